Context: an optimization exercise on an open-source flow, tuned for small area and a short achievable clock period. The choices shown serve that exercise and are no tape-out recipe.
Function was checked by simulation only, so behaviour that the tests miss may differ from the original.
Order is by start time. A run may have started before the one above it ended, and the first run may already hold edits.
Some runs may be left out. An edit can pass the tests and still lose a function that they never use.
Power figures rest on the tool's default switching activity, not on a simulated workload.

## flow/config.mk

```make
export PLATFORM = sky130hd
export DESIGN_NAME = if_stage
export DESIGN_NICKNAME = if_stage
export VERILOG_FILES = /design/flow/design.v
export SDC_FILE = /design/flow/constraint.sdc
export NUM_CORES = 4
export LEC_CHECK = 0
export CAP_MARGIN = 20
export CORE_MARGIN = 2
export CORE_UTILIZATION = 40
export SETUP_SLACK_MARGIN = 0.1
export SLEW_MARGIN = 20
```

## flow/constraint.sdc

```tcl
create_clock -name core_clock -period 6.0 [get_ports {clk}]
set_input_delay 1.2000 -clock core_clock [delete_from_list [all_inputs] [get_ports {clk}]]
set_output_delay 1.2000 -clock core_clock [all_outputs]
set_load 0.01 [all_outputs]
```

## flow/design.v

```verilog
module if_stage #(
    parameter int unsigned BTB_IDX_BITS = 4,
    parameter logic [31:0] RESET_PC     = 32'h0000_0000,
    parameter logic [31:0] NOP_INST     = 32'h0000_0013
) (
    input  logic        clk,
    input  logic        reset,
    input  logic        stall,
    input  logic        flush,
    input  logic [31:0] redirect_pc,
    input  logic        upd_valid,
    input  logic [31:0] upd_pc,
    input  logic        upd_taken,
    input  logic [31:0] upd_target,
    output logic [31:0] imem_addr,
    input  logic [31:0] imem_inst,
    output logic [31:0] if_id_inst,
    output logic [31:0] if_id_pc,
    output logic        if_id_valid,
    output logic        if_id_pred_taken,
    output logic [31:0] if_id_pred_target
);
    localparam int unsigned ENTRIES = 1 << BTB_IDX_BITS;
    localparam int unsigned TAG_W   = 30 - BTB_IDX_BITS;
    logic [31:0] pc_q, pc_d;
    logic [31:0] inst_q, inst_d;
    logic [31:0] id_pc_q, id_pc_d;
    logic        valid_q, valid_d;
    logic        pt_q, pt_d;
    logic [31:0] ptgt_q, ptgt_d;
    logic [ENTRIES-1:0] btb_v_q, btb_v_d;
    logic [ENTRIES-1:0][TAG_W-1:0] btb_tag_q, btb_tag_d;
    logic [ENTRIES-1:0][31:0]      btb_tgt_q, btb_tgt_d;
    logic [ENTRIES-1:0][1:0]       btb_ctr_q, btb_ctr_d;
    logic [BTB_IDX_BITS-1:0] idx, uidx;
    logic                    hit, uhit, pred_taken;
    logic [31:0]             pred_next;
    logic [1:0]              uctr;
    logic                    unused_upd_lsb;
    assign unused_upd_lsb = ^upd_pc[1:0];
    assign idx        = pc_q[BTB_IDX_BITS+1:2];
    assign hit        = btb_v_q[idx] && (btb_tag_q[idx] == pc_q[31:BTB_IDX_BITS+2]);
    assign pred_taken = hit && btb_ctr_q[idx][1];
    assign pred_next  = pred_taken ? btb_tgt_q[idx] : pc_q + 32'd4;
    assign uidx = upd_pc[BTB_IDX_BITS+1:2];
    assign uhit = btb_v_q[uidx] && (btb_tag_q[uidx] == upd_pc[31:BTB_IDX_BITS+2]);
    assign uctr = btb_ctr_q[uidx];
    always_comb begin
        pc_d    = pc_q;
        inst_d  = inst_q;
        id_pc_d = id_pc_q;
        valid_d = valid_q;
        pt_d    = pt_q;
        ptgt_d  = ptgt_q;
        if (flush) begin
            pc_d    = redirect_pc;
            inst_d  = NOP_INST;
            id_pc_d = 32'd0;
            valid_d = 1'b0;
            pt_d    = 1'b0;
            ptgt_d  = 32'd0;
        end else if (!stall) begin
            pc_d    = pred_next;
            inst_d  = imem_inst;
            id_pc_d = pc_q;
            valid_d = 1'b1;
            pt_d    = pred_taken;
            ptgt_d  = pred_next;
        end
    end
    always_comb begin
        btb_v_d   = btb_v_q;
        btb_tag_d = btb_tag_q;
        btb_tgt_d = btb_tgt_q;
        btb_ctr_d = btb_ctr_q;
        if (upd_valid && uhit) begin
            btb_tgt_d[uidx] = upd_taken ? upd_target : btb_tgt_q[uidx];
            btb_ctr_d[uidx] = upd_taken ? ((uctr == 2'd3) ? 2'd3 : uctr + 2'd1)
                                        : ((uctr == 2'd0) ? 2'd0 : uctr - 2'd1);
        end else if (upd_valid && upd_taken) begin
            btb_v_d[uidx]   = 1'b1;
            btb_tag_d[uidx] = upd_pc[31:BTB_IDX_BITS+2];
            btb_tgt_d[uidx] = upd_target;
            btb_ctr_d[uidx] = 2'b10;
        end
    end
    always_ff @(posedge clk) begin
        if (reset) begin
            pc_q    <= RESET_PC;
            inst_q  <= NOP_INST;
            id_pc_q <= 32'd0;
            valid_q <= 1'b0;
            pt_q    <= 1'b0;
            ptgt_q  <= 32'd0;
            btb_v_q <= '0;
        end else begin
            pc_q    <= pc_d;
            inst_q  <= inst_d;
            id_pc_q <= id_pc_d;
            valid_q <= valid_d;
            pt_q    <= pt_d;
            ptgt_q  <= ptgt_d;
            btb_v_q <= btb_v_d;
        end
    end
    always_ff @(posedge clk) begin
        btb_tag_q <= btb_tag_d;
        btb_tgt_q <= btb_tgt_d;
        btb_ctr_q <= btb_ctr_d;
    end
    assign imem_addr         = pc_q;
    assign if_id_inst        = inst_q;
    assign if_id_pc          = id_pc_q;
    assign if_id_valid       = valid_q;
    assign if_id_pred_taken  = pt_q;
    assign if_id_pred_target = ptgt_q;
endmodule
```

## flow/run.sh

```bash
#!/bin/bash
# synth_recipe.tcl (not shown) runs the flow's synth.tcl, then flattens the netlist and writes it again
# the make line also repeats each setting of config.mk as NAME=value (left out here)
make -C /OpenROAD-flow-scripts/flow DESIGN_CONFIG=/design/flow/config.mk WORK_HOME=/design/flow/orfs CLKGATE_MAP_FILE= SYNTH_SCRIPT=/design/flow/synth_recipe.tcl finish
```

==> metrics.cfg, run 1 <==
[synth]
synthFlopType=edfxtp_1
syn_area_sq_um=66500
async_flop_share_pct=0
synth_edf_count=960
post_synth.cell_area_avg_sq_um=11.3
syn_nets=6043
yosysWarnings=1
synthCells=5887
synth-seq-cells=1106
synth.yosys.seq_area_share_pct=47.7
synth_cell_types=85

[cells_and_area]
design_area_sq_um=82600
area_growth_pct=24.1
final_cell_mix=nand2_1 (1067), edfxtp_1 (960), o21ai_0 (768), buf_4 (737), mux4_2 (517)
drive_gt1_share_pct=25.2
multiInputGateArea_sq_um=32800
layout_commonest_cell=nand2_1
fin_nets=6779
register_area_sq_um=31800
nFillCells=14800

[sta]
finClkSkew_ps=49.2
rsz0062_at_grt=false
relSlewSlack_pct=14.5
finalSetupViolCount=0
max_freq_mhz=177
fin_hold_ws_ps=447
worst_slew_pin_slew_ps=1280
finalHoldViolations=0
worst_slack_ps=345
timing.final.crit_share_pct=94.2
slew_violations=0
finalCriticalPeriod_ps=5650

[floorplan]
core_area_sq_um=165000
io_pins=264
placementRows=149
die_h_um=412
start_util_pct=40.3
dieArea_sq_um=170000
die_width_um=412

[pwr]
cellLeakagePower_nw=30.0
cellPowerDensity_nw_per_um2=319
ir_drop_v=0.000313
p_total_mw=26.3

[worst_setup_path]
critical-path-slowest-cell=a31oi_1
cp-start-kind=input pin
crit_fanout=9
worstPathCellList=clkdlybuf4s50_1 -> buf_4 -> inv_6 -> ha_1 -> ha_1 -> inv_1 -> fa_1 -> or3b_2 -> nor2_1 -> nand2_1 -> nor2_1 -> ha_1 -> buf_12 -> inv_1 -> nand2_1 -> nor2_1 -> buf_12 -> a32o_1 -> a31oi_1 -> o21ai_0 -> nand3_1
worstPathRequired_ps=6630
worstSetupPathType=in -> reg
max_stage_delay_ps=910
rr_startpoint=pc_q[3]
arrival_ps=6280
setup.worst_path.end_class=register
critPathLaunch=upd_pc[4]
cpLargestDelayFamily=compound AO/OA/AOI/OAI gates
cp.buffers_inverters=7

[drt]
detail-route-antenna-nets=0
drt_iter0_drc=10400
routedWlPerCell_um=39.3
num_vias=61100
viasPerCell=6.84
dr.pass1.iters=10
drc=0
routed_wl_um=351000

[cts]
clkTransAtPathRegs_ps=60
numClockSinks=1106
cts_tree=done
cts_max_level=4
postCtsHoldBufs=0
cts_buffer_depth=3
clockRootBuffer=clkbuf_16
cts_resized=0
post_cts_buffers=0
numCtsBuffers=132
clock_latency_ps=820

[global_routing]
grt_pass1_vias=57100
grt.overflow.total=0
antenna_found_initial=34
grt_pass1_wl_um=477000
grt_max_degree=101
grt_usage_pct=40.8

[flow_run]
maxCapViolations=0

[hold_path]
hp-class=reg -> reg
hold_start=ptgt_q[1]

[place]
place_area_sq_um=78200
gp_congestion=1.15
dp_slack_ps=-359
dp_hpwl_um=252000
portBuffers=261

[run_status]
status=finished clean

through the flow:
step                      utilization [%]  TNS (ps)  cells
final                                50.1         0   8931
after global routing                 50.0         0   8918
after CTS                            50.0         0   8917
after detailed placement             47.4    -12820   8678
after global placement               47.4    -13900   8678
after floorplan                         -  -3056580   5887
worst min-delay path, delay by kind of cell (launching register included):
family           cells  cell delay [ps]
flip-flops           1              310
AND/OR/NAND/NOR      2               90
power breakdown:
group	switching [mW]	leakage [nW]	internal, mW
Clock	3.65	2.09	4.54
Combinational	5.63	17.7	3.07
Sequential	0.478	10.2	8.98
Total	9.75	30.0	16.6
path summary, 6_finish.rpt:
kind / depth (start not counted) / slack, ps / to
worst max register to register: 13 / 1070 / ptgt_q[5]
worst max-delay path: 21 / 350 / btb_tag_q[78]
worst min register to register: 2 / 450 / ptgt_q[1]
worst min-delay path: 2 / 450 / ptgt_q[1]
sequential cells by signal, summed over array words and instances (netlist names):
register and count:
btb_v_q 16, pt_q 1, inst_q 32, id_pc_q 32, btb_tag_q 416, ptgt_q 32
btb_tgt_q 512, btb_ctr_q 32, valid_q 1, pc_q 32
area by class of cell:
cell class	count	share of cell area (%)
Sequential cell	1106	38.5
Clock buffer	167	4.28
Antenna cell	14	0.0424
Tap cell	2189	3.32
Clock inverter	72	0.942
Timing Repair Buffer	1128	13.0
Multi-Input combinational cell	4216	39.7
Inverter	39	0.191
synthesized netlist by cell type (all sizes together), types with 6 or more instances:
library cell  count  area [sq um]
o21ai          1083          5420
nand2          1081          4060
edfxtp          960         28800
mux4            517         11600
clkbuf          382          1430
mux2i           250          2500
nor2            233           875
a22oi           151          1130
dfxtp           146          2920
buf             144           697
nand3            92           460
o221ai           88           771
a21oi            72           360
xnor2            63           552
nor3             49           245
mux2             41           462
inv              37           139
a32oi            30           263
and3             29           181
a22o             28           245
o22ai            28           175
xor2             27           236
a221o            24           240
ha               21           263
nand4            21           131
o211ai           19           143
a221oi           18           158
o21a             18           135
a21o             17           128
o32ai            17           149
a31oi            16           100
and2             16           100
a211oi           15           113
nor4             13          96.3
o31ai            13          97.6
nor2b            11          68.8
or3              10          62.6
nand2b            9          56.3
o2111ai           9          78.8
a222oi            7          70.1
nor3b             7          52.6
a32o              6          60.1
and4              6          52.6
or2               6          37.5
kinds of logic after synthesis:
group | share of synthesized area (%)
compound gates | 15.3
simple gates | 9.94
flops | 47.7
mux | 22.0
buf+inv | 3.42
xor+xnor | 1.22
fa+ha+maj | 0.455
per-layer routing:
layer | up-vias | routed length (um) | part of all wire [%] | track usage [%]
met5 | - | 189 | 0.054 | 0
met4 | 28 | 27900 | 8.0 | 26.3
met3 | 1054 | 52300 | 15 | 15.3
met2 | 5094 | 144000 | 41 | 56.9
met1 | 30500 | 127000 | 36 | 53.0
li1 | 24400 | - | - | -
==> run 2, diff against run 1 <==
==> flow/design.v (replaced) <==
module if_stage #(
    parameter int unsigned BTB_IDX_BITS = 4,
    parameter logic [31:0] RESET_PC     = 32'h0000_0000,
    parameter logic [31:0] NOP_INST     = 32'h0000_0013
) (
    input  logic        clk,
    input  logic        reset,
    input  logic        stall,
    input  logic        flush,
    input  logic [31:0] redirect_pc,
    input  logic        upd_valid,
    input  logic [31:0] upd_pc,
    input  logic        upd_taken,
    input  logic [31:0] upd_target,
    output logic [31:0] imem_addr,
    input  logic [31:0] imem_inst,
    output logic [31:0] if_id_inst,
    output logic [31:0] if_id_pc,
    output logic        if_id_valid,
    output logic        if_id_pred_taken,
    output logic [31:0] if_id_pred_target
);
    localparam int unsigned ENTRIES = 1 << BTB_IDX_BITS;
    localparam int unsigned TAG_W   = 30 - BTB_IDX_BITS;
    logic [31:0] pc_q;
    logic [31:0] inst_q;
    logic [31:0] id_pc_q;
    logic        valid_q;
    logic        pt_q;
    logic [31:0] ptgt_q;
    logic [ENTRIES-1:0]            btb_v_q;
    logic [ENTRIES-1:0][TAG_W-1:0] btb_tag_q;
    logic [ENTRIES-1:0][31:0]      btb_tgt_q;
    logic [ENTRIES-1:0][1:0]       btb_ctr_q;
    logic [BTB_IDX_BITS-1:0] idx, uidx;
    logic [ENTRIES-1:0]      lhit_e, uhit_e, usel;
    logic                    pred_taken;
    logic [31:0]             tgt_rd, pc_inc, pred_next;
    logic                    unused_upd_lsb;
    assign unused_upd_lsb = ^upd_pc[1:0];
    assign idx  = pc_q[BTB_IDX_BITS+1:2];
    assign uidx = upd_pc[BTB_IDX_BITS+1:2];
    always_comb begin
        for (int e = 0; e < ENTRIES; e++) begin
            lhit_e[e] = btb_v_q[e] && btb_ctr_q[e][1] && (btb_tag_q[e] == pc_q[31:BTB_IDX_BITS+2]);
            uhit_e[e] = btb_v_q[e] && (btb_tag_q[e] == upd_pc[31:BTB_IDX_BITS+2]);
            usel[e]   = upd_valid && (uidx == e[BTB_IDX_BITS-1:0]);
        end
    end
    assign pred_taken = lhit_e[idx];
    assign tgt_rd     = btb_tgt_q[idx];
    assign pc_inc     = pc_q + 32'd4;
    assign pred_next  = pred_taken ? tgt_rd : pc_inc;
    always_ff @(posedge clk) begin
        if (reset) begin
            pc_q    <= RESET_PC;
            inst_q  <= NOP_INST;
            id_pc_q <= 32'd0;
            valid_q <= 1'b0;
            pt_q    <= 1'b0;
            ptgt_q  <= 32'd0;
        end else if (flush) begin
            pc_q    <= redirect_pc;
            inst_q  <= NOP_INST;
            id_pc_q <= 32'd0;
            valid_q <= 1'b0;
            pt_q    <= 1'b0;
            ptgt_q  <= 32'd0;
        end else if (!stall) begin
            pc_q    <= pred_next;
            inst_q  <= imem_inst;
            id_pc_q <= pc_q;
            valid_q <= 1'b1;
            pt_q    <= pred_taken;
            ptgt_q  <= pred_next;
        end
    end
    always_ff @(posedge clk) begin
        for (int e = 0; e < ENTRIES; e++) begin
            if (reset)
                btb_v_q[e] <= 1'b0;
            else if (usel[e] && upd_taken)
                btb_v_q[e] <= 1'b1;
        end
    end
    always_ff @(posedge clk) begin
        for (int e = 0; e < ENTRIES; e++) begin
            if (usel[e] && upd_taken) begin
                btb_tag_q[e] <= upd_pc[31:BTB_IDX_BITS+2];
                btb_tgt_q[e] <= upd_target;
            end
            if (usel[e]) begin
                if (uhit_e[e]) begin
                    if (upd_taken) begin
                        if (btb_ctr_q[e] != 2'd3) btb_ctr_q[e] <= btb_ctr_q[e] + 2'd1;
                    end else begin
                        if (btb_ctr_q[e] != 2'd0) btb_ctr_q[e] <= btb_ctr_q[e] - 2'd1;
                    end
                end else if (upd_taken) begin
                    btb_ctr_q[e] <= 2'b10;
                end
            end
        end
    end
    assign imem_addr         = pc_q;
    assign if_id_inst        = inst_q;
    assign if_id_pc          = id_pc_q;
    assign if_id_valid       = valid_q;
    assign if_id_pred_taken  = pt_q;
    assign if_id_pred_target = ptgt_q;
endmodule
==> run 2 against run 1 <==
Net effect: clock power decreased by 9.8%; area after synthesis shrank 26%; critical path type is now reg -> reg; critical path depth shrank 10; setup slack improved by 1100 ps; register-to-register slack improved by 420 ps; critical endpoint is now pc_q[2]; non-clock buffer count down 718.
==> metrics.cfg, run 2 <==
[run_status]
status=finished clean  ; unchanged

[cells_and_area]
top_regs=btb_tgt_q (512), btb_tag_q (416)  ; unchanged
nFillCells=10600  ; was 14800
drive_gt1_share_pct=15.9  ; was 25.2%
top_register=btb_tgt_q  ; unchanged
layout_commonest_cell=edfxtp_1  ; was nand2_1
area_growth_pct=17.9  ; was 24.1%
final_cell_mix=edfxtp_1 (960), xnor2_1 (579), xor2_1 (313), clkdlybuf4s50_1 (232)  ; was nand2_1 (1067), edfxtp_1 (960), o21ai_0 (768), buf_4 (737), mux4_2 (517)
fin_nets=3684  ; was 6779
largest_register_ffs=512  ; unchanged

[worst_setup_path]
cp-start-kind=register  ; was input pin
worstSetupPathType=reg -> reg  ; was in -> reg
max_stage_delay_ps=840  ; was 910 ps
crit_fanout=34  ; was 9
crit_top_cell=buf_4
critical-path-slowest-cell=dfxtp_2  ; was a31oi_1
arrival_ps=5100  ; was 6280 ps
worstPathCellList=buf_4 -> xor2_1 -> nor4_1 -> nand4_1 -> o22ai_1 -> o22ai_2 -> nor2_4 -> mux2i_4 -> buf_4 -> mux2i_1 -> o21ai_0  ; was clkdlybuf4s50_1 -> buf_4 -> inv_6 -> ha_1 -> ha_1 -> inv_1 -> fa_1 -> or3b_2 -> nor2_1 -> nand2_1 -> nor2_1 -> ha_1 -> buf_12 -> inv_1 -> nand2_1 -> nor2_1 -> buf_12 -> a32o_1 -> a31oi_1 -> o21ai_0 -> nand3_1
setup.worst_path.end_class=register  ; unchanged
worstPathRequired_ps=6590  ; was 6630 ps

[place]
portBuffers=261  ; unchanged
dp_slack_ps=1500  ; was -359 ps
dp_hpwl_um=100000  ; was 252000 um
gp_congestion=0.860  ; was 1.15

[drt]
viasPerCell=5.65  ; was 6.84
routed_wl_um=158000  ; was 351000 um
num_vias=29900  ; was 61100
drc=0  ; unchanged
dr.pass1.iters=5  ; was 10
detail-route-antenna-nets=0  ; unchanged
drt_iter0_drc=3317  ; was 10400
routedWlPerCell_um=29.8  ; was 39.3 um

[global_routing]
antenna_found_initial=11  ; was 34
grt_pass1_wl_um=221000  ; was 477000 um
grt_pass1_vias=29400  ; was 57100
grt_max_degree=96  ; was 101
grt.overflow.total=0  ; unchanged
grt_usage_pct=24.6  ; was 40.8%

[floorplan]
dieArea_sq_um=126000  ; was 170000 sq um
die_h_um=356  ; was 412 um
io_pins=264  ; unchanged
placementRows=129  ; was 149
die_width_um=356  ; was 412 um
start_util_pct=40.2  ; was 40.3%
core_area_sq_um=123000  ; was 165000 sq um

[pwr]
cellPowerDensity_nw_per_um2=305  ; was 319 nW/um^2
cellLeakagePower_nw=18.8  ; was 30.0 nW
ir_drop_v=0.000261  ; was 0.000313 V

[sta]
finalHoldViolations=0  ; unchanged
fin_hold_ws_ps=452  ; was 447 ps
timing.final.crit_share_pct=75.2  ; was 94.2%
relSlewSlack_pct=24.2  ; was 14.5%
worst_slack_ps=1490  ; was 345 ps
slew_violations=0  ; unchanged
finClkSkew_ps=59.1  ; was 49.2 ps
worst_slew_pin_slew_ps=1140  ; was 1280 ps
finalSetupViolCount=0  ; unchanged
rsz0062_at_grt=false  ; unchanged
max_freq_mhz=222  ; was 177 MHz
fin_tns_setup_ps=0  ; unchanged
finalCriticalPeriod_ps=4510  ; was 5650 ps

[cts]
clock_latency_ps=750  ; was 820 ps
cts_max_level=3  ; was 4
clockRootBuffer=clkbuf_16  ; unchanged
numClockSinks=1106  ; unchanged
cts_resized=0  ; unchanged
cts_buffer_depth=3  ; unchanged
postCtsHoldBufs=0  ; unchanged
numCtsBuffers=118  ; was 132
post_cts_buffers=0  ; unchanged
clkTransAtPathRegs_ps=60  ; about the same
cts_tree=done  ; unchanged

[synth]
synth_cell_types=50  ; was 85
async_flop_share_pct=0  ; unchanged
synth_area_leader_cell=edfxtp_1  ; unchanged
synth.top_cell.area_share_pct=58.3  ; was 43.3%
synth_edf_count=960  ; unchanged
post_synth.cell_area_avg_sq_um=15.4  ; was 11.3 sq um
synthTopCellsByArea=edfxtp_1 (58%), xnor2_1 (10%), mux4_2 (7.3%), dfxtp_1 (5.9%), xor2_1 (5.5%)  ; was edfxtp_1 (43%), mux4_2 (18%), nand2_1 (6.1%), o21ai_0 (5.8%), dfxtp_1 (4.4%)
synthCells=3214  ; was 5887
syn_area_sq_um=49500  ; was 66500 sq um
synthFlopType=edfxtp_1  ; unchanged
yosysMostFrequentCell=edfxtp_1  ; was nand2_1
synthTopCellsByCount=edfxtp_1 (960), xnor2_1 (579), xor2_1 (313)  ; was nand2_1 (1081), edfxtp_1 (960), o21ai_0 (776)
yosysWarnings=1  ; unchanged
synth.yosys.seq_area_share_pct=64.2  ; was 47.7%
synth-seq-cells=1106  ; unchanged
syn_nets=3349  ; was 6043

[hold_path]
hp-class=reg -> reg  ; unchanged

[flow_run]
maxCapViolations=0  ; unchanged

-- run 2: cell count changes after synthesis, moves of 72 or more --
cell      delta
xor2_1     +286
clkbuf_1   -338
o21ai_1    -245
xnor2_1    +516
nor4_1      +72
mux2i_1    -160
o21ai_0    -765
nor2_1     -102
nand2_1   -1003
o221ai_1    -88
mux4_2     -357
a22oi_1    -125
nand4_1    +139
-- run 2: power by group --
group | total, mW | switching [mW] | internal (mW)
Combinational | 1.66 | 0.945 | 0.718
Sequential | 8.73 | 0.261 | 8.47
Clock | 7.39 | 3.14 | 4.26
Total | 17.8 | 4.34 | 13.4
-- run 2: critical path: cells and delay by family (launching register included) --
kind                   cells  cell delay (ps)
AND/OR/NAND/NOR            3              700
multiplexers               2              600
XOR/XNOR                   1              130
AO/OA/AOI/OAI              3             1180
flip-flops                 1              840
buffers and inverters      2              840
-- run 2: path summary, 6_finish.rpt --
path	end	start	slack, ps	cells after the start
worst min-delay path	ptgt_q[10]	ptgt_q[10]	450	2
worst max-delay path	pc_q[2]	pc_q[11]	1490	11
worst max register to register	pc_q[2]	pc_q[11]	1490	11
worst min register to register	ptgt_q[10]	ptgt_q[10]	450	2
-- run 2: layout make-up --
class / instances / area [sq um] / share of cell area (%)
diodes: 2 / 5.00 / 0.00858
inverters: 9 / 33.8 / 0.0579
repair buffers: 410 / 3810 / 6.54
clock buffers: 155 / 3220 / 5.52
clock inverters: 70 / 733 / 1.26
well taps: 1637 / 2050 / 3.51
multi-input cells: 1904 / 16700 / 28.6
flip-flops and latches: 1106 / 31800 / 54.5
-- run 2: logic make-up (layout without fill, tap and decap cells) --
group           count (synthesis)  after routing  share of synthesized area [%]
compound gates                150            150                           1.90
mux                           251            251                           9.15
flops                        1106           1106                           64.2
other cells                     0              2                              0
fa+ha+maj                       1              1                         0.0253
simple gates                  610            610                           6.56
xor+xnor                      892            892                           15.8
buf+inv                       204            644                           2.38
-- run 2: metrics by stage --
stage                     total power, mW  cell area (sq um)  utilization, %  cells
after global routing                 18.3              58300            47.4   5293
after detailed placement             10.5              54400            44.1   5066
final                                17.8              58300            47.4   5293
after global placement               10.5              54400            44.1   5066
after floorplan                      9.74              49500               -   3214
after CTS                            17.9              58300            47.3   5291
-- run 2: layer usage --
metal | vias up | GRT usage, % | part of all wire (%)
met1 | 15600 | 35.2 | 43
met4 | 12 | 6.05 | 2.4
li1 | 12700 | - | -
met5 | - | 0 | 0.051
met2 | 1345 | 38.6 | 46
met3 | 229 | 4.90 | 8.4
==> run 3, diff against run 2 <==
--- a/flow/config.mk
+++ b/flow/config.mk
@@ -7,6 +7,6 @@
 export LEC_CHECK = 0
 export CAP_MARGIN = 20
 export CORE_MARGIN = 2
-export CORE_UTILIZATION = 40
-export SETUP_SLACK_MARGIN = 0.1
+export CORE_UTILIZATION = 55
+export SETUP_SLACK_MARGIN = 3.5
 export SLEW_MARGIN = 20
==> run 3 against run 2 <==
Net effect: first-iteration DRC count rose by 38%; critical path depth is 3 higher; area after synthesis did not move; fmax grew 49%; still clean on timing, DRC and antenna.
==> metrics.cfg, run 3 <==
[synth]
synth-seq-cells=1106  ; unchanged
synth_cell_types=50  ; unchanged
yosysWarnings=1  ; unchanged
synthCells=3214  ; unchanged
synthFlopType=edfxtp_1  ; unchanged
async_flop_share_pct=0  ; unchanged
synth_comb_area_leader=XOR/XNOR gates  ; unchanged
yosys.area_share.simple_pct=6.56  ; unchanged
synth-compound-area-share_pct=1.90  ; unchanged
synthXorXnorAreaFrac_pct=15.8  ; unchanged
post_synth.cell_area_avg_sq_um=15.4  ; unchanged
synth_adder_area_share_pct=0.0253  ; unchanged
synthTopCellsByCount=edfxtp_1 (960), xnor2_1 (579), xor2_1 (313)  ; unchanged
syn_nets=3349  ; unchanged
synth_area_leader_cell=edfxtp_1  ; unchanged
synth.top_cell.area_share_pct=58.3  ; unchanged
syn_area_sq_um=49500  ; unchanged
synth_edf_count=960  ; unchanged
synthTopCellsByArea=edfxtp_1 (58%), xnor2_1 (10%), mux4_2 (7.3%), dfxtp_1 (5.9%), xor2_1 (5.5%)  ; unchanged
synth.yosys.seq_area_share_pct=64.2  ; unchanged
synthMuxAreaShare_pct=9.15  ; unchanged
yosysMostFrequentCell=edfxtp_1  ; unchanged

[sta]
finClkSkew_ps=41.2  ; was 59.1 ps
relSlewSlack_pct=27.2  ; was 24.2%
worst_slew_pin_slew_ps=1090  ; was 1140 ps
slew_violations=0  ; unchanged
finalSetupViolCount=0  ; unchanged
finalCriticalPeriod_ps=3040  ; was 4510 ps
timing.final.crit_share_pct=50.7  ; was 75.2%
fin_tns_setup_ps=0  ; unchanged
max_freq_mhz=329  ; was 222 MHz
rsz0062_at_grt=true  ; was false
finalHoldViolations=0  ; unchanged

[cts]
cts_tree=done  ; unchanged
clock_latency_ps=730  ; was 750 ps
clkTransAtPathRegs_ps=60  ; about the same
clockRootBuffer=clkbuf_16  ; unchanged
postCtsHoldBufs=0  ; unchanged
numClockSinks=1106  ; unchanged
cts_max_level=3  ; unchanged
numCtsBuffers=114  ; was 118
cts_buffer_depth=3  ; unchanged

[cells_and_area]
top_register=btb_tgt_q  ; unchanged
drive_gt1_share_pct=36.0  ; was 15.9%
fin_nets=4096  ; was 3684
top_regs=btb_tgt_q (512), btb_tag_q (416)  ; unchanged
layout_commonest_cell=edfxtp_1  ; unchanged
area_growth_pct=33.7  ; was 17.9%
nFillCells=5327  ; was 10600
design_area_sq_um=66100  ; was 58300 sq um
largest_register_ffs=512  ; unchanged
final_cell_mix=edfxtp_1 (960), xnor2_1 (457), xor2_1 (303), buf_4 (299)  ; was edfxtp_1 (960), xnor2_1 (579), xor2_1 (313), clkdlybuf4s50_1 (232)

[drt]
num_vias=33700  ; was 29900
drt_iter0_drc=4567  ; was 3317
drc=0  ; unchanged
routed_wl_um=180000  ; was 158000 um
viasPerCell=6.45  ; was 5.65
detail-route-antenna-nets=0  ; unchanged
dr.pass1.iters=6  ; was 5
routedWlPerCell_um=34.5  ; was 29.8 um

[global_routing]
grt_usage_pct=38.5  ; was 24.6%
grt_max_degree=66  ; was 96
grt.overflow.total=0  ; unchanged
antenna_found_initial=3  ; was 11
grt_pass1_vias=33000  ; was 29400
grt_pass1_wl_um=249000  ; was 221000 um

[place]
place_area_sq_um=54200  ; was 54400 sq um
gp_congestion=0.910  ; was 0.860
dp_hpwl_um=94700  ; was 100000 um
portBuffers=261  ; unchanged

[floorplan]
io_pins=264  ; unchanged
die_h_um=304  ; was 356 um
start_util_pct=55.7  ; was 40.2%
placementRows=109  ; was 129
core_area_sq_um=88800  ; was 123000 sq um
dieArea_sq_um=92400  ; was 126000 sq um
die_width_um=304  ; was 356 um

[pwr]
p_total_mw=18.7  ; was 17.8 mW
cellPowerDensity_nw_per_um2=282  ; was 305 nW/um^2
ir_drop_v=0.000345  ; was 0.000261 V
cellLeakagePower_nw=23.3  ; was 18.8 nW

[flow_run]
maxCapViolations=0  ; unchanged

[hold_path]
hp-class=reg -> reg  ; unchanged

[worst_setup_path]
cp-start-kind=register  ; unchanged
setup.worst_path.end_class=register  ; unchanged
critPathLaunch=pc_q[14]  ; was pc_q[11]
crit_fanout=8  ; was 34
worstSetupPathType=reg -> reg  ; unchanged
r2r_setup_slack_ps=2960  ; was 1490 ps
rr_startpoint=pc_q[14]  ; was pc_q[11]
crit_end=pc_q[14]  ; was pc_q[2]
worstPathRequired_ps=6570  ; was 6590 ps
worst-r2r-cell-count=14  ; was 11
arrival_ps=3610  ; was 5100 ps
timing.rr.end=pc_q[14]  ; was pc_q[2]

[run_status]
status=finished clean  ; unchanged

run 3: final cells by class:
type	count	area (sq um)	share of cell area, %
multi-input cells	1914	19300	29.2
inverters	9	37.5	0.0568
repair buffers	816	9470	14.3
well taps	1165	1460	2.20
clock inverters	56	646	0.976
clock buffers	162	3260	4.93
diodes	2	5.00	0.00757
flip-flops and latches	1106	31900	48.2
run 3: what timing repair did:
item                                    4_1_cts  5_1_grt
pin swaps                                   109       93
cloned                                       34        1
setup buffers                               345       57
endpoints found under the setup margin     1253      374
gates resized for setup                    1096      191
run 3: logic make-up (layout without fill, tap and decap cells):
logic type	count (synthesis)	count (layout)
flip-flops	1106	1106
buffers and inverters	204	1043
multiplexers	251	251
AND/OR/NAND/NOR	610	620
other	0	2
AO/OA/AOI/OAI	150	150
XOR/XNOR	892	892
adder cells (fa/ha/maj)	1	1
run 3: through the flow:
step	hold slack, ps	std cells	worst slack, ps	util (%)
floorplan	462	3214	2890	-
global placement	438	4573	1660	61.1
detailed placement	441	4573	1630	61.1
CTS	454	5170	3040	73.1
global route	480	5229	2910	74.5
finish	450	5230	2960	74.5
run 3: how the worst min path moves through the flow:
stage	start	end	slack (ps)	cells after the start
2_1_floorplan	btb_v_q[11]	btb_v_q[11]	460	2
4_1_cts	ptgt_q[21]	ptgt_q[21]	450	2
5_1_grt	ptgt_q[5]	ptgt_q[5]	480	2
3_3_place_gp	ptgt_q[18]	ptgt_q[18]	440	2
6_report	ptgt_q[19]	ptgt_q[19]	450	2
3_5_place_dp	ptgt_q[11]	ptgt_q[11]	440	2
run 3: worst max-delay path, stage by stage (launching register included):
cell	delay, ps
dfxtp_4	390
buf_12	170
buf_4	170
xor2_1	190
nor4_2	350
nand4_1	190
o21ai_2	230
o211ai_2	160
o31ai_4	100
buf_12	160
mux2i_4	90
buf_12	170
buf_16	160
mux2i_4	250
o21ai_1	90
run 3: metal layers:
layer | vias to the layer above | global-route usage (%) | part of all wire [%]
met3 | 557 | 7.03 | 11
met4 | 4 | 20.4 | 6.8
li1 | 13600 | - | -
met5 | - | 0 | 0.015
met2 | 2334 | 60.4 | 46
met1 | 17200 | 51.6 | 36
run 3: power by group:
part | internal [mW] | leakage, nW | total (mW) | switching (mW)
Sequential | 8.47 | 9.93 | 8.57 | 0.108
Clock | 4.23 | 1.92 | 7.36 | 3.12
Combinational | 1.30 | 11.4 | 2.73 | 1.43
==> run 4, diff against run 3 <==
--- a/flow/design.v
+++ b/flow/design.v
@@ -33,7 +33,8 @@
     logic [ENTRIES-1:0][31:0]      btb_tgt_q;
     logic [ENTRIES-1:0][1:0]       btb_ctr_q;
     logic [BTB_IDX_BITS-1:0] idx, uidx;
-    logic [ENTRIES-1:0]      lhit_e, uhit_e, usel;
+    logic [ENTRIES-1:0]      usel;
+    logic                    uhit;
     logic                    pred_taken;
     logic [31:0]             tgt_rd, pc_inc, pred_next;
     logic                    unused_upd_lsb;
@@ -42,12 +43,11 @@
     assign uidx = upd_pc[BTB_IDX_BITS+1:2];
     always_comb begin
         for (int e = 0; e < ENTRIES; e++) begin
-            lhit_e[e] = btb_v_q[e] && btb_ctr_q[e][1] && (btb_tag_q[e] == pc_q[31:BTB_IDX_BITS+2]);
-            uhit_e[e] = btb_v_q[e] && (btb_tag_q[e] == upd_pc[31:BTB_IDX_BITS+2]);
             usel[e]   = upd_valid && (uidx == e[BTB_IDX_BITS-1:0]);
         end
     end
-    assign pred_taken = lhit_e[idx];
+    assign uhit = btb_v_q[uidx] && (btb_tag_q[uidx] == upd_pc[31:BTB_IDX_BITS+2]);
+    assign pred_taken = btb_v_q[idx] && btb_ctr_q[idx][1] && (btb_tag_q[idx] == pc_q[31:BTB_IDX_BITS+2]);
     assign tgt_rd     = btb_tgt_q[idx];
     assign pc_inc     = pc_q + 32'd4;
     assign pred_next  = pred_taken ? tgt_rd : pc_inc;
@@ -90,7 +90,7 @@
                 btb_tgt_q[e] <= upd_target;
             end
             if (usel[e]) begin
-                if (uhit_e[e]) begin
+                if (uhit) begin
                     if (upd_taken) begin
                         if (btb_ctr_q[e] != 2'd3) btb_ctr_q[e] <= btb_ctr_q[e] + 2'd1;
                     end else begin
==> run 4 against run 3 <==
Net effect: clock skew decreased by 24 ps; highest routed layer unchanged; fmax decreased by 24%; die area decreased by 4.0%; total power decreased by 4.1%; synthesized cell count decreased by 18%; setup slack got worse by 950 ps; cell count decreased by 16%; worst hold slack got worse by 1.1 ps; critical endpoint is now btb_ctr_q[23].
==> metrics.cfg, run 4 <==
[run_status]
status=finished clean  ; unchanged

[worst_setup_path]
crit_fanout=33  ; was 8
worstPathCellList=buf_12 -> buf_12 -> mux4_2 -> mux2i_1 -> o21ai_0 -> o31ai_1 -> nand4_1 -> or4_4 -> buf_12 -> clkbuf_16 -> o21bai_4 -> a21oi_2  ; was buf_12 -> buf_4 -> xor2_1 -> nor4_2 -> nand4_1 -> o21ai_2 -> o211ai_2 -> o31ai_4 -> buf_12 -> mux2i_4 -> buf_12 -> buf_16 -> mux2i_4 -> o21ai_1
worst-path-stages=12  ; was 14
setup.worst_path.end_class=register  ; unchanged
worst-r2r-cell-count=14  ; unchanged
cpLargestDelayFamily=simple AND/OR/NAND/NOR gates  ; was buffers and inverters
cp-start-kind=input pin  ; was register
worstSetupPathType=in -> reg  ; was reg -> reg
worstPathRequired_ps=6390  ; was 6570 ps
max_stage_delay_ps=640  ; was 390 ps
arrival_ps=4380  ; was 3610 ps
critical-path-slowest-cell=or4_4  ; was dfxtp_4
crit_top_cell=buf_12  ; unchanged
cp.buffers_inverters=4  ; was 5

[global_routing]
grt_pass1_vias=29100  ; was 33000
grt_pass1_wl_um=213000  ; was 249000 um
antenna_found_initial=4  ; was 3
grt_usage_pct=34.0  ; was 38.5%
grt_max_degree=64  ; was 66
grt.overflow.total=0  ; unchanged

[cells_and_area]
top_register=btb_tgt_q  ; unchanged
final_cell_mix=edfxtp_1 (960), mux4_2 (357), mux2i_1 (159), buf_4 (142), nor2_1 (134)  ; was edfxtp_1 (960), xnor2_1 (457), xor2_1 (303), buf_4 (299)
fin_nets=3286  ; was 4096
top_regs=btb_tgt_q (512), btb_tag_q (416)  ; unchanged
drive_gt1_share_pct=35.5  ; was 36.0%
layout_commonest_cell=edfxtp_1  ; unchanged
design_area_sq_um=60400  ; was 66100 sq um
largest_register_ffs=512  ; unchanged
area_growth_pct=27.3  ; was 33.7%

[pwr]
clkPwrFrac_pct=42.1  ; was 39.4%
cellLeakagePower_nw=20.5  ; was 23.3 nW
comb_power_share_pct=10.4  ; was 14.6%
cellPowerDensity_nw_per_um2=296  ; was 282 nW/um^2
swShare_pct=22.8  ; was 25.0%
ir_drop_v=0.000238  ; was 0.000345 V
switchingPower_mw=4.09  ; was 4.67 mW
sequentialPowerShare_pct=47.6  ; was 45.9%
p_total_mw=17.9  ; was 18.7 mW
p_int_mw=13.8  ; was 14.0 mW

[cts]
clkTransAtPathRegs_ps=60  ; about the same
cts_max_level=3  ; unchanged
numClockSinks=1106  ; unchanged
cts_buffer_depth=3  ; unchanged
postCtsHoldBufs=0  ; unchanged
clock_latency_ps=700  ; was 730 ps
clockRootBuffer=clkbuf_16  ; unchanged
cts_tree=done  ; unchanged
numCtsBuffers=113  ; was 114

[sta]
fin_tns_setup_ps=0  ; unchanged
finalHoldViolations=0  ; unchanged
rsz0062_at_grt=true  ; unchanged
timing.final.crit_share_pct=66.5  ; was 50.7%
slew_violations=0  ; unchanged
finClkSkew_ps=17.0  ; was 41.2 ps
fin_hold_ws_ps=449  ; was 450 ps
max_freq_mhz=251  ; was 329 MHz
worst_slew_pin_slew_ps=908  ; was 1090 ps
worst_slack_ps=2010  ; was 2960 ps
finalSetupViolCount=0  ; unchanged
relSlewSlack_pct=39.4  ; was 27.2%
finalCriticalPeriod_ps=3990  ; was 3040 ps

[floorplan]
placementRows=107  ; was 109
core_area_sq_um=85300  ; was 88800 sq um
die_h_um=298  ; was 304 um
start_util_pct=55.7  ; about the same
io_pins=264  ; unchanged
dieArea_sq_um=88700  ; was 92400 sq um
die_width_um=298  ; was 304 um

[synth]
async_flop_share_pct=0  ; unchanged
synth.yosys.seq_area_share_pct=66.9  ; was 64.2%
synth_area_leader_cell=edfxtp_1  ; unchanged
synth_cell_types=69  ; was 50
synthTopCellsByArea=edfxtp_1 (61%), mux4_2 (17%), dfxtp_1 (6.2%), mux2i_1 (4.0%), nor2_1 (1.3%)  ; was edfxtp_1 (58%), xnor2_1 (10%), mux4_2 (7.3%), dfxtp_1 (5.9%), xor2_1 (5.5%)
synthFlopType=edfxtp_1  ; unchanged
post_synth.cell_area_avg_sq_um=17.9  ; was 15.4 sq um
syn_area_sq_um=47500  ; was 49500 sq um
synth.top_cell.area_share_pct=60.7  ; was 58.3%
synthCells=2646  ; was 3214
synth-seq-cells=1106  ; unchanged
synth_edf_count=960  ; unchanged
synthTopCellsByCount=edfxtp_1 (960), mux4_2 (357), mux2i_1 (190)  ; was edfxtp_1 (960), xnor2_1 (579), xor2_1 (313)
yosysWarnings=1  ; unchanged
syn_nets=2781  ; was 3349
yosysMostFrequentCell=edfxtp_1  ; unchanged

[drt]
routed_wl_um=154000  ; was 180000 um
drc=0  ; unchanged
detail-route-antenna-nets=0  ; unchanged
num_vias=29600  ; was 33700
dr.pass1.iters=7  ; was 6
routedWlPerCell_um=35.0  ; was 34.5 um
drt_iter0_drc=3902  ; was 4567
viasPerCell=6.72  ; was 6.45

[flow_run]
maxCapViolations=0  ; unchanged

[place]
dp_hpwl_um=80000  ; was 94700 um
gp_congestion=0.870  ; was 0.910
place_area_sq_um=51900  ; was 54200 sq um
dp_slack_ps=514  ; was 1630 ps
portBuffers=261  ; unchanged

[hold_path]
holdPathStages=2  ; unchanged
hp-class=reg -> reg  ; unchanged

-- run 4: changes by cell type after synthesis, sizes merged, moves of 26 or more --
cell / before / now
xnor2: 579 / 71
xor2: 313 / 32
mux4: 160 / 357
nand4: 161 / 16
mux2i: 91 / 190
nor4: 84 / 4
buf: 151 / 88
clkbuf: 44 / 95
nand2: 78 / 116
nor2: 132 / 170
a221o: 0 / 26
-- run 4: area by class of cell --
cell class	count	area (sq um)
clock inverters	73	1000
repair buffers	573	7090
well taps	1144	1430
multi-input cells	1346	15900
fillers	5401	24900
flip-flops and latches	1106	31900
inverters	11	53.8
clock buffers	143	3010
diodes	3	7.51
-- run 4: path summary, 6_finish.rpt --
kind / start / end / slack, ps
worst max-delay path: upd_pc[5] / btb_ctr_q[23] / 2010
worst min-delay path: ptgt_q[2] / ptgt_q[2] / 450
worst max register to register: pc_q[2] / pc_q[3] / 2160
worst min register to register: ptgt_q[2] / ptgt_q[2] / 450
-- run 4: worst min-delay path, cell delays in order (launching register included) --
cell and delay [ps]:
dfxtp_1 310, nand2_1 50, o21ai_1 50
-- run 4: per-stage QoR --
step,utilization [%],instances
finish,70.8,4399
global route,70.8,4398
CTS,69.7,4345
detailed placement,60.9,3961
global placement,60.9,3961
floorplan,-,2646
-- run 4: logic make-up (layout without fill, tap and decap cells) --
| family | Yosys count | count (layout) | synth area share [%] |
|---|---|---|---|
| mux | 564 | 564 | 21.4 |
| compound gates | 233 | 233 | 3.58 |
| simple gates | 445 | 445 | 4.31 |
| flops | 1106 | 1106 | 66.9 |
| xor+xnor | 103 | 103 | 1.90 |
| buf+inv | 194 | 800 | 1.93 |
| other cells | 0 | 3 | 0 |
| fa+ha+maj | 1 | 1 | 0.0264 |
-- run 4: per-layer routing --
metal | vias to the layer above | track usage (%) | routed length [um] | part of all wire, %
li1 | 11800 | - | - | -
met1 | 15600 | 48.2 | 59300 | 39
met2 | 1938 | 53.6 | 72200 | 47
met3 | 264 | 6.83 | 17400 | 11
met4 | 2 | 10.9 | 5060 | 3.3
met5 | - | 0 | 13 | 0.0084
-- run 4: power groups by stage --
stage               logic (mW)  clock network, mW  registers, mW
finish                    1.85               7.53           8.51
global placement          1.44                  0           8.72
floorplan                0.945                  0           8.67
global route              1.93               7.91           8.52
detailed placement        1.46                  0           8.73
CTS                       1.76               7.61           8.51
-- run 4: repair_timing --
| item | CTS | global route |
|---|---|---|
| setup buffers | 135 | 33 |
| setup endpoints to repair | 1203 | 317 |
| cloned | 33 | 18 |
| pin swaps | 25 | 18 |
| resized for setup | 656 | 133 |
==> run 5, diff against run 4 <==
--- a/flow/design.v
+++ b/flow/design.v
@@ -33,46 +33,46 @@
     logic [ENTRIES-1:0][31:0]      btb_tgt_q;
     logic [ENTRIES-1:0][1:0]       btb_ctr_q;
     logic [BTB_IDX_BITS-1:0] idx, uidx;
-    logic [ENTRIES-1:0]      usel;
-    logic                    uhit;
+    logic [ENTRIES-1:0]      lhit_e, uhit_e, usel;
     logic                    pred_taken;
-    logic [31:0]             tgt_rd, pc_inc, pred_next;
+    logic [31:0]             tgt_rd, pc_inc;
     logic                    unused_upd_lsb;
     assign unused_upd_lsb = ^upd_pc[1:0];
     assign idx  = pc_q[BTB_IDX_BITS+1:2];
     assign uidx = upd_pc[BTB_IDX_BITS+1:2];
     always_comb begin
         for (int e = 0; e < ENTRIES; e++) begin
+            lhit_e[e] = btb_v_q[e] && btb_ctr_q[e][1] && (btb_tag_q[e] == pc_q[31:BTB_IDX_BITS+2]);
+            uhit_e[e] = btb_v_q[e] && (btb_tag_q[e] == upd_pc[31:BTB_IDX_BITS+2]);
             usel[e]   = upd_valid && (uidx == e[BTB_IDX_BITS-1:0]);
         end
     end
-    assign uhit = btb_v_q[uidx] && (btb_tag_q[uidx] == upd_pc[31:BTB_IDX_BITS+2]);
-    assign pred_taken = btb_v_q[idx] && btb_ctr_q[idx][1] && (btb_tag_q[idx] == pc_q[31:BTB_IDX_BITS+2]);
+    assign pred_taken = lhit_e[idx];
     assign tgt_rd     = btb_tgt_q[idx];
     assign pc_inc     = pc_q + 32'd4;
-    assign pred_next  = pred_taken ? tgt_rd : pc_inc;
+    logic        adv, clr;
+    logic [31:0] pc_hold, ptgt_hold;
+    logic [31:0] pc_tk, pc_nt, ptgt_tk, ptgt_nt;
+    assign clr       = reset || flush;
+    assign adv       = !clr && !stall;
+    assign pc_hold   = reset ? RESET_PC : (flush ? redirect_pc : pc_q);
+    assign ptgt_hold = clr ? 32'd0 : ptgt_q;
+    assign pc_tk     = adv ? tgt_rd : pc_hold;
+    assign pc_nt     = adv ? pc_inc : pc_hold;
+    assign ptgt_tk   = adv ? tgt_rd : ptgt_hold;
+    assign ptgt_nt   = adv ? pc_inc : ptgt_hold;
     always_ff @(posedge clk) begin
-        if (reset) begin
-            pc_q    <= RESET_PC;
+        pc_q    <= pred_taken ? pc_tk : pc_nt;
+        ptgt_q  <= pred_taken ? ptgt_tk : ptgt_nt;
+        pt_q    <= adv ? pred_taken : (!clr && pt_q);
+        if (clr) begin
             inst_q  <= NOP_INST;
             id_pc_q <= 32'd0;
             valid_q <= 1'b0;
-            pt_q    <= 1'b0;
-            ptgt_q  <= 32'd0;
-        end else if (flush) begin
-            pc_q    <= redirect_pc;
-            inst_q  <= NOP_INST;
-            id_pc_q <= 32'd0;
-            valid_q <= 1'b0;
-            pt_q    <= 1'b0;
-            ptgt_q  <= 32'd0;
         end else if (!stall) begin
-            pc_q    <= pred_next;
             inst_q  <= imem_inst;
             id_pc_q <= pc_q;
             valid_q <= 1'b1;
-            pt_q    <= pred_taken;
-            ptgt_q  <= pred_next;
         end
     end
     always_ff @(posedge clk) begin
@@ -90,7 +90,7 @@
                 btb_tgt_q[e] <= upd_target;
             end
             if (usel[e]) begin
-                if (uhit) begin
+                if (uhit_e[e]) begin
                     if (upd_taken) begin
                         if (btb_ctr_q[e] != 2'd3) btb_ctr_q[e] <= btb_ctr_q[e] + 2'd1;
                     end else begin
==> run 5 against run 4 <==
Net effect: critical endpoint is now pc_q[2]; first-iteration DRC count increased by 15%; via count up 13%; die area grew 3.6%; total power up 3.6%; clock-buffer cell count rose by 14; routed wire length is 18% higher; largest power group unchanged; global-route usage is 4.8 points higher; clock power fell by 2.7%; area after synthesis up 3.7%; critical path depth is the same; flip-flop and latch count is the same; still clean on timing, DRC and antenna.
==> metrics.cfg, run 5 <==
[run_status]
status=finished clean  ; unchanged

[synth]
yosysWarnings=1  ; unchanged
synth.yosys.seq_area_share_pct=64.6  ; was 66.9%
synthTopCellsByArea=edfxtp_1 (59%), xnor2_1 (11%), mux4_2 (7.3%), dfxtp_1 (5.9%), xor2_1 (5.1%)  ; was edfxtp_1 (61%), mux4_2 (17%), dfxtp_1 (6.2%), mux2i_1 (4.0%), nor2_1 (1.3%)
yosysMostFrequentCell=edfxtp_1  ; unchanged
syn_nets=3307  ; was 2781
synthFlopType=edfxtp_1  ; unchanged
synth_cell_types=49  ; was 69
synth_comb_area_leader=XOR/XNOR gates  ; was multiplexers
synth-compound-area-share_pct=3.04  ; was 3.58%
async_flop_share_pct=0  ; unchanged
yosys.area_share.simple_pct=6.24  ; was 4.31%
synth-seq-cells=1106  ; unchanged
synth_area_leader_cell=edfxtp_1  ; unchanged
synthXorXnorAreaFrac_pct=15.9  ; was 1.90%
post_synth.cell_area_avg_sq_um=15.5  ; was 17.9 sq um
synth_adder_area_share_pct=0.0254  ; was 0.0264%
synthMuxAreaShare_pct=7.96  ; was 21.4%
syn_area_sq_um=49200  ; was 47500 sq um
synth.top_cell.area_share_pct=58.7  ; was 60.7%
synth_edf_count=962  ; was 960
synthTopCellsByCount=edfxtp_1 (962), xnor2_1 (606), xor2_1 (286)  ; was edfxtp_1 (960), mux4_2 (357), mux2i_1 (190)
synthCells=3172  ; was 2646

[pwr]
comb_power_share_pct=14.1  ; was 10.4%
cellLeakagePower_nw=21.5  ; was 20.5 nW
p_int_mw=13.9  ; was 13.8 mW
clkPwrFrac_pct=39.6  ; was 42.1%
switchingPower_mw=4.66  ; was 4.09 mW
cellPowerDensity_nw_per_um2=294  ; was 296 nW/um^2
swShare_pct=25.1  ; was 22.8%
sequentialPowerShare_pct=46.4  ; was 47.6%
ir_drop_v=0.000267  ; was 0.000238 V

[drt]
detail-route-antenna-nets=0  ; unchanged
viasPerCell=6.56  ; was 6.72
met3RoutedLength_um=20100  ; was 17400 um
drt_iter0_drc=4483  ; was 3902
dr.pass1.iters=8  ; was 7
drc=0  ; unchanged
routed_wl_um=181000  ; was 154000 um
num_vias=33300  ; was 29600
routedWlPerCell_um=35.7  ; was 35.0 um
top_layer_used=met5  ; unchanged
wl_met2_um=82600  ; was 72200 um
met1_length_um=65600  ; was 59300 um

[cts]
cts_max_level=3  ; unchanged
numCtsBuffers=114  ; was 113
clock_latency_ps=730  ; was 700 ps
postCtsHoldBufs=0  ; unchanged
cts_tree=done  ; unchanged
clkTransAtPathRegs_ps=60  ; about the same
clockRootBuffer=clkbuf_16  ; unchanged
numClockSinks=1106  ; unchanged
cts_buffer_depth=3  ; unchanged

[hold_path]
holdPathStages=2  ; unchanged
hp-class=reg -> reg  ; unchanged

[sta]
timing.final.crit_share_pct=49.8  ; was 66.5%
max_freq_mhz=335  ; was 251 MHz
finClkSkew_ps=35.9  ; was 17.0 ps
slew_violations=0  ; unchanged
finalCriticalPeriod_ps=2990  ; was 3990 ps
fin_tns_setup_ps=0  ; unchanged
finalSetupViolCount=0  ; unchanged
worst_slew_pin_slew_ps=967  ; was 908 ps
relSlewSlack_pct=35.5  ; was 39.4%
finalHoldViolations=0  ; unchanged
rsz0062_at_grt=true  ; unchanged

[floorplan]
io_pins=264  ; unchanged
die_h_um=303  ; was 298 um
core_area_sq_um=88500  ; was 85300 sq um
start_util_pct=55.6  ; was 55.7%
die_width_um=303  ; was 298 um
placementRows=109  ; was 107
dieArea_sq_um=91900  ; was 88700 sq um

[cells_and_area]
top_regs=btb_tgt_q (512), btb_tag_q (416)  ; unchanged
fin_cells=5080  ; was 4399
drive_gt1_share_pct=32.0  ; was 35.5%
top_register=btb_tgt_q  ; unchanged
layout_commonest_cell=edfxtp_1  ; unchanged
area_growth_pct=28.3  ; was 27.3%
final_cell_mix=edfxtp_1 (962), xnor2_1 (565), xor2_1 (282), buf_4 (247), nand4_1 (169)  ; was edfxtp_1 (960), mux4_2 (357), mux2i_1 (159), buf_4 (142), nor2_1 (134)
largest_register_ffs=512  ; unchanged
fin_nets=3945  ; was 3286

[global_routing]
grt_pass1_vias=32300  ; was 29100
grt.overflow.total=0  ; unchanged
grt_pass1_wl_um=245000  ; was 213000 um
antenna_found_initial=9  ; was 4
grt_usage_pct=38.8  ; was 34.0%
grt_max_degree=60  ; was 64

[flow_run]
maxCapViolations=0  ; unchanged

[place]
dp_hpwl_um=96600  ; was 80000 um
gp_congestion=0.909  ; was 0.870
portBuffers=261  ; unchanged
dp_cells=4541  ; was 3961

[worst_setup_path]
worst-r2r-cell-count=12  ; was 14
cp-start-kind=register  ; was input pin
worstPathCellList=buf_4 -> xnor2_1 -> nand4_1 -> or4_4 -> nor3_4 -> o22ai_4 -> a211oi_4 -> buf_6 -> buf_12 -> buf_16 -> o21ai_4 -> o211ai_1  ; was buf_12 -> buf_12 -> mux4_2 -> mux2i_1 -> o21ai_0 -> o31ai_1 -> nand4_1 -> or4_4 -> buf_12 -> clkbuf_16 -> o21bai_4 -> a21oi_2
max_stage_delay_ps=500  ; was 640 ps
worstPathRequired_ps=6600  ; was 6390 ps
cp.buffers_inverters=4  ; unchanged
crit_fanout=7  ; was 33
worstSetupPathType=reg -> reg  ; was in -> reg
setup.worst_path.end_class=register  ; unchanged
worst-path-stages=12  ; unchanged
critical-path-slowest-cell=dfxtp_4  ; was or4_4
arrival_ps=3580  ; was 4380 ps
cpLargestDelayFamily=simple AND/OR/NAND/NOR gates  ; unchanged

## run 5: cell types whose count changed after synthesis, moves of 27 or more
cell / change
mux4_2: -197
clkbuf_1: -32
xor2_1: +254
mux2i_1: -188
nor2_1: -110
xnor2_1: +535
nor4_1: +80
nand4_1: +153
a22o_1: +50
o21ai_1: +27
o211ai_1: +57
## run 5: final timing paths
path	startpoint	end	slack, ps
hold / removal	pt_q	pt_q	460
setup / recovery	pc_q[23]	pc_q[2]	3010
setup reg to reg	pc_q[23]	pc_q[2]	3010
hold reg to reg	pt_q	pt_q	460
## run 5: worst min-delay path, delay by kind of cell (launching register included)
| family | cells | cell delay [ps] |
|---|---|---|
| flops | 1 | 320 |
| simple gates | 2 | 100 |
## run 5: power by group through the flow
stage	sequential, mW	combinational [mW]	clock [mW]
after global placement	8.88	1.80	0
after CTS	8.59	2.44	7.35
after global routing	8.60	2.67	7.65
final	8.60	2.61	7.33
after detailed placement	8.89	1.81	0
after floorplan	8.72	1.13	0
## run 5: cell type report
| cell class | instances | area [sq um] |
|---|---|---|
| well taps | 1165 | 1460 |
| clock inverters | 60 | 682 |
| inverters | 9 | 33.8 |
| repair buffers | 705 | 7820 |
| diodes | 4 | 10.0 |
| fillers | 5735 | 25400 |
| flip-flops and latches | 1106 | 31900 |
| multi-input cells | 1874 | 18000 |
| clock buffers | 157 | 3200 |
## run 5: through the flow
stage                     utilization (%)  power, mW  setup slack (ps)  area (sq um)  hold WS [ps]
after floorplan                         -       9.85              2570         49500           454
after global placement               60.5       10.7              1480         53600           443
after detailed placement             60.5       10.7              1540         53600           452
after CTS                            69.8       18.4              3130         61800           463
after global routing                 71.3       18.9              2990         63100           475
final                                71.3       18.5              3010         63100           458
## run 5: logic make-up (layout without fill, tap and decap cells)
kind of cell    count (synthesis)  count (layout)
other cells                     0               4
flops                        1106            1106
fa+ha+maj                       1               1
simple gates                  568             579
compound gates                212             214
xor+xnor                      892             892
buf+inv                       205             931
mux                           188             188
## run 5: what timing repair did
| action | CTS | global route |
|---|---|---|
| endpoints found under the setup margin | 1260 | 195 |
| pin swaps | 100 | 72 |
| resized for setup | 994 | 179 |
| setup buffers | 237 | 52 |
| gates cloned | 22 | 7 |
## run 5: per-layer routing
layer	vias up	global-route usage, %
li1	13300	-
met1	17100	51.3
met2	2358	60.2
met3	605	8.38
met4	8	21.3
met5	-	0
==> run 6, diff against run 5 <==
--- a/flow/design.v
+++ b/flow/design.v
@@ -35,7 +35,7 @@
     logic [BTB_IDX_BITS-1:0] idx, uidx;
     logic [ENTRIES-1:0]      lhit_e, uhit_e, usel;
     logic                    pred_taken;
-    logic [31:0]             tgt_rd, pc_inc;
+    logic [31:0]             tgt_rd, pc_inc, pred_next;
     logic                    unused_upd_lsb;
     assign unused_upd_lsb = ^upd_pc[1:0];
     assign idx  = pc_q[BTB_IDX_BITS+1:2];
@@ -50,29 +50,29 @@
     assign pred_taken = lhit_e[idx];
     assign tgt_rd     = btb_tgt_q[idx];
     assign pc_inc     = pc_q + 32'd4;
-    logic        adv, clr;
-    logic [31:0] pc_hold, ptgt_hold;
-    logic [31:0] pc_tk, pc_nt, ptgt_tk, ptgt_nt;
-    assign clr       = reset || flush;
-    assign adv       = !clr && !stall;
-    assign pc_hold   = reset ? RESET_PC : (flush ? redirect_pc : pc_q);
-    assign ptgt_hold = clr ? 32'd0 : ptgt_q;
-    assign pc_tk     = adv ? tgt_rd : pc_hold;
-    assign pc_nt     = adv ? pc_inc : pc_hold;
-    assign ptgt_tk   = adv ? tgt_rd : ptgt_hold;
-    assign ptgt_nt   = adv ? pc_inc : ptgt_hold;
+    assign pred_next  = pred_taken ? tgt_rd : pc_inc;
     always_ff @(posedge clk) begin
-        pc_q    <= pred_taken ? pc_tk : pc_nt;
-        ptgt_q  <= pred_taken ? ptgt_tk : ptgt_nt;
-        pt_q    <= adv ? pred_taken : (!clr && pt_q);
-        if (clr) begin
+        if (reset) begin
+            pc_q    <= RESET_PC;
             inst_q  <= NOP_INST;
             id_pc_q <= 32'd0;
             valid_q <= 1'b0;
+            pt_q    <= 1'b0;
+            ptgt_q  <= 32'd0;
+        end else if (flush) begin
+            pc_q    <= redirect_pc;
+            inst_q  <= NOP_INST;
+            id_pc_q <= 32'd0;
+            valid_q <= 1'b0;
+            pt_q    <= 1'b0;
+            ptgt_q  <= 32'd0;
         end else if (!stall) begin
+            pc_q    <= pred_next;
             inst_q  <= imem_inst;
             id_pc_q <= pc_q;
             valid_q <= 1'b1;
+            pt_q    <= pred_taken;
+            ptgt_q  <= pred_next;
         end
     end
     always_ff @(posedge clk) begin
--- a/flow/config.mk
+++ b/flow/config.mk
@@ -7,6 +7,6 @@
 export LEC_CHECK = 0
 export CAP_MARGIN = 20
 export CORE_MARGIN = 2
-export CORE_UTILIZATION = 55
-export SETUP_SLACK_MARGIN = 3.5
+export CORE_UTILIZATION = 60
+export SETUP_SLACK_MARGIN = 4.2
 export SLEW_MARGIN = 20
==> run 6 against run 5 <==
Net effect: still clean on timing, DRC and antenna; cell count increased by 5.3%; non-clock buffer count increased by 328; fmax decreased by 15%; critical path type unchanged; critical endpoint is now ptgt_q[24]; largest cell class unchanged.
==> metrics.cfg, run 6 <==
[cells_and_area]
largest_register_ffs=512  ; unchanged
area_growth_pct=43.7  ; was 28.3%
final_cell_mix=edfxtp_1 (960), xnor2_1 (456), xor2_1 (307), buf_4 (297), buf_6 (260)  ; was edfxtp_1 (962), xnor2_1 (565), xor2_1 (282), buf_4 (247), nand4_1 (169)
design_area_sq_um=71100  ; was 63100 sq um
top_register=btb_tgt_q  ; unchanged
layout_commonest_cell=edfxtp_1  ; unchanged
nFillCells=3310  ; was 5735
drive_gt1_share_pct=41.0  ; was 32.0%
fin_nets=4311  ; was 3945
top_regs=btb_tgt_q (512), btb_tag_q (416)  ; unchanged

[worst_setup_path]
arrival_ps=4110  ; was 3580 ps
worstPathCellList=buf_4 -> xor2_1 -> nor4_1 -> a41o_2 -> a31oi_4 -> o31ai_4 -> mux2i_4 -> buf_12 -> buf_16 -> mux2i_4 -> o21ai_1  ; was buf_4 -> xnor2_1 -> nand4_1 -> or4_4 -> nor3_4 -> o22ai_4 -> a211oi_4 -> buf_6 -> buf_12 -> buf_16 -> o21ai_4 -> o211ai_1
crit_top_cell=mux2i_4
crit_fanout=8  ; was 7
worstPathRequired_ps=6580  ; was 6600 ps
critical-path-slowest-cell=dfxtp_4  ; unchanged
cp-start-kind=register  ; unchanged
worst-r2r-cell-count=11  ; was 12
setup.worst_path.end_class=register  ; unchanged
worstSetupPathType=reg -> reg  ; unchanged
max_stage_delay_ps=490  ; was 500 ps

[flow_run]
maxCapViolations=0  ; unchanged

[synth]
synthCells=3214  ; was 3172
yosysWarnings=1  ; unchanged
synth_area_leader_cell=edfxtp_1  ; unchanged
synthFlopType=edfxtp_1  ; unchanged
synth.top_cell.area_share_pct=58.3  ; was 58.7%
post_synth.cell_area_avg_sq_um=15.4  ; was 15.5 sq um
syn_nets=3349  ; was 3307
synth_cell_types=50  ; was 49
synth-seq-cells=1106  ; unchanged
async_flop_share_pct=0  ; unchanged
synth_edf_count=960  ; was 962
syn_area_sq_um=49500  ; was 49200 sq um
synthTopCellsByCount=edfxtp_1 (960), xnor2_1 (579), xor2_1 (313)  ; was edfxtp_1 (962), xnor2_1 (606), xor2_1 (286)
synth.yosys.seq_area_share_pct=64.2  ; was 64.6%
synthTopCellsByArea=edfxtp_1 (58%), xnor2_1 (10%), mux4_2 (7.3%), dfxtp_1 (5.9%), xor2_1 (5.5%)  ; was edfxtp_1 (59%), xnor2_1 (11%), mux4_2 (7.3%), dfxtp_1 (5.9%), xor2_1 (5.1%)
yosysMostFrequentCell=edfxtp_1  ; unchanged

[sta]
fin_hold_ws_ps=467  ; was 458 ps
finalCriticalPeriod_ps=3520  ; was 2990 ps
finalHoldViolations=0  ; unchanged
relSlewSlack_pct=33.2  ; was 35.5%
worst_slew_pin_slew_ps=998  ; was 967 ps
max_freq_mhz=284  ; was 335 MHz
fin_tns_setup_ps=0  ; unchanged
timing.final.crit_share_pct=58.7  ; was 49.8%
finalSetupViolCount=0  ; unchanged
finClkSkew_ps=34.0  ; was 35.9 ps
slew_violations=0  ; unchanged
rsz0062_at_grt=true  ; unchanged

[floorplan]
die_width_um=291  ; was 303 um
start_util_pct=60.4  ; was 55.6%
core_area_sq_um=81800  ; was 88500 sq um
io_pins=264  ; unchanged
placementRows=105  ; was 109
dieArea_sq_um=84800  ; was 91900 sq um
die_h_um=291  ; was 303 um

[global_routing]
grt_pass1_vias=36200  ; was 32300
antenna_found_initial=14  ; was 9
grt_max_degree=79  ; was 60
grt_usage_pct=46.7  ; was 38.8%
grt.overflow.total=0  ; unchanged
grt_pass1_wl_um=274000  ; was 245000 um

[cts]
numClockSinks=1106  ; unchanged
clockRootBuffer=clkbuf_16  ; unchanged
numCtsBuffers=111  ; was 114
cts_tree=done  ; unchanged
clock_latency_ps=730  ; about the same
cts_max_level=3  ; unchanged
cts_buffer_depth=3  ; unchanged
clkTransAtPathRegs_ps=70  ; was 60 ps

[drt]
routed_wl_um=221000  ; was 181000 um
num_vias=38200  ; was 33300
drc=0  ; unchanged
drt_iter0_drc=6996  ; was 4483
routedWlPerCell_um=41.3  ; was 35.7 um
detail-route-antenna-nets=0  ; unchanged
dr.pass1.iters=6  ; was 8
viasPerCell=7.14  ; was 6.56

[pwr]
switchingPower_mw=4.97  ; was 4.66 mW
p_int_mw=13.9  ; about the same
swShare_pct=26.4  ; was 25.1%
comb_power_share_pct=15.9  ; was 14.1%
p_total_mw=18.8  ; was 18.5 mW
ir_drop_v=0.000302  ; was 0.000267 V
cellLeakagePower_nw=25.3  ; was 21.5 nW
sequentialPowerShare_pct=45.6  ; was 46.4%
clkPwrFrac_pct=38.5  ; was 39.6%
cellPowerDensity_nw_per_um2=265  ; was 294 nW/um^2

[run_status]
status=finished clean  ; unchanged

[place]
place_area_sq_um=54000  ; was 53600 sq um
portBuffers=261  ; unchanged
gp_congestion=0.903  ; was 0.909
dp_hpwl_um=93100  ; was 96600 um

[hold_path]
holdPathStages=1  ; was 2
hp-class=reg -> reg  ; unchanged

-- run 6: cell types whose count changed after synthesis, moves of 26 or more --
| cell | before | now |
|---|---|---|
| mux2i_1 | 2 | 90 |
| nor2_1 | 60 | 131 |
| o211ai_1 | 61 | 0 |
| a22o_1 | 55 | 0 |
| nand2_1 | 114 | 78 |
| o21ai_1 | 27 | 62 |
| xnor2_1 | 606 | 579 |
| xor2_1 | 286 | 313 |
| mux2_2 | 26 | 0 |
-- run 6: area by class of cell --
cell class / count / area, sq um / area share [%]
sequential: 1106 / 32000 / 45.0
antenna: 8 / 20.0 / 0.0282
clock buffer: 158 / 3160 / 4.44
inverter: 9 / 41.3 / 0.0581
multi-input combinational: 1915 / 19500 / 27.4
timing repair buffer: 1033 / 14500 / 20.4
clock inverter: 52 / 553 / 0.778
tap: 1070 / 1340 / 1.88
-- run 6: metrics by stage --
stage	instances	setup slack (ps)	util, %
floorplan	3214	2890	-
global placement	4476	1840	66.0
detailed placement	4476	1790	66.0
CTS	5218	2980	83.6
global route	5345	2520	86.9
finish	5351	2480	86.9
-- run 6: metal layers --
metal	up-vias	global-route usage, %	share of wire [%]
li1	14100	-	-
met1	18600	57.4	30
met2	4204	68.8	42
met3	1375	15.3	17
met4	14	36.0	11
met5	-	0	0.038
-- run 6: power by group through the flow --
stage | clock network [mW] | registers, mW | logic (mW)
floorplan | 0 | 8.71 | 1.16
global placement | 0 | 8.90 | 1.60
detailed placement | 0 | 8.90 | 1.62
CTS | 7.07 | 8.57 | 2.65
global route | 7.46 | 8.59 | 2.98
finish | 7.26 | 8.59 | 3.00
-- run 6: final timing paths --
kind	end	start	slack, ps
worst max-delay path	ptgt_q[24]	pc_q[18]	2480
worst min-delay path	valid_q	valid_q	470
worst max register to register	ptgt_q[24]	pc_q[18]	2480
worst min register to register	valid_q	valid_q	470
-- run 6: worst max-delay path, delay by kind of cell, from the launching register on --
kind / cells / cell delay, ps
muxes: 2 / 580
AOI/OAI and AO/OA: 4 / 1090
buffers and inverters: 3 / 620
xor gates and xnor gates: 1 / 110
DFF: 1 / 490
and+or+nand+nor: 1 / 440
-- run 6: kinds of logic (layout without fill, tap and decap cells) --
| logic type | Yosys count | after routing | share of synthesized area [%] |
|---|---|---|---|
| AO/OA/AOI/OAI | 150 | 150 | 1.90 |
| multiplexers | 251 | 251 | 9.15 |
| other | 0 | 8 | 0 |
| flip-flops | 1106 | 1106 | 64.2 |
| buffers and inverters | 204 | 1252 | 2.38 |
| adder cells (fa/ha/maj) | 1 | 1 | 0.0253 |
| XOR/XNOR | 892 | 892 | 15.8 |
| AND/OR/NAND/NOR | 610 | 621 | 6.56 |
-- run 6: what timing repair did --
item,CTS,global route
setup buffers,453,83
resized for setup,1623,222
hold buffers,0,0
gates cloned,79,42
setup endpoints to repair,1268,1213
pin swaps,113,106
==> run 7, diff against run 6 <==
--- a/flow/design.v
+++ b/flow/design.v
@@ -27,7 +27,6 @@
     logic [31:0] id_pc_q;
     logic        valid_q;
     logic        pt_q;
-    logic [31:0] ptgt_q;
     logic [ENTRIES-1:0]            btb_v_q;
     logic [ENTRIES-1:0][TAG_W-1:0] btb_tag_q;
     logic [ENTRIES-1:0][31:0]      btb_tgt_q;
@@ -35,7 +34,7 @@
     logic [BTB_IDX_BITS-1:0] idx, uidx;
     logic [ENTRIES-1:0]      lhit_e, uhit_e, usel;
     logic                    pred_taken;
-    logic [31:0]             tgt_rd, pc_inc, pred_next;
+    logic [31:0]             tgt_rd, pc_inc;
     logic                    unused_upd_lsb;
     assign unused_upd_lsb = ^upd_pc[1:0];
     assign idx  = pc_q[BTB_IDX_BITS+1:2];
@@ -50,29 +49,25 @@
     assign pred_taken = lhit_e[idx];
     assign tgt_rd     = btb_tgt_q[idx];
     assign pc_inc     = pc_q + 32'd4;
-    assign pred_next  = pred_taken ? tgt_rd : pc_inc;
+    logic        adv, clr;
+    logic [31:0] pc_hold;
+    logic [31:0] pc_tk, pc_nt;
+    assign clr       = reset || flush;
+    assign adv       = !clr && !stall;
+    assign pc_hold   = reset ? RESET_PC : (flush ? redirect_pc : pc_q);
+    assign pc_tk     = adv ? tgt_rd : pc_hold;
+    assign pc_nt     = adv ? pc_inc : pc_hold;
     always_ff @(posedge clk) begin
-        if (reset) begin
-            pc_q    <= RESET_PC;
+        pc_q    <= pred_taken ? pc_tk : pc_nt;
+        pt_q    <= adv ? pred_taken : (!clr && pt_q);
+        if (clr) begin
             inst_q  <= NOP_INST;
             id_pc_q <= 32'd0;
             valid_q <= 1'b0;
-            pt_q    <= 1'b0;
-            ptgt_q  <= 32'd0;
-        end else if (flush) begin
-            pc_q    <= redirect_pc;
-            inst_q  <= NOP_INST;
-            id_pc_q <= 32'd0;
-            valid_q <= 1'b0;
-            pt_q    <= 1'b0;
-            ptgt_q  <= 32'd0;
         end else if (!stall) begin
-            pc_q    <= pred_next;
             inst_q  <= imem_inst;
             id_pc_q <= pc_q;
             valid_q <= 1'b1;
-            pt_q    <= pred_taken;
-            ptgt_q  <= pred_next;
         end
     end
     always_ff @(posedge clk) begin
@@ -107,5 +102,5 @@
     assign if_id_pc          = id_pc_q;
     assign if_id_valid       = valid_q;
     assign if_id_pred_taken  = pt_q;
-    assign if_id_pred_target = ptgt_q;
+    assign if_id_pred_target = valid_q ? pc_q : 32'd0;
 endmodule
--- a/flow/config.mk
+++ b/flow/config.mk
@@ -7,6 +7,6 @@
 export LEC_CHECK = 0
 export CAP_MARGIN = 20
 export CORE_MARGIN = 2
-export CORE_UTILIZATION = 60
-export SETUP_SLACK_MARGIN = 4.2
+export CORE_UTILIZATION = 55
+export SETUP_SLACK_MARGIN = 3.5
 export SLEW_MARGIN = 20
==> run 7 against run 6 <==
Net effect: still clean; first-iteration DRC count down 34%; setup slack gained 580 ps; core utilization down 13 points; sequential power fell by 2.7%; via count shrank 12%; flip-flop and latch count is 32 lower; clock power down 4.7%; critical path type unchanged; highest routed layer unchanged.
==> metrics.cfg, run 7 <==
[run_status]
status=finished clean  ; unchanged

[cts]
cts_max_level=3  ; unchanged
cts_buffer_depth=3  ; unchanged
postCtsHoldBufs=0  ; unchanged
clock_latency_ps=710  ; was 730 ps
numCtsBuffers=111  ; unchanged
clockRootBuffer=clkbuf_16  ; unchanged
clkTransAtPathRegs_ps=60  ; was 70 ps
numClockSinks=1074  ; was 1106
cts_tree=done  ; unchanged

[drt]
top_layer_used=met5  ; unchanged
routedWlPerCell_um=34.9  ; was 41.3 um
met1_length_um=64700  ; was 66100 um
viasPerCell=6.47  ; was 7.14
drc=0  ; unchanged
num_vias=33500  ; was 38200
routed_wl_um=181000  ; was 221000 um
dr.pass1.iters=6  ; unchanged
wl_met2_um=82000  ; was 93500 um
met3RoutedLength_um=20200  ; was 36900 um
drt_iter0_drc=4651  ; was 6996
detail-route-antenna-nets=0  ; unchanged

[pwr]
ir_drop_v=0.000360  ; was 0.000302 V
cellPowerDensity_nw_per_um2=284  ; was 265 nW/um^2
cellLeakagePower_nw=22.3  ; was 25.3 nW

[synth]
syn_nets=3346  ; was 3349
synth_cell_types=62  ; was 50
synthMuxAreaShare_pct=9.27  ; was 9.15%
synth_comb_area_leader=XOR/XNOR gates  ; unchanged
yosysMostFrequentCell=edfxtp_1  ; unchanged
synthCells=3211  ; was 3214
synthTopCellsByArea=edfxtp_1 (59%), xnor2_1 (13%), mux4_2 (7.3%), dfxtp_1 (4.6%), xor2_1 (2.9%)  ; was edfxtp_1 (58%), xnor2_1 (10%), mux4_2 (7.3%), dfxtp_1 (5.9%), xor2_1 (5.5%)
yosys.area_share.simple_pct=7.46  ; was 6.56%
yosysWarnings=1  ; unchanged
synth.top_cell.area_share_pct=58.8  ; was 58.3%
synth_area_leader_cell=edfxtp_1  ; unchanged
synthXorXnorAreaFrac_pct=15.9  ; was 15.8%
synthTopCellsByCount=edfxtp_1 (962), xnor2_1 (730), nand4_1 (189)  ; was edfxtp_1 (960), xnor2_1 (579), xor2_1 (313)
syn_area_sq_um=49100  ; was 49500 sq um
synthFlopType=edfxtp_1  ; unchanged
synth.yosys.seq_area_share_pct=63.4  ; was 64.2%
synth_edf_count=962  ; was 960
async_flop_share_pct=0  ; unchanged
synth_adder_area_share_pct=0.0255  ; was 0.0253%
synth-compound-area-share_pct=1.67  ; was 1.90%
synth-seq-cells=1074  ; was 1106
post_synth.cell_area_avg_sq_um=15.3  ; was 15.4 sq um

[floorplan]
io_pins=264  ; unchanged
start_util_pct=55.6  ; was 60.4%
core_area_sq_um=88400  ; was 81800 sq um
die_width_um=303  ; was 291 um
die_h_um=303  ; was 291 um
placementRows=109  ; was 105
dieArea_sq_um=91700  ; was 84800 sq um

[cells_and_area]
top_regs=btb_tgt_q (512), btb_tag_q (416)  ; unchanged
largest_register_ffs=512  ; unchanged
nFillCells=5479  ; was 3310
register_area_sq_um=31300  ; was 32000 sq um
top_register=btb_tgt_q  ; unchanged
drive_gt1_share_pct=34.6  ; was 41.0%
multiInputGateArea_sq_um=19000  ; was 19500 sq um
area_growth_pct=32.2  ; was 43.7%
fin_nets=4049  ; was 4311
final_cell_mix=edfxtp_1 (962), xnor2_1 (611), buf_4 (291), nand4_1 (189), xor2_1 (162)  ; was edfxtp_1 (960), xnor2_1 (456), xor2_1 (307), buf_4 (297), buf_6 (260)
layout_commonest_cell=edfxtp_1  ; unchanged

[sta]
slew_violations=0  ; unchanged
worst_slack_ps=3060  ; was 2480 ps
max_freq_mhz=340  ; was 284 MHz
finalCriticalPeriod_ps=2940  ; was 3520 ps
worst_slew_pin_slew_ps=968  ; was 998 ps
finClkSkew_ps=21.4  ; was 34.0 ps
fin_tns_setup_ps=0  ; unchanged
relSlewSlack_pct=35.5  ; was 33.2%
rsz0062_at_grt=true  ; unchanged
finalHoldViolations=0  ; unchanged
timing.final.crit_share_pct=49.1  ; was 58.7%
fin_hold_ws_ps=478  ; was 467 ps
finalSetupViolCount=0  ; unchanged

[global_routing]
grt_pass1_wl_um=248000  ; was 274000 um
grt.overflow.total=0  ; unchanged
grt_pass1_vias=32700  ; was 36200
antenna_found_initial=9  ; was 14
grt_usage_pct=39.2  ; was 46.7%
grt_max_degree=63  ; was 79

[worst_setup_path]
arrival_ps=3540  ; was 4110 ps
crit_fanout=17  ; was 8
setup.worst_path.end_class=register  ; unchanged
worstPathRequired_ps=6590  ; was 6580 ps
worstSetupPathType=reg -> reg  ; unchanged
cp-start-kind=register  ; unchanged

[flow_run]
maxCapViolations=0  ; unchanged

[hold_path]
hp-class=reg -> reg  ; unchanged

[place]
gp_congestion=0.918  ; was 0.903
dp_slack_ps=1750  ; was 1790 ps
portBuffers=261  ; unchanged
dp_hpwl_um=94700  ; was 93100 um

run 7: changes by cell type in the layout (fill, tap and decap cells not counted), moves of 29 or more:
cell,change
dfxtp_1,+55
xnor2_1,+155
buf_12,-60
o21ai_1,-46
buf_16,-53
xor2_1,-145
nand4_1,+29
buf_2,+54
buf_6,-140
mux2i_1,+31
clkbuf_16,-31
and2_4,+31
dfxtp_2,-86
run 7: repair_timing:
| item | 4_1_cts | 5_1_grt |
|---|---|---|
| resized for setup | 1038 | 204 |
| pin swaps | 98 | 81 |
| gates cloned | 31 | 6 |
| setup endpoints to repair | 1172 | 242 |
| setup buffers | 330 | 44 |
run 7: worst paths after layout:
check	start	end	slack (ps)	cells after the start
worst min-delay path	inst_q[4]	inst_q[4]	480	2
worst max-delay path	pc_q[29]	pc_q[24]	3060	11
worst min register to register	inst_q[4]	inst_q[4]	480	2
worst max register to register	pc_q[29]	pc_q[24]	3060	11
run 7: critical path: stages, from the launching register on:
cell and delay (ps):
dfxtp_4 400, buf_8 200, xnor2_1 350, nand4_1 160
nor4_2 350, nand4_1 230, a22oi_2 190, buf_4 170
or2_4 180, buf_6 230, nor3_1 100, o31ai_2 250
run 7: cell type report:
class                      instances  share of cell area (%)
clock buffer                     143                    4.62
tap                             1165                    2.25
antenna                            8                  0.0308
timing repair buffer             787                    14.5
sequential                      1074                    48.2
multi-input combinational       1927                    29.3
clock inverter                    67                   0.981
inverter                          13                  0.0848
run 7: cells by family after synthesis:
logic type,Yosys count
compound gates,116
mux,255
xor+xnor,893
fa+ha+maj,1
flops,1074
simple gates,652
buf+inv,220
run 7: per-stage QoR:
stage                     cell area (sq um)  total power, mW  std cells  utilization, %
final                                 64900             18.5       5184            73.4
after global routing                  64900             18.9       5177            73.4
after CTS                             63800             18.3       5126            72.2
after detailed placement              53800             10.7       4555            60.9
after global placement                53800             10.7       4555            60.9
after floorplan                       50300             9.87       3211               -
run 7: layer usage:
layer  vias to the layer above  global-route usage [%]
met5                         -                       0
met4                         8                    23.3
met3                       653                    8.58
met2                      2367                    60.1
met1                     17000                    51.9
li1                      13500                       -
run 7: power by group:
part           total (mW)  leakage [nW]  switching (mW)  internal [mW]
clock network        6.92          1.78            2.99           3.93
registers            8.36          9.67          0.0978           8.26
logic                3.18          10.9            1.67           1.51
==> run 8, diff against run 7 <==
--- a/flow/config.mk
+++ b/flow/config.mk
@@ -10,3 +10,4 @@
 export CORE_UTILIZATION = 55
 export SETUP_SLACK_MARGIN = 3.5
 export SLEW_MARGIN = 20
+export TNS_END_PERCENT = 10
==> run 8 against run 7 <==
Net effect: register-to-register slack better by 20 ps; clock skew is 9.3 ps higher; largest cell class unchanged; combinational power is 3% lower; global-route usage is 2.7 points lower; design area is 1.1% lower; critical path depth is 2 higher; setup slack better by 16 ps; fmax is 0.54% higher; cell count is 1.0% lower; sequential share of layout area is 0.53 points higher; still clean on timing, DRC and antenna; critical path type unchanged; area after synthesis stayed put; core utilization is 0.83 points lower.
==> metrics.cfg, run 8 <==
[run_status]
status=finished clean  ; unchanged

[sta]
fin_hold_ws_ps=466  ; was 478 ps
worst_slew_pin_slew_ps=950  ; was 968 ps
finClkSkew_ps=30.7  ; was 21.4 ps
slew_violations=0  ; unchanged
relSlewSlack_pct=36.7  ; was 35.5%
max_freq_mhz=341  ; was 340 MHz
finalHoldViolations=0  ; unchanged
rsz0062_at_grt=true  ; unchanged
timing.final.crit_share_pct=48.8  ; was 49.1%
fin_tns_setup_ps=0  ; unchanged
finalSetupViolCount=0  ; unchanged
finalCriticalPeriod_ps=2930  ; was 2940 ps

[floorplan]
placementRows=109  ; unchanged
dieArea_sq_um=91700  ; unchanged
die_width_um=303  ; unchanged
core_area_sq_um=88400  ; unchanged
die_h_um=303  ; unchanged
io_pins=264  ; unchanged
start_util_pct=55.6  ; unchanged

[pwr]
ir_drop_v=0.000315  ; was 0.000360 V
switchingPower_mw=4.74  ; was 4.76 mW
p_int_mw=13.8  ; was 13.7 mW
cellPowerDensity_nw_per_um2=289  ; was 284 nW/um^2
p_total_mw=18.5  ; about the same
swShare_pct=25.6  ; was 25.8%
cellLeakagePower_nw=21.9  ; was 22.3 nW
sequentialPowerShare_pct=45.1  ; was 45.3%
comb_power_share_pct=16.7  ; was 17.2%
clkPwrFrac_pct=38.3  ; was 37.5%

[synth]
synth.top_cell.area_share_pct=58.8  ; unchanged
synth.yosys.seq_area_share_pct=63.4  ; unchanged
synthCells=3211  ; unchanged
syn_area_sq_um=49100  ; unchanged
synthTopCellsByCount=edfxtp_1 (962), xnor2_1 (730), nand4_1 (189)  ; unchanged
synthFlopType=edfxtp_1  ; unchanged
synthTopCellsByArea=edfxtp_1 (59%), xnor2_1 (13%), mux4_2 (7.3%), dfxtp_1 (4.6%), xor2_1 (2.9%)  ; unchanged
synth_area_leader_cell=edfxtp_1  ; unchanged
synth_cell_types=62  ; unchanged
synth_edf_count=962  ; unchanged
synth-seq-cells=1074  ; unchanged
async_flop_share_pct=0  ; unchanged
post_synth.cell_area_avg_sq_um=15.3  ; unchanged
yosysMostFrequentCell=edfxtp_1  ; unchanged
yosysWarnings=1  ; unchanged
syn_nets=3346  ; unchanged

[cts]
numClockSinks=1074  ; unchanged
clockRootBuffer=clkbuf_16  ; unchanged
clock_latency_ps=720  ; was 710 ps
cts_buffer_depth=3  ; unchanged
postCtsHoldBufs=0  ; unchanged
cts_tree=done  ; unchanged
clkTransAtPathRegs_ps=70  ; was 60 ps
cts_max_level=3  ; unchanged
numCtsBuffers=112  ; was 111

[global_routing]
gr-usage-met3_pct=7.12  ; was 8.58%
met2_usage_pct=57.0  ; was 60.1%
grt_max_degree=62  ; was 63
grt_busiest_layer=met2  ; unchanged
grt_pass1_vias=31500  ; was 32700
grt_pass1_wl_um=233000  ; was 248000 um
grt.overflow.total=0  ; unchanged
antenna_found_initial=4  ; was 9
grt_usage_pct=36.6  ; was 39.2%
grtUsageMet1_pct=49.9  ; was 51.9%

[drt]
num_vias=33000  ; was 33500
viasPerCell=6.44  ; was 6.47
routedWlPerCell_um=34.9  ; about the same
dr.pass1.iters=6  ; unchanged
drc=0  ; unchanged
routed_wl_um=179000  ; was 181000 um
drt_iter0_drc=4622  ; was 4651
detail-route-antenna-nets=0  ; unchanged

[worst_setup_path]
critPathLaunch=pc_q[31]  ; was pc_q[29]
setup.worst_path.end_class=register  ; unchanged
arrival_ps=3540  ; about the same
cp-start-kind=register  ; unchanged
rr_startpoint=pc_q[31]  ; was pc_q[29]
crit_fanout=6  ; was 17
worstSetupPathType=reg -> reg  ; unchanged
worstPathRequired_ps=6610  ; was 6590 ps

[cells_and_area]
layout_commonest_cell=edfxtp_1  ; unchanged
final_cell_mix=edfxtp_1 (962), xnor2_1 (668), buf_4 (273), nand4_1 (189), xor2_1 (163)  ; was edfxtp_1 (962), xnor2_1 (611), buf_4 (291), nand4_1 (189), xor2_1 (162)
largest_register_ffs=512  ; unchanged
fin_cells=5131  ; was 5184
top_register=btb_tgt_q  ; unchanged
drive_gt1_share_pct=29.7  ; was 34.6%
top_regs=btb_tgt_q (512), btb_tag_q (416)  ; unchanged
area_growth_pct=30.7  ; was 32.2%
fin_nets=4003  ; was 4049

[flow_run]
maxCapViolations=0  ; unchanged

[hold_path]
hold_start=id_pc_q[8]  ; was inst_q[4]
hp-class=reg -> reg  ; unchanged

[place]
dp_cells=4574  ; was 4555
dp_hpwl_um=94700  ; about the same
portBuffers=261  ; unchanged
gp_congestion=0.916  ; was 0.918

-- run 8: cell types whose count changed in the layout (fill, tap and decap cells not counted), sizes merged, moves of 4 or more --
cell | before | now
diode | 8 | 2
clkinv | 51 | 39
buf | 651 | 510
dlymetal6s2s | 0 | 14
clkdlybuf4s50 | 96 | 135
bufbuf | 17 | 9
bufinv | 9 | 13
clkbuf | 157 | 186
dlygate4sd2 | 1 | 34
-- run 8: final cells by class --
cell class	instances	area, sq um
clock inverter	59	664
antenna	2	5.00
clock buffer	151	3040
sequential	1074	31200
multi-input combinational	1924	18600
inverter	13	57.6
tap	1165	1460
fill	5571	24200
timing repair buffer	743	9060
-- run 8: metrics by stage --
step / util [%] / instance area, sq um / setup slack [ps]
floorplan: - / 49700 / 2890
global placement: 60.7 / 53700 / 1470
detailed placement: 60.7 / 53700 / 1470
CTS: 69.0 / 61000 / 3150
global route: 72.6 / 64200 / 3050
finish: 72.6 / 64200 / 3070
-- run 8: kinds of logic after synthesis --
group,synth area share (%)
AND/OR/NAND/NOR,7.46
buffers and inverters,2.26
flip-flops,63.4
AO/OA/AOI/OAI,1.67
XOR/XNOR,15.9
multiplexers,9.27
adder cells (fa/ha/maj),0.0255
-- run 8: worst paths after layout --
check	slack (ps)	depth (start not counted)	end
worst max-delay path	3070	13	pc_q[14]
worst min-delay path	470	2	id_pc_q[8]
worst max register to register	3070	13	pc_q[14]
worst min register to register	470	2	id_pc_q[8]
-- run 8: metal layers --
layer,vias up,wire length (um)
li1,13400,-
met1,16700,64200
met2,2390,81200
met3,547,22100
met4,2,11300
met5,-,16
-- run 8: what timing repair did --
action                                 in CTS  in global routing
setup buffers                             178                121
pin swaps                                  48                 87
cloned                                     20                 26
endpoints found under the hold margin       0                  0
setup endpoints to repair                1173                960
resized for setup                         537                315
-- run 8: worst max-delay path, stage by stage (launching register included) --
cell and delay [ps]:
dfxtp_4 390, buf_12 160, buf_4 150, buf_6 160, xor2_1 180, nor4_1 280
nand4_1 220, o21ai_4 290, o22a_2 230, o21a_4 190, buf_12 130, clkbuf_16 150
nor3_1 70, o31ai_2 210
-- run 8: power by group through the flow --
stage	registers, mW	logic [mW]	clock network, mW
floorplan	8.48	1.34	0
global placement	8.72	1.99	0
detailed placement	8.73	2.00	0
CTS	8.35	2.75	7.14
global route	8.36	3.15	7.42
finish	8.36	3.09	7.10
==> run 9, diff against run 8 <==
--- a/flow/design.v
+++ b/flow/design.v
@@ -27,6 +27,7 @@
     logic [31:0] id_pc_q;
     logic        valid_q;
     logic        pt_q;
+    logic [31:0] ptgt_q;
     logic [ENTRIES-1:0]            btb_v_q;
     logic [ENTRIES-1:0][TAG_W-1:0] btb_tag_q;
     logic [ENTRIES-1:0][31:0]      btb_tgt_q;
@@ -50,15 +51,19 @@
     assign tgt_rd     = btb_tgt_q[idx];
     assign pc_inc     = pc_q + 32'd4;
     logic        adv, clr;
-    logic [31:0] pc_hold;
-    logic [31:0] pc_tk, pc_nt;
+    logic [31:0] pc_hold, ptgt_hold;
+    logic [31:0] pc_tk, pc_nt, ptgt_tk, ptgt_nt;
     assign clr       = reset || flush;
     assign adv       = !clr && !stall;
     assign pc_hold   = reset ? RESET_PC : (flush ? redirect_pc : pc_q);
+    assign ptgt_hold = clr ? 32'd0 : ptgt_q;
     assign pc_tk     = adv ? tgt_rd : pc_hold;
     assign pc_nt     = adv ? pc_inc : pc_hold;
+    assign ptgt_tk   = adv ? tgt_rd : ptgt_hold;
+    assign ptgt_nt   = adv ? pc_inc : ptgt_hold;
     always_ff @(posedge clk) begin
         pc_q    <= pred_taken ? pc_tk : pc_nt;
+        ptgt_q  <= pred_taken ? ptgt_tk : ptgt_nt;
         pt_q    <= adv ? pred_taken : (!clr && pt_q);
         if (clr) begin
             inst_q  <= NOP_INST;
@@ -102,5 +107,5 @@
     assign if_id_pc          = id_pc_q;
     assign if_id_valid       = valid_q;
     assign if_id_pred_taken  = pt_q;
-    assign if_id_pred_target = valid_q ? pc_q : 32'd0;
+    assign if_id_pred_target = ptgt_q;
 endmodule
==> run 9 against run 8 <==
Net effect: global-route usage down 0.75 points; highest routed layer unchanged; sequential share of layout area increased by 2.0 points; synthesized cell count decreased by 1.2%; fmax fell by 6.0%; still clean; combinational power fell by 18%; critical path depth stayed put; sequential power up 2.9%.
==> metrics.cfg, run 9 <==
[global_routing]
grt_pass1_wl_um=229000  ; was 233000 um
grt_pass1_vias=31100  ; was 31500
grt.overflow.total=0  ; unchanged
grt_usage_pct=35.8  ; was 36.6%
grt_max_degree=60  ; was 62
antenna_found_initial=10  ; was 4

[place]
dp_hpwl_um=97300  ; was 94700 um
dp_cells=4556  ; was 4574
gp_congestion=0.929  ; was 0.916
portBuffers=261  ; unchanged

[sta]
slew_violations=0  ; unchanged
max_freq_mhz=321  ; was 341 MHz
finalHoldViolations=0  ; unchanged
finClkSkew_ps=44.8  ; was 30.7 ps
timing.final.crit_share_pct=51.9  ; was 48.8%
relSlewSlack_pct=9.96  ; was 36.7%
finalCriticalPeriod_ps=3110  ; was 2930 ps
worst_slew_pin_slew_ps=1350  ; was 950 ps
fin_tns_setup_ps=0  ; unchanged
finalSetupViolCount=0  ; unchanged
rsz0062_at_grt=true  ; unchanged

[drt]
drt_iter0_drc=4255  ; was 4622
viasPerCell=6.43  ; was 6.44
drc=0  ; unchanged
routed_wl_um=173000  ; was 179000 um
routedWlPerCell_um=34.1  ; was 34.9 um
dr.pass1.iters=5  ; was 6
detail-route-antenna-nets=0  ; unchanged
num_vias=32700  ; was 33000

[synth]
synth-seq-cells=1106  ; was 1074
yosysMostFrequentCell=edfxtp_1  ; unchanged
synth_area_leader_cell=edfxtp_1  ; unchanged
async_flop_share_pct=0  ; unchanged
post_synth.cell_area_avg_sq_um=15.5  ; was 15.3 sq um
synthTopCellsByArea=edfxtp_1 (59%), xnor2_1 (11%), mux4_2 (7.3%), dfxtp_1 (5.9%), xor2_1 (5.1%)  ; was edfxtp_1 (59%), xnor2_1 (13%), mux4_2 (7.3%), dfxtp_1 (4.6%), xor2_1 (2.9%)
synth.yosys.seq_area_share_pct=64.6  ; was 63.4%
synth_edf_count=962  ; unchanged
syn_area_sq_um=49200  ; was 49100 sq um
yosysWarnings=1  ; unchanged
synthFlopType=edfxtp_1  ; unchanged
synth.top_cell.area_share_pct=58.7  ; was 58.8%
syn_nets=3307  ; was 3346
synthCells=3172  ; was 3211
synthTopCellsByCount=edfxtp_1 (962), xnor2_1 (606), xor2_1 (286)  ; was edfxtp_1 (962), xnor2_1 (730), nand4_1 (189)
synth_cell_types=49  ; was 62

[worst_setup_path]
worstPathRequired_ps=6630  ; was 6610 ps
crit_fanout=8  ; was 6
timing.rr.end=ptgt_q[12]  ; was pc_q[14]
setup.worst_path.end_class=register  ; unchanged
worst-r2r-cell-count=13  ; unchanged
arrival_ps=3750  ; was 3540 ps
worstSetupPathType=reg -> reg  ; unchanged
rr_startpoint=pc_q[23]  ; was pc_q[31]
cp-start-kind=register  ; unchanged
r2r_setup_slack_ps=2890  ; was 3070 ps

[floorplan]
die_width_um=303  ; about the same
io_pins=264  ; unchanged
start_util_pct=55.6  ; about the same
core_area_sq_um=88500  ; was 88400 sq um
dieArea_sq_um=91900  ; was 91700 sq um
die_h_um=303  ; about the same
placementRows=109  ; unchanged

[cells_and_area]
top_register=btb_tgt_q  ; unchanged
drive_gt1_share_pct=27.3  ; was 29.7%
largest_register_ffs=512  ; unchanged
layout_commonest_cell=edfxtp_1  ; unchanged
final_cell_mix=edfxtp_1 (962), xnor2_1 (560), buf_4 (296), xor2_1 (284), clkdlybuf4s50_1 (201)  ; was edfxtp_1 (962), xnor2_1 (668), buf_4 (273), nand4_1 (189), xor2_1 (163)
area_growth_pct=27.9  ; was 30.7%
fin_nets=3954  ; was 4003
fin_cells=5084  ; was 5131
top_regs=btb_tgt_q (512), btb_tag_q (416)  ; unchanged

[pwr]
ir_drop_v=0.000265  ; was 0.000315 V
cellLeakagePower_nw=21.2  ; was 21.9 nW
cellPowerDensity_nw_per_um2=289  ; about the same

[cts]
cts_tree=done  ; unchanged
cts_buffer_depth=3  ; unchanged
numCtsBuffers=114  ; was 112
cts_max_level=3  ; unchanged
clkTransAtPathRegs_ps=60  ; was 70 ps
numClockSinks=1106  ; was 1074
clockRootBuffer=clkbuf_16  ; unchanged
clock_latency_ps=730  ; was 720 ps
postCtsHoldBufs=0  ; unchanged

[hold_path]
hp-class=reg -> reg  ; unchanged
hold_start=pt_q  ; was id_pc_q[8]
hold_end=pt_q  ; was id_pc_q[8]
holdPathStages=2  ; unchanged

[run_status]
status=finished clean  ; unchanged

[flow_run]
maxCapViolations=0  ; unchanged

==> run 9: changes by cell type after synthesis, moves of 32 or more <==
cell	before	now
o211ai_1	0	61
buf_2	114	73
nor2_1	126	60
dfxtp_1	112	144
xor2_1	163	286
nand2_1	47	114
a22o_1	0	55
xnor2_1	730	606
mux2i_1	95	2
==> run 9: worst max path at each step <==
stage                           endpoint      start  slack [ps]
after floorplan           btb_tag_q[312]  upd_pc[4]        2570
after global placement     btb_tag_q[95]  upd_pc[5]        1530
after detailed placement   btb_tag_q[95]  upd_pc[5]        1490
after CTS                   btb_ctr_q[8]  upd_pc[7]        2990
after global routing          ptgt_q[28]   pc_q[23]        2890
final                         ptgt_q[12]   pc_q[23]        2890
==> run 9: kinds of logic (layout without fill, tap and decap cells) <==
family | count (synthesis) | after routing | share of synthesized area [%]
XOR/XNOR | 892 | 892 | 15.9
buffers and inverters | 205 | 943 | 2.28
AND/OR/NAND/NOR | 568 | 573 | 6.24
AO/OA/AOI/OAI | 212 | 214 | 3.04
multiplexers | 188 | 188 | 7.96
adder cells (fa/ha/maj) | 1 | 1 | 0.0254
other | 0 | 2 | 0
flip-flops | 1106 | 1106 | 64.6
==> run 9: through the flow <==
stage	total power [mW]	hold WS, ps	utilization, %	worst slack, ps	cell area, sq um
floorplan	9.85	454	-	2570	49400
global placement	10.7	442	60.6	1530	53600
detailed placement	10.7	449	60.6	1490	53600
CTS	17.9	460	67.7	2990	59900
global route	18.6	488	71.1	2890	62900
finish	18.2	457	71.1	2890	62900
==> run 9: cell type report <==
type	count	area, sq um
sequential	1106	31900
fill	5783	25600
multi-input combinational	1868	17700
timing repair buffer	720	8130
clock buffer	159	3100
tap	1165	1460
clock inverter	55	603
inverter	9	33.8
antenna	2	5.00
==> run 9: report_power, final <==
| part | leakage (nW) | switching (mW) | total [mW] | internal, mW |
|---|---|---|---|---|
| clock | 1.79 | 3.03 | 7.03 | 4.01 |
| combinational | 9.51 | 1.36 | 2.54 | 1.18 |
| sequential | 9.92 | 0.122 | 8.60 | 8.48 |
| total | 21.2 | 4.51 | 18.2 | 13.7 |
==> run 9: timing repair <==
action	in CTS	in global routing
pin swaps	32	105
gates resized for setup	276	339
setup buffers	137	147
hold endpoints to repair	0	0
gates cloned	13	15
endpoints found under the setup margin	1208	1228
==> run 9: critical path: stages (launching register included) <==
cell,delay (ps)
dfxtp_4,390
buf_12,140
buf_16,160
buf_4,150
xor2_1,170
nor4_1,380
nand3_1,220
o22ai_4,290
o22ai_4,160
a211oi_4,350
buf_12,230
buf_12,170
o21ai_2,80
o211ai_1,100
==> run 9: metal layers <==
layer	up-vias	GRT usage [%]	routed length, um
met1	16800	48.5	64400
li1	13300	-	-
met4	12	16.8	10600
met2	2056	55.9	80200
met3	462	7.45	18300
met5	-	0	82
==> run 10, diff against run 9 <==
--- a/flow/config.mk
+++ b/flow/config.mk
@@ -5,6 +5,7 @@
 export SDC_FILE = /design/flow/constraint.sdc
 export NUM_CORES = 4
 export LEC_CHECK = 0
+export ABC_CLOCK_PERIOD_IN_PS = 2500
 export CAP_MARGIN = 20
 export CORE_MARGIN = 2
 export CORE_UTILIZATION = 55
==> run 10 against run 9 <==
Net effect: worst hold slack did not move; register-to-register slack barely moved; non-clock buffer count did not move; clock power barely moved; combinational power barely moved; sequential share of layout area did not move; core utilization did not move.
==> metrics.cfg, run 10 <==
[worst_setup_path]
setup.worst_path.end_class=register  ; unchanged
crit_fanout=8  ; unchanged
worstSetupPathType=reg -> reg  ; unchanged
arrival_ps=3750  ; about the same
worstPathRequired_ps=6630  ; about the same
cp-start-kind=register  ; unchanged

[synth]
yosysMostFrequentCell=edfxtp_1  ; unchanged
syn_nets=3307  ; unchanged
synth-seq-cells=1106  ; unchanged
synth_area_leader_cell=edfxtp_1  ; unchanged
syn_area_sq_um=49200  ; unchanged
async_flop_share_pct=0  ; unchanged
synthFlopType=edfxtp_1  ; unchanged
synth_edf_count=962  ; unchanged
synthCells=3172  ; unchanged
synthTopCellsByCount=edfxtp_1 (962), xnor2_1 (606), xor2_1 (286)  ; unchanged
synth.top_cell.area_share_pct=58.7  ; unchanged
synth_cell_types=49  ; unchanged
synthTopCellsByArea=edfxtp_1 (59%), xnor2_1 (11%), mux4_2 (7.3%), dfxtp_1 (5.9%), xor2_1 (5.1%)  ; unchanged
yosysWarnings=1  ; unchanged
post_synth.cell_area_avg_sq_um=15.5  ; unchanged
synth.yosys.seq_area_share_pct=64.6  ; unchanged

[sta]
timing.final.crit_share_pct=51.9  ; unchanged
slew_violations=0  ; unchanged
rsz0062_at_grt=true  ; unchanged
max_freq_mhz=321  ; unchanged
finalHoldViolations=0  ; unchanged
fin_tns_setup_ps=0  ; unchanged
worst_slew_pin_slew_ps=1350  ; unchanged
fin_hold_ws_ps=457  ; unchanged
finClkSkew_ps=44.8  ; unchanged
finalSetupViolCount=0  ; unchanged
relSlewSlack_pct=9.96  ; unchanged
finalCriticalPeriod_ps=3110  ; unchanged

[hold_path]
hp-class=reg -> reg  ; unchanged

[drt]
top_layer_used=met5  ; unchanged
wl_met2_um=80200  ; unchanged
viasPerCell=6.43  ; unchanged
met3RoutedLength_um=18300  ; unchanged
drc=0  ; unchanged
drt_iter0_drc=4255  ; unchanged
dr.pass1.iters=5  ; unchanged
num_vias=32700  ; unchanged
routed_wl_um=173000  ; unchanged
detail-route-antenna-nets=0  ; unchanged
routedWlPerCell_um=34.1  ; unchanged
met1_length_um=64400  ; unchanged

[cts]
cts_tree=done  ; unchanged
postCtsHoldBufs=0  ; unchanged
numCtsBuffers=114  ; unchanged
clock_latency_ps=730  ; about the same
cts_max_level=3  ; unchanged
cts_buffer_depth=3  ; unchanged
clockRootBuffer=clkbuf_16  ; unchanged
numClockSinks=1106  ; unchanged
clkTransAtPathRegs_ps=60  ; about the same

[global_routing]
grt_usage_pct=35.8  ; unchanged
antenna_found_initial=10  ; unchanged
grt_pass1_wl_um=229000  ; unchanged
grt.overflow.total=0  ; unchanged
grt_max_degree=60  ; unchanged
grt_pass1_vias=31100  ; unchanged

[pwr]
swShare_pct=24.8  ; unchanged
clkPwrFrac_pct=38.7  ; about the same
p_int_mw=13.7  ; unchanged
switchingPower_mw=4.51  ; unchanged
sequentialPowerShare_pct=47.3  ; about the same
cellLeakagePower_nw=21.2  ; unchanged
comb_power_share_pct=14.0  ; about the same
ir_drop_v=0.000265  ; unchanged
cellPowerDensity_nw_per_um2=289  ; unchanged

[cells_and_area]
drive_gt1_share_pct=27.3  ; unchanged
top_regs=btb_tgt_q (512), btb_tag_q (416)  ; unchanged
final_cell_mix=edfxtp_1 (962), xnor2_1 (560), buf_4 (296), xor2_1 (284), clkdlybuf4s50_1 (201)  ; unchanged
fin_cells=5084  ; unchanged
layout_commonest_cell=edfxtp_1  ; unchanged
area_growth_pct=27.9  ; unchanged
design_area_sq_um=62900  ; unchanged
top_register=btb_tgt_q  ; unchanged
largest_register_ffs=512  ; unchanged
nFillCells=5783  ; unchanged
fin_nets=3954  ; unchanged

[place]
gp_congestion=0.929  ; unchanged
dp_cells=4556  ; unchanged
portBuffers=261  ; unchanged
dp_hpwl_um=97300  ; unchanged
place_area_sq_um=53600  ; unchanged

[floorplan]
placementRows=109  ; unchanged
die_h_um=303  ; unchanged
dieArea_sq_um=91900  ; unchanged
core_area_sq_um=88500  ; unchanged
die_width_um=303  ; unchanged
io_pins=264  ; unchanged
start_util_pct=55.6  ; unchanged

[run_status]
status=finished clean  ; unchanged

[flow_run]
maxCapViolations=0  ; unchanged

run 10: cell counts after synthesis:
No cell type changed its count.
run 10: cell type report:
type,instances,area (sq um),area share [%]
Clock inverter,55,603,0.958
Clock buffer,159,3100,4.93
Sequential cell,1106,31900,50.7
Timing Repair Buffer,720,8130,12.9
Multi-Input combinational cell,1868,17700,28.1
Tap cell,1165,1460,2.32
Inverter,9,33.8,0.0537
Antenna cell,2,5.00,0.00795
run 10: through the flow:
step	utilization, %	total power [mW]	worst slack [ps]
CTS	67.7	17.9	2990
floorplan	-	9.85	2570
global placement	60.6	10.7	1530
detailed placement	60.6	10.7	1490
global route	71.1	18.6	2890
finish	71.1	18.2	2890
run 10: timing repair:
| action | CTS | global route |
|---|---|---|
| resized for setup | 276 | 339 |
| setup buffers | 137 | 147 |
| pin swaps | 32 | 105 |
| endpoints found under the hold margin | 0 | 0 |
| gates cloned | 13 | 15 |
| setup endpoints to repair | 1208 | 1228 |
run 10: worst max-delay path, stage by stage, from the launching register on:
cell      delay, ps
dfxtp_4         390
buf_12          140
buf_16          160
buf_4           150
xor2_1          170
nor4_1          380
nand3_1         220
o22ai_4         290
o22ai_4         160
a211oi_4        350
buf_12          230
buf_12          170
o21ai_2          80
o211ai_1        100
run 10: per-layer routing:
layer / vias to the layer above / track usage [%]
li1: 13300 / -
met1: 16800 / 48.5
met2: 2056 / 55.9
met3: 462 / 7.45
met4: 12 / 16.8
met5: - / 0
run 10: final timing paths:
kind         slack, ps  depth (start not counted)    endpoint  startpoint
min reg2reg        460                          2        pt_q        pt_q
min                460                          2        pt_q        pt_q
max               2890                         13  ptgt_q[12]    pc_q[23]
max reg2reg       2890                         13  ptgt_q[12]    pc_q[23]
run 10: power groups by stage:
stage / Combinational, mW / Clock (mW) / Sequential, mW
after global routing: 2.61 / 7.36 / 8.60
after CTS: 2.26 / 7.08 / 8.60
after global placement: 1.80 / 0 / 8.89
final: 2.54 / 7.03 / 8.60
after detailed placement: 1.81 / 0 / 8.89
after floorplan: 1.13 / 0 / 8.72
run 10: cell families (layout without fill, tap and decap cells):
family	count (synthesis)	after routing	synth area share, %
other cells	0	2	0
simple gates	568	573	6.24
buf+inv	205	943	2.28
compound gates	212	214	3.04
fa+ha+maj	1	1	0.0254
mux	188	188	7.96
flops	1106	1106	64.6
xor+xnor	892	892	15.9
==> run 11, diff against run 10 <==
--- a/flow/design.v
+++ b/flow/design.v
@@ -23,6 +23,7 @@
     localparam int unsigned ENTRIES = 1 << BTB_IDX_BITS;
     localparam int unsigned TAG_W   = 30 - BTB_IDX_BITS;
     logic [31:0] pc_q;
+    logic [ENTRIES-1:0] pc_oh_q;    
     logic [31:0] inst_q;
     logic [31:0] id_pc_q;
     logic        valid_q;
@@ -32,13 +33,12 @@
     logic [ENTRIES-1:0][TAG_W-1:0] btb_tag_q;
     logic [ENTRIES-1:0][31:0]      btb_tgt_q;
     logic [ENTRIES-1:0][1:0]       btb_ctr_q;
-    logic [BTB_IDX_BITS-1:0] idx, uidx;
+    logic [BTB_IDX_BITS-1:0] uidx;
     logic [ENTRIES-1:0]      lhit_e, uhit_e, usel;
     logic                    pred_taken;
     logic [31:0]             tgt_rd, pc_inc;
     logic                    unused_upd_lsb;
     assign unused_upd_lsb = ^upd_pc[1:0];
-    assign idx  = pc_q[BTB_IDX_BITS+1:2];
     assign uidx = upd_pc[BTB_IDX_BITS+1:2];
     always_comb begin
         for (int e = 0; e < ENTRIES; e++) begin
@@ -47,8 +47,12 @@
             usel[e]   = upd_valid && (uidx == e[BTB_IDX_BITS-1:0]);
         end
     end
-    assign pred_taken = lhit_e[idx];
-    assign tgt_rd     = btb_tgt_q[idx];
+    always_comb begin
+        tgt_rd = '0;
+        for (int e = 0; e < ENTRIES; e++)
+            tgt_rd = tgt_rd | (btb_tgt_q[e] & {32{pc_oh_q[e]}});
+    end
+    assign pred_taken = |(lhit_e & pc_oh_q);
     assign pc_inc     = pc_q + 32'd4;
     logic        adv, clr;
     logic [31:0] pc_hold, ptgt_hold;
@@ -61,7 +65,19 @@
     assign pc_nt     = adv ? pc_inc : pc_hold;
     assign ptgt_tk   = adv ? tgt_rd : ptgt_hold;
     assign ptgt_nt   = adv ? pc_inc : ptgt_hold;
+    logic [ENTRIES-1:0] oh_hold, oh_tk, oh_nt, oh_inc, oh_tgt, oh_redir;
+    always_comb begin
+        oh_tgt   = '0;
+        oh_redir = '0;
+        oh_tgt[tgt_rd[BTB_IDX_BITS+1:2]]        = 1'b1;
+        oh_redir[redirect_pc[BTB_IDX_BITS+1:2]] = 1'b1;
+    end
+    assign oh_inc  = {pc_oh_q[ENTRIES-2:0], pc_oh_q[ENTRIES-1]};
+    assign oh_hold = reset ? ENTRIES'(1) << RESET_PC[BTB_IDX_BITS+1:2] : (flush ? oh_redir : pc_oh_q);
+    assign oh_tk   = adv ? oh_tgt : oh_hold;
+    assign oh_nt   = adv ? oh_inc : oh_hold;
     always_ff @(posedge clk) begin
+        pc_oh_q <= pred_taken ? oh_tk : oh_nt;
         pc_q    <= pred_taken ? pc_tk : pc_nt;
         ptgt_q  <= pred_taken ? ptgt_tk : ptgt_nt;
         pt_q    <= adv ? pred_taken : (!clr && pt_q);
--- a/flow/config.mk
+++ b/flow/config.mk
@@ -5,10 +5,8 @@
 export SDC_FILE = /design/flow/constraint.sdc
 export NUM_CORES = 4
 export LEC_CHECK = 0
-export ABC_CLOCK_PERIOD_IN_PS = 2500
 export CAP_MARGIN = 20
 export CORE_MARGIN = 2
 export CORE_UTILIZATION = 55
 export SETUP_SLACK_MARGIN = 3.5
 export SLEW_MARGIN = 20
-export TNS_END_PERCENT = 10
==> run 11 against run 10 <==
Net effect: cell count is 9.6% higher; worst hold slack worse by 11 ps; non-clock buffer count is 41 higher; area after synthesis is 2.3% higher; global-route usage is 6.4 points higher; via count is 16% higher; clock power is 3.4% higher; setup slack better by 140 ps; routed wire length is 17% higher; critical path type unchanged; critical endpoint is now pc_oh_q[14]; largest cell class unchanged.
==> metrics.cfg, run 11 <==
[global_routing]
grt.overflow.total=0  ; unchanged
grt_pass1_vias=37000  ; was 31100
grt_pass1_wl_um=277000  ; was 229000 um
antenna_found_initial=8  ; was 10
grt_max_degree=86  ; was 60
grt_usage_pct=42.2  ; was 35.8%

[sta]
worst_slew_pin_slew_ps=829  ; was 1350 ps
relSlewSlack_pct=44.7  ; was 9.96%
timing.final.crit_share_pct=49.6  ; was 51.9%
finalHoldViolations=0  ; unchanged
fin_tns_setup_ps=0  ; unchanged
slew_violations=0  ; unchanged
rsz0062_at_grt=true  ; unchanged
finalSetupViolCount=0  ; unchanged
max_freq_mhz=336  ; was 321 MHz
finalCriticalPeriod_ps=2980  ; was 3110 ps
finClkSkew_ps=46.7  ; was 44.8 ps

[cells_and_area]
layout_commonest_cell=edfxtp_1  ; unchanged
top_register=btb_tgt_q  ; unchanged
fin_nets=4436  ; was 3954
top_regs=btb_tgt_q (512), btb_tag_q (416)  ; unchanged
post-route-util_pct=73.3  ; was 71.1%
multiInputGateArea_sq_um=19600  ; was 17700 sq um
final_cell_mix=edfxtp_1 (962), xnor2_1 (393), xor2_1 (352), buf_4 (239), nand4_1 (185)  ; was edfxtp_1 (962), xnor2_1 (560), buf_4 (296), xor2_1 (284), clkdlybuf4s50_1 (201)
register_area_sq_um=32300  ; was 31900 sq um
largest_register_ffs=512  ; unchanged
area_growth_pct=31.5  ; was 27.9%
nFillCells=5750  ; was 5783
drive_gt1_share_pct=28.7  ; was 27.3%

[synth]
synthTopCellsByCount=edfxtp_1 (962), xnor2_1 (463), xor2_1 (429)  ; was edfxtp_1 (962), xnor2_1 (606), xor2_1 (286)
async_flop_share_pct=0  ; unchanged
yosysMostFrequentCell=edfxtp_1  ; unchanged
synth_cell_types=55  ; was 49
synthFlopType=edfxtp_1  ; unchanged
synthTopCellsByArea=edfxtp_1 (57%), xnor2_1 (8.1%), xor2_1 (7.5%), dfxtp_1 (6.4%), a22o_1 (2.9%)  ; was edfxtp_1 (59%), xnor2_1 (11%), mux4_2 (7.3%), dfxtp_1 (5.9%), xor2_1 (5.1%)
yosysWarnings=1  ; unchanged
syn_area_sq_um=50300  ; was 49200 sq um
synth_edf_count=962  ; unchanged
syn_nets=3793  ; was 3307
synthCells=3650  ; was 3172
synth.top_cell.area_share_pct=57.4  ; was 58.7%
post_synth.cell_area_avg_sq_um=13.8  ; was 15.5 sq um
synth.yosys.seq_area_share_pct=63.8  ; was 64.6%
synth_area_leader_cell=edfxtp_1  ; unchanged
synth-seq-cells=1122  ; was 1106

[cts]
cts_buffer_depth=3  ; unchanged
numClockSinks=1122  ; was 1106
cts_max_level=3  ; unchanged
cts_tree=done  ; unchanged
postCtsHoldBufs=0  ; unchanged
clkTransAtPathRegs_ps=60  ; about the same
clock_latency_ps=750  ; was 730 ps
numCtsBuffers=114  ; unchanged
clockRootBuffer=clkbuf_16  ; unchanged

[worst_setup_path]
setup.worst_path.end_class=register  ; unchanged
worstPathRequired_ps=6650  ; was 6630 ps
worstPathCellList=buf_12 -> buf_6 -> xor2_2 -> nor4_1 -> nand3_1 -> o22ai_2 -> or4_4 -> buf_12 -> buf_6 -> or2_4 -> o221ai_1  ; was buf_12 -> buf_16 -> buf_4 -> xor2_1 -> nor4_1 -> nand3_1 -> o22ai_4 -> o22ai_4 -> a211oi_4 -> buf_12 -> buf_12 -> o21ai_2 -> o211ai_1
crit_fanout=7  ; was 8
critical-path-slowest-cell=or4_4  ; was dfxtp_4
rr_startpoint=pc_q[24]  ; was pc_q[23]
worst-r2r-cell-count=11  ; was 13
timing.rr.end=pc_oh_q[14]  ; was ptgt_q[12]
max_stage_delay_ps=670  ; was 390 ps
arrival_ps=3620  ; was 3750 ps
worstSetupPathType=reg -> reg  ; unchanged
cp-start-kind=register  ; unchanged
r2r_setup_slack_ps=3020  ; was 2890 ps

[place]
portBuffers=261  ; unchanged
dp_hpwl_um=113000  ; was 97300 um
gp_congestion=0.975  ; was 0.929

[drt]
drt_iter0_drc=5024  ; was 4255
routedWlPerCell_um=36.3  ; was 34.1 um
viasPerCell=6.83  ; was 6.43
routed_wl_um=202000  ; was 173000 um
detail-route-antenna-nets=0  ; unchanged
drc=0  ; unchanged
num_vias=38100  ; was 32700
dr.pass1.iters=5  ; unchanged

[hold_path]
hold_end=id_pc_q[1]  ; was pt_q
holdPathStages=2  ; unchanged
hp-class=reg -> reg  ; unchanged
hold_start=id_pc_q[1]  ; was pt_q

[run_status]
status=finished clean  ; unchanged

[pwr]
cellPowerDensity_nw_per_um2=274  ; was 289 nW/um^2
p_total_mw=18.1  ; was 18.2 mW
ir_drop_v=0.000279  ; was 0.000265 V
cellLeakagePower_nw=23.3  ; was 21.2 nW

[floorplan]
dieArea_sq_um=93900  ; was 91900 sq um
die_h_um=306  ; was 303 um
start_util_pct=55.7  ; was 55.6%
core_area_sq_um=90300  ; was 88500 sq um
die_width_um=306  ; was 303 um
io_pins=264  ; unchanged
placementRows=110  ; was 109

[flow_run]
maxCapViolations=0  ; unchanged

## run 11: changes by cell type in the layout (fill, tap and decap cells not counted), sizes merged, moves of 31 or more
cell           previous run  this run
nor4                     86       209
clkdlybuf4s50           201        98
xor2                    286       429
xnor2                   606       463
a22oi                     1        32
a221oi                    0       113
nor3                     23        79
a21oi                    16        53
mux4                    160         0
o211ai                   62        22
a22o                     55       166
buf                     473       639
## run 11: report_power, final
group          switching (mW)  internal, mW  leakage [nW]  total [mW]
logic                    1.27         0.917          11.3        2.18
registers               0.122          8.57          10.1        8.69
clock network            3.13          4.13          1.90        7.27
total                    4.52          13.6          23.3        18.1
## run 11: routing by layer
layer | track usage [%] | wire, um | up-vias
li1 | - | - | 15300
met5 | 0 | 46 | -
met2 | 64.1 | 89400 | 2932
met1 | 54.1 | 71500 | 19000
met4 | 27.2 | 16000 | 8
met3 | 10.7 | 25500 | 768
## run 11: repair_timing
item,4_1_cts,5_1_grt
setup buffers,276,50
hold endpoints to repair,0,0
gates resized for setup,1237,226
endpoints found under the setup margin,1282,402
cloned,23,10
pin swaps,99,82
## run 11: per-stage QoR
step           worst slack, ps  hold slack (ps)  cells  instance area (sq um)
4_1_cts                   3110              446   5510                  64200
6_report                  3020              447   5573                  66100
3_3_place_gp              1560              438   4994                  54500
2_1_floorplan             2330              462   3650                  50400
3_5_place_dp              1500              438   4994                  54500
5_1_grt                   2970              463   5571                  66100
## run 11: worst max-delay path by stage
| stage | end | startpoint |
|---|---|---|
| global placement | btb_ctr_q[24] | upd_pc[29] |
| global route | pc_oh_q[4] | pc_q[10] |
| floorplan | btb_tag_q[312] | upd_taken |
| finish | pc_oh_q[14] | pc_q[24] |
| CTS | pc_oh_q[2] | pc_q[25] |
| detailed placement | btb_ctr_q[29] | upd_pc[14] |
## run 11: worst max-delay path: cells and delay by family (launching register included)
kind | cells | cell delay (ps)
buffers and inverters | 4 | 710
AO/OA/AOI/OAI | 2 | 330
AND/OR/NAND/NOR | 4 | 1220
flip-flops | 1 | 370
XOR/XNOR | 1 | 210
## run 11: logic make-up after synthesis
family,after synthesis,synth area share (%)
compound gates,517,8.08
simple gates,824,9.09
mux,32,0.647
xor+xnor,892,15.5
buf+inv,254,2.64
flops,1122,63.8
fa+ha+maj,9,0.224
## run 11: area by class of cell
| cell class | instances | area share, % |
|---|---|---|
| inverters | 13 | 0.0795 |
| flip-flops and latches | 1122 | 48.8 |
| repair buffers | 761 | 13.5 |
| clock inverters | 52 | 0.812 |
| multi-input cells | 2281 | 29.6 |
| well taps | 1176 | 2.22 |
| diodes | 3 | 0.0114 |
| clock buffers | 165 | 4.99 |
==> run 12, diff against run 11 <==
--- a/flow/config.mk
+++ b/flow/config.mk
@@ -8,5 +8,5 @@
 export CAP_MARGIN = 20
 export CORE_MARGIN = 2
 export CORE_UTILIZATION = 55
-export SETUP_SLACK_MARGIN = 3.5
+export SETUP_SLACK_MARGIN = 3.8
 export SLEW_MARGIN = 20
==> run 12 against run 11 <==
Net effect: still clean on timing, DRC and antenna; register-to-register slack worse by 40 ps; fmax is 1.4% lower; routed wire length is 2.7% higher; worst hold slack better by 4.9 ps; flip-flop and latch count stayed put; clock-buffer cell count stayed put; design area is 2.4% higher; critical path depth is 2 lower; clock skew is 3.0 ps lower; critical endpoint is now pc_oh_q[15]; via count is 1.9% higher; die area stayed put.
==> metrics.cfg, run 12 <==
[synth]
yosysMostFrequentCell=edfxtp_1  ; unchanged
synth_area_leader_cell=edfxtp_1  ; unchanged
async_flop_share_pct=0  ; unchanged
post_synth.cell_area_avg_sq_um=13.8  ; unchanged
synth_cell_types=55  ; unchanged
syn_nets=3793  ; unchanged
synthCells=3650  ; unchanged
synth.top_cell.area_share_pct=57.4  ; unchanged
synth_edf_count=962  ; unchanged
synth.yosys.seq_area_share_pct=63.8  ; unchanged
synthFlopType=edfxtp_1  ; unchanged
synth-seq-cells=1122  ; unchanged
yosysWarnings=1  ; unchanged
synthTopCellsByCount=edfxtp_1 (962), xnor2_1 (463), xor2_1 (429)  ; unchanged
synthTopCellsByArea=edfxtp_1 (57%), xnor2_1 (8.1%), xor2_1 (7.5%), dfxtp_1 (6.4%), a22o_1 (2.9%)  ; unchanged
syn_area_sq_um=50300  ; unchanged

[sta]
relSlewSlack_pct=44.2  ; was 44.7%
finClkSkew_ps=43.8  ; was 46.7 ps
max_freq_mhz=331  ; was 336 MHz
slew_violations=0  ; unchanged
fin_tns_setup_ps=0  ; unchanged
fin_hold_ws_ps=452  ; was 447 ps
worst_slew_pin_slew_ps=838  ; was 829 ps
timing.final.crit_share_pct=50.3  ; was 49.6%
finalCriticalPeriod_ps=3020  ; was 2980 ps
finalHoldViolations=0  ; unchanged
worst_slack_ps=2980  ; was 3020 ps
finalSetupViolCount=0  ; unchanged
rsz0062_at_grt=true  ; unchanged

[place]
place_area_sq_um=54500  ; unchanged
portBuffers=261  ; unchanged
dp_hpwl_um=113000  ; unchanged
dp_cells=4994  ; unchanged
gp_congestion=0.975  ; unchanged
dp_slack_ps=1500  ; unchanged

[cells_and_area]
fin_nets=4496  ; was 4436
area_growth_pct=34.7  ; was 31.5%
layout_commonest_cell=edfxtp_1  ; unchanged
largest_register_ffs=512  ; unchanged
post-route-util_pct=75.0  ; was 73.3%
multiInputGateArea_sq_um=19800  ; was 19600 sq um
drive_gt1_share_pct=31.6  ; was 28.7%
top_register=btb_tgt_q  ; unchanged
nFillCells=5534  ; was 5750
design_area_sq_um=67800  ; was 66100 sq um
fin_cells=5635  ; was 5573
final_cell_mix=edfxtp_1 (962), xnor2_1 (374), xor2_1 (359), buf_4 (274), buf_6 (226)  ; was edfxtp_1 (962), xnor2_1 (393), xor2_1 (352), buf_4 (239), nand4_1 (185)
top_regs=btb_tgt_q (512), btb_tag_q (416)  ; unchanged
register_area_sq_um=32400  ; was 32300 sq um

[cts]
cts_max_level=3  ; unchanged
cts_tree=done  ; unchanged
clock_latency_ps=750  ; about the same
numCtsBuffers=114  ; unchanged
numClockSinks=1122  ; unchanged
postCtsHoldBufs=0  ; unchanged
clkTransAtPathRegs_ps=60  ; about the same
clockRootBuffer=clkbuf_16  ; unchanged
cts_buffer_depth=3  ; unchanged

[drt]
dr.pass1.iters=8  ; was 5
viasPerCell=6.88  ; was 6.83
routed_wl_um=208000  ; was 202000 um
drt_iter0_drc=5476  ; was 5024
num_vias=38800  ; was 38100
drc=0  ; unchanged
routedWlPerCell_um=36.9  ; was 36.3 um
detail-route-antenna-nets=0  ; unchanged

[pwr]
cellPowerDensity_nw_per_um2=269  ; was 274 nW/um^2
ir_drop_v=0.000278  ; was 0.000279 V
cellLeakagePower_nw=23.9  ; was 23.3 nW
p_total_mw=18.2  ; was 18.1 mW

[worst_setup_path]
arrival_ps=3640  ; was 3620 ps
worstPathRequired_ps=6620  ; was 6650 ps
rr_startpoint=pc_q[9]  ; was pc_q[24]
worstSetupPathType=reg -> reg  ; unchanged
r2r_setup_slack_ps=2980  ; was 3020 ps
timing.rr.end=pc_oh_q[15]  ; was pc_oh_q[14]
setup.worst_path.end_class=register  ; unchanged
cp-start-kind=register  ; unchanged
worst-r2r-cell-count=9  ; was 11
crit_fanout=22  ; was 7

[floorplan]
die_width_um=306  ; unchanged
start_util_pct=55.7  ; unchanged
dieArea_sq_um=93900  ; unchanged
io_pins=264  ; unchanged
core_area_sq_um=90300  ; unchanged
die_h_um=306  ; unchanged
placementRows=110  ; unchanged

[run_status]
status=finished clean  ; unchanged

[global_routing]
grt_pass1_vias=37700  ; was 37000
antenna_found_initial=9  ; was 8
grt_usage_pct=43.3  ; was 42.2%
grt.overflow.total=0  ; unchanged
grt_pass1_wl_um=284000  ; was 277000 um
grt_max_degree=63  ; was 86

[flow_run]
maxCapViolations=0  ; unchanged

[hold_path]
hold_end=id_pc_q[1]  ; unchanged
hold_start=id_pc_q[1]  ; unchanged
hp-class=reg -> reg  ; unchanged
holdPathStages=2  ; unchanged

run 12: repair_timing:
action | 4_1_cts | 5_1_grt
setup buffers | 324 | 55
gates cloned | 32 | 8
endpoints found under the setup margin | 1282 | 626
resized for setup | 1527 | 174
pin swaps | 117 | 70
run 12: how the worst max path moves through the flow:
stage          startpoint              to  slack [ps]  cells after the start
3_5_place_dp   upd_pc[14]   btb_ctr_q[29]        1500                      7
4_1_cts          pc_q[25]      pc_oh_q[2]        3110                     11
5_1_grt           pc_q[7]        pc_q[26]        3000                     11
6_report          pc_q[9]     pc_oh_q[15]        2980                      9
3_3_place_gp   upd_pc[29]   btb_ctr_q[24]        1560                      9
2_1_floorplan   upd_taken  btb_tag_q[312]        2330                      3
run 12: cell type report:
| type | instances | area share (%) |
|---|---|---|
| antenna | 5 | 0.0185 |
| timing repair buffer | 818 | 15.1 |
| inverter | 13 | 0.0776 |
| tap | 1176 | 2.17 |
| sequential | 1122 | 47.8 |
| multi-input combinational | 2284 | 29.2 |
| clock buffer | 165 | 4.87 |
| clock inverter | 52 | 0.792 |
run 12: worst max-delay path: stages (launching register included):
cell	delay [ps]
dfxtp_4	480
buf_4	260
xor2_1	200
nor4_1	90
nand4_1	310
o22ai_1	160
or4_4	560
buf_12	180
or2_4	300
o221ai_1	310
run 12: kinds of logic (layout without fill, tap and decap cells):
logic type / count (synthesis) / in the layout / synth area share [%]
AO/OA/AOI/OAI: 517 / 517 / 8.08
XOR/XNOR: 892 / 892 / 15.5
adder cells (fa/ha/maj): 9 / 9 / 0.224
buffers and inverters: 254 / 1048 / 2.64
flip-flops: 1122 / 1122 / 63.8
multiplexers: 32 / 32 / 0.647
other: 0 / 5 / 0
AND/OR/NAND/NOR: 824 / 834 / 9.09
run 12: per-layer routing:
layer | part of all wire [%] | global-route usage, % | up-vias
met5 | 0.028 | 0 | -
met1 | 35 | 55.9 | 19400
met3 | 13 | 10.3 | 833
met4 | 8.1 | 28.8 | 10
li1 | - | - | 15500
met2 | 44 | 65.6 | 3143
run 12: power breakdown:
part           internal [mW]  switching [mW]
Sequential              8.57           0.126
Clock                   4.13            3.13
Combinational          0.974            1.30
Total                   13.7            4.56
==> run 13, diff against run 12 <==
--- a/flow/design.v
+++ b/flow/design.v
@@ -34,7 +34,7 @@
     logic [ENTRIES-1:0][31:0]      btb_tgt_q;
     logic [ENTRIES-1:0][1:0]       btb_ctr_q;
     logic [BTB_IDX_BITS-1:0] uidx;
-    logic [ENTRIES-1:0]      lhit_e, uhit_e, usel;
+    logic [ENTRIES-1:0]      uhit_e, usel;
     logic                    pred_taken;
     logic [31:0]             tgt_rd, pc_inc;
     logic                    unused_upd_lsb;
@@ -42,17 +42,23 @@
     assign uidx = upd_pc[BTB_IDX_BITS+1:2];
     always_comb begin
         for (int e = 0; e < ENTRIES; e++) begin
-            lhit_e[e] = btb_v_q[e] && btb_ctr_q[e][1] && (btb_tag_q[e] == pc_q[31:BTB_IDX_BITS+2]);
             uhit_e[e] = btb_v_q[e] && (btb_tag_q[e] == upd_pc[31:BTB_IDX_BITS+2]);
             usel[e]   = upd_valid && (uidx == e[BTB_IDX_BITS-1:0]);
         end
     end
+    logic [TAG_W-1:0] tag_rd;
+    logic             vt_rd;
     always_comb begin
         tgt_rd = '0;
-        for (int e = 0; e < ENTRIES; e++)
+        tag_rd = '0;
+        vt_rd  = 1'b0;
+        for (int e = 0; e < ENTRIES; e++) begin
             tgt_rd = tgt_rd | (btb_tgt_q[e] & {32{pc_oh_q[e]}});
+            tag_rd = tag_rd | (btb_tag_q[e] & {TAG_W{pc_oh_q[e]}});
+            vt_rd  = vt_rd | (btb_v_q[e] & btb_ctr_q[e][1] & pc_oh_q[e]);
+        end
     end
-    assign pred_taken = |(lhit_e & pc_oh_q);
+    assign pred_taken = vt_rd && (tag_rd == pc_q[31:BTB_IDX_BITS+2]);
     assign pc_inc     = pc_q + 32'd4;
     logic        adv, clr;
     logic [31:0] pc_hold, ptgt_hold;
--- a/flow/config.mk
+++ b/flow/config.mk
@@ -8,5 +8,5 @@
 export CAP_MARGIN = 20
 export CORE_MARGIN = 2
 export CORE_UTILIZATION = 55
-export SETUP_SLACK_MARGIN = 3.8
+export SETUP_SLACK_MARGIN = 3.5
 export SLEW_MARGIN = 20
==> run 13 against run 12 <==
Net effect: clock-buffer cell count down 8; area after synthesis down 6.3%; flip-flop and latch count unchanged; clock power about the same; core utilization down 1.8 points; critical path type unchanged; critical endpoint is now ptgt_q[12]; routed wire length down 6.7%; global-route usage down 0.78 points; first-iteration DRC count up 6.0%; sequential power about the same; via count down 7.8%; die area down 6.2%; total power down 3.1%; still clean.
==> metrics.cfg, run 13 <==
[drt]
wl_met2_um=81200  ; was 91300 um
detail-route-antenna-nets=0  ; unchanged
dr.pass1.iters=7  ; was 8
drc=0  ; unchanged
met1_length_um=70900  ; was 72000 um
routed_wl_um=194000  ; was 208000 um
top_layer_used=met5  ; unchanged
drt_iter0_drc=5802  ; was 5476
num_vias=35800  ; was 38800
met3RoutedLength_um=31500  ; was 27600 um
viasPerCell=7.10  ; was 6.88
routedWlPerCell_um=38.5  ; was 36.9 um

[cells_and_area]
fin_nets=3933  ; was 4496
top_regs=btb_tgt_q (512), btb_tag_q (416)  ; unchanged
layout_commonest_cell=edfxtp_1  ; unchanged
final_cell_mix=edfxtp_1 (962), xnor2_1 (318), a22o_1 (294), buf_4 (243), nand4_1 (205)  ; was edfxtp_1 (962), xnor2_1 (374), xor2_1 (359), buf_4 (274), buf_6 (226)
largest_register_ffs=512  ; unchanged
top_register=btb_tgt_q  ; unchanged
area_growth_pct=32.1  ; was 34.7%
drive_gt1_share_pct=29.6  ; was 31.6%
fin_cells=5040  ; was 5635
nFillCells=5327  ; was 5534
post-route-util_pct=73.2  ; was 75.0%

[synth]
synthFlopType=edfxtp_1  ; unchanged
syn_area_sq_um=47100  ; was 50300 sq um
yosysWarnings=1  ; unchanged
synthTopCellsByArea=edfxtp_1 (61%), xnor2_1 (8.6%), dfxtp_1 (6.8%), a22o_1 (5.5%), a221oi_1 (4.1%)  ; was edfxtp_1 (57%), xnor2_1 (8.1%), xor2_1 (7.5%), dfxtp_1 (6.4%), a22o_1 (2.9%)
post_synth.cell_area_avg_sq_um=14.7  ; was 13.8 sq um
synth_area_leader_cell=edfxtp_1  ; unchanged
synth.top_cell.area_share_pct=61.3  ; was 57.4%
synth_edf_count=962  ; unchanged
synthTopCellsByCount=edfxtp_1 (962), xnor2_1 (462), a22o_1 (294)  ; was edfxtp_1 (962), xnor2_1 (463), xor2_1 (429)
synthCells=3207  ; was 3650
synth_cell_types=52  ; was 55
synth-seq-cells=1122  ; unchanged
syn_nets=3350  ; was 3793
yosysMostFrequentCell=edfxtp_1  ; unchanged
async_flop_share_pct=0  ; unchanged
synth.yosys.seq_area_share_pct=68.1  ; was 63.8%

[cts]
cts_tree=done  ; unchanged
cts_max_level=3  ; unchanged
numCtsBuffers=112  ; was 114
clkTransAtPathRegs_ps=60  ; about the same
clockRootBuffer=clkbuf_16  ; unchanged
numClockSinks=1122  ; unchanged
cts_buffer_depth=3  ; unchanged
clock_latency_ps=700  ; was 750 ps
postCtsHoldBufs=0  ; unchanged

[hold_path]
hold_end=id_pc_q[3]  ; was id_pc_q[1]
hp-class=reg -> reg  ; unchanged
holdPathStages=1  ; was 2
hold_start=id_pc_q[3]  ; was id_pc_q[1]

[sta]
finalHoldViolations=0  ; unchanged
max_freq_mhz=276  ; was 331 MHz
timing.final.crit_share_pct=60.5  ; was 50.3%
rsz0062_at_grt=true  ; unchanged
finalSetupViolCount=0  ; unchanged
relSlewSlack_pct=31.6  ; was 44.2%
finClkSkew_ps=38.1  ; was 43.8 ps
worst_slew_pin_slew_ps=1020  ; was 838 ps
slew_violations=0  ; unchanged
fin_tns_setup_ps=0  ; unchanged
finalCriticalPeriod_ps=3630  ; was 3020 ps

[worst_setup_path]
setup.worst_path.end_class=register  ; unchanged
r2r_setup_slack_ps=2370  ; was 2980 ps
arrival_ps=4180  ; was 3640 ps
rr_startpoint=pc_oh_q[0]  ; was pc_q[9]
cp-start-kind=register  ; unchanged
crit_fanout=6  ; was 22
timing.rr.end=ptgt_q[12]  ; was pc_oh_q[15]
worstPathRequired_ps=6560  ; was 6620 ps
worstSetupPathType=reg -> reg  ; unchanged
worst-r2r-cell-count=13  ; was 9

[global_routing]
grt_max_degree=120  ; was 63
antenna_found_initial=10  ; was 9
grt.overflow.total=0  ; unchanged
grt_pass1_vias=32500  ; was 37700
grt_usage_pct=42.5  ; was 43.3%
grt_pass1_wl_um=261000  ; was 284000 um

[pwr]
cellPowerDensity_nw_per_um2=284  ; was 269 nW/um^2
cellLeakagePower_nw=21.1  ; was 23.9 nW
ir_drop_v=0.000309  ; was 0.000278 V
p_total_mw=17.7  ; was 18.2 mW

[place]
dp_cells=4507  ; was 4994
dp_hpwl_um=113000  ; about the same
portBuffers=261  ; unchanged
gp_congestion=1.03  ; was 0.975

[floorplan]
die_width_um=297  ; was 306 um
start_util_pct=55.5  ; was 55.7%
io_pins=264  ; unchanged
core_area_sq_um=85000  ; was 90300 sq um
dieArea_sq_um=88100  ; was 93900 sq um
placementRows=107  ; was 110
die_h_um=297  ; was 306 um

[run_status]
status=finished clean  ; unchanged

[flow_run]
maxCapViolations=0  ; unchanged

-- run 13: cell types whose count changed after synthesis, moves of 23 or more --
cell      change
a22o_1      +128
o311ai_0     +32
xor2_1      -385
nor4_1      -187
nor3_1       -54
o31ai_1      -26
mux2i_1      -23
a21oi_1      -29
a221oi_1    +107
o32ai_1      -26
buf_4        -26
-- run 13: power by group --
part	switching (mW)	internal, mW	total, mW	leakage (nW)
Clock	3.09	4.14	7.23	1.84
Combinational	1.07	0.713	1.78	9.14
Sequential	0.100	8.57	8.67	10.1
Total	4.26	13.4	17.7	21.1
-- run 13: layout make-up --
class,count,area [sq um],area share (%)
diodes,7,17.5,0.0281
clock buffers,157,3140,5.04
clock inverters,56,649,1.04
inverters,14,52.6,0.0844
multi-input cells,1841,16900,27.1
flip-flops and latches,1122,32300,51.8
well taps,1144,1430,2.30
repair buffers,699,7840,12.6
-- run 13: per-layer routing --
layer	up-vias	track usage [%]
met4	8	18.3
met5	-	0
met3	580	17.0
met2	3129	59.8
met1	18000	58.5
li1	14000	-
-- run 13: kinds of logic after synthesis --
group	count (synthesis)	share of synthesized area, %
muxes	29	0.679
buffers and inverters	252	2.46
AOI/OAI and AO/OA	673	12.1
and+or+nand+nor	616	7.11
DFF	1122	68.1
adders and majority gates	9	0.239
xor gates and xnor gates	506	9.40
-- run 13: worst max path at each step --
stage                     end  slack [ps]  depth (start not counted)  startpoint
2_1_floorplan  btb_tag_q[312]        2570                          4   upd_pc[4]
3_3_place_gp    btb_ctr_q[14]        1050                          8  upd_pc[10]
3_5_place_dp    btb_ctr_q[15]        1000                          8  upd_pc[10]
4_1_cts              pc_q[18]        2630                         12  pc_oh_q[0]
5_1_grt            ptgt_q[25]        2400                         14  pc_oh_q[0]
6_report           ptgt_q[12]        2370                         13  pc_oh_q[0]
-- run 13: worst max-delay path, cell delays in order, from the launching register on --
cell and delay, ps:
dfxtp_4 390, buf_12 160, buf_12 150, buf_6 120, a22o_1 210, a221oi_2 170
nand4_1 610, xnor2_2 350, nor4_4 240, and4_4 390, buf_12 150, buf_6 100
nand4_1 220, o311ai_1 210
-- run 13: repair_timing --
item / CTS / global route
pin swaps: 190 / 67
setup buffers: 211 / 70
endpoints found under the setup margin: 1278 / 189
cloned: 21 / 11
gates resized for setup: 1070 / 198
-- run 13: per-stage QoR --
stage,worst slack (ps),cell area (sq um),hold WS (ps)
floorplan,2570,47500,454
global placement,1050,51600,437
detailed placement,1000,51600,455
CTS,2630,60600,466
global route,2400,62300,487
finish,2370,62300,464
==> run 14, diff against run 13 <==
--- a/flow/config.mk
+++ b/flow/config.mk
@@ -8,5 +8,5 @@
 export CAP_MARGIN = 20
 export CORE_MARGIN = 2
 export CORE_UTILIZATION = 55
-export SETUP_SLACK_MARGIN = 3.5
+export SETUP_SLACK_MARGIN = 3.1
 export SLEW_MARGIN = 20
==> run 14 against run 13 <==
Net effect: sequential share of layout area is 0.81 points higher; routed wire length is 0.77% lower; critical path depth is 2 lower; total power is 1.9% lower; setup slack worse by 17 ps; critical path type unchanged; register-to-register slack worse by 20 ps; core utilization is 1.2 points lower; non-clock buffer count is 17 lower; largest power group unchanged; flip-flop and latch count stayed put; design area is 1.7% lower; still clean on timing, DRC and antenna; area after synthesis stayed put.
==> metrics.cfg, run 14 <==
[global_routing]
met2_usage_pct=59.5  ; was 59.8%
grt_pass1_vias=32400  ; was 32500
grt_usage_pct=42.3  ; was 42.5%
grtUsageMet1_pct=58.5  ; about the same
gr-usage-met3_pct=16.5  ; was 17.0%
grt_busiest_layer=met2  ; unchanged
grt_pass1_wl_um=260000  ; was 261000 um
grt_max_degree=120  ; unchanged
grt.overflow.total=0  ; unchanged
antenna_found_initial=12  ; was 10

[pwr]
ir_drop_v=0.000269  ; was 0.000309 V
cellLeakagePower_nw=20.5  ; was 21.1 nW
p_total_mw=17.3  ; was 17.7 mW
cellPowerDensity_nw_per_um2=283  ; was 284 nW/um^2

[cts]
cts_max_level=3  ; unchanged
numCtsBuffers=114  ; was 112
numClockSinks=1122  ; unchanged
cts_buffer_depth=3  ; unchanged
clockRootBuffer=clkbuf_16  ; unchanged
cts_tree=done  ; unchanged
clock_latency_ps=730  ; was 700 ps
clkTransAtPathRegs_ps=60  ; about the same

[sta]
rsz0062_at_grt=true  ; unchanged
finalSetupViolCount=0  ; unchanged
max_freq_mhz=274  ; was 276 MHz
finClkSkew_ps=54.8  ; was 38.1 ps
finalCriticalPeriod_ps=3640  ; was 3630 ps
fin_tns_setup_ps=0  ; unchanged
slew_violations=0  ; unchanged
relSlewSlack_pct=24.5  ; was 31.6%
timing.final.crit_share_pct=60.7  ; was 60.5%
finalHoldViolations=0  ; unchanged
worst_slack_ps=2360  ; was 2370 ps
worst_slew_pin_slew_ps=1130  ; was 1020 ps

[run_status]
status=finished clean  ; unchanged

[worst_setup_path]
worstPathRequired_ps=6640  ; was 6560 ps
critical-path-slowest-cell=nand4_1  ; unchanged
cp-start-kind=register  ; unchanged
max_stage_delay_ps=570  ; was 610 ps
cpLargestDelayFamily=simple AND/OR/NAND/NOR gates  ; unchanged
worstSetupPathType=reg -> reg  ; unchanged
worstPathCellList=buf_16 -> a22o_1 -> a221oi_1 -> nand4_1 -> xor2_2 -> nor4_4 -> buf_4 -> nand4_4 -> buf_6 -> or4_4 -> o211ai_1  ; was buf_12 -> buf_12 -> buf_6 -> a22o_1 -> a221oi_2 -> nand4_1 -> xnor2_2 -> nor4_4 -> and4_4 -> buf_12 -> buf_6 -> nand4_1 -> o311ai_1
worst-r2r-cell-count=11  ; was 13
r2r_setup_slack_ps=2360  ; was 2370 ps
crit_fanout=10  ; was 6
setup.worst_path.end_class=register  ; unchanged
cp.buffers_inverters=3  ; was 5
rr_startpoint=pc_oh_q[13]  ; was pc_oh_q[0]
arrival_ps=4280  ; was 4180 ps
timing.rr.end=ptgt_q[4]  ; was ptgt_q[12]

[synth]
post_synth.cell_area_avg_sq_um=14.7  ; unchanged
synth.yosys.seq_area_share_pct=68.1  ; unchanged
yosysMostFrequentCell=edfxtp_1  ; unchanged
synthTopCellsByArea=edfxtp_1 (61%), xnor2_1 (8.6%), dfxtp_1 (6.8%), a22o_1 (5.5%), a221oi_1 (4.1%)  ; unchanged
synthTopCellsByCount=edfxtp_1 (962), xnor2_1 (462), a22o_1 (294)  ; unchanged
yosysWarnings=1  ; unchanged
synth-seq-cells=1122  ; unchanged
synthCells=3207  ; unchanged
synth_cell_types=52  ; unchanged
syn_nets=3350  ; unchanged
syn_area_sq_um=47100  ; unchanged
synth.top_cell.area_share_pct=61.3  ; unchanged
synthFlopType=edfxtp_1  ; unchanged
async_flop_share_pct=0  ; unchanged
synth_edf_count=962  ; unchanged
synth_area_leader_cell=edfxtp_1  ; unchanged

[drt]
detail-route-antenna-nets=0  ; unchanged
dr.pass1.iters=6  ; was 7
num_vias=35100  ; was 35800
routedWlPerCell_um=38.4  ; was 38.5 um
drc=0  ; unchanged
drt_iter0_drc=5717  ; was 5802
viasPerCell=7.00  ; was 7.10
routed_wl_um=192000  ; was 194000 um

[flow_run]
maxCapViolations=0  ; unchanged

[cells_and_area]
nFillCells=5498  ; was 5327
multiInputGateArea_sq_um=16200  ; was 16900 sq um
top_register=btb_tgt_q  ; unchanged
post-route-util_pct=72.0  ; was 73.2%
register_area_sq_um=32200  ; was 32300 sq um
top_regs=btb_tgt_q (512), btb_tag_q (416)  ; unchanged
layout_commonest_cell=edfxtp_1  ; unchanged
fin_nets=3914  ; was 3933
final_cell_mix=edfxtp_1 (962), xnor2_1 (362), a22o_1 (293), buf_4 (249), clkdlybuf4s50_1 (206)  ; was edfxtp_1 (962), xnor2_1 (318), a22o_1 (294), buf_4 (243), nand4_1 (205)
largest_register_ffs=512  ; unchanged
area_growth_pct=29.9  ; was 32.1%
drive_gt1_share_pct=25.0  ; was 29.6%

[place]
portBuffers=261  ; unchanged
dp_slack_ps=945  ; was 1000 ps
gp_congestion=1.08  ; was 1.03
dp_hpwl_um=113000  ; about the same

[floorplan]
start_util_pct=55.5  ; unchanged
dieArea_sq_um=88100  ; unchanged
io_pins=264  ; unchanged
placementRows=107  ; unchanged
die_h_um=297  ; unchanged
core_area_sq_um=85000  ; unchanged
die_width_um=297  ; unchanged

[hold_path]
hp-class=reg -> reg  ; unchanged
hold_start=id_pc_q[28]  ; was id_pc_q[3]
hold_end=id_pc_q[28]  ; was id_pc_q[3]
holdPathStages=2  ; was 1

run 14: area by class of cell:
| cell class | instances | area share [%] |
|---|---|---|
| Clock buffer | 140 | 4.89 |
| Timing Repair Buffer | 682 | 12.5 |
| Tap cell | 1144 | 2.34 |
| Antenna cell | 3 | 0.0123 |
| Inverter | 14 | 0.0858 |
| Clock inverter | 71 | 1.06 |
| Multi-Input combinational cell | 1837 | 26.5 |
| Sequential cell | 1122 | 52.6 |
run 14: worst register-to-register path, delay by kind of cell (launching register included):
kind	cells	cell delay [ps]
compound gates	3	590
flops	1	440
simple gates	4	1620
xor+xnor	1	380
buf+inv	3	580
run 14: how the worst max path moves through the flow:
| stage | slack (ps) | cells after the start | start | endpoint |
|---|---|---|---|---|
| global placement | 950 | 7 | upd_pc[18] | btb_ctr_q[8] |
| floorplan | 2570 | 4 | upd_pc[4] | btb_tag_q[312] |
| detailed placement | 950 | 8 | upd_pc[23] | btb_ctr_q[27] |
| finish | 2360 | 11 | pc_oh_q[13] | ptgt_q[4] |
| global route | 2420 | 12 | pc_oh_q[0] | ptgt_q[4] |
| CTS | 2580 | 11 | pc_oh_q[0] | ptgt_q[4] |
run 14: layer usage:
metal / vias to the layer above / routed length, um
met5: - / 70
met4: 10 / 9800
met3: 531 / 31900
met2: 3029 / 80800
met1: 17600 / 69800
li1: 14000 / -
run 14: cells by family after synthesis:
| logic type | after synthesis | share of synthesized area [%] |
|---|---|---|
| buffers and inverters | 252 | 2.46 |
| flip-flops | 1122 | 68.1 |
| adder cells (fa/ha/maj) | 9 | 0.239 |
| AND/OR/NAND/NOR | 616 | 7.11 |
| AO/OA/AOI/OAI | 673 | 12.1 |
| XOR/XNOR | 506 | 9.40 |
| multiplexers | 29 | 0.679 |
run 14: repair_timing:
action / 4_1_cts / 5_1_grt
cloned: 18 / 8
gates resized for setup: 568 / 201
pin swaps: 163 / 122
hold buffers: 0 / 0
setup endpoints to repair: 877 / 487
setup buffers: 188 / 89
run 14: stage by stage:
| step | instance area [sq um] | hold slack [ps] | instances |
|---|---|---|---|
| floorplan | 47500 | 454 | 3207 |
| global placement | 51500 | 444 | 4495 |
| detailed placement | 51500 | 449 | 4496 |
| CTS | 59300 | 463 | 4913 |
| global route | 61200 | 496 | 5011 |
| finish | 61200 | 466 | 5013 |
run 14: report_power, final:
group / total [mW] / switching [mW] / leakage [nW] / internal [mW]
clock network: 6.99 / 3.12 / 1.75 / 3.86
logic: 1.67 / 1.02 / 8.66 / 0.654
registers: 8.69 / 0.118 / 10.1 / 8.57
==> run 15, diff against run 14 <==
==> flow/design.v: back to that of run 5 <==
--- a/flow/config.mk
+++ b/flow/config.mk
@@ -8,5 +8,7 @@
 export CAP_MARGIN = 20
 export CORE_MARGIN = 2
 export CORE_UTILIZATION = 55
-export SETUP_SLACK_MARGIN = 3.1
+export CTS_CLUSTER_DIAMETER = 80
+export CTS_CLUSTER_SIZE = 30
+export SETUP_SLACK_MARGIN = 3.5
 export SLEW_MARGIN = 20
==> run 15 against run 14 <==
Net effect: sequential power shrank 1%; sequential share of layout area shrank 0.59 points; cell count shrank 1.2%; first-iteration DRC count shrank 21%; synthesized cell count shrank 1.1%; clock skew shrank 11 ps.
==> metrics.cfg, run 15 <==
[global_routing]
grt_usage_pct=39.2  ; was 42.3%
grt_max_degree=60  ; was 120
antenna_found_initial=10  ; was 12
grt_pass1_wl_um=246000  ; was 260000 um
grt.overflow.total=0  ; unchanged
grt_pass1_vias=31800  ; was 32400

[cts]
cts_buffer_depth=3  ; unchanged
clkTransAtPathRegs_ps=110  ; was 60 ps
numClockSinks=1106  ; was 1122
cts_max_level=2  ; was 3
cts_tree=done  ; unchanged
clock_latency_ps=690  ; was 730 ps
postCtsHoldBufs=0  ; unchanged
numCtsBuffers=51  ; was 114
clockRootBuffer=clkbuf_16  ; unchanged

[cells_and_area]
area_growth_pct=24.8  ; was 29.9%
drive_gt1_share_pct=29.9  ; was 25.0%
layout_commonest_cell=edfxtp_1  ; unchanged
final_cell_mix=edfxtp_1 (962), xnor2_1 (556), xor2_1 (283), buf_4 (230), nand4_1 (169)  ; was edfxtp_1 (962), xnor2_1 (362), a22o_1 (293), buf_4 (249), clkdlybuf4s50_1 (206)
top_regs=btb_tgt_q (512), btb_tag_q (416)  ; unchanged
post-route-util_pct=69.3  ; was 72.0%
multiInputGateArea_sq_um=17900  ; was 16200 sq um
top_register=btb_tgt_q  ; unchanged
fin_nets=3876  ; was 3914
largest_register_ffs=512  ; unchanged
nFillCells=5865  ; was 5498
register_area_sq_um=31900  ; was 32200 sq um

[drt]
routed_wl_um=181000  ; was 192000 um
detail-route-antenna-nets=0  ; unchanged
drt_iter0_drc=4542  ; was 5717
met1_length_um=64100  ; was 69800 um
num_vias=32900  ; was 35100
met3RoutedLength_um=20700  ; was 31900 um
wl_met2_um=82700  ; was 80800 um
top_layer_used=met5  ; unchanged
drc=0  ; unchanged
routedWlPerCell_um=36.5  ; was 38.4 um
dr.pass1.iters=6  ; unchanged
viasPerCell=6.64  ; was 7.00

[pwr]
cellLeakagePower_nw=20.4  ; was 20.5 nW
ir_drop_v=0.000319  ; was 0.000269 V
cellPowerDensity_nw_per_um2=255  ; was 283 nW/um^2

[floorplan]
die_width_um=303  ; was 297 um
io_pins=264  ; unchanged
core_area_sq_um=88500  ; was 85000 sq um
die_h_um=303  ; was 297 um
dieArea_sq_um=91900  ; was 88100 sq um
placementRows=109  ; was 107
start_util_pct=55.6  ; was 55.5%

[hold_path]
hp-class=reg -> reg  ; unchanged
hold_start=id_pc_q[5]  ; was id_pc_q[28]
holdPathStages=2  ; unchanged
hold_end=id_pc_q[5]  ; was id_pc_q[28]

[synth]
synthTopCellsByArea=edfxtp_1 (59%), xnor2_1 (11%), mux4_2 (7.3%), dfxtp_1 (5.9%), xor2_1 (5.1%)  ; was edfxtp_1 (61%), xnor2_1 (8.6%), dfxtp_1 (6.8%), a22o_1 (5.5%), a221oi_1 (4.1%)
post_synth.cell_area_avg_sq_um=15.5  ; was 14.7 sq um
synth_area_leader_cell=edfxtp_1  ; unchanged
synthTopCellsByCount=edfxtp_1 (962), xnor2_1 (606), xor2_1 (286)  ; was edfxtp_1 (962), xnor2_1 (462), a22o_1 (294)
synth-seq-cells=1106  ; was 1122
syn_nets=3307  ; was 3350
synthCells=3172  ; was 3207
yosysMostFrequentCell=edfxtp_1  ; unchanged
synth_cell_types=49  ; was 52
synth.yosys.seq_area_share_pct=64.6  ; was 68.1%
synthFlopType=edfxtp_1  ; unchanged
synth_edf_count=962  ; unchanged
yosysWarnings=1  ; unchanged
synth.top_cell.area_share_pct=58.7  ; was 61.3%
syn_area_sq_um=49200  ; was 47100 sq um
async_flop_share_pct=0  ; unchanged

[sta]
worst_slew_pin_slew_ps=964  ; was 1130 ps
timing.final.crit_share_pct=50.8  ; was 60.7%
fin_tns_setup_ps=0  ; unchanged
finalHoldViolations=0  ; unchanged
rsz0062_at_grt=true  ; unchanged
finalCriticalPeriod_ps=3050  ; was 3640 ps
max_freq_mhz=328  ; was 274 MHz
relSlewSlack_pct=35.7  ; was 24.5%
slew_violations=0  ; unchanged
finClkSkew_ps=44.1  ; was 54.8 ps
finalSetupViolCount=0  ; unchanged

[worst_setup_path]
timing.rr.end=ptgt_q[7]  ; was ptgt_q[4]
cp-start-kind=register  ; unchanged
rr_startpoint=pc_q[18]  ; was pc_oh_q[13]
worst-r2r-cell-count=13  ; was 11
crit_fanout=8  ; was 10
setup.worst_path.end_class=register  ; unchanged
worstPathRequired_ps=6590  ; was 6640 ps
r2r_setup_slack_ps=2950  ; was 2360 ps
arrival_ps=3640  ; was 4280 ps
worstSetupPathType=reg -> reg  ; unchanged

[flow_run]
maxCapViolations=0  ; unchanged

[place]
gp_congestion=0.909  ; was 1.08
dp_hpwl_um=96600  ; was 113000 um
portBuffers=261  ; unchanged

[run_status]
status=finished clean  ; unchanged

[run 15: cell types whose count changed in the layout (fill, tap and decap cells not counted), sizes merged, moves of 69 or more]
cell	before	now
buf	435	509
xnor2	462	606
xor2	44	286
clkbuf	149	80
mux4	0	160
a22o	294	55
a221oi	226	0
clkdlybuf4s50	206	98
[run 15: cells by family after synthesis]
| family | share of synthesized area (%) |
|---|---|
| AND/OR/NAND/NOR | 6.24 |
| adder cells (fa/ha/maj) | 0.0254 |
| flip-flops | 64.6 |
| buffers and inverters | 2.28 |
| multiplexers | 7.96 |
| XOR/XNOR | 15.9 |
| AO/OA/AOI/OAI | 3.04 |
[run 15: report_power, final]
part | internal, mW | switching [mW]
registers | 8.47 | 0.120
logic | 1.19 | 1.43
clock network | 1.85 | 2.60
total | 11.5 | 4.15
[run 15: worst max-delay path by stage]
| stage | startpoint | end | slack, ps | cells after the start |
|---|---|---|---|---|
| finish | pc_q[18] | ptgt_q[7] | 2950 | 13 |
| global placement | upd_pc[5] | btb_tgt_q[79] | 1480 | 5 |
| detailed placement | upd_pc[5] | btb_tgt_q[79] | 1540 | 5 |
| global route | pc_q[18] | ptgt_q[7] | 2950 | 13 |
| CTS | pc_q[8] | pc_q[3] | 3090 | 12 |
| floorplan | upd_pc[31] | btb_ctr_q[4] | 2570 | 8 |
[run 15: critical path: stages (launching register included)]
cell and delay, ps:
dfxtp_4 370, buf_12 140, buf_8 170, xor2_1 200, nor4_2 410, nand3_2 260, o22ai_2 250, o22ai_4 170
a211oi_4 300, buf_6 170, buf_6 120, buf_16 180, o21ai_4 70, o211ai_1 100
[run 15: stage by stage]
| stage | power, mW | hold WS [ps] | setup WS [ps] | cell area, sq um | cells |
|---|---|---|---|---|---|
| 6_report | 15.7 | 463 | 2950 | 61400 | 4954 |
| 4_1_cts | 15.6 | 470 | 3090 | 60400 | 4911 |
| 3_5_place_dp | 10.7 | 452 | 1540 | 53600 | 4541 |
| 2_1_floorplan | 9.85 | 454 | 2570 | 49500 | 3172 |
| 5_1_grt | 16.0 | 484 | 2950 | 61400 | 4951 |
| 3_3_place_gp | 10.7 | 443 | 1480 | 53600 | 4541 |
[run 15: timing repair]
item / 4_1_cts / 5_1_grt
setup buffers: 244 / 35
pin swaps: 111 / 38
hold endpoints to repair: 0 / 0
cloned: 31 / 2
resized for setup: 946 / 158
setup endpoints to repair: 1260 / 239
[run 15: layout make-up]
| type | count | share of cell area (%) |
|---|---|---|
| Sequential cell | 1106 | 52.0 |
| Clock inverter | 30 | 0.577 |
| Multi-Input combinational cell | 1873 | 29.2 |
| Antenna cell | 6 | 0.0245 |
| Timing Repair Buffer | 700 | 13.5 |
| Inverter | 9 | 0.0550 |
| Tap cell | 1165 | 2.37 |
| Clock buffer | 65 | 2.25 |
[run 15: per-layer routing]
| layer | vias up | global-route usage [%] |
|---|---|---|
| met3 | 603 | 7.70 |
| met2 | 2382 | 60.7 |
| met1 | 16800 | 51.6 |
| met5 | - | 0 |
| li1 | 13100 | - |
| met4 | 10 | 23.5 |
==> run 16, diff against run 15 <==
==> flow/flow/run.sh (new file) <==
#!/bin/bash
set -euo pipefail
export BUFFER_PORTS_ARGS="-buffer_cell sky130_fd_sc_hd__buf_2"
export CTS_ARGS="-sink_clustering_enable -repair_clock_nets -dont_use_dummy_load"
bash standard.sh > flow_make.log 2>&1
==> flow/standard.sh (new file) <==
#!/bin/bash
# synth_recipe.tcl (not shown) runs the flow's synth.tcl, then flattens the netlist and writes it again
# the make line also repeats each setting of config.mk as NAME=value (left out here)
make -C /OpenROAD-flow-scripts/flow DESIGN_CONFIG=/design/flow/config.mk WORK_HOME=/design/flow/orfs CLKGATE_MAP_FILE= SYNTH_SCRIPT=/design/flow/synth_recipe.tcl "${@:-finish}"
--- a/flow/config.mk
+++ b/flow/config.mk
@@ -8,7 +8,5 @@
 export CAP_MARGIN = 20
 export CORE_MARGIN = 2
 export CORE_UTILIZATION = 55
-export CTS_CLUSTER_DIAMETER = 80
-export CTS_CLUSTER_SIZE = 30
 export SETUP_SLACK_MARGIN = 3.5
 export SLEW_MARGIN = 20
removed: flow/run.sh
==> run 16 against run 15 <==
Net effect: first-iteration DRC count fell by 6.4%; global-route usage decreased by 0.52 points; flip-flop and latch count did not move; total power increased by 10%; critical endpoint is now pc_q[12]; largest cell class unchanged; critical path depth fell by 1; combinational power about the same; clock power rose by 36%.
==> metrics.cfg, run 16 <==
[cells_and_area]
drive_gt1_share_pct=33.4  ; was 29.9%
nFillCells=5884  ; was 5865
final_cell_mix=edfxtp_1 (962), xnor2_1 (541), xor2_1 (284), buf_2 (211), buf_4 (199)  ; was edfxtp_1 (962), xnor2_1 (556), xor2_1 (283), buf_4 (230), nand4_1 (169)
fin_nets=3931  ; was 3876
largest_register_ffs=512  ; unchanged
area_growth_pct=26.2  ; was 24.8%
layout_commonest_cell=edfxtp_1  ; unchanged
top_register=btb_tgt_q  ; unchanged
top_regs=btb_tgt_q (512), btb_tag_q (416)  ; unchanged
post-route-util_pct=70.2  ; was 69.3%

[floorplan]
io_pins=264  ; unchanged
die_width_um=303  ; unchanged
start_util_pct=55.6  ; unchanged
placementRows=109  ; unchanged
die_h_um=303  ; unchanged
core_area_sq_um=88500  ; unchanged
dieArea_sq_um=91900  ; unchanged

[synth]
post_synth.cell_area_avg_sq_um=15.5  ; unchanged
yosysWarnings=1  ; unchanged
synth.yosys.seq_area_share_pct=64.6  ; unchanged
synthMuxAreaShare_pct=7.96  ; unchanged
syn_nets=3307  ; unchanged
synthCells=3172  ; unchanged
synth-seq-cells=1106  ; unchanged
synth_area_leader_cell=edfxtp_1  ; unchanged
synth.top_cell.area_share_pct=58.7  ; unchanged
synth_edf_count=962  ; unchanged
synthXorXnorAreaFrac_pct=15.9  ; unchanged
synth-compound-area-share_pct=3.04  ; unchanged
synth_cell_types=49  ; unchanged
synthTopCellsByCount=edfxtp_1 (962), xnor2_1 (606), xor2_1 (286)  ; unchanged
yosysMostFrequentCell=edfxtp_1  ; unchanged
synthFlopType=edfxtp_1  ; unchanged
synth_comb_area_leader=XOR/XNOR gates  ; unchanged
syn_area_sq_um=49200  ; unchanged
synth_adder_area_share_pct=0.0254  ; unchanged
synthTopCellsByArea=edfxtp_1 (59%), xnor2_1 (11%), mux4_2 (7.3%), dfxtp_1 (5.9%), xor2_1 (5.1%)  ; unchanged
async_flop_share_pct=0  ; unchanged
yosys.area_share.simple_pct=6.24  ; unchanged

[drt]
routedWlPerCell_um=36.1  ; was 36.5 um
viasPerCell=6.57  ; was 6.64
detail-route-antenna-nets=0  ; unchanged
num_vias=32600  ; was 32900
routed_wl_um=179000  ; was 181000 um
drc=0  ; unchanged
drt_iter0_drc=4253  ; was 4542
dr.pass1.iters=5  ; was 6

[pwr]
comb_power_share_pct=15.2  ; was 16.7%
p_int_mw=13.0  ; was 11.5 mW
sequentialPowerShare_pct=49.9  ; was 54.8%
cellPowerDensity_nw_per_um2=278  ; was 255 nW/um^2
swShare_pct=24.8  ; was 26.5%
switchingPower_mw=4.29  ; was 4.15 mW
cellLeakagePower_nw=21.3  ; was 20.4 nW
ir_drop_v=0.000365  ; was 0.000319 V
clkPwrFrac_pct=34.9  ; was 28.4%

[hold_path]
holdPathStages=2  ; unchanged
hp-class=reg -> reg  ; unchanged

[run_status]
status=finished clean  ; unchanged

[flow_run]
maxCapViolations=0  ; unchanged

[sta]
worst_slack_ps=2950  ; about the same
timing.final.crit_share_pct=50.9  ; was 50.8%
finalCriticalPeriod_ps=3050  ; about the same
finalHoldViolations=0  ; unchanged
relSlewSlack_pct=36.2  ; was 35.7%
finalSetupViolCount=0  ; unchanged
fin_tns_setup_ps=0  ; unchanged
finClkSkew_ps=83.7  ; was 44.1 ps
slew_violations=0  ; unchanged
worst_slew_pin_slew_ps=957  ; was 964 ps
fin_hold_ws_ps=457  ; was 463 ps
rsz0062_at_grt=true  ; unchanged
max_freq_mhz=328  ; about the same

[place]
gp_congestion=0.923  ; was 0.909
dp_slack_ps=1620  ; was 1540 ps
portBuffers=261  ; unchanged
dp_hpwl_um=97200  ; was 96600 um

[cts]
numClockSinks=1106  ; unchanged
clkTransAtPathRegs_ps=60  ; was 110 ps
numCtsBuffers=114  ; was 51
clock_latency_ps=730  ; was 690 ps
cts_buffer_depth=3  ; unchanged
cts_tree=done  ; unchanged
postCtsHoldBufs=0  ; unchanged
cts_max_level=3  ; was 2
clockRootBuffer=clkbuf_16  ; unchanged

[worst_setup_path]
worstPathRequired_ps=6580  ; was 6590 ps
arrival_ps=3630  ; was 3640 ps
worst-r2r-cell-count=12  ; was 13
crit_fanout=10  ; was 8
cp-start-kind=register  ; unchanged
worstSetupPathType=reg -> reg  ; unchanged
setup.worst_path.end_class=register  ; unchanged

[global_routing]
grt.overflow.total=0  ; unchanged
grt_max_degree=60  ; unchanged
grt_pass1_vias=32000  ; was 31800
grt_pass1_wl_um=244000  ; was 246000 um
grt_usage_pct=38.6  ; was 39.2%
antenna_found_initial=10  ; unchanged

-- run 16: cell type report --
class,count,area [sq um],share of cell area [%]
Sequential cell,1106,31900,51.4
Multi-Input combinational cell,1874,18200,29.3
Timing Repair Buffer,691,7630,12.3
Clock buffer,114,2850,4.59
Tap cell,1165,1460,2.35
Inverter,9,37.5,0.0604
Antenna cell,4,10.0,0.0161
-- run 16: what timing repair did --
item	CTS	global route
resized for setup	593	140
cloned	39	4
pin swaps	111	65
setup endpoints to repair	998	285
setup buffers	222	47
-- run 16: metrics by stage --
| stage | cell area, sq um | power [mW] | std cells |
|---|---|---|---|
| final | 62100 | 17.3 | 4963 |
| after global routing | 62100 | 17.6 | 4962 |
| after CTS | 60800 | 17.1 | 4908 |
| after global placement | 52400 | 10.6 | 4533 |
| after floorplan | 49500 | 9.85 | 3172 |
| after detailed placement | 52400 | 10.6 | 4533 |
-- run 16: critical path, stage by stage, from the launching register on --
cell	delay, ps
dfxtp_4	430
buf_8	260
xor2_1	140
nor4_2	390
nand3_1	320
o22ai_2	260
o22ai_4	160
a211oi_4	270
buf_6	200
buf_12	120
buf_12	150
o21ai_4	60
o211ai_1	130
-- run 16: power groups by stage --
stage / Combinational (mW) / Sequential [mW] / Clock (mW)
after floorplan: 1.13 / 8.72 / 0
after global placement: 1.74 / 8.87 / 0
after detailed placement: 1.75 / 8.88 / 0
after CTS: 2.47 / 8.61 / 6.07
after global routing: 2.67 / 8.62 / 6.34
final: 2.62 / 8.62 / 6.03
-- run 16: per-layer routing --
layer / track usage, % / up-vias / routed length, um
li1: - / 13200 / -
met1: 50.9 / 16700 / 65200
met2: 60.6 / 2165 / 83700
met3: 8.60 / 527 / 19200
met4: 20.2 / 8 / 11100
met5: 0 / - / 55
-- run 16: worst paths after layout --
path / start / to / slack (ps)
setup / recovery: pc_q[22] / pc_q[12] / 2950
setup reg to reg: pc_q[22] / pc_q[12] / 2950
hold reg to reg: pt_q / pt_q / 460
hold / removal: pt_q / pt_q / 460
-- run 16: logic make-up (layout without fill, tap and decap cells) --
family                   after synthesis  in the layout
other                                  0              4
buffers and inverters                205            814
flip-flops                          1106           1106
multiplexers                         188            188
AND/OR/NAND/NOR                      568            578
adder cells (fa/ha/maj)                1              1
AO/OA/AOI/OAI                        212            215
XOR/XNOR                             892            892
==> run 17, diff against run 16 <==
==> flow/flow/run.sh (replaced) <==
#!/bin/bash
set -euo pipefail
export BUFFER_PORTS_ARGS="-buffer_cell sky130_fd_sc_hd__buf_2"
export CTS_ARGS="-sink_clustering_enable -repair_clock_nets -dont_use_dummy_load -sink_clustering_size 30 -sink_clustering_max_diameter 80"
bash standard.sh > flow_make.log 2>&1
==> run 17 against run 16 <==
Net effect: first-iteration DRC count up 3.6%; register-to-register slack improved by 70 ps; sequential share of layout area is 2.1 points higher; total power down 13%; flip-flop and latch count unchanged; clock-buffer cell count fell by 64; setup slack improved by 67 ps; fmax rose by 2.2%; critical path type unchanged.
==> metrics.cfg, run 17 <==
[run_status]
status=finished clean  ; unchanged

[sta]
fin_tns_setup_ps=0  ; unchanged
finClkSkew_ps=70.5  ; was 83.7 ps
worst_slew_pin_slew_ps=954  ; was 957 ps
rsz0062_at_grt=true  ; unchanged
relSlewSlack_pct=36.4  ; was 36.2%
finalHoldViolations=0  ; unchanged
worst_slack_ps=3020  ; was 2950 ps
timing.final.crit_share_pct=49.7  ; was 50.9%
finalSetupViolCount=0  ; unchanged
finalCriticalPeriod_ps=2980  ; was 3050 ps
max_freq_mhz=335  ; was 328 MHz
slew_violations=0  ; unchanged
fin_hold_ws_ps=466  ; was 457 ps

[cells_and_area]
nFillCells=6219  ; was 5884
fin_cells=4889  ; was 4963
top_register=btb_tgt_q  ; unchanged
final_cell_mix=edfxtp_1 (962), xnor2_1 (554), xor2_1 (283), buf_2 (214), buf_4 (211)  ; was edfxtp_1 (962), xnor2_1 (541), xor2_1 (284), buf_2 (211), buf_4 (199)
register_area_sq_um=31900  ; about the same
fin_nets=3853  ; was 3931
largest_register_ffs=512  ; unchanged
post-route-util_pct=67.3  ; was 70.2%
layout_commonest_cell=edfxtp_1  ; unchanged
top_regs=btb_tgt_q (512), btb_tag_q (416)  ; unchanged
multiInputGateArea_sq_um=17800  ; was 18200 sq um
drive_gt1_share_pct=31.0  ; was 33.4%
area_growth_pct=21.1  ; was 26.2%
design_area_sq_um=59600  ; was 62100 sq um

[synth]
synthTopCellsByArea=edfxtp_1 (59%), xnor2_1 (11%), mux4_2 (7.3%), dfxtp_1 (5.9%), xor2_1 (5.1%)  ; unchanged
post_synth.cell_area_avg_sq_um=15.5  ; unchanged
async_flop_share_pct=0  ; unchanged
synth.yosys.seq_area_share_pct=64.6  ; unchanged
synth_cell_types=49  ; unchanged
synth_edf_count=962  ; unchanged
synth.top_cell.area_share_pct=58.7  ; unchanged
synthCells=3172  ; unchanged
syn_nets=3307  ; unchanged
yosysMostFrequentCell=edfxtp_1  ; unchanged
synthTopCellsByCount=edfxtp_1 (962), xnor2_1 (606), xor2_1 (286)  ; unchanged
synthFlopType=edfxtp_1  ; unchanged
syn_area_sq_um=49200  ; unchanged
yosysWarnings=1  ; unchanged
synth-seq-cells=1106  ; unchanged
synth_area_leader_cell=edfxtp_1  ; unchanged

[global_routing]
grt_pass1_vias=31200  ; was 32000
grt_max_degree=60  ; unchanged
antenna_found_initial=12  ; was 10
grt_pass1_wl_um=241000  ; was 244000 um
grt.overflow.total=0  ; unchanged
grt_usage_pct=37.9  ; was 38.6%

[floorplan]
placementRows=109  ; unchanged
die_h_um=303  ; unchanged
die_width_um=303  ; unchanged
io_pins=264  ; unchanged
core_area_sq_um=88500  ; unchanged
dieArea_sq_um=91900  ; unchanged
start_util_pct=55.6  ; unchanged

[worst_setup_path]
cp.buffers_inverters=5  ; was 4
arrival_ps=3590  ; was 3630 ps
critical-path-slowest-cell=dfxtp_4  ; unchanged
setup.worst_path.end_class=register  ; unchanged
worstSetupPathType=reg -> reg  ; unchanged
worstPathCellList=buf_4 -> buf_4 -> xor2_1 -> nor4_1 -> nand4_1 -> nor3_4 -> o22ai_4 -> a211oi_4 -> buf_6 -> buf_12 -> buf_16 -> o21ai_1 -> o211ai_1  ; was buf_8 -> xor2_1 -> nor4_2 -> nand3_1 -> o22ai_2 -> o22ai_4 -> a211oi_4 -> buf_6 -> buf_12 -> buf_12 -> o21ai_4 -> o211ai_1
crit_fanout=8  ; was 10
worstPathRequired_ps=6600  ; was 6580 ps
max_stage_delay_ps=380  ; was 430 ps
cpLargestDelayFamily=simple AND/OR/NAND/NOR gates  ; was compound AO/OA/AOI/OAI gates
crit_top_cell=buf_4  ; was buf_12
cp-start-kind=register  ; unchanged

[drt]
drt_iter0_drc=4406  ; was 4253
routedWlPerCell_um=36.2  ; was 36.1 um
num_vias=32300  ; was 32600
routed_wl_um=177000  ; was 179000 um
detail-route-antenna-nets=0  ; unchanged
viasPerCell=6.61  ; was 6.57
dr.pass1.iters=5  ; unchanged
drc=0  ; unchanged

[cts]
cts_tree=done  ; unchanged
clock_latency_ps=680  ; was 730 ps
cts_max_level=2  ; was 3
clockRootBuffer=clkbuf_16  ; unchanged
clkTransAtPathRegs_ps=110  ; was 60 ps
numClockSinks=1106  ; unchanged
numCtsBuffers=50  ; was 114
cts_buffer_depth=3  ; unchanged

[place]
dp_slack_ps=1620  ; unchanged
portBuffers=261  ; unchanged
gp_congestion=0.923  ; unchanged
place_area_sq_um=52400  ; unchanged
dp_hpwl_um=97200  ; unchanged
dp_cells=4533  ; unchanged

[pwr]
ir_drop_v=0.000302  ; was 0.000365 V
p_total_mw=14.9  ; was 17.3 mW
cellPowerDensity_nw_per_um2=251  ; was 278 nW/um^2
cellLeakagePower_nw=20.2  ; was 21.3 nW

[flow_run]
maxCapViolations=0  ; unchanged

[hold_path]
hp-class=reg -> reg  ; unchanged

run 17: cell count changes in the layout (fill, tap and decap cells not counted), sizes merged:
cell	before	now
and2	6	7
diode	4	8
bufbuf	17	14
and3	9	11
clkbuf	119	55
a2111o	3	2
buf	669	656
run 17: cell type report:
class,instances,share of cell area [%]
sequential,1106,53.5
multi-input combinational,1876,29.9
timing repair buffer,675,11.9
tap,1165,2.45
clock buffer,50,2.10
inverter,9,0.0630
antenna,8,0.0336
run 17: final timing paths:
check | start | to | slack, ps | cells after the start
worst min register to register | pt_q | pt_q | 470 | 2
worst min-delay path | pt_q | pt_q | 470 | 2
worst max register to register | pc_q[21] | ptgt_q[24] | 3020 | 13
worst max-delay path | pc_q[21] | ptgt_q[24] | 3020 | 13
run 17: what timing repair did:
item                        CTS  global route
setup endpoints to repair  1030           381
resized for setup           546            88
setup buffers               224            34
hold buffers                  0             0
cloned                       32             8
pin swaps                    80            19
run 17: worst reg2reg max path, delay by kind of cell (launching register included):
family | cells | cell delay (ps)
buf+inv | 5 | 870
simple gates | 3 | 870
compound gates | 4 | 650
flops | 1 | 380
xor+xnor | 1 | 170
run 17: report_power, final:
part	total, mW	switching, mW	leakage, nW	internal (mW)
sequential	8.60	0.137	9.92	8.46
clock	3.84	2.35	0.616	1.49
combinational	2.51	1.38	9.62	1.13
total	14.9	3.86	20.2	11.1
run 17: cell families (layout without fill, tap and decap cells):
group / count (synthesis) / count (layout) / synth area share (%)
buf+inv: 205 / 734 / 2.28
flops: 1106 / 1106 / 64.6
mux: 188 / 188 / 7.96
fa+ha+maj: 1 / 1 / 0.0254
simple gates: 568 / 581 / 6.24
xor+xnor: 892 / 892 / 15.9
compound gates: 212 / 214 / 3.04
other cells: 0 / 8 / 0
run 17: per-layer routing:
metal | wire [um] | part of all wire, % | global-route usage, %
met5 | 54 | 0.030 | 0
met3 | 17500 | 9.9 | 6.92
met1 | 65900 | 37 | 51.1
met2 | 82700 | 47 | 59.6
met4 | 11100 | 6.3 | 19.3
==> run 18, diff against run 17 <==
==> flow/flow/run.sh (replaced) <==
#!/bin/bash
set -euo pipefail
export BUFFER_PORTS_ARGS="-buffer_cell sky130_fd_sc_hd__buf_2"
export CTS_ARGS="-sink_clustering_enable -repair_clock_nets -dont_use_dummy_load -sink_clustering_size 30 -sink_clustering_max_diameter 80"
bash standard.sh MATCH_CELL_FOOTPRINT=0 finish > flow_make.log 2>&1
==> run 18 against run 17 <==
Net effect: still clean on timing, DRC and antenna; fmax decreased by 1.3%; clock power about the same; setup slack got worse by 40 ps.
==> metrics.cfg, run 18 <==
[cells_and_area]
top_regs=btb_tgt_q (512), btb_tag_q (416)  ; unchanged
top_register=btb_tgt_q  ; unchanged
area_growth_pct=23.9  ; was 21.1%
drive_gt1_share_pct=33.3  ; was 31.0%
layout_commonest_cell=edfxtp_1  ; unchanged
final_cell_mix=edfxtp_1 (962), xnor2_1 (534), xor2_1 (277), buf_4 (258), buf_2 (210)  ; was edfxtp_1 (962), xnor2_1 (554), xor2_1 (283), buf_2 (214), buf_4 (211)
fin_nets=3919  ; was 3853
largest_register_ffs=512  ; unchanged

[worst_setup_path]
cp-start-kind=register  ; unchanged
r2r_setup_slack_ps=2980  ; was 3020 ps
crit_top_cell=buf_12  ; was buf_4
worstSetupPathType=reg -> reg  ; unchanged
worstPathRequired_ps=6550  ; was 6600 ps
critical-path-slowest-cell=a2111o_2  ; was dfxtp_4
timing.rr.end=pc_q[30]  ; was ptgt_q[24]
rr_startpoint=pc_q[18]  ; was pc_q[21]
setup.worst_path.end_class=register  ; unchanged
worstPathCellList=buf_12 -> buf_8 -> buf_4 -> buf_4 -> xnor2_1 -> nand4_1 -> nor4_1 -> a32oi_1 -> a2bb2oi_4 -> a2111o_2 -> buf_12 -> buf_12 -> clkbuf_16 -> o211ai_1  ; was buf_4 -> buf_4 -> xor2_1 -> nor4_1 -> nand4_1 -> nor3_4 -> o22ai_4 -> a211oi_4 -> buf_6 -> buf_12 -> buf_16 -> o21ai_1 -> o211ai_1
arrival_ps=3580  ; was 3590 ps
max_stage_delay_ps=510  ; was 380 ps
crit_fanout=8  ; unchanged
worst-r2r-cell-count=14  ; was 13
crit_end=pc_q[30]  ; was ptgt_q[24]
critPathLaunch=pc_q[18]  ; was pc_q[21]

[drt]
drc=0  ; unchanged
num_vias=32800  ; was 32300
viasPerCell=6.61  ; about the same
dr.pass1.iters=5  ; unchanged
drt_iter0_drc=4515  ; was 4406
routed_wl_um=182000  ; was 177000 um
detail-route-antenna-nets=0  ; unchanged
routedWlPerCell_um=36.7  ; was 36.2 um

[sta]
slew_violations=0  ; unchanged
finalHoldViolations=0  ; unchanged
fin_tns_setup_ps=0  ; unchanged
timing.final.crit_share_pct=50.4  ; was 49.7%
worst_slew_pin_slew_ps=1000  ; was 954 ps
finalCriticalPeriod_ps=3020  ; was 2980 ps
finClkSkew_ps=48.6  ; was 70.5 ps
relSlewSlack_pct=33.1  ; was 36.4%
finalSetupViolCount=0  ; unchanged
rsz0062_at_grt=true  ; unchanged
max_freq_mhz=331  ; was 335 MHz

[place]
portBuffers=261  ; unchanged
dp_hpwl_um=96100  ; was 97200 um
gp_congestion=0.938  ; was 0.923

[synth]
synth.yosys.seq_area_share_pct=64.6  ; unchanged
synth_area_leader_cell=edfxtp_1  ; unchanged
syn_nets=3307  ; unchanged
synth_edf_count=962  ; unchanged
synth-seq-cells=1106  ; unchanged
yosysMostFrequentCell=edfxtp_1  ; unchanged
synth.top_cell.area_share_pct=58.7  ; unchanged
synthCells=3172  ; unchanged
synthTopCellsByArea=edfxtp_1 (59%), xnor2_1 (11%), mux4_2 (7.3%), dfxtp_1 (5.9%), xor2_1 (5.1%)  ; unchanged
async_flop_share_pct=0  ; unchanged
synthTopCellsByCount=edfxtp_1 (962), xnor2_1 (606), xor2_1 (286)  ; unchanged
post_synth.cell_area_avg_sq_um=15.5  ; unchanged
synth_cell_types=49  ; unchanged
syn_area_sq_um=49200  ; unchanged
synthFlopType=edfxtp_1  ; unchanged
yosysWarnings=1  ; unchanged

[floorplan]
start_util_pct=55.6  ; unchanged
die_h_um=303  ; unchanged
die_width_um=303  ; unchanged
core_area_sq_um=88500  ; unchanged
io_pins=264  ; unchanged
dieArea_sq_um=91900  ; unchanged
placementRows=109  ; unchanged

[pwr]
ir_drop_v=0.000241  ; was 0.000302 V
cellLeakagePower_nw=20.7  ; was 20.2 nW
cellPowerDensity_nw_per_um2=248  ; was 251 nW/um^2
p_total_mw=15.1  ; was 14.9 mW

[cts]
cts_tree=done  ; unchanged
clockRootBuffer=clkbuf_16  ; unchanged
clock_latency_ps=670  ; was 680 ps
postCtsHoldBufs=0  ; unchanged
cts_buffer_depth=3  ; unchanged
cts_max_level=2  ; unchanged
numCtsBuffers=50  ; unchanged
numClockSinks=1106  ; unchanged
clkTransAtPathRegs_ps=120  ; was 110 ps

[global_routing]
antenna_found_initial=9  ; was 12
grt_usage_pct=38.3  ; was 37.9%
grt_pass1_wl_um=241000  ; about the same
grt.overflow.total=0  ; unchanged
grt_pass1_vias=31400  ; was 31200
grt_max_degree=60  ; unchanged

[hold_path]
hold_start=pt_q  ; unchanged
hp-class=reg -> reg  ; unchanged

[run_status]
status=finished clean  ; unchanged

[flow_run]
maxCapViolations=0  ; unchanged

[run 18: cell types whose count changed in the layout (fill, tap and decap cells not counted), moves of 15 or more]
cell,change
clkbuf_16,+28
buf_6,-18
xnor2_1,-20
buf_4,+47
xnor2_2,+15
buf_12,+29
[run 18: through the flow]
step           utilization [%]  hold slack (ps)  cell area [sq um]  worst slack, ps  cells
2_1_floorplan                -              454              49500             2590   3172
3_3_place_gp              59.3              439              52500             1710   4543
3_5_place_dp              59.3              446              52500             1730   4543
4_1_cts                   66.5              470              58900             3070   4843
5_1_grt                   68.8              478              60900             2960   4947
6_report                  68.8              467              60900             2980   4957
[run 18: layer usage]
metal	share of wire, %	vias up	track usage (%)	wire length, um
met2	46	2294	60.0	83300
li1	-	13100	-	-
met4	7.1	14	19.9	12900
met1	36	16700	51.1	64700
met3	11	599	7.59	20800
met5	0.046	-	0	84
[run 18: cells by family after synthesis]
group                      synth area share (%)
AOI/OAI and AO/OA                          3.04
xor gates and xnor gates                   15.9
adders and majority gates                0.0254
buffers and inverters                      2.28
DFF                                        64.6
muxes                                      7.96
and+or+nand+nor                            6.24
[run 18: area by class of cell]
| class | count | area [sq um] |
|---|---|---|
| fillers | 5970 | 27600 |
| well taps | 1165 | 1460 |
| repair buffers | 746 | 8110 |
| diodes | 10 | 25.0 |
| inverters | 9 | 37.5 |
| clock buffers | 50 | 1250 |
| multi-input cells | 1871 | 18200 |
| flip-flops and latches | 1106 | 31900 |
[run 18: critical path: cells and delay by family (launching register included)]
family	cells	cell delay, ps
compound gates	4	1170
xor+xnor	1	120
buf+inv	7	1070
flops	1	380
simple gates	2	150
[run 18: worst min-delay path by stage]
stage	endpoint	slack, ps	depth (start not counted)
after floorplan	btb_v_q[8]	450	2
after global placement	pt_q	440	2
after detailed placement	inst_q[0]	450	1
after CTS	pt_q	470	2
after global routing	pt_q	480	2
final	pt_q	470	2
[run 18: power by group]
| part | leakage [nW] | total [mW] | internal (mW) | switching [mW] |
|---|---|---|---|---|
| logic | 10.2 | 2.67 | 1.22 | 1.45 |
| registers | 9.92 | 8.60 | 8.46 | 0.131 |
| clock network | 0.616 | 3.84 | 1.49 | 2.35 |
[run 18: repair_timing]
item | in CTS | in global routing
setup buffers | 217 | 92
pin swaps | 141 | 74
cloned | 33 | 12
endpoints found under the setup margin | 795 | 250
resized for setup | 552 | 153
==> run 19, diff against run 18 <==
--- a/flow/design.v
+++ b/flow/design.v
@@ -27,7 +27,6 @@
     logic [31:0] id_pc_q;
     logic        valid_q;
     logic        pt_q;
-    logic [31:0] ptgt_q;
     logic [ENTRIES-1:0]            btb_v_q;
     logic [ENTRIES-1:0][TAG_W-1:0] btb_tag_q;
     logic [ENTRIES-1:0][31:0]      btb_tgt_q;
@@ -51,19 +50,15 @@
     assign tgt_rd     = btb_tgt_q[idx];
     assign pc_inc     = pc_q + 32'd4;
     logic        adv, clr;
-    logic [31:0] pc_hold, ptgt_hold;
-    logic [31:0] pc_tk, pc_nt, ptgt_tk, ptgt_nt;
+    logic [31:0] pc_hold;
+    logic [31:0] pc_tk, pc_nt;
     assign clr       = reset || flush;
     assign adv       = !clr && !stall;
     assign pc_hold   = reset ? RESET_PC : (flush ? redirect_pc : pc_q);
-    assign ptgt_hold = clr ? 32'd0 : ptgt_q;
     assign pc_tk     = adv ? tgt_rd : pc_hold;
     assign pc_nt     = adv ? pc_inc : pc_hold;
-    assign ptgt_tk   = adv ? tgt_rd : ptgt_hold;
-    assign ptgt_nt   = adv ? pc_inc : ptgt_hold;
     always_ff @(posedge clk) begin
         pc_q    <= pred_taken ? pc_tk : pc_nt;
-        ptgt_q  <= pred_taken ? ptgt_tk : ptgt_nt;
         pt_q    <= adv ? pred_taken : (!clr && pt_q);
         if (clr) begin
             inst_q  <= NOP_INST;
@@ -107,5 +102,5 @@
     assign if_id_pc          = id_pc_q;
     assign if_id_valid       = valid_q;
     assign if_id_pred_taken  = pt_q;
-    assign if_id_pred_target = ptgt_q;
+    assign if_id_pred_target = valid_q ? pc_q : 32'd0;
 endmodule
==> flow/flow/run.sh (replaced) <==
#!/bin/bash
set -euo pipefail
export BUFFER_PORTS_ARGS="-buffer_cell sky130_fd_sc_hd__buf_2"
export CTS_ARGS="-sink_clustering_enable -repair_clock_nets -dont_use_dummy_load -sink_clustering_size 30 -sink_clustering_max_diameter 80"
bash standard.sh > flow_make.log 2>&1
==> run 19 against run 18 <==
Net effect: first-iteration DRC count shrank 10%; setup slack gained 61 ps; sequential power shrank 2.8%; global-route usage grew 0.72 points; sequential share of layout area shrank 2.3 points; die area shrank 0.17%; area after synthesis shrank 0.17%; register-to-register slack gained 80 ps; critical endpoint is now btb_tgt_q[232]; largest cell class unchanged.
==> metrics.cfg, run 19 <==
[run_status]
status=finished clean  ; unchanged

[global_routing]
antenna_found_initial=12  ; was 9
grt_max_degree=63  ; was 60
grt.overflow.total=0  ; unchanged
grt_pass1_wl_um=246000  ; was 241000 um
grt_pass1_vias=32000  ; was 31400
grt_usage_pct=39.0  ; was 38.3%

[synth]
syn_nets=3346  ; was 3307
synth_adder_area_share_pct=0.0255  ; was 0.0254%
synth-seq-cells=1074  ; was 1106
yosysMostFrequentCell=edfxtp_1  ; unchanged
async_flop_share_pct=0  ; unchanged
synth_comb_area_leader=XOR/XNOR gates  ; unchanged
synth.yosys.seq_area_share_pct=63.4  ; was 64.6%
synthTopCellsByCount=edfxtp_1 (962), xnor2_1 (730), nand4_1 (189)  ; was edfxtp_1 (962), xnor2_1 (606), xor2_1 (286)
yosysWarnings=1  ; unchanged
synthFlopType=edfxtp_1  ; unchanged
syn_area_sq_um=49100  ; was 49200 sq um
synth_area_leader_cell=edfxtp_1  ; unchanged
synthXorXnorAreaFrac_pct=15.9  ; about the same
synth_cell_types=62  ; was 49
synthCells=3211  ; was 3172
post_synth.cell_area_avg_sq_um=15.3  ; was 15.5 sq um
synthTopCellsByArea=edfxtp_1 (59%), xnor2_1 (13%), mux4_2 (7.3%), dfxtp_1 (4.6%), xor2_1 (2.9%)  ; was edfxtp_1 (59%), xnor2_1 (11%), mux4_2 (7.3%), dfxtp_1 (5.9%), xor2_1 (5.1%)
yosys.area_share.simple_pct=7.46  ; was 6.24%
synth_edf_count=962  ; unchanged
synth.top_cell.area_share_pct=58.8  ; was 58.7%
synth-compound-area-share_pct=1.67  ; was 3.04%
synthMuxAreaShare_pct=9.27  ; was 7.96%

[floorplan]
core_area_sq_um=88400  ; was 88500 sq um
die_h_um=303  ; about the same
placementRows=109  ; unchanged
start_util_pct=55.6  ; about the same
dieArea_sq_um=91700  ; was 91900 sq um
io_pins=264  ; unchanged
die_width_um=303  ; about the same

[worst_setup_path]
worst-path-stages=5  ; was 14
cp.buffers_inverters=2  ; was 7
worstSetupPathType=in -> reg  ; was reg -> reg
worstPathRequired_ps=6300  ; was 6550 ps
worst-r2r-cell-count=12  ; was 14
arrival_ps=3270  ; was 3580 ps
crit_fanout=32  ; was 8
setup.worst_path.end_class=register  ; unchanged
critical-path-slowest-cell=nor2_4  ; was a2111o_2
worstPathCellList=buf_2 -> nor2b_4 -> nand2_4 -> nor2_4 -> buf_12  ; was buf_12 -> buf_8 -> buf_4 -> buf_4 -> xnor2_1 -> nand4_1 -> nor4_1 -> a32oi_1 -> a2bb2oi_4 -> a2111o_2 -> buf_12 -> buf_12 -> clkbuf_16 -> o211ai_1
max_stage_delay_ps=820  ; was 510 ps
cpLargestDelayFamily=simple AND/OR/NAND/NOR gates  ; was compound AO/OA/AOI/OAI gates
cp-start-kind=input pin  ; was register

[cells_and_area]
area_growth_pct=27.2  ; was 23.9%
final_cell_mix=edfxtp_1 (962), xnor2_1 (631), buf_4 (305), nand4_1 (189), buf_2 (172)  ; was edfxtp_1 (962), xnor2_1 (534), xor2_1 (277), buf_4 (258), buf_2 (210)
post-route-util_pct=70.7  ; was 68.8%
drive_gt1_share_pct=36.2  ; was 33.3%
largest_register_ffs=512  ; unchanged
fin_nets=4010  ; was 3919
layout_commonest_cell=edfxtp_1  ; unchanged
top_register=btb_tgt_q  ; unchanged
top_regs=btb_tgt_q (512), btb_tag_q (416)  ; unchanged

[flow_run]
maxCapViolations=0  ; unchanged

[drt]
viasPerCell=6.57  ; was 6.61
routed_wl_um=181000  ; was 182000 um
routedWlPerCell_um=36.0  ; was 36.7 um
detail-route-antenna-nets=0  ; unchanged
drc=0  ; unchanged
dr.pass1.iters=5  ; unchanged
num_vias=33100  ; was 32800
drt_iter0_drc=4052  ; was 4515

[cts]
numClockSinks=1074  ; was 1106
cts_buffer_depth=3  ; unchanged
cts_tree=done  ; unchanged
clockRootBuffer=clkbuf_16  ; unchanged
numCtsBuffers=50  ; unchanged
clkTransAtPathRegs_ps=90  ; was 120 ps
postCtsHoldBufs=0  ; unchanged
clock_latency_ps=670  ; about the same
cts_max_level=2  ; unchanged

[pwr]
cellPowerDensity_nw_per_um2=247  ; was 248 nW/um^2
p_total_mw=15.4  ; was 15.1 mW
cellLeakagePower_nw=21.3  ; was 20.7 nW
ir_drop_v=0.000316  ; was 0.000241 V

[sta]
slew_violations=0  ; unchanged
worst_slew_pin_slew_ps=1060  ; was 1000 ps
timing.final.crit_share_pct=49.4  ; was 50.4%
fin_tns_setup_ps=0  ; unchanged
finalCriticalPeriod_ps=2960  ; was 3020 ps
finalHoldViolations=0  ; unchanged
max_freq_mhz=337  ; was 331 MHz
finalSetupViolCount=0  ; unchanged
finClkSkew_ps=42.5  ; was 48.6 ps
worst_slack_ps=3040  ; was 2980 ps
rsz0062_at_grt=true  ; unchanged
relSlewSlack_pct=28.8  ; was 33.1%

[place]
portBuffers=261  ; unchanged
gp_congestion=0.914  ; was 0.938
dp_slack_ps=1850  ; was 1730 ps
dp_hpwl_um=93700  ; was 96100 um

[hold_path]
hp-class=reg -> reg  ; unchanged
holdPathStages=2  ; unchanged

[run 19: cell type report]
| class | instances | area [sq um] |
|---|---|---|
| Multi-Input combinational cell | 1923 | 19100 |
| Antenna cell | 5 | 12.5 |
| Clock buffer | 50 | 1250 |
| Inverter | 13 | 58.8 |
| Sequential cell | 1074 | 31200 |
| Tap cell | 1165 | 1460 |
| Fill cell | 5763 | 25900 |
| Timing Repair Buffer | 813 | 9360 |
[run 19: layer usage]
metal  part of all wire, %  vias to the layer above  track usage (%)
li1                      -                    13300                -
met1                    36                    17000             52.5
met2                    46                     2237             60.0
met3                    12                      586             7.98
met4                   7.0                       12             21.6
met5                 0.045                        -                0
[run 19: power by group]
group / switching [mW] / total, mW / internal, mW
Combinational: 1.71 / 3.26 / 1.55
Sequential: 0.118 / 8.36 / 8.24
Clock: 2.29 / 3.78 / 1.49
[run 19: worst paths after layout]
kind,startpoint,end,slack (ps)
max,upd_pc[4],btb_tgt_q[232],3040
min,id_pc_q[14],id_pc_q[14],500
max reg2reg,pc_q[12],pc_q[7],3060
min reg2reg,id_pc_q[14],id_pc_q[14],500
[run 19: stage by stage]
step,instances,hold slack (ps),cell area [sq um]
after floorplan,3211,454,50300
after global placement,4558,457,52800
after detailed placement,4558,465,52800
after CTS,4944,478,60800
after global routing,5039,530,62400
final,5043,496,62400
[run 19: worst reg2reg max path, stage by stage, from the launching register on]
cell and delay [ps]:
dfxtp_4 420, buf_12 170, buf_4 150, xor2_1 160
nor4_1 320, nand4_1 170, o41ai_2 330, o22a_2 330
o21a_4 260, buf_6 120, buf_8 120, nor3_1 80
o31ai_1 220
[run 19: logic make-up after synthesis]
| kind of cell | Yosys count |
|---|---|
| flip-flops | 1074 |
| XOR/XNOR | 893 |
| AND/OR/NAND/NOR | 652 |
| multiplexers | 255 |
| buffers and inverters | 220 |
| AO/OA/AOI/OAI | 116 |
| adder cells (fa/ha/maj) | 1 |
[run 19: what timing repair did]
action / 4_1_cts / 5_1_grt
endpoints found under the hold margin: 0 / 0
cloned: 39 / 3
resized for setup: 584 / 149
setup buffers: 297 / 91
setup endpoints to repair: 625 / 303
pin swaps: 98 / 96
==> run 20, diff against run 19 <==
--- a/flow/design.v
+++ b/flow/design.v
@@ -27,6 +27,7 @@
     logic [31:0] id_pc_q;
     logic        valid_q;
     logic        pt_q;
+    logic [31:0] ptgt_q;
     logic [ENTRIES-1:0]            btb_v_q;
     logic [ENTRIES-1:0][TAG_W-1:0] btb_tag_q;
     logic [ENTRIES-1:0][31:0]      btb_tgt_q;
@@ -50,15 +51,19 @@
     assign tgt_rd     = btb_tgt_q[idx];
     assign pc_inc     = pc_q + 32'd4;
     logic        adv, clr;
-    logic [31:0] pc_hold;
-    logic [31:0] pc_tk, pc_nt;
+    logic [31:0] pc_hold, ptgt_hold;
+    logic [31:0] pc_tk, pc_nt, ptgt_tk, ptgt_nt;
     assign clr       = reset || flush;
     assign adv       = !clr && !stall;
     assign pc_hold   = reset ? RESET_PC : (flush ? redirect_pc : pc_q);
+    assign ptgt_hold = clr ? 32'd0 : ptgt_q;
     assign pc_tk     = adv ? tgt_rd : pc_hold;
     assign pc_nt     = adv ? pc_inc : pc_hold;
+    assign ptgt_tk   = adv ? tgt_rd : ptgt_hold;
+    assign ptgt_nt   = adv ? pc_inc : ptgt_hold;
     always_ff @(posedge clk) begin
         pc_q    <= pred_taken ? pc_tk : pc_nt;
+        ptgt_q  <= pred_taken ? ptgt_tk : ptgt_nt;
         pt_q    <= adv ? pred_taken : (!clr && pt_q);
         if (clr) begin
             inst_q  <= NOP_INST;
@@ -102,5 +107,5 @@
     assign if_id_pc          = id_pc_q;
     assign if_id_valid       = valid_q;
     assign if_id_pred_taken  = pt_q;
-    assign if_id_pred_target = valid_q ? pc_q : 32'd0;
+    assign if_id_pred_target = ptgt_q;
 endmodule
--- a/flow/config.mk
+++ b/flow/config.mk
@@ -8,5 +8,5 @@
 export CAP_MARGIN = 20
 export CORE_MARGIN = 2
 export CORE_UTILIZATION = 55
-export SETUP_SLACK_MARGIN = 3.5
+export SETUP_SLACK_MARGIN = 3.2
 export SLEW_MARGIN = 20
==> run 20 against run 19 <==
Net effect: die area up 0.17%; global-route usage down 2.3 points; combinational power down 27%; fmax down 3.0%; synthesized cell count down 1.2%; cell count down 3.9%; sequential power up 2.9%; non-clock buffer count down 168; flip-flop and latch count up 32; clock skew up 25 ps; design area down 6.4%; critical path depth up 7; highest routed layer unchanged.
==> metrics.cfg, run 20 <==
[drt]
dr.pass1.iters=5  ; unchanged
routed_wl_um=170000  ; was 181000 um
drc=0  ; unchanged
drt_iter0_drc=4055  ; was 4052
routedWlPerCell_um=35.1  ; was 36.0 um
num_vias=31500  ; was 33100
detail-route-antenna-nets=0  ; unchanged
viasPerCell=6.49  ; was 6.57

[sta]
rsz0062_at_grt=true  ; unchanged
worst_slew_pin_slew_ps=1130  ; was 1060 ps
relSlewSlack_pct=24.7  ; was 28.8%
fin_tns_setup_ps=0  ; unchanged
slew_violations=0  ; unchanged
finalCriticalPeriod_ps=3050  ; was 2960 ps
finalHoldViolations=0  ; unchanged
timing.final.crit_share_pct=50.9  ; was 49.4%
finClkSkew_ps=67.4  ; was 42.5 ps
finalSetupViolCount=0  ; unchanged
max_freq_mhz=327  ; was 337 MHz

[global_routing]
grt.overflow.total=0  ; unchanged
grt_max_degree=95  ; was 63
antenna_found_initial=10  ; was 12
grt_pass1_vias=30700  ; was 32000
grt_pass1_wl_um=233000  ; was 246000 um
grt_usage_pct=36.7  ; was 39.0%

[floorplan]
dieArea_sq_um=91900  ; was 91700 sq um
core_area_sq_um=88500  ; was 88400 sq um
placementRows=109  ; unchanged
start_util_pct=55.6  ; about the same
io_pins=264  ; unchanged
die_width_um=303  ; about the same
die_h_um=303  ; about the same

[worst_setup_path]
rr_startpoint=pc_q[17]  ; was pc_q[12]
crit_fanout=6  ; was 32
arrival_ps=3590  ; was 3270 ps
timing.rr.end=pc_q[7]  ; unchanged
worst-r2r-cell-count=12  ; unchanged
setup.worst_path.end_class=register  ; unchanged
r2r_setup_slack_ps=2950  ; was 3060 ps
cp-start-kind=register  ; was input pin
worstSetupPathType=reg -> reg  ; was in -> reg
worstPathRequired_ps=6540  ; was 6300 ps

[synth]
syn_area_sq_um=49200  ; was 49100 sq um
synth.yosys.seq_area_share_pct=64.6  ; was 63.4%
synthFlopType=edfxtp_1  ; unchanged
post_synth.cell_area_avg_sq_um=15.5  ; was 15.3 sq um
synth_cell_types=49  ; was 62
synthTopCellsByCount=edfxtp_1 (962), xnor2_1 (606), xor2_1 (286)  ; was edfxtp_1 (962), xnor2_1 (730), nand4_1 (189)
synth_area_leader_cell=edfxtp_1  ; unchanged
synth_edf_count=962  ; unchanged
syn_nets=3307  ; was 3346
async_flop_share_pct=0  ; unchanged
synth-seq-cells=1106  ; was 1074
synth.top_cell.area_share_pct=58.7  ; was 58.8%
synthCells=3172  ; was 3211
yosysMostFrequentCell=edfxtp_1  ; unchanged
yosysWarnings=1  ; unchanged
synthTopCellsByArea=edfxtp_1 (59%), xnor2_1 (11%), mux4_2 (7.3%), dfxtp_1 (5.9%), xor2_1 (5.1%)  ; was edfxtp_1 (59%), xnor2_1 (13%), mux4_2 (7.3%), dfxtp_1 (4.6%), xor2_1 (2.9%)

[cts]
cts_buffer_depth=3  ; unchanged
cts_max_level=2  ; unchanged
clock_latency_ps=670  ; about the same
clkTransAtPathRegs_ps=110  ; was 90 ps
numClockSinks=1106  ; was 1074
cts_tree=done  ; unchanged
postCtsHoldBufs=0  ; unchanged
numCtsBuffers=50  ; unchanged
clockRootBuffer=clkbuf_16  ; unchanged

[hold_path]
holdPathStages=2  ; unchanged
hold_end=pt_q  ; was id_pc_q[14]
hold_start=pt_q  ; was id_pc_q[14]
hp-class=reg -> reg  ; unchanged

[cells_and_area]
nFillCells=6302  ; was 5763
top_regs=btb_tgt_q (512), btb_tag_q (416)  ; unchanged
area_growth_pct=18.8  ; was 27.2%
post-route-util_pct=66.0  ; was 70.7%
drive_gt1_share_pct=29.0  ; was 36.2%
final_cell_mix=edfxtp_1 (962), xnor2_1 (590), xor2_1 (281), buf_2 (229), buf_4 (225)  ; was edfxtp_1 (962), xnor2_1 (631), buf_4 (305), nand4_1 (189), buf_2 (172)
fin_nets=3813  ; was 4010
layout_commonest_cell=edfxtp_1  ; unchanged
largest_register_ffs=512  ; unchanged
design_area_sq_um=58400  ; was 62400 sq um
top_register=btb_tgt_q  ; unchanged

[pwr]
switchingPower_mw=3.80  ; was 4.12 mW
cellLeakagePower_nw=19.5  ; was 21.3 nW
comb_power_share_pct=16.0  ; was 21.2%
p_int_mw=11.0  ; was 11.3 mW
clkPwrFrac_pct=25.9  ; was 24.6%
ir_drop_v=0.000278  ; was 0.000316 V
swShare_pct=25.7  ; was 26.7%
sequentialPowerShare_pct=58.1  ; was 54.3%
cellPowerDensity_nw_per_um2=253  ; was 247 nW/um^2

[place]
gp_congestion=0.908  ; was 0.914
portBuffers=261  ; unchanged
place_area_sq_um=52500  ; was 52800 sq um
dp_hpwl_um=99200  ; was 93700 um

[run_status]
status=finished clean  ; unchanged

[flow_run]
maxCapViolations=0  ; unchanged

==> run 20: cell types whose count changed in the layout (fill, tap and decap cells not counted), moves of 34 or more <==
cell	change
buf_6	-69
nand2_1	+69
xnor2_1	-41
o211ai_1	+61
xor2_1	+119
mux2i_1	-93
a22o_1	+55
buf_4	-80
xnor2_2	-77
nor2_1	-61
dfxtp_1	+34
buf_2	+57
==> run 20: worst max-delay path by stage <==
| stage | from | to | slack [ps] | cells past startpoint |
|---|---|---|---|---|
| after detailed placement | upd_pc[19] | btb_ctr_q[30] | 1730 | 8 |
| after CTS | pc_q[12] | pc_q[26] | 3050 | 13 |
| after floorplan | upd_pc[31] | btb_ctr_q[4] | 2570 | 8 |
| after global routing | pc_q[23] | pc_q[7] | 2940 | 13 |
| final | pc_q[17] | pc_q[7] | 2950 | 12 |
| after global placement | upd_pc[19] | btb_ctr_q[30] | 1810 | 8 |
==> run 20: critical path, stage by stage, from the launching register on <==
cell and delay [ps]:
dfxtp_4 520, buf_8 180, xnor2_2 110, nand4b_1 130, or4_4 570, nor3_4 310
o22ai_4 170, a211oi_4 290, buf_4 170, buf_12 120, buf_12 160, o21ai_4 70
o211ai_1 110
==> run 20: repair_timing <==
| item | CTS | global route |
|---|---|---|
| setup endpoints to repair | 442 | 186 |
| setup buffers | 149 | 65 |
| gates resized for setup | 361 | 142 |
| gates cloned | 16 | 3 |
| pin swaps | 47 | 46 |
==> run 20: area by class of cell <==
cell class                      instances  area, sq um  share of cell area (%)
Inverter                                9         33.8                  0.0578
Sequential cell                      1106        31900                    54.6
Tap cell                             1165         1460                    2.49
Timing Repair Buffer                  645         6300                    10.8
Antenna cell                            5         12.5                  0.0214
Multi-Input combinational cell       1866        17500                    29.9
Clock buffer                           50         1250                    2.14
==> run 20: cells by family after synthesis <==
| kind of cell | share of synthesized area, % |
|---|---|
| flip-flops | 64.6 |
| multiplexers | 7.96 |
| adder cells (fa/ha/maj) | 0.0254 |
| XOR/XNOR | 15.9 |
| buffers and inverters | 2.28 |
| AO/OA/AOI/OAI | 3.04 |
| AND/OR/NAND/NOR | 6.24 |
==> run 20: power by group through the flow <==
stage          Sequential [mW]  Combinational (mW)  Clock [mW]
2_1_floorplan             8.72                1.13           0
3_3_place_gp              8.91                1.70           0
3_5_place_dp              8.91                1.71           0
4_1_cts                   8.59                2.25        3.86
5_1_grt                   8.61                2.45        4.09
6_report                  8.60                2.37        3.83
==> run 20: per-stage QoR <==
| stage | hold WS (ps) | power, mW | cells | setup slack, ps |
|---|---|---|---|---|
| floorplan | 454 | 9.85 | 3172 | 2570 |
| global placement | 435 | 10.6 | 4556 | 1810 |
| finish | 453 | 14.8 | 4846 | 2950 |
| CTS | 455 | 14.7 | 4772 | 3050 |
| global route | 483 | 15.1 | 4844 | 2940 |
| detailed placement | 440 | 10.6 | 4557 | 1730 |
==> run 20: metal layers <==
| metal | track usage, % | wire (um) | vias up |
|---|---|---|---|
| li1 | - | - | 12900 |
| met4 | 16.5 | 9310 | 10 |
| met5 | 0 | 62 | - |
| met1 | 48.4 | 63900 | 16400 |
| met3 | 6.32 | 15700 | 419 |
| met2 | 60.0 | 81200 | 1746 |
==> run 21, diff against run 20 <==
==> flow/config.mk (replaced) <==
export PLATFORM = sky130hd
export DESIGN_NAME = if_stage
export DESIGN_NICKNAME = if_stage
export VERILOG_FILES = /design/flow/design.v
export SDC_FILE = /design/flow/constraint.sdc
export NUM_CORES = 4
export LEC_CHECK = 0
export CAP_MARGIN = 5
export CORE_MARGIN = 2
export CORE_UTILIZATION = 55
export SETUP_SLACK_MARGIN = 3.5
export SLEW_MARGIN = 5
==> run 21 against run 20 <==
Net effect: sequential share of layout area is 1.1 points lower; core utilization grew 1.3 points; combinational power up 6%; still clean; design area grew 2.0%; total power increased by 0.98%; first-iteration DRC count increased by 8.7%; setup slack improved by 69 ps; synthesized cell count did not move; largest power group unchanged; area after synthesis stayed put.
==> metrics.cfg, run 21 <==
[sta]
worst_slack_ps=3020  ; was 2950 ps
slew_violations=0  ; unchanged
finalCriticalPeriod_ps=2980  ; was 3050 ps
finalSetupViolCount=0  ; unchanged
rsz0062_at_grt=true  ; unchanged
finalHoldViolations=0  ; unchanged
max_freq_mhz=335  ; was 327 MHz
relSlewSlack_pct=36.4  ; was 24.7%
worst_slew_pin_slew_ps=954  ; was 1130 ps
timing.final.crit_share_pct=49.7  ; was 50.9%
fin_tns_setup_ps=0  ; unchanged
finClkSkew_ps=70.5  ; was 67.4 ps

[floorplan]
die_width_um=303  ; unchanged
dieArea_sq_um=91900  ; unchanged
start_util_pct=55.6  ; unchanged
placementRows=109  ; unchanged
io_pins=264  ; unchanged
core_area_sq_um=88500  ; unchanged
die_h_um=303  ; unchanged

[synth]
syn_area_sq_um=49200  ; unchanged
synth-seq-cells=1106  ; unchanged
synth_edf_count=962  ; unchanged
synth_cell_types=49  ; unchanged
synthTopCellsByArea=edfxtp_1 (59%), xnor2_1 (11%), mux4_2 (7.3%), dfxtp_1 (5.9%), xor2_1 (5.1%)  ; unchanged
synth.yosys.seq_area_share_pct=64.6  ; unchanged
syn_nets=3307  ; unchanged
yosysMostFrequentCell=edfxtp_1  ; unchanged
synthFlopType=edfxtp_1  ; unchanged
synth.top_cell.area_share_pct=58.7  ; unchanged
synth_area_leader_cell=edfxtp_1  ; unchanged
async_flop_share_pct=0  ; unchanged
synthCells=3172  ; unchanged
synthTopCellsByCount=edfxtp_1 (962), xnor2_1 (606), xor2_1 (286)  ; unchanged
post_synth.cell_area_avg_sq_um=15.5  ; unchanged
yosysWarnings=1  ; unchanged

[worst_setup_path]
worstPathCellList=buf_4 -> buf_4 -> xor2_1 -> nor4_1 -> nand4_1 -> nor3_4 -> o22ai_4 -> a211oi_4 -> buf_6 -> buf_12 -> buf_16 -> o21ai_1 -> o211ai_1  ; was buf_8 -> xnor2_2 -> nand4b_1 -> or4_4 -> nor3_4 -> o22ai_4 -> a211oi_4 -> buf_4 -> buf_12 -> buf_12 -> o21ai_4 -> o211ai_1
crit_top_cell=buf_4  ; was buf_12
cp.buffers_inverters=5  ; was 4
setup.worst_path.end_class=register  ; unchanged
cp-start-kind=register  ; unchanged
critical-path-slowest-cell=dfxtp_4  ; was or4_4
crit_fanout=8  ; was 6
worstPathRequired_ps=6600  ; was 6540 ps
cpLargestDelayFamily=simple AND/OR/NAND/NOR gates  ; unchanged
max_stage_delay_ps=380  ; was 570 ps
worstSetupPathType=reg -> reg  ; unchanged
arrival_ps=3590  ; about the same

[cts]
clockRootBuffer=clkbuf_16  ; unchanged
clkTransAtPathRegs_ps=110  ; about the same
clock_latency_ps=680  ; was 670 ps
cts_tree=done  ; unchanged
postCtsHoldBufs=0  ; unchanged
cts_buffer_depth=3  ; unchanged
numClockSinks=1106  ; unchanged
numCtsBuffers=50  ; unchanged
cts_max_level=2  ; unchanged

[place]
dp_hpwl_um=97200  ; was 99200 um
dp_slack_ps=1620  ; was 1730 ps
place_area_sq_um=52400  ; was 52500 sq um
portBuffers=261  ; unchanged
gp_congestion=0.923  ; was 0.908

[run_status]
status=finished clean  ; unchanged

[drt]
num_vias=32300  ; was 31500
drc=0  ; unchanged
routedWlPerCell_um=36.2  ; was 35.1 um
viasPerCell=6.61  ; was 6.49
routed_wl_um=177000  ; was 170000 um
dr.pass1.iters=5  ; unchanged
drt_iter0_drc=4406  ; was 4055
detail-route-antenna-nets=0  ; unchanged

[cells_and_area]
fin_nets=3853  ; was 3813
layout_commonest_cell=edfxtp_1  ; unchanged
design_area_sq_um=59600  ; was 58400 sq um
drive_gt1_share_pct=31.0  ; was 29.0%
top_register=btb_tgt_q  ; unchanged
final_cell_mix=edfxtp_1 (962), xnor2_1 (554), xor2_1 (283), buf_2 (214), buf_4 (211)  ; was edfxtp_1 (962), xnor2_1 (590), xor2_1 (281), buf_2 (229), buf_4 (225)
largest_register_ffs=512  ; unchanged
post-route-util_pct=67.3  ; was 66.0%
area_growth_pct=21.1  ; was 18.8%
nFillCells=6219  ; was 6302
top_regs=btb_tgt_q (512), btb_tag_q (416)  ; unchanged

[global_routing]
grt.overflow.total=0  ; unchanged
grt_pass1_wl_um=241000  ; was 233000 um
grt_usage_pct=37.9  ; was 36.7%
grt_pass1_vias=31200  ; was 30700
antenna_found_initial=12  ; was 10
grt_max_degree=60  ; was 95

[pwr]
cellLeakagePower_nw=20.2  ; was 19.5 nW
p_total_mw=14.9  ; was 14.8 mW
ir_drop_v=0.000302  ; was 0.000278 V
cellPowerDensity_nw_per_um2=251  ; was 253 nW/um^2

[hold_path]
hp-class=reg -> reg  ; unchanged

[flow_run]
maxCapViolations=0  ; unchanged

==> run 21: repair_timing <==
item                                   4_1_cts  5_1_grt
cloned                                      32        8
setup buffers                              224       34
endpoints found under the hold margin        0        0
gates resized for setup                    546       88
pin swaps                                   80       19
setup endpoints to repair                 1030      381
==> run 21: cell families after synthesis <==
group,after synthesis,synth area share [%]
AO/OA/AOI/OAI,212,3.04
XOR/XNOR,892,15.9
adder cells (fa/ha/maj),1,0.0254
buffers and inverters,205,2.28
flip-flops,1106,64.6
multiplexers,188,7.96
AND/OR/NAND/NOR,568,6.24
==> run 21: per-layer routing <==
layer / vias up / track usage, % / routed length (um) / part of all wire, %
met2: 2170 / 59.6 / 82700 / 47
li1: 13000 / - / - / -
met1: 16600 / 51.1 / 65900 / 37
met4: 8 / 19.3 / 11100 / 6.3
met5: - / 0 / 54 / 0.030
met3: 531 / 6.92 / 17500 / 9.9
==> run 21: area by class of cell <==
class	count	area, sq um	share of cell area (%)
tap	1165	1460	2.45
antenna	8	20.0	0.0336
sequential	1106	31900	53.5
multi-input combinational	1876	17800	29.9
inverter	9	37.5	0.0630
timing repair buffer	675	7110	11.9
clock buffer	50	1250	2.10
==> run 21: power breakdown <==
| part | switching, mW | internal (mW) | leakage, nW |
|---|---|---|---|
| registers | 0.137 | 8.46 | 9.92 |
| clock network | 2.35 | 1.49 | 0.616 |
| logic | 1.38 | 1.13 | 9.62 |
==> run 21: worst reg2reg max path, delay by kind of cell (launching register included) <==
kind,cells,cell delay (ps)
AOI/OAI and AO/OA,4,650
xor gates and xnor gates,1,170
buffers and inverters,5,870
DFF,1,380
and+or+nand+nor,3,870
==> run 21: per-stage QoR <==
stage / hold slack (ps) / std cells
after global placement: 439 / 4533
after global routing: 483 / 4884
after floorplan: 454 / 3172
after CTS: 467 / 4839
after detailed placement: 452 / 4533
final: 466 / 4889
==> run 21: path summary, 6_finish.rpt <==
check | start | to | slack (ps) | cells after the start
max | pc_q[21] | ptgt_q[24] | 3020 | 13
min | pt_q | pt_q | 470 | 2
max reg2reg | pc_q[21] | ptgt_q[24] | 3020 | 13
min reg2reg | pt_q | pt_q | 470 | 2
==> run 22, diff against run 21 <==
--- a/flow/design.v
+++ b/flow/design.v
@@ -23,6 +23,7 @@
     localparam int unsigned ENTRIES = 1 << BTB_IDX_BITS;
     localparam int unsigned TAG_W   = 30 - BTB_IDX_BITS;
     logic [31:0] pc_q;
+    logic [TAG_W-1:0] pc_tag_n_q;
     logic [31:0] inst_q;
     logic [31:0] id_pc_q;
     logic        valid_q;
@@ -42,7 +43,7 @@
     assign uidx = upd_pc[BTB_IDX_BITS+1:2];
     always_comb begin
         for (int e = 0; e < ENTRIES; e++) begin
-            lhit_e[e] = btb_v_q[e] && btb_ctr_q[e][1] && (btb_tag_q[e] == pc_q[31:BTB_IDX_BITS+2]);
+            lhit_e[e] = btb_v_q[e] && btb_ctr_q[e][1] && ((btb_tag_q[e] ^ pc_tag_n_q) == '1);
             uhit_e[e] = btb_v_q[e] && (btb_tag_q[e] == upd_pc[31:BTB_IDX_BITS+2]);
             usel[e]   = upd_valid && (uidx == e[BTB_IDX_BITS-1:0]);
         end
@@ -61,8 +62,11 @@
     assign pc_nt     = adv ? pc_inc : pc_hold;
     assign ptgt_tk   = adv ? tgt_rd : ptgt_hold;
     assign ptgt_nt   = adv ? pc_inc : ptgt_hold;
+    logic [31:0] pc_d;
+    assign pc_d = pred_taken ? pc_tk : pc_nt;
     always_ff @(posedge clk) begin
-        pc_q    <= pred_taken ? pc_tk : pc_nt;
+        pc_q       <= pc_d;
+        pc_tag_n_q <= ~pc_d[31:BTB_IDX_BITS+2];
         ptgt_q  <= pred_taken ? ptgt_tk : ptgt_nt;
         pt_q    <= adv ? pred_taken : (!clr && pt_q);
         if (clr) begin
--- a/flow/config.mk
+++ b/flow/config.mk
@@ -5,8 +5,8 @@
 export SDC_FILE = /design/flow/constraint.sdc
 export NUM_CORES = 4
 export LEC_CHECK = 0
-export CAP_MARGIN = 5
+export CAP_MARGIN = 20
 export CORE_MARGIN = 2
 export CORE_UTILIZATION = 55
 export SETUP_SLACK_MARGIN = 3.5
-export SLEW_MARGIN = 5
+export SLEW_MARGIN = 20
==> run 22 against run 21 <==
Net effect: highest routed layer unchanged; clock power rose by 3%; fmax shrank 2.4%; register-to-register slack lost 70 ps; sequential power up 2.8%; critical path depth increased by 1; core utilization grew 0.71 points; still clean.
==> metrics.cfg, run 22 <==
[run_status]
status=finished clean  ; unchanged

[cts]
clkTransAtPathRegs_ps=120  ; was 110 ps
cts_tree=done  ; unchanged
cts_max_level=2  ; unchanged
cts_buffer_depth=3  ; unchanged
postCtsHoldBufs=0  ; unchanged
numClockSinks=1132  ; was 1106
clockRootBuffer=clkbuf_16  ; unchanged
clock_latency_ps=720  ; was 680 ps
numCtsBuffers=52  ; was 50

[global_routing]
antenna_found_initial=11  ; was 12
grt_max_degree=63  ; was 60
grt.overflow.total=0  ; unchanged
grt_pass1_vias=32100  ; was 31200
grt_usage_pct=35.8  ; was 37.9%
grt_pass1_wl_um=237000  ; was 241000 um

[drt]
routed_wl_um=175000  ; was 177000 um
viasPerCell=6.56  ; was 6.61
dr.pass1.iters=6  ; was 5
drt_iter0_drc=4441  ; was 4406
detail-route-antenna-nets=0  ; unchanged
routedWlPerCell_um=34.4  ; was 36.2 um
num_vias=33400  ; was 32300
drc=0  ; unchanged

[cells_and_area]
top_regs=btb_tgt_q (512), btb_tag_q (416)  ; unchanged
area_growth_pct=23.1  ; was 21.1%
final_cell_mix=edfxtp_1 (962), xnor2_1 (779), buf_4 (275), buf_2 (229), mux4_2 (158)  ; was edfxtp_1 (962), xnor2_1 (554), xor2_1 (283), buf_2 (214), buf_4 (211)
top_register=btb_tgt_q  ; unchanged
drive_gt1_share_pct=33.5  ; was 31.0%
layout_commonest_cell=edfxtp_1  ; unchanged
design_area_sq_um=62200  ; was 59600 sq um
post-route-util_pct=68.0  ; was 67.3%
largest_register_ffs=512  ; unchanged
nFillCells=6241  ; was 6219
fin_nets=4041  ; was 3853
fin_cells=5095  ; was 4889

[flow_run]
maxCapViolations=0  ; unchanged

[pwr]
cellPowerDensity_nw_per_um2=253  ; was 251 nW/um^2
ir_drop_v=0.000304  ; was 0.000302 V
p_total_mw=15.7  ; was 14.9 mW
cellLeakagePower_nw=20.5  ; was 20.2 nW

[sta]
finalSetupViolCount=0  ; unchanged
finalHoldViolations=0  ; unchanged
slew_violations=0  ; unchanged
fin_tns_setup_ps=0  ; unchanged
fin_hold_ws_ps=467  ; was 466 ps
timing.final.crit_share_pct=50.9  ; was 49.7%
relSlewSlack_pct=42.5  ; was 36.4%
rsz0062_at_grt=true  ; unchanged
worst_slack_ps=2940  ; was 3020 ps
finalCriticalPeriod_ps=3060  ; was 2980 ps
worst_slew_pin_slew_ps=863  ; was 954 ps
finClkSkew_ps=51.3  ; was 70.5 ps
max_freq_mhz=327  ; was 335 MHz

[place]
gp_congestion=0.959  ; was 0.923
dp_slack_ps=1690  ; was 1620 ps
portBuffers=261  ; unchanged
dp_cells=4667  ; was 4533
dp_hpwl_um=96900  ; was 97200 um
place_area_sq_um=53800  ; was 52400 sq um

[synth]
synth_edf_count=962  ; unchanged
syn_area_sq_um=50500  ; was 49200 sq um
syn_nets=3409  ; was 3307
post_synth.cell_area_avg_sq_um=15.4  ; was 15.5 sq um
synth.yosys.seq_area_share_pct=63.9  ; was 64.6%
synthTopCellsByArea=edfxtp_1 (57%), xnor2_1 (15%), mux4_2 (7.0%), dfxtp_1 (6.7%), nand4_1 (1.9%)  ; was edfxtp_1 (59%), xnor2_1 (11%), mux4_2 (7.3%), dfxtp_1 (5.9%), xor2_1 (5.1%)
synth_area_leader_cell=edfxtp_1  ; unchanged
yosysMostFrequentCell=edfxtp_1  ; unchanged
synthTopCellsByCount=edfxtp_1 (962), xnor2_1 (842), dfxtp_1 (170)  ; was edfxtp_1 (962), xnor2_1 (606), xor2_1 (286)
synthCells=3274  ; was 3172
yosysWarnings=1  ; unchanged
synth.top_cell.area_share_pct=57.2  ; was 58.7%
synthFlopType=edfxtp_1  ; unchanged
synth-seq-cells=1132  ; was 1106
synth_cell_types=56  ; was 49
async_flop_share_pct=0  ; unchanged

[floorplan]
die_width_um=307  ; was 303 um
placementRows=111  ; was 109
dieArea_sq_um=94300  ; was 91900 sq um
start_util_pct=55.3  ; was 55.6%
io_pins=264  ; unchanged
die_h_um=307  ; was 303 um
core_area_sq_um=91400  ; was 88500 sq um

[worst_setup_path]
setup.worst_path.end_class=register  ; unchanged
worstSetupPathType=reg -> reg  ; unchanged
critical-path-slowest-cell=dfxtp_2  ; was dfxtp_4
max_stage_delay_ps=400  ; was 380 ps
crit_top_cell=buf_12  ; was buf_4
crit_fanout=11  ; was 8
worstPathCellList=buf_12 -> buf_4 -> xnor2_1 -> nor4_1 -> nand4_1 -> o21bai_2 -> o22ai_2 -> buf_6 -> and3_4 -> nor2_4 -> buf_12 -> buf_12 -> clkbuf_16 -> o211ai_1  ; was buf_4 -> buf_4 -> xor2_1 -> nor4_1 -> nand4_1 -> nor3_4 -> o22ai_4 -> a211oi_4 -> buf_6 -> buf_12 -> buf_16 -> o21ai_1 -> o211ai_1
cp-start-kind=register  ; unchanged
worstPathRequired_ps=6560  ; was 6600 ps
arrival_ps=3620  ; was 3590 ps

[hold_path]
hp-class=reg -> reg  ; unchanged

run 22: final cells by class:
type                            count  area (sq um)  share of cell area [%]
Timing Repair Buffer              761          7990                    12.8
Clock buffer                       52          1300                    2.09
Tap cell                         1186          1480                    2.39
Multi-Input combinational cell   1954         18900                    30.4
Sequential cell                  1132         32400                    52.2
Antenna cell                        5          12.5                  0.0201
Inverter                            5          18.8                  0.0302
run 22: repair_timing:
item,CTS,global route
setup buffers,220,111
endpoints found under the setup margin,1038,297
resized for setup,514,176
endpoints found under the hold margin,0,0
pin swaps,124,127
gates cloned,27,13
run 22: logic make-up after synthesis:
| logic type | share of synthesized area (%) |
|---|---|
| AOI/OAI and AO/OA | 3.74 |
| xor gates and xnor gates | 15.4 |
| adders and majority gates | 0.0248 |
| buffers and inverters | 2.26 |
| DFF | 63.9 |
| muxes | 7.86 |
| and+or+nand+nor | 6.75 |
run 22: per-layer routing:
metal	routed length, um	vias to the layer above	track usage [%]
li1	-	13600	-
met3	16800	495	5.90
met2	81200	2042	56.8
met5	42	-	0
met4	10900	6	17.8
met1	66600	17200	48.5
run 22: final timing paths:
check / startpoint / to / slack, ps / depth (start not counted)
hold reg to reg: id_pc_q[5] / id_pc_q[5] / 470 / 2
hold / removal: id_pc_q[5] / id_pc_q[5] / 470 / 2
setup / recovery: pc_tag_n_q[19] / pc_q[6] / 2940 / 14
setup reg to reg: pc_tag_n_q[19] / pc_q[6] / 2940 / 14
run 22: where the power goes:
group | switching, mW | total [mW] | internal (mW)
sequential | 0.174 | 8.84 | 8.67
clock | 2.40 | 3.95 | 1.55
combinational | 1.55 | 2.94 | 1.39
total | 4.13 | 15.7 | 11.6
run 22: critical path, delay by kind of cell, from the launching register on:
family                    cells  cell delay (ps)
buffers and inverters         6             1000
and+or+nand+nor               4              950
xor gates and xnor gates      1              110
DFF                           1              400
AOI/OAI and AO/OA             3              420
==> run 23, diff against run 22 <==
--- a/flow/design.v
+++ b/flow/design.v
@@ -23,7 +23,6 @@
     localparam int unsigned ENTRIES = 1 << BTB_IDX_BITS;
     localparam int unsigned TAG_W   = 30 - BTB_IDX_BITS;
     logic [31:0] pc_q;
-    logic [TAG_W-1:0] pc_tag_n_q;
     logic [31:0] inst_q;
     logic [31:0] id_pc_q;
     logic        valid_q;
@@ -43,7 +42,7 @@
     assign uidx = upd_pc[BTB_IDX_BITS+1:2];
     always_comb begin
         for (int e = 0; e < ENTRIES; e++) begin
-            lhit_e[e] = btb_v_q[e] && btb_ctr_q[e][1] && ((btb_tag_q[e] ^ pc_tag_n_q) == '1);
+            lhit_e[e] = btb_v_q[e] && btb_ctr_q[e][1] && (btb_tag_q[e] == pc_q[31:BTB_IDX_BITS+2]);
             uhit_e[e] = btb_v_q[e] && (btb_tag_q[e] == upd_pc[31:BTB_IDX_BITS+2]);
             usel[e]   = upd_valid && (uidx == e[BTB_IDX_BITS-1:0]);
         end
@@ -62,11 +61,8 @@
     assign pc_nt     = adv ? pc_inc : pc_hold;
     assign ptgt_tk   = adv ? tgt_rd : ptgt_hold;
     assign ptgt_nt   = adv ? pc_inc : ptgt_hold;
-    logic [31:0] pc_d;
-    assign pc_d = pred_taken ? pc_tk : pc_nt;
     always_ff @(posedge clk) begin
-        pc_q       <= pc_d;
-        pc_tag_n_q <= ~pc_d[31:BTB_IDX_BITS+2];
+        pc_q    <= pred_taken ? pc_tk : pc_nt;
         ptgt_q  <= pred_taken ? ptgt_tk : ptgt_nt;
         pt_q    <= adv ? pred_taken : (!clr && pt_q);
         if (clr) begin
--- a/flow/config.mk
+++ b/flow/config.mk
@@ -8,5 +8,6 @@
 export CAP_MARGIN = 20
 export CORE_MARGIN = 2
 export CORE_UTILIZATION = 55
+export PLACE_DENSITY = 0.75
 export SETUP_SLACK_MARGIN = 3.5
 export SLEW_MARGIN = 20
==> run 23 against run 22 <==
Net effect: still clean; clock skew up 44 ps; total power decreased by 4.6%; worst hold slack got worse by 15 ps; via count rose by 0.37%; synthesized cell count down 3.1%; design area shrank 1.5%; cell count fell by 2.4%; sequential share of layout area is 0.11 points lower; routed wire length fell by 0.58%; flip-flop and latch count down 26; critical endpoint is now pc_q[19]; largest power group unchanged.
==> metrics.cfg, run 23 <==
[run_status]
status=finished clean  ; unchanged

[floorplan]
placementRows=109  ; was 111
die_width_um=303  ; was 307 um
core_area_sq_um=88500  ; was 91400 sq um
dieArea_sq_um=91900  ; was 94300 sq um
die_h_um=303  ; was 307 um
start_util_pct=55.6  ; was 55.3%
io_pins=264  ; unchanged

[cts]
clock_latency_ps=670  ; was 720 ps
cts_buffer_depth=3  ; unchanged
clockRootBuffer=clkbuf_16  ; unchanged
cts_max_level=2  ; unchanged
clkTransAtPathRegs_ps=110  ; was 120 ps
numCtsBuffers=47  ; was 52
postCtsHoldBufs=0  ; unchanged
cts_tree=done  ; unchanged
numClockSinks=1106  ; was 1132

[worst_setup_path]
worstPathRequired_ps=6570  ; was 6560 ps
arrival_ps=3720  ; was 3620 ps
critPathLaunch=pc_q[24]  ; was pc_tag_n_q[19]
cp-start-kind=register  ; unchanged
rr_startpoint=pc_q[24]  ; was pc_tag_n_q[19]
crit_fanout=7  ; was 11
worstSetupPathType=reg -> reg  ; unchanged
setup.worst_path.end_class=register  ; unchanged

[drt]
viasPerCell=6.74  ; was 6.56
drc=0  ; unchanged
routedWlPerCell_um=35.1  ; was 34.4 um
detail-route-antenna-nets=0  ; unchanged
routed_wl_um=174000  ; was 175000 um
dr.pass1.iters=6  ; unchanged
num_vias=33500  ; was 33400
drt_iter0_drc=5350  ; was 4441

[cells_and_area]
fin_nets=3936  ; was 4041
area_growth_pct=24.4  ; was 23.1%
largest_register_ffs=512  ; unchanged
design_area_sq_um=61200  ; was 62200 sq um
top_regs=btb_tgt_q (512), btb_tag_q (416)  ; unchanged
top_register=btb_tgt_q  ; unchanged
layout_commonest_cell=edfxtp_1  ; unchanged
final_cell_mix=edfxtp_1 (962), xnor2_1 (535), xor2_1 (280), buf_4 (259), buf_2 (204)  ; was edfxtp_1 (962), xnor2_1 (779), buf_4 (275), buf_2 (229), mux4_2 (158)
drive_gt1_share_pct=34.0  ; was 33.5%
nFillCells=5383  ; was 6241

[synth]
synthFlopType=edfxtp_1  ; unchanged
synth_cell_types=49  ; was 56
yosysMostFrequentCell=edfxtp_1  ; unchanged
synth.yosys.seq_area_share_pct=64.6  ; was 63.9%
synth-seq-cells=1106  ; was 1132
post_synth.cell_area_avg_sq_um=15.5  ; was 15.4 sq um
synthTopCellsByArea=edfxtp_1 (59%), xnor2_1 (11%), mux4_2 (7.3%), dfxtp_1 (5.9%), xor2_1 (5.1%)  ; was edfxtp_1 (57%), xnor2_1 (15%), mux4_2 (7.0%), dfxtp_1 (6.7%), nand4_1 (1.9%)
synthCells=3172  ; was 3274
synth_area_leader_cell=edfxtp_1  ; unchanged
async_flop_share_pct=0  ; unchanged
synth_edf_count=962  ; unchanged
syn_nets=3307  ; was 3409
synth.top_cell.area_share_pct=58.7  ; was 57.2%
synthTopCellsByCount=edfxtp_1 (962), xnor2_1 (606), xor2_1 (286)  ; was edfxtp_1 (962), xnor2_1 (842), dfxtp_1 (170)
syn_area_sq_um=49200  ; was 50500 sq um
yosysWarnings=1  ; unchanged

[place]
gp_congestion=0.925  ; was 0.959
dp_hpwl_um=91000  ; was 96900 um
portBuffers=261  ; unchanged
place_area_sq_um=52200  ; was 53800 sq um

[sta]
slew_violations=0  ; unchanged
relSlewSlack_pct=34.5  ; was 42.5%
finalCriticalPeriod_ps=3150  ; was 3060 ps
finalSetupViolCount=0  ; unchanged
max_freq_mhz=318  ; was 327 MHz
fin_tns_setup_ps=0  ; unchanged
timing.final.crit_share_pct=52.5  ; was 50.9%
finalHoldViolations=0  ; unchanged
rsz0062_at_grt=true  ; unchanged
finClkSkew_ps=95.2  ; was 51.3 ps
worst_slew_pin_slew_ps=983  ; was 863 ps

[global_routing]
grt_max_degree=95  ; was 63
antenna_found_initial=16  ; was 11
grt_pass1_wl_um=239000  ; was 237000 um
grt_pass1_vias=32900  ; was 32100
grt_usage_pct=37.0  ; was 35.8%
grt.overflow.total=0  ; unchanged

[pwr]
cellPowerDensity_nw_per_um2=245  ; was 253 nW/um^2
ir_drop_v=0.000317  ; was 0.000304 V
comb_power_share_pct=18.1  ; was 18.7%
sequentialPowerShare_pct=57.3  ; was 56.2%
p_total_mw=15.0  ; was 15.7 mW
switchingPower_mw=3.88  ; was 4.13 mW
clkPwrFrac_pct=24.7  ; was 25.1%
cellLeakagePower_nw=20.9  ; was 20.5 nW
p_int_mw=11.1  ; was 11.6 mW
swShare_pct=25.8  ; was 26.2%

[hold_path]
hold_start=pt_q  ; was id_pc_q[5]
hp-class=reg -> reg  ; unchanged

[flow_run]
maxCapViolations=0  ; unchanged

==> run 23: cell count changes after synthesis, sizes merged, moves of 18 or more <==
cell and change:
dfxtp -26, nand4 +18, nor4 -42, o211a -24
o211ai -18, o21ai +34, xnor2 -236, xor2 +237
==> run 23: path summary, 6_finish.rpt <==
kind               to  slack [ps]  depth (start not counted)
min              pt_q         450                          2
max          pc_q[19]        2850                         14
min reg2reg      pt_q         450                          2
max reg2reg  pc_q[19]        2850                         14
==> run 23: cells by family (layout without fill, tap and decap cells) <==
kind of cell	count (synthesis)	count (layout)	synth area share, %
DFF	1106	1106	64.6
muxes	188	188	7.96
adders and majority gates	1	1	0.0254
other	0	8	0
AOI/OAI and AO/OA	212	213	3.04
buffers and inverters	205	822	2.28
and+or+nand+nor	568	577	6.24
xor gates and xnor gates	892	892	15.9
==> run 23: what timing repair did <==
item / CTS / global route
setup endpoints to repair: 1141 / 433
setup buffers: 286 / 73
gates resized for setup: 640 / 160
pin swaps: 130 / 67
gates cloned: 28 / 4
==> run 23: through the flow <==
stage          setup slack, ps  util (%)  std cells  hold slack, ps
5_1_grt                   2910      69.2       4967             493
2_1_floorplan             2570         -       3172             454
4_1_cts                   3130      67.3       4886             457
3_5_place_dp              1710      59.0       4525             439
3_3_place_gp              1760      59.0       4525             439
6_report                  2850      69.2       4972             452
==> run 23: area by class of cell <==
cell class	instances	area [sq um]	share of cell area (%)
flip-flops and latches	1106	31900	52.1
well taps	1165	1460	2.38
inverters	9	33.8	0.0552
multi-input cells	1871	18400	30.0
diodes	8	20.0	0.0327
repair buffers	766	8290	13.5
clock buffers	47	1180	1.92
==> run 23: worst max-delay path, stage by stage (launching register included) <==
cell      delay [ps]
dfxtp_4          400
buf_6            150
buf_8            140
xor2_1           160
nor4_1           270
nand4_1          240
o22ai_4          410
o22ai_4          190
a211oi_4         330
buf_6            180
buf_12           110
buf_16           140
buf_4            130
o21ai_4           50
o211ai_1         100
==> run 23: power groups by stage <==
stage / clock, mW / sequential [mW] / combinational [mW]
finish: 3.70 / 8.60 / 2.71
detailed placement: 0 / 8.95 / 1.60
CTS: 3.67 / 8.59 / 2.48
global route: 3.90 / 8.61 / 2.75
floorplan: 0 / 8.72 / 1.13
global placement: 0 / 8.94 / 1.57
==> run 23: layer usage <==
layer / GRT usage [%] / vias to the layer above / wire length [um]
li1: - / 13200 / -
met1: 47.5 / 16600 / 57500
met2: 55.7 / 2984 / 78400
met3: 10.9 / 722 / 25500
met4: 22.9 / 16 / 13000
met5: 0 / - / 99
==> run 24, diff against run 23 <==
--- a/flow/config.mk
+++ b/flow/config.mk
@@ -7,7 +7,7 @@
 export LEC_CHECK = 0
 export CAP_MARGIN = 20
 export CORE_MARGIN = 2
-export CORE_UTILIZATION = 55
+export CORE_UTILIZATION = 45
 export PLACE_DENSITY = 0.75
 export SETUP_SLACK_MARGIN = 3.5
 export SLEW_MARGIN = 20
==> run 24 against run 23 <==
Net effect: cell count up 5.1%; setup slack better by 150 ps; global-route usage down 6.9 points; synthesized cell count unchanged; critical endpoint is now ptgt_q[6].
==> metrics.cfg, run 24 <==
[cells_and_area]
post-route-util_pct=56.5  ; was 69.2%
top_register=btb_tgt_q  ; unchanged
largest_register_ffs=512  ; unchanged
top_regs=btb_tgt_q (512), btb_tag_q (416)  ; unchanged
drive_gt1_share_pct=33.8  ; was 34.0%
layout_commonest_cell=edfxtp_1  ; unchanged
final_cell_mix=edfxtp_1 (962), xnor2_1 (538), xor2_1 (279), buf_4 (262), buf_2 (206)  ; was edfxtp_1 (962), xnor2_1 (535), xor2_1 (280), buf_4 (259), buf_2 (204)
fin_nets=3939  ; was 3936
area_growth_pct=24.9  ; was 24.4%

[worst_setup_path]
cp-start-kind=register  ; unchanged
setup.worst_path.end_class=register  ; unchanged
worstSetupPathType=reg -> reg  ; unchanged
crit_fanout=6  ; was 7
arrival_ps=3610  ; was 3720 ps
worstPathRequired_ps=6610  ; was 6570 ps

[drt]
routed_wl_um=175000  ; was 174000 um
viasPerCell=6.36  ; was 6.74
detail-route-antenna-nets=0  ; unchanged
met1_length_um=60700  ; was 57500 um
drt_iter0_drc=5350  ; unchanged
num_vias=33300  ; was 33500
routedWlPerCell_um=33.5  ; was 35.1 um
dr.pass1.iters=6  ; unchanged
top_layer_used=met5  ; unchanged
met3RoutedLength_um=26800  ; was 25500 um
wl_met2_um=76300  ; was 78400 um
drc=0  ; unchanged

[synth]
synth-seq-cells=1106  ; unchanged
synthFlopType=edfxtp_1  ; unchanged
yosysWarnings=1  ; unchanged
synth_edf_count=962  ; unchanged
synthTopCellsByArea=edfxtp_1 (59%), xnor2_1 (11%), mux4_2 (7.3%), dfxtp_1 (5.9%), xor2_1 (5.1%)  ; unchanged
synthCells=3172  ; unchanged
syn_nets=3307  ; unchanged
synth_cell_types=49  ; unchanged
post_synth.cell_area_avg_sq_um=15.5  ; unchanged
async_flop_share_pct=0  ; unchanged
syn_area_sq_um=49200  ; unchanged
synth_area_leader_cell=edfxtp_1  ; unchanged
yosysMostFrequentCell=edfxtp_1  ; unchanged
synth.yosys.seq_area_share_pct=64.6  ; unchanged
synth.top_cell.area_share_pct=58.7  ; unchanged
synthTopCellsByCount=edfxtp_1 (962), xnor2_1 (606), xor2_1 (286)  ; unchanged

[cts]
cts_buffer_depth=3  ; unchanged
numClockSinks=1106  ; unchanged
clkTransAtPathRegs_ps=110  ; about the same
postCtsHoldBufs=0  ; unchanged
numCtsBuffers=47  ; unchanged
clockRootBuffer=clkbuf_16  ; unchanged
clock_latency_ps=700  ; was 670 ps
cts_tree=done  ; unchanged
cts_max_level=2  ; unchanged

[flow_run]
maxCapViolations=0  ; unchanged

[place]
portBuffers=261  ; unchanged
dp_hpwl_um=92700  ; was 91000 um
gp_congestion=0.897  ; was 0.925

[pwr]
cellLeakagePower_nw=20.9  ; about the same
cellPowerDensity_nw_per_um2=244  ; was 245 nW/um^2
ir_drop_v=0.000232  ; was 0.000317 V

[floorplan]
io_pins=264  ; unchanged
die_width_um=335  ; was 303 um
die_h_um=335  ; was 303 um
placementRows=121  ; was 109
core_area_sq_um=109000  ; was 88500 sq um
dieArea_sq_um=112000  ; was 91900 sq um
start_util_pct=45.3  ; was 55.6%

[run_status]
status=finished clean  ; unchanged

[sta]
worst_slew_pin_slew_ps=1310  ; was 983 ps
timing.final.crit_share_pct=50.0  ; was 52.5%
relSlewSlack_pct=12.7  ; was 34.5%
finClkSkew_ps=86.3  ; was 95.2 ps
slew_violations=0  ; unchanged
finalHoldViolations=0  ; unchanged
finalSetupViolCount=0  ; unchanged
finalCriticalPeriod_ps=3000  ; was 3150 ps
rsz0062_at_grt=true  ; unchanged
max_freq_mhz=333  ; was 318 MHz
fin_tns_setup_ps=0  ; unchanged

[global_routing]
grt_usage_pct=30.1  ; was 37.0%
grt_max_degree=67  ; was 95
grt_pass1_vias=31100  ; was 32900
grt_pass1_wl_um=237000  ; was 239000 um
antenna_found_initial=19  ; was 16
grt.overflow.total=0  ; unchanged

[hold_path]
hp-class=reg -> reg  ; unchanged

run 24: cell types whose count changed in the layout (fill, tap and decap cells not counted), moves of 3 or more:
cell     previous run  this run
buf_12            116       124
xnor2_2            63        60
buf_16             36        27
xnor2_1           535       538
nor4_2             22        15
buf_6             111       104
o21ai_4            26        18
nor4_1             47        53
buf_4             259       262
o21ai_0            10        13
o21ai_1            15        18
run 24: what timing repair did:
item | in CTS | in global routing
gates resized for setup | 549 | 184
setup buffers | 275 | 74
pin swaps | 123 | 88
setup endpoints to repair | 1042 | 283
cloned | 30 | 5
run 24: layer usage:
layer | GRT usage, % | up-vias
met2 | 44.9 | 2712
met4 | 14.6 | 20
met1 | 40.0 | 16700
met5 | 0 | -
met3 | 9.36 | 622
li1 | - | 13200
run 24: final timing paths:
| check | start | end | slack [ps] | cells after the start |
|---|---|---|---|---|
| setup / recovery | pc_q[21] | ptgt_q[6] | 3000 | 12 |
| hold / removal | pt_q | pt_q | 450 | 2 |
| setup reg to reg | pc_q[21] | ptgt_q[6] | 3000 | 12 |
| hold reg to reg | pt_q | pt_q | 450 | 2 |
run 24: cell families after synthesis:
logic type	after synthesis	synth area share, %
xor+xnor	892	15.9
flops	1106	64.6
mux	188	7.96
fa+ha+maj	1	0.0254
compound gates	212	3.04
buf+inv	205	2.28
simple gates	568	6.24
run 24: area by class of cell:
cell class	count	area (sq um)
Antenna cell	10	25.0
Tap cell	1414	1770
Clock buffer	47	1180
Sequential cell	1106	31900
Fill cell	8082	47300
Inverter	9	40.0
Multi-Input combinational cell	1873	18300
Timing Repair Buffer	767	8260
run 24: worst max-delay path, cell delays in order, from the launching register on:
cell       delay [ps]
dfxtp_4           510
buf_12            180
buf_12            140
xnor2_2            70
nand4_1           140
nor4_4             60
a22oi_2           400
a2bb2oi_4         120
buf_12            160
a2111o_2          540
buf_12            200
buf_8             140
o211ai_1          210
run 24: through the flow:
| stage | worst slack [ps] | instance area, sq um | total power, mW | std cells | hold WS (ps) |
|---|---|---|---|---|---|
| after floorplan | 2570 | 49500 | 9.85 | 3172 | 454 |
| after global placement | 1640 | 52600 | 10.5 | 4785 | 436 |
| after detailed placement | 1630 | 52600 | 10.6 | 4785 | 440 |
| after CTS | 3070 | 59600 | 14.7 | 5137 | 457 |
| after global routing | 3000 | 61400 | 15.3 | 5218 | 482 |
| final | 3000 | 61400 | 15.0 | 5226 | 451 |
run 24: power breakdown:
group | switching (mW) | leakage [nW] | total [mW] | internal (mW)
registers | 0.144 | 9.92 | 8.61 | 8.46
logic | 1.43 | 10.4 | 2.66 | 1.24
clock network | 2.33 | 0.579 | 3.74 | 1.41
==> run 25, diff against run 24 <==
--- a/flow/design.v
+++ b/flow/design.v
@@ -52,18 +52,17 @@
     assign pc_inc     = pc_q + 32'd4;
     logic        adv, clr;
     logic [31:0] pc_hold, ptgt_hold;
-    logic [31:0] pc_tk, pc_nt, ptgt_tk, ptgt_nt;
+    logic [31:0] pc_tk, pc_nt, pc_d;
     assign clr       = reset || flush;
     assign adv       = !clr && !stall;
     assign pc_hold   = reset ? RESET_PC : (flush ? redirect_pc : pc_q);
     assign ptgt_hold = clr ? 32'd0 : ptgt_q;
     assign pc_tk     = adv ? tgt_rd : pc_hold;
     assign pc_nt     = adv ? pc_inc : pc_hold;
-    assign ptgt_tk   = adv ? tgt_rd : ptgt_hold;
-    assign ptgt_nt   = adv ? pc_inc : ptgt_hold;
+    assign pc_d = pred_taken ? pc_tk : pc_nt;
     always_ff @(posedge clk) begin
-        pc_q    <= pred_taken ? pc_tk : pc_nt;
-        ptgt_q  <= pred_taken ? ptgt_tk : ptgt_nt;
+        pc_q    <= pc_d;
+        ptgt_q  <= adv ? pc_d : ptgt_hold;
         pt_q    <= adv ? pred_taken : (!clr && pt_q);
         if (clr) begin
             inst_q  <= NOP_INST;
--- a/flow/config.mk
+++ b/flow/config.mk
@@ -7,7 +7,6 @@
 export LEC_CHECK = 0
 export CAP_MARGIN = 20
 export CORE_MARGIN = 2
-export CORE_UTILIZATION = 45
-export PLACE_DENSITY = 0.75
+export CORE_UTILIZATION = 55
 export SETUP_SLACK_MARGIN = 3.5
 export SLEW_MARGIN = 20
==> run 25 against run 24 <==
Net effect: clock-buffer cell count grew 5; via count about the same; first-iteration DRC count decreased by 22%; combinational power is 24% higher.
==> metrics.cfg, run 25 <==
[global_routing]
grt.overflow.total=0  ; unchanged
grt_max_degree=63  ; was 67
antenna_found_initial=12  ; was 19
grt_usage_pct=36.9  ; was 30.1%
grt_pass1_vias=31900  ; was 31100
grt_pass1_wl_um=240000  ; was 237000 um

[pwr]
switchingPower_mw=4.26  ; was 3.90 mW
swShare_pct=26.8  ; was 26.0%
sequentialPowerShare_pct=54.6  ; was 57.4%
cellPowerDensity_nw_per_um2=258  ; was 244 nW/um^2
ir_drop_v=0.000245  ; was 0.000232 V
clkPwrFrac_pct=24.6  ; was 24.9%
p_int_mw=11.6  ; was 11.1 mW
cellLeakagePower_nw=21.3  ; was 20.9 nW
comb_power_share_pct=20.8  ; was 17.8%

[place]
dp_hpwl_um=100000  ; was 92700 um
gp_congestion=0.950  ; was 0.897
portBuffers=261  ; unchanged
dp_slack_ps=1690  ; was 1630 ps

[synth]
synth_cell_types=62  ; was 49
synthFlopType=edfxtp_1  ; unchanged
synth_area_leader_cell=edfxtp_1  ; unchanged
synthTopCellsByArea=edfxtp_1 (59%), xnor2_1 (11%), mux4_2 (7.2%), xor2_1 (4.8%), dfxtp_1 (4.6%)  ; was edfxtp_1 (59%), xnor2_1 (11%), mux4_2 (7.3%), dfxtp_1 (5.9%), xor2_1 (5.1%)
async_flop_share_pct=0  ; unchanged
syn_area_sq_um=50100  ; was 49200 sq um
yosysMostFrequentCell=edfxtp_1  ; unchanged
synth.yosys.seq_area_share_pct=64.0  ; was 64.6%
synth_edf_count=992  ; was 962
post_synth.cell_area_avg_sq_um=15.3  ; was 15.5 sq um
syn_nets=3412  ; was 3307
synthCells=3277  ; was 3172
yosysWarnings=1  ; unchanged
synth.top_cell.area_share_pct=59.5  ; was 58.7%
synthTopCellsByCount=edfxtp_1 (992), xnor2_1 (617), xor2_1 (274)  ; was edfxtp_1 (962), xnor2_1 (606), xor2_1 (286)
synth-seq-cells=1106  ; unchanged

[flow_run]
maxCapViolations=0  ; unchanged

[worst_setup_path]
worst-path-stages=11  ; was 12
worstSetupPathType=reg -> reg  ; unchanged
crit_fanout=8  ; was 6
cpLargestDelayFamily=simple AND/OR/NAND/NOR gates  ; was compound AO/OA/AOI/OAI gates
critPathLaunch=pc_q[8]  ; was pc_q[21]
setup.worst_path.end_class=register  ; unchanged
worstPathCellList=buf_4 -> xor2_2 -> nor4_2 -> nand4_1 -> nor4_4 -> o311ai_4 -> buf_6 -> nand4_4 -> buf_12 -> mux2i_4 -> nor2_1  ; was buf_12 -> buf_12 -> xnor2_2 -> nand4_1 -> nor4_4 -> a22oi_2 -> a2bb2oi_4 -> buf_12 -> a2111o_2 -> buf_12 -> buf_8 -> o211ai_1
cp.buffers_inverters=3  ; was 5
timing.rr.end=ptgt_q[16]  ; was ptgt_q[6]
r2r_setup_slack_ps=2860  ; was 3000 ps
arrival_ps=3590  ; was 3610 ps
max_stage_delay_ps=430  ; was 540 ps
worst-r2r-cell-count=11  ; was 12
worstPathRequired_ps=6450  ; was 6610 ps
cp-start-kind=register  ; unchanged
critical-path-slowest-cell=dfxtp_4  ; was a2111o_2
crit_end=ptgt_q[16]  ; was ptgt_q[6]
rr_startpoint=pc_q[8]  ; was pc_q[21]

[sta]
finalHoldViolations=0  ; unchanged
worst_slew_pin_slew_ps=1130  ; was 1310 ps
rsz0062_at_grt=true  ; unchanged
finalCriticalPeriod_ps=3140  ; was 3000 ps
timing.final.crit_share_pct=52.4  ; was 50.0%
finClkSkew_ps=72.8  ; was 86.3 ps
finalSetupViolCount=0  ; unchanged
max_freq_mhz=318  ; was 333 MHz
worst_slack_ps=2860  ; was 3000 ps
relSlewSlack_pct=24.3  ; was 12.7%
slew_violations=0  ; unchanged
fin_tns_setup_ps=0  ; unchanged

[cts]
postCtsHoldBufs=0  ; unchanged
numClockSinks=1106  ; unchanged
clockRootBuffer=clkbuf_16  ; unchanged
cts_max_level=2  ; unchanged
clkTransAtPathRegs_ps=120  ; was 110 ps
clock_latency_ps=710  ; was 700 ps
numCtsBuffers=52  ; was 47
cts_buffer_depth=3  ; unchanged
cts_tree=done  ; unchanged

[cells_and_area]
largest_register_ffs=512  ; unchanged
fin_nets=4047  ; was 3939
top_register=btb_tgt_q  ; unchanged
top_regs=btb_tgt_q (512), btb_tag_q (416)  ; unchanged
area_growth_pct=23.0  ; was 24.9%
layout_commonest_cell=edfxtp_1  ; unchanged
final_cell_mix=edfxtp_1 (992), xnor2_1 (561), buf_4 (303), xor2_1 (260), buf_2 (210)  ; was edfxtp_1 (962), xnor2_1 (538), xor2_1 (279), buf_4 (262), buf_2 (206)
drive_gt1_share_pct=32.7  ; was 33.8%
post-route-util_pct=68.3  ; was 56.5%

[hold_path]
hp-class=reg -> reg  ; unchanged

[run_status]
status=finished clean  ; unchanged

[floorplan]
placementRows=110  ; was 121
die_h_um=306  ; was 335 um
die_width_um=306  ; was 335 um
dieArea_sq_um=93500  ; was 112000 sq um
io_pins=264  ; unchanged
core_area_sq_um=90100  ; was 109000 sq um
start_util_pct=55.5  ; was 45.3%

[drt]
dr.pass1.iters=5  ; was 6
viasPerCell=6.54  ; was 6.36
routedWlPerCell_um=35.2  ; was 33.5 um
drc=0  ; unchanged
routed_wl_um=179000  ; was 175000 um
detail-route-antenna-nets=0  ; unchanged
num_vias=33300  ; about the same
drt_iter0_drc=4178  ; was 5350

-- run 25: worst min-delay path by stage --
stage / depth (start not counted) / to / start / slack, ps
after CTS: 2 / valid_q / valid_q / 460
after floorplan: 2 / btb_v_q[11] / btb_v_q[11] / 460
final: 2 / valid_q / valid_q / 470
after detailed placement: 2 / valid_q / valid_q / 440
after global routing: 2 / valid_q / valid_q / 490
after global placement: 2 / valid_q / valid_q / 430
-- run 25: timing repair --
item | 4_1_cts | 5_1_grt
gates cloned | 25 | 9
pin swaps | 76 | 109
setup buffers | 236 | 107
setup endpoints to repair | 789 | 290
hold endpoints to repair | 0 | 0
gates resized for setup | 432 | 240
-- run 25: logic make-up after synthesis --
family	synth area share, %
AO/OA/AOI/OAI	1.60
multiplexers	9.22
flip-flops	64.0
AND/OR/NAND/NOR	7.16
adder cells (fa/ha/maj)	0.0250
XOR/XNOR	15.6
buffers and inverters	2.36
-- run 25: worst register-to-register path, cell delays in order (launching register included) --
cell      delay (ps)
dfxtp_4          430
buf_4            200
xor2_2           180
nor4_2           320
nand4_1          260
nor4_4           340
o311ai_4         120
buf_6            170
nand4_4          270
buf_12           210
mux2i_4          310
nor2_1            70
-- run 25: per-layer routing --
layer  global-route usage, %  share of wire, %  vias up  wire, um
met1                    48.5                36    17200     64900
met4                    17.9               6.6        8     11800
li1                        -                 -    13500         -
met2                    59.2                47     2096     83700
met3                    7.48                10      527     18800
met5                       0             0.026        -        46
-- run 25: area by class of cell --
cell class	count	area, sq um
inverters	4	15.0
flip-flops and latches	1106	32200
clock buffers	52	1300
well taps	1176	1470
multi-input cells	1978	18700
fillers	6208	28600
repair buffers	770	7850
diodes	8	20.0
-- run 25: through the flow --
| step | hold WS [ps] | instances | instance area [sq um] | total power, mW |
|---|---|---|---|---|
| after CTS | 462 | 4970 | 59100 | 15.6 |
| final | 471 | 5094 | 61600 | 15.9 |
| after floorplan | 462 | 3277 | 50400 | 10.3 |
| after global routing | 493 | 5090 | 61600 | 16.2 |
| after global placement | 431 | 4657 | 53300 | 11.1 |
| after detailed placement | 445 | 4657 | 53300 | 11.2 |
-- run 25: power groups by stage --
| stage | sequential [mW] | clock [mW] | combinational (mW) |
|---|---|---|---|
| 2_1_floorplan | 8.77 | 0 | 1.52 |
| 3_3_place_gp | 8.99 | 0 | 2.16 |
| 3_5_place_dp | 8.99 | 0 | 2.17 |
| 4_1_cts | 8.66 | 3.94 | 2.99 |
| 5_1_grt | 8.67 | 4.17 | 3.40 |
| 6_report | 8.67 | 3.90 | 3.31 |
==> run 26, diff against run 25 <==
==> flow/design.v: back to that of run 11 <==
==> run 26 against run 25 <==
Net effect: clock power is 1% higher; largest cell class unchanged; core utilization is 2.9 points higher; fmax is 4.8% higher; flip-flop and latch count is 16 higher; highest routed layer unchanged.
==> metrics.cfg, run 26 <==
[synth]
synth.top_cell.area_share_pct=57.4  ; was 59.5%
synth-compound-area-share_pct=8.08  ; was 1.60%
synth.yosys.seq_area_share_pct=63.8  ; was 64.0%
synthCells=3650  ; was 3277
synth_area_leader_cell=edfxtp_1  ; unchanged
synth_edf_count=962  ; was 992
synth-seq-cells=1122  ; was 1106
synth_adder_area_share_pct=0.224  ; was 0.0250%
yosysMostFrequentCell=edfxtp_1  ; unchanged
async_flop_share_pct=0  ; unchanged
synthMuxAreaShare_pct=0.647  ; was 9.22%
syn_nets=3793  ; was 3412
yosys.area_share.simple_pct=9.09  ; was 7.16%
synth_comb_area_leader=XOR/XNOR gates  ; unchanged
syn_area_sq_um=50300  ; was 50100 sq um
synthXorXnorAreaFrac_pct=15.5  ; was 15.6%
synthTopCellsByCount=edfxtp_1 (962), xnor2_1 (463), xor2_1 (429)  ; was edfxtp_1 (992), xnor2_1 (617), xor2_1 (274)
post_synth.cell_area_avg_sq_um=13.8  ; was 15.3 sq um
yosysWarnings=1  ; unchanged
synthFlopType=edfxtp_1  ; unchanged
synth_cell_types=55  ; was 62
synthTopCellsByArea=edfxtp_1 (57%), xnor2_1 (8.1%), xor2_1 (7.5%), dfxtp_1 (6.4%), a22o_1 (2.9%)  ; was edfxtp_1 (59%), xnor2_1 (11%), mux4_2 (7.2%), xor2_1 (4.8%), dfxtp_1 (4.6%)

[worst_setup_path]
setup.worst_path.end_class=register  ; unchanged
worstPathRequired_ps=6590  ; was 6450 ps
worstSetupPathType=reg -> reg  ; unchanged
timing.rr.end=pc_oh_q[7]  ; was ptgt_q[16]
worst-r2r-cell-count=8  ; was 11
crit_fanout=6  ; was 8
cp-start-kind=register  ; unchanged
r2r_setup_slack_ps=3000  ; was 2860 ps
arrival_ps=3590  ; about the same
rr_startpoint=pc_q[30]  ; was pc_q[8]

[hold_path]
hold_start=id_pc_q[0]  ; was valid_q
hp-class=reg -> reg  ; unchanged
holdPathStages=2  ; unchanged
hold_end=id_pc_q[0]  ; was valid_q

[floorplan]
die_width_um=306  ; about the same
placementRows=110  ; unchanged
dieArea_sq_um=93900  ; was 93500 sq um
die_h_um=306  ; about the same
core_area_sq_um=90300  ; was 90100 sq um
io_pins=264  ; unchanged
start_util_pct=55.7  ; was 55.5%

[drt]
routedWlPerCell_um=37.6  ; was 35.2 um
routed_wl_um=206000  ; was 179000 um
met1_length_um=71800  ; was 64900 um
viasPerCell=7.00  ; was 6.54
drt_iter0_drc=5476  ; was 4178
drc=0  ; unchanged
detail-route-antenna-nets=0  ; unchanged
dr.pass1.iters=8  ; was 5
met3RoutedLength_um=27400  ; was 18800 um
num_vias=38400  ; was 33300
wl_met2_um=90000  ; was 83700 um
top_layer_used=met5  ; unchanged

[pwr]
ir_drop_v=0.000252  ; was 0.000245 V
cellLeakagePower_nw=22.4  ; was 21.3 nW
cellPowerDensity_nw_per_um2=231  ; was 258 nW/um^2

[cts]
clockRootBuffer=clkbuf_16  ; unchanged
numClockSinks=1122  ; was 1106
numCtsBuffers=51  ; was 52
cts_max_level=2  ; unchanged
clkTransAtPathRegs_ps=110  ; was 120 ps
cts_buffer_depth=3  ; unchanged
postCtsHoldBufs=0  ; unchanged
clock_latency_ps=730  ; was 710 ps
cts_tree=done  ; unchanged

[cells_and_area]
fin_cells=5479  ; was 5094
fin_nets=4434  ; was 4047
largest_register_ffs=512  ; unchanged
drive_gt1_share_pct=30.7  ; was 32.7%
top_regs=btb_tgt_q (512), btb_tag_q (416)  ; unchanged
nFillCells=5925  ; was 6208
top_register=btb_tgt_q  ; unchanged
layout_commonest_cell=edfxtp_1  ; unchanged
area_growth_pct=27.7  ; was 23.0%
final_cell_mix=edfxtp_1 (962), xnor2_1 (384), xor2_1 (337), buf_4 (263), buf_2 (207)  ; was edfxtp_1 (992), xnor2_1 (561), buf_4 (303), xor2_1 (260), buf_2 (210)

[global_routing]
grt_usage_pct=42.7  ; was 36.9%
antenna_found_initial=16  ; was 12
grt_max_degree=60  ; was 63
grt.overflow.total=0  ; unchanged
grt_pass1_vias=36400  ; was 31900
grt_pass1_wl_um=278000  ; was 240000 um

[place]
dp_hpwl_um=112000  ; was 100000 um
dp_slack_ps=1500  ; was 1690 ps
portBuffers=261  ; unchanged
gp_congestion=1.02  ; was 0.950
dp_cells=4988  ; was 4657

[sta]
fin_tns_setup_ps=0  ; unchanged
max_freq_mhz=333  ; was 318 MHz
finalSetupViolCount=0  ; unchanged
rsz0062_at_grt=true  ; unchanged
worst_slew_pin_slew_ps=746  ; was 1130 ps
finalHoldViolations=0  ; unchanged
slew_violations=0  ; unchanged
relSlewSlack_pct=50.3  ; was 24.3%
fin_hold_ws_ps=459  ; was 471 ps
worst_slack_ps=3000  ; was 2860 ps
timing.final.crit_share_pct=50.0  ; was 52.4%
finClkSkew_ps=83.9  ; was 72.8 ps
finalCriticalPeriod_ps=3000  ; was 3140 ps

[run_status]
status=finished clean  ; unchanged

[flow_run]
maxCapViolations=0  ; unchanged

==> run 26: cells by family after synthesis <==
logic type	after synthesis
adders and majority gates	9
DFF	1122
xor gates and xnor gates	892
buffers and inverters	254
AOI/OAI and AO/OA	517
and+or+nand+nor	824
muxes	32
==> run 26: final cells by class <==
| cell class | instances | area, sq um | area share, % |
|---|---|---|---|
| multi-input cells | 2285 | 20100 | 31.3 |
| repair buffers | 818 | 9050 | 14.1 |
| inverters | 13 | 48.8 | 0.0760 |
| diodes | 14 | 35.0 | 0.0545 |
| clock buffers | 51 | 1280 | 1.99 |
| well taps | 1176 | 1470 | 2.29 |
| flip-flops and latches | 1122 | 32200 | 50.2 |
==> run 26: worst max path at each step <==
stage / startpoint / to / slack (ps) / cells past startpoint
after floorplan: upd_taken / btb_tag_q[312] / 2330 / 3
after global placement: upd_pc[19] / btb_ctr_q[4] / 1620 / 8
after detailed placement: upd_pc[22] / btb_ctr_q[27] / 1500 / 8
after CTS: pc_q[24] / imem_addr[24] / 3150 / 3
after global routing: pc_q[27] / pc_q[22] / 3000 / 12
final: pc_q[30] / pc_oh_q[7] / 3000 / 8
==> run 26: per-stage QoR <==
step                total power [mW]  instance area, sq um  util [%]
detailed placement              10.3                 53300      59.0
global route                    15.1                 64200      71.1
finish                          14.9                 64200      71.2
global placement                10.3                 53300      59.0
CTS                             14.6                 62300      69.0
floorplan                       9.63                 50400         -
==> run 26: what timing repair did <==
| item | in CTS | in global routing |
|---|---|---|
| pin swaps | 200 | 111 |
| gates cloned | 29 | 3 |
| resized for setup | 805 | 201 |
| setup buffers | 325 | 69 |
| endpoints found under the setup margin | 800 | 279 |
==> run 26: routing by layer <==
layer / vias up / track usage [%]
li1: 15200 / -
met1: 19200 / 55.7
met2: 3147 / 64.0
met3: 791 / 10.6
met4: 10 / 27.5
met5: - / 0
==> run 26: critical path, cell delays in order, from the launching register on <==
cell	delay, ps
dfxtp_4	430
buf_6	190
xor2_1	250
nor4_1	90
nand4_1	420
o22ai_4	190
or4_4	650
or2_4	340
a311o_1	280
==> run 26: report_power, final <==
| part | switching, mW | internal, mW |
|---|---|---|
| Combinational | 1.29 | 0.925 |
| Sequential | 0.137 | 8.56 |
| Clock | 2.42 | 1.52 |
==> run 27, diff against run 26 <==
--- a/flow/design.v
+++ b/flow/design.v
@@ -23,7 +23,6 @@
     localparam int unsigned ENTRIES = 1 << BTB_IDX_BITS;
     localparam int unsigned TAG_W   = 30 - BTB_IDX_BITS;
     logic [31:0] pc_q;
-    logic [ENTRIES-1:0] pc_oh_q;    
     logic [31:0] inst_q;
     logic [31:0] id_pc_q;
     logic        valid_q;
@@ -33,26 +32,35 @@
     logic [ENTRIES-1:0][TAG_W-1:0] btb_tag_q;
     logic [ENTRIES-1:0][31:0]      btb_tgt_q;
     logic [ENTRIES-1:0][1:0]       btb_ctr_q;
-    logic [BTB_IDX_BITS-1:0] uidx;
-    logic [ENTRIES-1:0]      lhit_e, uhit_e, usel;
+    logic [BTB_IDX_BITS-1:0] idx, uidx;
+    logic [ENTRIES-1:0]      lhit_e, usel, udec;
+    logic                    uhit;
+    logic [TAG_W-1:0]        utag_rd;
+    logic                    uv_rd;
     logic                    pred_taken;
     logic [31:0]             tgt_rd, pc_inc;
     logic                    unused_upd_lsb;
     assign unused_upd_lsb = ^upd_pc[1:0];
+    assign idx  = pc_q[BTB_IDX_BITS+1:2];
     assign uidx = upd_pc[BTB_IDX_BITS+1:2];
     always_comb begin
         for (int e = 0; e < ENTRIES; e++) begin
             lhit_e[e] = btb_v_q[e] && btb_ctr_q[e][1] && (btb_tag_q[e] == pc_q[31:BTB_IDX_BITS+2]);
-            uhit_e[e] = btb_v_q[e] && (btb_tag_q[e] == upd_pc[31:BTB_IDX_BITS+2]);
-            usel[e]   = upd_valid && (uidx == e[BTB_IDX_BITS-1:0]);
+            udec[e]   = (uidx == e[BTB_IDX_BITS-1:0]);
+            usel[e]   = upd_valid && udec[e];
         end
     end
     always_comb begin
-        tgt_rd = '0;
-        for (int e = 0; e < ENTRIES; e++)
-            tgt_rd = tgt_rd | (btb_tgt_q[e] & {32{pc_oh_q[e]}});
+        utag_rd = '0;
+        uv_rd   = 1'b0;
+        for (int e = 0; e < ENTRIES; e++) begin
+            utag_rd = utag_rd | (btb_tag_q[e] & {TAG_W{udec[e]}});
+            uv_rd   = uv_rd | (btb_v_q[e] & udec[e]);
+        end
     end
-    assign pred_taken = |(lhit_e & pc_oh_q);
+    assign uhit = uv_rd && (utag_rd == upd_pc[31:BTB_IDX_BITS+2]);
+    assign pred_taken = lhit_e[idx];
+    assign tgt_rd     = btb_tgt_q[idx];
     assign pc_inc     = pc_q + 32'd4;
     logic        adv, clr;
     logic [31:0] pc_hold, ptgt_hold;
@@ -65,19 +73,7 @@
     assign pc_nt     = adv ? pc_inc : pc_hold;
     assign ptgt_tk   = adv ? tgt_rd : ptgt_hold;
     assign ptgt_nt   = adv ? pc_inc : ptgt_hold;
-    logic [ENTRIES-1:0] oh_hold, oh_tk, oh_nt, oh_inc, oh_tgt, oh_redir;
-    always_comb begin
-        oh_tgt   = '0;
-        oh_redir = '0;
-        oh_tgt[tgt_rd[BTB_IDX_BITS+1:2]]        = 1'b1;
-        oh_redir[redirect_pc[BTB_IDX_BITS+1:2]] = 1'b1;
-    end
-    assign oh_inc  = {pc_oh_q[ENTRIES-2:0], pc_oh_q[ENTRIES-1]};
-    assign oh_hold = reset ? ENTRIES'(1) << RESET_PC[BTB_IDX_BITS+1:2] : (flush ? oh_redir : pc_oh_q);
-    assign oh_tk   = adv ? oh_tgt : oh_hold;
-    assign oh_nt   = adv ? oh_inc : oh_hold;
     always_ff @(posedge clk) begin
-        pc_oh_q <= pred_taken ? oh_tk : oh_nt;
         pc_q    <= pred_taken ? pc_tk : pc_nt;
         ptgt_q  <= pred_taken ? ptgt_tk : ptgt_nt;
         pt_q    <= adv ? pred_taken : (!clr && pt_q);
@@ -106,7 +102,7 @@
                 btb_tgt_q[e] <= upd_target;
             end
             if (usel[e]) begin
-                if (uhit_e[e]) begin
+                if (uhit) begin
                     if (upd_taken) begin
                         if (btb_ctr_q[e] != 2'd3) btb_ctr_q[e] <= btb_ctr_q[e] + 2'd1;
                     end else begin
==> run 27 against run 26 <==
Net effect: still clean on timing, DRC and antenna; sequential power down 1%; core utilization decreased by 1.3 points; sequential share of layout area is 2.2 points higher; die area shrank 3.5%; area after synthesis decreased by 3.5%; non-clock buffer count fell by 33; routed wire length up 9.9%; worst hold slack worse by 3.5 ps; total power is 4.1% higher; clock power grew 1%; critical path type is now in -> reg; largest cell class unchanged.
==> metrics.cfg, run 27 <==
[cells_and_area]
drive_gt1_share_pct=36.3  ; was 30.7%
fin_nets=3862  ; was 4434
area_growth_pct=25.4  ; was 27.7%
post-route-util_pct=69.8  ; was 71.2%
top_regs=btb_tgt_q (512), btb_tag_q (416)  ; unchanged
top_register=btb_tgt_q  ; unchanged
layout_commonest_cell=edfxtp_1  ; unchanged
register_area_sq_um=31900  ; was 32200 sq um
multiInputGateArea_sq_um=18000  ; was 20100 sq um
final_cell_mix=edfxtp_1 (962), buf_4 (283), xnor2_1 (263), buf_2 (244), xor2_1 (198)  ; was edfxtp_1 (962), xnor2_1 (384), xor2_1 (337), buf_4 (263), buf_2 (207)
largest_register_ffs=512  ; unchanged
nFillCells=5566  ; was 5925

[global_routing]
grt_max_degree=73  ; was 60
grt_usage_pct=47.7  ; was 42.7%
grt.overflow.total=0  ; unchanged
antenna_found_initial=17  ; was 16
grt_pass1_vias=33300  ; was 36400
grt_pass1_wl_um=288000  ; was 278000 um

[pwr]
sequentialPowerShare_pct=55.6  ; was 58.5%
p_int_mw=11.2  ; was 11.0 mW
cellPowerDensity_nw_per_um2=254  ; was 231 nW/um^2
clkPwrFrac_pct=25.8  ; was 26.5%
comb_power_share_pct=18.6  ; was 14.9%
switchingPower_mw=4.25  ; was 3.85 mW
ir_drop_v=0.000312  ; was 0.000252 V
cellLeakagePower_nw=21.0  ; was 22.4 nW
swShare_pct=27.5  ; was 25.9%

[drt]
routed_wl_um=226000  ; was 206000 um
drc=0  ; unchanged
detail-route-antenna-nets=0  ; unchanged
drt_iter0_drc=6717  ; was 5476
num_vias=36000  ; was 38400
viasPerCell=7.37  ; was 7.00
routedWlPerCell_um=46.3  ; was 37.6 um
dr.pass1.iters=8  ; unchanged

[floorplan]
start_util_pct=55.7  ; about the same
dieArea_sq_um=90700  ; was 93900 sq um
placementRows=108  ; was 110
die_h_um=301  ; was 306 um
die_width_um=301  ; was 306 um
io_pins=264  ; unchanged
core_area_sq_um=87200  ; was 90300 sq um

[worst_setup_path]
setup.worst_path.end_class=register  ; unchanged
crit_fanout=13  ; was 6
cp-start-kind=input pin  ; was register
worst-r2r-cell-count=13  ; was 8
worstPathRequired_ps=6350  ; was 6590 ps
worstSetupPathType=in -> reg  ; was reg -> reg
arrival_ps=4400  ; was 3590 ps

[synth]
syn_nets=3240  ; was 3793
synthTopCellsByCount=edfxtp_1 (962), xnor2_1 (282), xor2_1 (215)  ; was edfxtp_1 (962), xnor2_1 (463), xor2_1 (429)
yosysWarnings=1  ; unchanged
synthCells=3105  ; was 3650
synth-seq-cells=1106  ; was 1122
async_flop_share_pct=0  ; unchanged
synthFlopType=edfxtp_1  ; unchanged
post_synth.cell_area_avg_sq_um=15.6  ; was 13.8 sq um
synth.yosys.seq_area_share_pct=65.4  ; was 63.8%
synth_edf_count=962  ; unchanged
yosysMostFrequentCell=edfxtp_1  ; unchanged
synthTopCellsByArea=edfxtp_1 (60%), mux4_2 (7.6%), dfxtp_1 (5.9%), xnor2_1 (5.1%), xor2_1 (3.9%)  ; was edfxtp_1 (57%), xnor2_1 (8.1%), xor2_1 (7.5%), dfxtp_1 (6.4%), a22o_1 (2.9%)
syn_area_sq_um=48500  ; was 50300 sq um
synth_area_leader_cell=edfxtp_1  ; unchanged
synth_cell_types=86  ; was 55
synth.top_cell.area_share_pct=59.5  ; was 57.4%

[sta]
worst_slack_ps=1950  ; was 3000 ps
finalSetupViolCount=0  ; unchanged
finalCriticalPeriod_ps=4050  ; was 3000 ps
slew_violations=0  ; unchanged
relSlewSlack_pct=13.3  ; was 50.3%
worst_slew_pin_slew_ps=1300  ; was 746 ps
rsz0062_at_grt=true  ; unchanged
fin_tns_setup_ps=0  ; unchanged
timing.final.crit_share_pct=67.5  ; was 50.0%
finClkSkew_ps=98.5  ; was 83.9 ps
finalHoldViolations=0  ; unchanged
max_freq_mhz=247  ; was 333 MHz
fin_hold_ws_ps=455  ; was 459 ps

[cts]
cts_max_level=2  ; unchanged
numCtsBuffers=52  ; was 51
clkTransAtPathRegs_ps=100  ; was 110 ps
numClockSinks=1106  ; was 1122
cts_tree=done  ; unchanged
cts_buffer_depth=3  ; unchanged
clockRootBuffer=clkbuf_16  ; unchanged
clock_latency_ps=700  ; was 730 ps

[place]
dp_slack_ps=638  ; was 1500 ps
portBuffers=261  ; unchanged
dp_hpwl_um=134000  ; was 112000 um
gp_congestion=1.09  ; was 1.02

[run_status]
status=finished clean  ; unchanged

[hold_path]
holdPathStages=2  ; unchanged
hp-class=reg -> reg  ; unchanged

[flow_run]
maxCapViolations=0  ; unchanged

==> run 27: cell count changes after synthesis, sizes merged, moves of 31 or more <==
| cell | previous run | this run |
|---|---|---|
| xor2 | 429 | 215 |
| xnor2 | 463 | 282 |
| mux4 | 0 | 163 |
| nor4 | 209 | 73 |
| nand4 | 185 | 75 |
| a221oi | 113 | 24 |
| a22o | 166 | 79 |
| mux2i | 28 | 85 |
| nor2 | 67 | 107 |
| mux2 | 4 | 43 |
| a21oi | 53 | 22 |
| nor3 | 79 | 48 |
==> run 27: cell families after synthesis <==
kind of cell / count (synthesis) / share of synthesized area, %
adder cells (fa/ha/maj): 1 / 0.0258
AND/OR/NAND/NOR: 588 / 6.47
XOR/XNOR: 497 / 8.97
buffers and inverters: 229 / 2.26
flip-flops: 1106 / 65.4
AO/OA/AOI/OAI: 393 / 6.51
multiplexers: 291 / 10.3
==> run 27: final cells by class <==
type | instances | share of cell area (%)
Timing Repair Buffer | 785 | 13.5
Sequential cell | 1106 | 52.4
Inverter | 9 | 0.0740
Antenna cell | 8 | 0.0329
Tap cell | 1155 | 2.37
Clock buffer | 52 | 2.14
Multi-Input combinational cell | 1773 | 29.5
==> run 27: path summary, 6_finish.rpt <==
check	startpoint	to	slack, ps
worst max register to register	pc_q[22]	pc_q[31]	2190
worst min register to register	ptgt_q[9]	ptgt_q[9]	460
worst max-delay path	upd_pc[5]	btb_ctr_q[2]	1950
worst min-delay path	ptgt_q[9]	ptgt_q[9]	460
==> run 27: what timing repair did <==
action,4_1_cts,5_1_grt
cloned,39,23
resized for setup,524,192
setup endpoints to repair,1117,902
setup buffers,182,79
hold buffers,0,0
pin swaps,85,50
==> run 27: per-layer routing <==
layer,track usage (%),share of wire (%)
met1,61.4,32
met2,70.8,43
met3,13.8,15
met4,31.8,9.6
met5,0,0.053
==> run 27: power groups by stage <==
stage | Combinational, mW | Clock, mW | Sequential [mW]
after floorplan | 1.13 | 0 | 8.71
after global placement | 1.94 | 0 | 8.80
after detailed placement | 1.96 | 0 | 8.81
after CTS | 2.54 | 3.90 | 8.60
after global routing | 2.87 | 4.14 | 8.60
final | 2.88 | 3.98 | 8.60
==> run 27: critical path: stages <==
cell	delay [ps]
buf_16	160
buf_12	160
clkinvlp_4	150
buf_6	250
a31oi_1	210
o211ai_1	310
a221oi_4	430
xnor2_2	160
nor4_2	170
buf_4	220
nand4_4	200
buf_12	230
o31ai_4	230
o2111a_1	270
==> run 27: through the flow <==
step / std cells / power, mW / cell area (sq um)
final: 4888 / 15.5 / 60900
after global routing: 4881 / 15.6 / 60800
after CTS: 4778 / 15.0 / 58800
after detailed placement: 4505 / 10.8 / 52200
after global placement: 4504 / 10.7 / 52200
after floorplan: 3105 / 9.84 / 48800
==> run 28, diff against run 27 <==
--- a/flow/design.v
+++ b/flow/design.v
@@ -33,10 +33,7 @@
     logic [ENTRIES-1:0][31:0]      btb_tgt_q;
     logic [ENTRIES-1:0][1:0]       btb_ctr_q;
     logic [BTB_IDX_BITS-1:0] idx, uidx;
-    logic [ENTRIES-1:0]      lhit_e, usel, udec;
-    logic                    uhit;
-    logic [TAG_W-1:0]        utag_rd;
-    logic                    uv_rd;
+    logic [ENTRIES-1:0]      lhit_e, uhit_e, usel;
     logic                    pred_taken;
     logic [31:0]             tgt_rd, pc_inc;
     logic                    unused_upd_lsb;
@@ -46,19 +43,10 @@
     always_comb begin
         for (int e = 0; e < ENTRIES; e++) begin
             lhit_e[e] = btb_v_q[e] && btb_ctr_q[e][1] && (btb_tag_q[e] == pc_q[31:BTB_IDX_BITS+2]);
-            udec[e]   = (uidx == e[BTB_IDX_BITS-1:0]);
-            usel[e]   = upd_valid && udec[e];
+            uhit_e[e] = btb_v_q[e] && (btb_tag_q[e] == upd_pc[31:BTB_IDX_BITS+2]);
+            usel[e]   = upd_valid && (uidx == e[BTB_IDX_BITS-1:0]);
         end
     end
-    always_comb begin
-        utag_rd = '0;
-        uv_rd   = 1'b0;
-        for (int e = 0; e < ENTRIES; e++) begin
-            utag_rd = utag_rd | (btb_tag_q[e] & {TAG_W{udec[e]}});
-            uv_rd   = uv_rd | (btb_v_q[e] & udec[e]);
-        end
-    end
-    assign uhit = uv_rd && (utag_rd == upd_pc[31:BTB_IDX_BITS+2]);
     assign pred_taken = lhit_e[idx];
     assign tgt_rd     = btb_tgt_q[idx];
     assign pc_inc     = pc_q + 32'd4;
@@ -102,7 +90,7 @@
                 btb_tgt_q[e] <= upd_target;
             end
             if (usel[e]) begin
-                if (uhit) begin
+                if (uhit_e[e]) begin
                     if (upd_taken) begin
                         if (btb_ctr_q[e] != 2'd3) btb_ctr_q[e] <= btb_ctr_q[e] + 2'd1;
                     end else begin
--- a/flow/config.mk
+++ b/flow/config.mk
@@ -10,3 +10,4 @@
 export CORE_UTILIZATION = 55
 export SETUP_SLACK_MARGIN = 3.5
 export SLEW_MARGIN = 20
+export TNS_END_PERCENT = 30
==> run 28 against run 27 <==
Net effect: setup slack improved by 980 ps; global-route usage decreased by 8.8 points; clock-buffer cell count down 2; design area decreased by 2.6%; fmax rose by 32%; non-clock buffer count shrank 146; clock power decreased by 4%; sequential share of layout area grew 1.4 points; largest cell class unchanged.
==> metrics.cfg, run 28 <==
[run_status]
status=finished clean  ; unchanged

[worst_setup_path]
cp.buffers_inverters=2  ; was 6
worstSetupPathType=reg -> reg  ; was in -> reg
max_stage_delay_ps=620  ; was 430 ps
cp-start-kind=register  ; was input pin
arrival_ps=3600  ; was 4400 ps
cpLargestDelayFamily=compound AO/OA/AOI/OAI gates  ; unchanged
setup.worst_path.end_class=register  ; unchanged
critical-path-slowest-cell=a2111o_2  ; was a221oi_4
crit_fanout=17  ; was 13
worstPathRequired_ps=6540  ; was 6350 ps
worstPathCellList=buf_12 -> xor2_1 -> nor4_2 -> nand4_1 -> o22ai_4 -> o22ai_4 -> nand2_2 -> a2111o_2 -> buf_12 -> o211ai_1  ; was buf_16 -> buf_12 -> clkinvlp_4 -> buf_6 -> a31oi_1 -> o211ai_1 -> a221oi_4 -> xnor2_2 -> nor4_2 -> buf_4 -> nand4_4 -> buf_12 -> o31ai_4 -> o2111a_1

[synth]
synthCells=3172  ; was 3105
synthTopCellsByCount=edfxtp_1 (962), xnor2_1 (606), xor2_1 (286)  ; was edfxtp_1 (962), xnor2_1 (282), xor2_1 (215)
synth_edf_count=962  ; unchanged
syn_nets=3307  ; was 3240
synth_area_leader_cell=edfxtp_1  ; unchanged
synthTopCellsByArea=edfxtp_1 (59%), xnor2_1 (11%), mux4_2 (7.3%), dfxtp_1 (5.9%), xor2_1 (5.1%)  ; was edfxtp_1 (60%), mux4_2 (7.6%), dfxtp_1 (5.9%), xnor2_1 (5.1%), xor2_1 (3.9%)
synth.top_cell.area_share_pct=58.7  ; was 59.5%
async_flop_share_pct=0  ; unchanged
synth_cell_types=49  ; was 86
synthFlopType=edfxtp_1  ; unchanged
synth.yosys.seq_area_share_pct=64.6  ; was 65.4%
post_synth.cell_area_avg_sq_um=15.5  ; was 15.6 sq um
yosysMostFrequentCell=edfxtp_1  ; unchanged
yosysWarnings=1  ; unchanged
syn_area_sq_um=49200  ; was 48500 sq um
synth-seq-cells=1106  ; unchanged

[pwr]
cellLeakagePower_nw=20.0  ; was 21.0 nW
cellPowerDensity_nw_per_um2=253  ; was 254 nW/um^2
ir_drop_v=0.000247  ; was 0.000312 V

[cts]
numClockSinks=1106  ; unchanged
postCtsHoldBufs=0  ; unchanged
clock_latency_ps=670  ; was 700 ps
clockRootBuffer=clkbuf_16  ; unchanged
cts_buffer_depth=3  ; unchanged
clkTransAtPathRegs_ps=110  ; was 100 ps
cts_max_level=2  ; unchanged
cts_tree=done  ; unchanged
numCtsBuffers=50  ; was 52

[floorplan]
die_h_um=303  ; was 301 um
placementRows=109  ; was 108
die_width_um=303  ; was 301 um
io_pins=264  ; unchanged
start_util_pct=55.6  ; was 55.7%
core_area_sq_um=88500  ; was 87200 sq um
dieArea_sq_um=91900  ; was 90700 sq um

[place]
dp_hpwl_um=97000  ; was 134000 um
dp_slack_ps=1710  ; was 638 ps
gp_congestion=0.883  ; was 1.09
portBuffers=261  ; unchanged
place_area_sq_um=52400  ; was 52200 sq um

[cells_and_area]
layout_commonest_cell=edfxtp_1  ; unchanged
post-route-util_pct=67.0  ; was 69.8%
fin_nets=3815  ; was 3862
multiInputGateArea_sq_um=17800  ; was 18000 sq um
register_area_sq_um=31900  ; about the same
top_regs=btb_tgt_q (512), btb_tag_q (416)  ; unchanged
final_cell_mix=edfxtp_1 (962), xnor2_1 (571), xor2_1 (285), buf_2 (222), buf_4 (205)  ; was edfxtp_1 (962), buf_4 (283), xnor2_1 (263), buf_2 (244), xor2_1 (198)
largest_register_ffs=512  ; unchanged
area_growth_pct=20.5  ; was 25.4%
nFillCells=6190  ; was 5566
top_register=btb_tgt_q  ; unchanged
design_area_sq_um=59300  ; was 60900 sq um
drive_gt1_share_pct=30.0  ; was 36.3%

[drt]
num_vias=32400  ; was 36000
dr.pass1.iters=5  ; was 8
detail-route-antenna-nets=0  ; unchanged
routed_wl_um=181000  ; was 226000 um
drt_iter0_drc=4578  ; was 6717
drc=0  ; unchanged
viasPerCell=6.67  ; was 7.37
routedWlPerCell_um=37.4  ; was 46.3 um

[sta]
finalCriticalPeriod_ps=3070  ; was 4050 ps
max_freq_mhz=326  ; was 247 MHz
worst_slew_pin_slew_ps=1050  ; was 1300 ps
fin_tns_setup_ps=0  ; unchanged
finalHoldViolations=0  ; unchanged
rsz0062_at_grt=true  ; unchanged
timing.final.crit_share_pct=51.1  ; was 67.5%
relSlewSlack_pct=30.3  ; was 13.3%
worst_slack_ps=2930  ; was 1950 ps
finalSetupViolCount=0  ; unchanged
slew_violations=0  ; unchanged
fin_hold_ws_ps=467  ; was 455 ps
finClkSkew_ps=45.3  ; was 98.5 ps

[global_routing]
grt_pass1_wl_um=245000  ; was 288000 um
antenna_found_initial=12  ; was 17
grt_max_degree=66  ; was 73
grt.overflow.total=0  ; unchanged
grt_usage_pct=38.9  ; was 47.7%
grt_pass1_vias=31300  ; was 33300

[hold_path]
hp-class=reg -> reg  ; unchanged

[flow_run]
maxCapViolations=0  ; unchanged

run 28: cell types whose count changed in the layout (fill, tap and decap cells not counted), sizes merged, moves of 53 or more:
cell    delta
a22oi     -53
buf      -148
mux2i     -83
nand4     +94
o211ai    +53
xnor2    +324
xor2      +71
run 28: worst paths after layout:
kind | from | endpoint | slack [ps] | depth (start not counted)
max | pc_q[21] | pc_q[21] | 2930 | 10
min reg2reg | inst_q[1] | inst_q[1] | 470 | 1
max reg2reg | pc_q[21] | pc_q[21] | 2930 | 10
min | inst_q[1] | inst_q[1] | 470 | 1
run 28: cells by family after synthesis:
family,after synthesis,synth area share (%)
muxes,188,7.96
xor gates and xnor gates,892,15.9
and+or+nand+nor,568,6.24
DFF,1106,64.6
adders and majority gates,1,0.0254
buffers and inverters,205,2.28
AOI/OAI and AO/OA,212,3.04
run 28: routing by layer:
metal / global-route usage (%) / routed length, um / vias to the layer above / share of wire (%)
met5: 0 / 140 / - / 0.077
met4: 21.0 / 12600 / 15 / 6.9
met3: 8.72 / 20400 / 594 / 11
met2: 61.0 / 82900 / 2181 / 46
met1: 50.9 / 65400 / 16600 / 36
li1: - / - / 12900 / -
run 28: report_power, final:
part	leakage, nW	switching [mW]	internal, mW
registers	9.92	0.117	8.46
logic	9.42	1.45	1.13
clock network	0.616	2.33	1.49
run 28: layout make-up:
class	instances	share of cell area (%)
diodes	6	0.0253
clock buffers	50	2.11
inverters	9	0.0696
multi-input cells	1874	30.0
flip-flops and latches	1106	53.7
well taps	1165	2.46
repair buffers	639	11.6
run 28: what timing repair did:
| item | 4_1_cts | 5_1_grt |
|---|---|---|
| endpoints found under the setup margin | 981 | 447 |
| pin swaps | 70 | 51 |
| cloned | 38 | 9 |
| resized for setup | 441 | 134 |
| setup buffers | 155 | 53 |
run 28: stage by stage:
step	power (mW)	instances
after floorplan	9.85	3172
after global placement	10.6	4538
after detailed placement	10.6	4538
after CTS	14.8	4781
after global routing	15.3	4846
final	15.0	4849
==> run 29, diff against run 28 <==
--- a/flow/config.mk
+++ b/flow/config.mk
@@ -8,6 +8,6 @@
 export CAP_MARGIN = 20
 export CORE_MARGIN = 2
 export CORE_UTILIZATION = 55
+export GPL_ROUTABILITY_DRIVEN = 0
 export SETUP_SLACK_MARGIN = 3.5
 export SLEW_MARGIN = 20
-export TNS_END_PERCENT = 30
==> run 29 against run 28 <==
Net effect: largest power group unchanged; setup slack better by 82 ps; critical endpoint is now ptgt_q[24]; fmax rose by 2.8%; core utilization is 0.34 points higher; largest cell class unchanged; design area is 0.50% higher; total power fell by 0.26%.
==> metrics.cfg, run 29 <==
[run_status]
status=finished clean  ; unchanged

[synth]
synthTopCellsByCount=edfxtp_1 (962), xnor2_1 (606), xor2_1 (286)  ; unchanged
synth-seq-cells=1106  ; unchanged
synthMuxAreaShare_pct=7.96  ; unchanged
synth_adder_area_share_pct=0.0254  ; unchanged
synthFlopType=edfxtp_1  ; unchanged
synth-compound-area-share_pct=3.04  ; unchanged
synth_area_leader_cell=edfxtp_1  ; unchanged
synth.yosys.seq_area_share_pct=64.6  ; unchanged
yosysWarnings=1  ; unchanged
synth_cell_types=49  ; unchanged
synth_edf_count=962  ; unchanged
yosysMostFrequentCell=edfxtp_1  ; unchanged
async_flop_share_pct=0  ; unchanged
yosys.area_share.simple_pct=6.24  ; unchanged
synth.top_cell.area_share_pct=58.7  ; unchanged
syn_area_sq_um=49200  ; unchanged
post_synth.cell_area_avg_sq_um=15.5  ; unchanged
synthCells=3172  ; unchanged
synth_comb_area_leader=XOR/XNOR gates  ; unchanged
synthXorXnorAreaFrac_pct=15.9  ; unchanged
syn_nets=3307  ; unchanged
synthTopCellsByArea=edfxtp_1 (59%), xnor2_1 (11%), mux4_2 (7.3%), dfxtp_1 (5.9%), xor2_1 (5.1%)  ; unchanged

[sta]
max_freq_mhz=335  ; was 326 MHz
relSlewSlack_pct=36.4  ; was 30.3%
finalCriticalPeriod_ps=2980  ; was 3070 ps
finalHoldViolations=0  ; unchanged
rsz0062_at_grt=true  ; unchanged
slew_violations=0  ; unchanged
worst_slew_pin_slew_ps=954  ; was 1050 ps
timing.final.crit_share_pct=49.7  ; was 51.1%
fin_tns_setup_ps=0  ; unchanged
finalSetupViolCount=0  ; unchanged
finClkSkew_ps=70.5  ; was 45.3 ps
worst_slack_ps=3020  ; was 2930 ps

[cts]
cts_tree=done  ; unchanged
clkTransAtPathRegs_ps=110  ; about the same
postCtsHoldBufs=0  ; unchanged
numCtsBuffers=50  ; unchanged
clockRootBuffer=clkbuf_16  ; unchanged
cts_buffer_depth=3  ; unchanged
cts_max_level=2  ; unchanged
clock_latency_ps=680  ; was 670 ps
numClockSinks=1106  ; unchanged

[global_routing]
grt_usage_pct=37.9  ; was 38.9%
grt_pass1_vias=31200  ; was 31300
grt_max_degree=60  ; was 66
antenna_found_initial=12  ; unchanged
grt_pass1_wl_um=241000  ; was 245000 um
grt.overflow.total=0  ; unchanged

[drt]
viasPerCell=6.61  ; was 6.67
dr.pass1.iters=5  ; unchanged
drc=0  ; unchanged
detail-route-antenna-nets=0  ; unchanged
routed_wl_um=177000  ; was 181000 um
drt_iter0_drc=4406  ; was 4578
routedWlPerCell_um=36.2  ; was 37.4 um
num_vias=32300  ; was 32400

[cells_and_area]
top_regs=btb_tgt_q (512), btb_tag_q (416)  ; unchanged
largest_register_ffs=512  ; unchanged
fin_nets=3853  ; was 3815
final_cell_mix=edfxtp_1 (962), xnor2_1 (554), xor2_1 (283), buf_2 (214), buf_4 (211)  ; was edfxtp_1 (962), xnor2_1 (571), xor2_1 (285), buf_2 (222), buf_4 (205)
top_register=btb_tgt_q  ; unchanged
post-route-util_pct=67.3  ; was 67.0%
drive_gt1_share_pct=31.0  ; was 30.0%
area_growth_pct=21.1  ; was 20.5%
layout_commonest_cell=edfxtp_1  ; unchanged
fin_cells=4889  ; was 4849
nFillCells=6219  ; was 6190

[place]
dp_slack_ps=1620  ; was 1710 ps
dp_hpwl_um=97200  ; was 97000 um
dp_cells=4533  ; was 4538
portBuffers=261  ; unchanged

[floorplan]
placementRows=109  ; unchanged
die_width_um=303  ; unchanged
io_pins=264  ; unchanged
core_area_sq_um=88500  ; unchanged
die_h_um=303  ; unchanged
start_util_pct=55.6  ; unchanged
dieArea_sq_um=91900  ; unchanged

[worst_setup_path]
worstSetupPathType=reg -> reg  ; unchanged
arrival_ps=3590  ; was 3600 ps
crit_fanout=8  ; was 17
setup.worst_path.end_class=register  ; unchanged
worstPathRequired_ps=6600  ; was 6540 ps
cp-start-kind=register  ; unchanged

[pwr]
cellPowerDensity_nw_per_um2=251  ; was 253 nW/um^2
cellLeakagePower_nw=20.2  ; was 20.0 nW
p_total_mw=14.9  ; was 15.0 mW
ir_drop_v=0.000302  ; was 0.000247 V

[hold_path]
hp-class=reg -> reg  ; unchanged

[flow_run]
maxCapViolations=0  ; unchanged

==> run 29: cell counts after synthesis <==
No cell type changed its count.
==> run 29: layout make-up <==
class	instances	area [sq um]	area share, %
Sequential cell	1106	31900	53.5
Multi-Input combinational cell	1876	17800	29.9
Timing Repair Buffer	675	7110	11.9
Tap cell	1165	1460	2.45
Clock buffer	50	1250	2.10
Inverter	9	37.5	0.0630
Antenna cell	8	20.0	0.0336
==> run 29: cells by family (layout without fill, tap and decap cells) <==
group / after synthesis / after routing
adders and majority gates: 1 / 1
buffers and inverters: 205 / 734
DFF: 1106 / 1106
xor gates and xnor gates: 892 / 892
other: 0 / 8
AOI/OAI and AO/OA: 212 / 214
and+or+nand+nor: 568 / 581
muxes: 188 / 188
==> run 29: final timing paths <==
path | startpoint | end | slack, ps | cells after the start
worst max-delay path | pc_q[21] | ptgt_q[24] | 3020 | 13
worst min-delay path | pt_q | pt_q | 470 | 2
worst max register to register | pc_q[21] | ptgt_q[24] | 3020 | 13
worst min register to register | pt_q | pt_q | 470 | 2
==> run 29: what timing repair did <==
| item | CTS | global route |
|---|---|---|
| gates cloned | 32 | 8 |
| setup endpoints to repair | 1030 | 381 |
| endpoints found under the hold margin | 0 | 0 |
| setup buffers | 224 | 34 |
| pin swaps | 80 | 19 |
| resized for setup | 546 | 88 |
==> run 29: worst max-delay path, stage by stage (launching register included) <==
cell	delay, ps
dfxtp_4	380
buf_4	200
buf_4	180
xor2_1	170
nor4_1	310
nand4_1	250
nor3_4	310
o22ai_4	180
a211oi_4	260
buf_6	180
buf_12	110
buf_16	160
o21ai_1	100
o211ai_1	100
==> run 29: routing by layer <==
metal | wire length [um] | global-route usage (%)
met5 | 54 | 0
met1 | 65900 | 51.1
met4 | 11100 | 19.3
met3 | 17500 | 6.92
met2 | 82700 | 59.6
==> run 29: power by group <==
part	internal (mW)	switching, mW	total [mW]
combinational	1.13	1.38	2.51
clock	1.49	2.35	3.84
sequential	8.46	0.137	8.60
total	11.1	3.86	14.9
==> run 29: stage by stage <==
step                hold slack (ps)  area [sq um]
floorplan                       454         49500
global placement                439         52400
detailed placement              452         52400
CTS                             467         58700
global route                    483         59600
finish                          466         59600
==> run 30, diff against run 29 <==
==> flow/flow/run.sh (replaced) <==
#!/bin/bash
set -euo pipefail
export BUFFER_PORTS_ARGS="-buffer_cell sky130_fd_sc_hd__buf_2"
export CTS_ARGS="-sink_clustering_enable -repair_clock_nets -dont_use_dummy_load -sink_clustering_size 25 -sink_clustering_max_diameter 70"
bash standard.sh > flow_make.log 2>&1
--- a/flow/config.mk
+++ b/flow/config.mk
@@ -7,7 +7,6 @@
 export LEC_CHECK = 0
 export CAP_MARGIN = 20
 export CORE_MARGIN = 2
-export CORE_UTILIZATION = 55
-export GPL_ROUTABILITY_DRIVEN = 0
+export CORE_UTILIZATION = 60
 export SETUP_SLACK_MARGIN = 3.5
 export SLEW_MARGIN = 20
==> run 30 against run 29 <==
Net effect: still clean; design area rose by 2.2%; critical path depth fell by 1; via count rose by 3.2%; clock-buffer cell count rose by 7; area after synthesis did not move; critical path type unchanged.
==> metrics.cfg, run 30 <==
[drt]
num_vias=33300  ; was 32300
detail-route-antenna-nets=0  ; unchanged
drt_iter0_drc=4361  ; was 4406
routed_wl_um=183000  ; was 177000 um
viasPerCell=6.89  ; was 6.61
routedWlPerCell_um=37.9  ; was 36.2 um
drc=0  ; unchanged
dr.pass1.iters=6  ; was 5

[floorplan]
core_area_sq_um=81600  ; was 88500 sq um
placementRows=105  ; was 109
die_h_um=290  ; was 303 um
io_pins=264  ; unchanged
dieArea_sq_um=84300  ; was 91900 sq um
start_util_pct=60.3  ; was 55.6%
die_width_um=290  ; was 303 um

[cts]
clock_latency_ps=690  ; was 680 ps
cts_max_level=2  ; unchanged
postCtsHoldBufs=0  ; unchanged
clockRootBuffer=clkbuf_16  ; unchanged
cts_buffer_depth=3  ; unchanged
numCtsBuffers=57  ; was 50
clkTransAtPathRegs_ps=100  ; was 110 ps
cts_tree=done  ; unchanged
numClockSinks=1106  ; unchanged

[sta]
timing.final.crit_share_pct=52.1  ; was 49.7%
finClkSkew_ps=72.4  ; was 70.5 ps
finalHoldViolations=0  ; unchanged
relSlewSlack_pct=46.8  ; was 36.4%
slew_violations=0  ; unchanged
worst_slack_ps=2880  ; was 3020 ps
worst_slew_pin_slew_ps=797  ; was 954 ps
max_freq_mhz=320  ; was 335 MHz
finalCriticalPeriod_ps=3120  ; was 2980 ps
fin_tns_setup_ps=0  ; unchanged
finalSetupViolCount=0  ; unchanged
rsz0062_at_grt=true  ; unchanged

[worst_setup_path]
worstSetupPathType=reg -> reg  ; unchanged
cp.buffers_inverters=4  ; was 5
setup.worst_path.end_class=register  ; unchanged
worstPathCellList=buf_12 -> buf_8 -> buf_8 -> xor2_1 -> nor3_1 -> nand4_1 -> o22ai_4 -> o22ai_4 -> nand2_2 -> a2111o_2 -> buf_12 -> o211ai_1  ; was buf_4 -> buf_4 -> xor2_1 -> nor4_1 -> nand4_1 -> nor3_4 -> o22ai_4 -> a211oi_4 -> buf_6 -> buf_12 -> buf_16 -> o21ai_1 -> o211ai_1
cp-start-kind=register  ; unchanged
crit_fanout=12  ; was 8
rr_startpoint=pc_q[25]  ; was pc_q[21]
arrival_ps=3660  ; was 3590 ps
max_stage_delay_ps=600  ; was 380 ps
cpLargestDelayFamily=compound AO/OA/AOI/OAI gates  ; was simple AND/OR/NAND/NOR gates
critical-path-slowest-cell=a2111o_2  ; was dfxtp_4
critPathLaunch=pc_q[25]  ; was pc_q[21]
worstPathRequired_ps=6540  ; was 6600 ps

[cells_and_area]
drive_gt1_share_pct=33.0  ; was 31.0%
fin_cells=4840  ; was 4889
layout_commonest_cell=edfxtp_1  ; unchanged
largest_register_ffs=512  ; unchanged
register_area_sq_um=31900  ; about the same
area_growth_pct=23.9  ; was 21.1%
multiInputGateArea_sq_um=18300  ; was 17800 sq um
nFillCells=5020  ; was 6219
final_cell_mix=edfxtp_1 (962), xnor2_1 (541), xor2_1 (279), buf_4 (227), buf_2 (215)  ; was edfxtp_1 (962), xnor2_1 (554), xor2_1 (283), buf_2 (214), buf_4 (211)
top_register=btb_tgt_q  ; unchanged
fin_nets=3899  ; was 3853
top_regs=btb_tgt_q (512), btb_tag_q (416)  ; unchanged

[global_routing]
grt.overflow.total=0  ; unchanged
grt_max_degree=60  ; unchanged
grt_usage_pct=42.8  ; was 37.9%
grt_pass1_wl_um=249000  ; was 241000 um
antenna_found_initial=10  ; was 12
grt_pass1_vias=32200  ; was 31200

[place]
portBuffers=261  ; unchanged
gp_congestion=0.934
dp_slack_ps=1650  ; was 1620 ps
dp_hpwl_um=97000  ; was 97200 um
dp_cells=4443  ; was 4533

[synth]
synth_cell_types=49  ; unchanged
synth.top_cell.area_share_pct=58.7  ; unchanged
synthFlopType=edfxtp_1  ; unchanged
synth.yosys.seq_area_share_pct=64.6  ; unchanged
synthTopCellsByCount=edfxtp_1 (962), xnor2_1 (606), xor2_1 (286)  ; unchanged
async_flop_share_pct=0  ; unchanged
synthCells=3172  ; unchanged
synth-seq-cells=1106  ; unchanged
synth_edf_count=962  ; unchanged
post_synth.cell_area_avg_sq_um=15.5  ; unchanged
yosysWarnings=1  ; unchanged
synth_area_leader_cell=edfxtp_1  ; unchanged
synthTopCellsByArea=edfxtp_1 (59%), xnor2_1 (11%), mux4_2 (7.3%), dfxtp_1 (5.9%), xor2_1 (5.1%)  ; unchanged
syn_area_sq_um=49200  ; unchanged
yosysMostFrequentCell=edfxtp_1  ; unchanged
syn_nets=3307  ; unchanged

[hold_path]
hp-class=reg -> reg  ; unchanged
hold_start=pt_q  ; unchanged

[flow_run]
maxCapViolations=0  ; unchanged

[pwr]
ir_drop_v=0.000253  ; was 0.000302 V
cellPowerDensity_nw_per_um2=251  ; about the same
cellLeakagePower_nw=20.8  ; was 20.2 nW

[run_status]
status=finished clean  ; unchanged

-- run 30: cell counts after synthesis --
No cell type changed its count.
-- run 30: tightest hold or removal path, stage by stage, from the launching register on --
cell and delay [ps]:
dfxtp_1 320, nand2_1 50, nand2_1 40
-- run 30: logic make-up (layout without fill, tap and decap cells) --
family / after synthesis / after routing / synth area share (%)
AO/OA/AOI/OAI: 212 / 214 / 3.04
XOR/XNOR: 892 / 892 / 15.9
adder cells (fa/ha/maj): 1 / 1 / 0.0254
buffers and inverters: 205 / 784 / 2.28
flip-flops: 1106 / 1106 / 64.6
multiplexers: 188 / 188 / 7.96
other: 0 / 8 / 0
AND/OR/NAND/NOR: 568 / 577 / 6.24
-- run 30: path summary, 6_finish.rpt --
kind              endpoint  slack, ps  cells past startpoint
setup / recovery  pc_q[16]       2880                     12
hold reg to reg       pt_q        450                      2
hold / removal        pt_q        450                      2
setup reg to reg  pc_q[16]       2880                     12
-- run 30: metrics by stage --
step           total power, mW  area (sq um)  util [%]  hold slack [ps]
4_1_cts                   15.1         59500      73.0              449
2_1_floorplan             9.85         49500         -              454
6_report                  15.3         60900      74.7              450
5_1_grt                   15.6         60900      74.7              468
3_5_place_dp              10.6         52200      63.9              436
3_3_place_gp              10.6         52200      63.9              435
-- run 30: layout make-up --
class	count	area share, %
multi-input cells	1872	30.1
well taps	1070	2.20
flip-flops and latches	1106	52.3
diodes	8	0.0329
clock buffers	57	2.34
inverters	9	0.0657
repair buffers	718	13.0
-- run 30: per-layer routing --
layer  part of all wire (%)  wire length (um)  up-vias  track usage [%]
met5                      0                 0        -                0
met4                    9.2             16900        0             30.0
met3                     12             22200      702             9.11
met2                     45             82100     2632             66.0
met1                     34             62000    16900             54.6
li1                       -                 -    13100                -
-- run 30: power breakdown --
part | leakage, nW | internal [mW] | switching [mW]
clock | 0.702 | 1.69 | 2.38
sequential | 9.92 | 8.46 | 0.129
combinational | 10.1 | 1.20 | 1.45
-- run 30: what timing repair did --
item	CTS	global route
gates cloned	36	5
endpoints found under the setup margin	1084	386
setup buffers	231	60
resized for setup	630	123
pin swaps	140	48
endpoints found under the hold margin	0	0
==> run 31, diff against run 30 <==
--- a/flow/design.v
+++ b/flow/design.v
@@ -27,7 +27,6 @@
     logic [31:0] id_pc_q;
     logic        valid_q;
     logic        pt_q;
-    logic [31:0] ptgt_q;
     logic [ENTRIES-1:0]            btb_v_q;
     logic [ENTRIES-1:0][TAG_W-1:0] btb_tag_q;
     logic [ENTRIES-1:0][31:0]      btb_tgt_q;
@@ -51,19 +50,15 @@
     assign tgt_rd     = btb_tgt_q[idx];
     assign pc_inc     = pc_q + 32'd4;
     logic        adv, clr;
-    logic [31:0] pc_hold, ptgt_hold;
-    logic [31:0] pc_tk, pc_nt, ptgt_tk, ptgt_nt;
+    logic [31:0] pc_hold;
+    logic [31:0] pc_tk, pc_nt;
     assign clr       = reset || flush;
     assign adv       = !clr && !stall;
     assign pc_hold   = reset ? RESET_PC : (flush ? redirect_pc : pc_q);
-    assign ptgt_hold = clr ? 32'd0 : ptgt_q;
     assign pc_tk     = adv ? tgt_rd : pc_hold;
     assign pc_nt     = adv ? pc_inc : pc_hold;
-    assign ptgt_tk   = adv ? tgt_rd : ptgt_hold;
-    assign ptgt_nt   = adv ? pc_inc : ptgt_hold;
     always_ff @(posedge clk) begin
         pc_q    <= pred_taken ? pc_tk : pc_nt;
-        ptgt_q  <= pred_taken ? ptgt_tk : ptgt_nt;
         pt_q    <= adv ? pred_taken : (!clr && pt_q);
         if (clr) begin
             inst_q  <= NOP_INST;
@@ -107,5 +102,5 @@
     assign if_id_pc          = id_pc_q;
     assign if_id_valid       = valid_q;
     assign if_id_pred_taken  = pt_q;
-    assign if_id_pred_target = ptgt_q;
+    assign if_id_pred_target = valid_q ? pc_q : 32'd0;
 endmodule
==> flow/flow/run.sh (replaced) <==
#!/bin/bash
set -euo pipefail
export BUFFER_PORTS_ARGS="-buffer_cell sky130_fd_sc_hd__buf_2"
export CTS_ARGS="-sink_clustering_enable -repair_clock_nets -dont_use_dummy_load -sink_clustering_size 30 -sink_clustering_max_diameter 80"
bash standard.sh > flow_make.log 2>&1
--- a/flow/config.mk
+++ b/flow/config.mk
@@ -7,6 +7,6 @@
 export LEC_CHECK = 0
 export CAP_MARGIN = 20
 export CORE_MARGIN = 2
-export CORE_UTILIZATION = 60
-export SETUP_SLACK_MARGIN = 3.5
+export CORE_UTILIZATION = 55
+export SETUP_SLACK_MARGIN = 3.1
 export SLEW_MARGIN = 20
==> run 31 against run 30 <==
Net effect: still clean on timing, DRC and antenna; core utilization decreased by 9.3 points; combinational power about the same; design area decreased by 5.2%; clock-buffer cell count decreased by 9; area after synthesis decreased by 0.17%; register-to-register slack improved by 180 ps; largest power group unchanged.
==> metrics.cfg, run 31 <==
[run_status]
status=finished clean  ; unchanged

[cts]
numClockSinks=1074  ; was 1106
clock_latency_ps=660  ; was 690 ps
postCtsHoldBufs=0  ; unchanged
numCtsBuffers=48  ; was 57
cts_tree=done  ; unchanged
clockRootBuffer=clkbuf_16  ; unchanged
cts_max_level=2  ; unchanged
cts_buffer_depth=3  ; unchanged
clkTransAtPathRegs_ps=100  ; about the same

[cells_and_area]
fin_cells=4827  ; was 4840
area_growth_pct=17.7  ; was 23.9%
largest_register_ffs=512  ; unchanged
top_regs=btb_tgt_q (512), btb_tag_q (416)  ; unchanged
drive_gt1_share_pct=28.4  ; was 33.0%
fin_nets=3797  ; was 3899
final_cell_mix=edfxtp_1 (962), xnor2_1 (675), buf_2 (233), buf_4 (230), nand4_1 (189)  ; was edfxtp_1 (962), xnor2_1 (541), xor2_1 (279), buf_4 (227), buf_2 (215)
layout_commonest_cell=edfxtp_1  ; unchanged
top_register=btb_tgt_q  ; unchanged
post-route-util_pct=65.4  ; was 74.7%

[hold_path]
holdPathStages=2  ; unchanged
hp-class=reg -> reg  ; unchanged
hold_end=id_pc_q[8]  ; was pt_q
hold_start=id_pc_q[8]  ; was pt_q

[drt]
drc=0  ; unchanged
num_vias=31000  ; was 33300
detail-route-antenna-nets=0  ; unchanged
routedWlPerCell_um=34.2  ; was 37.9 um
viasPerCell=6.42  ; was 6.89
drt_iter0_drc=3675  ; was 4361
routed_wl_um=165000  ; was 183000 um
dr.pass1.iters=6  ; unchanged

[sta]
finalHoldViolations=0  ; unchanged
finalCriticalPeriod_ps=2960  ; was 3120 ps
rsz0062_at_grt=true  ; unchanged
finClkSkew_ps=78.3  ; was 72.4 ps
worst_slew_pin_slew_ps=1180  ; was 797 ps
relSlewSlack_pct=21.5  ; was 46.8%
slew_violations=0  ; unchanged
timing.final.crit_share_pct=49.3  ; was 52.1%
max_freq_mhz=338  ; was 320 MHz
finalSetupViolCount=0  ; unchanged
fin_hold_ws_ps=472  ; was 450 ps
fin_tns_setup_ps=0  ; unchanged

[global_routing]
grt_usage_pct=34.9  ; was 42.8%
grt_pass1_wl_um=223000  ; was 249000 um
antenna_found_initial=3  ; was 10
grt.overflow.total=0  ; unchanged
grt_pass1_vias=30000  ; was 32200
grt_max_degree=63  ; was 60

[worst_setup_path]
crit_fanout=29  ; was 12
arrival_ps=3260  ; was 3660 ps
worstSetupPathType=in -> reg  ; was reg -> reg
cp-start-kind=input pin  ; was register
worstPathRequired_ps=6300  ; was 6540 ps
setup.worst_path.end_class=register  ; unchanged
critPathLaunch=upd_pc[3]  ; was pc_q[25]
worst-r2r-cell-count=13  ; was 12
rr_startpoint=pc_q[29]  ; was pc_q[25]
timing.rr.end=pc_q[25]  ; was pc_q[16]
r2r_setup_slack_ps=3060  ; was 2880 ps

[floorplan]
placementRows=109  ; was 105
io_pins=264  ; unchanged
core_area_sq_um=88400  ; was 81600 sq um
start_util_pct=55.6  ; was 60.3%
dieArea_sq_um=91700  ; was 84300 sq um
die_h_um=303  ; was 290 um
die_width_um=303  ; was 290 um

[synth]
synth_comb_area_leader=XOR/XNOR gates  ; unchanged
synthTopCellsByCount=edfxtp_1 (962), xnor2_1 (730), nand4_1 (189)  ; was edfxtp_1 (962), xnor2_1 (606), xor2_1 (286)
yosysMostFrequentCell=edfxtp_1  ; unchanged
synthFlopType=edfxtp_1  ; unchanged
synthCells=3211  ; was 3172
synth_area_leader_cell=edfxtp_1  ; unchanged
yosysWarnings=1  ; unchanged
synthTopCellsByArea=edfxtp_1 (59%), xnor2_1 (13%), mux4_2 (7.3%), dfxtp_1 (4.6%), xor2_1 (2.9%)  ; was edfxtp_1 (59%), xnor2_1 (11%), mux4_2 (7.3%), dfxtp_1 (5.9%), xor2_1 (5.1%)
synth-seq-cells=1074  ; was 1106
synthXorXnorAreaFrac_pct=15.9  ; about the same
post_synth.cell_area_avg_sq_um=15.3  ; was 15.5 sq um
synth.top_cell.area_share_pct=58.8  ; was 58.7%
syn_area_sq_um=49100  ; was 49200 sq um
synth_cell_types=62  ; was 49
synth_adder_area_share_pct=0.0255  ; was 0.0254%
synth.yosys.seq_area_share_pct=63.4  ; was 64.6%
synthMuxAreaShare_pct=9.27  ; was 7.96%
yosys.area_share.simple_pct=7.46  ; was 6.24%
async_flop_share_pct=0  ; unchanged
syn_nets=3346  ; was 3307
synth-compound-area-share_pct=1.67  ; was 3.04%
synth_edf_count=962  ; unchanged

[pwr]
ir_drop_v=0.000230  ; was 0.000253 V
cellPowerDensity_nw_per_um2=255  ; was 251 nW/um^2
p_total_mw=14.7  ; was 15.3 mW
cellLeakagePower_nw=19.2  ; was 20.8 nW

[place]
portBuffers=261  ; unchanged
gp_congestion=0.905  ; was 0.934
dp_hpwl_um=96700  ; was 97000 um
dp_cells=4569  ; was 4443

[flow_run]
maxCapViolations=0  ; unchanged

## run 31: cell types whose count changed after synthesis, sizes merged, moves of 31 or more
cell    change
nor2       +68
nand2      -67
and2       +31
xnor2     +124
dfxtp      -32
a22o       -55
o21ai      -37
o211ai     -62
xor2      -123
mux2i      +93
## run 31: where the power goes
part	total [mW]	switching, mW	leakage, nW	internal (mW)
registers	8.38	0.132	9.66	8.25
clock network	3.68	2.24	0.592	1.44
logic	2.66	1.48	8.96	1.18
## run 31: critical path, stage by stage
cell and delay, ps:
buf_2 180, inv_1 350, nand2_2 380, nor2_4 740, buf_12 330
## run 31: cells by family (layout without fill, tap and decap cells)
kind of cell	after synthesis	count (layout)
xor+xnor	893	893
flops	1074	1074
fa+ha+maj	1	1
mux	255	255
other cells	0	2
buf+inv	220	664
compound gates	116	116
simple gates	652	657
## run 31: how the worst max path moves through the flow
stage | endpoint | slack, ps
global placement | pc_q[14] | 1740
detailed placement | btb_ctr_q[25] | 1750
finish | btb_tgt_q[149] | 3040
CTS | if_id_pred_target[2] | 2660
floorplan | btb_ctr_q[26] | 2890
global route | btb_ctr_q[31] | 3040
## run 31: layout make-up
class	count	area, sq um
timing repair buffer	603	5710
antenna	2	5.00
sequential	1074	31200
tap	1165	1460
clock buffer	48	1200
inverter	13	52.6
fill	6312	30600
multi-input combinational	1922	18100
## run 31: timing repair
item | 4_1_cts | 5_1_grt
cloned | 9 | 9
resized for setup | 183 | 142
pin swaps | 20 | 27
endpoints found under the hold margin | 0 | 0
setup endpoints to repair | 776 | 70
setup buffers | 127 | 63
## run 31: metrics by stage
| stage | setup WS (ps) | instance area [sq um] |
|---|---|---|
| 2_1_floorplan | 2890 | 50200 |
| 3_3_place_gp | 1740 | 52600 |
| 3_5_place_dp | 1750 | 52700 |
| 4_1_cts | 2660 | 56200 |
| 5_1_grt | 3040 | 57800 |
| 6_report | 3040 | 57800 |
## run 31: layer usage
metal  vias to the layer above  GRT usage, %  share of wire (%)
met4                         6          15.1                5.3
met1                     16100          48.2                 38
li1                      12800             -                  -
met2                      1711          55.6                 47
met5                         -             0              0.022
met3                       363          5.16                9.2
==> run 32, diff against run 31 <==
--- a/flow/design.v
+++ b/flow/design.v
@@ -27,6 +27,7 @@
     logic [31:0] id_pc_q;
     logic        valid_q;
     logic        pt_q;
+    logic [31:0] ptgt_q;
     logic [ENTRIES-1:0]            btb_v_q;
     logic [ENTRIES-1:0][TAG_W-1:0] btb_tag_q;
     logic [ENTRIES-1:0][31:0]      btb_tgt_q;
@@ -50,15 +51,19 @@
     assign tgt_rd     = btb_tgt_q[idx];
     assign pc_inc     = pc_q + 32'd4;
     logic        adv, clr;
-    logic [31:0] pc_hold;
-    logic [31:0] pc_tk, pc_nt;
+    logic [31:0] pc_hold, ptgt_hold;
+    logic [31:0] pc_tk, pc_nt, ptgt_tk, ptgt_nt;
     assign clr       = reset || flush;
     assign adv       = !clr && !stall;
     assign pc_hold   = reset ? RESET_PC : (flush ? redirect_pc : pc_q);
+    assign ptgt_hold = clr ? 32'd0 : ptgt_q;
     assign pc_tk     = adv ? tgt_rd : pc_hold;
     assign pc_nt     = adv ? pc_inc : pc_hold;
+    assign ptgt_tk   = adv ? tgt_rd : ptgt_hold;
+    assign ptgt_nt   = adv ? pc_inc : ptgt_hold;
     always_ff @(posedge clk) begin
         pc_q    <= pred_taken ? pc_tk : pc_nt;
+        ptgt_q  <= pred_taken ? ptgt_tk : ptgt_nt;
         pt_q    <= adv ? pred_taken : (!clr && pt_q);
         if (clr) begin
             inst_q  <= NOP_INST;
@@ -102,5 +107,5 @@
     assign if_id_pc          = id_pc_q;
     assign if_id_valid       = valid_q;
     assign if_id_pred_taken  = pt_q;
-    assign if_id_pred_target = valid_q ? pc_q : 32'd0;
+    assign if_id_pred_target = ptgt_q;
 endmodule
==> run 32 against run 31 <==
Net effect: setup slack got worse by 93 ps; die area grew 0.17%; sequential power grew 2.7%; critical path depth increased by 8; routed wire length is 0.79% higher; first-iteration DRC count increased by 8.4%; synthesized cell count decreased by 1.2%; critical path type is now reg -> reg; largest power group unchanged.
==> metrics.cfg, run 32 <==
[run_status]
status=finished clean  ; unchanged

[floorplan]
io_pins=264  ; unchanged
placementRows=109  ; unchanged
die_width_um=303  ; about the same
start_util_pct=55.6  ; about the same
dieArea_sq_um=91900  ; was 91700 sq um
core_area_sq_um=88500  ; was 88400 sq um
die_h_um=303  ; about the same

[cts]
numCtsBuffers=51  ; was 48
clkTransAtPathRegs_ps=100  ; about the same
cts_buffer_depth=3  ; unchanged
clock_latency_ps=670  ; was 660 ps
numClockSinks=1106  ; was 1074
cts_tree=done  ; unchanged
cts_max_level=2  ; unchanged
clockRootBuffer=clkbuf_16  ; unchanged

[cells_and_area]
register_area_sq_um=31900  ; was 31200 sq um
layout_commonest_cell=edfxtp_1  ; unchanged
top_register=btb_tgt_q  ; unchanged
multiInputGateArea_sq_um=17200  ; was 18100 sq um
final_cell_mix=edfxtp_1 (962), xnor2_1 (601), xor2_1 (281), buf_2 (233), buf_4 (192)  ; was edfxtp_1 (962), xnor2_1 (675), buf_2 (233), buf_4 (230), nand4_1 (189)
fin_nets=3767  ; was 3797
nFillCells=6381  ; was 6312
drive_gt1_share_pct=27.1  ; was 28.4%
largest_register_ffs=512  ; unchanged
top_regs=btb_tgt_q (512), btb_tag_q (416)  ; unchanged
area_growth_pct=16.7  ; was 17.7%

[global_routing]
grt_usage_pct=35.9  ; was 34.9%
grt_max_degree=98  ; was 63
grt_pass1_wl_um=229000  ; was 223000 um
antenna_found_initial=10  ; was 3
grt_pass1_vias=30100  ; was 30000
grt.overflow.total=0  ; unchanged

[worst_setup_path]
worstPathCellList=buf_16 -> buf_4 -> xnor2_1 -> nand4_1 -> nor4_1 -> a22oi_1 -> a2bb2oi_4 -> buf_12 -> buf_6 -> a2111o_2 -> buf_12 -> buf_6 -> o211ai_1  ; was buf_2 -> inv_1 -> nand2_2 -> nor2_4 -> buf_12
arrival_ps=3580  ; was 3260 ps
r2r_setup_slack_ps=2950  ; was 3060 ps
worstSetupPathType=reg -> reg  ; was in -> reg
critical-path-slowest-cell=dfxtp_4  ; was nor2_4
setup.worst_path.end_class=register  ; unchanged
worstPathRequired_ps=6530  ; was 6300 ps
worst-r2r-cell-count=13  ; unchanged
max_stage_delay_ps=480  ; was 740 ps
timing.rr.end=pc_q[4]  ; was pc_q[25]
cp-start-kind=register  ; was input pin
crit_fanout=7  ; was 29
rr_startpoint=pc_q[24]  ; was pc_q[29]

[drt]
met3RoutedLength_um=15900  ; was 15300 um
top_layer_used=met5  ; unchanged
detail-route-antenna-nets=0  ; unchanged
num_vias=31400  ; was 31000
viasPerCell=6.54  ; was 6.42
drc=0  ; unchanged
dr.pass1.iters=6  ; unchanged
drt_iter0_drc=3985  ; was 3675
routed_wl_um=167000  ; was 165000 um
met1_length_um=62900  ; was 63500 um
wl_met2_um=79600  ; was 77700 um
routedWlPerCell_um=34.7  ; was 34.2 um

[pwr]
cellLeakagePower_nw=19.0  ; was 19.2 nW
ir_drop_v=0.000233  ; was 0.000230 V
cellPowerDensity_nw_per_um2=257  ; was 255 nW/um^2
p_total_mw=14.7  ; about the same

[sta]
worst_slew_pin_slew_ps=901  ; was 1180 ps
timing.final.crit_share_pct=50.9  ; was 49.3%
fin_hold_ws_ps=467  ; was 472 ps
max_freq_mhz=328  ; was 338 MHz
finalSetupViolCount=0  ; unchanged
relSlewSlack_pct=39.9  ; was 21.5%
finClkSkew_ps=51.0  ; was 78.3 ps
fin_tns_setup_ps=0  ; unchanged
finalHoldViolations=0  ; unchanged
rsz0062_at_grt=true  ; unchanged
worst_slack_ps=2950  ; was 3040 ps
finalCriticalPeriod_ps=3050  ; was 2960 ps
slew_violations=0  ; unchanged

[synth]
synthTopCellsByCount=edfxtp_1 (962), xnor2_1 (606), xor2_1 (286)  ; was edfxtp_1 (962), xnor2_1 (730), nand4_1 (189)
async_flop_share_pct=0  ; unchanged
synth_area_leader_cell=edfxtp_1  ; unchanged
synthCells=3172  ; was 3211
syn_area_sq_um=49200  ; was 49100 sq um
synth.yosys.seq_area_share_pct=64.6  ; was 63.4%
synthTopCellsByArea=edfxtp_1 (59%), xnor2_1 (11%), mux4_2 (7.3%), dfxtp_1 (5.9%), xor2_1 (5.1%)  ; was edfxtp_1 (59%), xnor2_1 (13%), mux4_2 (7.3%), dfxtp_1 (4.6%), xor2_1 (2.9%)
synth_cell_types=49  ; was 62
synth-seq-cells=1106  ; was 1074
yosysMostFrequentCell=edfxtp_1  ; unchanged
synthFlopType=edfxtp_1  ; unchanged
synth.top_cell.area_share_pct=58.7  ; was 58.8%
synth_edf_count=962  ; unchanged
post_synth.cell_area_avg_sq_um=15.5  ; was 15.3 sq um
syn_nets=3307  ; was 3346
yosysWarnings=1  ; unchanged

[place]
portBuffers=261  ; unchanged
dp_hpwl_um=98300  ; was 96700 um
dp_slack_ps=1580  ; was 1750 ps
gp_congestion=0.919  ; was 0.905

[flow_run]
maxCapViolations=0  ; unchanged

[hold_path]
hp-class=reg -> reg  ; unchanged
hold_start=id_pc_q[4]  ; was id_pc_q[8]
holdPathStages=2  ; unchanged
hold_end=id_pc_q[4]  ; was id_pc_q[8]

run 32: worst max path at each step:
stage | startpoint | endpoint | slack [ps] | cells past startpoint
after CTS | pc_q[9] | pc_q[4] | 3000 | 12
after global routing | pc_q[24] | pc_q[4] | 2970 | 13
after detailed placement | upd_pc[19] | btb_ctr_q[30] | 1580 | 8
after floorplan | upd_pc[4] | btb_tag_q[312] | 2570 | 4
final | pc_q[24] | pc_q[4] | 2950 | 13
after global placement | upd_pc[19] | btb_ctr_q[30] | 1640 | 8
run 32: power breakdown:
group | internal (mW) | total, mW | switching (mW)
clock network | 1.52 | 3.85 | 2.33
logic | 0.987 | 2.27 | 1.28
registers | 8.46 | 8.61 | 0.141
run 32: cell families after synthesis:
| logic type | count (synthesis) | synth area share [%] |
|---|---|---|
| compound gates | 212 | 3.04 |
| xor+xnor | 892 | 15.9 |
| fa+ha+maj | 1 | 0.0254 |
| buf+inv | 205 | 2.28 |
| flops | 1106 | 64.6 |
| mux | 188 | 7.96 |
| simple gates | 568 | 6.24 |
run 32: layer usage:
| layer | GRT usage (%) | up-vias |
|---|---|---|
| li1 | - | 12800 |
| met1 | 49.5 | 16300 |
| met2 | 58.2 | 1872 |
| met3 | 5.01 | 370 |
| met4 | 14.5 | 10 |
| met5 | 0 | - |
run 32: final cells by class:
type	instances	area share [%]
sequential	1106	55.5
multi-input combinational	1872	30.0
timing repair buffer	592	9.61
tap	1165	2.54
clock buffer	51	2.22
inverter	9	0.0698
antenna	3	0.0131
run 32: repair_timing:
action                     CTS  global route
pin swaps                   55            55
gates cloned                15             2
setup buffers              139            35
setup endpoints to repair  685           149
gates resized for setup    262           105
hold buffers                 0             0
run 32: stage by stage:
stage          area, sq um  instances  util, %
2_1_floorplan        49400       3172        -
3_3_place_gp         52500       4551     59.3
3_5_place_dp         52600       4553     59.4
4_1_cts              56600       4758     64.0
5_1_grt              57400       4797     64.9
6_report             57400       4798     64.9
run 32: worst max-delay path: cells and delay by family, from the launching register on:
kind | cells | cell delay (ps)
flip-flops | 1 | 480
XOR/XNOR | 1 | 110
buffers and inverters | 6 | 990
AO/OA/AOI/OAI | 4 | 1180
AND/OR/NAND/NOR | 2 | 140
==> run 33, diff against run 32 <==
--- a/flow/design.v
+++ b/flow/design.v
@@ -27,7 +27,6 @@
     logic [31:0] id_pc_q;
     logic        valid_q;
     logic        pt_q;
-    logic [31:0] ptgt_q;
     logic [ENTRIES-1:0]            btb_v_q;
     logic [ENTRIES-1:0][TAG_W-1:0] btb_tag_q;
     logic [ENTRIES-1:0][31:0]      btb_tgt_q;
@@ -51,19 +50,15 @@
     assign tgt_rd     = btb_tgt_q[idx];
     assign pc_inc     = pc_q + 32'd4;
     logic        adv, clr;
-    logic [31:0] pc_hold, ptgt_hold;
-    logic [31:0] pc_tk, pc_nt, ptgt_tk, ptgt_nt;
+    logic [31:0] pc_hold;
+    logic [31:0] pc_tk, pc_nt;
     assign clr       = reset || flush;
     assign adv       = !clr && !stall;
     assign pc_hold   = reset ? RESET_PC : (flush ? redirect_pc : pc_q);
-    assign ptgt_hold = clr ? 32'd0 : ptgt_q;
     assign pc_tk     = adv ? tgt_rd : pc_hold;
     assign pc_nt     = adv ? pc_inc : pc_hold;
-    assign ptgt_tk   = adv ? tgt_rd : ptgt_hold;
-    assign ptgt_nt   = adv ? pc_inc : ptgt_hold;
     always_ff @(posedge clk) begin
         pc_q    <= pred_taken ? pc_tk : pc_nt;
-        ptgt_q  <= pred_taken ? ptgt_tk : ptgt_nt;
         pt_q    <= adv ? pred_taken : (!clr && pt_q);
         if (clr) begin
             inst_q  <= NOP_INST;
@@ -107,5 +102,5 @@
     assign if_id_pc          = id_pc_q;
     assign if_id_valid       = valid_q;
     assign if_id_pred_taken  = pt_q;
-    assign if_id_pred_target = ptgt_q;
+    assign if_id_pred_target = valid_q ? pc_q : 32'd0;
 endmodule
--- a/flow/config.mk
+++ b/flow/config.mk
@@ -8,5 +8,5 @@
 export CAP_MARGIN = 20
 export CORE_MARGIN = 2
 export CORE_UTILIZATION = 55
-export SETUP_SLACK_MARGIN = 3.1
+export SETUP_SLACK_MARGIN = 2.9
 export SLEW_MARGIN = 20
==> run 33 against run 32 <==
Net effect: area after synthesis shrank 0.17%; register-to-register slack lost 20 ps; clock skew grew 13 ps; clock power shrank 3%; via count shrank 4.1%.
==> metrics.cfg, run 33 <==
[drt]
routed_wl_um=156000  ; was 167000 um
viasPerCell=6.38  ; was 6.54
detail-route-antenna-nets=0  ; unchanged
drc=0  ; unchanged
drt_iter0_drc=3458  ; was 3985
dr.pass1.iters=6  ; unchanged
routedWlPerCell_um=33.1  ; was 34.7 um
num_vias=30100  ; was 31400

[hold_path]
hp-class=reg -> reg  ; unchanged

[cells_and_area]
design_area_sq_um=55300  ; was 57400 sq um
top_regs=btb_tgt_q (512), btb_tag_q (416)  ; unchanged
fin_nets=3694  ; was 3767
drive_gt1_share_pct=23.9  ; was 27.1%
area_growth_pct=12.5  ; was 16.7%
fin_cells=4723  ; was 4798
largest_register_ffs=512  ; unchanged
layout_commonest_cell=edfxtp_1  ; unchanged
final_cell_mix=edfxtp_1 (962), xnor2_1 (713), buf_2 (234), nand4_1 (189), buf_4 (189)  ; was edfxtp_1 (962), xnor2_1 (601), xor2_1 (281), buf_2 (233), buf_4 (192)
top_register=btb_tgt_q  ; unchanged

[global_routing]
antenna_found_initial=9  ; was 10
grt_usage_pct=33.8  ; was 35.9%
grt_pass1_vias=29600  ; was 30100
grt_max_degree=63  ; was 98
grt_pass1_wl_um=217000  ; was 229000 um
grt.overflow.total=0  ; unchanged

[synth]
synth_area_leader_cell=edfxtp_1  ; unchanged
synth-seq-cells=1074  ; was 1106
yosysMostFrequentCell=edfxtp_1  ; unchanged
synth.top_cell.area_share_pct=58.8  ; was 58.7%
synthTopCellsByArea=edfxtp_1 (59%), xnor2_1 (13%), mux4_2 (7.3%), dfxtp_1 (4.6%), xor2_1 (2.9%)  ; was edfxtp_1 (59%), xnor2_1 (11%), mux4_2 (7.3%), dfxtp_1 (5.9%), xor2_1 (5.1%)
synth.yosys.seq_area_share_pct=63.4  ; was 64.6%
syn_nets=3346  ; was 3307
async_flop_share_pct=0  ; unchanged
synthFlopType=edfxtp_1  ; unchanged
synth_cell_types=62  ; was 49
synth_edf_count=962  ; unchanged
synthCells=3211  ; was 3172
yosysWarnings=1  ; unchanged
synthTopCellsByCount=edfxtp_1 (962), xnor2_1 (730), nand4_1 (189)  ; was edfxtp_1 (962), xnor2_1 (606), xor2_1 (286)
syn_area_sq_um=49100  ; was 49200 sq um
post_synth.cell_area_avg_sq_um=15.3  ; was 15.5 sq um

[cts]
cts_tree=done  ; unchanged
clkTransAtPathRegs_ps=110  ; was 100 ps
cts_buffer_depth=3  ; unchanged
numCtsBuffers=50  ; was 51
postCtsHoldBufs=0  ; unchanged
cts_max_level=2  ; unchanged
clock_latency_ps=660  ; was 670 ps
numClockSinks=1074  ; was 1106
clockRootBuffer=clkbuf_16  ; unchanged

[sta]
finalHoldViolations=0  ; unchanged
worst_slack_ps=2810  ; was 2950 ps
worst_slew_pin_slew_ps=1120  ; was 901 ps
rsz0062_at_grt=true  ; unchanged
relSlewSlack_pct=25.1  ; was 39.9%
finClkSkew_ps=64.1  ; was 51.0 ps
fin_tns_setup_ps=0  ; unchanged
finalSetupViolCount=0  ; unchanged
fin_hold_ws_ps=476  ; was 467 ps
finalCriticalPeriod_ps=3190  ; was 3050 ps
slew_violations=0  ; unchanged
timing.final.crit_share_pct=53.2  ; was 50.9%
max_freq_mhz=313  ; was 328 MHz

[worst_setup_path]
worstPathRequired_ps=6270  ; was 6530 ps
arrival_ps=3460  ; was 3580 ps
cp-start-kind=input pin  ; was register
setup.worst_path.end_class=register  ; unchanged
worstSetupPathType=in -> reg  ; was reg -> reg
crit_fanout=53  ; was 7

[floorplan]
dieArea_sq_um=91700  ; was 91900 sq um
die_width_um=303  ; about the same
core_area_sq_um=88400  ; was 88500 sq um
die_h_um=303  ; about the same
io_pins=264  ; unchanged
start_util_pct=55.6  ; about the same
placementRows=109  ; unchanged

[pwr]
ir_drop_v=0.000270  ; was 0.000233 V
cellLeakagePower_nw=17.9  ; was 19.0 nW
cellPowerDensity_nw_per_um2=261  ; was 257 nW/um^2

[place]
portBuffers=261  ; unchanged
dp_slack_ps=1790  ; was 1580 ps
dp_hpwl_um=94900  ; was 98300 um
place_area_sq_um=52300  ; was 52600 sq um
gp_congestion=0.910  ; was 0.919
dp_cells=4560  ; was 4553

[run_status]
status=finished clean  ; unchanged

[flow_run]
maxCapViolations=0  ; unchanged

-- run 33: changes by cell type after synthesis, moves of 61 or more --
| cell | before | now |
|---|---|---|
| nand2_1 | 114 | 47 |
| mux2i_1 | 2 | 95 |
| nor2_1 | 60 | 126 |
| xor2_1 | 286 | 163 |
| o211ai_1 | 61 | 0 |
| xnor2_1 | 606 | 730 |
-- run 33: cell families (layout without fill, tap and decap cells) --
group | after synthesis | count (layout) | share of synthesized area (%)
flip-flops | 1074 | 1074 | 63.4
AO/OA/AOI/OAI | 116 | 116 | 1.67
AND/OR/NAND/NOR | 652 | 654 | 7.46
other | 0 | 1 | 0
multiplexers | 255 | 255 | 9.27
buffers and inverters | 220 | 564 | 2.26
adder cells (fa/ha/maj) | 1 | 1 | 0.0255
XOR/XNOR | 893 | 893 | 15.9
-- run 33: layout make-up --
class / count / area [sq um]
fill: 6669 / 33100
sequential: 1074 / 31200
multi-input combinational: 1919 / 17400
timing repair buffer: 501 / 3840
tap: 1165 / 1460
clock buffer: 50 / 1250
inverter: 13 / 48.8
antenna: 1 / 2.50
-- run 33: final timing paths --
| path | start | to | slack [ps] | depth (start not counted) |
|---|---|---|---|---|
| worst max-delay path | upd_pc[5] | btb_tag_q[279] | 2810 | 5 |
| worst max register to register | pc_q[8] | pc_q[5] | 2930 | 10 |
| worst min register to register | id_pc_q[8] | id_pc_q[8] | 480 | 2 |
| worst min-delay path | id_pc_q[8] | id_pc_q[8] | 480 | 2 |
-- run 33: layer usage --
layer  GRT usage (%)  up-vias  routed length, um
li1                -    12600                  -
met1            45.7    15700              61100
met2            56.1     1532              75500
met3            5.68      276              13700
met4            11.0       10               5990
met5               0        -                 58
-- run 33: worst max-delay path, stage by stage --
cell     delay, ps
buf_2          180
nor2b_1        590
nand2_1        490
nor2_4         500
buf_12         380
-- run 33: power breakdown --
group | total, mW | internal, mW | switching [mW]
Sequential | 8.38 | 8.25 | 0.138
Combinational | 2.32 | 0.974 | 1.35
Clock | 3.73 | 1.49 | 2.23
-- run 33: metrics by stage --
step / utilization (%) / total power [mW]
3_3_place_gp: 59.2 / 10.6
5_1_grt: 62.5 / 14.8
6_report: 62.5 / 14.4
4_1_cts: 61.9 / 14.4
3_5_place_dp: 59.2 / 10.6
2_1_floorplan: - / 9.82
-- run 33: repair_timing --
| item | CTS | global route |
|---|---|---|
| pin swaps | 8 | 5 |
| setup buffers | 80 | 27 |
| gates resized for setup | 97 | 43 |
| setup endpoints to repair | 421 | 200 |
| gates cloned | 1 | 4 |
==> run 34, diff against run 33 <==
--- a/flow/config.mk
+++ b/flow/config.mk
@@ -8,5 +8,5 @@
 export CAP_MARGIN = 20
 export CORE_MARGIN = 2
 export CORE_UTILIZATION = 55
-export SETUP_SLACK_MARGIN = 2.9
+export SETUP_SLACK_MARGIN = 2.6
 export SLEW_MARGIN = 20
==> run 34 against run 33 <==
Net effect: critical path type unchanged; fmax is 5.5% lower; die area is the same; global-route usage is 0.46 points lower; total power is 0.40% lower; largest cell class unchanged.
==> metrics.cfg, run 34 <==
[drt]
dr.pass1.iters=7  ; was 6
routed_wl_um=153000  ; was 156000 um
routedWlPerCell_um=32.8  ; was 33.1 um
viasPerCell=6.37  ; was 6.38
drc=0  ; unchanged
detail-route-antenna-nets=0  ; unchanged
num_vias=29800  ; was 30100
drt_iter0_drc=3655  ; was 3458

[sta]
fin_hold_ws_ps=469  ; was 476 ps
timing.final.crit_share_pct=56.3  ; was 53.2%
fin_tns_setup_ps=0  ; unchanged
slew_violations=0  ; unchanged
finClkSkew_ps=58.5  ; was 64.1 ps
rsz0062_at_grt=false  ; was true
finalHoldViolations=0  ; unchanged
finalSetupViolCount=0  ; unchanged
worst_slew_pin_slew_ps=1090  ; was 1120 ps
relSlewSlack_pct=27.3  ; was 25.1%
finalCriticalPeriod_ps=3380  ; was 3190 ps
max_freq_mhz=296  ; was 313 MHz

[synth]
synthXorXnorAreaFrac_pct=15.9  ; unchanged
synthTopCellsByCount=edfxtp_1 (962), xnor2_1 (730), nand4_1 (189)  ; unchanged
synthCells=3211  ; unchanged
synth_area_leader_cell=edfxtp_1  ; unchanged
synth_adder_area_share_pct=0.0255  ; unchanged
synthTopCellsByArea=edfxtp_1 (59%), xnor2_1 (13%), mux4_2 (7.3%), dfxtp_1 (4.6%), xor2_1 (2.9%)  ; unchanged
synth_comb_area_leader=XOR/XNOR gates  ; unchanged
synthMuxAreaShare_pct=9.27  ; unchanged
yosys.area_share.simple_pct=7.46  ; unchanged
syn_nets=3346  ; unchanged
synthFlopType=edfxtp_1  ; unchanged
synth.yosys.seq_area_share_pct=63.4  ; unchanged
yosysWarnings=1  ; unchanged
syn_area_sq_um=49100  ; unchanged
synth-compound-area-share_pct=1.67  ; unchanged
synth.top_cell.area_share_pct=58.8  ; unchanged
yosysMostFrequentCell=edfxtp_1  ; unchanged
synth_edf_count=962  ; unchanged
synth_cell_types=62  ; unchanged
post_synth.cell_area_avg_sq_um=15.3  ; unchanged
synth-seq-cells=1074  ; unchanged
async_flop_share_pct=0  ; unchanged

[place]
gp_congestion=0.921  ; was 0.910
dp_hpwl_um=95600  ; was 94900 um
portBuffers=261  ; unchanged

[cells_and_area]
nFillCells=6746  ; was 6669
top_register=btb_tgt_q  ; unchanged
post-route-util_pct=61.6  ; was 62.5%
area_growth_pct=10.8  ; was 12.5%
largest_register_ffs=512  ; unchanged
drive_gt1_share_pct=22.1  ; was 23.9%
fin_nets=3646  ; was 3694
top_regs=btb_tgt_q (512), btb_tag_q (416)  ; unchanged
final_cell_mix=edfxtp_1 (962), xnor2_1 (730), buf_2 (249), nand4_1 (189), xor2_1 (163)  ; was edfxtp_1 (962), xnor2_1 (713), buf_2 (234), nand4_1 (189), buf_4 (189)
layout_commonest_cell=edfxtp_1  ; unchanged

[worst_setup_path]
crit_fanout=19  ; was 53
worstSetupPathType=in -> reg  ; unchanged
cp-start-kind=input pin  ; unchanged
arrival_ps=3710  ; was 3460 ps
r2r_setup_slack_ps=2670  ; was 2930 ps
worstPathRequired_ps=6330  ; was 6270 ps
setup.worst_path.end_class=register  ; unchanged

[cts]
postCtsHoldBufs=0  ; unchanged
clock_latency_ps=670  ; was 660 ps
clkTransAtPathRegs_ps=100  ; was 110 ps
clockRootBuffer=clkbuf_16  ; unchanged
cts_max_level=2  ; unchanged
numClockSinks=1074  ; unchanged
cts_tree=done  ; unchanged
cts_buffer_depth=3  ; unchanged
numCtsBuffers=50  ; unchanged

[global_routing]
antenna_found_initial=11  ; was 9
grt_usage_pct=33.3  ; was 33.8%
grt_pass1_wl_um=214000  ; was 217000 um
grt_max_degree=66  ; was 63
grt_pass1_vias=28600  ; was 29600
grt.overflow.total=0  ; unchanged

[pwr]
clkPwrFrac_pct=26.1  ; was 25.8%
switchingPower_mw=3.73  ; was 3.72 mW
cellLeakagePower_nw=17.4  ; was 17.9 nW
ir_drop_v=0.000279  ; was 0.000270 V
swShare_pct=26.0  ; was 25.8%
p_int_mw=10.6  ; was 10.7 mW
cellPowerDensity_nw_per_um2=264  ; was 261 nW/um^2
comb_power_share_pct=15.0  ; was 16.1%
sequentialPowerShare_pct=59.0  ; was 58.1%

[hold_path]
hp-class=reg -> reg  ; unchanged

[floorplan]
dieArea_sq_um=91700  ; unchanged
start_util_pct=55.6  ; unchanged
die_h_um=303  ; unchanged
placementRows=109  ; unchanged
core_area_sq_um=88400  ; unchanged
io_pins=264  ; unchanged
die_width_um=303  ; unchanged

[run_status]
status=finished clean  ; unchanged

[flow_run]
maxCapViolations=0  ; unchanged

==> run 34: per-stage QoR <==
stage | area [sq um] | std cells | power [mW] | worst slack, ps
final | 54400 | 4676 | 14.4 | 2620
after global routing | 54400 | 4674 | 14.7 | 2600
after CTS | 54000 | 4647 | 14.4 | 2600
after detailed placement | 52200 | 4560 | 10.7 | 1720
after global placement | 52200 | 4560 | 10.6 | 1610
after floorplan | 49300 | 3211 | 9.80 | 2380
==> run 34: logic make-up (layout without fill, tap and decap cells) <==
kind of cell / count (synthesis) / count (layout)
buf+inv: 220 / 518
xor+xnor: 893 / 893
fa+ha+maj: 1 / 1
flops: 1074 / 1074
mux: 255 / 255
other cells: 0 / 2
simple gates: 652 / 652
compound gates: 116 / 116
==> run 34: timing repair <==
action                                  in CTS  in global routing
setup buffers                               37                 27
pin swaps                                    4                  1
endpoints found under the setup margin     273                 47
resized for setup                           56                 26
==> run 34: final timing paths <==
path,startpoint,depth (start not counted),end
hold reg to reg,id_pc_q[8],2,id_pc_q[8]
hold / removal,id_pc_q[8],2,id_pc_q[8]
setup / recovery,upd_pc[26],8,btb_ctr_q[6]
setup reg to reg,pc_q[21],12,pc_q[23]
==> run 34: power groups by stage <==
stage | clock network [mW] | registers, mW | logic [mW]
after global routing | 4.02 | 8.48 | 2.25
after global placement | 0 | 8.74 | 1.90
after CTS | 3.78 | 8.50 | 2.07
after detailed placement | 0 | 8.74 | 1.91
final | 3.74 | 8.47 | 2.15
after floorplan | 0 | 8.48 | 1.32
==> run 34: final cells by class <==
cell class	instances	area, sq um	area share (%)
Antenna cell	2	5.00	0.00920
Clock buffer	50	1250	2.30
Inverter	13	48.8	0.0897
Multi-Input combinational cell	1917	17200	31.6
Sequential cell	1074	31200	57.4
Tap cell	1165	1460	2.68
Timing Repair Buffer	455	3200	5.89
==> run 34: metal layers <==
layer | track usage, % | part of all wire [%] | vias to the layer above
li1 | - | - | 12500
met1 | 47.3 | 39 | 15400
met2 | 52.7 | 47 | 1582
met3 | 5.18 | 9.0 | 280
met4 | 12.1 | 4.1 | 12
met5 | 0 | 0.052 | -
==> run 34: worst max-delay path, cell delays in order <==
cell	delay [ps]
buf_4	420
buf_4	360
xnor2_1	160
nand4_1	120
or4_1	560
nor4_2	460
o21ai_0	150
a21oi_1	260
==> run 35, diff against run 34 <==
--- a/flow/config.mk
+++ b/flow/config.mk
@@ -8,5 +8,5 @@
 export CAP_MARGIN = 20
 export CORE_MARGIN = 2
 export CORE_UTILIZATION = 55
-export SETUP_SLACK_MARGIN = 2.6
+export SETUP_SLACK_MARGIN = 3.0
 export SLEW_MARGIN = 20
==> run 35 against run 34 <==
Net effect: die area did not move; cell count increased by 2.3%; non-clock buffer count rose by 91; largest power group unchanged; total power increased by 2.3%; first-iteration DRC count rose by 1.5%; area after synthesis unchanged; still clean on timing, DRC and antenna; sequential power decreased by 0.9%; routed wire length grew 6.9%; register-to-register slack better by 400 ps; highest routed layer unchanged; sequential share of layout area fell by 2.1 points; combinational power increased by 16%; setup slack better by 320 ps.
==> metrics.cfg, run 35 <==
[synth]
yosysMostFrequentCell=edfxtp_1  ; unchanged
yosys.area_share.simple_pct=7.46  ; unchanged
synth.top_cell.area_share_pct=58.8  ; unchanged
synth_comb_area_leader=XOR/XNOR gates  ; unchanged
synthTopCellsByCount=edfxtp_1 (962), xnor2_1 (730), nand4_1 (189)  ; unchanged
synth_cell_types=62  ; unchanged
synthFlopType=edfxtp_1  ; unchanged
synth.yosys.seq_area_share_pct=63.4  ; unchanged
synthCells=3211  ; unchanged
synth_edf_count=962  ; unchanged
syn_nets=3346  ; unchanged
synth_adder_area_share_pct=0.0255  ; unchanged
synth-compound-area-share_pct=1.67  ; unchanged
synthMuxAreaShare_pct=9.27  ; unchanged
yosysWarnings=1  ; unchanged
syn_area_sq_um=49100  ; unchanged
synthXorXnorAreaFrac_pct=15.9  ; unchanged
post_synth.cell_area_avg_sq_um=15.3  ; unchanged
synth_area_leader_cell=edfxtp_1  ; unchanged
synth-seq-cells=1074  ; unchanged
synthTopCellsByArea=edfxtp_1 (59%), xnor2_1 (13%), mux4_2 (7.3%), dfxtp_1 (4.6%), xor2_1 (2.9%)  ; unchanged
async_flop_share_pct=0  ; unchanged

[drt]
detail-route-antenna-nets=0  ; unchanged
drt_iter0_drc=3709  ; was 3655
routedWlPerCell_um=34.3  ; was 32.8 um
drc=0  ; unchanged
routed_wl_um=164000  ; was 153000 um
dr.pass1.iters=5  ; was 7
num_vias=30900  ; was 29800
viasPerCell=6.46  ; was 6.37

[sta]
fin_tns_setup_ps=0  ; unchanged
rsz0062_at_grt=true  ; was false
finalHoldViolations=0  ; unchanged
finalSetupViolCount=0  ; unchanged
slew_violations=0  ; unchanged
relSlewSlack_pct=36.0  ; was 27.3%
fin_hold_ws_ps=478  ; was 469 ps
max_freq_mhz=327  ; was 296 MHz
finalCriticalPeriod_ps=3060  ; was 3380 ps
worst_slew_pin_slew_ps=959  ; was 1090 ps
finClkSkew_ps=86.7  ; was 58.5 ps
worst_slack_ps=2940  ; was 2620 ps
timing.final.crit_share_pct=51.0  ; was 56.3%

[pwr]
ir_drop_v=0.000285  ; was 0.000279 V
clkPwrFrac_pct=26.0  ; was 26.1%
switchingPower_mw=3.85  ; was 3.73 mW
p_total_mw=14.7  ; was 14.4 mW
comb_power_share_pct=17.0  ; was 15.0%
cellLeakagePower_nw=18.6  ; was 17.4 nW
cellPowerDensity_nw_per_um2=260  ; was 264 nW/um^2
p_int_mw=10.9  ; was 10.6 mW
sequentialPowerShare_pct=57.0  ; was 59.0%
swShare_pct=26.2  ; was 26.0%

[cells_and_area]
final_cell_mix=edfxtp_1 (962), xnor2_1 (674), buf_2 (235), buf_4 (208), nand4_1 (189)  ; was edfxtp_1 (962), xnor2_1 (730), buf_2 (249), nand4_1 (189), xor2_1 (163)
fin_nets=3749  ; was 3646
layout_commonest_cell=edfxtp_1  ; unchanged
post-route-util_pct=63.9  ; was 61.6%
largest_register_ffs=512  ; unchanged
design_area_sq_um=56500  ; was 54400 sq um
top_register=btb_tgt_q  ; unchanged
area_growth_pct=15.0  ; was 10.8%
top_regs=btb_tgt_q (512), btb_tag_q (416)  ; unchanged
drive_gt1_share_pct=26.5  ; was 22.1%
fin_cells=4784  ; was 4676

[worst_setup_path]
worstSetupPathType=in -> reg  ; unchanged
cpLargestDelayFamily=simple AND/OR/NAND/NOR gates  ; unchanged
arrival_ps=3350  ; was 3710 ps
crit_fanout=32  ; was 19
worstPathCellList=buf_2 -> nor2b_2 -> nand2_2 -> nor2_4 -> buf_12  ; was buf_4 -> buf_4 -> xnor2_1 -> nand4_1 -> or4_1 -> nor4_2 -> o21ai_0 -> a21oi_1
cp.buffers_inverters=2  ; unchanged
cp-start-kind=input pin  ; unchanged
worstPathRequired_ps=6280  ; was 6330 ps
critical-path-slowest-cell=nor2_4  ; was or4_1
setup.worst_path.end_class=register  ; unchanged
max_stage_delay_ps=600  ; was 560 ps

[global_routing]
grt_usage_pct=35.6  ; was 33.3%
grt_busiest_layer=met2  ; unchanged
grt_max_degree=63  ; was 66
grt_pass1_vias=30300  ; was 28600
antenna_found_initial=8  ; was 11
met2_usage_pct=57.1  ; was 52.7%
grt.overflow.total=0  ; unchanged
grt_pass1_wl_um=228000  ; was 214000 um
grtUsageMet1_pct=49.3  ; was 47.3%
gr-usage-met3_pct=5.41  ; was 5.18%

[cts]
numCtsBuffers=52  ; was 50
numClockSinks=1074  ; unchanged
clockRootBuffer=clkbuf_16  ; unchanged
clock_latency_ps=690  ; was 670 ps
clkTransAtPathRegs_ps=90  ; was 100 ps
cts_max_level=2  ; unchanged
cts_buffer_depth=3  ; unchanged
cts_tree=done  ; unchanged
postCtsHoldBufs=0  ; unchanged

[floorplan]
die_width_um=303  ; unchanged
start_util_pct=55.6  ; unchanged
die_h_um=303  ; unchanged
core_area_sq_um=88400  ; unchanged
dieArea_sq_um=91700  ; unchanged
placementRows=109  ; unchanged
io_pins=264  ; unchanged

[place]
portBuffers=261  ; unchanged
dp_hpwl_um=96700  ; was 95600 um
dp_slack_ps=1730  ; was 1720 ps
dp_cells=4570  ; was 4560
place_area_sq_um=52700  ; was 52200 sq um
gp_congestion=0.884  ; was 0.921

[hold_path]
hp-class=reg -> reg  ; unchanged

[run_status]
status=finished clean  ; unchanged

[flow_run]
maxCapViolations=0  ; unchanged

-- run 35: kinds of logic after synthesis --
kind of cell	after synthesis
AOI/OAI and AO/OA	116
xor gates and xnor gates	893
adders and majority gates	1
buffers and inverters	220
DFF	1074
muxes	255
and+or+nand+nor	652
-- run 35: per-layer routing --
layer,part of all wire (%),wire (um)
met1,39,63500
met4,4.7,7740
met2,48,78000
met5,0.015,25
met3,9.0,14900
-- run 35: timing repair --
item | CTS | global route
pin swaps | 15 | 9
resized for setup | 134 | 54
endpoints found under the setup margin | 743 | 118
setup buffers | 115 | 26
gates cloned | 12 | 2
-- run 35: worst reg2reg max path: stages, from the launching register on --
cell and delay [ps]:
dfxtp_4 390, buf_4 200, and2_2 330, nand4b_1 210, nor4_1 340, a32oi_1 220
a22oi_2 150, buf_4 180, or2_4 230, buf_4 280, nor3_1 110, o31ai_2 180
-- run 35: final timing paths --
path / start / cells after the start / slack [ps] / end
max: upd_pc[5] / 5 / 2940 / btb_tgt_q[375]
min: id_pc_q[8] / 2 / 480 / id_pc_q[8]
max reg2reg: pc_q[4] / 11 / 3070 / pc_q[22]
min reg2reg: id_pc_q[8] / 2 / 480 / id_pc_q[8]
-- run 35: final cells by class --
class                   instances  area (sq um)
multi-input cells            1927         17900
repair buffers                546          4530
inverters                      13          48.8
fillers                      6517         31900
flip-flops and latches       1074         31200
well taps                    1165          1460
diodes                          7          17.5
clock buffers                  52          1300
-- run 35: power by group through the flow --
| stage | logic, mW | registers, mW | clock network, mW |
|---|---|---|---|
| detailed placement | 1.92 | 8.77 | 0 |
| global placement | 1.90 | 8.76 | 0 |
| finish | 2.50 | 8.39 | 3.82 |
| global route | 2.58 | 8.40 | 4.08 |
| floorplan | 1.38 | 8.49 | 0 |
| CTS | 2.38 | 8.40 | 3.86 |
==> run 36, diff against run 35 <==
--- a/flow/config.mk
+++ b/flow/config.mk
@@ -8,5 +8,5 @@
 export CAP_MARGIN = 20
 export CORE_MARGIN = 2
 export CORE_UTILIZATION = 55
-export SETUP_SLACK_MARGIN = 3.0
+export SETUP_SLACK_MARGIN = 3.2
 export SLEW_MARGIN = 20
==> run 36 against run 35 <==
Net effect: area after synthesis unchanged; design area increased by 4.7%; synthesized cell count unchanged; critical endpoint is now if_id_pred_target[16]; sequential power about the same.
==> metrics.cfg, run 36 <==
[hold_path]
hold_end=id_pc_q[8]  ; unchanged
hold_start=id_pc_q[8]  ; unchanged
hp-class=reg -> reg  ; unchanged
holdPathStages=2  ; unchanged

[global_routing]
grt_usage_pct=36.1  ; was 35.6%
antenna_found_initial=9  ; was 8
grt_max_degree=63  ; unchanged
grt.overflow.total=0  ; unchanged
grt_pass1_vias=30300  ; about the same
grt_pass1_wl_um=230000  ; was 228000 um

[place]
dp_cells=4563  ; was 4570
gp_congestion=0.934  ; was 0.884
place_area_sq_um=52700  ; about the same
portBuffers=261  ; unchanged
dp_hpwl_um=96600  ; was 96700 um

[cts]
cts_tree=done  ; unchanged
numCtsBuffers=50  ; was 52
clockRootBuffer=clkbuf_16  ; unchanged
clock_latency_ps=670  ; was 690 ps
clkTransAtPathRegs_ps=110  ; was 90 ps
cts_buffer_depth=3  ; unchanged
cts_max_level=2  ; unchanged
postCtsHoldBufs=0  ; unchanged
numClockSinks=1074  ; unchanged

[synth]
post_synth.cell_area_avg_sq_um=15.3  ; unchanged
synth.yosys.seq_area_share_pct=63.4  ; unchanged
synth_edf_count=962  ; unchanged
async_flop_share_pct=0  ; unchanged
syn_area_sq_um=49100  ; unchanged
synth_area_leader_cell=edfxtp_1  ; unchanged
synth_cell_types=62  ; unchanged
synthTopCellsByArea=edfxtp_1 (59%), xnor2_1 (13%), mux4_2 (7.3%), dfxtp_1 (4.6%), xor2_1 (2.9%)  ; unchanged
synthFlopType=edfxtp_1  ; unchanged
yosysWarnings=1  ; unchanged
synthTopCellsByCount=edfxtp_1 (962), xnor2_1 (730), nand4_1 (189)  ; unchanged
synthCells=3211  ; unchanged
synth.top_cell.area_share_pct=58.8  ; unchanged
syn_nets=3346  ; unchanged
synth-seq-cells=1074  ; unchanged
yosysMostFrequentCell=edfxtp_1  ; unchanged

[drt]
routedWlPerCell_um=35.0  ; was 34.3 um
viasPerCell=6.47  ; was 6.46
num_vias=31700  ; was 30900
routed_wl_um=171000  ; was 164000 um
dr.pass1.iters=5  ; unchanged
detail-route-antenna-nets=0  ; unchanged
drt_iter0_drc=4086  ; was 3709
drc=0  ; unchanged

[flow_run]
maxCapViolations=0  ; unchanged

[floorplan]
die_width_um=303  ; unchanged
start_util_pct=55.6  ; unchanged
dieArea_sq_um=91700  ; unchanged
io_pins=264  ; unchanged
placementRows=109  ; unchanged
core_area_sq_um=88400  ; unchanged
die_h_um=303  ; unchanged

[worst_setup_path]
crit_top_cell=buf_12
timing.rr.end=pc_q[10]  ; was pc_q[22]
worstPathRequired_ps=4800  ; was 6280 ps
max_stage_delay_ps=490  ; was 600 ps
worst-path-stages=4  ; was 5
cp-start-kind=register  ; was input pin
worstPathCellList=buf_12 -> buf_12 -> and2_4 -> buf_6  ; was buf_2 -> nor2b_2 -> nand2_2 -> nor2_4 -> buf_12
crit_fanout=6  ; was 32
cpLargestDelayFamily=flip-flops  ; was simple AND/OR/NAND/NOR gates
cp.buffers_inverters=3  ; was 2
setup.worst_path.end_class=output port  ; was register
worstSetupPathType=reg -> out  ; was in -> reg
critical-path-slowest-cell=dfxtp_4  ; was nor2_4
worst-r2r-cell-count=11  ; unchanged
arrival_ps=1720  ; was 3350 ps
rr_startpoint=pc_q[15]  ; was pc_q[4]
r2r_setup_slack_ps=3190  ; was 3070 ps

[pwr]
cellLeakagePower_nw=19.8  ; was 18.6 nW
cellPowerDensity_nw_per_um2=252  ; was 260 nW/um^2
ir_drop_v=0.000263  ; was 0.000285 V
p_total_mw=14.9  ; was 14.7 mW

[sta]
rsz0062_at_grt=true  ; unchanged
finalHoldViolations=0  ; unchanged
timing.final.crit_share_pct=48.6  ; was 51.0%
worst_slew_pin_slew_ps=1350  ; was 959 ps
fin_tns_setup_ps=0  ; unchanged
finalCriticalPeriod_ps=2920  ; was 3060 ps
relSlewSlack_pct=10.2  ; was 36.0%
finalSetupViolCount=0  ; unchanged
max_freq_mhz=343  ; was 327 MHz
slew_violations=0  ; unchanged
finClkSkew_ps=57.3  ; was 86.7 ps

[cells_and_area]
area_growth_pct=20.4  ; was 15.0%
final_cell_mix=edfxtp_1 (962), xnor2_1 (656), buf_4 (252), buf_2 (232), nand4_1 (189)  ; was edfxtp_1 (962), xnor2_1 (674), buf_2 (235), buf_4 (208), nand4_1 (189)
fin_cells=4889  ; was 4784
fin_nets=3860  ; was 3749
layout_commonest_cell=edfxtp_1  ; unchanged
top_register=btb_tgt_q  ; unchanged
top_regs=btb_tgt_q (512), btb_tag_q (416)  ; unchanged
largest_register_ffs=512  ; unchanged
drive_gt1_share_pct=30.9  ; was 26.5%
design_area_sq_um=59100  ; was 56500 sq um

[run_status]
status=finished clean  ; unchanged

==> run 36: cell counts after synthesis <==
No cell type changed its count.
==> run 36: layout make-up <==
type	count	area [sq um]
sequential	1074	31200
clock buffer	50	1250
inverter	13	55.1
timing repair buffer	666	6700
fill	6165	29200
multi-input combinational	1920	18400
tap	1165	1460
antenna	1	2.50
==> run 36: worst max path at each step <==
stage	startpoint	endpoint	slack, ps
floorplan	upd_pc[13]	btb_ctr_q[26]	2890
finish	pc_q[16]	if_id_pred_target[16]	3080
global placement	upd_pc[19]	btb_ctr_q[2]	1870
detailed placement	upd_pc[19]	btb_ctr_q[2]	1810
global route	pc_q[16]	if_id_pred_target[16]	3060
CTS	pc_q[16]	if_id_pred_target[16]	3050
==> run 36: where the power goes <==
group	switching [mW]	internal [mW]	total, mW
clock	2.27	1.49	3.76
combinational	1.53	1.25	2.78
sequential	0.120	8.24	8.36
total	3.91	11.0	14.9
==> run 36: cells by family (layout without fill, tap and decap cells) <==
| kind of cell | count (synthesis) | in the layout | synth area share [%] |
|---|---|---|---|
| flops | 1074 | 1074 | 63.4 |
| xor+xnor | 893 | 893 | 15.9 |
| simple gates | 652 | 655 | 7.46 |
| mux | 255 | 255 | 9.27 |
| buf+inv | 220 | 729 | 2.26 |
| compound gates | 116 | 116 | 1.67 |
| fa+ha+maj | 1 | 1 | 0.0255 |
| other cells | 0 | 1 | 0 |
==> run 36: per-stage QoR <==
stage / util, % / setup slack (ps) / hold WS [ps]
after floorplan: - / 2890 / 454
after global placement: 59.6 / 1870 / 455
after detailed placement: 59.6 / 1810 / 462
after CTS: 64.6 / 3050 / 486
after global routing: 66.9 / 3060 / 503
final: 66.9 / 3080 / 475
==> run 36: repair_timing <==
action | CTS | global route
setup buffers | 167 | 86
pin swaps | 19 | 61
gates resized for setup | 226 | 181
gates cloned | 12 | 10
endpoints found under the setup margin | 323 | 133
==> run 36: layer usage <==
metal | track usage, % | share of wire [%] | vias up | wire length, um
li1 | - | - | 13000 | -
met1 | 49.3 | 37 | 16400 | 63400
met2 | 58.5 | 47 | 1874 | 80600
met3 | 5.07 | 9.8 | 414 | 16800
met4 | 15.7 | 6.0 | 10 | 10300
met5 | 0 | 0.038 | - | 65
==> run 36: tightest hold or removal path, cell delays in order (launching register included) <==
cell and delay [ps]:
dfxtp_1 320, nand2_1 60, a21oi_1 60
==> run 37, diff against run 36 <==
--- a/flow/config.mk
+++ b/flow/config.mk
@@ -8,5 +8,5 @@
 export CAP_MARGIN = 20
 export CORE_MARGIN = 2
 export CORE_UTILIZATION = 55
-export SETUP_SLACK_MARGIN = 3.2
+export SETUP_SLACK_MARGIN = 3.3
 export SLEW_MARGIN = 20
==> run 37 against run 36 <==
Net effect: setup slack got worse by 81 ps; total power increased by 2.6%; die area unchanged; sequential share of layout area decreased by 1.6 points; clock power increased by 1%; clock skew increased by 19 ps; design area increased by 3.2%; register-to-register slack got worse by 190 ps; core utilization increased by 2.1 points; highest routed layer unchanged.
==> metrics.cfg, run 37 <==
[run_status]
status=finished clean  ; unchanged

[synth]
synth.top_cell.area_share_pct=58.8  ; unchanged
yosysMostFrequentCell=edfxtp_1  ; unchanged
synth-seq-cells=1074  ; unchanged
synth_area_leader_cell=edfxtp_1  ; unchanged
synthCells=3211  ; unchanged
post_synth.cell_area_avg_sq_um=15.3  ; unchanged
yosysWarnings=1  ; unchanged
synthTopCellsByCount=edfxtp_1 (962), xnor2_1 (730), nand4_1 (189)  ; unchanged
synthTopCellsByArea=edfxtp_1 (59%), xnor2_1 (13%), mux4_2 (7.3%), dfxtp_1 (4.6%), xor2_1 (2.9%)  ; unchanged
synth_edf_count=962  ; unchanged
syn_nets=3346  ; unchanged
syn_area_sq_um=49100  ; unchanged
synth_cell_types=62  ; unchanged
synth.yosys.seq_area_share_pct=63.4  ; unchanged
async_flop_share_pct=0  ; unchanged
synthFlopType=edfxtp_1  ; unchanged

[worst_setup_path]
r2r_setup_slack_ps=3000  ; was 3190 ps
timing.rr.end=pc_q[28]  ; was pc_q[10]
setup.worst_path.end_class=register  ; was output port
arrival_ps=3580  ; was 1720 ps
worst-r2r-cell-count=12  ; was 11
rr_startpoint=pc_q[13]  ; was pc_q[15]
crit_fanout=7  ; was 6
cp-start-kind=register  ; unchanged
worstPathRequired_ps=6580  ; was 4800 ps
worstSetupPathType=reg -> reg  ; was reg -> out

[sta]
timing.final.crit_share_pct=50.0  ; was 48.6%
max_freq_mhz=334  ; was 343 MHz
finalCriticalPeriod_ps=3000  ; was 2920 ps
slew_violations=0  ; unchanged
finClkSkew_ps=76.8  ; was 57.3 ps
relSlewSlack_pct=23.3  ; was 10.2%
rsz0062_at_grt=true  ; unchanged
finalHoldViolations=0  ; unchanged
worst_slew_pin_slew_ps=1150  ; was 1350 ps
finalSetupViolCount=0  ; unchanged
fin_tns_setup_ps=0  ; unchanged

[global_routing]
grt.overflow.total=0  ; unchanged
grt_pass1_wl_um=236000  ; was 230000 um
grt_max_degree=63  ; unchanged
antenna_found_initial=12  ; was 9
grt_pass1_vias=30900  ; was 30300
grt_usage_pct=37.4  ; was 36.1%

[place]
portBuffers=261  ; unchanged
gp_congestion=0.916  ; was 0.934
dp_cells=4552  ; was 4563
dp_hpwl_um=94300  ; was 96600 um

[cts]
cts_buffer_depth=3  ; unchanged
cts_tree=done  ; unchanged
numClockSinks=1074  ; unchanged
cts_max_level=2  ; unchanged
clkTransAtPathRegs_ps=110  ; about the same
clockRootBuffer=clkbuf_16  ; unchanged
numCtsBuffers=51  ; was 50
clock_latency_ps=700  ; was 670 ps

[pwr]
cellPowerDensity_nw_per_um2=251  ; was 252 nW/um^2
ir_drop_v=0.000236  ; was 0.000263 V
p_total_mw=15.3  ; was 14.9 mW
cellLeakagePower_nw=20.7  ; was 19.8 nW

[cells_and_area]
post-route-util_pct=69.0  ; was 66.9%
final_cell_mix=edfxtp_1 (962), xnor2_1 (641), buf_4 (286), buf_2 (202), nand4_1 (189)  ; was edfxtp_1 (962), xnor2_1 (656), buf_4 (252), buf_2 (232), nand4_1 (189)
drive_gt1_share_pct=33.6  ; was 30.9%
layout_commonest_cell=edfxtp_1  ; unchanged
area_growth_pct=24.2  ; was 20.4%
fin_nets=3945  ; was 3860
largest_register_ffs=512  ; unchanged
top_regs=btb_tgt_q (512), btb_tag_q (416)  ; unchanged
top_register=btb_tgt_q  ; unchanged
fin_cells=4981  ; was 4889

[floorplan]
dieArea_sq_um=91700  ; unchanged
io_pins=264  ; unchanged
core_area_sq_um=88400  ; unchanged
start_util_pct=55.6  ; unchanged
die_width_um=303  ; unchanged
placementRows=109  ; unchanged
die_h_um=303  ; unchanged

[drt]
drc=0  ; unchanged
detail-route-antenna-nets=0  ; unchanged
routed_wl_um=176000  ; was 171000 um
dr.pass1.iters=6  ; was 5
routedWlPerCell_um=35.3  ; was 35.0 um
viasPerCell=6.48  ; was 6.47
num_vias=32300  ; was 31700
drt_iter0_drc=4639  ; was 4086

[hold_path]
holdPathStages=2  ; unchanged
hold_end=id_pc_q[8]  ; unchanged
hp-class=reg -> reg  ; unchanged
hold_start=id_pc_q[8]  ; unchanged

[flow_run]
maxCapViolations=0  ; unchanged

==> run 37: how the worst max path moves through the flow <==
stage               slack, ps             to  startpoint  depth (start not counted)
detailed placement       1790  btb_ctr_q[28]  upd_pc[16]                          7
finish                   3000       pc_q[28]    pc_q[13]                         12
global placement         1890  btb_ctr_q[28]  upd_pc[16]                          7
floorplan                2890  btb_ctr_q[26]  upd_pc[13]                          7
global route             2990       pc_q[23]    pc_q[29]                         11
CTS                      3030   imem_addr[2]     pc_q[2]                          3
==> run 37: cell type report <==
type                            count  area [sq um]
Fill cell                        5898         27400
Inverter                           13          58.8
Antenna cell                        8          20.0
Tap cell                         1165          1460
Sequential cell                  1074         31200
Multi-Input combinational cell   1921         18800
Clock buffer                       51          1280
Timing Repair Buffer              749          8160
==> run 37: per-stage QoR <==
stage	cell area (sq um)	hold WS, ps	setup slack, ps
detailed placement	52600	458	1790
global route	61000	511	2990
CTS	59200	480	3030
finish	61000	481	3000
global placement	52600	456	1890
floorplan	50300	454	2890
==> run 37: per-layer routing <==
metal / share of wire (%) / vias to the layer above / GRT usage [%]
met3: 10 / 494 / 7.58
met4: 6.4 / 14 / 19.3
met1: 37 / 16500 / 49.9
li1: - / 13200 / -
met2: 46 / 2072 / 58.8
met5: 0.055 / - / 0
==> run 37: logic make-up after synthesis <==
group	after synthesis	synth area share, %
AO/OA/AOI/OAI	116	1.67
XOR/XNOR	893	15.9
adder cells (fa/ha/maj)	1	0.0255
buffers and inverters	220	2.26
flip-flops	1074	63.4
multiplexers	255	9.27
AND/OR/NAND/NOR	652	7.46
==> run 37: where the power goes <==
part	leakage, nW	internal, mW	switching, mW
clock network	0.629	1.52	2.29
registers	9.66	8.25	0.140
logic	10.4	1.46	1.64
total	20.7	11.2	4.06
==> run 37: timing repair <==
| action | 4_1_cts | 5_1_grt |
|---|---|---|
| setup buffers | 242 | 92 |
| endpoints found under the setup margin | 721 | 189 |
| resized for setup | 443 | 176 |
| gates cloned | 29 | 7 |
| pin swaps | 58 | 58 |
| hold buffers | 0 | 0 |
==> run 37: worst max-delay path: stages (launching register included) <==
cell	delay, ps
dfxtp_4	420
buf_4	160
xor2_1	150
or4_4	520
nor4_4	240
a21oi_2	170
a22oi_2	350
buf_4	180
o21a_4	210
buf_4	150
buf_6	110
nor3_1	60
o31ai_2	180
==> run 38, diff against run 37 <==
--- a/flow/design.v
+++ b/flow/design.v
@@ -23,6 +23,7 @@
     localparam int unsigned ENTRIES = 1 << BTB_IDX_BITS;
     localparam int unsigned TAG_W   = 30 - BTB_IDX_BITS;
     logic [31:0] pc_q;
+    logic [TAG_W-1:0] pc_tag_n_q;
     logic [31:0] inst_q;
     logic [31:0] id_pc_q;
     logic        valid_q;
@@ -41,7 +42,7 @@
     assign uidx = upd_pc[BTB_IDX_BITS+1:2];
     always_comb begin
         for (int e = 0; e < ENTRIES; e++) begin
-            lhit_e[e] = btb_v_q[e] && btb_ctr_q[e][1] && (btb_tag_q[e] == pc_q[31:BTB_IDX_BITS+2]);
+            lhit_e[e] = btb_v_q[e] && btb_ctr_q[e][1] && ((btb_tag_q[e] ^ pc_tag_n_q) == '1);
             uhit_e[e] = btb_v_q[e] && (btb_tag_q[e] == upd_pc[31:BTB_IDX_BITS+2]);
             usel[e]   = upd_valid && (uidx == e[BTB_IDX_BITS-1:0]);
         end
@@ -57,8 +58,11 @@
     assign pc_hold   = reset ? RESET_PC : (flush ? redirect_pc : pc_q);
     assign pc_tk     = adv ? tgt_rd : pc_hold;
     assign pc_nt     = adv ? pc_inc : pc_hold;
+    logic [31:0] pc_d;
+    assign pc_d = pred_taken ? pc_tk : pc_nt;
     always_ff @(posedge clk) begin
-        pc_q    <= pred_taken ? pc_tk : pc_nt;
+        pc_q       <= pc_d;
+        pc_tag_n_q <= ~pc_d[31:BTB_IDX_BITS+2];
         pt_q    <= adv ? pred_taken : (!clr && pt_q);
         if (clr) begin
             inst_q  <= NOP_INST;
--- a/flow/config.mk
+++ b/flow/config.mk
@@ -8,5 +8,5 @@
 export CAP_MARGIN = 20
 export CORE_MARGIN = 2
 export CORE_UTILIZATION = 55
-export SETUP_SLACK_MARGIN = 3.3
+export SETUP_SLACK_MARGIN = 3.2
 export SLEW_MARGIN = 20
==> run 38 against run 37 <==
Net effect: still clean on timing, DRC and antenna; setup slack worse by 450 ps; clock power up 1%; die area up 1.7%; first-iteration DRC count down 16%; critical endpoint is now pc_tag_n_q[6]; highest routed layer unchanged.
==> metrics.cfg, run 38 <==
[run_status]
status=finished clean  ; unchanged

[drt]
dr.pass1.iters=5  ; was 6
detail-route-antenna-nets=0  ; unchanged
drc=0  ; unchanged
num_vias=31900  ; was 32300
drt_iter0_drc=3896  ; was 4639
routedWlPerCell_um=33.3  ; was 35.3 um
viasPerCell=6.45  ; was 6.48
routed_wl_um=165000  ; was 176000 um

[pwr]
sequentialPowerShare_pct=57.4  ; was 54.9%
ir_drop_v=0.000285  ; was 0.000236 V
clkPwrFrac_pct=25.8  ; was 24.9%
comb_power_share_pct=16.8  ; was 20.3%
cellLeakagePower_nw=19.5  ; was 20.7 nW
p_total_mw=14.9  ; was 15.3 mW
switchingPower_mw=3.83  ; was 4.06 mW
cellPowerDensity_nw_per_um2=250  ; was 251 nW/um^2
p_int_mw=11.1  ; was 11.2 mW
swShare_pct=25.7  ; was 26.6%

[cts]
clock_latency_ps=690  ; was 700 ps
cts_buffer_depth=3  ; unchanged
clockRootBuffer=clkbuf_16  ; unchanged
cts_tree=done  ; unchanged
cts_max_level=2  ; unchanged
numCtsBuffers=51  ; unchanged
clkTransAtPathRegs_ps=110  ; about the same
numClockSinks=1100  ; was 1074

[cells_and_area]
top_register=btb_tgt_q  ; unchanged
final_cell_mix=edfxtp_1 (962), xnor2_1 (739), buf_2 (232), buf_4 (227), mux4_2 (160)  ; was edfxtp_1 (962), xnor2_1 (641), buf_4 (286), buf_2 (202), nand4_1 (189)
post-route-util_pct=66.4  ; was 69.0%
drive_gt1_share_pct=30.6  ; was 33.6%
area_growth_pct=19.7  ; was 24.2%
top_regs=btb_tgt_q (512), btb_tag_q (416)  ; unchanged
largest_register_ffs=512  ; unchanged
layout_commonest_cell=edfxtp_1  ; unchanged
fin_nets=3901  ; was 3945
design_area_sq_um=59800  ; was 61000 sq um

[floorplan]
core_area_sq_um=90000  ; was 88400 sq um
placementRows=110  ; was 109
io_pins=264  ; unchanged
dieArea_sq_um=93300  ; was 91700 sq um
die_width_um=305  ; was 303 um
die_h_um=305  ; was 303 um
start_util_pct=55.5  ; was 55.6%

[place]
dp_slack_ps=1590  ; was 1790 ps
dp_hpwl_um=97800  ; was 94300 um
gp_congestion=0.940  ; was 0.916
portBuffers=261  ; unchanged
place_area_sq_um=53300  ; was 52600 sq um

[synth]
synth_edf_count=962  ; unchanged
syn_nets=3399  ; was 3346
yosysMostFrequentCell=edfxtp_1  ; unchanged
post_synth.cell_area_avg_sq_um=15.3  ; about the same
synthCells=3264  ; was 3211
synthFlopType=edfxtp_1  ; unchanged
synthTopCellsByCount=edfxtp_1 (962), xnor2_1 (796), mux4_2 (160)  ; was edfxtp_1 (962), xnor2_1 (730), nand4_1 (189)
yosysWarnings=1  ; unchanged
synth-seq-cells=1100  ; was 1074
synth.top_cell.area_share_pct=57.8  ; was 58.8%
synthTopCellsByArea=edfxtp_1 (58%), xnor2_1 (14%), mux4_2 (7.2%), dfxtp_1 (5.5%), nand4_1 (1.8%)  ; was edfxtp_1 (59%), xnor2_1 (13%), mux4_2 (7.3%), dfxtp_1 (4.6%), xor2_1 (2.9%)
synth_cell_types=77  ; was 62
synth_area_leader_cell=edfxtp_1  ; unchanged
async_flop_share_pct=0  ; unchanged
synth.yosys.seq_area_share_pct=63.3  ; was 63.4%
syn_area_sq_um=50000  ; was 49100 sq um

[sta]
fin_tns_setup_ps=0  ; unchanged
slew_violations=0  ; unchanged
worst_slack_ps=2550  ; was 3000 ps
finalSetupViolCount=0  ; unchanged
relSlewSlack_pct=15.7  ; was 23.3%
finalHoldViolations=0  ; unchanged
timing.final.crit_share_pct=57.4  ; was 50.0%
max_freq_mhz=290  ; was 334 MHz
rsz0062_at_grt=true  ; unchanged
finalCriticalPeriod_ps=3450  ; was 3000 ps
finClkSkew_ps=65.8  ; was 76.8 ps
worst_slew_pin_slew_ps=1260  ; was 1150 ps

[worst_setup_path]
setup.worst_path.end_class=register  ; unchanged
worstSetupPathType=reg -> reg  ; unchanged
worstPathCellList=buf_6 -> buf_12 -> buf_4 -> xnor2_1 -> nor4_1 -> nand4_1 -> nor4_2 -> o311ai_4 -> buf_4 -> o21a_4 -> nor2_8 -> buf_12 -> mux2i_1 -> o31a_1  ; was buf_4 -> xor2_1 -> or4_4 -> nor4_4 -> a21oi_2 -> a22oi_2 -> buf_4 -> o21a_4 -> buf_4 -> buf_6 -> nor3_1 -> o31ai_2
cp-start-kind=register  ; unchanged
max_stage_delay_ps=430  ; was 520 ps
arrival_ps=3990  ; was 3580 ps
worstPathRequired_ps=6540  ; was 6580 ps
crit_fanout=5  ; was 7
critical-path-slowest-cell=nor4_2  ; was or4_4

[global_routing]
grt_busiest_layer=met2  ; unchanged
grt_pass1_wl_um=228000  ; was 236000 um
grt_usage_pct=34.5  ; was 37.4%
grtUsageMet1_pct=47.3  ; was 49.9%
grt_pass1_vias=31100  ; was 30900
met2_usage_pct=55.7  ; was 58.8%
grt.overflow.total=0  ; unchanged
grt_max_degree=75  ; was 63
gr-usage-met3_pct=5.77  ; was 7.58%
antenna_found_initial=8  ; was 12

[flow_run]
maxCapViolations=0  ; unchanged

[hold_path]
hp-class=reg -> reg  ; unchanged

[run 38: changes by cell type after synthesis, sizes merged, moves of 22 or more]
cell	before	now
clkbuf	57	99
dfxtp	112	138
nor4	64	106
xnor2	730	796
buf	150	100
o31ai	24	2
xor2	163	72
nand4	191	145
[run 38: layer usage]
layer	vias to the layer above	part of all wire (%)	wire length (um)
met5	-	0.031	51
li1	13200	-	-
met2	1820	47	77900
met4	8	4.6	7590
met1	16500	39	63400
met3	326	9.5	15600
[run 38: area by class of cell]
type | count | area, sq um
Antenna cell | 3 | 7.51
Clock buffer | 51 | 1280
Fill cell | 6325 | 30200
Inverter | 18 | 71.3
Multi-Input combinational cell | 1953 | 19000
Sequential cell | 1100 | 31800
Tap cell | 1176 | 1470
Timing Repair Buffer | 642 | 6210
[run 38: timing repair]
action | 4_1_cts | 5_1_grt
endpoints found under the setup margin | 326 | 144
gates cloned | 12 | 4
setup buffers | 151 | 87
resized for setup | 390 | 151
hold buffers | 0 | 0
pin swaps | 73 | 92
[run 38: logic make-up (layout without fill, tap and decap cells)]
logic type                 Yosys count  count (layout)  synth area share, %
xor gates and xnor gates           868             868                 15.2
and+or+nand+nor                    651             656                 7.19
other                                0               3                    0
AOI/OAI and AO/OA                  183             184                 2.72
adders and majority gates            1               1               0.0250
buffers and inverters              217             711                 2.60
DFF                               1100            1100                 63.3
muxes                              244             244                 8.90
[run 38: through the flow]
| step | hold slack, ps | instances |
|---|---|---|
| floorplan | 462 | 3264 |
| finish | 475 | 4943 |
| global route | 493 | 4940 |
| global placement | 452 | 4634 |
| CTS | 473 | 4849 |
| detailed placement | 457 | 4635 |
[run 38: worst paths after layout]
kind | slack, ps | cells after the start | to | startpoint
max | 2550 | 14 | pc_tag_n_q[6] | pc_tag_n_q[12]
min | 480 | 2 | id_pc_q[9] | id_pc_q[9]
max reg2reg | 2550 | 14 | pc_tag_n_q[6] | pc_tag_n_q[12]
min reg2reg | 480 | 2 | id_pc_q[9] | id_pc_q[9]
[run 38: worst max-delay path: cells and delay by family (launching register included)]
kind            cells  cell delay (ps)
flops               1              410
simple gates        4             1050
compound gates      3              650
buf+inv             5              790
xor+xnor            1              150
mux                 1              230
[run 38: power by group through the flow]
| stage | clock, mW | combinational [mW] | sequential (mW) |
|---|---|---|---|
| floorplan | 0 | 1.27 | 8.68 |
| global placement | 0 | 1.75 | 8.83 |
| detailed placement | 0 | 1.76 | 8.83 |
| CTS | 3.90 | 2.33 | 8.57 |
| global route | 4.12 | 2.59 | 8.59 |
| finish | 3.85 | 2.52 | 8.58 |
==> run 39, diff against run 38 <==
--- a/flow/design.v
+++ b/flow/design.v
@@ -23,7 +23,6 @@
     localparam int unsigned ENTRIES = 1 << BTB_IDX_BITS;
     localparam int unsigned TAG_W   = 30 - BTB_IDX_BITS;
     logic [31:0] pc_q;
-    logic [TAG_W-1:0] pc_tag_n_q;
     logic [31:0] inst_q;
     logic [31:0] id_pc_q;
     logic        valid_q;
@@ -42,7 +41,7 @@
     assign uidx = upd_pc[BTB_IDX_BITS+1:2];
     always_comb begin
         for (int e = 0; e < ENTRIES; e++) begin
-            lhit_e[e] = btb_v_q[e] && btb_ctr_q[e][1] && ((btb_tag_q[e] ^ pc_tag_n_q) == '1);
+            lhit_e[e] = btb_v_q[e] && btb_ctr_q[e][1] && (btb_tag_q[e] == pc_q[31:BTB_IDX_BITS+2]);
             uhit_e[e] = btb_v_q[e] && (btb_tag_q[e] == upd_pc[31:BTB_IDX_BITS+2]);
             usel[e]   = upd_valid && (uidx == e[BTB_IDX_BITS-1:0]);
         end
@@ -58,11 +57,8 @@
     assign pc_hold   = reset ? RESET_PC : (flush ? redirect_pc : pc_q);
     assign pc_tk     = adv ? tgt_rd : pc_hold;
     assign pc_nt     = adv ? pc_inc : pc_hold;
-    logic [31:0] pc_d;
-    assign pc_d = pred_taken ? pc_tk : pc_nt;
     always_ff @(posedge clk) begin
-        pc_q       <= pc_d;
-        pc_tag_n_q <= ~pc_d[31:BTB_IDX_BITS+2];
+        pc_q    <= pred_taken ? pc_tk : pc_nt;
         pt_q    <= adv ? pred_taken : (!clr && pt_q);
         if (clr) begin
             inst_q  <= NOP_INST;
--- a/flow/config.mk
+++ b/flow/config.mk
@@ -7,6 +7,6 @@
 export LEC_CHECK = 0
 export CAP_MARGIN = 20
 export CORE_MARGIN = 2
-export CORE_UTILIZATION = 55
+export CORE_UTILIZATION = 50
 export SETUP_SLACK_MARGIN = 3.2
 export SLEW_MARGIN = 20
==> run 39 against run 38 <==
Net effect: clock-buffer cell count did not move; fmax rose by 19%; first-iteration DRC count rose by 1.2%; via count fell by 0.64%; synthesized cell count fell by 1.6%; sequential share of layout area fell by 0.81 points; register-to-register slack improved by 560 ps; setup slack improved by 560 ps; highest routed layer unchanged.
==> metrics.cfg, run 39 <==
[sta]
relSlewSlack_pct=22.9  ; was 15.7%
worst_slew_pin_slew_ps=1160  ; was 1260 ps
timing.final.crit_share_pct=48.2  ; was 57.4%
finClkSkew_ps=101  ; was 65.8 ps
max_freq_mhz=346  ; was 290 MHz
finalSetupViolCount=0  ; unchanged
rsz0062_at_grt=true  ; unchanged
slew_violations=0  ; unchanged
finalHoldViolations=0  ; unchanged
worst_slack_ps=3110  ; was 2550 ps
finalCriticalPeriod_ps=2890  ; was 3450 ps
fin_tns_setup_ps=0  ; unchanged

[cts]
clkTransAtPathRegs_ps=120  ; was 110 ps
cts_max_level=2  ; unchanged
numCtsBuffers=51  ; unchanged
numClockSinks=1074  ; was 1100
clockRootBuffer=clkbuf_16  ; unchanged
cts_buffer_depth=3  ; unchanged
clock_latency_ps=720  ; was 690 ps
cts_tree=done  ; unchanged

[synth]
syn_area_sq_um=49100  ; was 50000 sq um
async_flop_share_pct=0  ; unchanged
yosysWarnings=1  ; unchanged
post_synth.cell_area_avg_sq_um=15.3  ; about the same
synth.top_cell.area_share_pct=58.8  ; was 57.8%
synth.yosys.seq_area_share_pct=63.4  ; was 63.3%
synth_edf_count=962  ; unchanged
synthFlopType=edfxtp_1  ; unchanged
synthTopCellsByCount=edfxtp_1 (962), xnor2_1 (730), nand4_1 (189)  ; was edfxtp_1 (962), xnor2_1 (796), mux4_2 (160)
synth-seq-cells=1074  ; was 1100
synth_area_leader_cell=edfxtp_1  ; unchanged
syn_nets=3346  ; was 3399
synth_cell_types=62  ; was 77
yosysMostFrequentCell=edfxtp_1  ; unchanged
synthCells=3211  ; was 3264
synthTopCellsByArea=edfxtp_1 (59%), xnor2_1 (13%), mux4_2 (7.3%), dfxtp_1 (4.6%), xor2_1 (2.9%)  ; was edfxtp_1 (58%), xnor2_1 (14%), mux4_2 (7.2%), dfxtp_1 (5.5%), nand4_1 (1.8%)

[floorplan]
die_width_um=317  ; was 305 um
core_area_sq_um=97000  ; was 90000 sq um
die_h_um=317  ; was 305 um
dieArea_sq_um=101000  ; was 93300 sq um
placementRows=114  ; was 110
start_util_pct=50.6  ; was 55.5%
io_pins=264  ; unchanged

[drt]
routed_wl_um=171000  ; was 165000 um
routedWlPerCell_um=34.1  ; was 33.3 um
viasPerCell=6.30  ; was 6.45
dr.pass1.iters=6  ; was 5
drt_iter0_drc=3941  ; was 3896
detail-route-antenna-nets=0  ; unchanged
drc=0  ; unchanged
num_vias=31700  ; was 31900

[worst_setup_path]
setup.worst_path.end_class=output port  ; was register
timing.rr.end=pc_q[16]  ; was pc_tag_n_q[6]
r2r_setup_slack_ps=3110  ; was 2550 ps
cp-start-kind=register  ; unchanged
worstPathCellList=buf_12 -> buf_12 -> and2_4 -> buf_6  ; was buf_6 -> buf_12 -> buf_4 -> xnor2_1 -> nor4_1 -> nand4_1 -> nor4_2 -> o311ai_4 -> buf_4 -> o21a_4 -> nor2_8 -> buf_12 -> mux2i_1 -> o31a_1
crit_top_cell=buf_12
max_stage_delay_ps=410  ; was 430 ps
critical-path-slowest-cell=dfxtp_4  ; was nor4_2
crit_fanout=3  ; was 5
worst-r2r-cell-count=13  ; was 14
worstPathRequired_ps=4800  ; was 6540 ps
arrival_ps=1690  ; was 3990 ps
rr_startpoint=pc_q[20]  ; was pc_tag_n_q[12]
worstSetupPathType=reg -> out  ; was reg -> reg

[hold_path]
hold_end=id_pc_q[8]  ; was id_pc_q[9]
hp-class=reg -> reg  ; unchanged
holdPathStages=2  ; unchanged
hold_start=id_pc_q[8]  ; was id_pc_q[9]

[global_routing]
grt_pass1_vias=30900  ; was 31100
antenna_found_initial=9  ; was 8
grt.overflow.total=0  ; unchanged
grt_usage_pct=32.6  ; was 34.5%
grt_max_degree=63  ; was 75
grt_pass1_wl_um=233000  ; was 228000 um

[pwr]
cellLeakagePower_nw=20.0  ; was 19.5 nW
p_total_mw=15.1  ; was 14.9 mW
cellPowerDensity_nw_per_um2=252  ; was 250 nW/um^2
ir_drop_v=0.000224  ; was 0.000285 V

[cells_and_area]
top_register=btb_tgt_q  ; unchanged
layout_commonest_cell=edfxtp_1  ; unchanged
top_regs=btb_tgt_q (512), btb_tag_q (416)  ; unchanged
largest_register_ffs=512  ; unchanged
final_cell_mix=edfxtp_1 (962), xnor2_1 (660), buf_4 (250), buf_2 (217), nand4_1 (189)  ; was edfxtp_1 (962), xnor2_1 (739), buf_2 (232), buf_4 (227), mux4_2 (160)
nFillCells=7264  ; was 6325
area_growth_pct=21.7  ; was 19.7%
fin_nets=3882  ; was 3901
drive_gt1_share_pct=31.7  ; was 30.6%
design_area_sq_um=59700  ; was 59800 sq um

[place]
dp_slack_ps=1810  ; was 1590 ps
place_area_sq_um=52900  ; was 53300 sq um
dp_hpwl_um=98600  ; was 97800 um
portBuffers=261  ; unchanged
gp_congestion=0.925  ; was 0.940

[flow_run]
maxCapViolations=0  ; unchanged

[run_status]
status=finished clean  ; unchanged

## run 39: cell count changes in the layout (fill, tap and decap cells not counted), sizes merged, moves of 20 or more
| cell | before | now |
|---|---|---|
| nor4 | 106 | 64 |
| xor2 | 72 | 163 |
| or3 | 5 | 25 |
| xnor2 | 796 | 730 |
| buf | 636 | 668 |
| o31ai | 2 | 24 |
| nand4 | 145 | 191 |
| dfxtp | 138 | 112 |
## run 39: metal layers
layer	track usage (%)	vias to the layer above	share of wire, %	wire, um
met2	53.6	1750	48	81400
met4	11.6	12	4.5	7770
met1	44.2	16500	39	66400
met3	5.17	361	9.0	15400
met5	0	-	0.047	81
li1	-	13000	-	-
## run 39: report_power, final
part	switching (mW)	internal [mW]	total, mW
logic	1.56	1.32	2.87
registers	0.115	8.25	8.36
clock network	2.33	1.52	3.85
## run 39: worst max-delay path by stage
| stage | from | end | slack [ps] | cells past startpoint |
|---|---|---|---|---|
| finish | pc_q[10] | if_id_pred_target[10] | 3110 | 4 |
| CTS | upd_pc[13] | btb_ctr_q[26] | 2980 | 7 |
| global route | pc_q[6] | pc_q[7] | 3030 | 12 |
| floorplan | upd_pc[13] | btb_ctr_q[26] | 2890 | 7 |
| global placement | upd_pc[6] | btb_ctr_q[22] | 1840 | 8 |
| detailed placement | upd_pc[31] | btb_ctr_q[23] | 1810 | 8 |
## run 39: layout make-up
class | count | area [sq um] | share of cell area, %
Inverter | 13 | 56.3 | 0.0942
Tap cell | 1276 | 1600 | 2.67
Sequential cell | 1074 | 31200 | 52.3
Timing Repair Buffer | 685 | 7010 | 11.7
Antenna cell | 3 | 7.51 | 0.0126
Clock buffer | 51 | 1280 | 2.14
Multi-Input combinational cell | 1922 | 18600 | 31.1
## run 39: kinds of logic (layout without fill, tap and decap cells)
| kind of cell | Yosys count | count (layout) | synth area share, % |
|---|---|---|---|
| buffers and inverters | 220 | 749 | 2.26 |
| adder cells (fa/ha/maj) | 1 | 1 | 0.0255 |
| multiplexers | 255 | 255 | 9.27 |
| AO/OA/AOI/OAI | 116 | 116 | 1.67 |
| AND/OR/NAND/NOR | 652 | 657 | 7.46 |
| flip-flops | 1074 | 1074 | 63.4 |
| XOR/XNOR | 893 | 893 | 15.9 |
| other | 0 | 3 | 0 |
## run 39: timing repair
item | CTS | global route
hold buffers | 0 | 0
pin swaps | 27 | 78
setup buffers | 184 | 77
resized for setup | 286 | 243
gates cloned | 8 | 16
endpoints found under the setup margin | 868 | 174
## run 39: per-stage QoR
stage | instances | hold WS (ps) | util, %
after CTS | 4928 | 478 | 59.2
final | 5024 | 477 | 61.6
after global placement | 4685 | 462 | 54.5
after global routing | 5021 | 506 | 61.6
after floorplan | 3211 | 454 | -
after detailed placement | 4685 | 466 | 54.5
## run 39: worst max-delay path, delay by kind of cell, from the launching register on
| family | cells | cell delay (ps) |
|---|---|---|
| flip-flops | 1 | 410 |
| buffers and inverters | 3 | 400 |
| AND/OR/NAND/NOR | 1 | 150 |
==> run 40, diff against run 39 <==
--- a/flow/config.mk
+++ b/flow/config.mk
@@ -7,6 +7,6 @@
 export LEC_CHECK = 0
 export CAP_MARGIN = 20
 export CORE_MARGIN = 2
-export CORE_UTILIZATION = 50
-export SETUP_SLACK_MARGIN = 3.2
+export CORE_UTILIZATION = 55
+export SETUP_SLACK_MARGIN = 3.15
 export SLEW_MARGIN = 20
==> run 40 against run 39 <==
Net effect: total power decreased by 1.8%; core utilization increased by 3.9 points; clock power decreased by 2%; via count decreased by 1.3%; combinational power decreased by 7.0%; fmax about the same; critical path type is now in -> reg; critical endpoint is now btb_tag_q[106]; largest cell class unchanged.
==> metrics.cfg, run 40 <==
[run_status]
status=finished clean  ; unchanged

[worst_setup_path]
cp-start-kind=input pin  ; was register
arrival_ps=3190  ; was 1690 ps
rr_startpoint=pc_q[4]  ; was pc_q[20]
critical-path-slowest-cell=buf_4  ; was dfxtp_4
worstSetupPathType=in -> reg  ; was reg -> out
max_stage_delay_ps=510  ; was 410 ps
worstPathRequired_ps=6300  ; was 4800 ps
worstPathCellList=buf_2 -> nor2b_4 -> nand2_4 -> nor2_4 -> buf_4  ; was buf_12 -> buf_12 -> and2_4 -> buf_6
setup.worst_path.end_class=register  ; was output port
cp.buffers_inverters=2  ; was 3
cpLargestDelayFamily=simple AND/OR/NAND/NOR gates  ; was flip-flops
crit_fanout=34  ; was 3
critPathLaunch=upd_pc[4]  ; was pc_q[10]

[floorplan]
core_area_sq_um=88400  ; was 97000 sq um
die_h_um=303  ; was 317 um
io_pins=264  ; unchanged
dieArea_sq_um=91700  ; was 101000 sq um
start_util_pct=55.6  ; was 50.6%
die_width_um=303  ; was 317 um
placementRows=109  ; was 114

[hold_path]
hp-class=reg -> reg  ; unchanged
hold_start=id_pc_q[8]  ; unchanged

[synth]
synthFlopType=edfxtp_1  ; unchanged
synth.top_cell.area_share_pct=58.8  ; unchanged
synthCells=3211  ; unchanged
synth_cell_types=62  ; unchanged
synth_area_leader_cell=edfxtp_1  ; unchanged
post_synth.cell_area_avg_sq_um=15.3  ; unchanged
yosysMostFrequentCell=edfxtp_1  ; unchanged
syn_nets=3346  ; unchanged
async_flop_share_pct=0  ; unchanged
syn_area_sq_um=49100  ; unchanged
synth.yosys.seq_area_share_pct=63.4  ; unchanged
yosysWarnings=1  ; unchanged
synth_edf_count=962  ; unchanged
synth-seq-cells=1074  ; unchanged
synthTopCellsByArea=edfxtp_1 (59%), xnor2_1 (13%), mux4_2 (7.3%), dfxtp_1 (4.6%), xor2_1 (2.9%)  ; unchanged
synthTopCellsByCount=edfxtp_1 (962), xnor2_1 (730), nand4_1 (189)  ; unchanged

[sta]
worst_slew_pin_slew_ps=1140  ; was 1160 ps
finalSetupViolCount=0  ; unchanged
slew_violations=0  ; unchanged
timing.final.crit_share_pct=48.2  ; about the same
relSlewSlack_pct=24.0  ; was 22.9%
finalHoldViolations=0  ; unchanged
max_freq_mhz=346  ; about the same
rsz0062_at_grt=true  ; unchanged
fin_tns_setup_ps=0  ; unchanged
finalCriticalPeriod_ps=2890  ; about the same
fin_hold_ws_ps=477  ; about the same
finClkSkew_ps=90.5  ; was 101 ps

[drt]
drc=0  ; unchanged
dr.pass1.iters=8  ; was 6
detail-route-antenna-nets=0  ; unchanged
routedWlPerCell_um=34.2  ; was 34.1 um
viasPerCell=6.49  ; was 6.30
num_vias=31300  ; was 31700
drt_iter0_drc=3892  ; was 3941
routed_wl_um=165000  ; was 171000 um

[pwr]
p_int_mw=10.9  ; was 11.1 mW
cellPowerDensity_nw_per_um2=256  ; was 252 nW/um^2
clkPwrFrac_pct=25.5  ; about the same
comb_power_share_pct=18.0  ; was 19.1%
switchingPower_mw=3.90  ; was 4.00 mW
sequentialPowerShare_pct=56.4  ; was 55.4%
ir_drop_v=0.000290  ; was 0.000224 V
swShare_pct=26.4  ; was 26.5%
cellLeakagePower_nw=19.2  ; was 20.0 nW

[cts]
cts_max_level=2  ; unchanged
numCtsBuffers=50  ; was 51
cts_buffer_depth=3  ; unchanged
cts_tree=done  ; unchanged
clockRootBuffer=clkbuf_16  ; unchanged
postCtsHoldBufs=0  ; unchanged
numClockSinks=1074  ; unchanged
clkTransAtPathRegs_ps=100  ; was 120 ps
clock_latency_ps=690  ; was 720 ps

[cells_and_area]
register_area_sq_um=31200  ; unchanged
drive_gt1_share_pct=28.9  ; was 31.7%
largest_register_ffs=512  ; unchanged
final_cell_mix=edfxtp_1 (962), xnor2_1 (666), buf_2 (235), buf_4 (200), nand4_1 (189)  ; was edfxtp_1 (962), xnor2_1 (660), buf_4 (250), buf_2 (217), nand4_1 (189)
area_growth_pct=17.9  ; was 21.7%
multiInputGateArea_sq_um=18300  ; was 18600 sq um
top_register=btb_tgt_q  ; unchanged
top_regs=btb_tgt_q (512), btb_tag_q (416)  ; unchanged
fin_nets=3786  ; was 3882
nFillCells=6358  ; was 7264
layout_commonest_cell=edfxtp_1  ; unchanged

[global_routing]
grt_max_degree=62  ; was 63
antenna_found_initial=7  ; was 9
grt_usage_pct=34.8  ; was 32.6%
grt.overflow.total=0  ; unchanged
grt_pass1_wl_um=223000  ; was 233000 um
grt_pass1_vias=29800  ; was 30900

[place]
portBuffers=261  ; unchanged
gp_congestion=0.904  ; was 0.925
dp_hpwl_um=94900  ; was 98600 um

[flow_run]
maxCapViolations=0  ; unchanged

-- run 40: cell counts after synthesis --
Identical to the previous run, type by type.
-- run 40: logic make-up (layout without fill, tap and decap cells) --
group,count (synthesis),count (layout),share of synthesized area (%)
and+or+nand+nor,652,654,7.46
buffers and inverters,220,656,2.26
muxes,255,255,9.27
other,0,2,0
DFF,1074,1074,63.4
adders and majority gates,1,1,0.0255
xor gates and xnor gates,893,893,15.9
AOI/OAI and AO/OA,116,116,1.67
-- run 40: per-stage QoR --
step                instance area, sq um  instances  util [%]  power, mW  worst slack, ps
floorplan                          50200       3211         -       9.86             2890
global placement                   52600       4555      59.6       10.6             1900
detailed placement                 52700       4557      59.6       10.7             1800
CTS                                56000       4728      63.3       14.6             3020
global route                       57900       4814      65.5       15.2             3060
finish                             57900       4816      65.5       14.8             3110
-- run 40: final cells by class --
class / count / share of cell area, %
Tap cell: 1165 / 2.52
Multi-Input combinational cell: 1919 / 31.5
Inverter: 13 / 0.0907
Sequential cell: 1074 / 54.0
Antenna cell: 2 / 0.00864
Clock buffer: 50 / 2.16
Timing Repair Buffer: 593 / 9.73
-- run 40: power groups by stage --
| stage | sequential (mW) | combinational [mW] | clock [mW] |
|---|---|---|---|
| after global routing | 8.37 | 2.76 | 4.03 |
| final | 8.36 | 2.67 | 3.78 |
| after detailed placement | 8.76 | 1.90 | 0 |
| after CTS | 8.35 | 2.46 | 3.82 |
| after global placement | 8.75 | 1.89 | 0 |
| after floorplan | 8.48 | 1.38 | 0 |
-- run 40: layer usage --
metal / up-vias / track usage, % / share of wire, %
met3: 384 / 5.33 / 9.7
li1: 12800 / - / -
met1: 16300 / 48.4 / 38
met2: 1813 / 55.9 / 47
met5: - / 0 / 0.039
met4: 10 / 12.9 / 4.9
-- run 40: worst paths after layout --
kind | end | slack (ps) | cells past startpoint
worst max-delay path | btb_tag_q[106] | 3110 | 5
worst min register to register | id_pc_q[8] | 480 | 2
worst min-delay path | id_pc_q[8] | 480 | 2
worst max register to register | pc_q[19] | 3190 | 11
-- run 40: worst register-to-register path: stages (launching register included) --
cell,delay [ps]
dfxtp_4,390
buf_4,190
nor2b_4,270
nand4_1,160
nor4_1,290
nand4_1,370
a22oi_2,290
or2_4,220
buf_8,170
buf_8,140
nor3_2,50
o31ai_2,200
-- run 40: timing repair --
| item | 4_1_cts | 5_1_grt |
|---|---|---|
| setup buffers | 115 | 73 |
| gates cloned | 6 | 13 |
| gates resized for setup | 181 | 181 |
| hold endpoints to repair | 0 | 0 |
| pin swaps | 10 | 42 |
| setup endpoints to repair | 284 | 227 |
==> run 41, diff against run 40 <==
--- a/flow/config.mk
+++ b/flow/config.mk
@@ -8,5 +8,6 @@
 export CAP_MARGIN = 20
 export CORE_MARGIN = 2
 export CORE_UTILIZATION = 55
-export SETUP_SLACK_MARGIN = 3.15
+export SETUP_SLACK_MARGIN = 3.2
 export SLEW_MARGIN = 20
+export TNS_END_PERCENT = 50
==> run 41 against run 40 <==
Net effect: first-iteration DRC count increased by 9.4%; clock-buffer cell count is 1 higher; critical endpoint is now pc_q[8]; core utilization up 0.36 points; synthesized cell count unchanged; via count increased by 0.53%; global-route usage grew 0.94 points; die area did not move.
==> metrics.cfg, run 41 <==
[worst_setup_path]
max_stage_delay_ps=480  ; was 510 ps
arrival_ps=3430  ; was 3190 ps
crit_fanout=8  ; was 34
cp-start-kind=register  ; was input pin
crit_top_cell=buf_4
worstSetupPathType=reg -> reg  ; was in -> reg
worstPathRequired_ps=6500  ; was 6300 ps
setup.worst_path.end_class=register  ; unchanged
worstPathCellList=buf_12 -> buf_4 -> xor2_1 -> nor4_1 -> a41oi_2 -> a22oi_2 -> buf_6 -> o21a_4 -> buf_8 -> buf_4 -> nor3_1 -> o31ai_1  ; was buf_2 -> nor2b_4 -> nand2_4 -> nor2_4 -> buf_4
critical-path-slowest-cell=dfxtp_4  ; was buf_4

[flow_run]
maxCapViolations=0  ; unchanged

[cells_and_area]
post-route-util_pct=65.9  ; was 65.5%
top_register=btb_tgt_q  ; unchanged
fin_nets=3822  ; was 3786
area_growth_pct=18.6  ; was 17.9%
top_regs=btb_tgt_q (512), btb_tag_q (416)  ; unchanged
final_cell_mix=edfxtp_1 (962), xnor2_1 (692), buf_2 (235), buf_4 (233), nand4_1 (189)  ; was edfxtp_1 (962), xnor2_1 (666), buf_2 (235), buf_4 (200), nand4_1 (189)
largest_register_ffs=512  ; unchanged
drive_gt1_share_pct=28.9  ; about the same
layout_commonest_cell=edfxtp_1  ; unchanged

[synth]
syn_nets=3346  ; unchanged
synthCells=3211  ; unchanged
syn_area_sq_um=49100  ; unchanged
synthFlopType=edfxtp_1  ; unchanged
async_flop_share_pct=0  ; unchanged
synth.top_cell.area_share_pct=58.8  ; unchanged
post_synth.cell_area_avg_sq_um=15.3  ; unchanged
synth.yosys.seq_area_share_pct=63.4  ; unchanged
synth_edf_count=962  ; unchanged
synthTopCellsByArea=edfxtp_1 (59%), xnor2_1 (13%), mux4_2 (7.3%), dfxtp_1 (4.6%), xor2_1 (2.9%)  ; unchanged
synth_cell_types=62  ; unchanged
synth_area_leader_cell=edfxtp_1  ; unchanged
synth-seq-cells=1074  ; unchanged
synthTopCellsByCount=edfxtp_1 (962), xnor2_1 (730), nand4_1 (189)  ; unchanged
yosysMostFrequentCell=edfxtp_1  ; unchanged
yosysWarnings=1  ; unchanged

[floorplan]
die_width_um=303  ; unchanged
dieArea_sq_um=91700  ; unchanged
io_pins=264  ; unchanged
core_area_sq_um=88400  ; unchanged
die_h_um=303  ; unchanged
start_util_pct=55.6  ; unchanged
placementRows=109  ; unchanged

[drt]
drc=0  ; unchanged
drt_iter0_drc=4259  ; was 3892
detail-route-antenna-nets=0  ; unchanged
routedWlPerCell_um=34.3  ; was 34.2 um
dr.pass1.iters=6  ; was 8
num_vias=31400  ; was 31300
viasPerCell=6.48  ; was 6.49
routed_wl_um=166000  ; was 165000 um

[pwr]
sequentialPowerShare_pct=56.3  ; was 56.4%
swShare_pct=26.2  ; was 26.4%
comb_power_share_pct=18.1  ; was 18.0%
cellLeakagePower_nw=19.4  ; was 19.2 nW
switchingPower_mw=3.90  ; about the same
p_int_mw=11.0  ; was 10.9 mW
ir_drop_v=0.000243  ; was 0.000290 V
cellPowerDensity_nw_per_um2=255  ; was 256 nW/um^2
clkPwrFrac_pct=25.6  ; was 25.5%

[sta]
rsz0062_at_grt=true  ; unchanged
finalHoldViolations=0  ; unchanged
finalSetupViolCount=0  ; unchanged
worst_slew_pin_slew_ps=1440  ; was 1140 ps
finalCriticalPeriod_ps=2940  ; was 2890 ps
finClkSkew_ps=63.8  ; was 90.5 ps
fin_tns_setup_ps=0  ; unchanged
max_freq_mhz=340  ; was 346 MHz
timing.final.crit_share_pct=49.0  ; was 48.2%
relSlewSlack_pct=4.16  ; was 24.0%
slew_violations=0  ; unchanged

[place]
gp_congestion=0.897  ; was 0.904
dp_hpwl_um=94800  ; was 94900 um
portBuffers=261  ; unchanged

[global_routing]
grt_pass1_wl_um=228000  ; was 223000 um
grt_pass1_vias=30400  ; was 29800
grt_max_degree=69  ; was 62
grt_usage_pct=35.7  ; was 34.8%
grt.overflow.total=0  ; unchanged
antenna_found_initial=12  ; was 7

[cts]
numCtsBuffers=51  ; was 50
clkTransAtPathRegs_ps=110  ; was 100 ps
clockRootBuffer=clkbuf_16  ; unchanged
numClockSinks=1074  ; unchanged
postCtsHoldBufs=0  ; unchanged
cts_tree=done  ; unchanged
clock_latency_ps=670  ; was 690 ps
cts_max_level=2  ; unchanged
cts_buffer_depth=3  ; unchanged

[run_status]
status=finished clean  ; unchanged

[hold_path]
hp-class=reg -> reg  ; unchanged

==> run 41: power groups by stage <==
stage	clock (mW)	combinational (mW)	sequential [mW]
after global placement	0	1.92	8.71
after floorplan	0	1.35	8.48
final	3.80	2.70	8.37
after global routing	4.07	2.77	8.38
after CTS	3.84	2.54	8.37
after detailed placement	0	1.94	8.72
==> run 41: cell type report <==
cell class                 instances  area [sq um]
sequential                      1074         31200
fill                            6223         30100
multi-input combinational       1919         18100
timing repair buffer             628          6080
tap                             1165          1460
clock buffer                      51          1280
inverter                          13          55.1
antenna                            3          7.51
==> run 41: worst paths after layout <==
| path | start | end | slack (ps) | cells after the start |
|---|---|---|---|---|
| worst max register to register | pc_q[15] | pc_q[8] | 3060 | 12 |
| worst min-delay path | id_pc_q[8] | id_pc_q[8] | 470 | 2 |
| worst max-delay path | pc_q[15] | pc_q[8] | 3060 | 12 |
| worst min register to register | id_pc_q[8] | id_pc_q[8] | 470 | 2 |
==> run 41: per-stage QoR <==
step           cells  power, mW  cell area [sq um]  hold slack (ps)  setup WS, ps
2_1_floorplan   3211       9.83              49700              454          2890
3_3_place_gp    4564       10.6              52400              451          1850
3_5_place_dp    4564       10.7              52400              457          1820
4_1_cts         4797       14.8              57000              474          2950
5_1_grt         4850       15.2              58200              518          3030
6_report        4853       14.9              58200              473          3060
==> run 41: worst max-delay path, delay by kind of cell, from the launching register on <==
kind / cells / cell delay (ps)
compound gates: 4 / 850
xor+xnor: 1 / 200
buf+inv: 5 / 830
flops: 1 / 480
simple gates: 2 / 390
==> run 41: routing by layer <==
layer,vias up,track usage (%),part of all wire (%)
met1,16200,49.4,38
met5,-,0,0.065
met3,408,6.00,10
met2,1928,56.9,47
met4,16,14.4,4.7
li1,12900,-,-
==> run 41: kinds of logic after synthesis <==
kind of cell    Yosys count  share of synthesized area (%)
flops                  1074                           63.4
xor+xnor                893                           15.9
simple gates            652                           7.46
mux                     255                           9.27
buf+inv                 220                           2.26
compound gates          116                           1.67
fa+ha+maj                 1                         0.0255
==> run 41: what timing repair did <==
item,in CTS,in global routing
setup endpoints to repair,665,254
gates resized for setup,276,133
setup buffers,170,48
pin swaps,30,51
gates cloned,12,5

separate check: timing with driven ports:
The flow's constraints put no driver on any port. The routed layouts listed below were extracted and timed again, unchanged, in two steps.
Step 1 (the two cells are an assumption about what drives the block):
set clk [get_ports {clk}]
set_driving_cell -lib_cell sky130_fd_sc_hd__clkbuf_16 $clk
set_driving_cell -lib_cell sky130_fd_sc_hd__buf_2 [delete_from_list [all_inputs] $clk]
Step 2 also shifts input and output timing later by t, the mid clock arrival at the registers, as if the neighbouring blocks saw the same clock.
Three values: ideal ports, drivers, drivers and shift; two values: the first two.
run | t (ns) | setup WS [ns] | slew at the worst register clock pin (ns) | pins driven straight from the clock port
run 1 | 0.887 | 0.345 / 0.410 / -0.478 | 0.07 / 0.07 | 1
run 2 | 0.792 | 1.487 / 1.487 / 1.441 | 0.07 / 0.07 | 1
run 3 | 0.786 | 2.961 / 2.961 / 2.352 | 0.07 / 0.07 | 1
run 4 | 0.760 | 2.008 / 1.697 / 0.938 | 0.07 / 0.07 | 1
run 5 | 0.778 | 3.014 / 3.014 / 2.363 | 0.07 / 0.07 | 1
run 6 | 0.791 | 2.478 / 2.478 / 1.973 | 0.08 / 0.08 | 1
run 7 | 0.774 | 3.056 / 3.033 / 2.398 | 0.07 / 0.07 | 1
run 8 | 0.782 | 3.071 / 3.025 / 2.317 | 0.07 / 0.07 | 1
run 9 | 0.779 | 2.885 / 2.885 / 2.293 | 0.06 / 0.06 | 1
run 10 | 0.779 | 2.885 / 2.885 / 2.293 | 0.06 / 0.06 | 1
run 11 | 0.805 | 3.024 / 3.024 / 2.313 | 0.07 / 0.07 | 1
run 12 | 0.800 | 2.982 / 2.982 / 2.362 | 0.07 / 0.07 | 1
run 13 | 0.754 | 2.372 / 2.372 / 2.219 | 0.07 / 0.07 | 1
run 14 | 0.777 | 2.355 / 2.355 / 2.054 | 0.07 / 0.07 | 1
run 15 | 0.746 | 2.952 / 2.952 / 2.352 | 0.12 / 0.12 | 1
run 16 | 0.763 | 2.948 / 2.948 / 2.438 | 0.06 / 0.06 | 1
run 17 | 0.718 | 3.015 / 3.015 / 2.547 | 0.12 / 0.12 | 1
run 18 | 0.726 | 2.975 / 2.975 / 2.362 | 0.12 / 0.12 | 1
run 19 | 0.722 | 3.037 / 2.971 / 2.361 | 0.12 / 0.12 | 1
run 20 | 0.708 | 2.946 / 2.946 / 2.420 | 0.12 / 0.12 | 1
run 21 | 0.718 | 3.015 / 3.015 / 2.547 | 0.12 / 0.12 | 1
run 22 | 0.762 | 2.943 / 2.943 / 2.402 | 0.12 / 0.12 | 1
run 23 | 0.694 | 2.852 / 2.852 / 2.498 | 0.12 / 0.12 | 1
run 24 | 0.712 | 2.999 / 2.999 / 2.430 | 0.12 / 0.12 | 1
run 25 | 0.745 | 2.855 / 2.855 / 2.443 | 0.12 / 0.12 | 1
run 26 | 0.768 | 2.999 / 2.999 / 2.390 | 0.12 / 0.12 | 1
run 27 | 0.727 | 1.949 / 1.790 / 1.064 | 0.12 / 0.12 | 1
run 28 | 0.717 | 2.933 / 2.933 / 2.427 | 0.12 / 0.12 | 1
run 29 | 0.718 | 3.015 / 3.015 / 2.547 | 0.12 / 0.12 | 1
run 30 | 0.728 | 2.876 / 2.876 / 2.480 | 0.11 / 0.11 | 1
run 31 | 0.691 | 3.042 / 3.000 / 2.310 | 0.12 / 0.12 | 1
run 32 | 0.714 | 2.949 / 2.949 / 2.380 | 0.12 / 0.12 | 1
run 33 | 0.696 | 2.809 / 2.852 / 2.156 | 0.12 / 0.12 | 1
run 34 | 0.705 | 2.622 / 2.601 / 1.957 | 0.12 / 0.12 | 1
run 35 | 0.719 | 2.938 / 2.924 / 2.265 | 0.12 / 0.12 | 1
run 36 | 0.711 | 3.084 / 3.010 / 2.337 | 0.12 / 0.12 | 1
run 37 | 0.736 | 3.002 / 2.976 / 2.397 | 0.12 / 0.12 | 1
run 38 | 0.730 | 2.553 / 2.553 / 2.117 | 0.12 / 0.12 | 1
run 39 | 0.748 | 3.109 / 2.990 / 2.242 | 0.12 / 0.12 | 1
run 40 | 0.722 | 3.108 / 3.027 / 2.305 | 0.12 / 0.12 | 1
run 41 | 0.712 | 3.063 / 2.965 / 2.254 | 0.12 / 0.12 | 1
Met with ideal ports but missed after step 2: setup timing in run 1. For run 4, which loses most, drivers alone change the setup slack by -0.311 ns; drivers and shift together by -1.070 ns.
